From an optimization exercise on the open Yosys and OpenROAD flow, aimed at small area; shortcuts taken in it are not production practice.
The RTL was checked by simulation tests, not by an equivalence proof against the original design.
Runs are listed by start time; runs that overlapped did not see each other's results, and the first one shown may already differ from the original design.
The series may have gaps, and a smaller design here may also do less where the tests do not look.
No activity file was given, so power comes from the tool's default toggle rates.

===== flow/config.mk =====
export PLATFORM = sky130hd
export DESIGN_NAME = matmul_datapath
export DESIGN_NICKNAME = matmul_datapath
export VERILOG_FILES = /design/flow/design.v
export SDC_FILE = /design/flow/constraint.sdc
export NUM_CORES = 4
export LEC_CHECK = 0
export CAP_MARGIN = 20
export CORE_MARGIN = 2
export CORE_UTILIZATION = 40
export SLEW_MARGIN = 20

===== flow/constraint.sdc =====
create_clock -name core_clock -period 10.0 [get_ports {clk}]
set_input_delay 2.0000 -clock core_clock [delete_from_list [all_inputs] [get_ports {clk}]]
set_output_delay 2.0000 -clock core_clock [all_outputs]
set_load 0.01 [all_outputs]

===== flow/design.v =====
`timescale 1ns/1ps
`default_nettype none
module dp_bram #(
  parameter int ADDR_W = 2,   
  parameter int DATA_W = 16   
) (
  input  wire logic              clk,
  input  wire logic              wr_en,     
  input  wire logic              wr_we,     
  input  wire logic [ADDR_W-1:0] wr_addr,
  input  wire logic [DATA_W-1:0] wr_wdata,
  output logic      [DATA_W-1:0] wr_rdata,  
  input  wire logic              rd_en,     
  input  wire logic [ADDR_W-1:0] rd_addr,
  output logic      [DATA_W-1:0] rd_data    
);
  localparam int DEPTH = 2 ** ADDR_W;
  logic [DATA_W-1:0] mem [DEPTH];  
  always_ff @(posedge clk)
  begin
    if (wr_en)
    begin
      if (wr_we)
      begin
        mem[wr_addr] <= wr_wdata;  
      end
      else
      begin
        wr_rdata <= mem[wr_addr];  
      end
    end
  end
  always_ff @(posedge clk)
  begin
    if (rd_en)
    begin
      rd_data <= mem[rd_addr];  
    end
  end
endmodule
`default_nettype wire
`timescale 1ns/1ps
`default_nettype none
module mac_pe (
  input  wire logic                 clk,
  input  wire logic                 clr_n,
  input  wire logic                 start,   
  input  wire logic                 valid,   
  input  wire logic                 last,    
  input  wire logic [16-1:0] a,
  input  wire logic [16-1:0] b,
  output logic      [(2 * 16 + 2)-1:0]  sum,     
  output logic                      done     
);
  localparam int DW = 16;
  localparam int AW = (2 * 16 + 2);
  logic [AW-1:0] prod;  
  assign prod = {{(AW-DW){1'b0}}, a} * {{(AW-DW){1'b0}}, b};
  always_ff @(posedge clk or negedge clr_n)
  begin
    if (!clr_n)
    begin
      sum <= '0;
    end
    else if (valid)
    begin
      if (start)
      begin
        sum <= prod;        
      end
      else
      begin
        sum <= sum + prod;  
      end
    end
  end
  always_ff @(posedge clk or negedge clr_n)
  begin
    if (!clr_n)
    begin
      done <= 1'b0;
    end
    else
    begin
      done <= valid & last;  
    end
  end
endmodule
`default_nettype wire
`timescale 1ns/1ps
`default_nettype none
module pe_array (
  input  wire logic                                   clk,
  input  wire logic                                   clr_n,
  input  wire logic                                   start,    
  input  wire logic                                   valid,
  input  wire logic                                   last,
  input  wire logic [3*16-1:0]        a_rd,     
  input  wire logic [3*16-1:0]        b_rd,     
  output logic [3*3*(2 * 16 + 2)-1:0]      sums,     
  output logic [3*3-1:0]                done_mask
);
  localparam int DW = 16;
  localparam int AW = (2 * 16 + 2);
  for (genvar r = 0; r < 3; r++)
  begin : g_row
    for (genvar c = 0; c < 3; c++)
    begin : g_col
      mac_pe u_pe (
        .clk   (clk),
        .clr_n (clr_n),
        .start (start),
        .valid (valid),
        .last  (last),
        .a     (a_rd[(r % 3)*DW +: DW]),             
        .b     (b_rd[(c % 3)*DW +: DW]),             
        .sum   (sums[(r * 3 + c)*AW +: AW]),          
        .done  (done_mask[r * 3 + c])
      );
    end
  end
endmodule
`default_nettype wire
`timescale 1ns/1ps
`default_nettype none
module result_buffer (
  input  wire logic                                 clk,
  input  wire logic                                 clr_n,
  input  wire logic                                 capture,     
  input  wire logic                                 clear,       
  input  wire logic                                 c_wr,        
  input  wire logic [3:0]                           drain_idx,   
  input  wire logic [3*3*(2 * 16 + 2)-1:0] sums,
  output logic      [(2 * 16 + 2)-1:0]                 drain_data,  
  output logic                                      valid        
);
  localparam int AW   = (2 * 16 + 2);
  localparam int N_PE = 3 * 3;
  localparam logic [3:0] LAST_IDX = 4'(N_PE - 1);
  logic [AW-1:0] entry [N_PE];  
  logic last_wr;  
  assign last_wr = valid & c_wr & (drain_idx == LAST_IDX);
  always_ff @(posedge clk or negedge clr_n)
  begin
    if (!clr_n)
    begin
      for (int i = 0; i < N_PE; i++) entry[i] <= '0;
      valid <= 1'b0;
    end
    else if (clear)
    begin
      for (int i = 0; i < N_PE; i++) entry[i] <= '0;  
      valid <= 1'b0;
    end
    else if (capture)
    begin
      for (int i = 0; i < N_PE; i++) entry[i] <= sums[i*AW +: AW];  
      valid <= 1'b1;
    end
    else if (last_wr)
    begin
      valid <= 1'b0;            
    end
  end
  always_comb
  begin
    drain_data = '0;
    for (int i = 0; i < N_PE; i++)
    begin
      if (drain_idx == 4'(i))
      begin
        drain_data = entry[i];
      end
    end
  end
endmodule
`default_nettype wire
`timescale 1ns/1ps
`default_nettype none
module matmul_datapath (
  input  wire logic                                  clk,
  input  wire logic                                  clr_n,
  input  wire logic [2:0]                            a_en,
  input  wire logic [2:0]                            a_we,
  input  wire logic [5:0]                            a_addr,
  input  wire logic [47:0]                           a_din,
  input  wire logic [2:0]                            b_en,
  input  wire logic [2:0]                            b_we,
  input  wire logic [5:0]                            b_addr,
  input  wire logic [47:0]                           b_din,
  input  wire logic                                  pe_start,
  input  wire logic                                  pe_valid,  
  input  wire logic                                  pe_last,
  input  wire logic                                  capture,
  input  wire logic                                  buf_clear,
  input  wire logic                                  c_wr,
  input  wire logic [3:0]                            c_addr,
  input  wire logic [3:0]                            drain_idx,
  input  wire logic                                  rd_en,
  input  wire logic [3:0]                            rd_addr,
  output logic      [33:0]                           dout_c,
  output logic      [8:0]                            pe_done,
  output logic                                       buf_valid
);
  localparam int DW  = 16;
  localparam int AW  = (2 * 16 + 2);
  localparam int NPE = 3 * 3;
  logic [3*DW-1:0] a_rd;        
  logic [3*DW-1:0] b_rd;        
  logic [NPE*AW-1:0]       pe_sums;     
  logic [AW-1:0]           drain_data;  
  for (genvar g = 0; g < 3; g++)
  begin : g_bank
    dp_bram #(.ADDR_W(2), .DATA_W(DW)) u_a_bank (
      .clk      (clk),
      .wr_en    (a_en[g]),
      .wr_we    (a_we[g]),
      .wr_addr  (a_addr[g*2 +: 2]),
      .wr_wdata (a_din[g*DW +: DW]),
      .wr_rdata (a_rd[g*DW +: DW]),
      .rd_en    (1'b0),
      .rd_addr  (2'b00),
      .rd_data  ()
    );
    dp_bram #(.ADDR_W(2), .DATA_W(DW)) u_b_bank (
      .clk      (clk),
      .wr_en    (b_en[g]),
      .wr_we    (b_we[g]),
      .wr_addr  (b_addr[g*2 +: 2]),
      .wr_wdata (b_din[g*DW +: DW]),
      .wr_rdata (b_rd[g*DW +: DW]),
      .rd_en    (1'b0),
      .rd_addr  (2'b00),
      .rd_data  ()
    );
  end
  pe_array u_pe_array (
    .clk       (clk),
    .clr_n     (clr_n),
    .start     (pe_start),
    .valid     (pe_valid),
    .last      (pe_last),
    .a_rd      (a_rd),
    .b_rd      (b_rd),
    .sums      (pe_sums),
    .done_mask (pe_done)
  );
  result_buffer u_result_buffer (
    .clk        (clk),
    .clr_n      (clr_n),
    .capture    (capture),
    .clear      (buf_clear),
    .c_wr       (c_wr),
    .drain_idx  (drain_idx),
    .sums       (pe_sums),
    .drain_data (drain_data),
    .valid      (buf_valid)
  );
  dp_bram #(.ADDR_W(4), .DATA_W(AW)) u_c_mem (
    .clk      (clk),
    .wr_en    (c_wr),
    .wr_we    (c_wr),        
    .wr_addr  (c_addr),
    .wr_wdata (drain_data),  
    .wr_rdata (),
    .rd_en    (rd_en),
    .rd_addr  (rd_addr),
    .rd_data  (dout_c)       
  );
endmodule
`default_nettype wire

===== flow/run.sh =====
#!/bin/bash
# synth_recipe.tcl (not shown) runs the flow's synth.tcl, then flattens the netlist and writes it again
# the make line also repeats each setting of config.mk as NAME=value (left out here)
make -C /OpenROAD-flow-scripts/flow DESIGN_CONFIG=/design/flow/config.mk WORK_HOME=/design/flow/orfs CLKGATE_MAP_FILE= SYNTH_SCRIPT=/design/flow/synth_recipe.tcl finish

==> impl_metrics.json, run 1 <==
{
  "synth_comb_area_leader": "adder cells",
  "clockBufferDepth": 4,
  "gp_congestion": 0.904,
  "multiInputGateArea_sq_um": 98400,
  "core_sq_um": 389000,
  "tightest_slew_ns": 1.20,
  "syn_avg_cell_area_sq_um": 10.4,
  "syn2layout_area_growth_pct": 9.48,
  "grt_pass1_wl_um": 706000,
  "clock-sinks": 1672,
  "firstDrtPassIters": 7,
  "holdBufCountCts": 0,
  "dp_worst_setup_slack_ns": 0.693,
  "cts_max_level": 4,
  "max_freq_mhz": 106,
  "rsz0062_at_grt": "no",
  "root_buffer": "clkbuf_16",
  "vias": 110000,
  "max-slew-margin-rel": 0.197,
  "viasPerCell": 5.41,
  "synth_xor_area_frac": 0.0260,
  "initialDrtViolationCount": 8462,
  "area.sequential_sq_um": 47100,
  "whs_path_depth": 2,
  "netlist_area_sq_um": 157000,
  "finalHoldViolCount": 0,
  "ys_types": 99,
  "yosys-mux-area-fraction": 0.0627,
  "cts-resized-gates": 0,
  "dieArea_sq_um": 396000,
  "ys_async_sr_fraction": 0.367,
  "fin_ws_ns": 0.558,
  "tritoncts": "done",
  "synth_fa_ha_area_frac": 0.324,
  "report.final.slew_viol_count": 0,
  "start_util": 0.402,
  "cpPeakStageDelay_ns": 0.96,
  "clock_latency_ns": 0.96,
  "netlist_instances": 15100,
  "pin_count": 185,
  "grt_usage": 0.234,
  "std_cell_rows": 229,
  "path_clk_slew_ns": 0.06,
  "grt_pass1_vias": 112000,
  "setup_viol": 0,
  "synth-seq-cells": 1672,
  "final_layout_size_suffix_gt1_frac": 0.0678,
  "status": "complete, no violations",
  "cpMostUsedCell": "fa_1",
  "crit_slowest_cell": "edfxtp_1",
  "dieHeight_um": 630,
  "seq_area_frac_synth": 0.301,
  "antenna_found_initial": 30,
  "criticalPathCategory": "flop to flop",
  "wl_per_cell_um": 22.8,
  "reg2regPathDepth": 33,
  "synth_compound_area_frac": 0.0881,
  "cp.required_ns": 10.75,
  "crit_path_end_kind": "flop",
  "synth_flop_cell": "edfxtp_1",
  "period_needed_ns": 9.44,
  "synth_edf_count": 1058,
  "place_hpwl_um": 344000,
  "ant_nets": 0,
  "overflow": 0,
  "dieWidth_um": 630,
  "synthSimpleGateAreaFrac": 0.126,
  "fin_skew_ns": 0.106,
  "grt_max_degree": 171,
  "maxCapViolCount": 0,
  "fin_setup_tns_ns": 0,
  "drcViolationCount": 0,
  "fin_nets": 18100,
  "fin_crit_sh": 0.944,
  "drt-total-wl_um": 464000,
  "fillCellCount": 36700,
  "cts_setup_buffers": 0,
  "path_max_fanout": 15,
  "cts_buffers": 187,
  "hold_path_class": "flop to flop",
  "postLayoutCoreUtil": 0.440,
  "port_buffers": 184,
  "yosys_warnings": 5,
  "start_kind": "flop",
  "critPathArrivalTime_ns": 10.19
}
==> logic make-up (layout without fill, tap and decap cells) <==
logic type               count (synthesis)  in the layout
XOR/XNOR                               465            465
buffers and inverters                 3008           3061
multiplexers                           645            645
flip-flops                            1672           1672
AO/OA/AOI/OAI                         2104           2104
AND/OR/NAND/NOR                       4179           4179
other                                    0             12
adder cells (fa/ha/maj)               2997           2997
==> synth_stat cells (57+ instances only) <==
library cell	instances	area (sq um)
nand3_1	127	636
edfxtp_1	1058	31800
a211oi_1	94	706
clkbuf_1	743	2790
nand2b_1	57	357
a21oi_1	738	3690
inv_1	2190	8220
fa_1	1755	35100
a21o_1	259	1940
a222oi_1	82	821
nand2_1	1590	5970
nor2b_1	74	463
dfrtp_1	614	15400
buf_1	65	244
and2_1	1066	6670
o21ai_0	272	1360
o21bai_1	64	480
nor3_1	100	500
and3_1	58	363
xnor2_1	314	2750
ha_1	1242	15500
mux2i_1	360	3600
xor2_1	151	1320
nor2_1	927	3480
a31oi_1	68	425
mux4_2	266	5990
o21a_1	97	728
==> registers in the layout, summed over array words and instances (netlist names) <==
name,cells
g_bank.u_a_bank.wr_rdata,48
g_bank.u_b_bank.mem,192
u_c_mem.rd_data,34
u_pe_array.g_row.g_col.u_pe.done,1
g_bank.u_b_bank.wr_rdata,48
u_result_buffer.entry,306
u_pe_array.g_row.g_col.u_pe.sum,306
u_c_mem.mem,544
u_result_buffer.valid,1
g_bank.u_a_bank.mem,192
==> critical path, delay by kind of cell, from the launching register on <==
kind	cells	cell delay (ns)
AOI/OAI and AO/OA	13	2.36
xor gates and xnor gates	1	0.31
adders and majority gates	8	3.76
buffers and inverters	6	0.90
DFF	1	0.96
muxes	1	0.21
and+or+nand+nor	4	0.78
==> layout by cell type (no fill, tap or decap), types with 88 or more instances in the layout <==
cell and n:
clkbuf_16 190, edfxtp_1 1058, a211oi_1 94, nand3_1 127, dfrtp_1 614, nor2_1 911
o21ai_0 272, and2_1 1066, mux2i_1 360, ha_1 1242, nor3_1 88, nand2_1 1589
fa_1 1755, inv_1 2188, buf_4 300, o21a_1 97, a21o_1 259, mux4_2 266
xor2_1 151, a21oi_1 738, clkdlybuf4s50_1 173, xnor2_1 314
==> layout make-up <==
cell class / count / area share
inverter: 2190 / 0.0480
multi-input combinational: 10400 / 0.574
clock inverter: 111 / 0.00650
clock buffer: 229 / 0.0290
tap: 5197 / 0.0379
sequential: 1672 / 0.275
timing repair buffer: 531 / 0.0293
antenna: 12 / 0.000175
==> through the flow <==
stage                     hold WS (ns)  cells  area, sq um
final                            0.519  20300       171000
after global routing             0.544  20300       171000
after CTS                        0.524  20300       171000
after detailed placement         0.507  20000       165000
after global placement           0.502  20000       165000
after floorplan                  0.477  15100       157000
==> final timing paths <==
check	from	endpoint	slack (ns)
worst max-delay path	g_bank[2].u_a_bank.wr_rdata[10]$_DFFE_PP_	u_pe_array.g_row[2].g_col[0].u_pe.sum[33]$_DFFE_PN0P_	0.56
worst min-delay path	u_pe_array.g_row[2].g_col[0].u_pe.sum[8]$_DFFE_PN0P_	u_pe_array.g_row[2].g_col[0].u_pe.sum[8]$_DFFE_PN0P_	0.52
worst max register to register	g_bank[2].u_a_bank.wr_rdata[10]$_DFFE_PP_	u_pe_array.g_row[2].g_col[0].u_pe.sum[33]$_DFFE_PN0P_	0.56
worst min register to register	u_pe_array.g_row[2].g_col[0].u_pe.sum[8]$_DFFE_PN0P_	u_pe_array.g_row[2].g_col[0].u_pe.sum[8]$_DFFE_PN0P_	0.52
max in group asynchronous	clr_n	u_pe_array.g_row[2].g_col[1].u_pe.sum[19]$_DFFE_PN0P_	6.89
min in group asynchronous	clr_n	u_pe_array.g_row[0].g_col[0].u_pe.done$_DFF_PN0_	1.00
==> per-layer routing <==
metal | track usage | vias to the layer above | wire, um
met5 | 0 | - | 47
met4 | 0.0866 | 6 | 19100
met3 | 0.0308 | 698 | 27700
met2 | 0.388 | 3053 | 222000
met1 | 0.312 | 56500 | 195000
li1 | - | 49600 | -
Power of run 1 is not shown: default switching activity piles up to over one toggle a cycle in this logic, so the estimate is an artifact.
==> run 2: changes to the inputs <==
==> flow/design.v (replaced) <==
`timescale 1ns/1ps
`default_nettype none
module dp_bram #(
  parameter int ADDR_W = 2,   
  parameter int DATA_W = 16   
) (
  input  wire logic              clk,
  input  wire logic              wr_en,     
  input  wire logic              wr_we,     
  input  wire logic [ADDR_W-1:0] wr_addr,
  input  wire logic [DATA_W-1:0] wr_wdata,
  output logic      [DATA_W-1:0] wr_rdata   
);
  localparam int DEPTH = 2 ** ADDR_W;
  logic [DATA_W-1:0] mem [DEPTH];
  always_ff @(posedge clk)
  begin
    if (wr_en)
    begin
      if (wr_we)
      begin
        mem[wr_addr] <= wr_wdata;
      end
      else
      begin
        wr_rdata <= mem[wr_addr];
      end
    end
  end
endmodule
`default_nettype wire
`timescale 1ns/1ps
`default_nettype none
module mac_pe (
  input  wire logic [15:0]   a,
  input  wire logic [15:0]   b,
  input  wire logic [33:0]   s_in,
  input  wire logic [1:0]    c_in,
  output logic      [33:0]   s_out,
  output logic      [1:0]    c_out
);
  logic [255:0] pp;  
  for (genvar i = 0; i < 16; i++) begin : g_pp
    assign pp[i*16 +: 16] = b & {16{a[i]}};
  end
  logic s1, c2, s3, c4, s5, c6, s7, c8, s9, c10, s11, c12, s13, c14, s15, c16;
  logic s17, c18, s19, c20, s21, c22, s23, c24, s25, c26, s27, c28, s29, c30, s31, c32;
  logic s33, c34, s35, c36, s37, c38, s39, c40, s41, c42, s43, c44, s45, c46, s47, c48;
  logic s49, c50, s51, c52, s53, c54, s55, c56, s57, c58, s59, c60, s61, c62, s63, c64;
  logic s65, c66, s67, c68, s69, c70, s71, c72, s73, c74, s75, c76, s77, c78, s79, c80;
  logic s81, c82, s83, c84, s85, c86, s87, c88, s89, c90, s91, c92, s93, c94, s95, c96;
  logic s97, c98, s99, c100, s101, c102, s103, c104, s105, c106, s107, c108, s109, c110, s111, c112;
  logic s113, c114, s115, c116, s117, c118, s119, c120, s121, c122, s123, c124, s125, c126, s127, c128;
  logic s129, c130, s131, c132, s133, c134, s135, c136, s137, c138, s139, c140, s141, c142, s143, c144;
  logic s145, c146, s147, c148, s149, c150, s151, c152, s153, c154, s155, c156, s157, c158, s159, c160;
  logic s161, c162, s163, c164, s165, c166, s167, c168, s169, c170, s171, c172, s173, c174, s175, c176;
  logic s177, c178, s179, c180, s181, c182, s183, c184, s185, c186, s187, c188, s189, c190, s191, c192;
  logic s193, c194, s195, c196, s197, c198, s199, c200, s201, c202, s203, c204, s205, c206, s207, c208;
  logic s209, c210, s211, c212, s213, c214, s215, c216, s217, c218, s219, c220, s221, c222, s223, c224;
  logic s225, c226, s227, c228, s229, c230, s231, c232, s233, c234, s235, c236, s237, c238, s239, c240;
  logic s241, c242, s243, c244, s245, c246, s247, c248, s249, c250, s251, c252, s253, c254, s255, c256;
  logic s257, c258, s259, c260, s261, c262, s263, c264, s265, c266, s267, c268, s269, c270, s271, c272;
  logic s273, c274, s275, c276, s277, c278, s279, c280, s281, c282, s283, c284, s285, c286, s287, c288;
  logic s289, c290, s291, c292, s293, c294, s295, c296, s297, c298, s299, c300, s301, c302, s303, c304;
  logic s305, c306, s307, c308, s309, c310, s311, c312, s313, c314, s315, c316, s317, c318, s319, c320;
  logic s321, c322, s323, c324, s325, c326, s327, c328, s329, c330, s331, c332, s333, c334, s335, c336;
  logic s337, c338, s339, c340, s341, c342, s343, c344, s345, c346, s347, c348, s349, c350, s351, c352;
  logic s353, c354, s355, c356, s357, c358, s359, c360, s361, c362, s363, c364, s365, c366, s367, c368;
  logic s369, c370, s371, c372, s373, c374, s375, c376, s377, c378, s379, c380, s381, c382, s383, c384;
  logic s385, c386, s387, c388, s389, c390, s391, c392, s393, c394, s395, c396, s397, c398, s399, c400;
  logic s401, c402, s403, c404, s405, c406, s407, c408, s409, c410, s411, c412, s413, c414, s415, c416;
  logic s417, c418, s419, c420, s421, c422, s423, c424, s425, c426, s427, c428, s429, c430, s431, c432;
  logic s433, c434, s435, c436, s437, c438, s439, c440, s441, c442, s443, c444, s445, c446, s447, c448;
  logic s449, c450, s451, c452, s453, c454, s455, c456, s457, c458, s459, c460, s461, c462, s463, c464;
  logic s465, c466, s467, c468, s469, c470, s471, c472, s473, c474, s475, c476, s477, c478, s479, c480;
  logic s481, c482, s483, c484, s485, c486, s487, c488, s489, c490, s491, c492, s493, c494, s495, c496;
  logic s497, c498, s499, c500, s501, c502, s503, c504, s505, c506, s507, c508, s509, c510, s511, c512;
  logic s513, c514, s515, c516, s517, c518, s519, c520, s521, c522, s523, c524, s525, c526, s527, c528;
  logic s529, c530, s531, c532, s533, c534, s535, c536, s537, c538, s539, c540, s541, c542, s543, c544;
  logic s545, c546, s547, c548, s549, c550, s551, c552, s553, c554, s555, c556, s557, c558, s559, c560;
  logic s561, c562, s563, c564, s565, c566;
  assign s1 = c_in[0] ^ pp[102] ^ pp[117];
  assign c2 = (c_in[0] & pp[102]) | (c_in[0] & pp[117]) | (pp[102] & pp[117]);
  assign s3 = pp[103] ^ pp[118] ^ pp[133];
  assign c4 = (pp[103] & pp[118]) | (pp[103] & pp[133]) | (pp[118] & pp[133]);
  assign s5 = pp[13] ^ pp[148];
  assign c6 = pp[13] & pp[148];
  assign s7 = pp[104] ^ pp[119] ^ pp[134];
  assign c8 = (pp[104] & pp[119]) | (pp[104] & pp[134]) | (pp[119] & pp[134]);
  assign s9 = pp[149] ^ pp[14] ^ pp[164];
  assign c10 = (pp[149] & pp[14]) | (pp[149] & pp[164]) | (pp[14] & pp[164]);
  assign s11 = pp[179] ^ pp[194];
  assign c12 = pp[179] & pp[194];
  assign s13 = pp[105] ^ pp[120] ^ pp[135];
  assign c14 = (pp[105] & pp[120]) | (pp[105] & pp[135]) | (pp[120] & pp[135]);
  assign s15 = pp[150] ^ pp[15] ^ pp[165];
  assign c16 = (pp[150] & pp[15]) | (pp[150] & pp[165]) | (pp[15] & pp[165]);
  assign s17 = pp[180] ^ pp[195] ^ pp[210];
  assign c18 = (pp[180] & pp[195]) | (pp[180] & pp[210]) | (pp[195] & pp[210]);
  assign s19 = pp[225] ^ pp[240];
  assign c20 = pp[225] & pp[240];
  assign s21 = pp[106] ^ pp[121] ^ pp[136];
  assign c22 = (pp[106] & pp[121]) | (pp[106] & pp[136]) | (pp[121] & pp[136]);
  assign s23 = pp[151] ^ pp[166] ^ pp[181];
  assign c24 = (pp[151] & pp[166]) | (pp[151] & pp[181]) | (pp[166] & pp[181]);
  assign s25 = pp[196] ^ pp[211] ^ pp[226];
  assign c26 = (pp[196] & pp[211]) | (pp[196] & pp[226]) | (pp[211] & pp[226]);
  assign s27 = pp[241] ^ pp[31];
  assign c28 = pp[241] & pp[31];
  assign s29 = pp[107] ^ pp[122] ^ pp[137];
  assign c30 = (pp[107] & pp[122]) | (pp[107] & pp[137]) | (pp[122] & pp[137]);
  assign s31 = pp[152] ^ pp[167] ^ pp[182];
  assign c32 = (pp[152] & pp[167]) | (pp[152] & pp[182]) | (pp[167] & pp[182]);
  assign s33 = pp[197] ^ pp[212] ^ pp[227];
  assign c34 = (pp[197] & pp[212]) | (pp[197] & pp[227]) | (pp[212] & pp[227]);
  assign s35 = pp[108] ^ pp[123] ^ pp[138];
  assign c36 = (pp[108] & pp[123]) | (pp[108] & pp[138]) | (pp[123] & pp[138]);
  assign s37 = pp[153] ^ pp[168] ^ pp[183];
  assign c38 = (pp[153] & pp[168]) | (pp[153] & pp[183]) | (pp[168] & pp[183]);
  assign s39 = pp[109] ^ pp[124] ^ pp[139];
  assign c40 = (pp[109] & pp[124]) | (pp[109] & pp[139]) | (pp[124] & pp[139]);
  assign s41 = pp[113] ^ pp[128];
  assign c42 = pp[113] & pp[128];
  assign s43 = pp[114] ^ pp[129] ^ pp[144];
  assign c44 = (pp[114] & pp[129]) | (pp[114] & pp[144]) | (pp[129] & pp[144]);
  assign s45 = pp[24] ^ pp[39];
  assign c46 = pp[24] & pp[39];
  assign s47 = pp[100] ^ pp[10] ^ pp[115];
  assign c48 = (pp[100] & pp[10]) | (pp[100] & pp[115]) | (pp[10] & pp[115]);
  assign s49 = pp[130] ^ pp[145] ^ pp[160];
  assign c50 = (pp[130] & pp[145]) | (pp[130] & pp[160]) | (pp[145] & pp[160]);
  assign s51 = pp[25] ^ pp[40];
  assign c52 = pp[25] & pp[40];
  assign s53 = pp[101] ^ pp[116] ^ pp[11];
  assign c54 = (pp[101] & pp[116]) | (pp[101] & pp[11]) | (pp[116] & pp[11]);
  assign s55 = pp[131] ^ pp[146] ^ pp[161];
  assign c56 = (pp[131] & pp[146]) | (pp[131] & pp[161]) | (pp[146] & pp[161]);
  assign s57 = pp[176] ^ pp[26] ^ pp[41];
  assign c58 = (pp[176] & pp[26]) | (pp[176] & pp[41]) | (pp[26] & pp[41]);
  assign s59 = pp[56] ^ pp[71];
  assign c60 = pp[56] & pp[71];
  assign s61 = pp[12] ^ pp[132] ^ pp[147];
  assign c62 = (pp[12] & pp[132]) | (pp[12] & pp[147]) | (pp[132] & pp[147]);
  assign s63 = pp[162] ^ pp[177] ^ pp[192];
  assign c64 = (pp[162] & pp[177]) | (pp[162] & pp[192]) | (pp[177] & pp[192]);
  assign s65 = pp[27] ^ pp[42] ^ pp[57];
  assign c66 = (pp[27] & pp[42]) | (pp[27] & pp[57]) | (pp[42] & pp[57]);
  assign s67 = pp[72] ^ pp[87] ^ s_in[12];
  assign c68 = (pp[72] & pp[87]) | (pp[72] & s_in[12]) | (pp[87] & s_in[12]);
  assign s69 = pp[163] ^ pp[178] ^ pp[193];
  assign c70 = (pp[163] & pp[178]) | (pp[163] & pp[193]) | (pp[178] & pp[193]);
  assign s71 = pp[208] ^ pp[28] ^ pp[43];
  assign c72 = (pp[208] & pp[28]) | (pp[208] & pp[43]) | (pp[28] & pp[43]);
  assign s73 = pp[58] ^ pp[73] ^ pp[88];
  assign c74 = (pp[58] & pp[73]) | (pp[58] & pp[88]) | (pp[73] & pp[88]);
  assign s75 = s_in[13] ^ s5 ^ c2;
  assign c76 = (s_in[13] & s5) | (s_in[13] & c2) | (s5 & c2);
  assign s77 = pp[209] ^ pp[224] ^ pp[29];
  assign c78 = (pp[209] & pp[224]) | (pp[209] & pp[29]) | (pp[224] & pp[29]);
  assign s79 = pp[44] ^ pp[59] ^ pp[74];
  assign c80 = (pp[44] & pp[59]) | (pp[44] & pp[74]) | (pp[59] & pp[74]);
  assign s81 = pp[89] ^ s_in[14] ^ c6;
  assign c82 = (pp[89] & s_in[14]) | (pp[89] & c6) | (s_in[14] & c6);
  assign s83 = s11 ^ c4 ^ s7;
  assign c84 = (s11 & c4) | (s11 & s7) | (c4 & s7);
  assign s85 = pp[30] ^ pp[45] ^ pp[60];
  assign c86 = (pp[30] & pp[45]) | (pp[30] & pp[60]) | (pp[45] & pp[60]);
  assign s87 = pp[75] ^ pp[90] ^ s_in[15];
  assign c88 = (pp[75] & pp[90]) | (pp[75] & s_in[15]) | (pp[90] & s_in[15]);
  assign s89 = c12 ^ s19 ^ c10;
  assign c90 = (c12 & s19) | (c12 & c10) | (s19 & c10);
  assign s91 = c8 ^ s13 ^ s15;
  assign c92 = (c8 & s13) | (c8 & s15) | (s13 & s15);
  assign s93 = pp[46] ^ pp[61] ^ pp[76];
  assign c94 = (pp[46] & pp[61]) | (pp[46] & pp[76]) | (pp[61] & pp[76]);
  assign s95 = pp[91] ^ s_in[16] ^ c20;
  assign c96 = (pp[91] & s_in[16]) | (pp[91] & c20) | (s_in[16] & c20);
  assign s97 = s27 ^ c14 ^ c16;
  assign c98 = (s27 & c14) | (s27 & c16) | (c14 & c16);
  assign s99 = c18 ^ s21 ^ s23;
  assign c100 = (c18 & s21) | (c18 & s23) | (s21 & s23);
  assign s101 = pp[242] ^ pp[47] ^ pp[62];
  assign c102 = (pp[242] & pp[47]) | (pp[242] & pp[62]) | (pp[47] & pp[62]);
  assign s103 = pp[77] ^ pp[92] ^ s_in[17];
  assign c104 = (pp[77] & pp[92]) | (pp[77] & s_in[17]) | (pp[92] & s_in[17]);
  assign s105 = c28 ^ c22 ^ c24;
  assign c106 = (c28 & c22) | (c28 & c24) | (c22 & c24);
  assign s107 = c26 ^ s29 ^ s31;
  assign c108 = (c26 & s29) | (c26 & s31) | (s29 & s31);
  assign s109 = pp[198] ^ pp[213] ^ pp[228];
  assign c110 = (pp[198] & pp[213]) | (pp[198] & pp[228]) | (pp[213] & pp[228]);
  assign s111 = pp[243] ^ pp[63] ^ pp[78];
  assign c112 = (pp[243] & pp[63]) | (pp[243] & pp[78]) | (pp[63] & pp[78]);
  assign s113 = pp[93] ^ s_in[18] ^ c30;
  assign c114 = (pp[93] & s_in[18]) | (pp[93] & c30) | (s_in[18] & c30);
  assign s115 = c32 ^ c34 ^ s35;
  assign c116 = (c32 & c34) | (c32 & s35) | (c34 & s35);
  assign s117 = pp[154] ^ pp[169] ^ pp[184];
  assign c118 = (pp[154] & pp[169]) | (pp[154] & pp[184]) | (pp[169] & pp[184]);
  assign s119 = pp[199] ^ pp[214] ^ pp[229];
  assign c120 = (pp[199] & pp[214]) | (pp[199] & pp[229]) | (pp[214] & pp[229]);
  assign s121 = pp[244] ^ pp[79] ^ pp[94];
  assign c122 = (pp[244] & pp[79]) | (pp[244] & pp[94]) | (pp[79] & pp[94]);
  assign s123 = s_in[19] ^ c36 ^ c38;
  assign c124 = (s_in[19] & c36) | (s_in[19] & c38) | (c36 & c38);
  assign s125 = pp[110] ^ pp[125] ^ pp[140];
  assign c126 = (pp[110] & pp[125]) | (pp[110] & pp[140]) | (pp[125] & pp[140]);
  assign s127 = pp[155] ^ pp[170] ^ pp[185];
  assign c128 = (pp[155] & pp[170]) | (pp[155] & pp[185]) | (pp[170] & pp[185]);
  assign s129 = pp[200] ^ pp[215] ^ pp[230];
  assign c130 = (pp[200] & pp[215]) | (pp[200] & pp[230]) | (pp[215] & pp[230]);
  assign s131 = pp[245] ^ pp[95] ^ s_in[20];
  assign c132 = (pp[245] & pp[95]) | (pp[245] & s_in[20]) | (pp[95] & s_in[20]);
  assign s133 = pp[111] ^ pp[126] ^ pp[141];
  assign c134 = (pp[111] & pp[126]) | (pp[111] & pp[141]) | (pp[126] & pp[141]);
  assign s135 = pp[156] ^ pp[171] ^ pp[186];
  assign c136 = (pp[156] & pp[171]) | (pp[156] & pp[186]) | (pp[171] & pp[186]);
  assign s137 = pp[201] ^ pp[216] ^ pp[231];
  assign c138 = (pp[201] & pp[216]) | (pp[201] & pp[231]) | (pp[216] & pp[231]);
  assign s139 = pp[127] ^ pp[142] ^ pp[157];
  assign c140 = (pp[127] & pp[142]) | (pp[127] & pp[157]) | (pp[142] & pp[157]);
  assign s141 = pp[172] ^ pp[187] ^ pp[202];
  assign c142 = (pp[172] & pp[187]) | (pp[172] & pp[202]) | (pp[187] & pp[202]);
  assign s143 = c_in[1] ^ pp[143] ^ pp[158];
  assign c144 = (c_in[1] & pp[143]) | (c_in[1] & pp[158]) | (pp[143] & pp[158]);
  assign s145 = pp[173] ^ pp[188];
  assign c146 = pp[173] & pp[188];
  assign s147 = pp[159] ^ pp[174];
  assign c148 = pp[159] & pp[174];
  assign s149 = pp[20] ^ pp[35];
  assign c150 = pp[20] & pp[35];
  assign s151 = pp[21] ^ pp[36] ^ pp[51];
  assign c152 = (pp[21] & pp[36]) | (pp[21] & pp[51]) | (pp[36] & pp[51]);
  assign s153 = pp[66] ^ pp[6];
  assign c154 = pp[66] & pp[6];
  assign s155 = pp[112] ^ pp[22] ^ pp[37];
  assign c156 = (pp[112] & pp[22]) | (pp[112] & pp[37]) | (pp[22] & pp[37]);
  assign s157 = pp[52] ^ pp[67] ^ pp[7];
  assign c158 = (pp[52] & pp[67]) | (pp[52] & pp[7]) | (pp[67] & pp[7]);
  assign s159 = pp[82] ^ pp[97];
  assign c160 = pp[82] & pp[97];
  assign s161 = pp[23] ^ pp[38] ^ pp[53];
  assign c162 = (pp[23] & pp[38]) | (pp[23] & pp[53]) | (pp[38] & pp[53]);
  assign s163 = pp[68] ^ pp[83] ^ pp[8];
  assign c164 = (pp[68] & pp[83]) | (pp[68] & pp[8]) | (pp[83] & pp[8]);
  assign s165 = pp[98] ^ s_in[8] ^ s41;
  assign c166 = (pp[98] & s_in[8]) | (pp[98] & s41) | (s_in[8] & s41);
  assign s167 = pp[54] ^ pp[69] ^ pp[84];
  assign c168 = (pp[54] & pp[69]) | (pp[54] & pp[84]) | (pp[69] & pp[84]);
  assign s169 = pp[99] ^ pp[9] ^ s_in[9];
  assign c170 = (pp[99] & pp[9]) | (pp[99] & s_in[9]) | (pp[9] & s_in[9]);
  assign s171 = c42 ^ s45 ^ s43;
  assign c172 = (c42 & s45) | (c42 & s43) | (s45 & s43);
  assign s173 = pp[55] ^ pp[70] ^ pp[85];
  assign c174 = (pp[55] & pp[70]) | (pp[55] & pp[85]) | (pp[70] & pp[85]);
  assign s175 = s_in[10] ^ c46 ^ s51;
  assign c176 = (s_in[10] & c46) | (s_in[10] & s51) | (c46 & s51);
  assign s177 = c44 ^ s47 ^ s49;
  assign c178 = (c44 & s47) | (c44 & s49) | (s47 & s49);
  assign s179 = pp[86] ^ s_in[11] ^ c52;
  assign c180 = (pp[86] & s_in[11]) | (pp[86] & c52) | (s_in[11] & c52);
  assign s181 = s59 ^ c48 ^ c50;
  assign c182 = (s59 & c48) | (s59 & c50) | (c48 & c50);
  assign s183 = s53 ^ s55 ^ s57;
  assign c184 = (s53 & s55) | (s53 & s57) | (s55 & s57);
  assign s185 = c60 ^ c54 ^ c56;
  assign c186 = (c60 & c54) | (c60 & c56) | (c54 & c56);
  assign s187 = c58 ^ s1 ^ s61;
  assign c188 = (c58 & s1) | (c58 & s61) | (s1 & s61);
  assign s189 = s63 ^ s65 ^ s67;
  assign c190 = (s63 & s65) | (s63 & s67) | (s65 & s67);
  assign s191 = c62 ^ c64 ^ c66;
  assign c192 = (c62 & c64) | (c62 & c66) | (c64 & c66);
  assign s193 = c68 ^ s3 ^ s69;
  assign c194 = (c68 & s3) | (c68 & s69) | (s3 & s69);
  assign s195 = s71 ^ s73 ^ s75;
  assign c196 = (s71 & s73) | (s71 & s75) | (s73 & s75);
  assign s197 = c70 ^ c72 ^ c74;
  assign c198 = (c70 & c72) | (c70 & c74) | (c72 & c74);
  assign s199 = s77 ^ s79 ^ s9;
  assign c200 = (s77 & s79) | (s77 & s9) | (s79 & s9);
  assign s201 = c76 ^ s81 ^ s83;
  assign c202 = (c76 & s81) | (c76 & s83) | (s81 & s83);
  assign s203 = c78 ^ c80 ^ s17;
  assign c204 = (c78 & c80) | (c78 & s17) | (c80 & s17);
  assign s205 = s85 ^ s87 ^ c82;
  assign c206 = (s85 & s87) | (s85 & c82) | (s87 & c82);
  assign s207 = c84 ^ s89 ^ s91;
  assign c208 = (c84 & s89) | (c84 & s91) | (s89 & s91);
  assign s209 = c86 ^ c88 ^ s25;
  assign c210 = (c86 & c88) | (c86 & s25) | (c88 & s25);
  assign s211 = s93 ^ c90 ^ s95;
  assign c212 = (s93 & c90) | (s93 & s95) | (c90 & s95);
  assign s213 = c92 ^ s97 ^ s99;
  assign c214 = (c92 & s97) | (c92 & s99) | (s97 & s99);
  assign s215 = c94 ^ s101 ^ s103;
  assign c216 = (c94 & s101) | (c94 & s103) | (s101 & s103);
  assign s217 = s33 ^ c96 ^ c98;
  assign c218 = (s33 & c96) | (s33 & c98) | (c96 & c98);
  assign s219 = c100 ^ s105 ^ s107;
  assign c220 = (c100 & s105) | (c100 & s107) | (s105 & s107);
  assign s221 = c102 ^ c104 ^ s109;
  assign c222 = (c102 & c104) | (c102 & s109) | (c104 & s109);
  assign s223 = s111 ^ s37 ^ c106;
  assign c224 = (s111 & s37) | (s111 & c106) | (s37 & c106);
  assign s225 = c108 ^ s113 ^ s115;
  assign c226 = (c108 & s113) | (c108 & s115) | (s113 & s115);
  assign s227 = c110 ^ c112 ^ s117;
  assign c228 = (c110 & c112) | (c110 & s117) | (c112 & s117);
  assign s229 = s119 ^ s121 ^ s39;
  assign c230 = (s119 & s121) | (s119 & s39) | (s121 & s39);
  assign s231 = c114 ^ c116 ^ s123;
  assign c232 = (c114 & c116) | (c114 & s123) | (c116 & s123);
  assign s233 = c118 ^ c120 ^ c122;
  assign c234 = (c118 & c120) | (c118 & c122) | (c120 & c122);
  assign s235 = c40 ^ s125 ^ s127;
  assign c236 = (c40 & s125) | (c40 & s127) | (s125 & s127);
  assign s237 = s129 ^ s131 ^ c124;
  assign c238 = (s129 & s131) | (s129 & c124) | (s131 & c124);
  assign s239 = pp[246] ^ s_in[21] ^ c126;
  assign c240 = (pp[246] & s_in[21]) | (pp[246] & c126) | (s_in[21] & c126);
  assign s241 = c128 ^ c130 ^ c132;
  assign c242 = (c128 & c130) | (c128 & c132) | (c130 & c132);
  assign s243 = s133 ^ s135 ^ s137;
  assign c244 = (s133 & s135) | (s133 & s137) | (s135 & s137);
  assign s245 = pp[217] ^ pp[232] ^ pp[247];
  assign c246 = (pp[217] & pp[232]) | (pp[217] & pp[247]) | (pp[232] & pp[247]);
  assign s247 = s_in[22] ^ c134 ^ c136;
  assign c248 = (s_in[22] & c134) | (s_in[22] & c136) | (c134 & c136);
  assign s249 = c138 ^ s139 ^ s141;
  assign c250 = (c138 & s139) | (c138 & s141) | (s139 & s141);
  assign s251 = pp[203] ^ pp[218] ^ pp[233];
  assign c252 = (pp[203] & pp[218]) | (pp[203] & pp[233]) | (pp[218] & pp[233]);
  assign s253 = pp[248] ^ s_in[23] ^ s145;
  assign c254 = (pp[248] & s_in[23]) | (pp[248] & s145) | (s_in[23] & s145);
  assign s255 = c140 ^ c142 ^ s143;
  assign c256 = (c140 & c142) | (c140 & s143) | (c142 & s143);
  assign s257 = pp[189] ^ pp[204] ^ pp[219];
  assign c258 = (pp[189] & pp[204]) | (pp[189] & pp[219]) | (pp[204] & pp[219]);
  assign s259 = pp[234] ^ pp[249] ^ s_in[24];
  assign c260 = (pp[234] & pp[249]) | (pp[234] & s_in[24]) | (pp[249] & s_in[24]);
  assign s261 = c146 ^ s147 ^ c144;
  assign c262 = (c146 & s147) | (c146 & c144) | (s147 & c144);
  assign s263 = pp[175] ^ pp[190] ^ pp[205];
  assign c264 = (pp[175] & pp[190]) | (pp[175] & pp[205]) | (pp[190] & pp[205]);
  assign s265 = pp[220] ^ pp[235] ^ pp[250];
  assign c266 = (pp[220] & pp[235]) | (pp[220] & pp[250]) | (pp[235] & pp[250]);
  assign s267 = s_in[25] ^ c148;
  assign c268 = s_in[25] & c148;
  assign s269 = pp[191] ^ pp[206] ^ pp[221];
  assign c270 = (pp[191] & pp[206]) | (pp[191] & pp[221]) | (pp[206] & pp[221]);
  assign s271 = pp[236] ^ pp[251];
  assign c272 = pp[236] & pp[251];
  assign s273 = pp[207] ^ pp[222];
  assign c274 = pp[207] & pp[222];
  assign s275 = pp[18] ^ pp[33];
  assign c276 = pp[18] & pp[33];
  assign s277 = pp[19] ^ pp[34] ^ pp[49];
  assign c278 = (pp[19] & pp[34]) | (pp[19] & pp[49]) | (pp[34] & pp[49]);
  assign s279 = pp[4] ^ pp[64];
  assign c280 = pp[4] & pp[64];
  assign s281 = pp[50] ^ pp[5] ^ pp[65];
  assign c282 = (pp[50] & pp[5]) | (pp[50] & pp[65]) | (pp[5] & pp[65]);
  assign s283 = pp[80] ^ s_in[5] ^ s149;
  assign c284 = (pp[80] & s_in[5]) | (pp[80] & s149) | (s_in[5] & s149);
  assign s285 = pp[81] ^ pp[96] ^ s_in[6];
  assign c286 = (pp[81] & pp[96]) | (pp[81] & s_in[6]) | (pp[96] & s_in[6]);
  assign s287 = c150 ^ s153 ^ s151;
  assign c288 = (c150 & s153) | (c150 & s151) | (s153 & s151);
  assign s289 = s_in[7] ^ c154 ^ s159;
  assign c290 = (s_in[7] & c154) | (s_in[7] & s159) | (c154 & s159);
  assign s291 = c152 ^ s155 ^ s157;
  assign c292 = (c152 & s155) | (c152 & s157) | (s155 & s157);
  assign s293 = c160 ^ c156 ^ c158;
  assign c294 = (c160 & c156) | (c160 & c158) | (c156 & c158);
  assign s295 = s161 ^ s163 ^ s165;
  assign c296 = (s161 & s163) | (s161 & s165) | (s163 & s165);
  assign s297 = c162 ^ c164 ^ s167;
  assign c298 = (c162 & c164) | (c162 & s167) | (c164 & s167);
  assign s299 = s169 ^ c166 ^ s171;
  assign c300 = (s169 & c166) | (s169 & s171) | (c166 & s171);
  assign s301 = c168 ^ c170 ^ s173;
  assign c302 = (c168 & c170) | (c168 & s173) | (c170 & s173);
  assign s303 = s175 ^ c172 ^ s177;
  assign c304 = (s175 & c172) | (s175 & s177) | (c172 & s177);
  assign s305 = c174 ^ c176 ^ s179;
  assign c306 = (c174 & c176) | (c174 & s179) | (c176 & s179);
  assign s307 = c178 ^ s181 ^ s183;
  assign c308 = (c178 & s181) | (c178 & s183) | (s181 & s183);
  assign s309 = c180 ^ c182 ^ c184;
  assign c310 = (c180 & c182) | (c180 & c184) | (c182 & c184);
  assign s311 = s185 ^ s187 ^ s189;
  assign c312 = (s185 & s187) | (s185 & s189) | (s187 & s189);
  assign s313 = c186 ^ c188 ^ c190;
  assign c314 = (c186 & c188) | (c186 & c190) | (c188 & c190);
  assign s315 = s191 ^ s193 ^ s195;
  assign c316 = (s191 & s193) | (s191 & s195) | (s193 & s195);
  assign s317 = c192 ^ c194 ^ s197;
  assign c318 = (c192 & c194) | (c192 & s197) | (c194 & s197);
  assign s319 = s199 ^ c196 ^ s201;
  assign c320 = (s199 & c196) | (s199 & s201) | (c196 & s201);
  assign s321 = c198 ^ c200 ^ s203;
  assign c322 = (c198 & c200) | (c198 & s203) | (c200 & s203);
  assign s323 = s205 ^ c202 ^ s207;
  assign c324 = (s205 & c202) | (s205 & s207) | (c202 & s207);
  assign s325 = c204 ^ c206 ^ s209;
  assign c326 = (c204 & c206) | (c204 & s209) | (c206 & s209);
  assign s327 = s211 ^ c208 ^ s213;
  assign c328 = (s211 & c208) | (s211 & s213) | (c208 & s213);
  assign s329 = c210 ^ s215 ^ c212;
  assign c330 = (c210 & s215) | (c210 & c212) | (s215 & c212);
  assign s331 = s217 ^ c214 ^ s219;
  assign c332 = (s217 & c214) | (s217 & s219) | (c214 & s219);
  assign s333 = c216 ^ c218 ^ s221;
  assign c334 = (c216 & c218) | (c216 & s221) | (c218 & s221);
  assign s335 = s223 ^ c220 ^ s225;
  assign c336 = (s223 & c220) | (s223 & s225) | (c220 & s225);
  assign s337 = c222 ^ c224 ^ s227;
  assign c338 = (c222 & c224) | (c222 & s227) | (c224 & s227);
  assign s339 = s229 ^ c226 ^ s231;
  assign c340 = (s229 & c226) | (s229 & s231) | (c226 & s231);
  assign s341 = c228 ^ c230 ^ s233;
  assign c342 = (c228 & c230) | (c228 & s233) | (c230 & s233);
  assign s343 = s235 ^ s237 ^ c232;
  assign c344 = (s235 & s237) | (s235 & c232) | (s237 & c232);
  assign s345 = c234 ^ c236 ^ s239;
  assign c346 = (c234 & c236) | (c234 & s239) | (c236 & s239);
  assign s347 = s241 ^ c238 ^ s243;
  assign c348 = (s241 & c238) | (s241 & s243) | (c238 & s243);
  assign s349 = s245 ^ c240 ^ c242;
  assign c350 = (s245 & c240) | (s245 & c242) | (c240 & c242);
  assign s351 = c244 ^ s247 ^ s249;
  assign c352 = (c244 & s247) | (c244 & s249) | (s247 & s249);
  assign s353 = c246 ^ s251 ^ c248;
  assign c354 = (c246 & s251) | (c246 & c248) | (s251 & c248);
  assign s355 = s253 ^ c250 ^ s255;
  assign c356 = (s253 & c250) | (s253 & s255) | (c250 & s255);
  assign s357 = c252 ^ s257 ^ s259;
  assign c358 = (c252 & s257) | (c252 & s259) | (s257 & s259);
  assign s359 = c254 ^ c256 ^ s261;
  assign c360 = (c254 & c256) | (c254 & s261) | (c256 & s261);
  assign s361 = c258 ^ c260 ^ s263;
  assign c362 = (c258 & c260) | (c258 & s263) | (c260 & s263);
  assign s363 = s265 ^ s267 ^ c262;
  assign c364 = (s265 & s267) | (s265 & c262) | (s267 & c262);
  assign s365 = s_in[26] ^ s271 ^ c264;
  assign c366 = (s_in[26] & s271) | (s_in[26] & c264) | (s271 & c264);
  assign s367 = c266 ^ c268 ^ s269;
  assign c368 = (c266 & c268) | (c266 & s269) | (c268 & s269);
  assign s369 = pp[237] ^ pp[252] ^ s_in[27];
  assign c370 = (pp[237] & pp[252]) | (pp[237] & s_in[27]) | (pp[252] & s_in[27]);
  assign s371 = c272 ^ s273 ^ c270;
  assign c372 = (c272 & s273) | (c272 & c270) | (s273 & c270);
  assign s373 = pp[223] ^ pp[238] ^ pp[253];
  assign c374 = (pp[223] & pp[238]) | (pp[223] & pp[253]) | (pp[238] & pp[253]);
  assign s375 = s_in[28] ^ c274;
  assign c376 = s_in[28] & c274;
  assign s377 = pp[239] ^ pp[254];
  assign c378 = pp[239] & pp[254];
  assign s379 = pp[17] ^ pp[2];
  assign c380 = pp[17] & pp[2];
  assign s381 = pp[3] ^ pp[48] ^ s_in[3];
  assign c382 = (pp[3] & pp[48]) | (pp[3] & s_in[3]) | (pp[48] & s_in[3]);
  assign s383 = s_in[4] ^ c276 ^ s279;
  assign c384 = (s_in[4] & c276) | (s_in[4] & s279) | (c276 & s279);
  assign s385 = c280 ^ c278 ^ s281;
  assign c386 = (c280 & c278) | (c280 & s281) | (c278 & s281);
  assign s387 = c282 ^ s285 ^ c284;
  assign c388 = (c282 & s285) | (c282 & c284) | (s285 & c284);
  assign s389 = c286 ^ s289 ^ c288;
  assign c390 = (c286 & s289) | (c286 & c288) | (s289 & c288);
  assign s391 = c290 ^ c292 ^ s293;
  assign c392 = (c290 & c292) | (c290 & s293) | (c292 & s293);
  assign s393 = c294 ^ s297 ^ c296;
  assign c394 = (c294 & s297) | (c294 & c296) | (s297 & c296);
  assign s395 = c298 ^ s301 ^ c300;
  assign c396 = (c298 & s301) | (c298 & c300) | (s301 & c300);
  assign s397 = c302 ^ s305 ^ c304;
  assign c398 = (c302 & s305) | (c302 & c304) | (s305 & c304);
  assign s399 = c306 ^ c308 ^ s309;
  assign c400 = (c306 & c308) | (c306 & s309) | (c308 & s309);
  assign s401 = c310 ^ c312 ^ s313;
  assign c402 = (c310 & c312) | (c310 & s313) | (c312 & s313);
  assign s403 = c314 ^ s317 ^ c316;
  assign c404 = (c314 & s317) | (c314 & c316) | (s317 & c316);
  assign s405 = c318 ^ s321 ^ c320;
  assign c406 = (c318 & s321) | (c318 & c320) | (s321 & c320);
  assign s407 = c322 ^ s325 ^ c324;
  assign c408 = (c322 & s325) | (c322 & c324) | (s325 & c324);
  assign s409 = c326 ^ s329 ^ c328;
  assign c410 = (c326 & s329) | (c326 & c328) | (s329 & c328);
  assign s411 = c330 ^ s333 ^ c332;
  assign c412 = (c330 & s333) | (c330 & c332) | (s333 & c332);
  assign s413 = c334 ^ s337 ^ s339;
  assign c414 = (c334 & s337) | (c334 & s339) | (s337 & s339);
  assign s415 = c338 ^ s341 ^ c340;
  assign c416 = (c338 & s341) | (c338 & c340) | (s341 & c340);
  assign s417 = c342 ^ s345 ^ c344;
  assign c418 = (c342 & s345) | (c342 & c344) | (s345 & c344);
  assign s419 = s349 ^ c346 ^ c348;
  assign c420 = (s349 & c346) | (s349 & c348) | (c346 & c348);
  assign s421 = c350 ^ s353 ^ c352;
  assign c422 = (c350 & s353) | (c350 & c352) | (s353 & c352);
  assign s423 = c354 ^ s357 ^ c356;
  assign c424 = (c354 & s357) | (c354 & c356) | (s357 & c356);
  assign s425 = c358 ^ s361 ^ s363;
  assign c426 = (c358 & s361) | (c358 & s363) | (s361 & s363);
  assign s427 = c362 ^ s365 ^ c364;
  assign c428 = (c362 & s365) | (c362 & c364) | (s365 & c364);
  assign s429 = s369 ^ c366 ^ c368;
  assign c430 = (s369 & c366) | (s369 & c368) | (c366 & c368);
  assign s431 = c370 ^ s373 ^ s375;
  assign c432 = (c370 & s373) | (c370 & s375) | (s373 & s375);
  assign s433 = s_in[29] ^ s377 ^ c374;
  assign c434 = (s_in[29] & s377) | (s_in[29] & c374) | (s377 & c374);
  assign s435 = pp[255] ^ s_in[30];
  assign c436 = pp[255] & s_in[30];
  assign s437 = pp[16] ^ pp[1];
  assign c438 = pp[16] & pp[1];
  assign s439 = pp[32] ^ s_in[2] ^ s379;
  assign c440 = (pp[32] & s_in[2]) | (pp[32] & s379) | (s_in[2] & s379);
  assign s441 = c380 ^ s275 ^ s381;
  assign c442 = (c380 & s275) | (c380 & s381) | (s275 & s381);
  assign s443 = c382 ^ s277 ^ s383;
  assign c444 = (c382 & s277) | (c382 & s383) | (s277 & s383);
  assign s445 = c384 ^ s283 ^ s385;
  assign c446 = (c384 & s283) | (c384 & s385) | (s283 & s385);
  assign s447 = c386 ^ s287 ^ s387;
  assign c448 = (c386 & s287) | (c386 & s387) | (s287 & s387);
  assign s449 = c388 ^ s291 ^ s389;
  assign c450 = (c388 & s291) | (c388 & s389) | (s291 & s389);
  assign s451 = c390 ^ s295 ^ s391;
  assign c452 = (c390 & s295) | (c390 & s391) | (s295 & s391);
  assign s453 = c392 ^ s299 ^ s393;
  assign c454 = (c392 & s299) | (c392 & s393) | (s299 & s393);
  assign s455 = c394 ^ s303 ^ s395;
  assign c456 = (c394 & s303) | (c394 & s395) | (s303 & s395);
  assign s457 = s307 ^ c396 ^ s397;
  assign c458 = (s307 & c396) | (s307 & s397) | (c396 & s397);
  assign s459 = s311 ^ c398 ^ s399;
  assign c460 = (s311 & c398) | (s311 & s399) | (c398 & s399);
  assign s461 = c400 ^ s315 ^ s401;
  assign c462 = (c400 & s315) | (c400 & s401) | (s315 & s401);
  assign s463 = c402 ^ s319 ^ s403;
  assign c464 = (c402 & s319) | (c402 & s403) | (s319 & s403);
  assign s465 = c404 ^ s323 ^ s405;
  assign c466 = (c404 & s323) | (c404 & s405) | (s323 & s405);
  assign s467 = s327 ^ c406 ^ s407;
  assign c468 = (s327 & c406) | (s327 & s407) | (c406 & s407);
  assign s469 = s331 ^ c408 ^ s409;
  assign c470 = (s331 & c408) | (s331 & s409) | (c408 & s409);
  assign s471 = s335 ^ c410 ^ s411;
  assign c472 = (s335 & c410) | (s335 & s411) | (c410 & s411);
  assign s473 = c336 ^ c412 ^ s413;
  assign c474 = (c336 & c412) | (c336 & s413) | (c412 & s413);
  assign s475 = s343 ^ c414 ^ s415;
  assign c476 = (s343 & c414) | (s343 & s415) | (c414 & s415);
  assign s477 = s347 ^ c416 ^ s417;
  assign c478 = (s347 & c416) | (s347 & s417) | (c416 & s417);
  assign s479 = s351 ^ c418 ^ s419;
  assign c480 = (s351 & c418) | (s351 & s419) | (c418 & s419);
  assign s481 = s355 ^ c420 ^ s421;
  assign c482 = (s355 & c420) | (s355 & s421) | (c420 & s421);
  assign s483 = s359 ^ c422 ^ s423;
  assign c484 = (s359 & c422) | (s359 & s423) | (c422 & s423);
  assign s485 = c360 ^ s425 ^ c424;
  assign c486 = (c360 & s425) | (c360 & c424) | (s425 & c424);
  assign s487 = s367 ^ c426 ^ s427;
  assign c488 = (s367 & c426) | (s367 & s427) | (c426 & s427);
  assign s489 = s371 ^ c428 ^ s429;
  assign c490 = (s371 & c428) | (s371 & s429) | (c428 & s429);
  assign s491 = c372 ^ s431 ^ c430;
  assign c492 = (c372 & s431) | (c372 & c430) | (s431 & c430);
  assign s493 = c376 ^ c432 ^ s433;
  assign c494 = (c376 & c432) | (c376 & s433) | (c432 & s433);
  assign s495 = c378 ^ s435 ^ c434;
  assign c496 = (c378 & s435) | (c378 & c434) | (s435 & c434);
  assign s497 = s_in[31] ^ c436;
  assign c498 = s_in[31] & c436;
  assign s499 = pp[0] ^ s_in[0];
  assign c500 = pp[0] & s_in[0];
  assign s501 = s437 ^ s_in[1] ^ c500;
  assign c502 = (s437 & s_in[1]) | (s437 & c500) | (s_in[1] & c500);
  assign s503 = c438 ^ s439 ^ c502;
  assign c504 = (c438 & s439) | (c438 & c502) | (s439 & c502);
  assign s505 = c440 ^ s441 ^ c504;
  assign c506 = (c440 & s441) | (c440 & c504) | (s441 & c504);
  assign s507 = c442 ^ s443 ^ c506;
  assign c508 = (c442 & s443) | (c442 & c506) | (s443 & c506);
  assign s509 = c444 ^ s445 ^ c508;
  assign c510 = (c444 & s445) | (c444 & c508) | (s445 & c508);
  assign s511 = c446 ^ s447 ^ c510;
  assign c512 = (c446 & s447) | (c446 & c510) | (s447 & c510);
  assign s513 = c448 ^ s449 ^ c512;
  assign c514 = (c448 & s449) | (c448 & c512) | (s449 & c512);
  assign s515 = c450 ^ s451 ^ c514;
  assign c516 = (c450 & s451) | (c450 & c514) | (s451 & c514);
  assign s517 = c452 ^ s453 ^ c516;
  assign c518 = (c452 & s453) | (c452 & c516) | (s453 & c516);
  assign s519 = c454 ^ s455 ^ c518;
  assign c520 = (c454 & s455) | (c454 & c518) | (s455 & c518);
  assign s521 = c456 ^ s457 ^ c520;
  assign c522 = (c456 & s457) | (c456 & c520) | (s457 & c520);
  assign s523 = c458 ^ s459;
  assign c524 = c458 & s459;
  assign s525 = c460 ^ s461 ^ c524;
  assign c526 = (c460 & s461) | (c460 & c524) | (s461 & c524);
  assign s527 = c462 ^ s463 ^ c526;
  assign c528 = (c462 & s463) | (c462 & c526) | (s463 & c526);
  assign s529 = c464 ^ s465 ^ c528;
  assign c530 = (c464 & s465) | (c464 & c528) | (s465 & c528);
  assign s531 = c466 ^ s467 ^ c530;
  assign c532 = (c466 & s467) | (c466 & c530) | (s467 & c530);
  assign s533 = c468 ^ s469 ^ c532;
  assign c534 = (c468 & s469) | (c468 & c532) | (s469 & c532);
  assign s535 = c470 ^ s471 ^ c534;
  assign c536 = (c470 & s471) | (c470 & c534) | (s471 & c534);
  assign s537 = c472 ^ s473 ^ c536;
  assign c538 = (c472 & s473) | (c472 & c536) | (s473 & c536);
  assign s539 = c474 ^ s475 ^ c538;
  assign c540 = (c474 & s475) | (c474 & c538) | (s475 & c538);
  assign s541 = c476 ^ s477 ^ c540;
  assign c542 = (c476 & s477) | (c476 & c540) | (s477 & c540);
  assign s543 = c478 ^ s479 ^ c542;
  assign c544 = (c478 & s479) | (c478 & c542) | (s479 & c542);
  assign s545 = c480 ^ s481;
  assign c546 = c480 & s481;
  assign s547 = c482 ^ s483 ^ c546;
  assign c548 = (c482 & s483) | (c482 & c546) | (s483 & c546);
  assign s549 = c484 ^ s485 ^ c548;
  assign c550 = (c484 & s485) | (c484 & c548) | (s485 & c548);
  assign s551 = c486 ^ s487 ^ c550;
  assign c552 = (c486 & s487) | (c486 & c550) | (s487 & c550);
  assign s553 = c488 ^ s489 ^ c552;
  assign c554 = (c488 & s489) | (c488 & c552) | (s489 & c552);
  assign s555 = c490 ^ s491 ^ c554;
  assign c556 = (c490 & s491) | (c490 & c554) | (s491 & c554);
  assign s557 = c492 ^ s493 ^ c556;
  assign c558 = (c492 & s493) | (c492 & c556) | (s493 & c556);
  assign s559 = c494 ^ s495 ^ c558;
  assign c560 = (c494 & s495) | (c494 & c558) | (s495 & c558);
  assign s561 = c496 ^ s497 ^ c560;
  assign c562 = (c496 & s497) | (c496 & c560) | (s497 & c560);
  assign s563 = c498 ^ s_in[32] ^ c562;
  assign c564 = (c498 & s_in[32]) | (c498 & c562) | (s_in[32] & c562);
  assign s565 = s_in[33] ^ c564;
  assign c566 = s_in[33] & c564;
  assign s_out[0] = s499;
  assign s_out[1] = s501;
  assign s_out[2] = s503;
  assign s_out[3] = s505;
  assign s_out[4] = s507;
  assign s_out[5] = s509;
  assign s_out[6] = s511;
  assign s_out[7] = s513;
  assign s_out[8] = s515;
  assign s_out[9] = s517;
  assign s_out[10] = s519;
  assign s_out[11] = s521;
  assign s_out[12] = s523;
  assign s_out[13] = s525;
  assign s_out[14] = s527;
  assign s_out[15] = s529;
  assign s_out[16] = s531;
  assign s_out[17] = s533;
  assign s_out[18] = s535;
  assign s_out[19] = s537;
  assign s_out[20] = s539;
  assign s_out[21] = s541;
  assign s_out[22] = s543;
  assign s_out[23] = s545;
  assign s_out[24] = s547;
  assign s_out[25] = s549;
  assign s_out[26] = s551;
  assign s_out[27] = s553;
  assign s_out[28] = s555;
  assign s_out[29] = s557;
  assign s_out[30] = s559;
  assign s_out[31] = s561;
  assign s_out[32] = s563;
  assign s_out[33] = s565;
  assign c_out[0] = c522;
  assign c_out[1] = c544;
endmodule
`default_nettype wire
`timescale 1ns/1ps
`default_nettype none
module pe_array (
  input  wire logic                                   clk,
  input  wire logic                                   clr_n,
  input  wire logic                                   start,    
  input  wire logic                                   valid,
  input  wire logic                                   last,
  input  wire logic [3*16-1:0]        a_rd,     
  input  wire logic [3*16-1:0]        b_rd,     
  output logic [3*3*(2 * 16 + 2)-1:0]      sums,     
  output logic [3*3*2-1:0]     carries,  
  output logic                                        zero,     
  output logic                                        done
);
  localparam int DW = 16;
  localparam int AW = (2 * 16 + 2);
  localparam int NS = 2;
  logic rz;     
  logic clr_s;  
  always_ff @(posedge clk or negedge clr_n)
  begin
    if (!clr_n)
    begin
      rz   <= 1'b1;
      done <= 1'b0;
    end
    else
    begin
      rz   <= 1'b0;
      done <= valid & last;
    end
  end
  assign zero  = rz;
  assign clr_s = rz | (valid & start);
  logic [DW-1:0] a_g [3];
  for (genvar r = 0; r < 3; r++)
  begin : g_gate
    assign a_g[r] = a_rd[(r % 3)*DW +: DW] & {DW{valid}};
  end
  for (genvar r = 0; r < 3; r++)
  begin : g_row
    for (genvar c = 0; c < 3; c++)
    begin : g_col
      localparam int I = r * 3 + c;
      logic [AW-1:0] sum_q, sum_d;
      logic [NS-1:0] cy_q, cy_d;
      mac_pe u_pe (
        .a     (a_g[r]),
        .b     (b_rd[(c % 3)*DW +: DW]),
        .s_in  (sum_q & {AW{~clr_s}}),
        .c_in  (cy_q & {NS{~clr_s}}),
        .s_out (sum_d),
        .c_out (cy_d)
      );
      always_ff @(posedge clk)
      begin
        sum_q <= sum_d;
        cy_q  <= cy_d;
      end
      assign sums[I*AW +: AW] = sum_q;
      assign carries[I*NS +: NS] = cy_q;
    end
  end
endmodule
`default_nettype wire
`timescale 1ns/1ps
`default_nettype none
module result_buffer (
  input  wire logic                                 clk,
  input  wire logic                                 clr_n,
  input  wire logic                                 capture,     
  input  wire logic                                 clear,       
  input  wire logic                                 c_wr,        
  input  wire logic [3:0]                           drain_idx,   
  input  wire logic [3*3*(2 * 16 + 2)-1:0] sums,
  input  wire logic [3*3*2-1:0] carries,  
  input  wire logic                                 zero,        
  output logic      [(2 * 16 + 2)-1:0]                 drain_data,  
  output logic                                      valid        
);
  localparam int AW   = (2 * 16 + 2);
  localparam int N_PE = 3 * 3;
  localparam int NS   = 2;
  localparam logic [3:0] LAST_IDX = 4'(N_PE - 1);
  logic [AW-1:0]   entry [N_PE];  
  logic [N_PE*NS-1:0] ecy;        
  logic            ez;            
  always_ff @(posedge clk or negedge clr_n)
  begin
    if (!clr_n)
    begin
      ez    <= 1'b1;
      valid <= 1'b0;
    end
    else if (clear)
    begin
      ez    <= 1'b1;
      valid <= 1'b0;
    end
    else if (capture)
    begin
      ez    <= zero;
      valid <= 1'b1;
    end
    else if (valid & c_wr & (drain_idx == LAST_IDX))
    begin
      valid <= 1'b0;
    end
  end
  always_ff @(posedge clk)
  begin
    if (capture)
    begin
      for (int i = 0; i < N_PE; i++) entry[i] <= sums[i*AW +: AW];
      ecy <= carries;
    end
  end
  logic [AW-1:0] sel_s;
  logic [NS-1:0] sel_c;
  always_comb
  begin
    sel_s = '0;
    sel_c = '0;
    for (int i = 0; i < N_PE; i++)
    begin
      if (drain_idx == 4'(i))
      begin
        sel_s = entry[i];
        sel_c = ecy[i*NS +: NS];
      end
    end
  end
  localparam int K0 = 12;
  localparam int K1 = 23;
  logic [K1-K0-1:0] mid;
  logic             mid_cy;
  logic [AW-K1-1:0] hi;
  assign {mid_cy, mid} = {1'b0, sel_s[K1-1:K0]} + (K1-K0+1)'(sel_c[0]);
  assign hi            = sel_s[AW-1:K1] + (AW-K1)'(sel_c[1]) + (AW-K1)'(mid_cy);
  assign drain_data    = ez ? '0 : {hi, mid, sel_s[K0-1:0]};
endmodule
`default_nettype wire
`timescale 1ns/1ps
`default_nettype none
module matmul_datapath (
  input  wire logic                                  clk,
  input  wire logic                                  clr_n,
  input  wire logic [2:0]                            a_en,
  input  wire logic [2:0]                            a_we,
  input  wire logic [5:0]                            a_addr,
  input  wire logic [47:0]                           a_din,
  input  wire logic [2:0]                            b_en,
  input  wire logic [2:0]                            b_we,
  input  wire logic [5:0]                            b_addr,
  input  wire logic [47:0]                           b_din,
  input  wire logic                                  pe_start,
  input  wire logic                                  pe_valid,  
  input  wire logic                                  pe_last,
  input  wire logic                                  capture,
  input  wire logic                                  buf_clear,
  input  wire logic                                  c_wr,
  input  wire logic [3:0]                            c_addr,
  input  wire logic [3:0]                            drain_idx,
  input  wire logic                                  rd_en,
  input  wire logic [3:0]                            rd_addr,
  output logic      [33:0]                           dout_c,
  output logic      [8:0]                            pe_done,
  output logic                                       buf_valid
);
  localparam int DW  = 16;
  localparam int AW  = (2 * 16 + 2);
  localparam int NPE = 3 * 3;
  logic [3*DW-1:0] a_rd;        
  logic [3*DW-1:0] b_rd;        
  logic [NPE*AW-1:0]       pe_sums;     
  logic [NPE*2-1:0] pe_cys;     
  logic                    pe_zero;     
  logic                    done;        
  logic [AW-1:0]           drain_data;  
  for (genvar g = 0; g < 3; g++)
  begin : g_bank
    dp_bram #(.ADDR_W(2), .DATA_W(DW)) u_a_bank (
      .clk      (clk),
      .wr_en    (a_en[g]),
      .wr_we    (a_we[g]),
      .wr_addr  (a_addr[g*2 +: 2]),
      .wr_wdata (a_din[g*DW +: DW]),
      .wr_rdata (a_rd[g*DW +: DW])
    );
    dp_bram #(.ADDR_W(2), .DATA_W(DW)) u_b_bank (
      .clk      (clk),
      .wr_en    (b_en[g]),
      .wr_we    (b_we[g]),
      .wr_addr  (b_addr[g*2 +: 2]),
      .wr_wdata (b_din[g*DW +: DW]),
      .wr_rdata (b_rd[g*DW +: DW])
    );
  end
  pe_array u_pe_array (
    .clk     (clk),
    .clr_n   (clr_n),
    .start   (pe_start),
    .valid   (pe_valid),
    .last    (pe_last),
    .a_rd    (a_rd),
    .b_rd    (b_rd),
    .sums    (pe_sums),
    .carries (pe_cys),
    .zero    (pe_zero),
    .done    (done)
  );
  assign pe_done = {NPE{done}};
  result_buffer u_result_buffer (
    .clk        (clk),
    .clr_n      (clr_n),
    .capture    (capture),
    .clear      (buf_clear),
    .c_wr       (c_wr),
    .drain_idx  (drain_idx),
    .sums       (pe_sums),
    .carries    (pe_cys),
    .zero       (pe_zero),
    .drain_data (drain_data),
    .valid      (buf_valid)
  );
  logic [AW-1:0] c_mem [16];
  always_ff @(posedge clk)
  begin
    if (c_wr)
    begin
      c_mem[c_addr] <= drain_data;
    end
    if (rd_en)
    begin
      dout_c <= c_mem[rd_addr];  
    end
  end
endmodule
`default_nettype wire
--- a/flow/config.mk
+++ b/flow/config.mk
@@ -8,4 +8,5 @@
 export CAP_MARGIN = 20
 export CORE_MARGIN = 2
 export CORE_UTILIZATION = 40
+export CTS_BUF_LIST = sky130_fd_sc_hd__clkbuf_4 sky130_fd_sc_hd__clkbuf_8
 export SLEW_MARGIN = 20
==> impl_metrics.json, run 2 <==
{
  "status": "complete, no violations",
  "grt_max_degree": 116,
  "reg2reg_setup_slack_ns": 1.93,
  "top_register": "c_mem",
  "synth_flop_cell": "edfxtp_1",
  "finalHoldViolCount": 0,
  "reg.largest.list": "c_mem: 544 flops, u_pe_array.g_row.g_col.sum_q: 306 flops, u_result_buffer.entry: 306 flops",
  "whs_path_depth": 0,
  "ys_types": 85,
  "cts_setup_buffers": 0,
  "std_cell_rows": 211,
  "yosysMostFrequentCell": "inv_1",
  "final_layout_size_suffix_gt1_frac": 0.113,
  "synth_xor_area_frac": 0.000854,
  "grt_usage": 0.255,
  "antenna_found_initial": 50,
  "wl_per_cell_um": 27.5,
  "rr_endpoint": "u_pe_array.g_row[1].g_col[2].sum_q[33]$_DFF_P_",
  "reg2regPathDepth": 26,
  "vias": 86300,
  "path_clk_slew_ns": 0.09,
  "maxCapViolCount": 0,
  "synth-seq-cells": 1710,
  "grt_pass1_vias": 94800,
  "syn2layout_area_growth_pct": 10.6,
  "peakVddDrop_mv": 0.126,
  "synth_edf_count": 1382,
  "synth_fa_ha_area_frac": 0.368,
  "cts-resized-gates": 0,
  "dieWidth_um": 581,
  "crit_path_end_kind": "flop",
  "setup_viol": 0,
  "final_common_cell": "inv_1",
  "hold_path_class": "flop to flop",
  "max-slew-margin-rel": 0.180,
  "largest_register_ffs": 544,
  "yosys_warnings": 7,
  "syn_avg_cell_area_sq_um": 12.3,
  "initialDrtViolationCount": 9411,
  "synthSimpleGateAreaFrac": 0.119,
  "busiest_layer": "met2",
  "yosys-top-cells-area": "fa_1 34%, edfxtp_1 31%, and3_1 7.2%",
  "seq_area_frac_synth": 0.361,
  "fin_nets": 13600,
  "max_freq_mhz": 115,
  "reg2reg_from": "g_bank[2].u_b_bank.wr_rdata[12]$_DFFE_PP_",
  "tritoncts": "done",
  "yosys-mux-area-fraction": 0.0512,
  "ys_async_sr_fraction": 0.00234,
  "cp.required_ns": 10.90,
  "firstDrtPassIters": 5,
  "min_to": "u_result_buffer.entry[6][7]$_DFFE_PP_",
  "synth_compound_area_frac": 0.0103,
  "core_sq_um": 331000,
  "holdBufCountCts": 0,
  "cellPowerDensity_nw_per_um2": 179,
  "yosysTopAreaCell": "fa_1",
  "path_max_fanout": 66,
  "period_needed_ns": 8.72,
  "overflow": 0,
  "grtUsageMet1": 0.328,
  "grt_use_met3": 0.0672,
  "fin_skew_ns": 0.0793,
  "viasPerCell": 5.55,
  "drt-total-wl_um": 427000,
  "clock-sinks": 1710,
  "start_kind": "input port",
  "port_buffers": 184,
  "pin_count": 185,
  "netlist_area_sq_um": 133000,
  "tightest_slew_ns": 1.23,
  "fin_setup_tns_ns": 0,
  "postLayoutCoreUtil": 0.445,
  "start_util": 0.403,
  "cts_max_level": 5,
  "dieArea_sq_um": 338000,
  "drcViolationCount": 0,
  "final_cell_mix": "2332 x inv_1, 2296 x fa_1, 1531 x and3_1",
  "hp-start": "u_pe_array.g_row[2].g_col[0].sum_q[7]$_DFF_P_",
  "criticalPathCategory": "input port to flop",
  "synthTopCellsByCount": "2332 x inv_1, 2296 x fa_1, 1531 x and3_1",
  "ant_nets": 0,
  "gp_congestion": 0.927,
  "fin_crit_sh": 0.872,
  "leakagePower_uw": 0.0658,
  "root_buffer": "clkbuf_8",
  "place_hpwl_um": 291000,
  "clock_latency_ns": 1.07,
  "netlist_instances": 10900,
  "clockBufferDepth": 4,
  "critPathArrivalTime_ns": 9.62,
  "grt_pass1_wl_um": 630000,
  "grtUsageMet2": 0.400,
  "report.final.slew_viol_count": 0,
  "dieHeight_um": 581,
  "rsz0062_at_grt": "no",
  "synth_top_area_share": 0.345,
  "cts_buffers": 305,
  "synth_comb_area_leader": "adder cells"
}
run 2: changes by cell type after synthesis, sizes merged, moves of 541 or more:
cell	before	now
fa	1755	2296
and2	1066	231
a21oi	742	60
nor2	927	68
and3	60	1531
ha	1242	246
nand2	1590	966
dfrtp	614	2
run 2: per-layer routing:
| metal | share of wire | routed length, um |
|---|---|---|
| met5 | 0.00033 | 139 |
| met4 | 0.057 | 24600 |
| met3 | 0.11 | 47400 |
| met2 | 0.45 | 194000 |
| met1 | 0.38 | 161000 |
run 2: cell type report:
type                       instances  area (sq um)
sequential                      1710         48100
tap                             4366          5460
antenna                           23          57.6
clock buffer                     424          5210
inverter                        2334          8760
clock inverter                   112          1020
multi-input combinational       6013         73400
fill                           30100        184000
timing repair buffer             567          5360
run 2: metrics by stage:
| step | instances | hold slack [ns] | power, uW | worst slack (ns) | instance area, sq um |
|---|---|---|---|---|---|
| floorplan | 10900 | 0.400 | 16200 | 1.18 | 133000 |
| global placement | 15000 | 0.406 | 19300 | 0.468 | 141000 |
| detailed placement | 15000 | 0.406 | 19600 | 0.390 | 141000 |
| CTS | 15500 | 0.395 | 26600 | 1.49 | 147000 |
| global route | 15500 | 0.399 | 28300 | 1.04 | 147000 |
| finish | 15500 | 0.413 | 26400 | 1.28 | 147000 |
run 2: worst max-delay path by stage:
stage          slack (ns)  startpoint  cells after the start                                        endpoint
2_1_floorplan        1.18    pe_valid                     29  u_pe_array.g_row[1].g_col[2].sum_q[33]$_DFF_P_
6_report             1.28    pe_valid                     26  u_pe_array.g_row[0].g_col[1].sum_q[33]$_DFF_P_
3_3_place_gp         0.47    pe_valid                     28  u_pe_array.g_row[2].g_col[2].sum_q[33]$_DFF_P_
5_1_grt              1.04    pe_valid                     26  u_pe_array.g_row[0].g_col[1].sum_q[33]$_DFF_P_
3_5_place_dp         0.39    pe_valid                     26  u_pe_array.g_row[0].g_col[1].sum_q[33]$_DFF_P_
4_1_cts              1.49    pe_valid                     26  u_pe_array.g_row[0].g_col[1].sum_q[33]$_DFF_P_
run 2: cells by family after synthesis:
logic type / after synthesis
buffers and inverters: 3137
and+or+nand+nor: 2925
adders and majority gates: 2542
DFF: 1710
muxes: 331
AOI/OAI and AO/OA: 201
xor gates and xnor gates: 13
other: 1
run 2: power by group:
| group | internal [uW] | leakage (uW) | total (uW) | switching [uW] |
|---|---|---|---|---|
| combinational | 3960 | 0.0468 | 9540 | 5580 |
| clock | 3720 | 0.00325 | 6880 | 3160 |
| sequential | 9160 | 0.0157 | 10000 | 846 |
run 2: critical path, stage by stage:
cell and delay (ns):
buf_8 0.40, buf_12 0.27, buf_4 0.45, buf_4 0.36, and3_1 0.24, fa_1 0.44
inv_1 0.08, fa_1 0.43, fa_1 0.39, fa_1 0.49, inv_1 0.05, fa_1 0.42
inv_1 0.08, fa_1 0.17, inv_1 0.05, fa_1 0.35, inv_1 0.08, fa_1 0.17
inv_1 0.05, fa_1 0.38, fa_1 0.40, fa_1 0.40, fa_1 0.40, fa_1 0.40
fa_1 0.39, xnor2_1 0.13
==> run 3: changes to the inputs <==
==> flow/flow/run.sh (new file) <==
#!/bin/bash
# Standard synthesis, then a polarity clean-up of the netlist (flow/polarity.py:
# inverters around full adders and simple gates are dissolved and the cells
# re-typed), checked equivalent to the standard netlist with ABC's cec, then
# the standard layout from that netlist.
set -euo pipefail
Y=$FLOW_HOME/../tools/install/yosys/bin
export PATH=$Y:$PATH
LIB=$FLOW_HOME/platforms/$FLOW_PLATFORM/lib/sky130_fd_sc_hd__tt_025C_1v80.lib
R=orfs/results/$FLOW_PLATFORM/matmul_datapath/base

bash standard.sh synth > synth.log 2>&1

cp $R/1_2_yosys.v std_netlist.v
if python3 flow/polarity.py $LIB std_netlist.v pol_netlist.v > polarity.log 2>&1 \
   && bash flow/toaig.sh $LIB std_netlist.v std.aig > aig_std.log 2>&1 \
   && bash flow/toaig.sh $LIB pol_netlist.v pol.aig > aig_pol.log 2>&1 \
   && yosys-abc -c "cec std.aig pol.aig" > cec.log 2>&1 \
   && grep -q "Networks are equivalent" cec.log; then
  echo "using the polarity-optimised netlist" | tee -a polarity.log
  cp pol_netlist.v $R/1_2_yosys.v
  rm -f $R/1_synth.odb $R/1_synth.sdc
else
  echo "polarity clean-up not used" | tee -a polarity.log
fi

bash standard.sh finish > layout.log 2>&1
==> flow/flow/polarity.py (new file) <==
#!/usr/bin/env python3
"""Re-choose logic polarities in a mapped sky130hd netlist to remove inverters.

Every inverter whose output is an internal net is dissolved into edge
polarities. Each remaining combinational cell may then be re-typed so that it
reads complemented inputs and/or drives a complemented output (e.g. and2 ->
nand2 / or2 / nor2, and a full adder, being self-dual, may read complemented
inputs and drive complemented outputs with no change of type). A local search
chooses these so that cell area plus one inverter per net that still needs a
complement is minimal. Registers, ports and multi-output cells other than full
adders are left as they are. usage: polarity.py LIB IN.v OUT.v
"""
import re, sys, itertools
from collections import defaultdict

LIB, IN, OUT = sys.argv[1:4]
PFX = 'sky130_fd_sc_hd__'
DONT = re.compile(r'(probe|lpflow|clkdly|dlygate|dlymetal|ebuf|einv|clkbuf|clkinv|conb)')

# --- library: single-output combinational cells, truth tables by pin name
lib = open(LIB).read()
cells_lib = {}
for chunk in re.split(r'\n\s*cell\s*\(', lib)[1:]:
    name = re.match(r'\s*"?(\w+)"?', chunk).group(1)
    area = float(re.search(r'area\s*:\s*([\d.]+)', chunk).group(1))
    pins = []
    outs = []
    for pm in re.finditer(r'\n\s*pin\s*\(\s*"?(\w+)"?\s*\)\s*\{(.*?)\n\s{8}\}', chunk, re.S):
        pn, pb = pm.group(1), pm.group(2)
        d = re.search(r'direction\s*:\s*"?(\w+)"?', pb)
        if not d:
            continue
        if d.group(1) == 'input':
            pins.append(pn)
        elif d.group(1) == 'output':
            f = re.search(r'function\s*:\s*"([^"]*)"', pb)
            outs.append((pn, f.group(1) if f else None))
    cells_lib[name] = (area, sorted(pins), outs)

def tt(func, pins):
    expr = func.replace('!', ' not ').replace('&', ' and ').replace('|', ' or ').replace('+', ' or ').replace('*', ' and ')
    bits = 0
    for i, vals in enumerate(itertools.product([0, 1], repeat=len(pins))):
        env = dict(zip(pins, [bool(v) for v in vals]))
        if eval(expr, {}, env):
            bits |= 1 << i
    return bits

by_tt = {}
info = {}
for name, (area, pins, outs) in cells_lib.items():
    short = name[len(PFX):]
    if DONT.search(short) or len(outs) != 1 or outs[0][1] is None or not pins or len(pins) > 5:
        continue
    if 'Q' in outs[0][0] or 'IQ' in outs[0][1] or 'CLK' in pins or 'GATE' in pins:
        continue
    t = tt(outs[0][1], pins)
    info[name] = (tuple(pins), outs[0][0], t)
    key = (tuple(pins), t)
    rank = (area, not name.endswith('_1'))
    if key not in by_tt or rank < (cells_lib[by_tt[key]][0], not by_tt[key].endswith('_1')):
        by_tt[key] = name

def variant(name, fin, fout):
    """Cheapest cell with the same pins computing f(x ^ fin) ^ fout."""
    pins, outp, t = info[name]
    n = len(pins)
    full = (1 << (1 << n)) - 1
    nt = 0
    for i in range(1 << n):
        j = i ^ ((1 << n) - 1) if fin else i
        if (t >> j) & 1:
            nt |= 1 << i
    if fout:
        nt ^= full
    return by_tt.get((pins, nt))

# --- netlist
src = open(IN).read()
m = re.search(r'^module\s+(\S+)\s*\(', src, re.M)
body_start = src.index(';', m.end()) + 1
end = src.rindex('endmodule')
header, body = src[:body_start], src[body_start:end]
inst_re = re.compile(r'^\s*(sky130_fd_sc_hd__\w+)\s+(\S+)\s*\((.*?)\);\s*$', re.S | re.M)
pin_re = re.compile(r'\.(\w+)\(\s*(.*?)\s*\)(?=\s*,|\s*$)', re.S)
cells = []
decls = []
pos = 0
for mm in inst_re.finditer(body):
    pre = body[pos:mm.start()]
    if pre.strip():
        decls.append(pre)
    pos = mm.end()
    cells.append([mm.group(1), mm.group(2), dict((p, e.strip()) for p, e in pin_re.findall(mm.group(3)))])
if body[pos:].strip():
    decls.append(body[pos:])
assert not any('assign' in d for d in decls), "assign statements not supported"

ports = set()
for d in re.finditer(r'^\s*(input|output)\s+(\[(\d+):(\d+)\]\s*)?(\S+?)\s*;', src, re.M):
    name = d.group(5)
    if d.group(2):
        hi, lo = int(d.group(3)), int(d.group(4))
        for i in range(min(hi, lo), max(hi, lo) + 1):
            ports.add(f"{name}[{i}]")
    else:
        ports.add(name)

def outs_of(t):
    return [p for p, _ in cells_lib[t][2]]

INV = re.compile(PFX + r'(inv|clkinv)_\d+$')
FA = re.compile(PFX + r'(fa|maj3)_\d+$')
inv_in = {}
for ci, (t, n, pins) in enumerate(cells):
    if INV.match(t) and pins['Y'] not in ports:
        inv_in[pins['Y']] = pins['A']
removed = set(ci for ci, (t, n, pins) in enumerate(cells) if INV.match(t) and pins['Y'] in inv_in)

def root(e):
    q = 0
    while e in inv_in:
        e = inv_in[e]; q ^= 1
    return e, q

driver = {}
for ci, (t, n, pins) in enumerate(cells):
    if ci in removed:
        continue
    for p in outs_of(t):
        if p in pins:
            driver[pins[p]] = ci

# flip kinds: 'fa' (fin == fout), 'g' (any of 4 variants), None (fixed)
kind = {}
for ci, (t, n, pins) in enumerate(cells):
    if ci in removed:
        continue
    outnets = [pins[p] for p in outs_of(t) if p in pins]
    if any(o in ports for o in outnets):
        continue
    if FA.match(t):
        kind[ci] = 'fa'
    elif t in info and all(k in pins for k in info[t][0]):
        kind[ci] = 'g'

fin = defaultdict(int)
fout = defaultdict(int)
cons = defaultdict(list)   # root net -> [(ci, parity)], ci None for output port
for ci, (t, n, pins) in enumerate(cells):
    if ci in removed:
        continue
    outp = set(outs_of(t))
    for pn, e in pins.items():
        if pn in outp:
            continue
        r, q = root(e)
        cons[r].append((ci, q))
# output ports fed through a removable inverter cannot happen (port nets are never removed)

def ph(r):
    d = driver.get(r)
    return fout[d] if d is not None else 0

def need(r):
    if r.startswith("1'") or r.startswith("1'"):
        return 0
    pr = ph(r)
    for ci, q in cons[r]:
        if q ^ pr ^ fin[ci]:
            return 1
    return 0

def area(ci):
    t = cells[ci][0]
    k = kind.get(ci)
    if k == 'g':
        v = variant(t, fin[ci], fout[ci])
        return cells_lib[v][0] if v else 1e9
    return cells_lib[t][0]

nets_of = {}
for ci in kind:
    t, n, pins = cells[ci]
    s = set()
    outp = set(outs_of(t))
    for pn, e in pins.items():
        s.add(e if pn in outp else root(e)[0])
    nets_of[ci] = s

INVA = cells_lib[PFX + 'inv_1'][0]
def local(ci):
    return area(ci) + INVA * sum(need(r) for r in nets_of[ci])

def total():
    return sum(area(ci) for ci in kind) + INVA * sum(need(r) for r in cons)

sys.stderr.write(f"dissolved {len(removed)} inverters; cost before {total():.1f}\n")
for it in range(30):
    changed = 0
    for ci in kind:
        best = (local(ci), fin[ci], fout[ci])
        opts = [(0, 0), (1, 1)] if kind[ci] == 'fa' else [(0, 0), (0, 1), (1, 0), (1, 1)]
        cur = (fin[ci], fout[ci])
        for a, b in opts:
            if (a, b) == cur:
                continue
            fin[ci], fout[ci] = a, b
            c = local(ci)
            if c < best[0] - 1e-9:
                best = (c, a, b)
        fin[ci], fout[ci] = best[1], best[2]
        if (best[1], best[2]) != cur:
            changed += 1
    if not changed:
        break
ninv = sum(need(r) for r in cons)
sys.stderr.write(f"after {it+1} passes: cost {total():.1f}, {ninv} inverters\n")

# --- rewrite
compl = {}
new_cells = []
def comp(r):
    if r not in compl:
        k = len(compl) + 1
        compl[r] = f"_pol{k}_"
        new_cells.append([PFX + 'inv_1', f"_polinv{k}_", {'A': r, 'Y': compl[r]}])
    return compl[r]
for ci, c in enumerate(cells):
    if ci in removed:
        continue
    t, n, pins = c
    outp = set(outs_of(t))
    if kind.get(ci) == 'g':
        nt = variant(t, fin[ci], fout[ci])
        if nt != t:
            op = outs_of(t)[0]
            nop = outs_of(nt)[0]
            pins[nop] = pins.pop(op)
            c[0] = nt
            outp = set(outs_of(nt))
    for pn, e in list(pins.items()):
        if pn in outp:
            continue
        r, q = root(e)
        if r.startswith("1'"):
            pins[pn] = f"1'h{int(r[-1]) ^ q ^ fin[ci]}"
        elif q ^ ph(r) ^ fin[ci]:
            pins[pn] = comp(r)
        else:
            pins[pn] = r

def esc(e):
    return e + ' ' if e.startswith('\\') else e
out = [header, "\n"]
for w in sorted(compl.values()):
    out.append(f"  wire {w};\n")
out.extend(decls)
for ci, (t, n, pins) in enumerate(cells):
    if ci in removed:
        continue
    out.append(f"  {t} {n} (\n" + ",\n".join(f"    .{pn}({esc(e)})" for pn, e in pins.items()) + "\n  );\n")
for t, n, pins in new_cells:
    out.append(f"  {t} {n} (\n" + ",\n".join(f"    .{pn}({esc(e)})" for pn, e in pins.items()) + "\n  );\n")
out.append("endmodule\n")
open(OUT, 'w').write("".join(out))
==> flow/flow/toaig.sh (new file) <==
#!/bin/bash
# toaig.sh LIB NETLIST.v OUT.aig : the netlist as an AIG, registers kept, for cec
yosys -q -p "read_liberty -ignore_miss_func $1; read_verilog $2; hierarchy -top $FLOW_TOP; flatten; async2sync; dffunmap; techmap; dffunmap; setundef -zero; aigmap; write_aiger -zinit $3"
==> flow/standard.sh (new file) <==
#!/bin/bash
# synth_recipe.tcl (not shown) runs the flow's synth.tcl, then flattens the netlist and writes it again
# the make line also repeats each setting of config.mk as NAME=value (left out here)
make -C /OpenROAD-flow-scripts/flow DESIGN_CONFIG=/design/flow/config.mk WORK_HOME=/design/flow/orfs CLKGATE_MAP_FILE= SYNTH_SCRIPT=/design/flow/synth_recipe.tcl "${@:-finish}"
removed: flow/run.sh
==> impl_metrics.json, run 3 <==
{
  "fin_ws_ns": 0.862,
  "cts-resized-gates": 0,
  "dieArea_sq_um": 323000,
  "cts_buffers": 308,
  "fin_skew_ns": 0.108,
  "startpoint": "pe_valid",
  "grt_usage": 0.248,
  "root_buffer": "clkbuf_8",
  "final_cell_mix": "2296 x fa_1, 1531 x and3_1, 1382 x edfxtp_1",
  "reg.largest.list": "c_mem: 544 flops, u_pe_array.g_row.g_col.sum_q: 306 flops, u_result_buffer.entry: 306 flops",
  "dieHeight_um": 568,
  "max_freq_mhz": 109,
  "grt_max_degree": 135,
  "crit_end": "u_pe_array.g_row[2].g_col[0].sum_q[33]$_DFF_P_",
  "cts_max_level": 5,
  "netlist_instances": 9249,
  "setup_viol": 0,
  "top_register": "c_mem",
  "cp.required_ns": 10.87,
  "period_needed_ns": 9.14,
  "holdBufCountCts": 0,
  "viasPerCell": 5.69,
  "firstDrtPassIters": 6,
  "reg2regPathDepth": 21,
  "leakagePower_uw": 0.0624,
  "dieWidth_um": 568,
  "clockBufferDepth": 4,
  "pin_count": 185,
  "peakVddDrop_mv": 0.124,
  "netlist_area_sq_um": 127000,
  "grt_pass1_wl_um": 588000,
  "rr_endpoint": "u_pe_array.g_row[0].g_col[1].sum_q[22]$_DFF_P_",
  "place_hpwl_um": 263000,
  "postLayoutCoreUtil": 0.447,
  "path_clk_slew_ns": 0.06,
  "vias": 78700,
  "final_layout_size_suffix_gt1_frac": 0.135,
  "rsz0062_at_grt": "no",
  "drcViolationCount": 0,
  "reg2reg_setup_slack_ns": 1.53,
  "critPathArrivalTime_ns": 10.01,
  "tritoncts": "done",
  "maxCapViolCount": 0,
  "std_cell_rows": 207,
  "initialDrtViolationCount": 7818,
  "report.final.slew_viol_count": 0,
  "gp_congestion": 0.917,
  "clock-sinks": 1710,
  "start_kind": "input port",
  "fin_nets": 12100,
  "max-slew-margin-rel": 0.186,
  "yosys_warnings": 7,
  "criticalPathCategory": "input port to flop",
  "hold_ws_ns": 0.403,
  "clock_latency_ns": 1.08,
  "antenna_found_initial": 24,
  "grt_pass1_vias": 88300,
  "ant_nets": 0,
  "port_buffers": 184,
  "finalHoldViolCount": 0,
  "cts_setup_buffers": 0,
  "syn_avg_cell_area_sq_um": 13.8,
  "drt-total-wl_um": 391000,
  "final_common_cell": "fa_1",
  "syn2layout_area_growth_pct": 11.4,
  "largest_register_ffs": 544,
  "fillCellCount": 28100,
  "hold_path_class": "flop to flop",
  "path_max_fanout": 40,
  "fin_crit_sh": 0.914,
  "status": "complete, no violations",
  "wl_per_cell_um": 28.3,
  "core_sq_um": 317000,
  "crit_path_end_kind": "flop",
  "fin_setup_tns_ns": 0,
  "start_util": 0.401,
  "tightest_slew_ns": 1.22,
  "cellPowerDensity_nw_per_um2": 180,
  "reg2reg_from": "g_bank[1].u_b_bank.wr_rdata[2]$_DFFE_PP_",
  "dp_worst_setup_slack_ns": -0.0898,
  "overflow": 0
}
==> run 3: how the worst min path moves through the flow <==
stage	start	to	slack, ns	cells after the start
after floorplan	u_pe_array.g_row[0].g_col[0].cy_q[0]$_DFF_P_	u_result_buffer.ecy[0]$_DFFE_PP_	0.40	0
after global placement	u_pe_array.g_row[2].g_col[0].sum_q[0]$_DFF_P_	u_result_buffer.entry[6][0]$_DFFE_PP_	0.41	0
after detailed placement	u_pe_array.g_row[2].g_col[0].sum_q[28]$_DFF_P_	u_result_buffer.entry[6][28]$_DFFE_PP_	0.41	0
after CTS	u_pe_array.g_row[0].g_col[1].sum_q[13]$_DFF_P_	u_result_buffer.entry[1][13]$_DFFE_PP_	0.40	0
after global routing	u_pe_array.g_row[2].g_col[0].sum_q[11]$_DFF_P_	u_result_buffer.entry[6][11]$_DFFE_PP_	0.42	0
final	u_pe_array.g_row[0].g_col[1].sum_q[13]$_DFF_P_	u_result_buffer.entry[1][13]$_DFFE_PP_	0.40	0
==> run 3: report_power, final <==
group,internal (uW),switching (uW)
sequential,9150,701
combinational,3920,4830
clock,3790,3150
total,16900,8680
==> run 3: metrics by stage <==
step           power (uW)  std cells  area [sq um]
3_3_place_gp        18500      13200        135000
6_report            25500      13800        142000
4_1_cts             25800      13800        142000
3_5_place_dp        18700      13200        135000
5_1_grt             27400      13800        142000
2_1_floorplan       15600       9249        127000
==> run 3: routing by layer <==
| layer | part of all wire | track usage | vias to the layer above | routed length (um) |
|---|---|---|---|---|
| met5 | 0.000097 | 0 | - | 38 |
| li1 | - | - | 31400 | - |
| met3 | 0.10 | 0.0632 | 1023 | 39700 |
| met2 | 0.45 | 0.380 | 4264 | 177000 |
| met4 | 0.058 | 0.123 | 6 | 22600 |
| met1 | 0.39 | 0.327 | 42000 | 151000 |
==> run 3: cell type report <==
cell class                      count  area (sq um)  share of cell area
Antenna cell                       15          37.5            0.000265
Sequential cell                  1710         48100               0.339
Clock buffer                      421          5240              0.0369
Multi-Input combinational cell   6013         73600               0.519
Tap cell                         4180          5230              0.0369
Inverter                          723          2710              0.0191
Clock inverter                    131          1120             0.00787
Timing Repair Buffer              625          5730              0.0404
==> run 3: critical path: stages <==
cell     delay [ns]
buf_8          0.29
buf_12         0.22
buf_4          0.30
and2_1         0.60
nand2_1        0.19
fa_1           0.57
inv_1          0.06
fa_1           0.45
fa_1           0.43
fa_1           0.46
fa_1           0.40
ha_1           0.23
fa_1           0.38
fa_1           0.41
fa_1           0.39
fa_1           0.40
fa_1           0.40
fa_1           0.39
fa_1           0.40
fa_1           0.40
fa_1           0.39
xnor2_1        0.13
==> run 4: changes to the inputs <==
--- a/flow/flow/run.sh
+++ b/flow/flow/run.sh
@@ -1,8 +1,15 @@
 #!/bin/bash
-# Standard synthesis, then a polarity clean-up of the netlist (flow/polarity.py:
-# inverters around full adders and simple gates are dissolved and the cells
-# re-typed), checked equivalent to the standard netlist with ABC's cec, then
-# the standard layout from that netlist.
+# Own layout flow:
+#  1. the standard synthesis (standard.sh synth);
+#  2. a polarity clean-up of its netlist (flow/polarity.py): inverters and
+#     buffers between cells are dissolved, full/half adders and simple gates
+#     are re-typed to read/drive complemented values so that few inverters
+#     remain; registers are untouched. The result is checked equivalent to the
+#     standard netlist (registers cut into ports by name, ABC cec) and used
+#     only if that check passes;
+#  3. the standard layout (standard.sh finish) from that netlist, with the
+#     clock tree built from fewer, larger sink clusters and no dummy loads,
+#     and the port buffers made with the smallest buffer.
 set -euo pipefail
 Y=$FLOW_HOME/../tools/install/yosys/bin
 export PATH=$Y:$PATH
@@ -24,4 +31,8 @@
   echo "polarity clean-up not used" | tee -a polarity.log
 fi
 
-bash standard.sh finish > layout.log 2>&1
+CTS="-sink_clustering_enable -repair_clock_nets -dont_use_dummy_load"
+CTS="$CTS -sink_clustering_size 24 -sink_clustering_max_diameter 80"
+CTS="$CTS -buf_list sky130_fd_sc_hd__clkbuf_16"
+bash standard.sh "CTS_ARGS=$CTS" \
+  "BUFFER_PORTS_ARGS=-buffer_cell sky130_fd_sc_hd__buf_1" finish > layout.log 2>&1
==> flow/flow/cutregs.py (new file) <==
#!/usr/bin/env python3
"""Cut every register out of a mapped netlist, for a combinational equivalence
check: each register's output becomes an input port and each of its input pins
an output port, named after the register instance and declared in sorted
order, so two netlists with the same registers give the same ports.
usage: cutregs.py IN.v OUT.v"""
import re, sys
src = open(sys.argv[1]).read()
m = re.search(r'^module\s+(\S+)\s*\((.*?)\);', src, re.M | re.S)
body_start = m.end()
end = src.rindex('endmodule')
body = src[body_start:end]
inst_re = re.compile(r'^\s*(sky130_fd_sc_hd__\w+)\s+(\S+)\s*\((.*?)\);\s*$', re.S | re.M)
pin_re = re.compile(r'\.(\w+)\(\s*(.*?)\s*\)(?=\s*,|\s*$)', re.S)
REG = re.compile(r'sky130_fd_sc_hd__(s?e?df|dl)\w*$')
def esc(e):
    return e + ' ' if e.startswith('\\') else e
def clean(n):
    return re.sub(r'[^A-Za-z0-9_]', '_', n)
extra_in, extra_out, assigns = [], [], []
out = []
pos = 0
for mm in inst_re.finditer(body):
    out.append(body[pos:mm.start()])
    pos = mm.end()
    t, n = mm.group(1), mm.group(2)
    if not REG.match(t):
        out.append(mm.group(0))
        continue
    pins = dict((p, e.strip()) for p, e in pin_re.findall(mm.group(3)))
    base = clean(n)
    for p, e in pins.items():
        if p in ('Q', 'Q_N'):
            nm = f"q__{base}__{p}"
            extra_in.append(nm)
            assigns.append(f"  assign {esc(e)} = {nm};\n")
        elif p not in ('CLK', 'CLK_N', 'GATE'):
            nm = f"d__{base}__{p}"
            extra_out.append(nm)
            assigns.append(f"  assign {nm} = {esc(e)};\n")
out.append(body[pos:])
ports = m.group(2).strip()
allp = ports + ''.join(f", {x}" for x in sorted(extra_in) + sorted(extra_out))
decl = ''.join(f"  input {x};\n" for x in sorted(extra_in)) + ''.join(f"  output {x};\n" for x in sorted(extra_out))
res = src[:m.start()] + f"module {m.group(1)} ({allp});\n" + decl + ''.join(out) + ''.join(assigns) + "endmodule\n"
open(sys.argv[2], 'w').write(res)
--- a/flow/flow/polarity.py
+++ b/flow/flow/polarity.py
@@ -14,6 +14,7 @@
 from collections import defaultdict
 
 LIB, IN, OUT = sys.argv[1:4]
+DISSOLVE_BUFFERS = '--buffers' in sys.argv[4:]
 PFX = 'sky130_fd_sc_hd__'
 DONT = re.compile(r'(probe|lpflow|clkdly|dlygate|dlymetal|ebuf|einv|clkbuf|clkinv|conb)')
 
@@ -111,16 +112,25 @@
 
 INV = re.compile(PFX + r'(inv|clkinv)_\d+$')
 FA = re.compile(PFX + r'(fa|maj3)_\d+$')
+HA = re.compile(PFX + r'ha_\d+$')
+# a half adder read with complemented inputs, driving complemented outputs:
+# ~sum = xnor(~a, ~b), ~cout = or(~a, ~b)
+HA_FLIP_AREA = cells_lib[PFX + 'xnor2_1'][0] + cells_lib[PFX + 'or2_1'][0]
+BUF = re.compile(PFX + r'(buf|clkbuf)_\d+$')
 inv_in = {}
+removed = set()
 for ci, (t, n, pins) in enumerate(cells):
     if INV.match(t) and pins['Y'] not in ports:
-        inv_in[pins['Y']] = pins['A']
-removed = set(ci for ci, (t, n, pins) in enumerate(cells) if INV.match(t) and pins['Y'] in inv_in)
+        inv_in[pins['Y']] = (pins['A'], 1)
+        removed.add(ci)
+    elif DISSOLVE_BUFFERS and BUF.match(t) and pins['X'] not in ports:
+        inv_in[pins['X']] = (pins['A'], 0)
+        removed.add(ci)
 
 def root(e):
     q = 0
     while e in inv_in:
-        e = inv_in[e]; q ^= 1
+        e, b = inv_in[e]; q ^= b
     return e, q
 
 driver = {}
@@ -141,6 +151,8 @@
         continue
     if FA.match(t):
         kind[ci] = 'fa'
+    elif HA.match(t):
+        kind[ci] = 'ha'
     elif t in info and all(k in pins for k in info[t][0]):
         kind[ci] = 'g'
 
@@ -177,6 +189,8 @@
     if k == 'g':
         v = variant(t, fin[ci], fout[ci])
         return cells_lib[v][0] if v else 1e9
+    if k == 'ha' and fin[ci]:
+        return HA_FLIP_AREA
     return cells_lib[t][0]
 
 nets_of = {}
@@ -196,11 +210,95 @@
     return sum(area(ci) for ci in kind) + INVA * sum(need(r) for r in cons)
 
 sys.stderr.write(f"dissolved {len(removed)} inverters; cost before {total():.1f}\n")
+
+par = {}
+up = {}
+def find(x):
+    if up.get(x, x) == x:
+        return x, 0
+    r, q = find(up[x])
+    up[x] = r
+    par[x] = par.get(x, 0) ^ q
+    return r, par[x]
+fa_cells = [ci for ci in kind if kind[ci] in ('fa', 'ha')]
+for r, lst in cons.items():
+    f = driver.get(r)
+    if f is None or kind.get(f) not in ('fa', 'ha'):
+        continue
+    for ci, q in lst:
+        if kind.get(ci) not in ('fa', 'ha'):
+            continue
+        (ra, pa), (rb, pb) = find(f), find(ci)
+        if ra == rb:
+            continue
+        up[rb] = ra
+        par[rb] = pa ^ pb ^ q
+comp = defaultdict(list)
+for f in fa_cells:
+    r, q = find(f)
+    comp[r].append((f, q))
+for r, members in comp.items():
+    nets = set()
+    for f, q in members:
+        nets |= nets_of[f]
+    best = None
+    for g in (0, 1):
+        for f, q in members:
+            fin[f] = fout[f] = q ^ g
+        c = INVA * sum(need(n) for n in nets)
+        if best is None or c < best[0]:
+            best = (c, g)
+    for f, q in members:
+        fin[f] = fout[f] = q ^ best[1]
+sys.stderr.write(f"adder components {len(comp)}; cost {total():.1f}\n")
+def neighbours(members):
+    nets = set()
+    for f, q in members:
+        nets |= nets_of[f]
+    cs = set()
+    for r in nets:
+        d = driver.get(r)
+        if d is not None and kind.get(d) == 'g':
+            cs.add(d)
+        for ci, q in cons.get(r, []):
+            if kind.get(ci) == 'g':
+                cs.add(ci)
+    return nets, cs
+def polish(cs, passes=3):
+    for _ in range(passes):
+        for ci in cs:
+            best = (local(ci), fin[ci], fout[ci])
+            for a, b in [(0, 0), (0, 1), (1, 0), (1, 1)]:
+                fin[ci], fout[ci] = a, b
+                c = local(ci)
+                if c < best[0] - 1e-9:
+                    best = (c, a, b)
+            fin[ci], fout[ci] = best[1], best[2]
+for r, members in comp.items():
+    nets, cs = neighbours(members)
+    allnets = set(nets)
+    for ci in cs:
+        allnets |= nets_of[ci]
+    def area_here():
+        return sum(area(ci) for ci in cs) + INVA * sum(need(n) for n in allnets)
+    before = area_here()
+    saved = {ci: (fin[ci], fout[ci]) for ci in cs}
+    for f, q in members:
+        fin[f] ^= 1; fout[f] ^= 1
+    polish(cs)
+    after = area_here()
+    if after < before - 1e-9:
+        sys.stderr.write(f"component of {len(members)} adders flipped: {before:.1f} -> {after:.1f}\n")
+    else:
+        for f, q in members:
+            fin[f] ^= 1; fout[f] ^= 1
+        for ci, (a, b) in saved.items():
+            fin[ci], fout[ci] = a, b
 for it in range(30):
     changed = 0
     for ci in kind:
         best = (local(ci), fin[ci], fout[ci])
-        opts = [(0, 0), (1, 1)] if kind[ci] == 'fa' else [(0, 0), (0, 1), (1, 0), (1, 1)]
+        opts = [(0, 0), (1, 1)] if kind[ci] in ('fa', 'ha') else [(0, 0), (0, 1), (1, 0), (1, 1)]
         cur = (fin[ci], fout[ci])
         for a, b in opts:
             if (a, b) == cur:
@@ -256,9 +354,14 @@
 for w in sorted(compl.values()):
     out.append(f"  wire {w};\n")
 out.extend(decls)
+split_ha = []
 for ci, (t, n, pins) in enumerate(cells):
     if ci in removed:
         continue
+    if kind.get(ci) == 'ha' and fin[ci]:
+        out.append(f"  {PFX}xnor2_1 {n[:-1] if n.endswith(' ') else n}_x  (\n    .A({esc(pins['A'])}),\n    .B({esc(pins['B'])}),\n    .Y({esc(pins['SUM'])})\n  );\n")
+        out.append(f"  {PFX}or2_1 {n[:-1] if n.endswith(' ') else n}_o  (\n    .A({esc(pins['A'])}),\n    .B({esc(pins['B'])}),\n    .X({esc(pins['COUT'])})\n  );\n")
+        continue
     out.append(f"  {t} {n} (\n" + ",\n".join(f"    .{pn}({esc(e)})" for pn, e in pins.items()) + "\n  );\n")
 for t, n, pins in new_cells:
     out.append(f"  {t} {n} (\n" + ",\n".join(f"    .{pn}({esc(e)})" for pn, e in pins.items()) + "\n  );\n")
==> flow/flow/toaig.sh (replaced) <==
#!/bin/bash
# toaig.sh LIB NETLIST.v OUT.aig : the netlist's logic between registers as a
# combinational AIG (registers cut into ports by name), for ABC's cec
set -euo pipefail
python3 "$(dirname "$0")/cutregs.py" $2 $3.cut.v
yosys -q -p "read_liberty -ignore_miss_func $1; read_verilog $3.cut.v; hierarchy -top $FLOW_TOP; flatten; techmap; setundef -zero; aigmap; write_aiger $3"
--- a/flow/config.mk
+++ b/flow/config.mk
@@ -8,5 +8,4 @@
 export CAP_MARGIN = 20
 export CORE_MARGIN = 2
 export CORE_UTILIZATION = 40
-export CTS_BUF_LIST = sky130_fd_sc_hd__clkbuf_4 sky130_fd_sc_hd__clkbuf_8
 export SLEW_MARGIN = 20
==> impl_metrics.json, run 4 <==
{
  "clock_latency_ns": 0.95,
  "viasPerCell": 5.82,
  "grt_max_degree": 119,
  "root_buffer": "clkbuf_16",
  "ant_nets": 0,
  "port_buffers": 184,
  "start_kind": "input port",
  "clock-sinks": 1710,
  "final_cell_mix": "2296 x fa_1, 1532 x nand3_1, 1382 x edfxtp_1",
  "place_hpwl_um": 257000,
  "cts-resized-gates": 0,
  "dieHeight_um": 560,
  "path_clk_slew_ns": 0.10,
  "fin_setup_tns_ns": 0,
  "netlist_area_sq_um": 124000,
  "drt-total-wl_um": 374000,
  "final_common_cell": "fa_1",
  "grt_pass1_vias": 84500,
  "top_register": "c_mem",
  "holdBufCountCts": 0,
  "syn_avg_cell_area_sq_um": 13.6,
  "cellPowerDensity_nw_per_um2": 179,
  "maxCapViolCount": 0,
  "report.final.slew_viol_count": 0,
  "dieWidth_um": 560,
  "yosys_warnings": 7,
  "rsz0062_at_grt": "no",
  "leakagePower_uw": 0.0388,
  "max-slew-margin-rel": 0.222,
  "gp_congestion": 0.920,
  "setup_viol": 0,
  "wl_per_cell_um": 28.3,
  "antenna_found_initial": 15,
  "postLayoutCoreUtil": 0.436,
  "cts_buffers": 121,
  "critPathArrivalTime_ns": 10.31,
  "criticalPathCategory": "input port to flop",
  "finalHoldViolCount": 0,
  "status": "complete, no violations",
  "clockBufferDepth": 4,
  "drcViolationCount": 0,
  "reg.largest.list": "c_mem: 544 flops, u_pe_array.g_row.g_col.sum_q: 306 flops, u_result_buffer.entry: 306 flops",
  "syn2layout_area_growth_pct": 8.57,
  "crit_path_end_kind": "flop",
  "dieArea_sq_um": 314000,
  "max_freq_mhz": 104,
  "start_util": 0.402,
  "hold_path_class": "flop to flop",
  "cp.required_ns": 10.74,
  "largest_register_ffs": 544,
  "cts_max_level": 3,
  "grt_pass1_wl_um": 560000,
  "peakVddDrop_mv": 0.165,
  "final_layout_size_suffix_gt1_frac": 0.106,
  "path_max_fanout": 42,
  "period_needed_ns": 9.57,
  "fin_skew_ns": 0.183,
  "fin_nets": 11500,
  "tritoncts": "done",
  "vias": 76900,
  "firstDrtPassIters": 6,
  "fin_crit_sh": 0.957,
  "pin_count": 185,
  "tightest_slew_ns": 1.17,
  "hold_ws_ns": 0.347,
  "core_sq_um": 308000,
  "initialDrtViolationCount": 9285,
  "std_cell_rows": 204,
  "grt_usage": 0.242,
  "netlist_instances": 9105,
  "overflow": 0,
  "cts_setup_buffers": 0
}
## run 4: where the power goes
| group | switching (uW) | internal (uW) | leakage [uW] |
|---|---|---|---|
| clock network | 2390 | 2120 | 0.00149 |
| logic | 5450 | 4310 | 0.0216 |
| registers | 683 | 9140 | 0.0157 |
| total | 8530 | 15600 | 0.0388 |
## run 4: final timing paths
check | from | end | slack (ns) | depth (start not counted)
setup / recovery | pe_valid | u_pe_array.g_row[2].g_col[1].sum_q[22]$_DFF_P_ | 0.43 | 21
hold / removal | u_pe_array.g_row[1].g_col[0].sum_q[23]$_DFF_P_ | u_result_buffer.entry[3][23]$_DFFE_PP_ | 0.35 | 0
setup reg to reg | g_bank[1].u_b_bank.wr_rdata[0]$_DFFE_PP_ | u_pe_array.g_row[2].g_col[1].sum_q[22]$_DFF_P_ | 1.45 | 19
hold reg to reg | u_pe_array.g_row[1].g_col[0].sum_q[23]$_DFF_P_ | u_result_buffer.entry[3][23]$_DFFE_PP_ | 0.35 | 0
max in group asynchronous | clr_n | u_result_buffer.ez$_DFFE_PN1P_ | 8.54 | 1
min in group asynchronous | clr_n | u_pe_array.done$_DFF_PN0_ | 1.09 | 1
## run 4: layer usage
metal  up-vias  share of wire  track usage
met4         6          0.070        0.136
met2      4582           0.45        0.367
met1     40600           0.37        0.316
li1      30600              -            -
met3      1075           0.11       0.0643
met5         -       0.000091            0
## run 4: area by class of cell
cell class | count | area (sq um)
Timing Repair Buffer | 674 | 5260
Tap cell | 4120 | 5150
Clock buffer | 121 | 3030
Antenna cell | 8 | 20.0
Fill cell | 27800 | 174000
Sequential cell | 1710 | 48100
Inverter | 336 | 1260
Multi-Input combinational cell | 6256 | 71600
## run 4: stage by stage
step / instance area, sq um / worst slack [ns] / total power, uW / cells
after global routing: 134000 / 0.330 / 26000 / 13200
after CTS: 134000 / 0.589 / 24400 / 13200
after floorplan: 124000 / 0.222 / 16600 / 9105
after detailed placement: 131000 / -0.350 / 19800 / 13100
after global placement: 131000 / -0.245 / 19500 / 13100
final: 134000 / 0.427 / 24100 / 13200
## run 4: critical path: stages
cell	delay (ns)
clkbuf_4	0.43
buf_12	0.29
and2_1	0.63
nand2_1	0.16
fa_1	0.53
fa_1	0.43
fa_1	0.40
fa_1	0.54
fa_1	0.43
or2_1	0.24
fa_1	0.40
fa_1	0.42
fa_1	0.40
fa_1	0.40
fa_1	0.41
fa_1	0.41
fa_1	0.41
fa_1	0.40
fa_1	0.39
fa_1	0.51
inv_1	0.04
==> run 5: changes to the inputs <==
--- a/flow/flow/run.sh
+++ b/flow/flow/run.sh
@@ -2,7 +2,9 @@
 # Own layout flow:
 #  1. the standard synthesis (standard.sh synth);
 #  2. a polarity clean-up of its netlist (flow/polarity.py): inverters and
-#     buffers between cells are dissolved, full/half adders and simple gates
+#     buffers between cells are dissolved, three-input ANDs that share an
+#     input pair with many others are split so the pair is computed once,
+#     full/half adders and simple gates
 #     are re-typed to read/drive complemented values so that few inverters
 #     remain; registers are untouched. The result is checked equivalent to the
 #     standard netlist (registers cut into ports by name, ABC cec) and used
@@ -19,7 +21,7 @@
 bash standard.sh synth > synth.log 2>&1
 
 cp $R/1_2_yosys.v std_netlist.v
-if python3 flow/polarity.py $LIB std_netlist.v pol_netlist.v > polarity.log 2>&1 \
+if python3 flow/polarity.py $LIB std_netlist.v pol_netlist.v --buffers --factor > polarity.log 2>&1 \
    && bash flow/toaig.sh $LIB std_netlist.v std.aig > aig_std.log 2>&1 \
    && bash flow/toaig.sh $LIB pol_netlist.v pol.aig > aig_pol.log 2>&1 \
    && yosys-abc -c "cec std.aig pol.aig" > cec.log 2>&1 \
--- a/flow/flow/polarity.py
+++ b/flow/flow/polarity.py
@@ -15,6 +15,7 @@
 
 LIB, IN, OUT = sys.argv[1:4]
 DISSOLVE_BUFFERS = '--buffers' in sys.argv[4:]
+FACTOR_AND3 = '--factor' in sys.argv[4:]
 PFX = 'sky130_fd_sc_hd__'
 DONT = re.compile(r'(probe|lpflow|clkdly|dlygate|dlymetal|ebuf|einv|clkbuf|clkinv|conb)')
 
@@ -133,6 +134,64 @@
         e, b = inv_in[e]; q ^= b
     return e, q
 
+# Factor shared input pairs out of three-input ANDs: and3(x, y, z) whose pair
+# (x, y) recurs in many cells becomes and2(and2(x, y), z) with one shared
+# and2(x, y) (it lets e.g. a strobe that gates many products be applied once).
+new_wires = []
+if FACTOR_AND3:
+    AND3 = PFX + 'and3_1'
+    cand = {}
+    for ci, (t, n, pins) in enumerate(cells):
+        if ci in removed or t != AND3 or pins['X'] in ports:
+            continue
+        cand[ci] = [(p, root(pins[p])) for p in ('A', 'B', 'C')]
+    paircells = defaultdict(set)
+    for ci, ins in cand.items():
+        for i in range(3):
+            for j in range(i + 1, 3):
+                key = tuple(sorted([ins[i][1], ins[j][1]]))
+                paircells[key].add(ci)
+    claimed = {}
+    order = sorted(paircells, key=lambda k: (-len(paircells[k]), k))
+    while order:
+        best = max(order, key=lambda k: (len([c for c in paircells[k] if c not in claimed]), k))
+        free = [c for c in paircells[best] if c not in claimed]
+        if len(free) < 3:
+            break
+        for c in free:
+            claimed[c] = best
+        order.remove(best)
+    made = {}
+    for ci, key in claimed.items():
+        if key not in made:
+            k = len(made) + 1
+            ins = []
+            for r, q in key:
+                if q:
+                    v = f"_pairinv{k}_{len(ins)}_"
+                    inv_in[v] = (r, 1)
+                    ins.append(v)
+                else:
+                    ins.append(r)
+            net = f"_pairn{k}_"
+            new_wires.append(net)
+            cells.append([PFX + 'and2_1', f"_pair{k}_", {'A': ins[0], 'B': ins[1], 'X': net}])
+            made[key] = net
+        t, n, pins = cells[ci]
+        ins = cand[ci]
+        rest = [p for p, rq in ins if rq not in key or key.count(rq) == 0]
+        # the input not in the pair (if the pair shares a root twice, keep order)
+        used = list(key)
+        left = []
+        for p, rq in ins:
+            if rq in used:
+                used.remove(rq)
+            else:
+                left.append(p)
+        third = pins[left[0]]
+        cells[ci] = [PFX + 'and2_1', n, {'A': made[key], 'B': third, 'X': pins['X']}]
+    sys.stderr.write(f"factored {len(claimed)} and3 cells over {len(made)} shared pairs\n")
+
 driver = {}
 for ci, (t, n, pins) in enumerate(cells):
     if ci in removed:
@@ -351,7 +410,7 @@
 def esc(e):
     return e + ' ' if e.startswith('\\') else e
 out = [header, "\n"]
-for w in sorted(compl.values()):
+for w in sorted(compl.values()) + new_wires:
     out.append(f"  wire {w};\n")
 out.extend(decls)
 split_ha = []
--- a/flow/config.mk
+++ b/flow/config.mk
@@ -7,5 +7,5 @@
 export LEC_CHECK = 0
 export CAP_MARGIN = 20
 export CORE_MARGIN = 2
-export CORE_UTILIZATION = 40
+export CORE_UTILIZATION = 55
 export SLEW_MARGIN = 20
==> impl_metrics.json, run 5 <==
{
  "setup_viol": 0,
  "max_freq_mhz": 110,
  "cp_cell_sequence": "clkbuf_4 -> buf_12 -> and2_1 -> nand2_1 -> fa_1 -> fa_1 -> fa_1 -> fa_1 -> fa_1 -> or2_1 -> fa_2 -> fa_2 -> fa_2 -> fa_2 -> fa_2 -> fa_2 -> fa_2 -> fa_2 -> fa_2 -> fa_1 -> inv_1",
  "criticalPathCategory": "input port to flop",
  "design_area_sq_um": 131000,
  "cts_setup_buffers": 0,
  "std_cell_rows": 170,
  "viasPerCell": 6.29,
  "tightest_slew_ns": 1.29,
  "dieHeight_um": 469,
  "reg.largest.list": "c_mem: 544 flops, u_pe_array.g_row.g_col.sum_q: 306 flops, u_result_buffer.entry: 306 flops",
  "core_sq_um": 215000,
  "vias": 75200,
  "path_max_fanout": 48,
  "cp.required_ns": 10.67,
  "postLayoutCoreUtil": 0.611,
  "finalHoldViolCount": 0,
  "hold_path_class": "flop to flop",
  "start_util": 0.554,
  "initialDrtViolationCount": 8918,
  "max-slew-margin-rel": 0.132,
  "hp-start": "u_pe_array.g_row[1].g_col[2].sum_q[12]$_DFF_P_",
  "clockBufferDepth": 3,
  "sequentialPowerShare": 0.397,
  "final_cell_mix": "2667 x nand2_1, 1936 x fa_1, 1382 x edfxtp_1",
  "whs_path_depth": 0,
  "p_sw_frac": 0.358,
  "hold_ws_ns": 0.384,
  "status": "complete, no violations",
  "total_power_uw": 24600,
  "top_register": "c_mem",
  "cts_max_level": 3,
  "port_buffers": 184,
  "reg2regPathDepth": 19,
  "fin_setup_tns_ns": 0,
  "cpPeakStageDelay_ns": 0.62,
  "holdBufCountCts": 0,
  "period_needed_ns": 9.06,
  "min_to": "u_result_buffer.entry[5][12]$_DFFE_PP_",
  "netlist_area_sq_um": 119000,
  "dieArea_sq_um": 220000,
  "pin_count": 185,
  "ant_nets": 0,
  "cellPowerDensity_nw_per_um2": 187,
  "maxCapViolCount": 0,
  "peakVddDrop_mv": 0.166,
  "crit_family": "adder cells",
  "fin_skew_ns": 0.0923,
  "firstDrtPassIters": 6,
  "path_clk_slew_ns": 0.10,
  "grt_pass1_vias": 81100,
  "crit_slowest_cell": "and2_1",
  "fin_crit_sh": 0.906,
  "combPwrFrac": 0.427,
  "wl_per_cell_um": 33.8,
  "grt_pass1_wl_um": 584000,
  "yosys_warnings": 7,
  "drt-total-wl_um": 404000,
  "largest_register_ffs": 544,
  "cts-resized-gates": 0,
  "fin_nets": 11500,
  "netlist_instances": 8358,
  "final_layout_size_suffix_gt1_frac": 0.143,
  "leakagePower_uw": 0.0387,
  "reg2reg_from": "g_bank[2].u_b_bank.wr_rdata[0]$_DFFE_PP_",
  "rr_endpoint": "u_pe_array.g_row[0].g_col[2].sum_q[22]$_DFF_P_",
  "critPathArrivalTime_ns": 9.74,
  "syn2layout_area_growth_pct": 10.2,
  "reg2reg_setup_slack_ns": 1.71,
  "p_clk_frac": 0.176,
  "dpl_cell_area_sq_um": 128000,
  "syn_avg_cell_area_sq_um": 14.3,
  "p_int_uw": 15800,
  "tritoncts": "done",
  "dieWidth_um": 469,
  "root_buffer": "clkbuf_16",
  "clock_latency_ns": 0.82,
  "crit_path_end_kind": "flop",
  "grt_max_degree": 125,
  "report.final.slew_viol_count": 0,
  "drcViolationCount": 0,
  "cpMostUsedCell": "fa_2",
  "rsz0062_at_grt": "no",
  "grt_usage": 0.379,
  "overflow": 0,
  "cts_buffers": 112,
  "start_kind": "input port",
  "gp_congestion": 1.01,
  "crit_buf_inv": 3,
  "antenna_found_initial": 18,
  "final_common_cell": "nand2_1",
  "place_hpwl_um": 286000,
  "clock-sinks": 1710,
  "power.switching_uw": 8790
}
==> run 5: cell type report <==
class	count	area [sq um]
multi-input cells	6304	70900
diodes	15	37.5
fillers	16600	83700
inverters	335	1260
flip-flops and latches	1710	48100
well taps	2838	3550
repair buffers	630	4640
clock buffers	112	2800
==> run 5: worst max path at each step <==
stage | from | cells past startpoint | to | slack, ns
6_report | pe_valid | 21 | u_pe_array.g_row[2].g_col[1].sum_q[22]$_DFF_P_ | 0.94
5_1_grt | pe_valid | 21 | u_pe_array.g_row[2].g_col[2].sum_q[22]$_DFF_P_ | 0.82
4_1_cts | pe_valid | 21 | u_pe_array.g_row[2].g_col[2].sum_q[22]$_DFF_P_ | 1.06
3_5_place_dp | pe_valid | 21 | u_pe_array.g_row[2].g_col[2].sum_q[22]$_DFF_P_ | 0.20
3_3_place_gp | pe_valid | 21 | u_pe_array.g_row[2].g_col[2].sum_q[22]$_DFF_P_ | 0.31
2_1_floorplan | pe_start | 18 | u_pe_array.g_row[0].g_col[0].sum_q[22]$_DFF_P_ | -2.33
==> run 5: stage by stage <==
stage / instances / worst slack (ns)
after global routing: 11900 / 0.822
after detailed placement: 11800 / 0.201
final: 11900 / 0.938
after floorplan: 8358 / -2.33
after CTS: 11900 / 1.06
after global placement: 11800 / 0.309
==> run 5: metal layers <==
| metal | wire length [um] | global-route usage | up-vias |
|---|---|---|---|
| li1 | - | - | 29100 |
| met1 | 156000 | 0.536 | 40000 |
| met2 | 165000 | 0.509 | 5020 |
| met3 | 58000 | 0.160 | 960 |
| met4 | 23100 | 0.173 | 43 |
| met5 | 1180 | 0.0324 | - |
==> run 5: power groups by stage <==
stage               sequential (uW)  clock [uW]  combinational, uW
finish                         9750        4320              10500
global route                   9820        4620              11900
CTS                            9730        4410              10500
detailed placement             9870           0              10300
global placement               9860           0              10200
floorplan                      9620           0               7240
==> run 6: changes to the inputs <==
--- a/flow/design.v
+++ b/flow/design.v
@@ -693,8 +693,8 @@
   input  wire logic                                   last,
   input  wire logic [3*16-1:0]        a_rd,     
   input  wire logic [3*16-1:0]        b_rd,     
-  output logic [3*3*(2 * 16 + 2)-1:0]      sums,     
-  output logic [3*3*2-1:0]     carries,  
+  output logic [3*3*(2 * 16 + 2)-1:0]      sums_n,     
+  output logic [3*3*2-1:0]     carries_n,  
   output logic                                        zero,     
   output logic                                        done
 );
@@ -728,23 +728,23 @@
     for (genvar c = 0; c < 3; c++)
     begin : g_col
       localparam int I = r * 3 + c;
-      logic [AW-1:0] sum_q, sum_d;
-      logic [NS-1:0] cy_q, cy_d;
+      logic [AW-1:0] sum_nq, sum_d;  
+      logic [NS-1:0] cy_nq, cy_d;
       mac_pe u_pe (
         .a     (a_g[r]),
         .b     (b_rd[(c % 3)*DW +: DW]),
-        .s_in  (sum_q & {AW{~clr_s}}),
-        .c_in  (cy_q & {NS{~clr_s}}),
+        .s_in  (~sum_nq & {AW{~clr_s}}),
+        .c_in  (~cy_nq & {NS{~clr_s}}),
         .s_out (sum_d),
         .c_out (cy_d)
       );
       always_ff @(posedge clk)
       begin
-        sum_q <= sum_d;
-        cy_q  <= cy_d;
+        sum_nq <= ~sum_d;
+        cy_nq  <= ~cy_d;
       end
-      assign sums[I*AW +: AW] = sum_q;
-      assign carries[I*NS +: NS] = cy_q;
+      assign sums_n[I*AW +: AW]    = sum_nq;
+      assign carries_n[I*NS +: NS] = cy_nq;
     end
   end
 endmodule
@@ -758,8 +758,8 @@
   input  wire logic                                 clear,       
   input  wire logic                                 c_wr,        
   input  wire logic [3:0]                           drain_idx,   
-  input  wire logic [3*3*(2 * 16 + 2)-1:0] sums,
-  input  wire logic [3*3*2-1:0] carries,  
+  input  wire logic [3*3*(2 * 16 + 2)-1:0] sums_n,    
+  input  wire logic [3*3*2-1:0] carries_n,  
   input  wire logic                                 zero,        
   output logic      [(2 * 16 + 2)-1:0]                 drain_data,  
   output logic                                      valid        
@@ -768,8 +768,8 @@
   localparam int N_PE = 3 * 3;
   localparam int NS   = 2;
   localparam logic [3:0] LAST_IDX = 4'(N_PE - 1);
-  logic [AW-1:0]   entry [N_PE];  
-  logic [N_PE*NS-1:0] ecy;        
+  logic [AW-1:0]   entry_n [N_PE];  
+  logic [N_PE*NS-1:0] ecy_n;        
   logic            ez;            
   always_ff @(posedge clk or negedge clr_n)
   begin
@@ -797,25 +797,27 @@
   begin
     if (capture)
     begin
-      for (int i = 0; i < N_PE; i++) entry[i] <= sums[i*AW +: AW];
-      ecy <= carries;
+      for (int i = 0; i < N_PE; i++) entry_n[i] <= sums_n[i*AW +: AW];
+      ecy_n <= carries_n;
     end
   end
-  logic [AW-1:0] sel_s;
-  logic [NS-1:0] sel_c;
+  logic [AW-1:0] sel_s, sel_sn;
+  logic [NS-1:0] sel_c, sel_cn;
   always_comb
   begin
-    sel_s = '0;
-    sel_c = '0;
+    sel_sn = '1;
+    sel_cn = '1;
     for (int i = 0; i < N_PE; i++)
     begin
       if (drain_idx == 4'(i))
       begin
-        sel_s = entry[i];
-        sel_c = ecy[i*NS +: NS];
+        sel_sn = entry_n[i];
+        sel_cn = ecy_n[i*NS +: NS];
       end
     end
   end
+  assign sel_s = ~sel_sn;
+  assign sel_c = ~sel_cn;
   localparam int K0 = 12;
   localparam int K1 = 23;
   logic [K1-K0-1:0] mid;
@@ -858,8 +860,8 @@
   localparam int NPE = 3 * 3;
   logic [3*DW-1:0] a_rd;        
   logic [3*DW-1:0] b_rd;        
-  logic [NPE*AW-1:0]       pe_sums;     
-  logic [NPE*2-1:0] pe_cys;     
+  logic [NPE*AW-1:0]       pe_sums_n;   
+  logic [NPE*2-1:0] pe_cys_n;   
   logic                    pe_zero;     
   logic                    done;        
   logic [AW-1:0]           drain_data;  
@@ -890,8 +892,8 @@
     .last    (pe_last),
     .a_rd    (a_rd),
     .b_rd    (b_rd),
-    .sums    (pe_sums),
-    .carries (pe_cys),
+    .sums_n    (pe_sums_n),
+    .carries_n (pe_cys_n),
     .zero    (pe_zero),
     .done    (done)
   );
@@ -903,8 +905,8 @@
     .clear      (buf_clear),
     .c_wr       (c_wr),
     .drain_idx  (drain_idx),
-    .sums       (pe_sums),
-    .carries    (pe_cys),
+    .sums_n     (pe_sums_n),
+    .carries_n  (pe_cys_n),
     .zero       (pe_zero),
     .drain_data (drain_data),
     .valid      (buf_valid)
==> impl_metrics.json, run 6 <==
{
  "largest_register_ffs": 544,
  "grt_max_degree": 137,
  "netlist_area_sq_um": 119000,
  "start_kind": "input port",
  "report.final.slew_viol_count": 0,
  "stdcell_count": 11600,
  "final_layout_size_suffix_gt1_frac": 0.103,
  "netlist_instances": 8012,
  "overflow": 0,
  "syn_avg_cell_area_sq_um": 14.8,
  "fillCellCount": 16400,
  "grt_pass1_wl_um": 522000,
  "syn2layout_area_growth_pct": 10.1,
  "path_clk_slew_ns": 0.09,
  "path_max_fanout": 27,
  "cp_cell_sequence": "clkbuf_4 -> buf_12 -> buf_4 -> and2_1 -> buf_12 -> nand2_1 -> fa_1 -> fa_1 -> fa_1 -> fa_1 -> fa_1 -> or2_1 -> fa_1 -> fa_1 -> fa_1 -> fa_1 -> fa_1 -> fa_1 -> fa_1 -> fa_1 -> fa_1 -> fa_1",
  "drt-total-wl_um": 347000,
  "crit_slowest_cell": "fa_1",
  "leakagePower_uw": 0.0367,
  "tritoncts": "done",
  "final_cell_mix": "2339 x nand2_1, 2296 x fa_1, 1382 x edfxtp_1",
  "maxCapViolCount": 0,
  "cellPowerDensity_nw_per_um2": 175,
  "cts-resized-gates": 0,
  "period_needed_ns": 9.21,
  "crit_family": "adder cells",
  "criticalPathCategory": "input port to flop",
  "total_power_uw": 22800,
  "reg.largest.list": "c_mem: 544 flops, u_pe_array.g_row.g_col.sum_nq: 306 flops, u_result_buffer.entry_n: 306 flops",
  "gp_congestion": 0.945,
  "dieArea_sq_um": 219000,
  "final_common_cell": "nand2_1",
  "antenna_found_initial": 9,
  "whs_path_depth": 0,
  "viasPerCell": 6.13,
  "cpMostUsedCell": "fa_1",
  "dp.cells": 11500,
  "clock-sinks": 1710,
  "dieWidth_um": 468,
  "critPathArrivalTime_ns": 9.84,
  "dieHeight_um": 468,
  "clockBufferDepth": 3,
  "wl_per_cell_um": 30.0,
  "grt_pass1_vias": 78500,
  "reg2regPathDepth": 18,
  "firstDrtPassIters": 6,
  "root_buffer": "clkbuf_16",
  "place_hpwl_um": 244000,
  "fin_crit_sh": 0.921,
  "cts_buffers": 112,
  "grt_usage": 0.332,
  "rsz0062_at_grt": "no",
  "max-slew-margin-rel": 0.207,
  "clock_latency_ns": 0.82,
  "cpPeakStageDelay_ns": 0.54,
  "top_register": "c_mem",
  "dp_worst_setup_slack_ns": -0.0220,
  "drcViolationCount": 0,
  "cp.depth": 22,
  "cts_max_level": 3,
  "vias": 71000,
  "crit_path_end_kind": "flop",
  "std_cell_rows": 170,
  "multiInputGateArea_sq_um": 70600,
  "cp.required_ns": 10.63,
  "hold_path_class": "flop to flop",
  "crit_buf_inv": 4,
  "max_freq_mhz": 109,
  "fin_nets": 11200,
  "status": "complete, no violations",
  "ant_nets": 0,
  "area.sequential_sq_um": 48100,
  "setup_viol": 0,
  "initialDrtViolationCount": 7418,
  "peakVddDrop_mv": 0.161,
  "tightest_slew_ns": 1.19,
  "pin_count": 185,
  "yosys_warnings": 7,
  "cts_setup_buffers": 0,
  "fin_ws_ns": 0.787,
  "core_sq_um": 214000,
  "finalHoldViolCount": 0,
  "start_util": 0.553,
  "fin_skew_ns": 0.101,
  "postLayoutCoreUtil": 0.608,
  "port_buffers": 184,
  "holdBufCountCts": 0
}
[run 6: area by class of cell]
cell class,instances,share of cell area
multi-input cells,6283,0.541
diodes,12,0.000230
clock buffers,112,0.0215
inverters,10,0.000288
flip-flops and latches,1710,0.369
repair buffers,621,0.0408
well taps,2838,0.0272
[run 6: routing by layer]
layer  up-vias  share of wire  global-route usage
li1      28400              -                   -
met1     38000           0.40               0.486
met2      3958           0.44               0.484
met3       642           0.12              0.0965
met4        10          0.040               0.108
met5         -        0.00020                   0
[run 6: final timing paths]
| check | from | endpoint | slack [ns] |
|---|---|---|---|
| max | pe_valid | u_pe_array.g_row[2].g_col[1].sum_nq[22]$_DFF_P_ | 0.79 |
| min | u_pe_array.g_row[0].g_col[2].sum_nq[0]$_DFF_P_ | u_result_buffer.entry_n[2][0]$_DFFE_PP_ | 0.38 |
| max reg2reg | g_bank[2].u_b_bank.wr_rdata[11]$_DFFE_PP_ | u_pe_array.g_row[1].g_col[2].sum_nq[22]$_DFF_P_ | 1.52 |
| min reg2reg | u_pe_array.g_row[0].g_col[2].sum_nq[0]$_DFF_P_ | u_result_buffer.entry_n[2][0]$_DFFE_PP_ | 0.38 |
| max in group asynchronous | clr_n | u_pe_array.rz$_DFF_PN1_ | 8.66 |
| min in group asynchronous | clr_n | u_pe_array.done$_DFF_PN0_ | 1.04 |
[run 6: power breakdown]
part	switching, uW	internal (uW)	total [uW]
clock network	2330	1960	4300
registers	676	9120	9790
logic	4700	3990	8690
[run 6: per-stage QoR]
| step | hold WS (ns) | cell area [sq um] | setup TNS (ns) |
|---|---|---|---|
| floorplan | 0.400 | 119000 | 0 |
| global placement | 0.406 | 127000 | 0 |
| detailed placement | 0.407 | 128000 | -0.0507 |
| finish | 0.384 | 130000 | 0 |
| global route | 0.374 | 130000 | 0 |
| CTS | 0.383 | 130000 | 0 |
==> run 7: changes to the inputs <==
--- a/flow/config.mk
+++ b/flow/config.mk
@@ -5,7 +5,7 @@
 export SDC_FILE = /design/flow/constraint.sdc
 export NUM_CORES = 4
 export LEC_CHECK = 0
-export CAP_MARGIN = 20
+export CAP_MARGIN = 10
 export CORE_MARGIN = 2
-export CORE_UTILIZATION = 55
-export SLEW_MARGIN = 20
+export CORE_UTILIZATION = 65
+export SLEW_MARGIN = 10
==> impl_metrics.json, run 7 <==
{
  "start_util": 0.655,
  "viasPerCell": 6.46,
  "finalHoldViolCount": 0,
  "whs_path_depth": 0,
  "peakVddDrop_mv": 0.160,
  "fin_crit_sh": 0.922,
  "fin_nets": 11200,
  "cts-resized-gates": 0,
  "dieWidth_um": 431,
  "core_sq_um": 181000,
  "tritoncts": "done",
  "status": "complete, no violations",
  "top_register": "c_mem",
  "dieArea_sq_um": 186000,
  "clock_latency_ns": 0.82,
  "cts_max_level": 3,
  "cts_buffers": 107,
  "path_max_fanout": 19,
  "rsz0062_at_grt": "no",
  "grt_pass1_vias": 79400,
  "fillCellCount": 12000,
  "cpMostUsedCell": "fa_1",
  "std_cell_rows": 156,
  "report.final.slew_viol_count": 0,
  "leakagePower_uw": 0.0366,
  "crit_path_end_kind": "flop",
  "cellPowerDensity_nw_per_um2": 175,
  "top_layer_used": "met5",
  "firstDrtPassIters": 6,
  "netlist_instances": 8012,
  "place_hpwl_um": 236000,
  "setup_viol": 0,
  "holdBufCountCts": 0,
  "wl_met1_um": 126000,
  "critPathArrivalTime_ns": 9.85,
  "met3_length_um": 45400,
  "dpl_cell_area_sq_um": 127000,
  "drcViolationCount": 0,
  "yosys_warnings": 7,
  "cp_cell_sequence": "clkbuf_4 -> buf_12 -> and2_1 -> buf_4 -> nand2_1 -> fa_1 -> fa_1 -> fa_1 -> fa_1 -> or2_1 -> fa_1 -> fa_1 -> fa_1 -> fa_1 -> fa_1 -> fa_1 -> fa_1 -> fa_1 -> fa_1 -> fa_1",
  "grt_pass1_wl_um": 508000,
  "criticalPathCategory": "input port to flop",
  "root_buffer": "clkbuf_16",
  "ant_nets": 0,
  "crit_family": "adder cells",
  "design_area_sq_um": 130000,
  "final_layout_size_suffix_gt1_frac": 0.102,
  "tightest_slew_ns": 1.43,
  "grt_usage": 0.380,
  "max_freq_mhz": 108,
  "crit_slowest_cell": "and2_1",
  "vias": 71800,
  "maxCapViolCount": 0,
  "overflow": 0,
  "syn2layout_area_growth_pct": 9.40,
  "reg.largest.list": "c_mem: 544 flops, u_pe_array.g_row.g_col.sum_nq: 306 flops, u_result_buffer.entry_n: 306 flops",
  "final_cell_mix": "2340 x nand2_1, 2296 x fa_1, 1382 x edfxtp_1",
  "grt_max_degree": 128,
  "crit_buf_inv": 3,
  "start_kind": "input port",
  "wl_per_cell_um": 30.1,
  "largest_register_ffs": 544,
  "dieHeight_um": 431,
  "port_buffers": 184,
  "min_to": "u_result_buffer.entry_n[3][19]$_DFFE_PP_",
  "cts_setup_buffers": 0,
  "drt-total-wl_um": 334000,
  "reg2reg_setup_slack_ns": 1.48,
  "antenna_found_initial": 5,
  "clockBufferDepth": 3,
  "max-slew-margin-rel": 0.0479,
  "period_needed_ns": 9.22,
  "rr_endpoint": "u_pe_array.g_row[0].g_col[0].sum_nq[22]$_DFF_P_",
  "clock-sinks": 1710,
  "total_power_uw": 22700,
  "wl_met2_um": 146000,
  "reg2reg_from": "g_bank[0].u_b_bank.wr_rdata[4]$_DFFE_PP_",
  "syn_avg_cell_area_sq_um": 14.8,
  "final_common_cell": "nand2_1",
  "gp_congestion": 0.963,
  "fin_setup_tns_ns": 0,
  "pin_count": 185,
  "cpPeakStageDelay_ns": 0.61,
  "path_clk_slew_ns": 0.09,
  "reg2regPathDepth": 18,
  "hp-start": "u_pe_array.g_row[1].g_col[0].sum_nq[19]$_DFF_P_",
  "initialDrtViolationCount": 7903,
  "cp.required_ns": 10.62,
  "hold_path_class": "flop to flop",
  "netlist_area_sq_um": 119000,
  "fin_skew_ns": 0.125
}
-- run 7: cell types whose count changed in the layout (fill, tap and decap cells not counted), sizes merged --
cell	change
clkbuf	-5
buf	+18
diode	-9
-- run 7: layout make-up --
class / count / area, sq um / share of cell area
clock buffers: 107 / 2680 / 0.0207
well taps: 2370 / 2970 / 0.0229
repair buffers: 639 / 5330 / 0.0411
flip-flops and latches: 1710 / 48100 / 0.371
inverters: 10 / 37.5 / 0.000290
multi-input cells: 6283 / 70500 / 0.544
diodes: 3 / 7.51 / 0.0000579
-- run 7: worst max path at each step --
stage	endpoint	from	depth (start not counted)	slack, ns
after floorplan	u_pe_array.g_row[0].g_col[0].sum_nq[22]$_DFF_P_	pe_start	17	0.47
after global placement	u_pe_array.g_row[1].g_col[1].cy_nq[1]$_DFF_P_	pe_valid	21	0.15
after detailed placement	u_pe_array.g_row[1].g_col[2].sum_nq[33]$_DFF_P_	pe_valid	23	0.05
after CTS	u_pe_array.g_row[1].g_col[1].sum_nq[22]$_DFF_P_	pe_valid	21	0.92
after global routing	u_pe_array.g_row[0].g_col[1].sum_nq[22]$_DFF_P_	pe_valid	20	0.61
final	u_pe_array.g_row[1].g_col[1].sum_nq[22]$_DFF_P_	pe_valid	20	0.78
-- run 7: worst register-to-register path, stage by stage (launching register included) --
cell and delay [ns]:
edfxtp_1 1.27, buf_4 0.39, nand2_1 0.10, fa_1 0.51
fa_1 0.51, fa_1 0.40, fa_1 0.53, fa_1 0.44
or2_1 0.24, fa_1 0.38, fa_1 0.42, fa_1 0.44
fa_1 0.40, fa_1 0.41, fa_1 0.39, fa_1 0.39
fa_1 0.39, fa_1 0.39, fa_1 0.42
-- run 7: power breakdown --
part	switching (uW)	total [uW]	internal (uW)
logic	4750	8770	4030
registers	648	9760	9120
clock network	2270	4150	1880
total	7670	22700	15000
-- run 7: metal layers --
metal	vias up	track usage
met4	2	0.161
met3	834	0.126
met1	37800	0.550
met5	-	0
met2	4751	0.539
li1	28400	-
-- run 7: metrics by stage --
stage	std cells	hold WS, ns	utilization	setup slack, ns
detailed placement	11000	0.407	0.702	0.0476
finish	11100	0.328	0.716	0.775
floorplan	8012	0.400	-	0.469
CTS	11100	0.325	0.716	0.916
global placement	11000	0.404	0.701	0.152
global route	11100	0.327	0.716	0.605
==> run 8: changes to the inputs <==
--- a/flow/flow/run.sh
+++ b/flow/flow/run.sh
@@ -11,7 +11,9 @@
 #     only if that check passes;
 #  3. the standard layout (standard.sh finish) from that netlist, with the
 #     clock tree built from fewer, larger sink clusters and no dummy loads,
-#     and the port buffers made with the smallest buffer.
+#     the port buffers made with the smallest buffer, and the floorplan
+#     stage's pre-placement timing repair skipped (without wires it upsizes
+#     adders for violations that placement does not have).
 set -euo pipefail
 Y=$FLOW_HOME/../tools/install/yosys/bin
 export PATH=$Y:$PATH
@@ -36,5 +38,5 @@
 CTS="-sink_clustering_enable -repair_clock_nets -dont_use_dummy_load"
 CTS="$CTS -sink_clustering_size 24 -sink_clustering_max_diameter 80"
 CTS="$CTS -buf_list sky130_fd_sc_hd__clkbuf_16"
-bash standard.sh "CTS_ARGS=$CTS" \
+bash standard.sh "CTS_ARGS=$CTS" REMOVE_ABC_BUFFERS=1 \
   "BUFFER_PORTS_ARGS=-buffer_cell sky130_fd_sc_hd__buf_1" finish > layout.log 2>&1
--- a/flow/config.mk
+++ b/flow/config.mk
@@ -5,7 +5,7 @@
 export SDC_FILE = /design/flow/constraint.sdc
 export NUM_CORES = 4
 export LEC_CHECK = 0
-export CAP_MARGIN = 10
+export CAP_MARGIN = 20
 export CORE_MARGIN = 2
-export CORE_UTILIZATION = 65
-export SLEW_MARGIN = 10
+export CORE_UTILIZATION = 55
+export SLEW_MARGIN = 20
==> impl_metrics.json, run 8 <==
{
  "root_buffer": "clkbuf_16",
  "cts_max_level": 3,
  "dieHeight_um": 468,
  "top_register": "c_mem",
  "reg2reg_from": "g_bank[0].u_b_bank.wr_rdata[5]$_DFFE_PP_",
  "crit_buf_inv": 3,
  "wl_per_cell_um": 29.6,
  "start_kind": "input port",
  "final_cell_mix": "2340 x nand2_1, 2296 x fa_1, 1382 x edfxtp_1",
  "initialDrtViolationCount": 7591,
  "fillCellCount": 16400,
  "critPathArrivalTime_ns": 9.84,
  "dp.cells": 11500,
  "core_sq_um": 214000,
  "design_area_sq_um": 131000,
  "peakVddDrop_mv": 0.178,
  "hp-start": "u_pe_array.g_row[0].g_col[1].sum_nq[18]$_DFF_P_",
  "viasPerCell": 6.12,
  "grt_pass1_wl_um": 521000,
  "rsz0062_at_grt": "no",
  "postLayoutCoreUtil": 0.609,
  "max-slew-margin-rel": 0.139,
  "setup_viol": 0,
  "overflow": 0,
  "fin_nets": 11200,
  "grt_pass1_vias": 79100,
  "cpMostUsedCell": "fa_1",
  "dpl_cell_area_sq_um": 128000,
  "clock-sinks": 1710,
  "crit_family": "adder cells",
  "grt_max_degree": 135,
  "cp.depth": 20,
  "clockBufferDepth": 3,
  "port_buffers": 184,
  "tritoncts": "done",
  "clock_latency_ns": 0.81,
  "reg2reg_setup_slack_ns": 1.48,
  "final_layout_size_suffix_gt1_frac": 0.105,
  "criticalPathCategory": "input port to flop",
  "cellPowerDensity_nw_per_um2": 175,
  "std_cell_rows": 170,
  "yosys_warnings": 7,
  "report.final.slew_viol_count": 0,
  "grt_usage": 0.330,
  "cp.required_ns": 10.60,
  "cp_cell_sequence": "clkbuf_4 -> buf_12 -> a21o_4 -> buf_12 -> or2_1 -> fa_1 -> fa_1 -> fa_1 -> fa_1 -> fa_1 -> fa_1 -> fa_1 -> fa_1 -> fa_1 -> fa_1 -> fa_1 -> fa_1 -> fa_1 -> fa_1 -> fa_1",
  "holdBufCountCts": 0,
  "rr_endpoint": "u_pe_array.g_row[0].g_col[0].sum_nq[22]$_DFF_P_",
  "reg.largest.list": "c_mem: 544 flops, u_pe_array.g_row.g_col.sum_nq: 306 flops, u_result_buffer.entry_n: 306 flops",
  "antenna_found_initial": 4,
  "cts_setup_buffers": 0,
  "crit_path_end_kind": "flop",
  "status": "complete, no violations",
  "start_util": 0.553,
  "drcViolationCount": 0,
  "dieWidth_um": 468,
  "hold_path_class": "flop to flop",
  "maxCapViolCount": 0,
  "firstDrtPassIters": 6,
  "syn_avg_cell_area_sq_um": 14.8,
  "ant_nets": 0,
  "crit_slowest_cell": "fa_1",
  "netlist_instances": 8012,
  "fin_crit_sh": 0.924,
  "cts-resized-gates": 0,
  "dieArea_sq_um": 219000,
  "pin_count": 185,
  "vias": 71000,
  "reg2regPathDepth": 18,
  "final_common_cell": "nand2_1",
  "dp_worst_setup_slack_ns": -0.0180,
  "gp_congestion": 0.962,
  "stdcell_count": 11600,
  "whs_path_depth": 0,
  "path_max_fanout": 41,
  "max_freq_mhz": 108,
  "syn2layout_area_growth_pct": 10.1,
  "min_to": "u_result_buffer.entry_n[1][18]$_DFFE_PP_",
  "total_power_uw": 22800,
  "fin_ws_ns": 0.757,
  "cts_buffers": 112,
  "fin_skew_ns": 0.119,
  "cpPeakStageDelay_ns": 0.58,
  "path_clk_slew_ns": 0.08,
  "finalHoldViolCount": 0,
  "tightest_slew_ns": 1.29,
  "netlist_area_sq_um": 119000,
  "largest_register_ffs": 544,
  "place_hpwl_um": 244000,
  "drt-total-wl_um": 344000,
  "period_needed_ns": 9.24,
  "leakagePower_uw": 0.0368
}
-- run 8: cell types whose count changed in the layout (fill, tap and decap cells not counted), sizes merged --
cell,before,now
clkbuf,117,122
buf,629,635
diode,3,5
-- run 8: cell type report --
class                           count  area (sq um)  area share
Sequential cell                  1710         48100       0.368
Antenna cell                        5          12.5   0.0000959
Timing Repair Buffer              645          5460      0.0418
Multi-Input combinational cell   6283         70600       0.541
Inverter                           10          37.5    0.000288
Clock buffer                      112          2800      0.0215
Tap cell                         2838          3550      0.0272
-- run 8: routing by layer --
| metal | GRT usage | share of wire |
|---|---|---|
| met5 | 0.000878 | 0.000064 |
| met4 | 0.134 | 0.049 |
| met3 | 0.0885 | 0.11 |
| met2 | 0.473 | 0.43 |
| met1 | 0.485 | 0.41 |
-- run 8: how the worst max path moves through the flow --
stage / from / endpoint
floorplan: pe_start / u_pe_array.g_row[0].g_col[0].sum_nq[22]$_DFF_P_
global route: pe_valid / u_pe_array.g_row[0].g_col[2].sum_nq[22]$_DFF_P_
CTS: pe_valid / u_pe_array.g_row[0].g_col[2].sum_nq[22]$_DFF_P_
detailed placement: pe_valid / u_pe_array.g_row[2].g_col[0].sum_nq[33]$_DFF_P_
global placement: pe_valid / u_pe_array.g_row[2].g_col[0].sum_nq[33]$_DFF_P_
finish: pe_valid / u_pe_array.g_row[0].g_col[2].sum_nq[22]$_DFF_P_
-- run 8: per-stage QoR --
stage	setup TNS, ns	hold WS (ns)
after floorplan	-96.71	0.400
after global placement	0	0.406
after detailed placement	-0.0391	0.407
after CTS	0	0.362
after global routing	0	0.374
final	0	0.359
-- run 8: power breakdown --
group	internal (uW)	switching, uW
logic	4020	4720
registers	9120	671
clock network	1960	2340
-- run 8: worst register-to-register path: stages (launching register included) --
cell	delay (ns)
edfxtp_1	1.22
buf_4	0.34
nand2_1	0.10
fa_1	0.52
fa_1	0.50
fa_1	0.40
fa_1	0.53
fa_1	0.43
or2_1	0.24
fa_1	0.39
fa_1	0.40
fa_1	0.41
fa_1	0.40
fa_1	0.40
fa_1	0.39
fa_1	0.40
fa_1	0.39
fa_1	0.39
fa_1	0.45
==> run 9: changes to the inputs <==
--- a/flow/flow/run.sh
+++ b/flow/flow/run.sh
@@ -36,7 +36,7 @@
 fi
 
 CTS="-sink_clustering_enable -repair_clock_nets -dont_use_dummy_load"
-CTS="$CTS -sink_clustering_size 24 -sink_clustering_max_diameter 80"
-CTS="$CTS -buf_list sky130_fd_sc_hd__clkbuf_16"
+CTS="$CTS -sink_clustering_size 14 -sink_clustering_max_diameter 60"
+CTS="$CTS -buf_list sky130_fd_sc_hd__clkbuf_8"
 bash standard.sh "CTS_ARGS=$CTS" REMOVE_ABC_BUFFERS=1 \
   "BUFFER_PORTS_ARGS=-buffer_cell sky130_fd_sc_hd__buf_1" finish > layout.log 2>&1
--- a/flow/config.mk
+++ b/flow/config.mk
@@ -5,7 +5,7 @@
 export SDC_FILE = /design/flow/constraint.sdc
 export NUM_CORES = 4
 export LEC_CHECK = 0
-export CAP_MARGIN = 20
+export CAP_MARGIN = 10
 export CORE_MARGIN = 2
-export CORE_UTILIZATION = 55
-export SLEW_MARGIN = 20
+export CORE_UTILIZATION = 65
+export SLEW_MARGIN = 10
==> impl_metrics.json, run 9 <==
{
  "drt-total-wl_um": 334000,
  "grt_pass1_wl_um": 508000,
  "maxCapViolCount": 0,
  "start_kind": "input port",
  "largest_register_ffs": 544,
  "overflow": 0,
  "max_freq_mhz": 109,
  "leakagePower_uw": 0.0364,
  "final_common_cell": "nand2_1",
  "tritoncts": "done",
  "path_max_fanout": 16,
  "postLayoutCoreUtil": 0.714,
  "std_cell_rows": 156,
  "path_clk_slew_ns": 0.09,
  "cpPeakStageDelay_ns": 0.59,
  "viasPerCell": 6.45,
  "dieWidth_um": 431,
  "reg.largest.list": "c_mem: 544 flops, u_pe_array.g_row.g_col.sum_nq: 306 flops, u_result_buffer.entry_n: 306 flops",
  "rsz0062_at_grt": "no",
  "fin_setup_tns_ns": 0,
  "dieArea_sq_um": 186000,
  "cts_buffers": 168,
  "fin_crit_sh": 0.917,
  "crit_buf_inv": 2,
  "cts_setup_buffers": 0,
  "clock_latency_ns": 0.98,
  "netlist_area_sq_um": 119000,
  "port_buffers": 184,
  "cts_max_level": 4,
  "cts-resized-gates": 0,
  "initialDrtViolationCount": 8118,
  "tightest_slew_ns": 1.38,
  "setup_viol": 0,
  "criticalPathCategory": "input port to flop",
  "peakVddDrop_mv": 0.171,
  "final_layout_size_suffix_gt1_frac": 0.105,
  "antenna_found_initial": 9,
  "total_power_uw": 22300,
  "crit_path_end_kind": "flop",
  "gp_congestion": 0.961,
  "cp.required_ns": 10.75,
  "fin_skew_ns": 0.126,
  "wl_per_cell_um": 29.9,
  "crit_slowest_cell": "fa_1",
  "fillCellCount": 12000,
  "core_sq_um": 181000,
  "syn2layout_area_growth_pct": 9.05,
  "pin_count": 185,
  "drcViolationCount": 0,
  "syn_avg_cell_area_sq_um": 14.8,
  "reg2reg_setup_slack_ns": 1.44,
  "grt_usage": 0.380,
  "finalHoldViolCount": 0,
  "max-slew-margin-rel": 0.0771,
  "report.final.slew_viol_count": 0,
  "status": "complete, no violations",
  "critPathArrivalTime_ns": 9.92,
  "vias": 71900,
  "grt_pass1_vias": 80300,
  "crit_family": "adder cells",
  "firstDrtPassIters": 8,
  "dp.cells": 11000,
  "cellPowerDensity_nw_per_um2": 172,
  "cp_cell_sequence": "clkbuf_4 -> buf_4 -> and2_1 -> nand2_1 -> fa_1 -> fa_1 -> fa_1 -> fa_1 -> fa_1 -> or2_1 -> fa_1 -> fa_1 -> fa_1 -> fa_1 -> fa_1 -> fa_1 -> fa_1 -> fa_1 -> fa_1 -> fa_1",
  "dieHeight_um": 431,
  "grt_max_degree": 147,
  "root_buffer": "clkbuf_8",
  "yosys_warnings": 7,
  "hold_path_class": "flop to flop",
  "final_cell_mix": "2340 x nand2_1, 2296 x fa_1, 1382 x edfxtp_1",
  "holdBufCountCts": 0,
  "stdcell_count": 11200,
  "place_hpwl_um": 235000,
  "ant_nets": 0,
  "top_register": "c_mem",
  "netlist_instances": 8012,
  "clock-sinks": 1710,
  "fin_nets": 11200,
  "clockBufferDepth": 3,
  "period_needed_ns": 9.17,
  "start_util": 0.655,
  "cpMostUsedCell": "fa_1"
}
-- run 9: final timing paths --
check | to | from | cells past startpoint
worst max-delay path | u_pe_array.g_row[0].g_col[2].sum_nq[22]$_DFF_P_ | pe_valid | 20
worst min-delay path | u_result_buffer.entry_n[1][29]$_DFFE_PP_ | u_pe_array.g_row[0].g_col[1].sum_nq[29]$_DFF_P_ | 0
worst max register to register | u_pe_array.g_row[0].g_col[2].sum_nq[22]$_DFF_P_ | g_bank[2].u_b_bank.wr_rdata[12]$_DFFE_PP_ | 17
worst min register to register | u_result_buffer.entry_n[1][29]$_DFFE_PP_ | u_pe_array.g_row[0].g_col[1].sum_nq[29]$_DFF_P_ | 0
max in group asynchronous | u_pe_array.rz$_DFF_PN1_ | clr_n | 1
min in group asynchronous | u_pe_array.done$_DFF_PN0_ | clr_n | 1
-- run 9: metrics by stage --
step,setup slack (ns),cell area (sq um),hold WS [ns]
after floorplan,-1.67,118000,0.400
after global placement,0.119,127000,0.405
after detailed placement,-0.0192,127000,0.406
after CTS,0.963,129000,0.360
after global routing,0.691,129000,0.356
final,0.835,129000,0.370
-- run 9: final cells by class --
class / instances / area (sq um) / share of cell area
tap: 2370 / 2970 / 0.0229
timing repair buffer: 607 / 5260 / 0.0407
multi-input combinational: 6283 / 70500 / 0.546
antenna: 9 / 22.5 / 0.000174
clock buffer: 168 / 2310 / 0.0179
sequential: 1710 / 48100 / 0.372
inverter: 10 / 37.5 / 0.000290
-- run 9: metal layers --
metal | vias to the layer above | track usage | part of all wire
li1 | 28400 | - | -
met1 | 37900 | 0.552 | 0.38
met2 | 4726 | 0.541 | 0.43
met3 | 908 | 0.120 | 0.13
met4 | 8 | 0.163 | 0.056
met5 | - | 0.000260 | 0.00014
-- run 9: where the power goes --
group | total, uW | leakage, uW | switching (uW) | internal (uW)
Combinational | 8720 | 0.0197 | 4720 | 4010
Sequential | 9770 | 0.0156 | 658 | 9120
Clock | 3760 | 0.00121 | 2270 | 1490
==> run 10: changes to the inputs <==
==> flow/flow/run.sh (replaced) <==
#!/bin/bash
# Own layout flow:
#  1. the standard synthesis (standard.sh synth);
#  2. a polarity clean-up of its netlist (flow/polarity.py): inverters and
#     buffers between cells are dissolved, three-input ANDs that share an
#     input pair with many others are split so the pair is computed once,
#     4:1 muxes become and-or-invert gates over shared decoded selects,
#     full/half adders and simple gates
#     are re-typed to read/drive complemented values so that few inverters
#     remain; registers are untouched. The result is checked equivalent to the
#     standard netlist (registers cut into ports by name, ABC cec) and used
#     only if that check passes;
#  3. the standard layout (standard.sh finish) from that netlist, with the
#     clock tree built from fewer, larger sink clusters and no dummy loads,
#     and the port buffers made with the smallest buffer.
set -euo pipefail
Y=$FLOW_HOME/../tools/install/yosys/bin
export PATH=$Y:$PATH
LIB=$FLOW_HOME/platforms/$FLOW_PLATFORM/lib/sky130_fd_sc_hd__tt_025C_1v80.lib
R=orfs/results/$FLOW_PLATFORM/matmul_datapath/base

bash standard.sh synth > synth.log 2>&1

cp $R/1_2_yosys.v std_netlist.v
if python3 flow/polarity.py $LIB std_netlist.v pol_netlist.v --buffers --factor --mux4 > polarity.log 2>&1 \
   && bash flow/toaig.sh $LIB std_netlist.v std.aig > aig_std.log 2>&1 \
   && bash flow/toaig.sh $LIB pol_netlist.v pol.aig > aig_pol.log 2>&1 \
   && yosys-abc -c "cec std.aig pol.aig" > cec.log 2>&1 \
   && grep -q "Networks are equivalent" cec.log; then
  echo "using the polarity-optimised netlist" | tee -a polarity.log
  cp pol_netlist.v $R/1_2_yosys.v
  rm -f $R/1_synth.odb $R/1_synth.sdc
else
  echo "polarity clean-up not used" | tee -a polarity.log
fi

CTS="-sink_clustering_enable -repair_clock_nets -dont_use_dummy_load"
CTS="$CTS -sink_clustering_size 24 -sink_clustering_max_diameter 80"
CTS="$CTS -buf_list sky130_fd_sc_hd__clkbuf_16"
bash standard.sh "CTS_ARGS=$CTS" \
  "BUFFER_PORTS_ARGS=-buffer_cell sky130_fd_sc_hd__buf_1" finish > layout.log 2>&1
--- a/flow/flow/polarity.py
+++ b/flow/flow/polarity.py
@@ -1,14 +1,21 @@
 #!/usr/bin/env python3
 """Re-choose logic polarities in a mapped sky130hd netlist to remove inverters.
 
-Every inverter whose output is an internal net is dissolved into edge
-polarities. Each remaining combinational cell may then be re-typed so that it
-reads complemented inputs and/or drives a complemented output (e.g. and2 ->
-nand2 / or2 / nor2, and a full adder, being self-dual, may read complemented
-inputs and drive complemented outputs with no change of type). A local search
-chooses these so that cell area plus one inverter per net that still needs a
-complement is minimal. Registers, ports and multi-output cells other than full
-adders are left as they are. usage: polarity.py LIB IN.v OUT.v
+Every inverter (and, with --buffers, every buffer) whose output is an internal
+net is dissolved into edge polarities. Each remaining combinational cell may
+then be re-typed so that it reads complemented inputs and/or drives a
+complemented output (e.g. and2 -> nand2 / or2 / nor2; full adders are
+self-dual and keep their type; a half adder becomes xnor2 + or2). Full and
+half adders are first given consistent polarities by solving their parity
+constraints, then whole adder groups and single cells are flipped by local
+search, so that cell area plus one inverter per net that still needs a
+complement is minimal. Registers and ports are left as they are.
+Options: --buffers  also dissolve buffers;
+         --factor   split and3 cells whose input pair recurs in many cells
+                    into a shared and2 of the pair and an and2;
+         --mux4     split 4:1 muxes into two aoi22 and a nand2 over a shared
+                    one-hot decode of the selects.
+usage: polarity.py LIB IN.v OUT.v [--buffers] [--factor] [--mux4]
 """
 import re, sys, itertools
 from collections import defaultdict
@@ -16,6 +23,7 @@
 LIB, IN, OUT = sys.argv[1:4]
 DISSOLVE_BUFFERS = '--buffers' in sys.argv[4:]
 FACTOR_AND3 = '--factor' in sys.argv[4:]
+SPLIT_MUX4 = '--mux4' in sys.argv[4:]
 PFX = 'sky130_fd_sc_hd__'
 DONT = re.compile(r'(probe|lpflow|clkdly|dlygate|dlymetal|ebuf|einv|clkbuf|clkinv|conb)')
 
@@ -192,6 +200,46 @@
         cells[ci] = [PFX + 'and2_1', n, {'A': made[key], 'B': third, 'X': pins['X']}]
     sys.stderr.write(f"factored {len(claimed)} and3 cells over {len(made)} shared pairs\n")
 
+# Split 4:1 muxes into two and-or-invert gates and a nand over shared decoded
+# selects: X = nand(aoi22(A0, d0, A1, d1), aoi22(A2, d2, A3, d3)), with
+# d0..d3 the one-hot decode of (S1, S0), made once per select pair.
+if SPLIT_MUX4:
+    MUX4 = re.compile(PFX + r'mux4_\d+$')
+    dec = {}
+    nsplit = 0
+    def pnet(r, q, tag):
+        if not q:
+            return r
+        v = f"_muxinv{tag}_"
+        inv_in[v] = (r, 1)
+        return v
+    for ci in range(len(cells)):
+        t, n, pins = cells[ci]
+        if ci in removed or not MUX4.match(t) or pins['X'] in ports:
+            continue
+        s0, s1 = root(pins['S0']), root(pins['S1'])
+        key = (s0, s1)
+        if key not in dec:
+            k = len(dec) + 1
+            ds = []
+            for v in range(4):
+                b0, b1 = v & 1, v >> 1
+                a = pnet(s0[0], s0[1] ^ (1 - b0), f"{k}_{v}_0")
+                b = pnet(s1[0], s1[1] ^ (1 - b1), f"{k}_{v}_1")
+                net = f"_muxdec{k}_{v}_"
+                new_wires.append(net)
+                cells.append([PFX + 'and2_1', f"_muxdecg{k}_{v}_", {'A': a, 'B': b, 'X': net}])
+                ds.append(net)
+            dec[key] = ds
+        ds = dec[key]
+        nsplit += 1
+        y0, y1 = f"_muxy{nsplit}_0_", f"_muxy{nsplit}_1_"
+        new_wires.extend([y0, y1])
+        cells.append([PFX + 'a22oi_1', f"_muxa{nsplit}_0_", {'A1': pins['A0'], 'A2': ds[0], 'B1': pins['A1'], 'B2': ds[1], 'Y': y0}])
+        cells.append([PFX + 'a22oi_1', f"_muxa{nsplit}_1_", {'A1': pins['A2'], 'A2': ds[2], 'B1': pins['A3'], 'B2': ds[3], 'Y': y1}])
+        cells[ci] = [PFX + 'nand2_1', n, {'A': y0, 'B': y1, 'Y': pins['X']}]
+    sys.stderr.write(f"split {nsplit} 4:1 muxes over {len(dec)} select pairs\n")
+
 driver = {}
 for ci, (t, n, pins) in enumerate(cells):
     if ci in removed:
==> impl_metrics.json, run 10 <==
{
  "grt_pass1_wl_um": 522000,
  "tritoncts": "done",
  "place_hpwl_um": 244000,
  "final_common_cell": "nand2_1",
  "cts-resized-gates": 0,
  "largest_register_ffs": 544,
  "hp-start": "u_pe_array.g_row[1].g_col[1].sum_nq[20]$_DFF_P_",
  "root_buffer": "clkbuf_16",
  "criticalPathCategory": "input port to flop",
  "grt_max_degree": 94,
  "fin_setup_tns_ns": 0,
  "gp_congestion": 0.971,
  "dieArea_sq_um": 184000,
  "hold_path_class": "flop to flop",
  "period_needed_ns": 9.21,
  "reg2regPathDepth": 18,
  "tightest_slew_ns": 1.31,
  "crit_buf_inv": 3,
  "crit_path_end_kind": "flop",
  "grt_pass1_vias": 82600,
  "port_buffers": 184,
  "clock-sinks": 1710,
  "maxCapViolCount": 0,
  "fillCellCount": 12300,
  "viasPerCell": 6.44,
  "cts_setup_buffers": 0,
  "crit_family": "adder cells",
  "syn_avg_cell_area_sq_um": 13.7,
  "core_sq_um": 180000,
  "hold_ws_ns": 0.381,
  "fin_nets": 11800,
  "cts_buffers": 107,
  "peakVddDrop_mv": 0.161,
  "startpoint": "pe_valid",
  "whs_path_depth": 0,
  "reg2reg_setup_slack_ns": 1.53,
  "std_cell_rows": 156,
  "final_layout_size_suffix_gt1_frac": 0.0699,
  "design_area_sq_um": 129000,
  "pin_count": 185,
  "min_to": "u_result_buffer.entry_n[4][20]$_DFFE_PP_",
  "antenna_found_initial": 9,
  "drcViolationCount": 0,
  "setup_viol": 0,
  "ant_nets": 0,
  "initialDrtViolationCount": 8175,
  "start_kind": "input port",
  "critPathArrivalTime_ns": 9.81,
  "cts_max_level": 3,
  "rr_endpoint": "u_pe_array.g_row[2].g_col[2].sum_nq[22]$_DFF_P_",
  "cellPowerDensity_nw_per_um2": 164,
  "wl_per_cell_um": 29.4,
  "path_max_fanout": 32,
  "max-slew-margin-rel": 0.122,
  "cp_cell_sequence": "clkbuf_4 -> buf_12 -> a21o_4 -> buf_12 -> or2_1 -> fa_1 -> fa_1 -> fa_1 -> fa_1 -> fa_1 -> fa_1 -> fa_1 -> fa_1 -> fa_1 -> fa_1 -> fa_1 -> fa_1 -> fa_1 -> fa_1 -> fa_1",
  "stdcell_count": 11700,
  "start_util": 0.652,
  "netlist_area_sq_um": 118000,
  "cp.required_ns": 10.59,
  "fin_crit_sh": 0.921,
  "yosys_warnings": 7,
  "reg2reg_from": "g_bank[2].u_b_bank.wr_rdata[2]$_DFFE_PP_",
  "max_freq_mhz": 109,
  "firstDrtPassIters": 7,
  "syn2layout_area_growth_pct": 9.74,
  "status": "complete, no violations",
  "postLayoutCoreUtil": 0.716,
  "clockBufferDepth": 3,
  "grt_usage": 0.391,
  "drt-total-wl_um": 346000,
  "holdBufCountCts": 0,
  "vias": 75700,
  "dp.cells": 11600,
  "clock_latency_ns": 0.81,
  "leakagePower_uw": 0.0361,
  "fin_skew_ns": 0.106,
  "top_register": "c_mem",
  "cpPeakStageDelay_ns": 0.58,
  "netlist_instances": 8613,
  "finalHoldViolCount": 0,
  "dieHeight_um": 429,
  "cpMostUsedCell": "fa_1",
  "dpl_cell_area_sq_um": 126000,
  "rsz0062_at_grt": "no",
  "overflow": 0,
  "final_cell_mix": "2618 x nand2_1, 2296 x fa_1, 1382 x edfxtp_1",
  "crit_slowest_cell": "fa_1",
  "report.final.slew_viol_count": 0,
  "path_clk_slew_ns": 0.09,
  "reg.largest.list": "c_mem: 544 flops, u_pe_array.g_row.g_col.sum_nq: 306 flops, u_result_buffer.entry_n: 306 flops",
  "dieWidth_um": 429
}
-- run 10: area by class of cell --
cell class,instances,area [sq um],share of cell area
Inverter,15,56.3,0.000436
Sequential cell,1710,48100,0.372
Antenna cell,4,10.0,0.0000775
Clock buffer,107,2680,0.0207
Multi-Input combinational cell,6879,69800,0.540
Timing Repair Buffer,663,5580,0.0432
Tap cell,2370,2970,0.0230
-- run 10: report_power, final --
| part | internal, uW | leakage, uW | switching [uW] |
|---|---|---|---|
| Combinational | 3270 | 0.0192 | 4100 |
| Sequential | 9010 | 0.0156 | 609 |
| Clock | 1880 | 0.00132 | 2250 |
-- run 10: worst max path at each step --
stage,slack (ns),cells past startpoint,end
2_1_floorplan,0.47,17,u_pe_array.g_row[0].g_col[0].sum_nq[22]$_DFF_P_
3_3_place_gp,0.09,22,u_pe_array.g_row[2].g_col[2].sum_nq[22]$_DFF_P_
3_5_place_dp,-0.04,21,u_pe_array.g_row[2].g_col[2].sum_nq[22]$_DFF_P_
4_1_cts,0.82,21,u_pe_array.g_row[2].g_col[2].sum_nq[22]$_DFF_P_
5_1_grt,0.57,22,u_pe_array.g_row[2].g_col[2].sum_nq[22]$_DFF_P_
6_report,0.79,20,u_pe_array.g_row[1].g_col[1].sum_nq[22]$_DFF_P_
-- run 10: layer usage --
| layer | vias to the layer above | track usage | share of wire |
|---|---|---|---|
| li1 | 30500 | - | - |
| met4 | 8 | 0.168 | 0.054 |
| met3 | 844 | 0.143 | 0.14 |
| met2 | 5075 | 0.558 | 0.43 |
| met5 | - | 0.00781 | 0.00059 |
| met1 | 39200 | 0.547 | 0.37 |
-- run 10: through the flow --
| step | power, uW | setup WS, ns |
|---|---|---|
| 6_report | 21100 | 0.786 |
| 5_1_grt | 22500 | 0.573 |
| 4_1_cts | 21200 | 0.825 |
| 3_5_place_dp | 17000 | -0.0361 |
| 3_3_place_gp | 16800 | 0.0897 |
| 2_1_floorplan | 14400 | 0.469 |
==> run 11: changes to the inputs <==
==> flow/flow/run.sh (replaced) <==
#!/bin/bash
# Own layout flow:
#  1. the standard synthesis (standard.sh synth);
#  3. the standard layout (standard.sh finish) from that netlist, with the
#     clock tree built from fewer, larger sink clusters and no dummy loads,
#     and the port buffers made with the smallest buffer.
set -euo pipefail
Y=$FLOW_HOME/../tools/install/yosys/bin
export PATH=$Y:$PATH
LIB=$FLOW_HOME/platforms/$FLOW_PLATFORM/lib/sky130_fd_sc_hd__tt_025C_1v80.lib
R=orfs/results/$FLOW_PLATFORM/matmul_datapath/base

bash standard.sh synth > synth.log 2>&1

cp $R/1_2_yosys.v std_netlist.v
if python3 flow/polarity.py $LIB std_netlist.v pol_netlist.v --buffers --factor --local --mux4 > polarity.log 2>&1 \
   && bash flow/toaig.sh $LIB std_netlist.v std.aig > aig_std.log 2>&1 \
   && bash flow/toaig.sh $LIB pol_netlist.v pol.aig > aig_pol.log 2>&1 \
   && yosys-abc -c "cec std.aig pol.aig" > cec.log 2>&1 \
   && grep -q "Networks are equivalent" cec.log; then
  echo "using the polarity-optimised netlist" | tee -a polarity.log
  cp pol_netlist.v $R/1_2_yosys.v
  rm -f $R/1_synth.odb $R/1_synth.sdc
else
  echo "polarity clean-up not used" | tee -a polarity.log
fi

CTS="-sink_clustering_enable -repair_clock_nets -dont_use_dummy_load"
CTS="$CTS -sink_clustering_size 24 -sink_clustering_max_diameter 80"
CTS="$CTS -buf_list sky130_fd_sc_hd__clkbuf_16"
bash standard.sh "CTS_ARGS=$CTS" \
  "BUFFER_PORTS_ARGS=-buffer_cell sky130_fd_sc_hd__buf_1" finish > layout.log 2>&1
--- a/flow/flow/polarity.py
+++ b/flow/flow/polarity.py
@@ -13,9 +13,12 @@
 Options: --buffers  also dissolve buffers;
          --factor   split and3 cells whose input pair recurs in many cells
                     into a shared and2 of the pair and an and2;
+         --local    with --factor, share a pair only among cells whose third
+                    input is in the same 16-bit slice of the same bus (so a
+                    gated operand is made next to the products that use it);
          --mux4     split 4:1 muxes into two aoi22 and a nand2 over a shared
                     one-hot decode of the selects.
-usage: polarity.py LIB IN.v OUT.v [--buffers] [--factor] [--mux4]
+usage: polarity.py LIB IN.v OUT.v [--buffers] [--factor [--local]] [--mux4]
 """
 import re, sys, itertools
 from collections import defaultdict
@@ -24,6 +27,7 @@
 DISSOLVE_BUFFERS = '--buffers' in sys.argv[4:]
 FACTOR_AND3 = '--factor' in sys.argv[4:]
 SPLIT_MUX4 = '--mux4' in sys.argv[4:]
+LOCAL = '--local' in sys.argv[4:]
 PFX = 'sky130_fd_sc_hd__'
 DONT = re.compile(r'(probe|lpflow|clkdly|dlygate|dlymetal|ebuf|einv|clkbuf|clkinv|conb)')
 
@@ -154,10 +158,16 @@
             continue
         cand[ci] = [(p, root(pins[p])) for p in ('A', 'B', 'C')]
     paircells = defaultdict(set)
+    def group(rq):
+        # with --local, a pair is shared only among cells whose third input
+        # lies in the same 16-bit slice of the same bus
+        m = re.match(r'\\?(.*)\[(\d+)\]$', rq[0])
+        return (m.group(1), int(m.group(2)) // 16) if (LOCAL and m) else None
     for ci, ins in cand.items():
         for i in range(3):
             for j in range(i + 1, 3):
-                key = tuple(sorted([ins[i][1], ins[j][1]]))
+                third = ins[3 - i - j][1]
+                key = (tuple(sorted([ins[i][1], ins[j][1]])), group(third))
                 paircells[key].add(ci)
     claimed = {}
     order = sorted(paircells, key=lambda k: (-len(paircells[k]), k))
@@ -170,8 +180,9 @@
             claimed[c] = best
         order.remove(best)
     made = {}
-    for ci, key in claimed.items():
-        if key not in made:
+    for ci, gkey in claimed.items():
+        key = gkey[0]
+        if gkey not in made:
             k = len(made) + 1
             ins = []
             for r, q in key:
@@ -184,7 +195,7 @@
             net = f"_pairn{k}_"
             new_wires.append(net)
             cells.append([PFX + 'and2_1', f"_pair{k}_", {'A': ins[0], 'B': ins[1], 'X': net}])
-            made[key] = net
+            made[gkey] = net
         t, n, pins = cells[ci]
         ins = cand[ci]
         rest = [p for p, rq in ins if rq not in key or key.count(rq) == 0]
@@ -197,7 +208,7 @@
             else:
                 left.append(p)
         third = pins[left[0]]
-        cells[ci] = [PFX + 'and2_1', n, {'A': made[key], 'B': third, 'X': pins['X']}]
+        cells[ci] = [PFX + 'and2_1', n, {'A': made[gkey], 'B': third, 'X': pins['X']}]
     sys.stderr.write(f"factored {len(claimed)} and3 cells over {len(made)} shared pairs\n")
 
 # Split 4:1 muxes into two and-or-invert gates and a nand over shared decoded
==> impl_metrics.json, run 11 <==
{
  "syn2layout_area_growth_pct": 9.60,
  "gp_congestion": 0.983,
  "whs_path_depth": 0,
  "yosys_warnings": 7,
  "tritoncts": "done",
  "grt_pass1_vias": 83800,
  "pin_count": 185,
  "cts_buffers": 106,
  "netlist_instances": 8715,
  "top_layer_used": "met5",
  "std_cell_rows": 156,
  "top_register": "c_mem",
  "leakagePower_uw": 0.0364,
  "p_clk_frac": 0.194,
  "maxCapViolCount": 0,
  "fin_nets": 11900,
  "criticalPathCategory": "input port to flop",
  "start_util": 0.655,
  "met3_length_um": 47700,
  "largest_register_ffs": 544,
  "cts_setup_buffers": 0,
  "place_hpwl_um": 261000,
  "p_int_uw": 14200,
  "cts_max_level": 3,
  "fin_crit_sh": 0.935,
  "cp.required_ns": 10.65,
  "peakVddDrop_mv": 0.208,
  "sequentialPowerShare": 0.458,
  "hold_ws_ns": 0.393,
  "port_buffers": 184,
  "grt_max_degree": 144,
  "tightest_slew_ns": 1.35,
  "power.switching_uw": 7100,
  "status": "complete, no violations",
  "clockBufferDepth": 3,
  "fin_ws_ns": 0.652,
  "cellPowerDensity_nw_per_um2": 164,
  "dieWidth_um": 431,
  "vias": 76800,
  "wl_met2_um": 160000,
  "wl_met1_um": 128000,
  "max_freq_mhz": 107,
  "dieHeight_um": 431,
  "reg2reg_setup_slack_ns": 1.50,
  "clock_latency_ns": 0.80,
  "grt_usage": 0.405,
  "drcViolationCount": 0,
  "clock-sinks": 1710,
  "rsz0062_at_grt": "no",
  "core_sq_um": 181000,
  "total_power_uw": 21300,
  "report.final.slew_viol_count": 0,
  "syn_avg_cell_area_sq_um": 13.6,
  "overflow": 0,
  "setup_viol": 0,
  "wl_per_cell_um": 30.3,
  "holdBufCountCts": 0,
  "fin_skew_ns": 0.100,
  "path_max_fanout": 29,
  "drt-total-wl_um": 360000,
  "crit_path_end_kind": "flop",
  "path_clk_slew_ns": 0.08,
  "max-slew-margin-rel": 0.0979,
  "final_layout_size_suffix_gt1_frac": 0.0698,
  "reg2regPathDepth": 18,
  "viasPerCell": 6.47,
  "grt_pass1_wl_um": 539000,
  "p_sw_frac": 0.334,
  "antenna_found_initial": 10,
  "ant_nets": 0,
  "netlist_area_sq_um": 118000,
  "dp_worst_setup_slack_ns": -0.131,
  "reg.largest.list": "c_mem: 544 flops, u_pe_array.g_row.g_col.sum_nq: 306 flops, u_result_buffer.entry_n: 306 flops",
  "final_cell_mix": "2618 x nand2_1, 2296 x fa_1, 1382 x edfxtp_1",
  "finalHoldViolCount": 0,
  "root_buffer": "clkbuf_16",
  "cts-resized-gates": 0,
  "hold_path_class": "flop to flop",
  "dieArea_sq_um": 185000,
  "final_common_cell": "nand2_1",
  "period_needed_ns": 9.35,
  "fillCellCount": 12300,
  "start_kind": "input port",
  "firstDrtPassIters": 6,
  "postLayoutCoreUtil": 0.717,
  "critPathArrivalTime_ns": 10.00,
  "initialDrtViolationCount": 8434,
  "fin_setup_tns_ns": 0,
  "combPwrFrac": 0.348
}
[run 11: cell count changes in the layout (fill, tap and decap cells not counted), sizes merged]
| cell | previous run | this run |
|---|---|---|
| and2 | 119 | 221 |
| buf | 656 | 670 |
| diode | 4 | 7 |
[run 11: power groups by stage]
stage          combinational [uW]  sequential [uW]  clock [uW]
2_1_floorplan                4980             9460           0
3_3_place_gp                 7080             9830           0
3_5_place_dp                 7390             9840           0
4_1_cts                      7490             9700        4160
5_1_grt                      8440             9770        4370
6_report                     7410             9740        4120
[run 11: final timing paths]
check / startpoint / endpoint
worst max-delay path: pe_valid / u_pe_array.g_row[2].g_col[0].sum_nq[22]$_DFF_P_
worst min-delay path: u_pe_array.g_row[0].g_col[1].sum_nq[17]$_DFF_P_ / u_result_buffer.entry_n[1][17]$_DFFE_PP_
worst max register to register: g_bank[0].u_b_bank.wr_rdata[4]$_DFFE_PP_ / u_pe_array.g_row[2].g_col[0].sum_nq[22]$_DFF_P_
worst min register to register: u_pe_array.g_row[0].g_col[1].sum_nq[17]$_DFF_P_ / u_result_buffer.entry_n[1][17]$_DFFE_PP_
max in group asynchronous: clr_n / u_pe_array.rz$_DFF_PN1_
min in group asynchronous: clr_n / u_pe_array.done$_DFF_PN0_
[run 11: per-stage QoR]
step	std cells	area, sq um
detailed placement	11800	127000
CTS	11900	130000
floorplan	8715	118000
global route	11900	130000
global placement	11800	127000
finish	11900	130000
[run 11: cell type report]
class,count,area (sq um),area share
Clock buffer,106,2650,0.0205
Sequential cell,1710,48100,0.371
Multi-Input combinational cell,6981,70400,0.543
Antenna cell,7,17.5,0.000135
Inverter,15,56.3,0.000434
Timing Repair Buffer,678,5510,0.0425
Tap cell,2370,2970,0.0229
[run 11: layer usage]
metal	GRT usage	vias to the layer above
met5	0.00651	-
li1	-	30900
met2	0.599	5121
met3	0.136	1010
met4	0.208	12
met1	0.540	39800
[run 11: critical path, cell delays in order]
cell and delay (ns):
clkbuf_4 0.31, buf_4 0.38, and2_1 0.37, nand2_1 0.13
fa_1 0.52, fa_1 0.50, fa_1 0.40, fa_1 0.55
fa_1 0.44, or2_1 0.23, fa_1 0.38, fa_1 0.40
fa_1 0.41, fa_1 0.41, fa_1 0.42, fa_1 0.42
fa_1 0.42, fa_1 0.39, fa_1 0.39, fa_1 0.44
==> run 12: changes to the inputs <==
==> flow/flow/run.sh (replaced) <==
#!/bin/bash
# Own layout flow:
#  1. the standard synthesis (standard.sh synth);
#  2. a polarity clean-up of its netlist (flow/polarity.py): inverters and
#     buffers between cells are dissolved, three-input ANDs that share an
#     input pair with many others are split so the pair is computed once,
#     4:1 muxes become and-or-invert gates over shared decoded selects,
#     full/half adders and simple gates
#     are re-typed to read/drive complemented values so that few inverters
#     remain; registers are untouched. The result is checked equivalent to the
#     standard netlist (registers cut into ports by name, ABC cec) and used
#     only if that check passes;
#  3. the standard layout (standard.sh finish) from that netlist, with the
#     clock tree built from clusters of up to 14 sinks per clkbuf_8 and no
#     dummy loads,
#     and the port buffers made with the smallest buffer.
set -euo pipefail
Y=$FLOW_HOME/../tools/install/yosys/bin
export PATH=$Y:$PATH
LIB=$FLOW_HOME/platforms/$FLOW_PLATFORM/lib/sky130_fd_sc_hd__tt_025C_1v80.lib
R=orfs/results/$FLOW_PLATFORM/matmul_datapath/base

bash standard.sh synth > synth.log 2>&1

cp $R/1_2_yosys.v std_netlist.v
if python3 flow/polarity.py $LIB std_netlist.v pol_netlist.v --buffers --factor --mux4 > polarity.log 2>&1 \
   && bash flow/toaig.sh $LIB std_netlist.v std.aig > aig_std.log 2>&1 \
   && bash flow/toaig.sh $LIB pol_netlist.v pol.aig > aig_pol.log 2>&1 \
   && yosys-abc -c "cec std.aig pol.aig" > cec.log 2>&1 \
   && grep -q "Networks are equivalent" cec.log; then
  echo "using the polarity-optimised netlist" | tee -a polarity.log
  cp pol_netlist.v $R/1_2_yosys.v
  rm -f $R/1_synth.odb $R/1_synth.sdc
else
  echo "polarity clean-up not used" | tee -a polarity.log
fi

CTS="-sink_clustering_enable -repair_clock_nets -dont_use_dummy_load"
CTS="$CTS -sink_clustering_size 14 -sink_clustering_max_diameter 60"
CTS="$CTS -buf_list sky130_fd_sc_hd__clkbuf_8"
bash standard.sh "CTS_ARGS=$CTS" \
  "BUFFER_PORTS_ARGS=-buffer_cell sky130_fd_sc_hd__buf_1" finish > layout.log 2>&1
==> flow/flow/polarity.py: back to that of run 10 <==
==> impl_metrics.json, run 12 <==
{
  "largest_register_ffs": 544,
  "syn2layout_area_growth_pct": 9.45,
  "initialDrtViolationCount": 8311,
  "cpMostUsedCell": "fa_1",
  "holdBufCountCts": 0,
  "report.final.slew_viol_count": 0,
  "port_buffers": 184,
  "final_layout_size_suffix_gt1_frac": 0.0760,
  "fin_crit_sh": 0.905,
  "firstDrtPassIters": 6,
  "finalHoldViolCount": 0,
  "fin_ws_ns": 0.951,
  "peakVddDrop_mv": 0.134,
  "fin_skew_ns": 0.116,
  "maxCapViolCount": 0,
  "grt_usage": 0.392,
  "grt_max_degree": 94,
  "cts-resized-gates": 0,
  "dp_worst_setup_slack_ns": -0.0361,
  "wl_per_cell_um": 29.3,
  "hold_path_class": "flop to flop",
  "final_cell_mix": "2618 x nand2_1, 2296 x fa_1, 1382 x edfxtp_1",
  "cp.required_ns": 10.86,
  "netlist_instances": 8613,
  "final_common_cell": "nand2_1",
  "postLayoutCoreUtil": 0.714,
  "ant_nets": 0,
  "fin_setup_tns_ns": 0,
  "yosys_warnings": 7,
  "max_freq_mhz": 111,
  "std_cell_rows": 156,
  "fin_nets": 11900,
  "start_kind": "input port",
  "cp_cell_sequence": "clkbuf_4 -> buf_12 -> buf_4 -> and2_1 -> nand2_1 -> fa_1 -> fa_1 -> fa_1 -> fa_1 -> fa_1 -> or2_1 -> fa_1 -> fa_1 -> fa_1 -> fa_1 -> fa_1 -> fa_1 -> fa_1 -> fa_1 -> fa_1 -> fa_1",
  "drcViolationCount": 0,
  "cts_buffers": 170,
  "syn_avg_cell_area_sq_um": 13.7,
  "root_buffer": "clkbuf_8",
  "setup_viol": 0,
  "tightest_slew_ns": 1.41,
  "dieArea_sq_um": 184000,
  "period_needed_ns": 9.05,
  "vias": 76200,
  "status": "complete, no violations",
  "crit_slowest_cell": "fa_1",
  "clock_latency_ns": 1.01,
  "dieHeight_um": 429,
  "leakagePower_uw": 0.0360,
  "core_sq_um": 180000,
  "max-slew-margin-rel": 0.0573,
  "cts_max_level": 4,
  "rsz0062_at_grt": "no",
  "grt_pass1_wl_um": 523000,
  "crit_path_end_kind": "flop",
  "total_power_uw": 20800,
  "clockBufferDepth": 3,
  "path_max_fanout": 32,
  "overflow": 0,
  "antenna_found_initial": 10,
  "top_register": "c_mem",
  "start_util": 0.652,
  "viasPerCell": 6.45,
  "critPathArrivalTime_ns": 9.91,
  "cpPeakStageDelay_ns": 0.66,
  "criticalPathCategory": "input port to flop",
  "grt_pass1_vias": 83000,
  "pin_count": 185,
  "cts_setup_buffers": 0,
  "dpl_cell_area_sq_um": 126000,
  "drt-total-wl_um": 346000,
  "design_area_sq_um": 129000,
  "gp_congestion": 0.971,
  "clock-sinks": 1710,
  "cellPowerDensity_nw_per_um2": 161,
  "reg.largest.list": "c_mem: 544 flops, u_pe_array.g_row.g_col.sum_nq: 306 flops, u_result_buffer.entry_n: 306 flops",
  "tritoncts": "done",
  "place_hpwl_um": 244000,
  "dieWidth_um": 429,
  "path_clk_slew_ns": 0.09,
  "netlist_area_sq_um": 118000
}
-- run 12: cell types whose count changed in the layout (fill, tap and decap cells not counted), sizes merged --
cell    delta
and2     -102
buf       -15
clkbuf    +63
diode      +2
-- run 12: path summary, 6_finish.rpt --
| path | start | to | slack [ns] | cells past startpoint |
|---|---|---|---|---|
| max in group asynchronous | clr_n | u_pe_array.rz$_DFF_PN1_ | 8.86 | 1 |
| min in group asynchronous | clr_n | u_result_buffer.valid$_DFFE_PN0P_ | 0.85 | 1 |
| worst min-delay path | u_pe_array.g_row[1].g_col[1].sum_nq[26]$_DFF_P_ | u_result_buffer.entry_n[4][26]$_DFFE_PP_ | 0.39 | 0 |
| worst max register to register | g_bank[0].u_b_bank.wr_rdata[7]$_DFFE_PP_ | u_pe_array.g_row[2].g_col[0].sum_nq[33]$_DFF_P_ | 1.41 | 19 |
| worst min register to register | u_pe_array.g_row[1].g_col[1].sum_nq[26]$_DFF_P_ | u_result_buffer.entry_n[4][26]$_DFFE_PP_ | 0.39 | 0 |
| worst max-delay path | pe_valid | u_pe_array.g_row[2].g_col[2].sum_nq[22]$_DFF_P_ | 0.95 | 21 |
-- run 12: per-layer routing --
metal | part of all wire | vias up | track usage
met5 | 0.00066 | - | 0.00781
met4 | 0.056 | 10 | 0.178
met3 | 0.14 | 975 | 0.150
li1 | - | 30600 | -
met2 | 0.43 | 4990 | 0.553
met1 | 0.37 | 39600 | 0.548
-- run 12: power by group --
part	switching (uW)	internal [uW]
clock	2310	1500
sequential	607	9010
combinational	4100	3260
-- run 12: final cells by class --
| class | instances | area, sq um |
|---|---|---|
| fill | 12300 | 51600 |
| inverter | 15 | 56.3 |
| multi-input combinational | 6879 | 69800 |
| clock buffer | 170 | 2340 |
| timing repair buffer | 662 | 5570 |
| antenna | 9 | 22.5 |
| tap | 2370 | 2970 |
| sequential | 1710 | 48100 |
-- run 12: through the flow --
step | hold WS (ns) | cells
6_report | 0.385 | 11800
5_1_grt | 0.383 | 11800
4_1_cts | 0.369 | 11800
3_3_place_gp | 0.403 | 11600
2_1_floorplan | 0.400 | 8613
3_5_place_dp | 0.406 | 11600
-- run 12: worst max-delay path: cells and delay by family --
family / cells / cell delay, ns
buf+inv: 3 / 0.62
fa+ha+maj: 15 / 6.61
simple gates: 3 / 0.62
==> run 13: changes to the inputs <==
==> flow/design.v (replaced) <==
`timescale 1ns/1ps
`default_nettype none
module dp_bram #(
  parameter int ADDR_W = 2,   
  parameter int DATA_W = 16   
) (
  input  wire logic              clk,
  input  wire logic              wr_en,     
  input  wire logic              wr_we,     
  input  wire logic [ADDR_W-1:0] wr_addr,
  input  wire logic [DATA_W-1:0] wr_wdata,
  output logic      [DATA_W-1:0] wr_rdata   
);
  localparam int DEPTH = 2 ** ADDR_W;
  logic [DATA_W-1:0] mem [DEPTH];
  always_ff @(posedge clk)
  begin
    if (wr_en)
    begin
      if (wr_we)
      begin
        mem[wr_addr] <= wr_wdata;
      end
      else
      begin
        wr_rdata <= mem[wr_addr];
      end
    end
  end
endmodule
`default_nettype wire
`timescale 1ns/1ps
`default_nettype none
module mac_pe (
  input  wire logic [15:0]   a,
  input  wire logic [15:0]   b,
  input  wire logic [33:0]   s_in,
  input  wire logic [1:0]    c_in,
  output logic      [33:0]   s_out,
  output logic      [1:0]    c_out
);
  logic [255:0] pp;  
  for (genvar i = 0; i < 16; i++) begin : g_pp
    assign pp[i*16 +: 16] = b & {16{a[i]}};
  end
  logic s1, c2, s3, c4, s5, c6, s7, c8, s9, c10, s11, c12, s13, c14, s15, c16;
  logic s17, c18, s19, c20, s21, c22, s23, c24, s25, c26, s27, c28, s29, c30, s31, c32;
  logic s33, c34, s35, c36, s37, c38, s39, c40, s41, c42, s43, c44, s45, c46, s47, c48;
  logic s49, c50, s51, c52, s53, c54, s55, c56, s57, c58, s59, c60, s61, c62, s63, c64;
  logic s65, c66, s67, c68, s69, c70, s71, c72, s73, c74, s75, c76, s77, c78, s79, c80;
  logic s81, c82, s83, c84, s85, c86, s87, c88, s89, c90, s91, c92, s93, c94, s95, c96;
  logic s97, c98, s99, c100, s101, c102, s103, c104, s105, c106, s107, c108, s109, c110, s111, c112;
  logic s113, c114, s115, c116, s117, c118, s119, c120, s121, c122, s123, c124, s125, c126, s127, c128;
  logic s129, c130, s131, c132, s133, c134, s135, c136, s137, c138, s139, c140, s141, c142, s143, c144;
  logic s145, c146, s147, c148, s149, c150, s151, c152, s153, c154, s155, c156, s157, c158, s159, c160;
  logic s161, c162, s163, c164, s165, c166, s167, c168, s169, c170, s171, c172, s173, c174, s175, c176;
  logic s177, c178, s179, c180, s181, c182, s183, c184, s185, c186, s187, c188, s189, c190, s191, c192;
  logic s193, c194, s195, c196, s197, c198, s199, c200, s201, c202, s203, c204, s205, c206, s207, c208;
  logic s209, c210, s211, c212, s213, c214, s215, c216, s217, c218, s219, c220, s221, c222, s223, c224;
  logic s225, c226, s227, c228, s229, c230, s231, c232, s233, c234, s235, c236, s237, c238, s239, c240;
  logic s241, c242, s243, c244, s245, c246, s247, c248, s249, c250, s251, c252, s253, c254, s255, c256;
  logic s257, c258, s259, c260, s261, c262, s263, c264, s265, c266, s267, c268, s269, c270, s271, c272;
  logic s273, c274, s275, c276, s277, c278, s279, c280, s281, c282, s283, c284, s285, c286, s287, c288;
  logic s289, c290, s291, c292, s293, c294, s295, c296, s297, c298, s299, c300, s301, c302, s303, c304;
  logic s305, c306, s307, c308, s309, c310, s311, c312, s313, c314, s315, c316, s317, c318, s319, c320;
  logic s321, c322, s323, c324, s325, c326, s327, c328, s329, c330, s331, c332, s333, c334, s335, c336;
  logic s337, c338, s339, c340, s341, c342, s343, c344, s345, c346, s347, c348, s349, c350, s351, c352;
  logic s353, c354, s355, c356, s357, c358, s359, c360, s361, c362, s363, c364, s365, c366, s367, c368;
  logic s369, c370, s371, c372, s373, c374, s375, c376, s377, c378, s379, c380, s381, c382, s383, c384;
  logic s385, c386, s387, c388, s389, c390, s391, c392, s393, c394, s395, c396, s397, c398, s399, c400;
  logic s401, c402, s403, c404, s405, c406, s407, c408, s409, c410, s411, c412, s413, c414, s415, c416;
  logic s417, c418, s419, c420, s421, c422, s423, c424, s425, c426, s427, c428, s429, c430, s431, c432;
  logic s433, c434, s435, c436, s437, c438, s439, c440, s441, c442, s443, c444, s445, c446, s447, c448;
  logic s449, c450, s451, c452, s453, c454, s455, c456, s457, c458, s459, c460, s461, c462, s463, c464;
  logic s465, c466, s467, c468, s469, c470, s471, c472, s473, c474, s475, c476, s477, c478, s479, c480;
  logic s481, c482, s483, c484, s485, c486, s487, c488, s489, c490, s491, c492, s493, c494, s495, c496;
  logic s497, c498, s499, c500, s501, c502, s503, c504, s505, c506, s507, c508, s509, c510, s511, c512;
  logic s513, c514, s515, c516, s517, c518, s519, c520, s521, c522, s523, c524, s525, c526, s527, c528;
  logic s529, c530, s531, c532, s533, c534, s535, c536, s537, c538, s539, c540, s541, c542, s543, c544;
  logic s545, c546, s547, c548;
  assign s1 = pp[16] ^ pp[1] ^ s_in[1];
  assign c2 = (pp[16] & pp[1]) | (pp[16] & s_in[1]) | (pp[1] & s_in[1]);
  assign s3 = pp[17] ^ pp[2] ^ pp[32];
  assign c4 = (pp[17] & pp[2]) | (pp[17] & pp[32]) | (pp[2] & pp[32]);
  assign s5 = s_in[2] ^ c2 ^ s3;
  assign c6 = (s_in[2] & c2) | (s_in[2] & s3) | (c2 & s3);
  assign s7 = pp[18] ^ pp[33] ^ pp[3];
  assign c8 = (pp[18] & pp[33]) | (pp[18] & pp[3]) | (pp[33] & pp[3]);
  assign s9 = pp[48] ^ s_in[3] ^ c4;
  assign c10 = (pp[48] & s_in[3]) | (pp[48] & c4) | (s_in[3] & c4);
  assign s11 = s7 ^ c6 ^ s9;
  assign c12 = (s7 & c6) | (s7 & s9) | (c6 & s9);
  assign s13 = pp[19] ^ pp[34] ^ pp[49];
  assign c14 = (pp[19] & pp[34]) | (pp[19] & pp[49]) | (pp[34] & pp[49]);
  assign s15 = pp[4] ^ pp[64] ^ s_in[4];
  assign c16 = (pp[4] & pp[64]) | (pp[4] & s_in[4]) | (pp[64] & s_in[4]);
  assign s17 = c8 ^ s13 ^ s15;
  assign c18 = (c8 & s13) | (c8 & s15) | (s13 & s15);
  assign s19 = c10 ^ s17 ^ c12;
  assign c20 = (c10 & s17) | (c10 & c12) | (s17 & c12);
  assign s21 = pp[20] ^ pp[35] ^ pp[50];
  assign c22 = (pp[20] & pp[35]) | (pp[20] & pp[50]) | (pp[35] & pp[50]);
  assign s23 = pp[5] ^ pp[65] ^ pp[80];
  assign c24 = (pp[5] & pp[65]) | (pp[5] & pp[80]) | (pp[65] & pp[80]);
  assign s25 = s_in[5] ^ c14 ^ c16;
  assign c26 = (s_in[5] & c14) | (s_in[5] & c16) | (c14 & c16);
  assign s27 = s21 ^ s23 ^ c18;
  assign c28 = (s21 & s23) | (s21 & c18) | (s23 & c18);
  assign s29 = s25 ^ s27 ^ c20;
  assign c30 = (s25 & s27) | (s25 & c20) | (s27 & c20);
  assign s31 = pp[21] ^ pp[36] ^ pp[51];
  assign c32 = (pp[21] & pp[36]) | (pp[21] & pp[51]) | (pp[36] & pp[51]);
  assign s33 = pp[66] ^ pp[6] ^ pp[81];
  assign c34 = (pp[66] & pp[6]) | (pp[66] & pp[81]) | (pp[6] & pp[81]);
  assign s35 = pp[96] ^ s_in[6] ^ c22;
  assign c36 = (pp[96] & s_in[6]) | (pp[96] & c22) | (s_in[6] & c22);
  assign s37 = c24 ^ s31 ^ s33;
  assign c38 = (c24 & s31) | (c24 & s33) | (s31 & s33);
  assign s39 = c26 ^ s35 ^ s37;
  assign c40 = (c26 & s35) | (c26 & s37) | (s35 & s37);
  assign s41 = c28 ^ s39 ^ c30;
  assign c42 = (c28 & s39) | (c28 & c30) | (s39 & c30);
  assign s43 = pp[112] ^ pp[22] ^ pp[37];
  assign c44 = (pp[112] & pp[22]) | (pp[112] & pp[37]) | (pp[22] & pp[37]);
  assign s45 = pp[52] ^ pp[67] ^ pp[7];
  assign c46 = (pp[52] & pp[67]) | (pp[52] & pp[7]) | (pp[67] & pp[7]);
  assign s47 = pp[82] ^ pp[97] ^ s_in[7];
  assign c48 = (pp[82] & pp[97]) | (pp[82] & s_in[7]) | (pp[97] & s_in[7]);
  assign s49 = c32 ^ c34 ^ s43;
  assign c50 = (c32 & c34) | (c32 & s43) | (c34 & s43);
  assign s51 = s45 ^ s47 ^ c36;
  assign c52 = (s45 & s47) | (s45 & c36) | (s47 & c36);
  assign s53 = c38 ^ s49 ^ s51;
  assign c54 = (c38 & s49) | (c38 & s51) | (s49 & s51);
  assign s55 = c40 ^ s53 ^ c42;
  assign c56 = (c40 & s53) | (c40 & c42) | (s53 & c42);
  assign s57 = pp[113] ^ pp[128] ^ pp[23];
  assign c58 = (pp[113] & pp[128]) | (pp[113] & pp[23]) | (pp[128] & pp[23]);
  assign s59 = pp[38] ^ pp[53] ^ pp[68];
  assign c60 = (pp[38] & pp[53]) | (pp[38] & pp[68]) | (pp[53] & pp[68]);
  assign s61 = pp[83] ^ pp[8] ^ pp[98];
  assign c62 = (pp[83] & pp[8]) | (pp[83] & pp[98]) | (pp[8] & pp[98]);
  assign s63 = s_in[8] ^ c44 ^ c46;
  assign c64 = (s_in[8] & c44) | (s_in[8] & c46) | (c44 & c46);
  assign s65 = c48 ^ s57 ^ s59;
  assign c66 = (c48 & s57) | (c48 & s59) | (s57 & s59);
  assign s67 = s61 ^ c50 ^ s63;
  assign c68 = (s61 & c50) | (s61 & s63) | (c50 & s63);
  assign s69 = c52 ^ s65 ^ s67;
  assign c70 = (c52 & s65) | (c52 & s67) | (s65 & s67);
  assign s71 = c54 ^ s69 ^ c56;
  assign c72 = (c54 & s69) | (c54 & c56) | (s69 & c56);
  assign s73 = pp[114] ^ pp[129] ^ pp[144];
  assign c74 = (pp[114] & pp[129]) | (pp[114] & pp[144]) | (pp[129] & pp[144]);
  assign s75 = pp[24] ^ pp[39] ^ pp[54];
  assign c76 = (pp[24] & pp[39]) | (pp[24] & pp[54]) | (pp[39] & pp[54]);
  assign s77 = pp[69] ^ pp[84] ^ pp[99];
  assign c78 = (pp[69] & pp[84]) | (pp[69] & pp[99]) | (pp[84] & pp[99]);
  assign s79 = pp[9] ^ s_in[9] ^ c58;
  assign c80 = (pp[9] & s_in[9]) | (pp[9] & c58) | (s_in[9] & c58);
  assign s81 = c60 ^ c62 ^ s73;
  assign c82 = (c60 & c62) | (c60 & s73) | (c62 & s73);
  assign s83 = s75 ^ s77 ^ c64;
  assign c84 = (s75 & s77) | (s75 & c64) | (s77 & c64);
  assign s85 = c66 ^ s79 ^ s81;
  assign c86 = (c66 & s79) | (c66 & s81) | (s79 & s81);
  assign s87 = s83 ^ c68 ^ s85;
  assign c88 = (s83 & c68) | (s83 & s85) | (c68 & s85);
  assign s89 = c70 ^ s87 ^ c72;
  assign c90 = (c70 & s87) | (c70 & c72) | (s87 & c72);
  assign s91 = c_in[0] ^ pp[100] ^ pp[10];
  assign c92 = (c_in[0] & pp[100]) | (c_in[0] & pp[10]) | (pp[100] & pp[10]);
  assign s93 = pp[115] ^ pp[130] ^ pp[145];
  assign c94 = (pp[115] & pp[130]) | (pp[115] & pp[145]) | (pp[130] & pp[145]);
  assign s95 = pp[160] ^ pp[25] ^ pp[40];
  assign c96 = (pp[160] & pp[25]) | (pp[160] & pp[40]) | (pp[25] & pp[40]);
  assign s97 = pp[55] ^ pp[70] ^ pp[85];
  assign c98 = (pp[55] & pp[70]) | (pp[55] & pp[85]) | (pp[70] & pp[85]);
  assign s99 = s_in[10] ^ c74 ^ c76;
  assign c100 = (s_in[10] & c74) | (s_in[10] & c76) | (c74 & c76);
  assign s101 = c78 ^ s91 ^ s93;
  assign c102 = (c78 & s91) | (c78 & s93) | (s91 & s93);
  assign s103 = s95 ^ s97 ^ c80;
  assign c104 = (s95 & s97) | (s95 & c80) | (s97 & c80);
  assign s105 = c82 ^ s99 ^ c84;
  assign c106 = (c82 & s99) | (c82 & c84) | (s99 & c84);
  assign s107 = s101 ^ s103 ^ c86;
  assign c108 = (s101 & s103) | (s101 & c86) | (s103 & c86);
  assign s109 = s105 ^ s107 ^ c88;
  assign c110 = (s105 & s107) | (s105 & c88) | (s107 & c88);
  assign s111 = pp[101] ^ pp[116] ^ pp[11];
  assign c112 = (pp[101] & pp[116]) | (pp[101] & pp[11]) | (pp[116] & pp[11]);
  assign s113 = pp[131] ^ pp[146] ^ pp[161];
  assign c114 = (pp[131] & pp[146]) | (pp[131] & pp[161]) | (pp[146] & pp[161]);
  assign s115 = pp[176] ^ pp[26] ^ pp[41];
  assign c116 = (pp[176] & pp[26]) | (pp[176] & pp[41]) | (pp[26] & pp[41]);
  assign s117 = pp[56] ^ pp[71] ^ pp[86];
  assign c118 = (pp[56] & pp[71]) | (pp[56] & pp[86]) | (pp[71] & pp[86]);
  assign s119 = s_in[11] ^ c92 ^ c94;
  assign c120 = (s_in[11] & c92) | (s_in[11] & c94) | (c92 & c94);
  assign s121 = c96 ^ c98 ^ s111;
  assign c122 = (c96 & c98) | (c96 & s111) | (c98 & s111);
  assign s123 = s113 ^ s115 ^ s117;
  assign c124 = (s113 & s115) | (s113 & s117) | (s115 & s117);
  assign s125 = c100 ^ c102 ^ s119;
  assign c126 = (c100 & c102) | (c100 & s119) | (c102 & s119);
  assign s127 = c104 ^ s121 ^ s123;
  assign c128 = (c104 & s121) | (c104 & s123) | (s121 & s123);
  assign s129 = c106 ^ s125 ^ s127;
  assign c130 = (c106 & s125) | (c106 & s127) | (s125 & s127);
  assign s131 = c108 ^ s129 ^ c110;
  assign c132 = (c108 & s129) | (c108 & c110) | (s129 & c110);
  assign s133 = pp[102] ^ pp[117] ^ pp[12];
  assign c134 = (pp[102] & pp[117]) | (pp[102] & pp[12]) | (pp[117] & pp[12]);
  assign s135 = pp[132] ^ pp[147] ^ pp[162];
  assign c136 = (pp[132] & pp[147]) | (pp[132] & pp[162]) | (pp[147] & pp[162]);
  assign s137 = pp[177] ^ pp[192] ^ pp[27];
  assign c138 = (pp[177] & pp[192]) | (pp[177] & pp[27]) | (pp[192] & pp[27]);
  assign s139 = pp[42] ^ pp[57] ^ pp[72];
  assign c140 = (pp[42] & pp[57]) | (pp[42] & pp[72]) | (pp[57] & pp[72]);
  assign s141 = pp[87] ^ s_in[12] ^ c112;
  assign c142 = (pp[87] & s_in[12]) | (pp[87] & c112) | (s_in[12] & c112);
  assign s143 = c114 ^ c116 ^ c118;
  assign c144 = (c114 & c116) | (c114 & c118) | (c116 & c118);
  assign s145 = s133 ^ s135 ^ s137;
  assign c146 = (s133 & s135) | (s133 & s137) | (s135 & s137);
  assign s147 = s139 ^ c120 ^ c122;
  assign c148 = (s139 & c120) | (s139 & c122) | (c120 & c122);
  assign s149 = c124 ^ s141 ^ s143;
  assign c150 = (c124 & s141) | (c124 & s143) | (s141 & s143);
  assign s151 = s145 ^ c126 ^ c128;
  assign c152 = (s145 & c126) | (s145 & c128) | (c126 & c128);
  assign s153 = s147 ^ s149 ^ s151;
  assign c154 = (s147 & s149) | (s147 & s151) | (s149 & s151);
  assign s155 = c130 ^ s153 ^ c132;
  assign c156 = (c130 & s153) | (c130 & c132) | (s153 & c132);
  assign s157 = pp[103] ^ pp[118] ^ pp[133];
  assign c158 = (pp[103] & pp[118]) | (pp[103] & pp[133]) | (pp[118] & pp[133]);
  assign s159 = pp[13] ^ pp[148] ^ pp[163];
  assign c160 = (pp[13] & pp[148]) | (pp[13] & pp[163]) | (pp[148] & pp[163]);
  assign s161 = pp[178] ^ pp[193] ^ pp[208];
  assign c162 = (pp[178] & pp[193]) | (pp[178] & pp[208]) | (pp[193] & pp[208]);
  assign s163 = pp[28] ^ pp[43] ^ pp[58];
  assign c164 = (pp[28] & pp[43]) | (pp[28] & pp[58]) | (pp[43] & pp[58]);
  assign s165 = pp[73] ^ pp[88] ^ s_in[13];
  assign c166 = (pp[73] & pp[88]) | (pp[73] & s_in[13]) | (pp[88] & s_in[13]);
  assign s167 = c134 ^ c136 ^ c138;
  assign c168 = (c134 & c136) | (c134 & c138) | (c136 & c138);
  assign s169 = c140 ^ s157 ^ s159;
  assign c170 = (c140 & s157) | (c140 & s159) | (s157 & s159);
  assign s171 = s161 ^ s163 ^ s165;
  assign c172 = (s161 & s163) | (s161 & s165) | (s163 & s165);
  assign s173 = c142 ^ c144 ^ c146;
  assign c174 = (c142 & c144) | (c142 & c146) | (c144 & c146);
  assign s175 = s167 ^ s169 ^ s171;
  assign c176 = (s167 & s169) | (s167 & s171) | (s169 & s171);
  assign s177 = c148 ^ c150 ^ s173;
  assign c178 = (c148 & c150) | (c148 & s173) | (c150 & s173);
  assign s179 = s175 ^ c152 ^ s177;
  assign c180 = (s175 & c152) | (s175 & s177) | (c152 & s177);
  assign s181 = c154 ^ s179 ^ c156;
  assign c182 = (c154 & s179) | (c154 & c156) | (s179 & c156);
  assign s183 = pp[104] ^ pp[119] ^ pp[134];
  assign c184 = (pp[104] & pp[119]) | (pp[104] & pp[134]) | (pp[119] & pp[134]);
  assign s185 = pp[149] ^ pp[14] ^ pp[164];
  assign c186 = (pp[149] & pp[14]) | (pp[149] & pp[164]) | (pp[14] & pp[164]);
  assign s187 = pp[179] ^ pp[194] ^ pp[209];
  assign c188 = (pp[179] & pp[194]) | (pp[179] & pp[209]) | (pp[194] & pp[209]);
  assign s189 = pp[224] ^ pp[29] ^ pp[44];
  assign c190 = (pp[224] & pp[29]) | (pp[224] & pp[44]) | (pp[29] & pp[44]);
  assign s191 = pp[59] ^ pp[74] ^ pp[89];
  assign c192 = (pp[59] & pp[74]) | (pp[59] & pp[89]) | (pp[74] & pp[89]);
  assign s193 = s_in[14] ^ c158 ^ c160;
  assign c194 = (s_in[14] & c158) | (s_in[14] & c160) | (c158 & c160);
  assign s195 = c162 ^ c164 ^ c166;
  assign c196 = (c162 & c164) | (c162 & c166) | (c164 & c166);
  assign s197 = s183 ^ s185 ^ s187;
  assign c198 = (s183 & s185) | (s183 & s187) | (s185 & s187);
  assign s199 = s189 ^ s191 ^ c168;
  assign c200 = (s189 & s191) | (s189 & c168) | (s191 & c168);
  assign s201 = c170 ^ c172 ^ s193;
  assign c202 = (c170 & c172) | (c170 & s193) | (c172 & s193);
  assign s203 = s195 ^ s197 ^ s199;
  assign c204 = (s195 & s197) | (s195 & s199) | (s197 & s199);
  assign s205 = c174 ^ c176 ^ s201;
  assign c206 = (c174 & c176) | (c174 & s201) | (c176 & s201);
  assign s207 = s203 ^ c178 ^ s205;
  assign c208 = (s203 & c178) | (s203 & s205) | (c178 & s205);
  assign s209 = c180 ^ s207 ^ c182;
  assign c210 = (c180 & s207) | (c180 & c182) | (s207 & c182);
  assign s211 = pp[105] ^ pp[120] ^ pp[135];
  assign c212 = (pp[105] & pp[120]) | (pp[105] & pp[135]) | (pp[120] & pp[135]);
  assign s213 = pp[150] ^ pp[15] ^ pp[165];
  assign c214 = (pp[150] & pp[15]) | (pp[150] & pp[165]) | (pp[15] & pp[165]);
  assign s215 = pp[180] ^ pp[195] ^ pp[210];
  assign c216 = (pp[180] & pp[195]) | (pp[180] & pp[210]) | (pp[195] & pp[210]);
  assign s217 = pp[225] ^ pp[240] ^ pp[30];
  assign c218 = (pp[225] & pp[240]) | (pp[225] & pp[30]) | (pp[240] & pp[30]);
  assign s219 = pp[45] ^ pp[60] ^ pp[75];
  assign c220 = (pp[45] & pp[60]) | (pp[45] & pp[75]) | (pp[60] & pp[75]);
  assign s221 = pp[90] ^ s_in[15] ^ c184;
  assign c222 = (pp[90] & s_in[15]) | (pp[90] & c184) | (s_in[15] & c184);
  assign s223 = c186 ^ c188 ^ c190;
  assign c224 = (c186 & c188) | (c186 & c190) | (c188 & c190);
  assign s225 = c192 ^ s211 ^ s213;
  assign c226 = (c192 & s211) | (c192 & s213) | (s211 & s213);
  assign s227 = s215 ^ s217 ^ s219;
  assign c228 = (s215 & s217) | (s215 & s219) | (s217 & s219);
  assign s229 = c194 ^ c196 ^ c198;
  assign c230 = (c194 & c196) | (c194 & c198) | (c196 & c198);
  assign s231 = s221 ^ s223 ^ c200;
  assign c232 = (s221 & s223) | (s221 & c200) | (s223 & c200);
  assign s233 = s225 ^ s227 ^ c202;
  assign c234 = (s225 & s227) | (s225 & c202) | (s227 & c202);
  assign s235 = s229 ^ c204 ^ s231;
  assign c236 = (s229 & c204) | (s229 & s231) | (c204 & s231);
  assign s237 = c206 ^ s233 ^ s235;
  assign c238 = (c206 & s233) | (c206 & s235) | (s233 & s235);
  assign s239 = c208 ^ s237 ^ c210;
  assign c240 = (c208 & s237) | (c208 & c210) | (s237 & c210);
  assign s241 = pp[106] ^ pp[121] ^ pp[136];
  assign c242 = (pp[106] & pp[121]) | (pp[106] & pp[136]) | (pp[121] & pp[136]);
  assign s243 = pp[151] ^ pp[166] ^ pp[181];
  assign c244 = (pp[151] & pp[166]) | (pp[151] & pp[181]) | (pp[166] & pp[181]);
  assign s245 = pp[196] ^ pp[211] ^ pp[226];
  assign c246 = (pp[196] & pp[211]) | (pp[196] & pp[226]) | (pp[211] & pp[226]);
  assign s247 = pp[241] ^ pp[31] ^ pp[46];
  assign c248 = (pp[241] & pp[31]) | (pp[241] & pp[46]) | (pp[31] & pp[46]);
  assign s249 = pp[61] ^ pp[76] ^ pp[91];
  assign c250 = (pp[61] & pp[76]) | (pp[61] & pp[91]) | (pp[76] & pp[91]);
  assign s251 = s_in[16] ^ c212 ^ c214;
  assign c252 = (s_in[16] & c212) | (s_in[16] & c214) | (c212 & c214);
  assign s253 = c216 ^ c218 ^ c220;
  assign c254 = (c216 & c218) | (c216 & c220) | (c218 & c220);
  assign s255 = s241 ^ s243 ^ s245;
  assign c256 = (s241 & s243) | (s241 & s245) | (s243 & s245);
  assign s257 = s247 ^ s249 ^ c222;
  assign c258 = (s247 & s249) | (s247 & c222) | (s249 & c222);
  assign s259 = c224 ^ c226 ^ c228;
  assign c260 = (c224 & c226) | (c224 & c228) | (c226 & c228);
  assign s261 = s251 ^ s253 ^ s255;
  assign c262 = (s251 & s253) | (s251 & s255) | (s253 & s255);
  assign s263 = s257 ^ c230 ^ c232;
  assign c264 = (s257 & c230) | (s257 & c232) | (c230 & c232);
  assign s265 = s259 ^ c234 ^ s261;
  assign c266 = (s259 & c234) | (s259 & s261) | (c234 & s261);
  assign s267 = c236 ^ s263 ^ s265;
  assign c268 = (c236 & s263) | (c236 & s265) | (s263 & s265);
  assign s269 = c238 ^ s267 ^ c240;
  assign c270 = (c238 & s267) | (c238 & c240) | (s267 & c240);
  assign s271 = pp[107] ^ pp[122] ^ pp[137];
  assign c272 = (pp[107] & pp[122]) | (pp[107] & pp[137]) | (pp[122] & pp[137]);
  assign s273 = pp[152] ^ pp[167] ^ pp[182];
  assign c274 = (pp[152] & pp[167]) | (pp[152] & pp[182]) | (pp[167] & pp[182]);
  assign s275 = pp[197] ^ pp[212] ^ pp[227];
  assign c276 = (pp[197] & pp[212]) | (pp[197] & pp[227]) | (pp[212] & pp[227]);
  assign s277 = pp[242] ^ pp[47] ^ pp[62];
  assign c278 = (pp[242] & pp[47]) | (pp[242] & pp[62]) | (pp[47] & pp[62]);
  assign s279 = pp[77] ^ pp[92] ^ s_in[17];
  assign c280 = (pp[77] & pp[92]) | (pp[77] & s_in[17]) | (pp[92] & s_in[17]);
  assign s281 = c242 ^ c244 ^ c246;
  assign c282 = (c242 & c244) | (c242 & c246) | (c244 & c246);
  assign s283 = c248 ^ c250 ^ s271;
  assign c284 = (c248 & c250) | (c248 & s271) | (c250 & s271);
  assign s285 = s273 ^ s275 ^ s277;
  assign c286 = (s273 & s275) | (s273 & s277) | (s275 & s277);
  assign s287 = s279 ^ c252 ^ c254;
  assign c288 = (s279 & c252) | (s279 & c254) | (c252 & c254);
  assign s289 = c256 ^ s281 ^ c258;
  assign c290 = (c256 & s281) | (c256 & c258) | (s281 & c258);
  assign s291 = s283 ^ s285 ^ s287;
  assign c292 = (s283 & s285) | (s283 & s287) | (s285 & s287);
  assign s293 = c260 ^ c262 ^ s289;
  assign c294 = (c260 & c262) | (c260 & s289) | (c262 & s289);
  assign s295 = c264 ^ s291 ^ c266;
  assign c296 = (c264 & s291) | (c264 & c266) | (s291 & c266);
  assign s297 = s293 ^ c268 ^ s295;
  assign c298 = (s293 & c268) | (s293 & s295) | (c268 & s295);
  assign s299 = pp[108] ^ pp[123] ^ pp[138];
  assign c300 = (pp[108] & pp[123]) | (pp[108] & pp[138]) | (pp[123] & pp[138]);
  assign s301 = pp[153] ^ pp[168] ^ pp[183];
  assign c302 = (pp[153] & pp[168]) | (pp[153] & pp[183]) | (pp[168] & pp[183]);
  assign s303 = pp[198] ^ pp[213] ^ pp[228];
  assign c304 = (pp[198] & pp[213]) | (pp[198] & pp[228]) | (pp[213] & pp[228]);
  assign s305 = pp[243] ^ pp[63] ^ pp[78];
  assign c306 = (pp[243] & pp[63]) | (pp[243] & pp[78]) | (pp[63] & pp[78]);
  assign s307 = pp[93] ^ s_in[18] ^ c272;
  assign c308 = (pp[93] & s_in[18]) | (pp[93] & c272) | (s_in[18] & c272);
  assign s309 = c274 ^ c276 ^ c278;
  assign c310 = (c274 & c276) | (c274 & c278) | (c276 & c278);
  assign s311 = c280 ^ s299 ^ s301;
  assign c312 = (c280 & s299) | (c280 & s301) | (s299 & s301);
  assign s313 = s303 ^ s305 ^ c282;
  assign c314 = (s303 & s305) | (s303 & c282) | (s305 & c282);
  assign s315 = c284 ^ c286 ^ s307;
  assign c316 = (c284 & c286) | (c284 & s307) | (c286 & s307);
  assign s317 = s309 ^ c288 ^ s311;
  assign c318 = (s309 & c288) | (s309 & s311) | (c288 & s311);
  assign s319 = s313 ^ c290 ^ s315;
  assign c320 = (s313 & c290) | (s313 & s315) | (c290 & s315);
  assign s321 = c292 ^ s317 ^ c294;
  assign c322 = (c292 & s317) | (c292 & c294) | (s317 & c294);
  assign s323 = s319 ^ c296 ^ s321;
  assign c324 = (s319 & c296) | (s319 & s321) | (c296 & s321);
  assign s325 = pp[109] ^ pp[124] ^ pp[139];
  assign c326 = (pp[109] & pp[124]) | (pp[109] & pp[139]) | (pp[124] & pp[139]);
  assign s327 = pp[154] ^ pp[169] ^ pp[184];
  assign c328 = (pp[154] & pp[169]) | (pp[154] & pp[184]) | (pp[169] & pp[184]);
  assign s329 = pp[199] ^ pp[214] ^ pp[229];
  assign c330 = (pp[199] & pp[214]) | (pp[199] & pp[229]) | (pp[214] & pp[229]);
  assign s331 = pp[244] ^ pp[79] ^ pp[94];
  assign c332 = (pp[244] & pp[79]) | (pp[244] & pp[94]) | (pp[79] & pp[94]);
  assign s333 = s_in[19] ^ c300 ^ c302;
  assign c334 = (s_in[19] & c300) | (s_in[19] & c302) | (c300 & c302);
  assign s335 = c304 ^ c306 ^ s325;
  assign c336 = (c304 & c306) | (c304 & s325) | (c306 & s325);
  assign s337 = s327 ^ s329 ^ s331;
  assign c338 = (s327 & s329) | (s327 & s331) | (s329 & s331);
  assign s339 = c308 ^ c310 ^ c312;
  assign c340 = (c308 & c310) | (c308 & c312) | (c310 & c312);
  assign s341 = s333 ^ c314 ^ s335;
  assign c342 = (s333 & c314) | (s333 & s335) | (c314 & s335);
  assign s343 = s337 ^ c316 ^ c318;
  assign c344 = (s337 & c316) | (s337 & c318) | (c316 & c318);
  assign s345 = s339 ^ s341 ^ c320;
  assign c346 = (s339 & s341) | (s339 & c320) | (s341 & c320);
  assign s347 = s343 ^ c322 ^ s345;
  assign c348 = (s343 & c322) | (s343 & s345) | (c322 & s345);
  assign s349 = pp[110] ^ pp[125] ^ pp[140];
  assign c350 = (pp[110] & pp[125]) | (pp[110] & pp[140]) | (pp[125] & pp[140]);
  assign s351 = pp[155] ^ pp[170] ^ pp[185];
  assign c352 = (pp[155] & pp[170]) | (pp[155] & pp[185]) | (pp[170] & pp[185]);
  assign s353 = pp[200] ^ pp[215] ^ pp[230];
  assign c354 = (pp[200] & pp[215]) | (pp[200] & pp[230]) | (pp[215] & pp[230]);
  assign s355 = pp[245] ^ pp[95] ^ s_in[20];
  assign c356 = (pp[245] & pp[95]) | (pp[245] & s_in[20]) | (pp[95] & s_in[20]);
  assign s357 = c326 ^ c328 ^ c330;
  assign c358 = (c326 & c328) | (c326 & c330) | (c328 & c330);
  assign s359 = c332 ^ s349 ^ s351;
  assign c360 = (c332 & s349) | (c332 & s351) | (s349 & s351);
  assign s361 = s353 ^ s355 ^ c334;
  assign c362 = (s353 & s355) | (s353 & c334) | (s355 & c334);
  assign s363 = c336 ^ c338 ^ s357;
  assign c364 = (c336 & c338) | (c336 & s357) | (c338 & s357);
  assign s365 = s359 ^ s361 ^ c340;
  assign c366 = (s359 & s361) | (s359 & c340) | (s361 & c340);
  assign s367 = c342 ^ s363 ^ c344;
  assign c368 = (c342 & s363) | (c342 & c344) | (s363 & c344);
  assign s369 = s365 ^ c346 ^ s367;
  assign c370 = (s365 & c346) | (s365 & s367) | (c346 & s367);
  assign s371 = pp[111] ^ pp[126] ^ pp[141];
  assign c372 = (pp[111] & pp[126]) | (pp[111] & pp[141]) | (pp[126] & pp[141]);
  assign s373 = pp[156] ^ pp[171] ^ pp[186];
  assign c374 = (pp[156] & pp[171]) | (pp[156] & pp[186]) | (pp[171] & pp[186]);
  assign s375 = pp[201] ^ pp[216] ^ pp[231];
  assign c376 = (pp[201] & pp[216]) | (pp[201] & pp[231]) | (pp[216] & pp[231]);
  assign s377 = pp[246] ^ s_in[21] ^ c350;
  assign c378 = (pp[246] & s_in[21]) | (pp[246] & c350) | (s_in[21] & c350);
  assign s379 = c352 ^ c354 ^ c356;
  assign c380 = (c352 & c354) | (c352 & c356) | (c354 & c356);
  assign s381 = s371 ^ s373 ^ s375;
  assign c382 = (s371 & s373) | (s371 & s375) | (s373 & s375);
  assign s383 = c358 ^ c360 ^ s377;
  assign c384 = (c358 & c360) | (c358 & s377) | (c360 & s377);
  assign s385 = s379 ^ c362 ^ s381;
  assign c386 = (s379 & c362) | (s379 & s381) | (c362 & s381);
  assign s387 = c364 ^ s383 ^ c366;
  assign c388 = (c364 & s383) | (c364 & c366) | (s383 & c366);
  assign s389 = s385 ^ c368 ^ s387;
  assign c390 = (s385 & c368) | (s385 & s387) | (c368 & s387);
  assign s391 = c_in[1] ^ pp[127] ^ pp[142];
  assign c392 = (c_in[1] & pp[127]) | (c_in[1] & pp[142]) | (pp[127] & pp[142]);
  assign s393 = pp[157] ^ pp[172] ^ pp[187];
  assign c394 = (pp[157] & pp[172]) | (pp[157] & pp[187]) | (pp[172] & pp[187]);
  assign s395 = pp[202] ^ pp[217] ^ pp[232];
  assign c396 = (pp[202] & pp[217]) | (pp[202] & pp[232]) | (pp[217] & pp[232]);
  assign s397 = pp[247] ^ s_in[22] ^ c372;
  assign c398 = (pp[247] & s_in[22]) | (pp[247] & c372) | (s_in[22] & c372);
  assign s399 = c374 ^ c376 ^ s391;
  assign c400 = (c374 & c376) | (c374 & s391) | (c376 & s391);
  assign s401 = s393 ^ s395 ^ c378;
  assign c402 = (s393 & s395) | (s393 & c378) | (s395 & c378);
  assign s403 = c380 ^ c382 ^ s397;
  assign c404 = (c380 & c382) | (c380 & s397) | (c382 & s397);
  assign s405 = s399 ^ s401 ^ c384;
  assign c406 = (s399 & s401) | (s399 & c384) | (s401 & c384);
  assign s407 = c386 ^ s403 ^ s405;
  assign c408 = (c386 & s403) | (c386 & s405) | (s403 & s405);
  assign s409 = c388 ^ s407 ^ c390;
  assign c410 = (c388 & s407) | (c388 & c390) | (s407 & c390);
  assign s411 = pp[143] ^ pp[158] ^ pp[173];
  assign c412 = (pp[143] & pp[158]) | (pp[143] & pp[173]) | (pp[158] & pp[173]);
  assign s413 = pp[188] ^ pp[203] ^ pp[218];
  assign c414 = (pp[188] & pp[203]) | (pp[188] & pp[218]) | (pp[203] & pp[218]);
  assign s415 = pp[233] ^ pp[248] ^ s_in[23];
  assign c416 = (pp[233] & pp[248]) | (pp[233] & s_in[23]) | (pp[248] & s_in[23]);
  assign s417 = c392 ^ c394 ^ c396;
  assign c418 = (c392 & c394) | (c392 & c396) | (c394 & c396);
  assign s419 = s411 ^ s413 ^ s415;
  assign c420 = (s411 & s413) | (s411 & s415) | (s413 & s415);
  assign s421 = c398 ^ c400 ^ s417;
  assign c422 = (c398 & c400) | (c398 & s417) | (c400 & s417);
  assign s423 = c402 ^ s419 ^ c404;
  assign c424 = (c402 & s419) | (c402 & c404) | (s419 & c404);
  assign s425 = s421 ^ c406 ^ s423;
  assign c426 = (s421 & c406) | (s421 & s423) | (c406 & s423);
  assign s427 = c408 ^ s425 ^ c410;
  assign c428 = (c408 & s425) | (c408 & c410) | (s425 & c410);
  assign s429 = pp[159] ^ pp[174] ^ pp[189];
  assign c430 = (pp[159] & pp[174]) | (pp[159] & pp[189]) | (pp[174] & pp[189]);
  assign s431 = pp[204] ^ pp[219] ^ pp[234];
  assign c432 = (pp[204] & pp[219]) | (pp[204] & pp[234]) | (pp[219] & pp[234]);
  assign s433 = pp[249] ^ s_in[24] ^ c412;
  assign c434 = (pp[249] & s_in[24]) | (pp[249] & c412) | (s_in[24] & c412);
  assign s435 = c414 ^ c416 ^ s429;
  assign c436 = (c414 & c416) | (c414 & s429) | (c416 & s429);
  assign s437 = s431 ^ c418 ^ c420;
  assign c438 = (s431 & c418) | (s431 & c420) | (c418 & c420);
  assign s439 = s433 ^ s435 ^ c422;
  assign c440 = (s433 & s435) | (s433 & c422) | (s435 & c422);
  assign s441 = s437 ^ c424 ^ s439;
  assign c442 = (s437 & c424) | (s437 & s439) | (c424 & s439);
  assign s443 = c426 ^ s441 ^ c428;
  assign c444 = (c426 & s441) | (c426 & c428) | (s441 & c428);
  assign s445 = pp[175] ^ pp[190] ^ pp[205];
  assign c446 = (pp[175] & pp[190]) | (pp[175] & pp[205]) | (pp[190] & pp[205]);
  assign s447 = pp[220] ^ pp[235] ^ pp[250];
  assign c448 = (pp[220] & pp[235]) | (pp[220] & pp[250]) | (pp[235] & pp[250]);
  assign s449 = s_in[25] ^ c430 ^ c432;
  assign c450 = (s_in[25] & c430) | (s_in[25] & c432) | (c430 & c432);
  assign s451 = s445 ^ s447 ^ c434;
  assign c452 = (s445 & s447) | (s445 & c434) | (s447 & c434);
  assign s453 = c436 ^ s449 ^ s451;
  assign c454 = (c436 & s449) | (c436 & s451) | (s449 & s451);
  assign s455 = c438 ^ c440 ^ s453;
  assign c456 = (c438 & c440) | (c438 & s453) | (c440 & s453);
  assign s457 = c442 ^ s455 ^ c444;
  assign c458 = (c442 & s455) | (c442 & c444) | (s455 & c444);
  assign s459 = pp[191] ^ pp[206] ^ pp[221];
  assign c460 = (pp[191] & pp[206]) | (pp[191] & pp[221]) | (pp[206] & pp[221]);
  assign s461 = pp[236] ^ pp[251] ^ s_in[26];
  assign c462 = (pp[236] & pp[251]) | (pp[236] & s_in[26]) | (pp[251] & s_in[26]);
  assign s463 = c446 ^ c448 ^ s459;
  assign c464 = (c446 & c448) | (c446 & s459) | (c448 & s459);
  assign s465 = s461 ^ c450 ^ c452;
  assign c466 = (s461 & c450) | (s461 & c452) | (c450 & c452);
  assign s467 = s463 ^ c454 ^ s465;
  assign c468 = (s463 & c454) | (s463 & s465) | (c454 & s465);
  assign s469 = c456 ^ s467 ^ c458;
  assign c470 = (c456 & s467) | (c456 & c458) | (s467 & c458);
  assign s471 = pp[207] ^ pp[222] ^ pp[237];
  assign c472 = (pp[207] & pp[222]) | (pp[207] & pp[237]) | (pp[222] & pp[237]);
  assign s473 = pp[252] ^ s_in[27] ^ c460;
  assign c474 = (pp[252] & s_in[27]) | (pp[252] & c460) | (s_in[27] & c460);
  assign s475 = c462 ^ s471 ^ c464;
  assign c476 = (c462 & s471) | (c462 & c464) | (s471 & c464);
  assign s477 = s473 ^ c466 ^ s475;
  assign c478 = (s473 & c466) | (s473 & s475) | (c466 & s475);
  assign s479 = c468 ^ s477 ^ c470;
  assign c480 = (c468 & s477) | (c468 & c470) | (s477 & c470);
  assign s481 = pp[223] ^ pp[238] ^ pp[253];
  assign c482 = (pp[223] & pp[238]) | (pp[223] & pp[253]) | (pp[238] & pp[253]);
  assign s483 = s_in[28] ^ c472 ^ s481;
  assign c484 = (s_in[28] & c472) | (s_in[28] & s481) | (c472 & s481);
  assign s485 = c474 ^ s483 ^ c476;
  assign c486 = (c474 & s483) | (c474 & c476) | (s483 & c476);
  assign s487 = c478 ^ s485 ^ c480;
  assign c488 = (c478 & s485) | (c478 & c480) | (s485 & c480);
  assign s489 = pp[239] ^ pp[254] ^ s_in[29];
  assign c490 = (pp[239] & pp[254]) | (pp[239] & s_in[29]) | (pp[254] & s_in[29]);
  assign s491 = c482 ^ s489 ^ c484;
  assign c492 = (c482 & s489) | (c482 & c484) | (s489 & c484);
  assign s493 = s491 ^ c486 ^ c488;
  assign c494 = (s491 & c486) | (s491 & c488) | (c486 & c488);
  assign s495 = pp[255] ^ s_in[30] ^ c490;
  assign c496 = (pp[255] & s_in[30]) | (pp[255] & c490) | (s_in[30] & c490);
  assign s497 = s495 ^ c492 ^ c494;
  assign c498 = (s495 & c492) | (s495 & c494) | (c492 & c494);
  assign s499 = s_in[31] ^ c496 ^ c498;
  assign c500 = (s_in[31] & c496) | (s_in[31] & c498) | (c496 & c498);
  assign s501 = pp[0] ^ s_in[0];
  assign c502 = pp[0] & s_in[0];
  assign s503 = s1 ^ c502;
  assign c504 = s1 & c502;
  assign s505 = s5 ^ c504;
  assign c506 = s5 & c504;
  assign s507 = s11 ^ c506;
  assign c508 = s11 & c506;
  assign s509 = s19 ^ c508;
  assign c510 = s19 & c508;
  assign s511 = s29 ^ c510;
  assign c512 = s29 & c510;
  assign s513 = s41 ^ c512;
  assign c514 = s41 & c512;
  assign s515 = s55 ^ c514;
  assign c516 = s55 & c514;
  assign s517 = s71 ^ c516;
  assign c518 = s71 & c516;
  assign s519 = s89 ^ c518;
  assign c520 = s89 & c518;
  assign s521 = c90 ^ s109;
  assign c522 = c90 & s109;
  assign s523 = s131 ^ c522;
  assign c524 = s131 & c522;
  assign s525 = s155 ^ c524;
  assign c526 = s155 & c524;
  assign s527 = s181 ^ c526;
  assign c528 = s181 & c526;
  assign s529 = s209 ^ c528;
  assign c530 = s209 & c528;
  assign s531 = s239 ^ c530;
  assign c532 = s239 & c530;
  assign s533 = s269 ^ c532;
  assign c534 = s269 & c532;
  assign s535 = c270 ^ s297 ^ c534;
  assign c536 = (c270 & s297) | (c270 & c534) | (s297 & c534);
  assign s537 = c298 ^ s323 ^ c536;
  assign c538 = (c298 & s323) | (c298 & c536) | (s323 & c536);
  assign s539 = c324 ^ s347 ^ c538;
  assign c540 = (c324 & s347) | (c324 & c538) | (s347 & c538);
  assign s541 = c348 ^ s369 ^ c540;
  assign c542 = (c348 & s369) | (c348 & c540) | (s369 & c540);
  assign s543 = c370 ^ s389 ^ c542;
  assign c544 = (c370 & s389) | (c370 & c542) | (s389 & c542);
  assign s545 = s_in[32] ^ c500;
  assign c546 = s_in[32] & c500;
  assign s547 = s_in[33] ^ c546;
  assign c548 = s_in[33] & c546;
  assign s_out[0] = s501;
  assign s_out[1] = s503;
  assign s_out[2] = s505;
  assign s_out[3] = s507;
  assign s_out[4] = s509;
  assign s_out[5] = s511;
  assign s_out[6] = s513;
  assign s_out[7] = s515;
  assign s_out[8] = s517;
  assign s_out[9] = s519;
  assign s_out[10] = s521;
  assign s_out[11] = s523;
  assign s_out[12] = s525;
  assign s_out[13] = s527;
  assign s_out[14] = s529;
  assign s_out[15] = s531;
  assign s_out[16] = s533;
  assign s_out[17] = s535;
  assign s_out[18] = s537;
  assign s_out[19] = s539;
  assign s_out[20] = s541;
  assign s_out[21] = s543;
  assign s_out[22] = s409;
  assign s_out[23] = s427;
  assign s_out[24] = s443;
  assign s_out[25] = s457;
  assign s_out[26] = s469;
  assign s_out[27] = s479;
  assign s_out[28] = s487;
  assign s_out[29] = s493;
  assign s_out[30] = s497;
  assign s_out[31] = s499;
  assign s_out[32] = s545;
  assign s_out[33] = s547;
  assign c_out[0] = c520;
  assign c_out[1] = c544;
endmodule
`default_nettype wire
`timescale 1ns/1ps
`default_nettype none
module pe_array (
  input  wire logic                                   clk,
  input  wire logic                                   clr_n,
  input  wire logic                                   start,    
  input  wire logic                                   valid,
  input  wire logic                                   last,
  input  wire logic [3*16-1:0]        a_rd,     
  input  wire logic [3*16-1:0]        b_rd,     
  output logic [3*3*(2 * 16 + 2)-1:0]      sums_n,     
  output logic [3*3*2-1:0]     carries_n,  
  output logic                                        zero,     
  output logic                                        done
);
  localparam int DW = 16;
  localparam int AW = (2 * 16 + 2);
  localparam int NS = 2;
  logic rz;     
  logic clr_s;  
  always_ff @(posedge clk or negedge clr_n)
  begin
    if (!clr_n)
    begin
      rz   <= 1'b1;
      done <= 1'b0;
    end
    else
    begin
      rz   <= 1'b0;
      done <= valid & last;
    end
  end
  assign zero  = rz;
  assign clr_s = rz | (valid & start);
  logic [DW-1:0] a_g [3];
  for (genvar r = 0; r < 3; r++)
  begin : g_gate
    assign a_g[r] = a_rd[(r % 3)*DW +: DW] & {DW{valid}};
  end
  for (genvar r = 0; r < 3; r++)
  begin : g_row
    for (genvar c = 0; c < 3; c++)
    begin : g_col
      localparam int I = r * 3 + c;
      logic [AW-1:0] sum_nq, sum_d;  
      logic [NS-1:0] cy_nq, cy_d;
      mac_pe u_pe (
        .a     (a_g[r]),
        .b     (b_rd[(c % 3)*DW +: DW]),
        .s_in  (~sum_nq & {AW{~clr_s}}),
        .c_in  (~cy_nq & {NS{~clr_s}}),
        .s_out (sum_d),
        .c_out (cy_d)
      );
      always_ff @(posedge clk)
      begin
        sum_nq <= ~sum_d;
        cy_nq  <= ~cy_d;
      end
      assign sums_n[I*AW +: AW]    = sum_nq;
      assign carries_n[I*NS +: NS] = cy_nq;
    end
  end
endmodule
`default_nettype wire
`timescale 1ns/1ps
`default_nettype none
module result_buffer (
  input  wire logic                                 clk,
  input  wire logic                                 clr_n,
  input  wire logic                                 capture,     
  input  wire logic                                 clear,       
  input  wire logic                                 c_wr,        
  input  wire logic [3:0]                           drain_idx,   
  input  wire logic [3*3*(2 * 16 + 2)-1:0] sums_n,    
  input  wire logic [3*3*2-1:0] carries_n,  
  input  wire logic                                 zero,        
  output logic      [(2 * 16 + 2)-1:0]                 drain_data,  
  output logic                                      valid        
);
  localparam int AW   = (2 * 16 + 2);
  localparam int N_PE = 3 * 3;
  localparam int NS   = 2;
  localparam logic [3:0] LAST_IDX = 4'(N_PE - 1);
  logic [AW-1:0]   entry_n [N_PE];  
  logic [N_PE*NS-1:0] ecy_n;        
  logic            ez;            
  always_ff @(posedge clk or negedge clr_n)
  begin
    if (!clr_n)
    begin
      ez    <= 1'b1;
      valid <= 1'b0;
    end
    else if (clear)
    begin
      ez    <= 1'b1;
      valid <= 1'b0;
    end
    else if (capture)
    begin
      ez    <= zero;
      valid <= 1'b1;
    end
    else if (valid & c_wr & (drain_idx == LAST_IDX))
    begin
      valid <= 1'b0;
    end
  end
  always_ff @(posedge clk)
  begin
    if (capture)
    begin
      for (int i = 0; i < N_PE; i++) entry_n[i] <= sums_n[i*AW +: AW];
      ecy_n <= carries_n;
    end
  end
  logic [AW-1:0] sel_s, sel_sn;
  logic [NS-1:0] sel_c, sel_cn;
  always_comb
  begin
    sel_sn = '1;
    sel_cn = '1;
    for (int i = 0; i < N_PE; i++)
    begin
      if (drain_idx == 4'(i))
      begin
        sel_sn = entry_n[i];
        sel_cn = ecy_n[i*NS +: NS];
      end
    end
  end
  assign sel_s = ~sel_sn;
  assign sel_c = ~sel_cn;
  localparam int K0 = 10;
  localparam int K1 = 22;
  logic [K1-K0-1:0] mid;
  logic             mid_cy;
  logic [AW-K1-1:0] hi;
  assign {mid_cy, mid} = {1'b0, sel_s[K1-1:K0]} + (K1-K0+1)'(sel_c[0]);
  assign hi            = sel_s[AW-1:K1] + (AW-K1)'(sel_c[1]) + (AW-K1)'(mid_cy);
  assign drain_data    = ez ? '0 : {hi, mid, sel_s[K0-1:0]};
endmodule
`default_nettype wire
`timescale 1ns/1ps
`default_nettype none
module matmul_datapath (
  input  wire logic                                  clk,
  input  wire logic                                  clr_n,
  input  wire logic [2:0]                            a_en,
  input  wire logic [2:0]                            a_we,
  input  wire logic [5:0]                            a_addr,
  input  wire logic [47:0]                           a_din,
  input  wire logic [2:0]                            b_en,
  input  wire logic [2:0]                            b_we,
  input  wire logic [5:0]                            b_addr,
  input  wire logic [47:0]                           b_din,
  input  wire logic                                  pe_start,
  input  wire logic                                  pe_valid,  
  input  wire logic                                  pe_last,
  input  wire logic                                  capture,
  input  wire logic                                  buf_clear,
  input  wire logic                                  c_wr,
  input  wire logic [3:0]                            c_addr,
  input  wire logic [3:0]                            drain_idx,
  input  wire logic                                  rd_en,
  input  wire logic [3:0]                            rd_addr,
  output logic      [33:0]                           dout_c,
  output logic      [8:0]                            pe_done,
  output logic                                       buf_valid
);
  localparam int DW  = 16;
  localparam int AW  = (2 * 16 + 2);
  localparam int NPE = 3 * 3;
  logic [3*DW-1:0] a_rd;        
  logic [3*DW-1:0] b_rd;        
  logic [NPE*AW-1:0]       pe_sums_n;   
  logic [NPE*2-1:0] pe_cys_n;   
  logic                    pe_zero;     
  logic                    done;        
  logic [AW-1:0]           drain_data;  
  for (genvar g = 0; g < 3; g++)
  begin : g_bank
    dp_bram #(.ADDR_W(2), .DATA_W(DW)) u_a_bank (
      .clk      (clk),
      .wr_en    (a_en[g]),
      .wr_we    (a_we[g]),
      .wr_addr  (a_addr[g*2 +: 2]),
      .wr_wdata (a_din[g*DW +: DW]),
      .wr_rdata (a_rd[g*DW +: DW])
    );
    dp_bram #(.ADDR_W(2), .DATA_W(DW)) u_b_bank (
      .clk      (clk),
      .wr_en    (b_en[g]),
      .wr_we    (b_we[g]),
      .wr_addr  (b_addr[g*2 +: 2]),
      .wr_wdata (b_din[g*DW +: DW]),
      .wr_rdata (b_rd[g*DW +: DW])
    );
  end
  pe_array u_pe_array (
    .clk     (clk),
    .clr_n   (clr_n),
    .start   (pe_start),
    .valid   (pe_valid),
    .last    (pe_last),
    .a_rd    (a_rd),
    .b_rd    (b_rd),
    .sums_n    (pe_sums_n),
    .carries_n (pe_cys_n),
    .zero    (pe_zero),
    .done    (done)
  );
  assign pe_done = {NPE{done}};
  result_buffer u_result_buffer (
    .clk        (clk),
    .clr_n      (clr_n),
    .capture    (capture),
    .clear      (buf_clear),
    .c_wr       (c_wr),
    .drain_idx  (drain_idx),
    .sums_n     (pe_sums_n),
    .carries_n  (pe_cys_n),
    .zero       (pe_zero),
    .drain_data (drain_data),
    .valid      (buf_valid)
  );
  logic [AW-1:0] c_mem [16];
  always_ff @(posedge clk)
  begin
    if (c_wr)
    begin
      c_mem[c_addr] <= drain_data;
    end
    if (rd_en)
    begin
      dout_c <= c_mem[rd_addr];  
    end
  end
endmodule
`default_nettype wire
==> impl_metrics.json, run 13 <==
{
  "wl_per_cell_um": 33.2,
  "leakagePower_uw": 0.0377,
  "initialDrtViolationCount": 11000,
  "path_max_fanout": 32,
  "viasPerCell": 6.65,
  "grt_pass1_vias": 85600,
  "clock-sinks": 1710,
  "core_sq_um": 179000,
  "grt_usage": 0.453,
  "drt-total-wl_um": 401000,
  "clock_latency_ns": 1.03,
  "path_clk_slew_ns": 0.09,
  "yosys_warnings": 7,
  "whs_path_depth": 0,
  "dieArea_sq_um": 183000,
  "fin_nets": 12200,
  "max-slew-margin-rel": 0.147,
  "largest_register_ffs": 544,
  "start_util": 0.654,
  "hold_path_class": "flop to flop",
  "reg2reg_setup_slack_ns": 0.90,
  "std_cell_rows": 155,
  "netlist_area_sq_um": 117000,
  "cellPowerDensity_nw_per_um2": 171,
  "ant_nets": 0,
  "report.final.slew_viol_count": 0,
  "cp.required_ns": 10.85,
  "maxCapViolCount": 0,
  "criticalPathCategory": "input port to flop",
  "period_needed_ns": 9.71,
  "rr_endpoint": "u_pe_array.g_row[2].g_col[1].sum_nq[21]$_DFF_P_",
  "hp-start": "u_pe_array.g_row[0].g_col[0].sum_nq[32]$_DFF_P_",
  "port_buffers": 184,
  "max_freq_mhz": 103,
  "final_common_cell": "nand2_1",
  "p_int_uw": 14700,
  "syn_avg_cell_area_sq_um": 13.7,
  "tightest_slew_ns": 1.27,
  "stdcell_count": 12100,
  "cts_setup_buffers": 0,
  "dp.cells": 11900,
  "top_register": "c_mem",
  "critPathArrivalTime_ns": 10.55,
  "cts_max_level": 4,
  "root_buffer": "clkbuf_8",
  "p_sw_frac": 0.340,
  "status": "complete, no violations",
  "dieWidth_um": 428,
  "grt_pass1_wl_um": 583000,
  "peakVddDrop_mv": 0.175,
  "final_cell_mix": "2617 x nand2_1, 2252 x fa_1, 1382 x edfxtp_1",
  "cpMostUsedCell": "fa_1",
  "crit_path_end_kind": "flop",
  "finalHoldViolCount": 0,
  "total_power_uw": 22300,
  "antenna_found_initial": 18,
  "power.switching_uw": 7590,
  "cpPeakStageDelay_ns": 0.44,
  "p_clk_frac": 0.171,
  "place_hpwl_um": 299000,
  "rsz0062_at_grt": "no",
  "cts-resized-gates": 0,
  "sequentialPowerShare": 0.431,
  "gp_congestion": 1.06,
  "fin_crit_sh": 0.971,
  "holdBufCountCts": 0,
  "reg.largest.list": "c_mem: 544 flops, u_pe_array.g_row.g_col.sum_nq: 306 flops, u_result_buffer.entry_n: 306 flops",
  "cts_buffers": 172,
  "combPwrFrac": 0.399,
  "syn2layout_area_growth_pct": 11.9,
  "vias": 80400,
  "pin_count": 185,
  "fin_skew_ns": 0.121,
  "reg2reg_from": "g_bank[2].u_a_bank.wr_rdata[2]$_DFFE_PP_",
  "start_kind": "input port",
  "overflow": 0,
  "drcViolationCount": 0,
  "reg2regPathDepth": 23,
  "firstDrtPassIters": 9,
  "clockBufferDepth": 3,
  "startpoint": "pe_valid",
  "min_to": "u_result_buffer.entry_n[0][32]$_DFFE_PP_",
  "final_layout_size_suffix_gt1_frac": 0.118,
  "setup_viol": 0,
  "crit_slowest_cell": "fa_1",
  "grt_max_degree": 98,
  "tritoncts": "done",
  "netlist_instances": 8519,
  "dieHeight_um": 428,
  "fin_setup_tns_ns": 0
}
run 13: power groups by stage:
stage	clock, uW	sequential [uW]	combinational (uW)
3_3_place_gp	0	9680	8460
5_1_grt	4070	9650	9950
6_report	3800	9600	8900
3_5_place_dp	0	9700	8730
4_1_cts	3830	9560	8870
2_1_floorplan	0	9430	5690
run 13: worst max-delay path by stage:
stage	to	cells after the start
floorplan	u_pe_array.g_row[0].g_col[0].sum_nq[21]$_DFF_P_	22
global placement	u_pe_array.g_row[1].g_col[2].sum_nq[21]$_DFF_P_	26
detailed placement	u_pe_array.g_row[0].g_col[2].sum_nq[33]$_DFF_P_	26
CTS	u_pe_array.g_row[1].g_col[2].sum_nq[21]$_DFF_P_	26
global route	u_pe_array.g_row[1].g_col[2].sum_nq[21]$_DFF_P_	26
finish	u_pe_array.g_row[1].g_col[2].sum_nq[21]$_DFF_P_	26
run 13: area by class of cell:
type | instances | area, sq um
tap | 2355 | 2950
clock buffer | 172 | 2370
timing repair buffer | 1041 | 8260
multi-input combinational | 6770 | 69000
sequential | 1710 | 48100
antenna | 19 | 47.5
fill | 11700 | 47800
inverter | 30 | 113
run 13: per-stage QoR:
step	util	hold WS [ns]	cell area, sq um	worst slack, ns
4_1_cts	0.732	0.380	131000	0.442
3_3_place_gp	0.719	0.404	128000	-0.577
2_1_floorplan	-	0.400	117000	-0.0385
6_report	0.732	0.374	131000	0.291
3_5_place_dp	0.719	0.407	128000	-0.691
5_1_grt	0.732	0.394	131000	0.136
run 13: layer usage:
metal | global-route usage | share of wire | vias to the layer above | wire (um)
met2 | 0.588 | 0.40 | 6901 | 160000
li1 | - | - | 31200 | -
met3 | 0.241 | 0.18 | 1125 | 73800
met5 | 0.0101 | 0.00083 | - | 332
met4 | 0.212 | 0.059 | 20 | 23700
met1 | 0.628 | 0.36 | 41200 | 144000
run 13: critical path: cells and delay by family:
kind	cells	cell delay, ns
AO/OA/AOI/OAI	1	0.33
buffers and inverters	3	0.61
AND/OR/NAND/NOR	8	2.12
adder cells (fa/ha/maj)	14	5.42
==> run 14: changes to the inputs <==
==> flow/design.v (replaced) <==
`timescale 1ns/1ps
`default_nettype none
module dp_bram #(
  parameter int ADDR_W = 2,   
  parameter int DATA_W = 16   
) (
  input  wire logic              clk,
  input  wire logic              wr_en,     
  input  wire logic              wr_we,     
  input  wire logic [ADDR_W-1:0] wr_addr,
  input  wire logic [DATA_W-1:0] wr_wdata,
  output logic      [DATA_W-1:0] wr_rdata   
);
  localparam int DEPTH = 2 ** ADDR_W;
  logic [DATA_W-1:0] mem [DEPTH];
  always_ff @(posedge clk)
  begin
    if (wr_en)
    begin
      if (wr_we)
      begin
        mem[wr_addr] <= wr_wdata;
      end
      else
      begin
        wr_rdata <= mem[wr_addr];
      end
    end
  end
endmodule
`default_nettype wire
`timescale 1ns/1ps
`default_nettype none
module mac_pe (
  input  wire logic [15:0]   a,
  input  wire logic [15:0]   b,
  input  wire logic [33:0]   s_in,
  input  wire logic [2:0]    c_in,
  output logic      [33:0]   s_out,
  output logic      [2:0]    c_out
);
  logic [255:0] pp;  
  for (genvar i = 0; i < 16; i++) begin : g_pp
    assign pp[i*16 +: 16] = b & {16{a[i]}};
  end
  logic s1, c2, s3, c4, s5, c6, s7, c8, s9, c10, s11, c12, s13, c14, s15, c16;
  logic s17, c18, s19, c20, s21, c22, s23, c24, s25, c26, s27, c28, s29, c30, s31, c32;
  logic s33, c34, s35, c36, s37, c38, s39, c40, s41, c42, s43, c44, s45, c46, s47, c48;
  logic s49, c50, s51, c52, s53, c54, s55, c56, s57, c58, s59, c60, s61, c62, s63, c64;
  logic s65, c66, s67, c68, s69, c70, s71, c72, s73, c74, s75, c76, s77, c78, s79, c80;
  logic s81, c82, s83, c84, s85, c86, s87, c88, s89, c90, s91, c92, s93, c94, s95, c96;
  logic s97, c98, s99, c100, s101, c102, s103, c104, s105, c106, s107, c108, s109, c110, s111, c112;
  logic s113, c114, s115, c116, s117, c118, s119, c120, s121, c122, s123, c124, s125, c126, s127, c128;
  logic s129, c130, s131, c132, s133, c134, s135, c136, s137, c138, s139, c140, s141, c142, s143, c144;
  logic s145, c146, s147, c148, s149, c150, s151, c152, s153, c154, s155, c156, s157, c158, s159, c160;
  logic s161, c162, s163, c164, s165, c166, s167, c168, s169, c170, s171, c172, s173, c174, s175, c176;
  logic s177, c178, s179, c180, s181, c182, s183, c184, s185, c186, s187, c188, s189, c190, s191, c192;
  logic s193, c194, s195, c196, s197, c198, s199, c200, s201, c202, s203, c204, s205, c206, s207, c208;
  logic s209, c210, s211, c212, s213, c214, s215, c216, s217, c218, s219, c220, s221, c222, s223, c224;
  logic s225, c226, s227, c228, s229, c230, s231, c232, s233, c234, s235, c236, s237, c238, s239, c240;
  logic s241, c242, s243, c244, s245, c246, s247, c248, s249, c250, s251, c252, s253, c254, s255, c256;
  logic s257, c258, s259, c260, s261, c262, s263, c264, s265, c266, s267, c268, s269, c270, s271, c272;
  logic s273, c274, s275, c276, s277, c278, s279, c280, s281, c282, s283, c284, s285, c286, s287, c288;
  logic s289, c290, s291, c292, s293, c294, s295, c296, s297, c298, s299, c300, s301, c302, s303, c304;
  logic s305, c306, s307, c308, s309, c310, s311, c312, s313, c314, s315, c316, s317, c318, s319, c320;
  logic s321, c322, s323, c324, s325, c326, s327, c328, s329, c330, s331, c332, s333, c334, s335, c336;
  logic s337, c338, s339, c340, s341, c342, s343, c344, s345, c346, s347, c348, s349, c350, s351, c352;
  logic s353, c354, s355, c356, s357, c358, s359, c360, s361, c362, s363, c364, s365, c366, s367, c368;
  logic s369, c370, s371, c372, s373, c374, s375, c376, s377, c378, s379, c380, s381, c382, s383, c384;
  logic s385, c386, s387, c388, s389, c390, s391, c392, s393, c394, s395, c396, s397, c398, s399, c400;
  logic s401, c402, s403, c404, s405, c406, s407, c408, s409, c410, s411, c412, s413, c414, s415, c416;
  logic s417, c418, s419, c420, s421, c422, s423, c424, s425, c426, s427, c428, s429, c430, s431, c432;
  logic s433, c434, s435, c436, s437, c438, s439, c440, s441, c442, s443, c444, s445, c446, s447, c448;
  logic s449, c450, s451, c452, s453, c454, s455, c456, s457, c458, s459, c460, s461, c462, s463, c464;
  logic s465, c466, s467, c468, s469, c470, s471, c472, s473, c474, s475, c476, s477, c478, s479, c480;
  logic s481, c482, s483, c484, s485, c486, s487, c488, s489, c490, s491, c492, s493, c494, s495, c496;
  logic s497, c498, s499, c500, s501, c502, s503, c504, s505, c506, s507, c508, s509, c510, s511, c512;
  logic s513, c514, s515, c516, s517, c518, s519, c520, s521, c522, s523, c524, s525, c526, s527, c528;
  logic s529, c530, s531, c532, s533, c534, s535, c536, s537, c538, s539, c540, s541, c542, s543, c544;
  logic s545, c546, s547, c548, s549, c550, s551, c552, s553, c554, s555, c556, s557, c558, s559, c560;
  logic s561, c562, s563, c564, s565, c566, s567, c568, s569, c570, s571, c572, s573, c574;
  assign s1 = c_in[0] ^ pp[102] ^ pp[117];
  assign c2 = (c_in[0] & pp[102]) | (c_in[0] & pp[117]) | (pp[102] & pp[117]);
  assign s3 = pp[103] ^ pp[118] ^ pp[133];
  assign c4 = (pp[103] & pp[118]) | (pp[103] & pp[133]) | (pp[118] & pp[133]);
  assign s5 = pp[13] ^ pp[148];
  assign c6 = pp[13] & pp[148];
  assign s7 = pp[104] ^ pp[119] ^ pp[134];
  assign c8 = (pp[104] & pp[119]) | (pp[104] & pp[134]) | (pp[119] & pp[134]);
  assign s9 = pp[149] ^ pp[14] ^ pp[164];
  assign c10 = (pp[149] & pp[14]) | (pp[149] & pp[164]) | (pp[14] & pp[164]);
  assign s11 = pp[179] ^ pp[194];
  assign c12 = pp[179] & pp[194];
  assign s13 = pp[105] ^ pp[120] ^ pp[135];
  assign c14 = (pp[105] & pp[120]) | (pp[105] & pp[135]) | (pp[120] & pp[135]);
  assign s15 = pp[150] ^ pp[15] ^ pp[165];
  assign c16 = (pp[150] & pp[15]) | (pp[150] & pp[165]) | (pp[15] & pp[165]);
  assign s17 = pp[180] ^ pp[195] ^ pp[210];
  assign c18 = (pp[180] & pp[195]) | (pp[180] & pp[210]) | (pp[195] & pp[210]);
  assign s19 = pp[225] ^ pp[240];
  assign c20 = pp[225] & pp[240];
  assign s21 = pp[106] ^ pp[121] ^ pp[136];
  assign c22 = (pp[106] & pp[121]) | (pp[106] & pp[136]) | (pp[121] & pp[136]);
  assign s23 = pp[151] ^ pp[166] ^ pp[181];
  assign c24 = (pp[151] & pp[166]) | (pp[151] & pp[181]) | (pp[166] & pp[181]);
  assign s25 = pp[196] ^ pp[211] ^ pp[226];
  assign c26 = (pp[196] & pp[211]) | (pp[196] & pp[226]) | (pp[211] & pp[226]);
  assign s27 = pp[241] ^ pp[31];
  assign c28 = pp[241] & pp[31];
  assign s29 = pp[107] ^ pp[122] ^ pp[137];
  assign c30 = (pp[107] & pp[122]) | (pp[107] & pp[137]) | (pp[122] & pp[137]);
  assign s31 = pp[152] ^ pp[167] ^ pp[182];
  assign c32 = (pp[152] & pp[167]) | (pp[152] & pp[182]) | (pp[167] & pp[182]);
  assign s33 = pp[197] ^ pp[212] ^ pp[227];
  assign c34 = (pp[197] & pp[212]) | (pp[197] & pp[227]) | (pp[212] & pp[227]);
  assign s35 = pp[108] ^ pp[123] ^ pp[138];
  assign c36 = (pp[108] & pp[123]) | (pp[108] & pp[138]) | (pp[123] & pp[138]);
  assign s37 = pp[153] ^ pp[168] ^ pp[183];
  assign c38 = (pp[153] & pp[168]) | (pp[153] & pp[183]) | (pp[168] & pp[183]);
  assign s39 = c_in[1] ^ pp[109] ^ pp[124];
  assign c40 = (c_in[1] & pp[109]) | (c_in[1] & pp[124]) | (pp[109] & pp[124]);
  assign s41 = pp[139] ^ pp[154];
  assign c42 = pp[139] & pp[154];
  assign s43 = pp[110] ^ pp[125];
  assign c44 = pp[110] & pp[125];
  assign s45 = pp[113] ^ pp[128];
  assign c46 = pp[113] & pp[128];
  assign s47 = pp[114] ^ pp[129] ^ pp[144];
  assign c48 = (pp[114] & pp[129]) | (pp[114] & pp[144]) | (pp[129] & pp[144]);
  assign s49 = pp[24] ^ pp[39];
  assign c50 = pp[24] & pp[39];
  assign s51 = pp[100] ^ pp[10] ^ pp[115];
  assign c52 = (pp[100] & pp[10]) | (pp[100] & pp[115]) | (pp[10] & pp[115]);
  assign s53 = pp[130] ^ pp[145] ^ pp[160];
  assign c54 = (pp[130] & pp[145]) | (pp[130] & pp[160]) | (pp[145] & pp[160]);
  assign s55 = pp[25] ^ pp[40];
  assign c56 = pp[25] & pp[40];
  assign s57 = pp[101] ^ pp[116] ^ pp[11];
  assign c58 = (pp[101] & pp[116]) | (pp[101] & pp[11]) | (pp[116] & pp[11]);
  assign s59 = pp[131] ^ pp[146] ^ pp[161];
  assign c60 = (pp[131] & pp[146]) | (pp[131] & pp[161]) | (pp[146] & pp[161]);
  assign s61 = pp[176] ^ pp[26] ^ pp[41];
  assign c62 = (pp[176] & pp[26]) | (pp[176] & pp[41]) | (pp[26] & pp[41]);
  assign s63 = pp[56] ^ pp[71];
  assign c64 = pp[56] & pp[71];
  assign s65 = pp[12] ^ pp[132] ^ pp[147];
  assign c66 = (pp[12] & pp[132]) | (pp[12] & pp[147]) | (pp[132] & pp[147]);
  assign s67 = pp[162] ^ pp[177] ^ pp[192];
  assign c68 = (pp[162] & pp[177]) | (pp[162] & pp[192]) | (pp[177] & pp[192]);
  assign s69 = pp[27] ^ pp[42] ^ pp[57];
  assign c70 = (pp[27] & pp[42]) | (pp[27] & pp[57]) | (pp[42] & pp[57]);
  assign s71 = pp[72] ^ pp[87] ^ s_in[12];
  assign c72 = (pp[72] & pp[87]) | (pp[72] & s_in[12]) | (pp[87] & s_in[12]);
  assign s73 = pp[163] ^ pp[178] ^ pp[193];
  assign c74 = (pp[163] & pp[178]) | (pp[163] & pp[193]) | (pp[178] & pp[193]);
  assign s75 = pp[208] ^ pp[28] ^ pp[43];
  assign c76 = (pp[208] & pp[28]) | (pp[208] & pp[43]) | (pp[28] & pp[43]);
  assign s77 = pp[58] ^ pp[73] ^ pp[88];
  assign c78 = (pp[58] & pp[73]) | (pp[58] & pp[88]) | (pp[73] & pp[88]);
  assign s79 = s_in[13] ^ s5 ^ c2;
  assign c80 = (s_in[13] & s5) | (s_in[13] & c2) | (s5 & c2);
  assign s81 = pp[209] ^ pp[224] ^ pp[29];
  assign c82 = (pp[209] & pp[224]) | (pp[209] & pp[29]) | (pp[224] & pp[29]);
  assign s83 = pp[44] ^ pp[59] ^ pp[74];
  assign c84 = (pp[44] & pp[59]) | (pp[44] & pp[74]) | (pp[59] & pp[74]);
  assign s85 = pp[89] ^ s_in[14] ^ c6;
  assign c86 = (pp[89] & s_in[14]) | (pp[89] & c6) | (s_in[14] & c6);
  assign s87 = s11 ^ c4 ^ s7;
  assign c88 = (s11 & c4) | (s11 & s7) | (c4 & s7);
  assign s89 = pp[30] ^ pp[45] ^ pp[60];
  assign c90 = (pp[30] & pp[45]) | (pp[30] & pp[60]) | (pp[45] & pp[60]);
  assign s91 = pp[75] ^ pp[90] ^ s_in[15];
  assign c92 = (pp[75] & pp[90]) | (pp[75] & s_in[15]) | (pp[90] & s_in[15]);
  assign s93 = c12 ^ s19 ^ c10;
  assign c94 = (c12 & s19) | (c12 & c10) | (s19 & c10);
  assign s95 = c8 ^ s13 ^ s15;
  assign c96 = (c8 & s13) | (c8 & s15) | (s13 & s15);
  assign s97 = pp[46] ^ pp[61] ^ pp[76];
  assign c98 = (pp[46] & pp[61]) | (pp[46] & pp[76]) | (pp[61] & pp[76]);
  assign s99 = pp[91] ^ s_in[16] ^ c20;
  assign c100 = (pp[91] & s_in[16]) | (pp[91] & c20) | (s_in[16] & c20);
  assign s101 = s27 ^ c14 ^ c16;
  assign c102 = (s27 & c14) | (s27 & c16) | (c14 & c16);
  assign s103 = c18 ^ s21 ^ s23;
  assign c104 = (c18 & s21) | (c18 & s23) | (s21 & s23);
  assign s105 = pp[242] ^ pp[47] ^ pp[62];
  assign c106 = (pp[242] & pp[47]) | (pp[242] & pp[62]) | (pp[47] & pp[62]);
  assign s107 = pp[77] ^ pp[92] ^ s_in[17];
  assign c108 = (pp[77] & pp[92]) | (pp[77] & s_in[17]) | (pp[92] & s_in[17]);
  assign s109 = c28 ^ c22 ^ c24;
  assign c110 = (c28 & c22) | (c28 & c24) | (c22 & c24);
  assign s111 = c26 ^ s29 ^ s31;
  assign c112 = (c26 & s29) | (c26 & s31) | (s29 & s31);
  assign s113 = pp[198] ^ pp[213] ^ pp[228];
  assign c114 = (pp[198] & pp[213]) | (pp[198] & pp[228]) | (pp[213] & pp[228]);
  assign s115 = pp[243] ^ pp[63] ^ pp[78];
  assign c116 = (pp[243] & pp[63]) | (pp[243] & pp[78]) | (pp[63] & pp[78]);
  assign s117 = pp[93] ^ s_in[18] ^ c30;
  assign c118 = (pp[93] & s_in[18]) | (pp[93] & c30) | (s_in[18] & c30);
  assign s119 = c32 ^ c34 ^ s35;
  assign c120 = (c32 & c34) | (c32 & s35) | (c34 & s35);
  assign s121 = pp[169] ^ pp[184] ^ pp[199];
  assign c122 = (pp[169] & pp[184]) | (pp[169] & pp[199]) | (pp[184] & pp[199]);
  assign s123 = pp[214] ^ pp[229] ^ pp[244];
  assign c124 = (pp[214] & pp[229]) | (pp[214] & pp[244]) | (pp[229] & pp[244]);
  assign s125 = pp[79] ^ pp[94] ^ s_in[19];
  assign c126 = (pp[79] & pp[94]) | (pp[79] & s_in[19]) | (pp[94] & s_in[19]);
  assign s127 = s41 ^ c36 ^ c38;
  assign c128 = (s41 & c36) | (s41 & c38) | (c36 & c38);
  assign s129 = pp[140] ^ pp[155] ^ pp[170];
  assign c130 = (pp[140] & pp[155]) | (pp[140] & pp[170]) | (pp[155] & pp[170]);
  assign s131 = pp[185] ^ pp[200] ^ pp[215];
  assign c132 = (pp[185] & pp[200]) | (pp[185] & pp[215]) | (pp[200] & pp[215]);
  assign s133 = pp[230] ^ pp[245] ^ pp[95];
  assign c134 = (pp[230] & pp[245]) | (pp[230] & pp[95]) | (pp[245] & pp[95]);
  assign s135 = s_in[20] ^ c42 ^ s43;
  assign c136 = (s_in[20] & c42) | (s_in[20] & s43) | (c42 & s43);
  assign s137 = pp[111] ^ pp[126] ^ pp[141];
  assign c138 = (pp[111] & pp[126]) | (pp[111] & pp[141]) | (pp[126] & pp[141]);
  assign s139 = pp[156] ^ pp[171] ^ pp[186];
  assign c140 = (pp[156] & pp[171]) | (pp[156] & pp[186]) | (pp[171] & pp[186]);
  assign s141 = pp[201] ^ pp[216] ^ pp[231];
  assign c142 = (pp[201] & pp[216]) | (pp[201] & pp[231]) | (pp[216] & pp[231]);
  assign s143 = pp[246] ^ s_in[21];
  assign c144 = pp[246] & s_in[21];
  assign s145 = pp[127] ^ pp[142] ^ pp[157];
  assign c146 = (pp[127] & pp[142]) | (pp[127] & pp[157]) | (pp[142] & pp[157]);
  assign s147 = pp[172] ^ pp[187] ^ pp[202];
  assign c148 = (pp[172] & pp[187]) | (pp[172] & pp[202]) | (pp[187] & pp[202]);
  assign s149 = pp[217] ^ pp[232];
  assign c150 = pp[217] & pp[232];
  assign s151 = pp[143] ^ pp[158] ^ pp[173];
  assign c152 = (pp[143] & pp[158]) | (pp[143] & pp[173]) | (pp[158] & pp[173]);
  assign s153 = pp[188] ^ pp[203];
  assign c154 = pp[188] & pp[203];
  assign s155 = pp[159] ^ pp[174];
  assign c156 = pp[159] & pp[174];
  assign s157 = pp[20] ^ pp[35];
  assign c158 = pp[20] & pp[35];
  assign s159 = pp[21] ^ pp[36] ^ pp[51];
  assign c160 = (pp[21] & pp[36]) | (pp[21] & pp[51]) | (pp[36] & pp[51]);
  assign s161 = pp[66] ^ pp[6];
  assign c162 = pp[66] & pp[6];
  assign s163 = pp[112] ^ pp[22] ^ pp[37];
  assign c164 = (pp[112] & pp[22]) | (pp[112] & pp[37]) | (pp[22] & pp[37]);
  assign s165 = pp[52] ^ pp[67] ^ pp[7];
  assign c166 = (pp[52] & pp[67]) | (pp[52] & pp[7]) | (pp[67] & pp[7]);
  assign s167 = pp[82] ^ pp[97];
  assign c168 = pp[82] & pp[97];
  assign s169 = pp[23] ^ pp[38] ^ pp[53];
  assign c170 = (pp[23] & pp[38]) | (pp[23] & pp[53]) | (pp[38] & pp[53]);
  assign s171 = pp[68] ^ pp[83] ^ pp[8];
  assign c172 = (pp[68] & pp[83]) | (pp[68] & pp[8]) | (pp[83] & pp[8]);
  assign s173 = pp[98] ^ s_in[8] ^ s45;
  assign c174 = (pp[98] & s_in[8]) | (pp[98] & s45) | (s_in[8] & s45);
  assign s175 = pp[54] ^ pp[69] ^ pp[84];
  assign c176 = (pp[54] & pp[69]) | (pp[54] & pp[84]) | (pp[69] & pp[84]);
  assign s177 = pp[99] ^ pp[9] ^ s_in[9];
  assign c178 = (pp[99] & pp[9]) | (pp[99] & s_in[9]) | (pp[9] & s_in[9]);
  assign s179 = c46 ^ s49 ^ s47;
  assign c180 = (c46 & s49) | (c46 & s47) | (s49 & s47);
  assign s181 = pp[55] ^ pp[70] ^ pp[85];
  assign c182 = (pp[55] & pp[70]) | (pp[55] & pp[85]) | (pp[70] & pp[85]);
  assign s183 = s_in[10] ^ c50 ^ s55;
  assign c184 = (s_in[10] & c50) | (s_in[10] & s55) | (c50 & s55);
  assign s185 = c48 ^ s51 ^ s53;
  assign c186 = (c48 & s51) | (c48 & s53) | (s51 & s53);
  assign s187 = pp[86] ^ s_in[11] ^ c56;
  assign c188 = (pp[86] & s_in[11]) | (pp[86] & c56) | (s_in[11] & c56);
  assign s189 = s63 ^ c52 ^ c54;
  assign c190 = (s63 & c52) | (s63 & c54) | (c52 & c54);
  assign s191 = s57 ^ s59 ^ s61;
  assign c192 = (s57 & s59) | (s57 & s61) | (s59 & s61);
  assign s193 = c64 ^ c58 ^ c60;
  assign c194 = (c64 & c58) | (c64 & c60) | (c58 & c60);
  assign s195 = c62 ^ s1 ^ s65;
  assign c196 = (c62 & s1) | (c62 & s65) | (s1 & s65);
  assign s197 = s67 ^ s69 ^ s71;
  assign c198 = (s67 & s69) | (s67 & s71) | (s69 & s71);
  assign s199 = c66 ^ c68 ^ c70;
  assign c200 = (c66 & c68) | (c66 & c70) | (c68 & c70);
  assign s201 = c72 ^ s3 ^ s73;
  assign c202 = (c72 & s3) | (c72 & s73) | (s3 & s73);
  assign s203 = s75 ^ s77 ^ s79;
  assign c204 = (s75 & s77) | (s75 & s79) | (s77 & s79);
  assign s205 = c74 ^ c76 ^ c78;
  assign c206 = (c74 & c76) | (c74 & c78) | (c76 & c78);
  assign s207 = s81 ^ s83 ^ s9;
  assign c208 = (s81 & s83) | (s81 & s9) | (s83 & s9);
  assign s209 = c80 ^ s85 ^ s87;
  assign c210 = (c80 & s85) | (c80 & s87) | (s85 & s87);
  assign s211 = c82 ^ c84 ^ s17;
  assign c212 = (c82 & c84) | (c82 & s17) | (c84 & s17);
  assign s213 = s89 ^ s91 ^ c86;
  assign c214 = (s89 & s91) | (s89 & c86) | (s91 & c86);
  assign s215 = c88 ^ s93 ^ s95;
  assign c216 = (c88 & s93) | (c88 & s95) | (s93 & s95);
  assign s217 = c90 ^ c92 ^ s25;
  assign c218 = (c90 & c92) | (c90 & s25) | (c92 & s25);
  assign s219 = s97 ^ c94 ^ s99;
  assign c220 = (s97 & c94) | (s97 & s99) | (c94 & s99);
  assign s221 = c96 ^ s101 ^ s103;
  assign c222 = (c96 & s101) | (c96 & s103) | (s101 & s103);
  assign s223 = c98 ^ s105 ^ s107;
  assign c224 = (c98 & s105) | (c98 & s107) | (s105 & s107);
  assign s225 = s33 ^ c100 ^ c102;
  assign c226 = (s33 & c100) | (s33 & c102) | (c100 & c102);
  assign s227 = c104 ^ s109 ^ s111;
  assign c228 = (c104 & s109) | (c104 & s111) | (s109 & s111);
  assign s229 = c106 ^ c108 ^ s113;
  assign c230 = (c106 & c108) | (c106 & s113) | (c108 & s113);
  assign s231 = s115 ^ s37 ^ c110;
  assign c232 = (s115 & s37) | (s115 & c110) | (s37 & c110);
  assign s233 = c112 ^ s117 ^ s119;
  assign c234 = (c112 & s117) | (c112 & s119) | (s117 & s119);
  assign s235 = c114 ^ c116 ^ s121;
  assign c236 = (c114 & c116) | (c114 & s121) | (c116 & s121);
  assign s237 = s123 ^ s125 ^ s39;
  assign c238 = (s123 & s125) | (s123 & s39) | (s125 & s39);
  assign s239 = c118 ^ c120 ^ s127;
  assign c240 = (c118 & c120) | (c118 & s127) | (c120 & s127);
  assign s241 = c122 ^ c124 ^ c126;
  assign c242 = (c122 & c124) | (c122 & c126) | (c124 & c126);
  assign s243 = c40 ^ s129 ^ s131;
  assign c244 = (c40 & s129) | (c40 & s131) | (s129 & s131);
  assign s245 = s133 ^ c128 ^ s135;
  assign c246 = (s133 & c128) | (s133 & s135) | (c128 & s135);
  assign s247 = c44 ^ s143 ^ c130;
  assign c248 = (c44 & s143) | (c44 & c130) | (s143 & c130);
  assign s249 = c132 ^ c134 ^ s137;
  assign c250 = (c132 & c134) | (c132 & s137) | (c134 & s137);
  assign s251 = s139 ^ s141 ^ c136;
  assign c252 = (s139 & s141) | (s139 & c136) | (s141 & c136);
  assign s253 = pp[247] ^ s_in[22] ^ c144;
  assign c254 = (pp[247] & s_in[22]) | (pp[247] & c144) | (s_in[22] & c144);
  assign s255 = s149 ^ c138 ^ c140;
  assign c256 = (s149 & c138) | (s149 & c140) | (c138 & c140);
  assign s257 = c142 ^ s145 ^ s147;
  assign c258 = (c142 & s145) | (c142 & s147) | (s145 & s147);
  assign s259 = pp[218] ^ pp[233] ^ pp[248];
  assign c260 = (pp[218] & pp[233]) | (pp[218] & pp[248]) | (pp[233] & pp[248]);
  assign s261 = s_in[23] ^ c150 ^ s153;
  assign c262 = (s_in[23] & c150) | (s_in[23] & s153) | (c150 & s153);
  assign s263 = c146 ^ c148 ^ s151;
  assign c264 = (c146 & c148) | (c146 & s151) | (c148 & s151);
  assign s265 = pp[189] ^ pp[204] ^ pp[219];
  assign c266 = (pp[189] & pp[204]) | (pp[189] & pp[219]) | (pp[204] & pp[219]);
  assign s267 = pp[234] ^ pp[249] ^ s_in[24];
  assign c268 = (pp[234] & pp[249]) | (pp[234] & s_in[24]) | (pp[249] & s_in[24]);
  assign s269 = c154 ^ s155 ^ c152;
  assign c270 = (c154 & s155) | (c154 & c152) | (s155 & c152);
  assign s271 = c_in[2] ^ pp[175] ^ pp[190];
  assign c272 = (c_in[2] & pp[175]) | (c_in[2] & pp[190]) | (pp[175] & pp[190]);
  assign s273 = pp[205] ^ pp[220] ^ pp[235];
  assign c274 = (pp[205] & pp[220]) | (pp[205] & pp[235]) | (pp[220] & pp[235]);
  assign s275 = pp[250] ^ s_in[25] ^ c156;
  assign c276 = (pp[250] & s_in[25]) | (pp[250] & c156) | (s_in[25] & c156);
  assign s277 = pp[191] ^ pp[206] ^ pp[221];
  assign c278 = (pp[191] & pp[206]) | (pp[191] & pp[221]) | (pp[206] & pp[221]);
  assign s279 = pp[236] ^ pp[251];
  assign c280 = pp[236] & pp[251];
  assign s281 = pp[207] ^ pp[222];
  assign c282 = pp[207] & pp[222];
  assign s283 = pp[18] ^ pp[33];
  assign c284 = pp[18] & pp[33];
  assign s285 = pp[19] ^ pp[34] ^ pp[49];
  assign c286 = (pp[19] & pp[34]) | (pp[19] & pp[49]) | (pp[34] & pp[49]);
  assign s287 = pp[4] ^ pp[64];
  assign c288 = pp[4] & pp[64];
  assign s289 = pp[50] ^ pp[5] ^ pp[65];
  assign c290 = (pp[50] & pp[5]) | (pp[50] & pp[65]) | (pp[5] & pp[65]);
  assign s291 = pp[80] ^ s_in[5] ^ s157;
  assign c292 = (pp[80] & s_in[5]) | (pp[80] & s157) | (s_in[5] & s157);
  assign s293 = pp[81] ^ pp[96] ^ s_in[6];
  assign c294 = (pp[81] & pp[96]) | (pp[81] & s_in[6]) | (pp[96] & s_in[6]);
  assign s295 = c158 ^ s161 ^ s159;
  assign c296 = (c158 & s161) | (c158 & s159) | (s161 & s159);
  assign s297 = s_in[7] ^ c162 ^ s167;
  assign c298 = (s_in[7] & c162) | (s_in[7] & s167) | (c162 & s167);
  assign s299 = c160 ^ s163 ^ s165;
  assign c300 = (c160 & s163) | (c160 & s165) | (s163 & s165);
  assign s301 = c168 ^ c164 ^ c166;
  assign c302 = (c168 & c164) | (c168 & c166) | (c164 & c166);
  assign s303 = s169 ^ s171 ^ s173;
  assign c304 = (s169 & s171) | (s169 & s173) | (s171 & s173);
  assign s305 = c170 ^ c172 ^ s175;
  assign c306 = (c170 & c172) | (c170 & s175) | (c172 & s175);
  assign s307 = s177 ^ c174 ^ s179;
  assign c308 = (s177 & c174) | (s177 & s179) | (c174 & s179);
  assign s309 = c176 ^ c178 ^ s181;
  assign c310 = (c176 & c178) | (c176 & s181) | (c178 & s181);
  assign s311 = s183 ^ c180 ^ s185;
  assign c312 = (s183 & c180) | (s183 & s185) | (c180 & s185);
  assign s313 = c182 ^ c184 ^ s187;
  assign c314 = (c182 & c184) | (c182 & s187) | (c184 & s187);
  assign s315 = c186 ^ s189 ^ s191;
  assign c316 = (c186 & s189) | (c186 & s191) | (s189 & s191);
  assign s317 = c188 ^ c190 ^ c192;
  assign c318 = (c188 & c190) | (c188 & c192) | (c190 & c192);
  assign s319 = s193 ^ s195 ^ s197;
  assign c320 = (s193 & s195) | (s193 & s197) | (s195 & s197);
  assign s321 = c194 ^ c196 ^ c198;
  assign c322 = (c194 & c196) | (c194 & c198) | (c196 & c198);
  assign s323 = s199 ^ s201 ^ s203;
  assign c324 = (s199 & s201) | (s199 & s203) | (s201 & s203);
  assign s325 = c200 ^ c202 ^ s205;
  assign c326 = (c200 & c202) | (c200 & s205) | (c202 & s205);
  assign s327 = s207 ^ c204 ^ s209;
  assign c328 = (s207 & c204) | (s207 & s209) | (c204 & s209);
  assign s329 = c206 ^ c208 ^ s211;
  assign c330 = (c206 & c208) | (c206 & s211) | (c208 & s211);
  assign s331 = s213 ^ c210 ^ s215;
  assign c332 = (s213 & c210) | (s213 & s215) | (c210 & s215);
  assign s333 = c212 ^ c214 ^ s217;
  assign c334 = (c212 & c214) | (c212 & s217) | (c214 & s217);
  assign s335 = s219 ^ c216 ^ s221;
  assign c336 = (s219 & c216) | (s219 & s221) | (c216 & s221);
  assign s337 = c218 ^ s223 ^ c220;
  assign c338 = (c218 & s223) | (c218 & c220) | (s223 & c220);
  assign s339 = s225 ^ c222 ^ s227;
  assign c340 = (s225 & c222) | (s225 & s227) | (c222 & s227);
  assign s341 = c224 ^ c226 ^ s229;
  assign c342 = (c224 & c226) | (c224 & s229) | (c226 & s229);
  assign s343 = s231 ^ c228 ^ s233;
  assign c344 = (s231 & c228) | (s231 & s233) | (c228 & s233);
  assign s345 = c230 ^ c232 ^ s235;
  assign c346 = (c230 & c232) | (c230 & s235) | (c232 & s235);
  assign s347 = s237 ^ c234 ^ s239;
  assign c348 = (s237 & c234) | (s237 & s239) | (c234 & s239);
  assign s349 = c236 ^ c238 ^ s241;
  assign c350 = (c236 & c238) | (c236 & s241) | (c238 & s241);
  assign s351 = s243 ^ c240 ^ s245;
  assign c352 = (s243 & c240) | (s243 & s245) | (c240 & s245);
  assign s353 = c242 ^ c244 ^ s247;
  assign c354 = (c242 & c244) | (c242 & s247) | (c244 & s247);
  assign s355 = s249 ^ c246 ^ s251;
  assign c356 = (s249 & c246) | (s249 & s251) | (c246 & s251);
  assign s357 = c248 ^ s253 ^ c250;
  assign c358 = (c248 & s253) | (c248 & c250) | (s253 & c250);
  assign s359 = s255 ^ c252 ^ s257;
  assign c360 = (s255 & c252) | (s255 & s257) | (c252 & s257);
  assign s361 = s259 ^ c254 ^ c256;
  assign c362 = (s259 & c254) | (s259 & c256) | (c254 & c256);
  assign s363 = s261 ^ c258 ^ s263;
  assign c364 = (s261 & c258) | (s261 & s263) | (c258 & s263);
  assign s365 = c260 ^ s265 ^ s267;
  assign c366 = (c260 & s265) | (c260 & s267) | (s265 & s267);
  assign s367 = c262 ^ c264 ^ s269;
  assign c368 = (c262 & c264) | (c262 & s269) | (c264 & s269);
  assign s369 = c266 ^ c268 ^ s271;
  assign c370 = (c266 & c268) | (c266 & s271) | (c268 & s271);
  assign s371 = s273 ^ c270 ^ s275;
  assign c372 = (s273 & c270) | (s273 & s275) | (c270 & s275);
  assign s373 = s_in[26] ^ s279 ^ c272;
  assign c374 = (s_in[26] & s279) | (s_in[26] & c272) | (s279 & c272);
  assign s375 = c274 ^ s277 ^ c276;
  assign c376 = (c274 & s277) | (c274 & c276) | (s277 & c276);
  assign s377 = pp[237] ^ pp[252] ^ s_in[27];
  assign c378 = (pp[237] & pp[252]) | (pp[237] & s_in[27]) | (pp[252] & s_in[27]);
  assign s379 = c280 ^ s281 ^ c278;
  assign c380 = (c280 & s281) | (c280 & c278) | (s281 & c278);
  assign s381 = pp[223] ^ pp[238] ^ pp[253];
  assign c382 = (pp[223] & pp[238]) | (pp[223] & pp[253]) | (pp[238] & pp[253]);
  assign s383 = s_in[28] ^ c282;
  assign c384 = s_in[28] & c282;
  assign s385 = pp[239] ^ pp[254];
  assign c386 = pp[239] & pp[254];
  assign s387 = pp[17] ^ pp[2];
  assign c388 = pp[17] & pp[2];
  assign s389 = pp[3] ^ pp[48] ^ s_in[3];
  assign c390 = (pp[3] & pp[48]) | (pp[3] & s_in[3]) | (pp[48] & s_in[3]);
  assign s391 = s_in[4] ^ c284 ^ s287;
  assign c392 = (s_in[4] & c284) | (s_in[4] & s287) | (c284 & s287);
  assign s393 = c288 ^ c286 ^ s289;
  assign c394 = (c288 & c286) | (c288 & s289) | (c286 & s289);
  assign s395 = c290 ^ s293 ^ c292;
  assign c396 = (c290 & s293) | (c290 & c292) | (s293 & c292);
  assign s397 = c294 ^ s297 ^ c296;
  assign c398 = (c294 & s297) | (c294 & c296) | (s297 & c296);
  assign s399 = c298 ^ c300 ^ s301;
  assign c400 = (c298 & c300) | (c298 & s301) | (c300 & s301);
  assign s401 = c302 ^ s305 ^ c304;
  assign c402 = (c302 & s305) | (c302 & c304) | (s305 & c304);
  assign s403 = c306 ^ s309 ^ c308;
  assign c404 = (c306 & s309) | (c306 & c308) | (s309 & c308);
  assign s405 = c310 ^ s313 ^ c312;
  assign c406 = (c310 & s313) | (c310 & c312) | (s313 & c312);
  assign s407 = c314 ^ c316 ^ s317;
  assign c408 = (c314 & c316) | (c314 & s317) | (c316 & s317);
  assign s409 = c318 ^ c320 ^ s321;
  assign c410 = (c318 & c320) | (c318 & s321) | (c320 & s321);
  assign s411 = c322 ^ s325 ^ c324;
  assign c412 = (c322 & s325) | (c322 & c324) | (s325 & c324);
  assign s413 = c326 ^ s329 ^ c328;
  assign c414 = (c326 & s329) | (c326 & c328) | (s329 & c328);
  assign s415 = c330 ^ s333 ^ c332;
  assign c416 = (c330 & s333) | (c330 & c332) | (s333 & c332);
  assign s417 = c334 ^ s337 ^ c336;
  assign c418 = (c334 & s337) | (c334 & c336) | (s337 & c336);
  assign s419 = c338 ^ s341 ^ c340;
  assign c420 = (c338 & s341) | (c338 & c340) | (s341 & c340);
  assign s421 = c342 ^ s345 ^ s347;
  assign c422 = (c342 & s345) | (c342 & s347) | (s345 & s347);
  assign s423 = c346 ^ s349 ^ c348;
  assign c424 = (c346 & s349) | (c346 & c348) | (s349 & c348);
  assign s425 = c350 ^ s353 ^ c352;
  assign c426 = (c350 & s353) | (c350 & c352) | (s353 & c352);
  assign s427 = c354 ^ s357 ^ c356;
  assign c428 = (c354 & s357) | (c354 & c356) | (s357 & c356);
  assign s429 = s361 ^ c358 ^ c360;
  assign c430 = (s361 & c358) | (s361 & c360) | (c358 & c360);
  assign s431 = c362 ^ s365 ^ c364;
  assign c432 = (c362 & s365) | (c362 & c364) | (s365 & c364);
  assign s433 = c366 ^ s369 ^ c368;
  assign c434 = (c366 & s369) | (c366 & c368) | (s369 & c368);
  assign s435 = c370 ^ s373 ^ c372;
  assign c436 = (c370 & s373) | (c370 & c372) | (s373 & c372);
  assign s437 = s377 ^ c374 ^ s379;
  assign c438 = (s377 & c374) | (s377 & s379) | (c374 & s379);
  assign s439 = c378 ^ s381 ^ s383;
  assign c440 = (c378 & s381) | (c378 & s383) | (s381 & s383);
  assign s441 = s_in[29] ^ s385 ^ c382;
  assign c442 = (s_in[29] & s385) | (s_in[29] & c382) | (s385 & c382);
  assign s443 = pp[255] ^ s_in[30];
  assign c444 = pp[255] & s_in[30];
  assign s445 = pp[16] ^ pp[1];
  assign c446 = pp[16] & pp[1];
  assign s447 = pp[32] ^ s_in[2] ^ s387;
  assign c448 = (pp[32] & s_in[2]) | (pp[32] & s387) | (s_in[2] & s387);
  assign s449 = c388 ^ s283 ^ s389;
  assign c450 = (c388 & s283) | (c388 & s389) | (s283 & s389);
  assign s451 = c390 ^ s285 ^ s391;
  assign c452 = (c390 & s285) | (c390 & s391) | (s285 & s391);
  assign s453 = c392 ^ s291 ^ s393;
  assign c454 = (c392 & s291) | (c392 & s393) | (s291 & s393);
  assign s455 = c394 ^ s295 ^ s395;
  assign c456 = (c394 & s295) | (c394 & s395) | (s295 & s395);
  assign s457 = c396 ^ s299 ^ s397;
  assign c458 = (c396 & s299) | (c396 & s397) | (s299 & s397);
  assign s459 = c398 ^ s303 ^ s399;
  assign c460 = (c398 & s303) | (c398 & s399) | (s303 & s399);
  assign s461 = c400 ^ s307 ^ s401;
  assign c462 = (c400 & s307) | (c400 & s401) | (s307 & s401);
  assign s463 = c402 ^ s311 ^ s403;
  assign c464 = (c402 & s311) | (c402 & s403) | (s311 & s403);
  assign s465 = s315 ^ c404 ^ s405;
  assign c466 = (s315 & c404) | (s315 & s405) | (c404 & s405);
  assign s467 = s319 ^ c406 ^ s407;
  assign c468 = (s319 & c406) | (s319 & s407) | (c406 & s407);
  assign s469 = c408 ^ s323 ^ s409;
  assign c470 = (c408 & s323) | (c408 & s409) | (s323 & s409);
  assign s471 = c410 ^ s327 ^ s411;
  assign c472 = (c410 & s327) | (c410 & s411) | (s327 & s411);
  assign s473 = c412 ^ s331 ^ s413;
  assign c474 = (c412 & s331) | (c412 & s413) | (s331 & s413);
  assign s475 = s335 ^ c414 ^ s415;
  assign c476 = (s335 & c414) | (s335 & s415) | (c414 & s415);
  assign s477 = s339 ^ c416 ^ s417;
  assign c478 = (s339 & c416) | (s339 & s417) | (c416 & s417);
  assign s479 = s343 ^ c418 ^ s419;
  assign c480 = (s343 & c418) | (s343 & s419) | (c418 & s419);
  assign s481 = c344 ^ c420 ^ s421;
  assign c482 = (c344 & c420) | (c344 & s421) | (c420 & s421);
  assign s483 = s351 ^ c422 ^ s423;
  assign c484 = (s351 & c422) | (s351 & s423) | (c422 & s423);
  assign s485 = s355 ^ c424 ^ s425;
  assign c486 = (s355 & c424) | (s355 & s425) | (c424 & s425);
  assign s487 = s359 ^ c426 ^ s427;
  assign c488 = (s359 & c426) | (s359 & s427) | (c426 & s427);
  assign s489 = s363 ^ c428 ^ s429;
  assign c490 = (s363 & c428) | (s363 & s429) | (c428 & s429);
  assign s491 = s367 ^ c430 ^ s431;
  assign c492 = (s367 & c430) | (s367 & s431) | (c430 & s431);
  assign s493 = s371 ^ c432 ^ s433;
  assign c494 = (s371 & c432) | (s371 & s433) | (c432 & s433);
  assign s495 = s375 ^ c434 ^ s435;
  assign c496 = (s375 & c434) | (s375 & s435) | (c434 & s435);
  assign s497 = c376 ^ s437 ^ c436;
  assign c498 = (c376 & s437) | (c376 & c436) | (s437 & c436);
  assign s499 = c380 ^ s439 ^ c438;
  assign c500 = (c380 & s439) | (c380 & c438) | (s439 & c438);
  assign s501 = c384 ^ c440 ^ s441;
  assign c502 = (c384 & c440) | (c384 & s441) | (c440 & s441);
  assign s503 = c386 ^ s443 ^ c442;
  assign c504 = (c386 & s443) | (c386 & c442) | (s443 & c442);
  assign s505 = s_in[31] ^ c444;
  assign c506 = s_in[31] & c444;
  assign s507 = pp[0] ^ s_in[0];
  assign c508 = pp[0] & s_in[0];
  assign s509 = s445 ^ s_in[1] ^ c508;
  assign c510 = (s445 & s_in[1]) | (s445 & c508) | (s_in[1] & c508);
  assign s511 = c446 ^ s447 ^ c510;
  assign c512 = (c446 & s447) | (c446 & c510) | (s447 & c510);
  assign s513 = c448 ^ s449 ^ c512;
  assign c514 = (c448 & s449) | (c448 & c512) | (s449 & c512);
  assign s515 = c450 ^ s451 ^ c514;
  assign c516 = (c450 & s451) | (c450 & c514) | (s451 & c514);
  assign s517 = c452 ^ s453 ^ c516;
  assign c518 = (c452 & s453) | (c452 & c516) | (s453 & c516);
  assign s519 = c454 ^ s455 ^ c518;
  assign c520 = (c454 & s455) | (c454 & c518) | (s455 & c518);
  assign s521 = c456 ^ s457 ^ c520;
  assign c522 = (c456 & s457) | (c456 & c520) | (s457 & c520);
  assign s523 = c458 ^ s459 ^ c522;
  assign c524 = (c458 & s459) | (c458 & c522) | (s459 & c522);
  assign s525 = c460 ^ s461 ^ c524;
  assign c526 = (c460 & s461) | (c460 & c524) | (s461 & c524);
  assign s527 = c462 ^ s463 ^ c526;
  assign c528 = (c462 & s463) | (c462 & c526) | (s463 & c526);
  assign s529 = c464 ^ s465 ^ c528;
  assign c530 = (c464 & s465) | (c464 & c528) | (s465 & c528);
  assign s531 = c466 ^ s467;
  assign c532 = c466 & s467;
  assign s533 = c468 ^ s469 ^ c532;
  assign c534 = (c468 & s469) | (c468 & c532) | (s469 & c532);
  assign s535 = c470 ^ s471 ^ c534;
  assign c536 = (c470 & s471) | (c470 & c534) | (s471 & c534);
  assign s537 = c472 ^ s473 ^ c536;
  assign c538 = (c472 & s473) | (c472 & c536) | (s473 & c536);
  assign s539 = c474 ^ s475 ^ c538;
  assign c540 = (c474 & s475) | (c474 & c538) | (s475 & c538);
  assign s541 = c476 ^ s477 ^ c540;
  assign c542 = (c476 & s477) | (c476 & c540) | (s477 & c540);
  assign s543 = c478 ^ s479 ^ c542;
  assign c544 = (c478 & s479) | (c478 & c542) | (s479 & c542);
  assign s545 = c480 ^ s481;
  assign c546 = c480 & s481;
  assign s547 = c482 ^ s483 ^ c546;
  assign c548 = (c482 & s483) | (c482 & c546) | (s483 & c546);
  assign s549 = c484 ^ s485 ^ c548;
  assign c550 = (c484 & s485) | (c484 & c548) | (s485 & c548);
  assign s551 = c486 ^ s487 ^ c550;
  assign c552 = (c486 & s487) | (c486 & c550) | (s487 & c550);
  assign s553 = c488 ^ s489 ^ c552;
  assign c554 = (c488 & s489) | (c488 & c552) | (s489 & c552);
  assign s555 = c490 ^ s491 ^ c554;
  assign c556 = (c490 & s491) | (c490 & c554) | (s491 & c554);
  assign s557 = c492 ^ s493;
  assign c558 = c492 & s493;
  assign s559 = c494 ^ s495 ^ c558;
  assign c560 = (c494 & s495) | (c494 & c558) | (s495 & c558);
  assign s561 = c496 ^ s497 ^ c560;
  assign c562 = (c496 & s497) | (c496 & c560) | (s497 & c560);
  assign s563 = c498 ^ s499 ^ c562;
  assign c564 = (c498 & s499) | (c498 & c562) | (s499 & c562);
  assign s565 = c500 ^ s501 ^ c564;
  assign c566 = (c500 & s501) | (c500 & c564) | (s501 & c564);
  assign s567 = c502 ^ s503 ^ c566;
  assign c568 = (c502 & s503) | (c502 & c566) | (s503 & c566);
  assign s569 = c504 ^ s505 ^ c568;
  assign c570 = (c504 & s505) | (c504 & c568) | (s505 & c568);
  assign s571 = c506 ^ s_in[32] ^ c570;
  assign c572 = (c506 & s_in[32]) | (c506 & c570) | (s_in[32] & c570);
  assign s573 = s_in[33] ^ c572;
  assign c574 = s_in[33] & c572;
  assign s_out[0] = s507;
  assign s_out[1] = s509;
  assign s_out[2] = s511;
  assign s_out[3] = s513;
  assign s_out[4] = s515;
  assign s_out[5] = s517;
  assign s_out[6] = s519;
  assign s_out[7] = s521;
  assign s_out[8] = s523;
  assign s_out[9] = s525;
  assign s_out[10] = s527;
  assign s_out[11] = s529;
  assign s_out[12] = s531;
  assign s_out[13] = s533;
  assign s_out[14] = s535;
  assign s_out[15] = s537;
  assign s_out[16] = s539;
  assign s_out[17] = s541;
  assign s_out[18] = s543;
  assign s_out[19] = s545;
  assign s_out[20] = s547;
  assign s_out[21] = s549;
  assign s_out[22] = s551;
  assign s_out[23] = s553;
  assign s_out[24] = s555;
  assign s_out[25] = s557;
  assign s_out[26] = s559;
  assign s_out[27] = s561;
  assign s_out[28] = s563;
  assign s_out[29] = s565;
  assign s_out[30] = s567;
  assign s_out[31] = s569;
  assign s_out[32] = s571;
  assign s_out[33] = s573;
  assign c_out[0] = c530;
  assign c_out[1] = c544;
  assign c_out[2] = c556;
endmodule
`default_nettype wire
`timescale 1ns/1ps
`default_nettype none
module pe_array (
  input  wire logic                                   clk,
  input  wire logic                                   clr_n,
  input  wire logic                                   start,    
  input  wire logic                                   valid,
  input  wire logic                                   last,
  input  wire logic [3*16-1:0]        a_rd,     
  input  wire logic [3*16-1:0]        b_rd,     
  output logic [3*3*(2 * 16 + 2)-1:0]      sums_n,     
  output logic [3*3*3-1:0]     carries_n,  
  output logic                                        zero,     
  output logic                                        done
);
  localparam int DW = 16;
  localparam int AW = (2 * 16 + 2);
  localparam int NS = 3;
  logic rz;     
  logic clr_s;  
  always_ff @(posedge clk or negedge clr_n)
  begin
    if (!clr_n)
    begin
      rz   <= 1'b1;
      done <= 1'b0;
    end
    else
    begin
      rz   <= 1'b0;
      done <= valid & last;
    end
  end
  assign zero  = rz;
  assign clr_s = rz | (valid & start);
  logic [DW-1:0] a_g [3];
  for (genvar r = 0; r < 3; r++)
  begin : g_gate
    assign a_g[r] = a_rd[(r % 3)*DW +: DW] & {DW{valid}};
  end
  for (genvar r = 0; r < 3; r++)
  begin : g_row
    for (genvar c = 0; c < 3; c++)
    begin : g_col
      localparam int I = r * 3 + c;
      logic [AW-1:0] sum_nq, sum_d;  
      logic [NS-1:0] cy_nq, cy_d;
      mac_pe u_pe (
        .a     (a_g[r]),
        .b     (b_rd[(c % 3)*DW +: DW]),
        .s_in  (~sum_nq & {AW{~clr_s}}),
        .c_in  (~cy_nq & {NS{~clr_s}}),
        .s_out (sum_d),
        .c_out (cy_d)
      );
      always_ff @(posedge clk)
      begin
        sum_nq <= ~sum_d;
        cy_nq  <= ~cy_d;
      end
      assign sums_n[I*AW +: AW]    = sum_nq;
      assign carries_n[I*NS +: NS] = cy_nq;
    end
  end
endmodule
`default_nettype wire
`timescale 1ns/1ps
`default_nettype none
module result_buffer (
  input  wire logic                                 clk,
  input  wire logic                                 clr_n,
  input  wire logic                                 capture,     
  input  wire logic                                 clear,       
  input  wire logic                                 c_wr,        
  input  wire logic [3:0]                           drain_idx,   
  input  wire logic [3*3*(2 * 16 + 2)-1:0] sums_n,    
  input  wire logic [3*3*3-1:0] carries_n,  
  input  wire logic                                 zero,        
  output logic      [(2 * 16 + 2)-1:0]                 drain_data,  
  output logic                                      valid        
);
  localparam int AW   = (2 * 16 + 2);
  localparam int N_PE = 3 * 3;
  localparam int NS   = 3;
  localparam logic [3:0] LAST_IDX = 4'(N_PE - 1);
  logic [AW-1:0]   entry_n [N_PE];  
  logic [N_PE*NS-1:0] ecy_n;        
  logic            ez;            
  always_ff @(posedge clk or negedge clr_n)
  begin
    if (!clr_n)
    begin
      ez    <= 1'b1;
      valid <= 1'b0;
    end
    else if (clear)
    begin
      ez    <= 1'b1;
      valid <= 1'b0;
    end
    else if (capture)
    begin
      ez    <= zero;
      valid <= 1'b1;
    end
    else if (valid & c_wr & (drain_idx == LAST_IDX))
    begin
      valid <= 1'b0;
    end
  end
  always_ff @(posedge clk)
  begin
    if (capture)
    begin
      for (int i = 0; i < N_PE; i++) entry_n[i] <= sums_n[i*AW +: AW];
      ecy_n <= carries_n;
    end
  end
  logic [AW-1:0] sel_s, sel_sn;
  logic [NS-1:0] sel_c, sel_cn;
  always_comb
  begin
    sel_sn = '1;
    sel_cn = '1;
    for (int i = 0; i < N_PE; i++)
    begin
      if (drain_idx == 4'(i))
      begin
        sel_sn = entry_n[i];
        sel_cn = ecy_n[i*NS +: NS];
      end
    end
  end
  assign sel_s = ~sel_sn;
  assign sel_c = ~sel_cn;
  localparam int K0 = 12;
  localparam int K1 = 19;
  localparam int K2 = 25;
  logic [K1-K0-1:0] seg0;
  logic [K2-K1-1:0] seg1;
  logic [AW-K2-1:0] seg2;
  logic             cy0, cy1;
  assign {cy0, seg0} = {1'b0, sel_s[K1-1:K0]} + (K1-K0+1)'(sel_c[0]);
  assign {cy1, seg1} = {1'b0, sel_s[K2-1:K1]} + (K2-K1+1)'(sel_c[1]) + (K2-K1+1)'(cy0);
  assign seg2        = sel_s[AW-1:K2] + (AW-K2)'(sel_c[2]) + (AW-K2)'(cy1);
  assign drain_data  = ez ? '0 : {seg2, seg1, seg0, sel_s[K0-1:0]};
endmodule
`default_nettype wire
`timescale 1ns/1ps
`default_nettype none
module matmul_datapath (
  input  wire logic                                  clk,
  input  wire logic                                  clr_n,
  input  wire logic [2:0]                            a_en,
  input  wire logic [2:0]                            a_we,
  input  wire logic [5:0]                            a_addr,
  input  wire logic [47:0]                           a_din,
  input  wire logic [2:0]                            b_en,
  input  wire logic [2:0]                            b_we,
  input  wire logic [5:0]                            b_addr,
  input  wire logic [47:0]                           b_din,
  input  wire logic                                  pe_start,
  input  wire logic                                  pe_valid,  
  input  wire logic                                  pe_last,
  input  wire logic                                  capture,
  input  wire logic                                  buf_clear,
  input  wire logic                                  c_wr,
  input  wire logic [3:0]                            c_addr,
  input  wire logic [3:0]                            drain_idx,
  input  wire logic                                  rd_en,
  input  wire logic [3:0]                            rd_addr,
  output logic      [33:0]                           dout_c,
  output logic      [8:0]                            pe_done,
  output logic                                       buf_valid
);
  localparam int DW  = 16;
  localparam int AW  = (2 * 16 + 2);
  localparam int NPE = 3 * 3;
  logic [3*DW-1:0] a_rd;        
  logic [3*DW-1:0] b_rd;        
  logic [NPE*AW-1:0]       pe_sums_n;   
  logic [NPE*3-1:0] pe_cys_n;   
  logic                    pe_zero;     
  logic                    done;        
  logic [AW-1:0]           drain_data;  
  for (genvar g = 0; g < 3; g++)
  begin : g_bank
    dp_bram #(.ADDR_W(2), .DATA_W(DW)) u_a_bank (
      .clk      (clk),
      .wr_en    (a_en[g]),
      .wr_we    (a_we[g]),
      .wr_addr  (a_addr[g*2 +: 2]),
      .wr_wdata (a_din[g*DW +: DW]),
      .wr_rdata (a_rd[g*DW +: DW])
    );
    dp_bram #(.ADDR_W(2), .DATA_W(DW)) u_b_bank (
      .clk      (clk),
      .wr_en    (b_en[g]),
      .wr_we    (b_we[g]),
      .wr_addr  (b_addr[g*2 +: 2]),
      .wr_wdata (b_din[g*DW +: DW]),
      .wr_rdata (b_rd[g*DW +: DW])
    );
  end
  pe_array u_pe_array (
    .clk     (clk),
    .clr_n   (clr_n),
    .start   (pe_start),
    .valid   (pe_valid),
    .last    (pe_last),
    .a_rd    (a_rd),
    .b_rd    (b_rd),
    .sums_n    (pe_sums_n),
    .carries_n (pe_cys_n),
    .zero    (pe_zero),
    .done    (done)
  );
  assign pe_done = {NPE{done}};
  result_buffer u_result_buffer (
    .clk        (clk),
    .clr_n      (clr_n),
    .capture    (capture),
    .clear      (buf_clear),
    .c_wr       (c_wr),
    .drain_idx  (drain_idx),
    .sums_n     (pe_sums_n),
    .carries_n  (pe_cys_n),
    .zero       (pe_zero),
    .drain_data (drain_data),
    .valid      (buf_valid)
  );
  logic [AW-1:0] c_mem [16];
  always_ff @(posedge clk)
  begin
    if (c_wr)
    begin
      c_mem[c_addr] <= drain_data;
    end
    if (rd_en)
    begin
      dout_c <= c_mem[rd_addr];  
    end
  end
endmodule
`default_nettype wire
==> impl_metrics.json, run 14 <==
{
  "rsz0062_at_grt": "no",
  "netlist_instances": 8734,
  "clock_latency_ns": 0.99,
  "final_common_cell": "nand2_1",
  "dpl_cell_area_sq_um": 126000,
  "tritoncts": "done",
  "dp.cells": 11700,
  "leakagePower_uw": 0.0359,
  "start_kind": "input port",
  "cts_setup_buffers": 0,
  "fin_skew_ns": 0.121,
  "dieArea_sq_um": 186000,
  "cp.required_ns": 10.79,
  "peakVddDrop_mv": 0.129,
  "vias": 80100,
  "tightest_slew_ns": 1.30,
  "design_area_sq_um": 129000,
  "status": "complete, no violations",
  "yosys_warnings": 7,
  "criticalPathCategory": "input port to flop",
  "place_hpwl_um": 273000,
  "root_buffer": "clkbuf_8",
  "finalHoldViolCount": 0,
  "fin_crit_sh": 0.868,
  "top_register": "c_mem",
  "final_layout_size_suffix_gt1_frac": 0.0720,
  "dieWidth_um": 432,
  "reg.largest.list": "c_mem: 544 flops, u_pe_array.g_row.g_col.sum_nq: 306 flops, u_result_buffer.entry_n: 306 flops",
  "crit_slowest_cell": "clkbuf_4",
  "start_util": 0.652,
  "overflow": 0,
  "grt_pass1_vias": 85500,
  "power.switching_uw": 7280,
  "core_sq_um": 182000,
  "grt_usage": 0.449,
  "pin_count": 185,
  "final_cell_mix": "2629 x nand2_1, 2297 x fa_1, 1391 x edfxtp_1",
  "fin_nets": 12000,
  "max-slew-margin-rel": 0.130,
  "maxCapViolCount": 0,
  "fin_setup_tns_ns": 0,
  "max_freq_mhz": 115,
  "syn2layout_area_growth_pct": 8.36,
  "firstDrtPassIters": 9,
  "drt-total-wl_um": 402000,
  "ant_nets": 0,
  "largest_register_ffs": 544,
  "grt_pass1_wl_um": 584000,
  "netlist_area_sq_um": 119000,
  "path_max_fanout": 57,
  "cts_max_level": 4,
  "fillCellCount": 12600,
  "path_clk_slew_ns": 0.09,
  "crit_path_end_kind": "flop",
  "cts_buffers": 173,
  "stdcell_count": 11900,
  "gp_congestion": 1.02,
  "cpMostUsedCell": "fa_1",
  "dieHeight_um": 432,
  "combPwrFrac": 0.358,
  "grt_max_degree": 74,
  "period_needed_ns": 8.68,
  "setup_viol": 0,
  "cpPeakStageDelay_ns": 0.72,
  "cp_cell_sequence": "clkbuf_4 -> buf_12 -> a21o_4 -> buf_4 -> or2_1 -> fa_1 -> fa_1 -> fa_1 -> fa_1 -> fa_1 -> fa_1 -> fa_1 -> fa_1 -> fa_1 -> fa_1 -> fa_1",
  "cts-resized-gates": 0,
  "cellPowerDensity_nw_per_um2": 164,
  "p_sw_frac": 0.344,
  "critPathArrivalTime_ns": 9.47,
  "antenna_found_initial": 21,
  "port_buffers": 184,
  "holdBufCountCts": 0,
  "syn_avg_cell_area_sq_um": 13.6,
  "clock-sinks": 1728,
  "initialDrtViolationCount": 10400,
  "report.final.slew_viol_count": 0,
  "wl_per_cell_um": 33.7,
  "viasPerCell": 6.72,
  "std_cell_rows": 157,
  "clockBufferDepth": 3,
  "p_clk_frac": 0.183,
  "sequentialPowerShare": 0.459,
  "p_int_uw": 13900,
  "drcViolationCount": 0,
  "hold_path_class": "flop to flop"
}
-- run 14: power groups by stage --
stage	Sequential [uW]	Clock (uW)	Combinational, uW
floorplan	9560	0	5000
global placement	9810	0	7160
detailed placement	9800	0	7450
CTS	9660	3920	7560
global route	9750	4150	8510
finish	9720	3880	7580
-- run 14: critical path, delay by kind of cell --
kind / cells / cell delay [ns]
simple gates: 1 / 0.19
compound gates: 1 / 0.66
fa+ha+maj: 11 / 4.83
buf+inv: 3 / 1.49
-- run 14: worst paths after layout --
path	slack (ns)	depth (start not counted)	to	from
worst max-delay path	1.32	16	u_pe_array.g_row[2].g_col[1].sum_nq[18]$_DFF_P_	pe_valid
worst min-delay path	0.38	0	u_result_buffer.entry_n[6][2]$_DFFE_PP_	u_pe_array.g_row[2].g_col[0].sum_nq[2]$_DFF_P_
worst max register to register	2.57	15	u_pe_array.g_row[2].g_col[2].cy_nq[2]$_DFF_P_	g_bank[2].u_b_bank.wr_rdata[5]$_DFFE_PP_
worst min register to register	0.38	0	u_result_buffer.entry_n[6][2]$_DFFE_PP_	u_pe_array.g_row[2].g_col[0].sum_nq[2]$_DFF_P_
max in group asynchronous	8.86	1	u_pe_array.rz$_DFF_PN1_	clr_n
min in group asynchronous	0.87	1	u_result_buffer.valid$_DFFE_PN0P_	clr_n
-- run 14: layout make-up --
class	instances	area, sq um	area share
flip-flops and latches	1728	48500	0.377
diodes	21	52.6	0.000408
well taps	2385	2980	0.0231
repair buffers	617	4310	0.0334
multi-input cells	6978	70600	0.547
inverters	19	71.3	0.000553
clock buffers	173	2380	0.0185
-- run 14: per-stage QoR --
| stage | power [uW] | hold WS, ns | worst slack (ns) | util |
|---|---|---|---|---|
| after global placement | 17000 | 0.407 | 0.607 | 0.693 |
| after CTS | 21100 | 0.370 | 1.54 | 0.706 |
| after global routing | 22400 | 0.393 | 1.25 | 0.706 |
| after detailed placement | 17200 | 0.406 | 0.481 | 0.693 |
| final | 21200 | 0.378 | 1.32 | 0.706 |
| after floorplan | 14600 | 0.400 | 0.889 | - |
-- run 14: per-layer routing --
layer  share of wire  vias up  wire (um)  GRT usage
li1                -    31000          -          -
met1            0.35    41000     141000      0.607
met2            0.41     6725     163000      0.597
met3            0.17     1339      69200      0.219
met4           0.068       40      27400      0.242
met5          0.0016        -        625     0.0182
==> run 15: changes to the inputs <==
==> flow/design.v (replaced) <==
`timescale 1ns/1ps
`default_nettype none
module dp_bram #(
  parameter int ADDR_W = 2,   
  parameter int DATA_W = 16   
) (
  input  wire logic              clk,
  input  wire logic              wr_en,     
  input  wire logic              wr_we,     
  input  wire logic [ADDR_W-1:0] wr_addr,
  input  wire logic [DATA_W-1:0] wr_wdata,
  output logic      [DATA_W-1:0] wr_rdata   
);
  localparam int DEPTH = 2 ** ADDR_W;
  logic [DATA_W-1:0] mem [DEPTH];
  always_ff @(posedge clk)
  begin
    if (wr_en)
    begin
      if (wr_we)
      begin
        mem[wr_addr] <= wr_wdata;
      end
      else
      begin
        wr_rdata <= mem[wr_addr];
      end
    end
  end
endmodule
`default_nettype wire
`timescale 1ns/1ps
`default_nettype none
module mac_pe (
  input  wire logic [15:0]   a,
  input  wire logic [15:0]   b,
  input  wire logic [33:0]   s_in,
  input  wire logic [1:0]    c_in,
  output logic      [33:0]   s_out,
  output logic      [1:0]    c_out
);
  logic [255:0] pp;  
  for (genvar i = 0; i < 16; i++) begin : g_pp
    assign pp[i*16 +: 16] = b & {16{a[i]}};
  end
  logic s1, c2, s3, c4, s5, c6, s7, c8, s9, c10, s11, c12, s13, c14, s15, c16;
  logic s17, c18, s19, c20, s21, c22, s23, c24, s25, c26, s27, c28, s29, c30, s31, c32;
  logic s33, c34, s35, c36, s37, c38, s39, c40, s41, c42, s43, c44, s45, c46, s47, c48;
  logic s49, c50, s51, c52, s53, c54, s55, c56, s57, c58, s59, c60, s61, c62, s63, c64;
  logic s65, c66, s67, c68, s69, c70, s71, c72, s73, c74, s75, c76, s77, c78, s79, c80;
  logic s81, c82, s83, c84, s85, c86, s87, c88, s89, c90, s91, c92, s93, c94, s95, c96;
  logic s97, c98, s99, c100, s101, c102, s103, c104, s105, c106, s107, c108, s109, c110, s111, c112;
  logic s113, c114, s115, c116, s117, c118, s119, c120, s121, c122, s123, c124, s125, c126, s127, c128;
  logic s129, c130, s131, c132, s133, c134, s135, c136, s137, c138, s139, c140, s141, c142, s143, c144;
  logic s145, c146, s147, c148, s149, c150, s151, c152, s153, c154, s155, c156, s157, c158, s159, c160;
  logic s161, c162, s163, c164, s165, c166, s167, c168, s169, c170, s171, c172, s173, c174, s175, c176;
  logic s177, c178, s179, c180, s181, c182, s183, c184, s185, c186, s187, c188, s189, c190, s191, c192;
  logic s193, c194, s195, c196, s197, c198, s199, c200, s201, c202, s203, c204, s205, c206, s207, c208;
  logic s209, c210, s211, c212, s213, c214, s215, c216, s217, c218, s219, c220, s221, c222, s223, c224;
  logic s225, c226, s227, c228, s229, c230, s231, c232, s233, c234, s235, c236, s237, c238, s239, c240;
  logic s241, c242, s243, c244, s245, c246, s247, c248, s249, c250, s251, c252, s253, c254, s255, c256;
  logic s257, c258, s259, c260, s261, c262, s263, c264, s265, c266, s267, c268, s269, c270, s271, c272;
  logic s273, c274, s275, c276, s277, c278, s279, c280, s281, c282, s283, c284, s285, c286, s287, c288;
  logic s289, c290, s291, c292, s293, c294, s295, c296, s297, c298, s299, c300, s301, c302, s303, c304;
  logic s305, c306, s307, c308, s309, c310, s311, c312, s313, c314, s315, c316, s317, c318, s319, c320;
  logic s321, c322, s323, c324, s325, c326, s327, c328, s329, c330, s331, c332, s333, c334, s335, c336;
  logic s337, c338, s339, c340, s341, c342, s343, c344, s345, c346, s347, c348, s349, c350, s351, c352;
  logic s353, c354, s355, c356, s357, c358, s359, c360, s361, c362, s363, c364, s365, c366, s367, c368;
  logic s369, c370, s371, c372, s373, c374, s375, c376, s377, c378, s379, c380, s381, c382, s383, c384;
  logic s385, c386, s387, c388, s389, c390, s391, c392, s393, c394, s395, c396, s397, c398, s399, c400;
  logic s401, c402, s403, c404, s405, c406, s407, c408, s409, c410, s411, c412, s413, c414, s415, c416;
  logic s417, c418, s419, c420, s421, c422, s423, c424, s425, c426, s427, c428, s429, c430, s431, c432;
  logic s433, c434, s435, c436, s437, c438, s439, c440, s441, c442, s443, c444, s445, c446, s447, c448;
  logic s449, c450, s451, c452, s453, c454, s455, c456, s457, c458, s459, c460, s461, c462, s463, c464;
  logic s465, c466, s467, c468, s469, c470, s471, c472, s473, c474, s475, c476, s477, c478, s479, c480;
  logic s481, c482, s483, c484, s485, c486, s487, c488, s489, c490, s491, c492, s493, c494, s495, c496;
  logic s497, c498, s499, c500, s501, c502, s503, c504, s505, c506, s507, c508, s509, c510, s511, c512;
  logic s513, c514, s515, c516, s517, c518, s519, c520, s521, c522, s523, c524, s525, c526, s527, c528;
  logic s529, c530, s531, c532, s533, c534, s535, c536, s537, c538, s539, c540, s541, c542, s543, c544;
  logic s545, c546, s547, c548, s549, c550, s551, c552, s553, c554, s555, c556, s557, c558, s559, c560;
  logic s561, c562, s563, c564;
  assign s1 = pp[102] ^ pp[117];
  assign c2 = pp[102] & pp[117];
  assign s3 = pp[103] ^ pp[118] ^ pp[133];
  assign c4 = (pp[103] & pp[118]) | (pp[103] & pp[133]) | (pp[118] & pp[133]);
  assign s5 = pp[13] ^ pp[148];
  assign c6 = pp[13] & pp[148];
  assign s7 = pp[104] ^ pp[119] ^ pp[134];
  assign c8 = (pp[104] & pp[119]) | (pp[104] & pp[134]) | (pp[119] & pp[134]);
  assign s9 = pp[149] ^ pp[14] ^ pp[164];
  assign c10 = (pp[149] & pp[14]) | (pp[149] & pp[164]) | (pp[14] & pp[164]);
  assign s11 = pp[179] ^ pp[194];
  assign c12 = pp[179] & pp[194];
  assign s13 = pp[105] ^ pp[120] ^ pp[135];
  assign c14 = (pp[105] & pp[120]) | (pp[105] & pp[135]) | (pp[120] & pp[135]);
  assign s15 = pp[150] ^ pp[15] ^ pp[165];
  assign c16 = (pp[150] & pp[15]) | (pp[150] & pp[165]) | (pp[15] & pp[165]);
  assign s17 = pp[180] ^ pp[195] ^ pp[210];
  assign c18 = (pp[180] & pp[195]) | (pp[180] & pp[210]) | (pp[195] & pp[210]);
  assign s19 = pp[225] ^ pp[240];
  assign c20 = pp[225] & pp[240];
  assign s21 = c_in[0] ^ pp[106] ^ pp[121];
  assign c22 = (c_in[0] & pp[106]) | (c_in[0] & pp[121]) | (pp[106] & pp[121]);
  assign s23 = pp[136] ^ pp[151] ^ pp[166];
  assign c24 = (pp[136] & pp[151]) | (pp[136] & pp[166]) | (pp[151] & pp[166]);
  assign s25 = pp[181] ^ pp[196] ^ pp[211];
  assign c26 = (pp[181] & pp[196]) | (pp[181] & pp[211]) | (pp[196] & pp[211]);
  assign s27 = pp[226] ^ pp[241] ^ pp[31];
  assign c28 = (pp[226] & pp[241]) | (pp[226] & pp[31]) | (pp[241] & pp[31]);
  assign s29 = pp[107] ^ pp[122] ^ pp[137];
  assign c30 = (pp[107] & pp[122]) | (pp[107] & pp[137]) | (pp[122] & pp[137]);
  assign s31 = pp[152] ^ pp[167] ^ pp[182];
  assign c32 = (pp[152] & pp[167]) | (pp[152] & pp[182]) | (pp[167] & pp[182]);
  assign s33 = pp[197] ^ pp[212] ^ pp[227];
  assign c34 = (pp[197] & pp[212]) | (pp[197] & pp[227]) | (pp[212] & pp[227]);
  assign s35 = pp[108] ^ pp[123] ^ pp[138];
  assign c36 = (pp[108] & pp[123]) | (pp[108] & pp[138]) | (pp[123] & pp[138]);
  assign s37 = pp[153] ^ pp[168] ^ pp[183];
  assign c38 = (pp[153] & pp[168]) | (pp[153] & pp[183]) | (pp[168] & pp[183]);
  assign s39 = pp[109] ^ pp[124] ^ pp[139];
  assign c40 = (pp[109] & pp[124]) | (pp[109] & pp[139]) | (pp[124] & pp[139]);
  assign s41 = pp[113] ^ pp[128];
  assign c42 = pp[113] & pp[128];
  assign s43 = pp[114] ^ pp[129] ^ pp[144];
  assign c44 = (pp[114] & pp[129]) | (pp[114] & pp[144]) | (pp[129] & pp[144]);
  assign s45 = pp[24] ^ pp[39];
  assign c46 = pp[24] & pp[39];
  assign s47 = pp[100] ^ pp[10] ^ pp[115];
  assign c48 = (pp[100] & pp[10]) | (pp[100] & pp[115]) | (pp[10] & pp[115]);
  assign s49 = pp[130] ^ pp[145] ^ pp[160];
  assign c50 = (pp[130] & pp[145]) | (pp[130] & pp[160]) | (pp[145] & pp[160]);
  assign s51 = pp[25] ^ pp[40];
  assign c52 = pp[25] & pp[40];
  assign s53 = pp[101] ^ pp[116] ^ pp[11];
  assign c54 = (pp[101] & pp[116]) | (pp[101] & pp[11]) | (pp[116] & pp[11]);
  assign s55 = pp[131] ^ pp[146] ^ pp[161];
  assign c56 = (pp[131] & pp[146]) | (pp[131] & pp[161]) | (pp[146] & pp[161]);
  assign s57 = pp[176] ^ pp[26] ^ pp[41];
  assign c58 = (pp[176] & pp[26]) | (pp[176] & pp[41]) | (pp[26] & pp[41]);
  assign s59 = pp[56] ^ pp[71];
  assign c60 = pp[56] & pp[71];
  assign s61 = pp[12] ^ pp[132] ^ pp[147];
  assign c62 = (pp[12] & pp[132]) | (pp[12] & pp[147]) | (pp[132] & pp[147]);
  assign s63 = pp[162] ^ pp[177] ^ pp[192];
  assign c64 = (pp[162] & pp[177]) | (pp[162] & pp[192]) | (pp[177] & pp[192]);
  assign s65 = pp[27] ^ pp[42] ^ pp[57];
  assign c66 = (pp[27] & pp[42]) | (pp[27] & pp[57]) | (pp[42] & pp[57]);
  assign s67 = pp[72] ^ pp[87] ^ s_in[12];
  assign c68 = (pp[72] & pp[87]) | (pp[72] & s_in[12]) | (pp[87] & s_in[12]);
  assign s69 = pp[163] ^ pp[178] ^ pp[193];
  assign c70 = (pp[163] & pp[178]) | (pp[163] & pp[193]) | (pp[178] & pp[193]);
  assign s71 = pp[208] ^ pp[28] ^ pp[43];
  assign c72 = (pp[208] & pp[28]) | (pp[208] & pp[43]) | (pp[28] & pp[43]);
  assign s73 = pp[58] ^ pp[73] ^ pp[88];
  assign c74 = (pp[58] & pp[73]) | (pp[58] & pp[88]) | (pp[73] & pp[88]);
  assign s75 = s_in[13] ^ c2 ^ s5;
  assign c76 = (s_in[13] & c2) | (s_in[13] & s5) | (c2 & s5);
  assign s77 = pp[209] ^ pp[224] ^ pp[29];
  assign c78 = (pp[209] & pp[224]) | (pp[209] & pp[29]) | (pp[224] & pp[29]);
  assign s79 = pp[44] ^ pp[59] ^ pp[74];
  assign c80 = (pp[44] & pp[59]) | (pp[44] & pp[74]) | (pp[59] & pp[74]);
  assign s81 = pp[89] ^ s_in[14] ^ c6;
  assign c82 = (pp[89] & s_in[14]) | (pp[89] & c6) | (s_in[14] & c6);
  assign s83 = s11 ^ c4 ^ s7;
  assign c84 = (s11 & c4) | (s11 & s7) | (c4 & s7);
  assign s85 = pp[30] ^ pp[45] ^ pp[60];
  assign c86 = (pp[30] & pp[45]) | (pp[30] & pp[60]) | (pp[45] & pp[60]);
  assign s87 = pp[75] ^ pp[90] ^ s_in[15];
  assign c88 = (pp[75] & pp[90]) | (pp[75] & s_in[15]) | (pp[90] & s_in[15]);
  assign s89 = c12 ^ s19 ^ c10;
  assign c90 = (c12 & s19) | (c12 & c10) | (s19 & c10);
  assign s91 = c8 ^ s13 ^ s15;
  assign c92 = (c8 & s13) | (c8 & s15) | (s13 & s15);
  assign s93 = pp[46] ^ pp[61] ^ pp[76];
  assign c94 = (pp[46] & pp[61]) | (pp[46] & pp[76]) | (pp[61] & pp[76]);
  assign s95 = pp[91] ^ s_in[16] ^ c20;
  assign c96 = (pp[91] & s_in[16]) | (pp[91] & c20) | (s_in[16] & c20);
  assign s97 = c14 ^ c16 ^ c18;
  assign c98 = (c14 & c16) | (c14 & c18) | (c16 & c18);
  assign s99 = s21 ^ s23 ^ s25;
  assign c100 = (s21 & s23) | (s21 & s25) | (s23 & s25);
  assign s101 = pp[242] ^ pp[47] ^ pp[62];
  assign c102 = (pp[242] & pp[47]) | (pp[242] & pp[62]) | (pp[47] & pp[62]);
  assign s103 = pp[77] ^ pp[92] ^ s_in[17];
  assign c104 = (pp[77] & pp[92]) | (pp[77] & s_in[17]) | (pp[92] & s_in[17]);
  assign s105 = c22 ^ c24 ^ c26;
  assign c106 = (c22 & c24) | (c22 & c26) | (c24 & c26);
  assign s107 = c28 ^ s29 ^ s31;
  assign c108 = (c28 & s29) | (c28 & s31) | (s29 & s31);
  assign s109 = pp[198] ^ pp[213] ^ pp[228];
  assign c110 = (pp[198] & pp[213]) | (pp[198] & pp[228]) | (pp[213] & pp[228]);
  assign s111 = pp[243] ^ pp[63] ^ pp[78];
  assign c112 = (pp[243] & pp[63]) | (pp[243] & pp[78]) | (pp[63] & pp[78]);
  assign s113 = pp[93] ^ s_in[18] ^ c30;
  assign c114 = (pp[93] & s_in[18]) | (pp[93] & c30) | (s_in[18] & c30);
  assign s115 = c32 ^ c34 ^ s35;
  assign c116 = (c32 & c34) | (c32 & s35) | (c34 & s35);
  assign s117 = pp[154] ^ pp[169] ^ pp[184];
  assign c118 = (pp[154] & pp[169]) | (pp[154] & pp[184]) | (pp[169] & pp[184]);
  assign s119 = pp[199] ^ pp[214] ^ pp[229];
  assign c120 = (pp[199] & pp[214]) | (pp[199] & pp[229]) | (pp[214] & pp[229]);
  assign s121 = pp[244] ^ pp[79] ^ pp[94];
  assign c122 = (pp[244] & pp[79]) | (pp[244] & pp[94]) | (pp[79] & pp[94]);
  assign s123 = s_in[19] ^ c36 ^ c38;
  assign c124 = (s_in[19] & c36) | (s_in[19] & c38) | (c36 & c38);
  assign s125 = pp[110] ^ pp[125] ^ pp[140];
  assign c126 = (pp[110] & pp[125]) | (pp[110] & pp[140]) | (pp[125] & pp[140]);
  assign s127 = pp[155] ^ pp[170] ^ pp[185];
  assign c128 = (pp[155] & pp[170]) | (pp[155] & pp[185]) | (pp[170] & pp[185]);
  assign s129 = pp[200] ^ pp[215] ^ pp[230];
  assign c130 = (pp[200] & pp[215]) | (pp[200] & pp[230]) | (pp[215] & pp[230]);
  assign s131 = pp[245] ^ pp[95] ^ s_in[20];
  assign c132 = (pp[245] & pp[95]) | (pp[245] & s_in[20]) | (pp[95] & s_in[20]);
  assign s133 = pp[111] ^ pp[126] ^ pp[141];
  assign c134 = (pp[111] & pp[126]) | (pp[111] & pp[141]) | (pp[126] & pp[141]);
  assign s135 = pp[156] ^ pp[171] ^ pp[186];
  assign c136 = (pp[156] & pp[171]) | (pp[156] & pp[186]) | (pp[171] & pp[186]);
  assign s137 = pp[201] ^ pp[216] ^ pp[231];
  assign c138 = (pp[201] & pp[216]) | (pp[201] & pp[231]) | (pp[216] & pp[231]);
  assign s139 = pp[127] ^ pp[142] ^ pp[157];
  assign c140 = (pp[127] & pp[142]) | (pp[127] & pp[157]) | (pp[142] & pp[157]);
  assign s141 = pp[172] ^ pp[187] ^ pp[202];
  assign c142 = (pp[172] & pp[187]) | (pp[172] & pp[202]) | (pp[187] & pp[202]);
  assign s143 = pp[143] ^ pp[158] ^ pp[173];
  assign c144 = (pp[143] & pp[158]) | (pp[143] & pp[173]) | (pp[158] & pp[173]);
  assign s145 = c_in[1] ^ pp[159];
  assign c146 = c_in[1] & pp[159];
  assign s147 = pp[20] ^ pp[35];
  assign c148 = pp[20] & pp[35];
  assign s149 = pp[21] ^ pp[36] ^ pp[51];
  assign c150 = (pp[21] & pp[36]) | (pp[21] & pp[51]) | (pp[36] & pp[51]);
  assign s151 = pp[66] ^ pp[6];
  assign c152 = pp[66] & pp[6];
  assign s153 = pp[112] ^ pp[22] ^ pp[37];
  assign c154 = (pp[112] & pp[22]) | (pp[112] & pp[37]) | (pp[22] & pp[37]);
  assign s155 = pp[52] ^ pp[67] ^ pp[7];
  assign c156 = (pp[52] & pp[67]) | (pp[52] & pp[7]) | (pp[67] & pp[7]);
  assign s157 = pp[82] ^ pp[97];
  assign c158 = pp[82] & pp[97];
  assign s159 = pp[23] ^ pp[38] ^ pp[53];
  assign c160 = (pp[23] & pp[38]) | (pp[23] & pp[53]) | (pp[38] & pp[53]);
  assign s161 = pp[68] ^ pp[83] ^ pp[8];
  assign c162 = (pp[68] & pp[83]) | (pp[68] & pp[8]) | (pp[83] & pp[8]);
  assign s163 = pp[98] ^ s_in[8] ^ s41;
  assign c164 = (pp[98] & s_in[8]) | (pp[98] & s41) | (s_in[8] & s41);
  assign s165 = pp[54] ^ pp[69] ^ pp[84];
  assign c166 = (pp[54] & pp[69]) | (pp[54] & pp[84]) | (pp[69] & pp[84]);
  assign s167 = pp[99] ^ pp[9] ^ s_in[9];
  assign c168 = (pp[99] & pp[9]) | (pp[99] & s_in[9]) | (pp[9] & s_in[9]);
  assign s169 = c42 ^ s45 ^ s43;
  assign c170 = (c42 & s45) | (c42 & s43) | (s45 & s43);
  assign s171 = pp[55] ^ pp[70] ^ pp[85];
  assign c172 = (pp[55] & pp[70]) | (pp[55] & pp[85]) | (pp[70] & pp[85]);
  assign s173 = s_in[10] ^ c46 ^ s51;
  assign c174 = (s_in[10] & c46) | (s_in[10] & s51) | (c46 & s51);
  assign s175 = c44 ^ s47 ^ s49;
  assign c176 = (c44 & s47) | (c44 & s49) | (s47 & s49);
  assign s177 = pp[86] ^ s_in[11] ^ c52;
  assign c178 = (pp[86] & s_in[11]) | (pp[86] & c52) | (s_in[11] & c52);
  assign s179 = s59 ^ c48 ^ c50;
  assign c180 = (s59 & c48) | (s59 & c50) | (c48 & c50);
  assign s181 = s53 ^ s55 ^ s57;
  assign c182 = (s53 & s55) | (s53 & s57) | (s55 & s57);
  assign s183 = c60 ^ s1 ^ c54;
  assign c184 = (c60 & s1) | (c60 & c54) | (s1 & c54);
  assign s185 = c56 ^ c58 ^ s61;
  assign c186 = (c56 & c58) | (c56 & s61) | (c58 & s61);
  assign s187 = s63 ^ s65 ^ s67;
  assign c188 = (s63 & s65) | (s63 & s67) | (s65 & s67);
  assign s189 = c62 ^ c64 ^ c66;
  assign c190 = (c62 & c64) | (c62 & c66) | (c64 & c66);
  assign s191 = c68 ^ s3 ^ s69;
  assign c192 = (c68 & s3) | (c68 & s69) | (s3 & s69);
  assign s193 = s71 ^ s73 ^ s75;
  assign c194 = (s71 & s73) | (s71 & s75) | (s73 & s75);
  assign s195 = c70 ^ c72 ^ c74;
  assign c196 = (c70 & c72) | (c70 & c74) | (c72 & c74);
  assign s197 = s77 ^ s79 ^ s9;
  assign c198 = (s77 & s79) | (s77 & s9) | (s79 & s9);
  assign s199 = c76 ^ s81 ^ s83;
  assign c200 = (c76 & s81) | (c76 & s83) | (s81 & s83);
  assign s201 = c78 ^ c80 ^ s17;
  assign c202 = (c78 & c80) | (c78 & s17) | (c80 & s17);
  assign s203 = s85 ^ s87 ^ c82;
  assign c204 = (s85 & s87) | (s85 & c82) | (s87 & c82);
  assign s205 = c84 ^ s89 ^ s91;
  assign c206 = (c84 & s89) | (c84 & s91) | (s89 & s91);
  assign s207 = c86 ^ c88 ^ s27;
  assign c208 = (c86 & c88) | (c86 & s27) | (c88 & s27);
  assign s209 = s93 ^ c90 ^ s95;
  assign c210 = (s93 & c90) | (s93 & s95) | (c90 & s95);
  assign s211 = c92 ^ s97 ^ s99;
  assign c212 = (c92 & s97) | (c92 & s99) | (s97 & s99);
  assign s213 = c94 ^ s101 ^ s103;
  assign c214 = (c94 & s101) | (c94 & s103) | (s101 & s103);
  assign s215 = s33 ^ c96 ^ c98;
  assign c216 = (s33 & c96) | (s33 & c98) | (c96 & c98);
  assign s217 = c100 ^ s105 ^ s107;
  assign c218 = (c100 & s105) | (c100 & s107) | (s105 & s107);
  assign s219 = c102 ^ c104 ^ s109;
  assign c220 = (c102 & c104) | (c102 & s109) | (c104 & s109);
  assign s221 = s111 ^ s37 ^ c106;
  assign c222 = (s111 & s37) | (s111 & c106) | (s37 & c106);
  assign s223 = c108 ^ s113 ^ s115;
  assign c224 = (c108 & s113) | (c108 & s115) | (s113 & s115);
  assign s225 = c110 ^ c112 ^ s117;
  assign c226 = (c110 & c112) | (c110 & s117) | (c112 & s117);
  assign s227 = s119 ^ s121 ^ s39;
  assign c228 = (s119 & s121) | (s119 & s39) | (s121 & s39);
  assign s229 = c114 ^ c116 ^ s123;
  assign c230 = (c114 & c116) | (c114 & s123) | (c116 & s123);
  assign s231 = c118 ^ c120 ^ c122;
  assign c232 = (c118 & c120) | (c118 & c122) | (c120 & c122);
  assign s233 = c40 ^ s125 ^ s127;
  assign c234 = (c40 & s125) | (c40 & s127) | (s125 & s127);
  assign s235 = s129 ^ s131 ^ c124;
  assign c236 = (s129 & s131) | (s129 & c124) | (s131 & c124);
  assign s237 = pp[246] ^ s_in[21] ^ c126;
  assign c238 = (pp[246] & s_in[21]) | (pp[246] & c126) | (s_in[21] & c126);
  assign s239 = c128 ^ c130 ^ c132;
  assign c240 = (c128 & c130) | (c128 & c132) | (c130 & c132);
  assign s241 = s133 ^ s135 ^ s137;
  assign c242 = (s133 & s135) | (s133 & s137) | (s135 & s137);
  assign s243 = pp[217] ^ pp[232] ^ pp[247];
  assign c244 = (pp[217] & pp[232]) | (pp[217] & pp[247]) | (pp[232] & pp[247]);
  assign s245 = s_in[22] ^ c134 ^ c136;
  assign c246 = (s_in[22] & c134) | (s_in[22] & c136) | (c134 & c136);
  assign s247 = c138 ^ s139 ^ s141;
  assign c248 = (c138 & s139) | (c138 & s141) | (s139 & s141);
  assign s249 = pp[188] ^ pp[203] ^ pp[218];
  assign c250 = (pp[188] & pp[203]) | (pp[188] & pp[218]) | (pp[203] & pp[218]);
  assign s251 = pp[233] ^ pp[248] ^ s_in[23];
  assign c252 = (pp[233] & pp[248]) | (pp[233] & s_in[23]) | (pp[248] & s_in[23]);
  assign s253 = c140 ^ c142 ^ s143;
  assign c254 = (c140 & c142) | (c140 & s143) | (c142 & s143);
  assign s255 = pp[174] ^ pp[189] ^ pp[204];
  assign c256 = (pp[174] & pp[189]) | (pp[174] & pp[204]) | (pp[189] & pp[204]);
  assign s257 = pp[219] ^ pp[234] ^ pp[249];
  assign c258 = (pp[219] & pp[234]) | (pp[219] & pp[249]) | (pp[234] & pp[249]);
  assign s259 = s_in[24] ^ s145 ^ c144;
  assign c260 = (s_in[24] & s145) | (s_in[24] & c144) | (s145 & c144);
  assign s261 = pp[175] ^ pp[190] ^ pp[205];
  assign c262 = (pp[175] & pp[190]) | (pp[175] & pp[205]) | (pp[190] & pp[205]);
  assign s263 = pp[220] ^ pp[235] ^ pp[250];
  assign c264 = (pp[220] & pp[235]) | (pp[220] & pp[250]) | (pp[235] & pp[250]);
  assign s265 = s_in[25] ^ c146;
  assign c266 = s_in[25] & c146;
  assign s267 = pp[191] ^ pp[206] ^ pp[221];
  assign c268 = (pp[191] & pp[206]) | (pp[191] & pp[221]) | (pp[206] & pp[221]);
  assign s269 = pp[236] ^ pp[251];
  assign c270 = pp[236] & pp[251];
  assign s271 = pp[207] ^ pp[222];
  assign c272 = pp[207] & pp[222];
  assign s273 = pp[18] ^ pp[33];
  assign c274 = pp[18] & pp[33];
  assign s275 = pp[19] ^ pp[34] ^ pp[49];
  assign c276 = (pp[19] & pp[34]) | (pp[19] & pp[49]) | (pp[34] & pp[49]);
  assign s277 = pp[4] ^ pp[64];
  assign c278 = pp[4] & pp[64];
  assign s279 = pp[50] ^ pp[5] ^ pp[65];
  assign c280 = (pp[50] & pp[5]) | (pp[50] & pp[65]) | (pp[5] & pp[65]);
  assign s281 = pp[80] ^ s_in[5] ^ s147;
  assign c282 = (pp[80] & s_in[5]) | (pp[80] & s147) | (s_in[5] & s147);
  assign s283 = pp[81] ^ pp[96] ^ s_in[6];
  assign c284 = (pp[81] & pp[96]) | (pp[81] & s_in[6]) | (pp[96] & s_in[6]);
  assign s285 = c148 ^ s151 ^ s149;
  assign c286 = (c148 & s151) | (c148 & s149) | (s151 & s149);
  assign s287 = s_in[7] ^ c152 ^ s157;
  assign c288 = (s_in[7] & c152) | (s_in[7] & s157) | (c152 & s157);
  assign s289 = c150 ^ s153 ^ s155;
  assign c290 = (c150 & s153) | (c150 & s155) | (s153 & s155);
  assign s291 = c158 ^ c154 ^ c156;
  assign c292 = (c158 & c154) | (c158 & c156) | (c154 & c156);
  assign s293 = s159 ^ s161 ^ s163;
  assign c294 = (s159 & s161) | (s159 & s163) | (s161 & s163);
  assign s295 = c160 ^ c162 ^ s165;
  assign c296 = (c160 & c162) | (c160 & s165) | (c162 & s165);
  assign s297 = s167 ^ c164 ^ s169;
  assign c298 = (s167 & c164) | (s167 & s169) | (c164 & s169);
  assign s299 = c166 ^ c168 ^ s171;
  assign c300 = (c166 & c168) | (c166 & s171) | (c168 & s171);
  assign s301 = s173 ^ c170 ^ s175;
  assign c302 = (s173 & c170) | (s173 & s175) | (c170 & s175);
  assign s303 = c172 ^ c174 ^ s177;
  assign c304 = (c172 & c174) | (c172 & s177) | (c174 & s177);
  assign s305 = c176 ^ s179 ^ s181;
  assign c306 = (c176 & s179) | (c176 & s181) | (s179 & s181);
  assign s307 = c178 ^ c180 ^ c182;
  assign c308 = (c178 & c180) | (c178 & c182) | (c180 & c182);
  assign s309 = s183 ^ s185 ^ s187;
  assign c310 = (s183 & s185) | (s183 & s187) | (s185 & s187);
  assign s311 = c184 ^ c186 ^ c188;
  assign c312 = (c184 & c186) | (c184 & c188) | (c186 & c188);
  assign s313 = s189 ^ s191 ^ s193;
  assign c314 = (s189 & s191) | (s189 & s193) | (s191 & s193);
  assign s315 = c190 ^ c192 ^ s195;
  assign c316 = (c190 & c192) | (c190 & s195) | (c192 & s195);
  assign s317 = s197 ^ c194 ^ s199;
  assign c318 = (s197 & c194) | (s197 & s199) | (c194 & s199);
  assign s319 = c196 ^ c198 ^ s201;
  assign c320 = (c196 & c198) | (c196 & s201) | (c198 & s201);
  assign s321 = s203 ^ c200 ^ s205;
  assign c322 = (s203 & c200) | (s203 & s205) | (c200 & s205);
  assign s323 = c202 ^ c204 ^ s207;
  assign c324 = (c202 & c204) | (c202 & s207) | (c204 & s207);
  assign s325 = s209 ^ c206 ^ s211;
  assign c326 = (s209 & c206) | (s209 & s211) | (c206 & s211);
  assign s327 = c208 ^ s213 ^ c210;
  assign c328 = (c208 & s213) | (c208 & c210) | (s213 & c210);
  assign s329 = s215 ^ c212 ^ s217;
  assign c330 = (s215 & c212) | (s215 & s217) | (c212 & s217);
  assign s331 = c214 ^ c216 ^ s219;
  assign c332 = (c214 & c216) | (c214 & s219) | (c216 & s219);
  assign s333 = s221 ^ c218 ^ s223;
  assign c334 = (s221 & c218) | (s221 & s223) | (c218 & s223);
  assign s335 = c220 ^ c222 ^ s225;
  assign c336 = (c220 & c222) | (c220 & s225) | (c222 & s225);
  assign s337 = s227 ^ c224 ^ s229;
  assign c338 = (s227 & c224) | (s227 & s229) | (c224 & s229);
  assign s339 = c226 ^ c228 ^ s231;
  assign c340 = (c226 & c228) | (c226 & s231) | (c228 & s231);
  assign s341 = s233 ^ s235 ^ c230;
  assign c342 = (s233 & s235) | (s233 & c230) | (s235 & c230);
  assign s343 = c232 ^ c234 ^ s237;
  assign c344 = (c232 & c234) | (c232 & s237) | (c234 & s237);
  assign s345 = s239 ^ c236 ^ s241;
  assign c346 = (s239 & c236) | (s239 & s241) | (c236 & s241);
  assign s347 = s243 ^ c238 ^ c240;
  assign c348 = (s243 & c238) | (s243 & c240) | (c238 & c240);
  assign s349 = c242 ^ s245 ^ s247;
  assign c350 = (c242 & s245) | (c242 & s247) | (s245 & s247);
  assign s351 = c244 ^ s249 ^ s251;
  assign c352 = (c244 & s249) | (c244 & s251) | (s249 & s251);
  assign s353 = c246 ^ c248 ^ s253;
  assign c354 = (c246 & c248) | (c246 & s253) | (c248 & s253);
  assign s355 = c250 ^ c252 ^ s255;
  assign c356 = (c250 & c252) | (c250 & s255) | (c252 & s255);
  assign s357 = s257 ^ c254 ^ s259;
  assign c358 = (s257 & c254) | (s257 & s259) | (c254 & s259);
  assign s359 = c256 ^ c258 ^ s261;
  assign c360 = (c256 & c258) | (c256 & s261) | (c258 & s261);
  assign s361 = s263 ^ s265 ^ c260;
  assign c362 = (s263 & s265) | (s263 & c260) | (s265 & c260);
  assign s363 = s_in[26] ^ s269 ^ c262;
  assign c364 = (s_in[26] & s269) | (s_in[26] & c262) | (s269 & c262);
  assign s365 = c264 ^ c266 ^ s267;
  assign c366 = (c264 & c266) | (c264 & s267) | (c266 & s267);
  assign s367 = pp[237] ^ pp[252] ^ s_in[27];
  assign c368 = (pp[237] & pp[252]) | (pp[237] & s_in[27]) | (pp[252] & s_in[27]);
  assign s369 = c270 ^ s271 ^ c268;
  assign c370 = (c270 & s271) | (c270 & c268) | (s271 & c268);
  assign s371 = pp[223] ^ pp[238] ^ pp[253];
  assign c372 = (pp[223] & pp[238]) | (pp[223] & pp[253]) | (pp[238] & pp[253]);
  assign s373 = s_in[28] ^ c272;
  assign c374 = s_in[28] & c272;
  assign s375 = pp[239] ^ pp[254];
  assign c376 = pp[239] & pp[254];
  assign s377 = pp[17] ^ pp[2];
  assign c378 = pp[17] & pp[2];
  assign s379 = pp[3] ^ pp[48] ^ s_in[3];
  assign c380 = (pp[3] & pp[48]) | (pp[3] & s_in[3]) | (pp[48] & s_in[3]);
  assign s381 = s_in[4] ^ c274 ^ s277;
  assign c382 = (s_in[4] & c274) | (s_in[4] & s277) | (c274 & s277);
  assign s383 = c278 ^ c276 ^ s279;
  assign c384 = (c278 & c276) | (c278 & s279) | (c276 & s279);
  assign s385 = c280 ^ s283 ^ c282;
  assign c386 = (c280 & s283) | (c280 & c282) | (s283 & c282);
  assign s387 = c284 ^ s287 ^ c286;
  assign c388 = (c284 & s287) | (c284 & c286) | (s287 & c286);
  assign s389 = c288 ^ c290 ^ s291;
  assign c390 = (c288 & c290) | (c288 & s291) | (c290 & s291);
  assign s391 = c292 ^ s295 ^ c294;
  assign c392 = (c292 & s295) | (c292 & c294) | (s295 & c294);
  assign s393 = c296 ^ s299 ^ c298;
  assign c394 = (c296 & s299) | (c296 & c298) | (s299 & c298);
  assign s395 = c300 ^ s303 ^ c302;
  assign c396 = (c300 & s303) | (c300 & c302) | (s303 & c302);
  assign s397 = c304 ^ c306 ^ s307;
  assign c398 = (c304 & c306) | (c304 & s307) | (c306 & s307);
  assign s399 = c308 ^ c310 ^ s311;
  assign c400 = (c308 & c310) | (c308 & s311) | (c310 & s311);
  assign s401 = c312 ^ s315 ^ c314;
  assign c402 = (c312 & s315) | (c312 & c314) | (s315 & c314);
  assign s403 = c316 ^ s319 ^ c318;
  assign c404 = (c316 & s319) | (c316 & c318) | (s319 & c318);
  assign s405 = c320 ^ s323 ^ c322;
  assign c406 = (c320 & s323) | (c320 & c322) | (s323 & c322);
  assign s407 = c324 ^ s327 ^ c326;
  assign c408 = (c324 & s327) | (c324 & c326) | (s327 & c326);
  assign s409 = c328 ^ s331 ^ c330;
  assign c410 = (c328 & s331) | (c328 & c330) | (s331 & c330);
  assign s411 = c332 ^ s335 ^ s337;
  assign c412 = (c332 & s335) | (c332 & s337) | (s335 & s337);
  assign s413 = c336 ^ s339 ^ c338;
  assign c414 = (c336 & s339) | (c336 & c338) | (s339 & c338);
  assign s415 = c340 ^ s343 ^ c342;
  assign c416 = (c340 & s343) | (c340 & c342) | (s343 & c342);
  assign s417 = s347 ^ c344 ^ c346;
  assign c418 = (s347 & c344) | (s347 & c346) | (c344 & c346);
  assign s419 = c348 ^ s351 ^ c350;
  assign c420 = (c348 & s351) | (c348 & c350) | (s351 & c350);
  assign s421 = c352 ^ s355 ^ c354;
  assign c422 = (c352 & s355) | (c352 & c354) | (s355 & c354);
  assign s423 = c356 ^ s359 ^ s361;
  assign c424 = (c356 & s359) | (c356 & s361) | (s359 & s361);
  assign s425 = c360 ^ s363 ^ c362;
  assign c426 = (c360 & s363) | (c360 & c362) | (s363 & c362);
  assign s427 = s367 ^ c364 ^ c366;
  assign c428 = (s367 & c364) | (s367 & c366) | (c364 & c366);
  assign s429 = c368 ^ s371 ^ s373;
  assign c430 = (c368 & s371) | (c368 & s373) | (s371 & s373);
  assign s431 = s_in[29] ^ s375 ^ c372;
  assign c432 = (s_in[29] & s375) | (s_in[29] & c372) | (s375 & c372);
  assign s433 = pp[255] ^ s_in[30];
  assign c434 = pp[255] & s_in[30];
  assign s435 = pp[16] ^ pp[1];
  assign c436 = pp[16] & pp[1];
  assign s437 = pp[32] ^ s_in[2] ^ s377;
  assign c438 = (pp[32] & s_in[2]) | (pp[32] & s377) | (s_in[2] & s377);
  assign s439 = c378 ^ s273 ^ s379;
  assign c440 = (c378 & s273) | (c378 & s379) | (s273 & s379);
  assign s441 = c380 ^ s275 ^ s381;
  assign c442 = (c380 & s275) | (c380 & s381) | (s275 & s381);
  assign s443 = c382 ^ s281 ^ s383;
  assign c444 = (c382 & s281) | (c382 & s383) | (s281 & s383);
  assign s445 = c384 ^ s285 ^ s385;
  assign c446 = (c384 & s285) | (c384 & s385) | (s285 & s385);
  assign s447 = c386 ^ s289 ^ s387;
  assign c448 = (c386 & s289) | (c386 & s387) | (s289 & s387);
  assign s449 = c388 ^ s293 ^ s389;
  assign c450 = (c388 & s293) | (c388 & s389) | (s293 & s389);
  assign s451 = c390 ^ s297 ^ s391;
  assign c452 = (c390 & s297) | (c390 & s391) | (s297 & s391);
  assign s453 = c392 ^ s301 ^ s393;
  assign c454 = (c392 & s301) | (c392 & s393) | (s301 & s393);
  assign s455 = s305 ^ c394 ^ s395;
  assign c456 = (s305 & c394) | (s305 & s395) | (c394 & s395);
  assign s457 = s309 ^ c396 ^ s397;
  assign c458 = (s309 & c396) | (s309 & s397) | (c396 & s397);
  assign s459 = c398 ^ s313 ^ s399;
  assign c460 = (c398 & s313) | (c398 & s399) | (s313 & s399);
  assign s461 = c400 ^ s317 ^ s401;
  assign c462 = (c400 & s317) | (c400 & s401) | (s317 & s401);
  assign s463 = c402 ^ s321 ^ s403;
  assign c464 = (c402 & s321) | (c402 & s403) | (s321 & s403);
  assign s465 = s325 ^ c404 ^ s405;
  assign c466 = (s325 & c404) | (s325 & s405) | (c404 & s405);
  assign s467 = s329 ^ c406 ^ s407;
  assign c468 = (s329 & c406) | (s329 & s407) | (c406 & s407);
  assign s469 = s333 ^ c408 ^ s409;
  assign c470 = (s333 & c408) | (s333 & s409) | (c408 & s409);
  assign s471 = c334 ^ c410 ^ s411;
  assign c472 = (c334 & c410) | (c334 & s411) | (c410 & s411);
  assign s473 = s341 ^ c412 ^ s413;
  assign c474 = (s341 & c412) | (s341 & s413) | (c412 & s413);
  assign s475 = s345 ^ c414 ^ s415;
  assign c476 = (s345 & c414) | (s345 & s415) | (c414 & s415);
  assign s477 = s349 ^ c416 ^ s417;
  assign c478 = (s349 & c416) | (s349 & s417) | (c416 & s417);
  assign s479 = s353 ^ c418 ^ s419;
  assign c480 = (s353 & c418) | (s353 & s419) | (c418 & s419);
  assign s481 = s357 ^ c420 ^ s421;
  assign c482 = (s357 & c420) | (s357 & s421) | (c420 & s421);
  assign s483 = c358 ^ s423 ^ c422;
  assign c484 = (c358 & s423) | (c358 & c422) | (s423 & c422);
  assign s485 = s365 ^ c424 ^ s425;
  assign c486 = (s365 & c424) | (s365 & s425) | (c424 & s425);
  assign s487 = s369 ^ c426 ^ s427;
  assign c488 = (s369 & c426) | (s369 & s427) | (c426 & s427);
  assign s489 = c370 ^ s429 ^ c428;
  assign c490 = (c370 & s429) | (c370 & c428) | (s429 & c428);
  assign s491 = c374 ^ c430 ^ s431;
  assign c492 = (c374 & c430) | (c374 & s431) | (c430 & s431);
  assign s493 = c376 ^ s433 ^ c432;
  assign c494 = (c376 & s433) | (c376 & c432) | (s433 & c432);
  assign s495 = s_in[31] ^ c434;
  assign c496 = s_in[31] & c434;
  assign s497 = pp[0] ^ s_in[0];
  assign c498 = pp[0] & s_in[0];
  assign s499 = s435 ^ s_in[1] ^ c498;
  assign c500 = (s435 & s_in[1]) | (s435 & c498) | (s_in[1] & c498);
  assign s501 = c436 ^ s437 ^ c500;
  assign c502 = (c436 & s437) | (c436 & c500) | (s437 & c500);
  assign s503 = c438 ^ s439 ^ c502;
  assign c504 = (c438 & s439) | (c438 & c502) | (s439 & c502);
  assign s505 = c440 ^ s441 ^ c504;
  assign c506 = (c440 & s441) | (c440 & c504) | (s441 & c504);
  assign s507 = c442 ^ s443 ^ c506;
  assign c508 = (c442 & s443) | (c442 & c506) | (s443 & c506);
  assign s509 = c444 ^ s445 ^ c508;
  assign c510 = (c444 & s445) | (c444 & c508) | (s445 & c508);
  assign s511 = c446 ^ s447 ^ c510;
  assign c512 = (c446 & s447) | (c446 & c510) | (s447 & c510);
  assign s513 = c448 ^ s449 ^ c512;
  assign c514 = (c448 & s449) | (c448 & c512) | (s449 & c512);
  assign s515 = c450 ^ s451 ^ c514;
  assign c516 = (c450 & s451) | (c450 & c514) | (s451 & c514);
  assign s517 = c452 ^ s453 ^ c516;
  assign c518 = (c452 & s453) | (c452 & c516) | (s453 & c516);
  assign s519 = c454 ^ s455 ^ c518;
  assign c520 = (c454 & s455) | (c454 & c518) | (s455 & c518);
  assign s521 = c456 ^ s457 ^ c520;
  assign c522 = (c456 & s457) | (c456 & c520) | (s457 & c520);
  assign s523 = c458 ^ s459 ^ c522;
  assign c524 = (c458 & s459) | (c458 & c522) | (s459 & c522);
  assign s525 = c460 ^ s461 ^ c524;
  assign c526 = (c460 & s461) | (c460 & c524) | (s461 & c524);
  assign s527 = c462 ^ s463 ^ c526;
  assign c528 = (c462 & s463) | (c462 & c526) | (s463 & c526);
  assign s529 = c464 ^ s465;
  assign c530 = c464 & s465;
  assign s531 = c466 ^ s467 ^ c530;
  assign c532 = (c466 & s467) | (c466 & c530) | (s467 & c530);
  assign s533 = c468 ^ s469 ^ c532;
  assign c534 = (c468 & s469) | (c468 & c532) | (s469 & c532);
  assign s535 = c470 ^ s471 ^ c534;
  assign c536 = (c470 & s471) | (c470 & c534) | (s471 & c534);
  assign s537 = c472 ^ s473 ^ c536;
  assign c538 = (c472 & s473) | (c472 & c536) | (s473 & c536);
  assign s539 = c474 ^ s475 ^ c538;
  assign c540 = (c474 & s475) | (c474 & c538) | (s475 & c538);
  assign s541 = c476 ^ s477 ^ c540;
  assign c542 = (c476 & s477) | (c476 & c540) | (s477 & c540);
  assign s543 = c478 ^ s479 ^ c542;
  assign c544 = (c478 & s479) | (c478 & c542) | (s479 & c542);
  assign s545 = c480 ^ s481;
  assign c546 = c480 & s481;
  assign s547 = c482 ^ s483 ^ c546;
  assign c548 = (c482 & s483) | (c482 & c546) | (s483 & c546);
  assign s549 = c484 ^ s485 ^ c548;
  assign c550 = (c484 & s485) | (c484 & c548) | (s485 & c548);
  assign s551 = c486 ^ s487 ^ c550;
  assign c552 = (c486 & s487) | (c486 & c550) | (s487 & c550);
  assign s553 = c488 ^ s489 ^ c552;
  assign c554 = (c488 & s489) | (c488 & c552) | (s489 & c552);
  assign s555 = c490 ^ s491 ^ c554;
  assign c556 = (c490 & s491) | (c490 & c554) | (s491 & c554);
  assign s557 = c492 ^ s493 ^ c556;
  assign c558 = (c492 & s493) | (c492 & c556) | (s493 & c556);
  assign s559 = c494 ^ s495 ^ c558;
  assign c560 = (c494 & s495) | (c494 & c558) | (s495 & c558);
  assign s561 = c496 ^ s_in[32] ^ c560;
  assign c562 = (c496 & s_in[32]) | (c496 & c560) | (s_in[32] & c560);
  assign s563 = s_in[33] ^ c562;
  assign c564 = s_in[33] & c562;
  assign s_out[0] = s497;
  assign s_out[1] = s499;
  assign s_out[2] = s501;
  assign s_out[3] = s503;
  assign s_out[4] = s505;
  assign s_out[5] = s507;
  assign s_out[6] = s509;
  assign s_out[7] = s511;
  assign s_out[8] = s513;
  assign s_out[9] = s515;
  assign s_out[10] = s517;
  assign s_out[11] = s519;
  assign s_out[12] = s521;
  assign s_out[13] = s523;
  assign s_out[14] = s525;
  assign s_out[15] = s527;
  assign s_out[16] = s529;
  assign s_out[17] = s531;
  assign s_out[18] = s533;
  assign s_out[19] = s535;
  assign s_out[20] = s537;
  assign s_out[21] = s539;
  assign s_out[22] = s541;
  assign s_out[23] = s543;
  assign s_out[24] = s545;
  assign s_out[25] = s547;
  assign s_out[26] = s549;
  assign s_out[27] = s551;
  assign s_out[28] = s553;
  assign s_out[29] = s555;
  assign s_out[30] = s557;
  assign s_out[31] = s559;
  assign s_out[32] = s561;
  assign s_out[33] = s563;
  assign c_out[0] = c528;
  assign c_out[1] = c544;
endmodule
`default_nettype wire
`timescale 1ns/1ps
`default_nettype none
module pe_array (
  input  wire logic                                   clk,
  input  wire logic                                   clr_n,
  input  wire logic                                   start,    
  input  wire logic                                   valid,
  input  wire logic                                   last,
  input  wire logic [3*16-1:0]        a_rd,     
  input  wire logic [3*16-1:0]        b_rd,     
  output logic [3*3*(2 * 16 + 2)-1:0]      sums_n,     
  output logic [3*3*2-1:0]     carries_n,  
  output logic                                        zero,     
  output logic                                        done
);
  localparam int DW = 16;
  localparam int AW = (2 * 16 + 2);
  localparam int NS = 2;
  logic rz;     
  logic clr_s;  
  always_ff @(posedge clk or negedge clr_n)
  begin
    if (!clr_n)
    begin
      rz   <= 1'b1;
      done <= 1'b0;
    end
    else
    begin
      rz   <= 1'b0;
      done <= valid & last;
    end
  end
  assign zero  = rz;
  assign clr_s = rz | (valid & start);
  logic [DW-1:0] a_g [3];
  for (genvar r = 0; r < 3; r++)
  begin : g_gate
    assign a_g[r] = a_rd[(r % 3)*DW +: DW] & {DW{valid}};
  end
  for (genvar r = 0; r < 3; r++)
  begin : g_row
    for (genvar c = 0; c < 3; c++)
    begin : g_col
      localparam int I = r * 3 + c;
      logic [AW-1:0] sum_nq, sum_d;  
      logic [NS-1:0] cy_nq, cy_d;
      mac_pe u_pe (
        .a     (a_g[r]),
        .b     (b_rd[(c % 3)*DW +: DW]),
        .s_in  (~sum_nq & {AW{~clr_s}}),
        .c_in  (~cy_nq & {NS{~clr_s}}),
        .s_out (sum_d),
        .c_out (cy_d)
      );
      always_ff @(posedge clk)
      begin
        sum_nq <= ~sum_d;
        cy_nq  <= ~cy_d;
      end
      assign sums_n[I*AW +: AW]    = sum_nq;
      assign carries_n[I*NS +: NS] = cy_nq;
    end
  end
endmodule
`default_nettype wire
`timescale 1ns/1ps
`default_nettype none
module result_buffer (
  input  wire logic                                 clk,
  input  wire logic                                 clr_n,
  input  wire logic                                 capture,     
  input  wire logic                                 clear,       
  input  wire logic                                 c_wr,        
  input  wire logic [3:0]                           drain_idx,   
  input  wire logic [3*3*(2 * 16 + 2)-1:0] sums_n,    
  input  wire logic [3*3*2-1:0] carries_n,  
  input  wire logic                                 zero,        
  output logic      [(2 * 16 + 2)-1:0]                 drain_data,  
  output logic                                      valid        
);
  localparam int AW   = (2 * 16 + 2);
  localparam int N_PE = 3 * 3;
  localparam int NS   = 2;
  localparam logic [3:0] LAST_IDX = 4'(N_PE - 1);
  logic [AW-1:0]   entry_n [N_PE];  
  logic [N_PE*NS-1:0] ecy_n;        
  logic            ez;            
  always_ff @(posedge clk or negedge clr_n)
  begin
    if (!clr_n)
    begin
      ez    <= 1'b1;
      valid <= 1'b0;
    end
    else if (clear)
    begin
      ez    <= 1'b1;
      valid <= 1'b0;
    end
    else if (capture)
    begin
      ez    <= zero;
      valid <= 1'b1;
    end
    else if (valid & c_wr & (drain_idx == LAST_IDX))
    begin
      valid <= 1'b0;
    end
  end
  always_ff @(posedge clk)
  begin
    if (capture)
    begin
      for (int i = 0; i < N_PE; i++) entry_n[i] <= sums_n[i*AW +: AW];
      ecy_n <= carries_n;
    end
  end
  logic [AW-1:0] sel_s, sel_sn;
  logic [NS-1:0] sel_c, sel_cn;
  always_comb
  begin
    sel_sn = '1;
    sel_cn = '1;
    for (int i = 0; i < N_PE; i++)
    begin
      if (drain_idx == 4'(i))
      begin
        sel_sn = entry_n[i];
        sel_cn = ecy_n[i*NS +: NS];
      end
    end
  end
  assign sel_s = ~sel_sn;
  assign sel_c = ~sel_cn;
  localparam int K0 = 16;
  localparam int K1 = 24;
  logic [K1-K0-1:0] mid;
  logic             mid_cy;
  logic [AW-K1-1:0] hi;
  assign {mid_cy, mid} = {1'b0, sel_s[K1-1:K0]} + (K1-K0+1)'(sel_c[0]);
  assign hi            = sel_s[AW-1:K1] + (AW-K1)'(sel_c[1]) + (AW-K1)'(mid_cy);
  assign drain_data    = ez ? '0 : {hi, mid, sel_s[K0-1:0]};
endmodule
`default_nettype wire
`timescale 1ns/1ps
`default_nettype none
module matmul_datapath (
  input  wire logic                                  clk,
  input  wire logic                                  clr_n,
  input  wire logic [2:0]                            a_en,
  input  wire logic [2:0]                            a_we,
  input  wire logic [5:0]                            a_addr,
  input  wire logic [47:0]                           a_din,
  input  wire logic [2:0]                            b_en,
  input  wire logic [2:0]                            b_we,
  input  wire logic [5:0]                            b_addr,
  input  wire logic [47:0]                           b_din,
  input  wire logic                                  pe_start,
  input  wire logic                                  pe_valid,  
  input  wire logic                                  pe_last,
  input  wire logic                                  capture,
  input  wire logic                                  buf_clear,
  input  wire logic                                  c_wr,
  input  wire logic [3:0]                            c_addr,
  input  wire logic [3:0]                            drain_idx,
  input  wire logic                                  rd_en,
  input  wire logic [3:0]                            rd_addr,
  output logic      [33:0]                           dout_c,
  output logic      [8:0]                            pe_done,
  output logic                                       buf_valid
);
  localparam int DW  = 16;
  localparam int AW  = (2 * 16 + 2);
  localparam int NPE = 3 * 3;
  logic [3*DW-1:0] a_rd;        
  logic [3*DW-1:0] b_rd;        
  logic [NPE*AW-1:0]       pe_sums_n;   
  logic [NPE*2-1:0] pe_cys_n;   
  logic                    pe_zero;     
  logic                    done;        
  logic [AW-1:0]           drain_data;  
  for (genvar g = 0; g < 3; g++)
  begin : g_bank
    dp_bram #(.ADDR_W(2), .DATA_W(DW)) u_a_bank (
      .clk      (clk),
      .wr_en    (a_en[g]),
      .wr_we    (a_we[g]),
      .wr_addr  (a_addr[g*2 +: 2]),
      .wr_wdata (a_din[g*DW +: DW]),
      .wr_rdata (a_rd[g*DW +: DW])
    );
    dp_bram #(.ADDR_W(2), .DATA_W(DW)) u_b_bank (
      .clk      (clk),
      .wr_en    (b_en[g]),
      .wr_we    (b_we[g]),
      .wr_addr  (b_addr[g*2 +: 2]),
      .wr_wdata (b_din[g*DW +: DW]),
      .wr_rdata (b_rd[g*DW +: DW])
    );
  end
  pe_array u_pe_array (
    .clk     (clk),
    .clr_n   (clr_n),
    .start   (pe_start),
    .valid   (pe_valid),
    .last    (pe_last),
    .a_rd    (a_rd),
    .b_rd    (b_rd),
    .sums_n    (pe_sums_n),
    .carries_n (pe_cys_n),
    .zero    (pe_zero),
    .done    (done)
  );
  assign pe_done = {NPE{done}};
  result_buffer u_result_buffer (
    .clk        (clk),
    .clr_n      (clr_n),
    .capture    (capture),
    .clear      (buf_clear),
    .c_wr       (c_wr),
    .drain_idx  (drain_idx),
    .sums_n     (pe_sums_n),
    .carries_n  (pe_cys_n),
    .zero       (pe_zero),
    .drain_data (drain_data),
    .valid      (buf_valid)
  );
  logic [AW-1:0] c_mem [16];
  always_ff @(posedge clk)
  begin
    if (c_wr)
    begin
      c_mem[c_addr] <= drain_data;
    end
    if (rd_en)
    begin
      dout_c <= c_mem[rd_addr];  
    end
  end
endmodule
`default_nettype wire
--- a/flow/config.mk
+++ b/flow/config.mk
@@ -7,5 +7,5 @@
 export LEC_CHECK = 0
 export CAP_MARGIN = 10
 export CORE_MARGIN = 2
-export CORE_UTILIZATION = 65
+export CORE_UTILIZATION = 60
 export SLEW_MARGIN = 10
==> impl_metrics.json, run 15 <==
{
  "vias": 77600,
  "core_sq_um": 195000,
  "max_freq_mhz": 110,
  "final_common_cell": "nand2_1",
  "leakagePower_uw": 0.0355,
  "drcViolationCount": 0,
  "critPathArrivalTime_ns": 9.89,
  "dp.cells": 11800,
  "period_needed_ns": 9.07,
  "reg2regPathDepth": 17,
  "largest_register_ffs": 544,
  "root_buffer": "clkbuf_8",
  "stdcell_count": 12000,
  "whs_path_depth": 0,
  "place_hpwl_um": 277000,
  "fillCellCount": 14500,
  "clock_latency_ns": 0.99,
  "tritoncts": "done",
  "cellPowerDensity_nw_per_um2": 165,
  "cts-resized-gates": 0,
  "cpPeakStageDelay_ns": 0.56,
  "initialDrtViolationCount": 9868,
  "crit_path_end_kind": "flop",
  "std_cell_rows": 162,
  "design_area_sq_um": 128000,
  "hold_path_class": "flop to flop",
  "grt_pass1_vias": 82400,
  "dieHeight_um": 446,
  "power.switching_uw": 7310,
  "netlist_area_sq_um": 117000,
  "port_buffers": 184,
  "peakVddDrop_mv": 0.134,
  "max-slew-margin-rel": 0.0773,
  "dieArea_sq_um": 199000,
  "maxCapViolCount": 0,
  "gp_congestion": 0.990,
  "antenna_found_initial": 19,
  "path_max_fanout": 31,
  "top_register": "c_mem",
  "tightest_slew_ns": 1.38,
  "cts_setup_buffers": 0,
  "cts_buffers": 173,
  "criticalPathCategory": "input port to flop",
  "setup_viol": 0,
  "clock-sinks": 1710,
  "finalHoldViolCount": 0,
  "ant_nets": 0,
  "crit_slowest_cell": "clkbuf_4",
  "final_layout_size_suffix_gt1_frac": 0.0766,
  "area.sequential_sq_um": 48100,
  "fin_crit_sh": 0.907,
  "firstDrtPassIters": 9,
  "start_util": 0.603,
  "overflow": 0,
  "start_kind": "input port",
  "cp_cell_sequence": "clkbuf_4 -> buf_4 -> buf_4 -> and2_1 -> buf_4 -> nand2_1 -> fa_1 -> fa_1 -> fa_1 -> fa_1 -> fa_1 -> fa_1 -> or2_1 -> fa_1 -> fa_1 -> fa_1 -> fa_1 -> fa_1 -> fa_1 -> fa_1 -> fa_1 -> xor2_1",
  "fin_skew_ns": 0.146,
  "dieWidth_um": 446,
  "cp.required_ns": 10.82,
  "path_clk_slew_ns": 0.08,
  "holdBufCountCts": 0,
  "dpl_cell_area_sq_um": 125000,
  "status": "complete, no violations",
  "p_int_uw": 13800,
  "viasPerCell": 6.49,
  "syn2layout_area_growth_pct": 8.97,
  "clockBufferDepth": 3,
  "final_cell_mix": "2611 x nand2_1, 2296 x fa_1, 1382 x edfxtp_1",
  "netlist_instances": 8583,
  "grt_usage": 0.418,
  "p_sw_frac": 0.346,
  "sequentialPowerShare": 0.458,
  "combPwrFrac": 0.359,
  "grt_max_degree": 137,
  "reg2reg_setup_slack_ns": 1.74,
  "syn_avg_cell_area_sq_um": 13.7,
  "fin_nets": 11800,
  "grt_pass1_wl_um": 579000,
  "pin_count": 185,
  "cpMostUsedCell": "fa_1",
  "multiInputGateArea_sq_um": 69400,
  "cts_max_level": 4,
  "report.final.slew_viol_count": 0,
  "reg.largest.list": "c_mem: 544 flops, u_pe_array.g_row.g_col.sum_nq: 306 flops, u_result_buffer.entry_n: 306 flops",
  "yosys_warnings": 7,
  "wl_per_cell_um": 33.5,
  "drt-total-wl_um": 400000,
  "p_clk_frac": 0.183,
  "rsz0062_at_grt": "no"
}
## run 15: changes by cell type in the layout (fill, tap and decap cells not counted), sizes merged, moves of 9 or more
cell	delta
o22a	-12
nand2	-18
mux2i	-23
or2	-57
edfxtp	-9
dfxtp	-9
o21ai	-10
xnor2	-49
buf	+22
o22ai	+34
nor2	+37
nor3	+14
## run 15: path summary, 6_finish.rpt
path,to,from
worst max-delay path,u_pe_array.g_row[0].g_col[2].sum_nq[33]$_DFF_P_,pe_valid
worst max register to register,u_pe_array.g_row[0].g_col[1].sum_nq[15]$_DFF_P_,g_bank[0].u_a_bank.wr_rdata[0]$_DFFE_PP_
max in group asynchronous,u_result_buffer.ez$_DFFE_PN1P_,clr_n
worst min register to register,u_result_buffer.entry_n[3][30]$_DFFE_PP_,u_pe_array.g_row[1].g_col[0].sum_nq[30]$_DFF_P_
worst min-delay path,u_result_buffer.entry_n[3][30]$_DFFE_PP_,u_pe_array.g_row[1].g_col[0].sum_nq[30]$_DFF_P_
min in group asynchronous,u_pe_array.done$_DFF_PN0_,clr_n
## run 15: power by group through the flow
stage	Combinational (uW)	Sequential, uW	Clock [uW]
2_1_floorplan	4940	9460	0
3_3_place_gp	7270	9780	0
3_5_place_dp	7420	9780	0
4_1_cts	7580	9640	3930
5_1_grt	8530	9720	4140
6_report	7580	9690	3870
## run 15: stage by stage
step | hold slack [ns] | power [uW] | utilization | worst slack, ns | TNS [ns]
after floorplan | 0.400 | 14400 | - | 0.737 | 0
after global placement | 0.404 | 17100 | 0.644 | 0.0696 | 0
after detailed placement | 0.406 | 17200 | 0.644 | -0.0394 | -0.0628
after CTS | 0.386 | 21200 | 0.656 | 1.03 | 0
after global routing | 0.384 | 22400 | 0.657 | 0.844 | 0
final | 0.382 | 21100 | 0.657 | 0.928 | 0
## run 15: critical path, delay by kind of cell
family	cells	cell delay [ns]
XOR/XNOR	1	0.17
AND/OR/NAND/NOR	3	0.61
buffers and inverters	4	1.39
adder cells (fa/ha/maj)	14	5.64
## run 15: area by class of cell
type                       count  share of cell area
antenna                       24            0.000470
clock buffer                 173              0.0186
inverter                      17            0.000499
multi-input combinational   6847               0.543
sequential                  1710               0.376
tap                         2542              0.0249
timing repair buffer         639              0.0364
## run 15: metal layers
layer  GRT usage  wire [um]  vias up
met1       0.585     149000    40200
met3       0.183      62400     1022
li1            -          -    30500
met5     0.00757        380        -
met2       0.560     163000     5817
met4       0.204      25100       18
==> run 16: changes to the inputs <==
--- a/flow/config.mk
+++ b/flow/config.mk
@@ -5,7 +5,7 @@
 export SDC_FILE = /design/flow/constraint.sdc
 export NUM_CORES = 4
 export LEC_CHECK = 0
-export CAP_MARGIN = 10
+export CAP_MARGIN = 20
 export CORE_MARGIN = 2
-export CORE_UTILIZATION = 60
-export SLEW_MARGIN = 10
+export CORE_UTILIZATION = 65
+export SLEW_MARGIN = 20
==> impl_metrics.json, run 16 <==
{
  "fin_crit_sh": 0.893,
  "largest_register_ffs": 544,
  "port_buffers": 184,
  "initialDrtViolationCount": 10200,
  "reg.largest.list": "c_mem: 544 flops, u_pe_array.g_row.g_col.sum_nq: 306 flops, u_result_buffer.entry_n: 306 flops",
  "fin_nets": 11800,
  "place_hpwl_um": 275000,
  "final_layout_size_suffix_gt1_frac": 0.0732,
  "dieArea_sq_um": 184000,
  "syn_avg_cell_area_sq_um": 13.7,
  "grt_max_degree": 122,
  "final_cell_mix": "2611 x nand2_1, 2296 x fa_1, 1382 x edfxtp_1",
  "leakagePower_uw": 0.0352,
  "wl_per_cell_um": 34.0,
  "grt_pass1_vias": 85100,
  "drt-total-wl_um": 399000,
  "syn2layout_area_growth_pct": 8.35,
  "holdBufCountCts": 0,
  "start_kind": "input port",
  "cpPeakStageDelay_ns": 0.58,
  "core_sq_um": 179000,
  "critPathArrivalTime_ns": 9.74,
  "max-slew-margin-rel": 0.191,
  "vias": 79100,
  "cellPowerDensity_nw_per_um2": 165,
  "peakVddDrop_mv": 0.159,
  "dieHeight_um": 429,
  "hold_path_class": "flop to flop",
  "tritoncts": "done",
  "cts_max_level": 4,
  "path_clk_slew_ns": 0.09,
  "grt_usage": 0.451,
  "cp_cell_sequence": "clkbuf_4 -> buf_12 -> and2_1 -> buf_4 -> nand2_1 -> xnor2_1 -> fa_1 -> fa_1 -> fa_1 -> fa_1 -> fa_1 -> fa_1 -> fa_1 -> fa_1 -> fa_1 -> fa_1 -> fa_1 -> fa_1 -> fa_1 -> fa_1 -> fa_1",
  "pin_count": 185,
  "crit_buf_inv": 3,
  "fin_setup_tns_ns": 0,
  "cts-resized-gates": 0,
  "rsz0062_at_grt": "no",
  "cts_setup_buffers": 0,
  "netlist_instances": 8583,
  "top_layer_used": "met5",
  "drcViolationCount": 0,
  "top_register": "c_mem",
  "wl_met2_um": 162000,
  "viasPerCell": 6.75,
  "crit_slowest_cell": "and2_1",
  "dieWidth_um": 429,
  "maxCapViolCount": 0,
  "std_cell_rows": 155,
  "setup_viol": 0,
  "max_freq_mhz": 112,
  "tightest_slew_ns": 1.21,
  "ant_nets": 0,
  "yosys_warnings": 7,
  "clock_latency_ns": 1.00,
  "met3_length_um": 67800,
  "start_util": 0.656,
  "postLayoutCoreUtil": 0.711,
  "criticalPathCategory": "input port to flop",
  "crit_family": "adder cells",
  "status": "complete, no violations",
  "cp.required_ns": 10.81,
  "gp_congestion": 1.00,
  "report.final.slew_viol_count": 0,
  "hold_ws_ns": 0.399,
  "period_needed_ns": 8.93,
  "firstDrtPassIters": 9,
  "antenna_found_initial": 20,
  "wl_met1_um": 137000,
  "overflow": 0,
  "path_max_fanout": 59,
  "crit_path_end_kind": "flop",
  "fin_skew_ns": 0.120,
  "root_buffer": "clkbuf_8",
  "cts_buffers": 164,
  "grt_pass1_wl_um": 582000,
  "cpMostUsedCell": "fa_1",
  "finalHoldViolCount": 0,
  "clock-sinks": 1710,
  "netlist_area_sq_um": 117000,
  "final_common_cell": "nand2_1",
  "clockBufferDepth": 3
}
-- run 16: metal layers --
layer  GRT usage  up-vias
li1            -    30400
met1       0.606    40600
met2       0.602     6629
met3       0.207     1484
met4       0.274       20
met5     0.00208        -
-- run 16: worst paths after layout --
path / from / endpoint / slack (ns) / cells after the start
worst max-delay path: pe_valid / u_pe_array.g_row[1].g_col[0].sum_nq[15]$_DFF_P_ / 1.07 / 21
min in group asynchronous: clr_n / u_pe_array.done$_DFF_PN0_ / 0.81 / 1
max in group asynchronous: clr_n / u_result_buffer.ez$_DFFE_PN1P_ / 8.95 / 1
worst max register to register: g_bank[0].u_b_bank.wr_rdata[0]$_DFFE_PP_ / u_pe_array.g_row[1].g_col[0].sum_nq[15]$_DFF_P_ / 1.71 / 18
worst min-delay path: u_pe_array.g_row[1].g_col[0].sum_nq[20]$_DFF_P_ / u_result_buffer.entry_n[3][20]$_DFFE_PP_ / 0.40 / 0
worst min register to register: u_pe_array.g_row[1].g_col[0].sum_nq[20]$_DFF_P_ / u_result_buffer.entry_n[3][20]$_DFFE_PP_ / 0.40 / 0
-- run 16: power by group --
group          internal [uW]  switching (uW)
clock network           1450            2310
logic                   3250            4300
registers               9020             671
total                  13700            7280
-- run 16: per-stage QoR --
step / power [uW] / area (sq um) / std cells / setup slack [ns]
floorplan: 14400 / 117000 / 8583 / 0.737
global placement: 16900 / 125000 / 11500 / 0.346
detailed placement: 17100 / 125000 / 11500 / 0.183
CTS: 21000 / 127000 / 11700 / 1.19
global route: 22200 / 127000 / 11700 / 1.00
finish: 21000 / 127000 / 11700 / 1.07
-- run 16: area by class of cell --
| cell class | instances | area (sq um) |
|---|---|---|
| Multi-Input combinational cell | 6847 | 69400 |
| Sequential cell | 1710 | 48100 |
| Tap cell | 2355 | 2950 |
| Fill cell | 12200 | 51700 |
| Inverter | 17 | 63.8 |
| Antenna cell | 22 | 55.1 |
| Clock buffer | 164 | 2260 |
| Timing Repair Buffer | 618 | 4280 |
==> run 17: changes to the inputs <==
--- a/flow/flow/run.sh
+++ b/flow/flow/run.sh
@@ -11,7 +11,7 @@
 #     standard netlist (registers cut into ports by name, ABC cec) and used
 #     only if that check passes;
 #  3. the standard layout (standard.sh finish) from that netlist, with the
-#     clock tree built from clusters of up to 14 sinks per clkbuf_8 and no
+#     clock tree built from clusters of up to 16 sinks per clkbuf_8 and no
 #     dummy loads,
 #     and the port buffers made with the smallest buffer.
 set -euo pipefail
@@ -36,7 +36,7 @@
 fi
 
 CTS="-sink_clustering_enable -repair_clock_nets -dont_use_dummy_load"
-CTS="$CTS -sink_clustering_size 14 -sink_clustering_max_diameter 60"
+CTS="$CTS -sink_clustering_size 16 -sink_clustering_max_diameter 60"
 CTS="$CTS -buf_list sky130_fd_sc_hd__clkbuf_8"
 bash standard.sh "CTS_ARGS=$CTS" \
   "BUFFER_PORTS_ARGS=-buffer_cell sky130_fd_sc_hd__buf_1" finish > layout.log 2>&1
==> impl_metrics.json, run 17 <==
{
  "status": "complete, no violations",
  "overflow": 0,
  "power.switching_uw": 7250,
  "gp_congestion": 1.00,
  "cpPeakStageDelay_ns": 0.58,
  "viasPerCell": 6.75,
  "cts_max_level": 4,
  "clock_latency_ns": 0.98,
  "cellPowerDensity_nw_per_um2": 165,
  "vias": 79100,
  "crit_slowest_cell": "and2_1",
  "cts-resized-gates": 0,
  "netlist_instances": 8583,
  "leakagePower_uw": 0.0352,
  "start_util": 0.656,
  "criticalPathCategory": "input port to flop",
  "hold_ws_ns": 0.400,
  "clockBufferDepth": 3,
  "setup_viol": 0,
  "cts_buffers": 154,
  "syn_avg_cell_area_sq_um": 13.7,
  "fillCellCount": 12300,
  "pin_count": 185,
  "wl_per_cell_um": 34.1,
  "firstDrtPassIters": 7,
  "final_layout_size_suffix_gt1_frac": 0.0722,
  "report.final.slew_viol_count": 0,
  "grt_usage": 0.451,
  "holdBufCountCts": 0,
  "p_sw_frac": 0.347,
  "start_kind": "input port",
  "grt_pass1_vias": 85000,
  "grt_pass1_wl_um": 582000,
  "top_register": "c_mem",
  "period_needed_ns": 8.91,
  "netlist_area_sq_um": 117000,
  "p_clk_frac": 0.175,
  "cts_setup_buffers": 0,
  "cp.required_ns": 10.81,
  "fin_crit_sh": 0.891,
  "place_hpwl_um": 275000,
  "crit_path_end_kind": "flop",
  "yosys_warnings": 7,
  "p_int_uw": 13600,
  "critPathArrivalTime_ns": 9.72,
  "final_common_cell": "nand2_1",
  "combPwrFrac": 0.362,
  "antenna_found_initial": 21,
  "largest_register_ffs": 544,
  "dieHeight_um": 429,
  "hold_path_class": "flop to flop",
  "dieArea_sq_um": 184000,
  "final_cell_mix": "2611 x nand2_1, 2296 x fa_1, 1382 x edfxtp_1",
  "maxCapViolCount": 0,
  "tritoncts": "done",
  "path_max_fanout": 59,
  "fin_skew_ns": 0.102,
  "grt_max_degree": 122,
  "initialDrtViolationCount": 10500,
  "port_buffers": 184,
  "sequentialPowerShare": 0.463,
  "fin_setup_tns_ns": 0,
  "fin_nets": 11800,
  "peakVddDrop_mv": 0.163,
  "max_freq_mhz": 112,
  "cpMostUsedCell": "fa_1",
  "core_sq_um": 179000,
  "std_cell_rows": 155,
  "drcViolationCount": 0,
  "ant_nets": 0,
  "dieWidth_um": 429,
  "drt-total-wl_um": 399000,
  "clock-sinks": 1710,
  "reg.largest.list": "c_mem: 544 flops, u_pe_array.g_row.g_col.sum_nq: 306 flops, u_result_buffer.entry_n: 306 flops",
  "syn2layout_area_growth_pct": 8.21,
  "root_buffer": "clkbuf_8",
  "path_clk_slew_ns": 0.09,
  "rsz0062_at_grt": "no",
  "finalHoldViolCount": 0,
  "cp_cell_sequence": "clkbuf_4 -> buf_12 -> and2_1 -> buf_4 -> nand2_1 -> xnor2_1 -> fa_1 -> fa_1 -> fa_1 -> fa_1 -> fa_1 -> fa_1 -> fa_1 -> fa_1 -> fa_1 -> fa_1 -> fa_1 -> fa_1 -> fa_1 -> fa_1 -> fa_1",
  "max-slew-margin-rel": 0.134,
  "tightest_slew_ns": 1.30
}
==> run 17: final cells by class <==
type | instances | area (sq um) | share of cell area
Multi-Input combinational cell | 6847 | 69400 | 0.547
Timing Repair Buffer | 618 | 4280 | 0.0337
Antenna cell | 11 | 27.5 | 0.000217
Tap cell | 2355 | 2950 | 0.0232
Inverter | 17 | 63.8 | 0.000503
Sequential cell | 1710 | 48100 | 0.379
Clock buffer | 154 | 2120 | 0.0167
==> run 17: critical path: cells and delay by family <==
| kind | cells | cell delay (ns) |
|---|---|---|
| and+or+nand+nor | 2 | 0.65 |
| buffers and inverters | 3 | 0.72 |
| adders and majority gates | 15 | 6.08 |
| xor gates and xnor gates | 1 | 0.18 |
==> run 17: stage by stage <==
step,setup slack [ns],cell area [sq um],cells,util,total power [uW]
3_3_place_gp,0.346,125000,11500,0.698,16900
5_1_grt,1.02,127000,11700,0.710,22100
2_1_floorplan,0.737,117000,8583,-,14400
4_1_cts,1.19,127000,11700,0.710,20800
3_5_place_dp,0.183,125000,11500,0.698,17100
6_report,1.09,127000,11700,0.710,20900
==> run 17: worst paths after layout <==
check | from | end | slack [ns] | cells after the start
max | pe_valid | u_pe_array.g_row[1].g_col[0].sum_nq[15]$_DFF_P_ | 1.09 | 21
min | u_pe_array.g_row[2].g_col[0].sum_nq[7]$_DFF_P_ | u_result_buffer.entry_n[6][7]$_DFFE_PP_ | 0.40 | 0
max reg2reg | g_bank[0].u_b_bank.wr_rdata[0]$_DFFE_PP_ | u_pe_array.g_row[1].g_col[0].sum_nq[15]$_DFF_P_ | 1.61 | 18
min reg2reg | u_pe_array.g_row[2].g_col[0].sum_nq[7]$_DFF_P_ | u_result_buffer.entry_n[6][7]$_DFFE_PP_ | 0.40 | 0
max in group asynchronous | clr_n | u_result_buffer.ez$_DFFE_PN1P_ | 8.92 | 1
min in group asynchronous | clr_n | u_result_buffer.valid$_DFFE_PN0P_ | 0.83 | 1
==> run 17: per-layer routing <==
metal / part of all wire / global-route usage
met3: 0.17 / 0.201
met4: 0.081 / 0.276
met2: 0.41 / 0.601
met5: 0.0010 / 0.00859
met1: 0.35 / 0.610
==> run 17: power groups by stage <==
stage | clock [uW] | combinational [uW] | sequential, uW
2_1_floorplan | 0 | 4940 | 9460
6_report | 3650 | 7560 | 9690
3_5_place_dp | 0 | 7370 | 9780
4_1_cts | 3680 | 7530 | 9640
3_3_place_gp | 0 | 7140 | 9770
5_1_grt | 3910 | 8440 | 9720

[what the ideal ports hide]
In the flow no input, the clock included, has a driving cell. The finished layouts below were timed again as built, in two steps. Step 1: set_driving_cell puts a clkbuf_16 on clk and a buf_2 on each other input, an assumption about the parent block. Step 2 moves the port delays by t, midway between the first and last clock arrival at a register: inputs arrive t later, outputs are due t later. That takes back most of the time a late clock gives input paths. Three values: ideal ports, drivers, drivers and shift; two values: the first two.
run | t, ns | slack for setup (ns) | worst hold slack (ns) | worst setup path after step 2 | cell pins on the clock port's net
run 1 | 1.010 | 0.558 / 0.558 / 0.558 | 0.519 / 0.519 / 0.519 | register to register | 1
run 2 | 1.125 | 1.281 / 1.324 / 0.200 | 0.413 / 0.413 / 0.413 | input to register | 1
run 3 | 1.124 | 0.862 / 0.907 / -0.217 | 0.403 / 0.403 / 0.403 | input to register | 1
run 4 | 0.969 | 0.427 / 0.471 / -0.497 | 0.347 / 0.347 / 0.347 | input to register | 1
run 5 | 0.873 | 0.938 / 0.959 / 0.086 | 0.384 / 0.384 / 0.384 | input to register | 1
run 6 | 0.869 | 0.787 / 0.839 / -0.030 | 0.384 / 0.384 / 0.384 | input to register | 1
run 7 | 0.848 | 0.775 / 0.821 / -0.026 | 0.328 / 0.328 / 0.328 | input to register | 1
run 8 | 0.851 | 0.757 / 0.819 / -0.032 | 0.359 / 0.359 / 0.359 | input to register | 1
run 9 | 1.005 | 0.835 / 0.892 / -0.113 | 0.370 / 0.370 / 0.370 | input to register | 1
run 10 | 0.852 | 0.786 / 0.857 / 0.005 | 0.381 / 0.381 / 0.381 | input to register | 1
run 11 | 0.842 | 0.652 / 0.690 / -0.152 | 0.393 / 0.393 / 0.393 | input to register | 1
run 12 | 1.043 | 0.951 / 1.016 / -0.027 | 0.385 / 0.385 / 0.385 | input to register | 1
run 13 | 1.069 | 0.291 / 0.367 / -0.703 | 0.374 / 0.374 / 0.374 | input to register | 1
run 14 | 1.016 | 1.318 / 1.384 / 0.367 | 0.378 / 0.378 / 0.378 | input to register | 1
run 15 | 1.002 | 0.928 / 0.973 / -0.029 | 0.382 / 0.382 / 0.382 | input to register | 1
run 16 | 1.028 | 1.072 / 1.105 / 0.077 | 0.399 / 0.399 / 0.399 | input to register | 1
run 17 | 1.026 | 1.087 / 1.122 / 0.096 | 0.400 / 0.400 / 0.400 | input to register | 1
With both steps, setup timing fails in 10 of these runs, where it was met with ideal ports. The setup slack of run 2, which loses most, moves by +0.043 ns with the drivers and by -1.081 ns with both steps.
